From an optimization exercise on the open Yosys and OpenROAD flow, aimed at small area, a short achievable clock period and few clock cycles per item; shortcuts taken in it are not production practice.
RTL that was checked went through simulation tests only; none was proved equivalent to the original.
Order is by start time. A run may have started before the one above it ended, and the first run may already hold edits.
Not every run is shown, and edits may drop behaviour that the tests do not exercise.
Only the layout flow was run in runs 4 to 6, 12 to 14, 17, 18 and 20 to 24; the RTL was not checked for function there.

### flow/design.v
module seq_mac_unit #(
    parameter int N                  = 41,
    parameter int CLK_DIV_MULTIPLIER = 1
) (
    input  logic           clk_i,
    input  logic           rst_i,
    input  logic           MUL_Start_STRB_i,
    input  logic [2*N-1:0] a_i,
    input  logic [2*N-1:0] b_i,
    input  logic [2*N-1:0] acc_i,
    output logic           MUL_Done_STRB_o,
    output logic [2*N-1:0] out_o,
    output logic           busy_o
);
    localparam int W  = 2 * N;
    localparam int SW = $clog2(N + 1);
    localparam int DW = (CLK_DIV_MULTIPLIER > 1) ? $clog2(CLK_DIV_MULTIPLIER) : 1;
    localparam logic [N-1:0]  N_ONE     = N'(1);
    localparam logic [W-1:0]  W_ONE     = W'(1);
    localparam logic [SW-1:0] STEP_ONE  = SW'(1);
    localparam logic [SW-1:0] LAST_STEP = SW'(N - 1);
    localparam logic [DW-1:0] DIV_ONE   = DW'(1);
    localparam logic [DW-1:0] DIV_LAST  = DW'(CLK_DIV_MULTIPLIER - 1);
    typedef enum logic [1:0] {
        IDLE   = 2'd0,
        RUN    = 2'd1,
        FINISH = 2'd2
    } state_t;
    function automatic logic [N-1:0] magnitude(input logic [N-1:0] v);
        if (v[N-1]) begin
            magnitude = ~v + N_ONE;
        end else begin
            magnitude = v;
        end
    endfunction
    state_t        state_q,  state_d;
    logic [W-1:0]  mcand_q,  mcand_d;
    logic [N-1:0]  mplier_q, mplier_d;
    logic [W-1:0]  prod_q,   prod_d;
    logic [W-1:0]  acc_q,    acc_d;
    logic          sign_q,   sign_d;
    logic [SW-1:0] step_q,   step_d;
    logic [DW-1:0] div_q,    div_d;
    logic [W-1:0]  out_q,    out_d;
    logic          done_q,   done_d;
    logic          busy_q,   busy_d;
    logic [N-1:0]  a_n_s;
    logic [N-1:0]  b_n_s;
    logic          unused_upper_s;
    assign a_n_s = a_i[N-1:0];
    assign b_n_s = b_i[N-1:0];
    assign unused_upper_s = ^{a_i[W-1:N], b_i[W-1:N]};
    always_comb begin
        state_d  = state_q;
        mcand_d  = mcand_q;
        mplier_d = mplier_q;
        prod_d   = prod_q;
        acc_d    = acc_q;
        sign_d   = sign_q;
        step_d   = step_q;
        div_d    = div_q;
        out_d    = out_q;
        done_d   = 1'b0;
        busy_d   = busy_q;
        case (state_q)
            IDLE: begin
                if (MUL_Start_STRB_i) begin
                    state_d  = RUN;
                    mcand_d  = {{N{1'b0}}, magnitude(a_n_s)};
                    mplier_d = magnitude(b_n_s);
                    sign_d   = a_n_s[N-1] ^ b_n_s[N-1];
                    acc_d    = acc_i;
                    prod_d   = {W{1'b0}};
                    step_d   = {SW{1'b0}};
                    div_d    = {DW{1'b0}};
                    busy_d   = 1'b1;
                end else begin
                    state_d  = IDLE;
                end
            end
            RUN: begin
                if (div_q == DIV_LAST) begin
                    div_d = {DW{1'b0}};
                    if (mplier_q[0]) begin
                        prod_d = prod_q + mcand_q;
                    end else begin
                        prod_d = prod_q;
                    end
                    mcand_d  = {mcand_q[W-2:0], 1'b0};
                    mplier_d = {1'b0, mplier_q[N-1:1]};
                    step_d   = step_q + STEP_ONE;
                    if (step_q == LAST_STEP) begin
                        state_d = FINISH;
                    end else begin
                        state_d = RUN;
                    end
                end else begin
                    div_d = div_q + DIV_ONE;
                end
            end
            FINISH: begin
                out_d   = acc_q + (sign_q ? (~prod_q + W_ONE) : prod_q);
                done_d  = 1'b1;
                busy_d  = 1'b0;
                state_d = IDLE;
            end
            default: begin
                state_d = IDLE;
                busy_d  = 1'b0;
            end
        endcase
    end
    always_ff @(posedge clk_i or posedge rst_i) begin
        if (rst_i) begin
            state_q  <= IDLE;
            mcand_q  <= {W{1'b0}};
            mplier_q <= {N{1'b0}};
            prod_q   <= {W{1'b0}};
            acc_q    <= {W{1'b0}};
            sign_q   <= 1'b0;
            step_q   <= {SW{1'b0}};
            div_q    <= {DW{1'b0}};
            out_q    <= {W{1'b0}};
            done_q   <= 1'b0;
            busy_q   <= 1'b0;
        end else begin
            state_q  <= state_d;
            mcand_q  <= mcand_d;
            mplier_q <= mplier_d;
            prod_q   <= prod_d;
            acc_q    <= acc_d;
            sign_q   <= sign_d;
            step_q   <= step_d;
            div_q    <= div_d;
            out_q    <= out_d;
            done_q   <= done_d;
            busy_q   <= busy_d;
        end
    end
    assign out_o           = out_q;
    assign MUL_Done_STRB_o = done_q;
    assign busy_o          = busy_q;
endmodule
### flow/run.sh
#!/bin/bash
# synth_recipe.tcl (not shown) runs the flow's synth.tcl, then flattens the netlist and writes it again
# the make line also repeats each setting of config.mk as NAME=value (left out here)
make -C /OpenROAD-flow-scripts/flow DESIGN_CONFIG=/design/flow/config.mk WORK_HOME=/design/flow/orfs CLKGATE_MAP_FILE= SYNTH_SCRIPT=/design/flow/synth_recipe.tcl finish
### flow/config.mk
export PLATFORM = sky130hd
export DESIGN_NAME = seq_mac_unit
export DESIGN_NICKNAME = seq_mac_unit
export VERILOG_FILES = /design/flow/design.v
export SDC_FILE = /design/flow/constraint.sdc
export NUM_CORES = 4
export LEC_CHECK = 0
export CAP_MARGIN = 20
export CORE_MARGIN = 2
export CORE_UTILIZATION = 40
export SLEW_MARGIN = 20
### flow/constraint.sdc
create_clock -name core_clock -period 8.0 [get_ports {clk_i}]
set_input_delay 1.6000 -clock core_clock [delete_from_list [all_inputs] [get_ports {clk_i}]]
set_output_delay 1.6000 -clock core_clock [all_outputs]
set_load 0.01 [all_outputs]
==> results of run 1 <==
[cell type report]
cell class                 count  area (um^2)  area share [%]
multi-input combinational   2684        16540           52.48
antenna                        3        7.507         0.02382
sequential                   380         9510           30.17
tap                          873         1092           3.465
clock buffer                  62         1260           3.997
inverter                      59        225.2          0.7145
clock inverter                17        217.7          0.6907
timing repair buffer         270         2665           8.455
[critical path, delay by kind of cell (launching register included)]
| family | cells | cell delay, ns |
|---|---|---|
| AO/OA/AOI/OAI | 11 | 2.68 |
| flip-flops | 1 | 0.46 |
| XOR/XNOR | 2 | 0.31 |
| adder cells (fa/ha/maj) | 1 | 0.36 |
| AND/OR/NAND/NOR | 9 | 2.64 |
[per-stage QoR]
step                cell area [um^2]  setup slack (ns)  instances  hold WS [ns]
floorplan                      26930             1.294       3310        0.4497
global placement               30040             1.422       4266        0.4610
detailed placement             30040             1.417       4266        0.4658
CTS                            31510             1.401       4345        0.4826
global route                   31520            0.8945       4347        0.4884
finish                         31520             1.420       4348        0.4759
[cells in the final DEF (no fill, tap or decap), drive strengths merged, types with 44 or more instances in the layout]
| master | Yosys | final |
|---|---|---|
| nand2 | 680 | 680 |
| o21ai | 401 | 401 |
| dfrtp | 380 | 380 |
| a21oi | 257 | 257 |
| clkdlybuf4s50 | 0 | 250 |
| xnor2 | 209 | 209 |
| ha | 171 | 171 |
| nor2 | 143 | 143 |
| xor2 | 109 | 109 |
| a21o | 81 | 81 |
| clkbuf | 182 | 62 |
| inv | 59 | 61 |
| o31ai | 52 | 52 |
| a22oi | 49 | 49 |
| nand4 | 48 | 48 |
| a22o | 45 | 45 |
| nand3 | 44 | 44 |
[synth_stat cells (5+ instances only)]
cell type and n:
sky130_fd_sc_hd__a22o_1 45, sky130_fd_sc_hd__nand4_1 48, sky130_fd_sc_hd__o211ai_1 11, sky130_fd_sc_hd__dfrtp_1 380
sky130_fd_sc_hd__xnor2_1 209, sky130_fd_sc_hd__or4_1 29, sky130_fd_sc_hd__a21oi_1 257, sky130_fd_sc_hd__a221o_1 7
sky130_fd_sc_hd__and2_1 12, sky130_fd_sc_hd__a31oi_1 27, sky130_fd_sc_hd__inv_1 59, sky130_fd_sc_hd__ha_1 171
sky130_fd_sc_hd__o21a_1 13, sky130_fd_sc_hd__xor2_1 109, sky130_fd_sc_hd__or3_1 28, sky130_fd_sc_hd__a21boi_0 8
sky130_fd_sc_hd__and4_1 6, sky130_fd_sc_hd__nor3_1 37, sky130_fd_sc_hd__a211oi_1 6, sky130_fd_sc_hd__nor2b_1 18
sky130_fd_sc_hd__nor4_1 14, sky130_fd_sc_hd__and3_1 11, sky130_fd_sc_hd__o31ai_1 52, sky130_fd_sc_hd__nand3_1 44
sky130_fd_sc_hd__clkbuf_1 182, sky130_fd_sc_hd__or2_2 12, sky130_fd_sc_hd__nor2_1 143, sky130_fd_sc_hd__nand2b_1 20
sky130_fd_sc_hd__o21bai_1 39, sky130_fd_sc_hd__nand2_1 680, sky130_fd_sc_hd__a211o_1 6, sky130_fd_sc_hd__a22oi_1 49
sky130_fd_sc_hd__o221ai_1 5, sky130_fd_sc_hd__o21ai_0 399, sky130_fd_sc_hd__a21o_1 81, sky130_fd_sc_hd__o41ai_1 27
sky130_fd_sc_hd__buf_1 5
[metal layers]
layer,wire [um],share of wire (%)
met2,31210,41
met4,1553,2.0
met1,39990,52
met5,0,0
met3,4119,5.4
[flip-flops by register name, indices dropped and copies added (netlist names), 2 cells and up]
name      flops
mcand_q      82
prod_q       82
out_q        82
mplier_q     41
acc_q        82
step_q        6
state_q       2
[path summary, 6_finish.rpt]
kind,from,end,slack [ns],cells after the start
min in group asynchronous,rst_i,out_q[9],1.51,3
min,out_q[44],out_q[44],0.48,2
max in group asynchronous,rst_i,acc_q[79],4.96,4
min reg2reg,out_q[44],out_q[44],0.48,2
max reg2reg,prod_q[5],out_q[78],1.42,23
max,prod_q[5],out_q[78],1.42,23
[cell families (layout without fill, tap and decap cells)]
kind of cell,count (synthesis),count (layout)
muxes,3,3
DFF,380,380
buffers and inverters,246,408
and+or+nand+nor,1121,1121
adders and majority gates,173,173
xor gates and xnor gates,318,318
other,0,3
AOI/OAI and AO/OA,1069,1069
==> flow_summary.rst, run 1 <==
.. list-table::
   :header-rows: 1

   * - Metric
     - Value
   * - Synth-to-Final Area Change
     - 17.05%
   * - Post-route setup TNS
     - 0 ns
   * - Fraction of post-synthesis cell area in the top cell type by area
     - between 30% and 40%
   * - CP max FO
     - 8
   * - Status
     - no timing/DRC/antenna violations
   * - Number of buffers added by the clock tree synthesis step
     - 45
   * - GR Layer Usage met2
     - 31.01%
   * - HPWL reported at the end of detailed placement
     - 58040 um
   * - Kind of path behind the tightest hold check
     - reg2reg
   * - Starting density of the core
     - 40.24%
   * - Async set-or-reset flop fraction in the synthesized netlist
     - 100.0%
   * - Headroom to the max-slew limit
     - 37.02%
   * - Average vias per placed instance
     - around 5.5
   * - Maximum number of pins on one net before global-route repair
     - ~150
   * - Simple-gate area share of the yosys netlist
     - 18.41%
   * - Largest cells by area after synthesis
     - sky130_fd_sc_hd__dfrtp_1 (35%), sky130_fd_sc_hd__nand2_1 (9.5%), sky130_fd_sc_hd__ha_1 (7.9%), sky130_fd_sc_hd__o21ai_0 (7.4%), sky130_fd_sc_hd__xnor2_1 (6.8%)
   * - Post-CTS clock slew at the launch and capture registers of the worst setup and hold paths
     - 0.06 ns
   * - Slew Limit Fails
     - 0
   * - Synth Register Bits
     - 380
   * - Die Outline Area
     - 0.06942 mm^2
   * - Synthesized-area fraction occupied by ao, oa, aoi and oai cells
     - 24.30%
   * - Data required time at the worst endpoint
     - 8.43 ns
   * - Initial DRC Count
     - 1820
   * - Largest family of logic cells by synthesized area
     - compound AO/OA/AOI/OAI gates
   * - Count of final setup violators
     - 0
   * - Initial antenna violation count
     - 2
   * - Share of the cycle needed by the critical path after routing
     - 82.25%
   * - Number of hold buffers added after cts
     - 0
   * - Clock Path Buffers
     - 3
   * - GR Layer Usage met3
     - 3.087%
   * - Number of hold violations in the final report
     - 0
   * - Crit path cell chain
     - or4_1 -> nor4_2 -> nand2b_1 -> or4_1 -> or2_1 -> or3_1 -> nor2_1 -> nand2_1 -> o31ai_1 -> xnor2_1 -> ha_1 -> a21oi_1 -> nand2_1 -> a221o_1 -> a211o_1 -> a221oi_1 -> a21bo_2 -> a21oi_1 -> o211ai_1 -> a31oi_1 -> o21ai_0 -> xnor2_1 -> o21ai_0
   * - Max-cap check violation count
     - 0
   * - Leading register cell type out of synthesis
     - sky130_fd_sc_hd__dfrtp_1
   * - CTS root buf
     - sky130_fd_sc_hd__clkbuf_16
   * - Fraction of the yosys area taken by sequential cells
     - 35.31%
   * - Pre-Repair DR Iteration Count
     - 6
   * - Drt total wl
     - 76870 um
   * - Total via count after detailed routing
     - 23750
   * - Number of fillers in the final layout
     - 6613
   * - Post-synthesis instance area
     - 0.02693 mm^2
   * - Post-CTS Setup Repair Bufs
     - 0
   * - Kind of start point of the critical path
     - flop
   * - Worst Setup End Kind
     - flop
   * - Total clock sinks
     - 380
   * - Die X-Extent
     - 263.5 um
   * - Post-synthesis average cell area
     - between 8 and 9 um^2
   * - Count of unique library cells instantiated by Yosys
     - 71
   * - Wire length per cell after detailed routing
     - 17.68 um
   * - Standard-cell row count
     - 95
   * - Worst slew pin tran
     - 0.9446 ns
   * - Fraction of layout cells with a size suffix above 1
     - under 10%
   * - Final Net Count
     - 3862
   * - Post-route DRC
     - 0
   * - H-tree depth reported by CTS
     - 2
   * - Most crowded layer after global routing
     - met1
   * - Routability cong.
     - 0.9138
   * - Floorplan die height
     - 263.5 um
   * - Core Footprint
     - 0.06692 mm^2
   * - Biggest area consumer among synthesized cells
     - sky130_fd_sc_hd__dfrtp_1
   * - CTS tree
     - done
   * - Wire length of the first global-routing pass
     - 124300 um
   * - Utilization after layout
     - 47.10%
   * - Via count of the first global-routing pass
     - 22460
   * - Parity-gate share of the synthesized area counting xor and xnor cells
     - 10.34%
   * - RSZ-0062 raised after global routing
     - no
   * - Met1 global-route usage
     - between 30% and 40%
   * - Remaining Overflow, GRT
     - 0
   * - Number of synthesized flops with an enable pin
     - 0
   * - Achievable frequency
     - 152.0 MHz
   * - Classification of the worst setup path
     - reg2reg
   * - Port Buffer Count
     - between 200 and 300
   * - Number of gates given a new drive strength after cts
     - 0
   * - CP Data Arrival Time
     - 7.01 ns
   * - Slowest stage cell on the critical path
     - sky130_fd_sc_hd__or4_1
   * - Clock tree skew after final layout
     - 0.02376 ns
   * - I/O pins
     - 333
   * - Synthesized instance count
     - 3310
   * - Crit path largest cell delay
     - 0.63 ns
   * - Synth Warn #
     - 1
   * - ANT nets after route
     - 0
   * - Global-route total usage across every layer
     - 21.82%
   * - Shortest clock period the worst path allows after layout
     - 6.580 ns
   * - Post-synthesis mux area share
     - 0.1115%
   * - Clock latency at the later pin of the worst-skew pair
     - 0.59 ns
   * - Share of synthesized cell area in full adder, half adder and majority cells
     - 8.094%
Testbench counts, summed over its fixed seeds: cycles 137,600, ops 3,200.
Power of run 1 is not shown: the default activity estimate is doubtful for this run.
==> run 2, diff against run 1 <==
==> flow/design.v (replaced) <==
module seq_mac_unit (
    input  logic        clk_i,
    input  logic        rst_i,
    input  logic        MUL_Start_STRB_i,
    input  logic [81:0] a_i,
    input  logic [81:0] b_i,
    input  logic [81:0] acc_i,
    output logic        MUL_Done_STRB_o,
    output logic [81:0] out_o,
    output logic        busy_o
);
    localparam int K = 6;
    localparam int NSTEP = 7;
    localparam int WH = 46;
    localparam int VW = 48;
    localparam int CW = $clog2(NSTEP + 1);
    logic [40:0] A_q;
    logic [42:0] B_q;        
    logic [81:0] P_q;
    logic [1:0]  e_q;
    logic        busy_q, done_q;
    logic [CW-1:0] cnt_q;
    logic [2:0] x1, x2, neg;
    logic [41:0] ax;         
    assign ax = {A_q[40], A_q};
    logic [41:0] pp0;
    logic [41:0] pp1;
    logic [41:0] pp2;
    assign x1[0]  = B_q[0] ^ B_q[1];
    assign x2[0]  = (B_q[2] & ~B_q[1] & ~B_q[0]) | (~B_q[2] & B_q[1] & B_q[0]);
    assign neg[0] = B_q[2];
    assign pp0    = (({42{x1[0]}} & ax) | ({42{x2[0]}} & {ax[40:0], 1'b0})) ^ {42{neg[0]}};
    assign x1[1]  = B_q[2] ^ B_q[3];
    assign x2[1]  = (B_q[4] & ~B_q[3] & ~B_q[2]) | (~B_q[4] & B_q[3] & B_q[2]);
    assign neg[1] = B_q[4];
    assign pp1    = (({42{x1[1]}} & ax) | ({42{x2[1]}} & {ax[40:0], 1'b0})) ^ {42{neg[1]}};
    assign x1[2]  = B_q[4] ^ B_q[5];
    assign x2[2]  = (B_q[6] & ~B_q[5] & ~B_q[4]) | (~B_q[6] & B_q[5] & B_q[4]);
    assign neg[2] = B_q[6];
    assign pp2    = (({42{x1[2]}} & ax) | ({42{x2[2]}} & {ax[40:0], 1'b0})) ^ {42{neg[2]}};
    logic fs0, fc0, fs1, fc1, fs2, fc2, fs3, fc3, fs4, fc4, fs5, fc5, fs6, fc6, fs7, fc7, fs8, fc8, fs9, fc9, fs10, fc10, fs11, fc11, fs12, fc12, fs13, fc13, fs14, fc14, fs15, fc15, fs16, fc16, fs17, fc17, fs18, fc18, fs19, fc19, fs20, fc20, fs21, fc21, fs22, fc22, fs23, fc23, fs24, fc24, fs25, fc25, fs26, fc26, fs27, fc27, fs28, fc28, fs29, fc29, fs30, fc30, fs31, fc31, fs32, fc32, fs33, fc33, fs34, fc34, fs35, fc35, fs36, fc36, fs37, fc37, fs38, fc38, fs39, fc39, fs40, fc40, fs41, fc41, fs42, fc42, fs43, fc43, fs44, fc44, fs45, fc45, fs46, fc46, fs47, fc47, fs48, fc48, fs49, fc49, fs50, fc50, fs51, fc51, fs52, fc52, fs53, fc53, fs54, fc54, fs55, fc55, fs56, fc56, fs57, fc57, fs58, fc58, fs59, fc59, fs60, fc60, fs61, fc61, fs62, fc62, fs63, fc63, fs64, fc64, fs65, fc65, fs66, fc66, fs67, fc67, fs68, fc68, fs69, fc69, fs70, fc70, fs71, fc71, fs72, fc72, fs73, fc73, fs74, fc74, fs75, fc75, fs76, fc76, fs77, fc77, fs78, fc78, fs79, fc79, fs80, fc80, fs81, fc81, fs82, fc82, fs83, fc83, fs84, fc84, fs85, fc85, fs86, fc86, fs87, fc87, fs88, fc88, fs89, fc89, fs90, fc90, fs91, fc91, fs92, fc92, fs93, fc93, fs94, fc94, fs95, fc95, fs96, fc96, fs97, fc97, fs98, fc98, fs99, fc99, fs100, fc100, fs101, fc101, fs102, fc102, fs103, fc103, fs104, fc104, fs105, fc105, fs106, fc106, fs107, fc107, fs108, fc108, fs109, fc109, fs110, fc110, fs111, fc111, fs112, fc112, fs113, fc113, fs114, fc114, fs115, fc115, fs116, fc116, fs117, fc117, fs118, fc118, fs119, fc119, fs120, fc120, fs121, fc121, fs122, fc122, fs123, fc123, fs124, fc124, fs125, fc125, fs126, fc126, fs127, fc127;
    assign fs0 = P_q[4] ^ neg[2];
    assign fc0 = P_q[4] & neg[2];
    assign fs1 = P_q[5] ^ pp0[5];
    assign fc1 = P_q[5] & pp0[5];
    assign fs2 = P_q[6] ^ pp0[6];
    assign fc2 = P_q[6] & pp0[6];
    assign fs3 = P_q[7] ^ pp0[7];
    assign fc3 = P_q[7] & pp0[7];
    assign fs4 = P_q[8] ^ pp0[8];
    assign fc4 = P_q[8] & pp0[8];
    assign fs5 = P_q[9] ^ pp0[9];
    assign fc5 = P_q[9] & pp0[9];
    assign fs6 = P_q[10] ^ pp0[10];
    assign fc6 = P_q[10] & pp0[10];
    assign fs7 = P_q[11] ^ pp0[11];
    assign fc7 = P_q[11] & pp0[11];
    assign fs8 = P_q[12] ^ pp0[12];
    assign fc8 = P_q[12] & pp0[12];
    assign fs9 = P_q[13] ^ pp0[13];
    assign fc9 = P_q[13] & pp0[13];
    assign fs10 = P_q[14] ^ pp0[14];
    assign fc10 = P_q[14] & pp0[14];
    assign fs11 = P_q[15] ^ pp0[15];
    assign fc11 = P_q[15] & pp0[15];
    assign fs12 = P_q[16] ^ pp0[16];
    assign fc12 = P_q[16] & pp0[16];
    assign fs13 = P_q[17] ^ pp0[17];
    assign fc13 = P_q[17] & pp0[17];
    assign fs14 = P_q[18] ^ pp0[18];
    assign fc14 = P_q[18] & pp0[18];
    assign fs15 = P_q[19] ^ pp0[19];
    assign fc15 = P_q[19] & pp0[19];
    assign fs16 = P_q[20] ^ pp0[20];
    assign fc16 = P_q[20] & pp0[20];
    assign fs17 = P_q[21] ^ pp0[21];
    assign fc17 = P_q[21] & pp0[21];
    assign fs18 = P_q[22] ^ pp0[22];
    assign fc18 = P_q[22] & pp0[22];
    assign fs19 = P_q[23] ^ pp0[23];
    assign fc19 = P_q[23] & pp0[23];
    assign fs20 = P_q[24] ^ pp0[24];
    assign fc20 = P_q[24] & pp0[24];
    assign fs21 = P_q[25] ^ pp0[25];
    assign fc21 = P_q[25] & pp0[25];
    assign fs22 = P_q[26] ^ pp0[26];
    assign fc22 = P_q[26] & pp0[26];
    assign fs23 = P_q[27] ^ pp0[27];
    assign fc23 = P_q[27] & pp0[27];
    assign fs24 = P_q[28] ^ pp0[28];
    assign fc24 = P_q[28] & pp0[28];
    assign fs25 = P_q[29] ^ pp0[29];
    assign fc25 = P_q[29] & pp0[29];
    assign fs26 = P_q[30] ^ pp0[30];
    assign fc26 = P_q[30] & pp0[30];
    assign fs27 = P_q[31] ^ pp0[31];
    assign fc27 = P_q[31] & pp0[31];
    assign fs28 = P_q[32] ^ pp0[32];
    assign fc28 = P_q[32] & pp0[32];
    assign fs29 = P_q[33] ^ pp0[33];
    assign fc29 = P_q[33] & pp0[33];
    assign fs30 = P_q[34] ^ pp0[34];
    assign fc30 = P_q[34] & pp0[34];
    assign fs31 = P_q[35] ^ pp0[35];
    assign fc31 = P_q[35] & pp0[35];
    assign fs32 = P_q[36] ^ pp0[36];
    assign fc32 = P_q[36] & pp0[36];
    assign fs33 = P_q[37] ^ pp0[37];
    assign fc33 = P_q[37] & pp0[37];
    assign fs34 = P_q[38] ^ pp0[38];
    assign fc34 = P_q[38] & pp0[38];
    assign fs35 = P_q[39] ^ pp0[39];
    assign fc35 = P_q[39] & pp0[39];
    assign fs36 = P_q[40] ^ e_q[0] ^ pp0[40];
    assign fc36 = (P_q[40] & e_q[0]) | (P_q[40] & pp0[40]) | (e_q[0] & pp0[40]);
    assign fs37 = P_q[41] ^ ~e_q[1] ^ ~pp0[41];
    assign fc37 = (P_q[41] & ~e_q[1]) | (P_q[41] & ~pp0[41]) | (~e_q[1] & ~pp0[41]);
    assign fs38 = P_q[42] ^ 1'b1;
    assign fc38 = P_q[42] & 1'b1;
    assign fs39 = P_q[2] ^ neg[1];
    assign fc39 = P_q[2] & neg[1];
    assign fs40 = P_q[3] ^ pp0[3];
    assign fc40 = P_q[3] & pp0[3];
    assign fs41 = fs0 ^ pp0[4] ^ pp1[2];
    assign fc41 = (fs0 & pp0[4]) | (fs0 & pp1[2]) | (pp0[4] & pp1[2]);
    assign fs42 = fc0 ^ pp1[3] ^ pp2[1];
    assign fc42 = (fc0 & pp1[3]) | (fc0 & pp2[1]) | (pp1[3] & pp2[1]);
    assign fs43 = pp1[4] ^ pp2[2] ^ fc1;
    assign fc43 = (pp1[4] & pp2[2]) | (pp1[4] & fc1) | (pp2[2] & fc1);
    assign fs44 = pp1[5] ^ pp2[3] ^ fc2;
    assign fc44 = (pp1[5] & pp2[3]) | (pp1[5] & fc2) | (pp2[3] & fc2);
    assign fs45 = pp1[6] ^ pp2[4] ^ fc3;
    assign fc45 = (pp1[6] & pp2[4]) | (pp1[6] & fc3) | (pp2[4] & fc3);
    assign fs46 = pp1[7] ^ pp2[5] ^ fc4;
    assign fc46 = (pp1[7] & pp2[5]) | (pp1[7] & fc4) | (pp2[5] & fc4);
    assign fs47 = pp1[8] ^ pp2[6] ^ fc5;
    assign fc47 = (pp1[8] & pp2[6]) | (pp1[8] & fc5) | (pp2[6] & fc5);
    assign fs48 = pp1[9] ^ pp2[7] ^ fc6;
    assign fc48 = (pp1[9] & pp2[7]) | (pp1[9] & fc6) | (pp2[7] & fc6);
    assign fs49 = pp1[10] ^ pp2[8] ^ fc7;
    assign fc49 = (pp1[10] & pp2[8]) | (pp1[10] & fc7) | (pp2[8] & fc7);
    assign fs50 = pp1[11] ^ pp2[9] ^ fc8;
    assign fc50 = (pp1[11] & pp2[9]) | (pp1[11] & fc8) | (pp2[9] & fc8);
    assign fs51 = pp1[12] ^ pp2[10] ^ fc9;
    assign fc51 = (pp1[12] & pp2[10]) | (pp1[12] & fc9) | (pp2[10] & fc9);
    assign fs52 = pp1[13] ^ pp2[11] ^ fc10;
    assign fc52 = (pp1[13] & pp2[11]) | (pp1[13] & fc10) | (pp2[11] & fc10);
    assign fs53 = pp1[14] ^ pp2[12] ^ fc11;
    assign fc53 = (pp1[14] & pp2[12]) | (pp1[14] & fc11) | (pp2[12] & fc11);
    assign fs54 = pp1[15] ^ pp2[13] ^ fc12;
    assign fc54 = (pp1[15] & pp2[13]) | (pp1[15] & fc12) | (pp2[13] & fc12);
    assign fs55 = pp1[16] ^ pp2[14] ^ fc13;
    assign fc55 = (pp1[16] & pp2[14]) | (pp1[16] & fc13) | (pp2[14] & fc13);
    assign fs56 = pp1[17] ^ pp2[15] ^ fc14;
    assign fc56 = (pp1[17] & pp2[15]) | (pp1[17] & fc14) | (pp2[15] & fc14);
    assign fs57 = pp1[18] ^ pp2[16] ^ fc15;
    assign fc57 = (pp1[18] & pp2[16]) | (pp1[18] & fc15) | (pp2[16] & fc15);
    assign fs58 = pp1[19] ^ pp2[17] ^ fc16;
    assign fc58 = (pp1[19] & pp2[17]) | (pp1[19] & fc16) | (pp2[17] & fc16);
    assign fs59 = pp1[20] ^ pp2[18] ^ fc17;
    assign fc59 = (pp1[20] & pp2[18]) | (pp1[20] & fc17) | (pp2[18] & fc17);
    assign fs60 = pp1[21] ^ pp2[19] ^ fc18;
    assign fc60 = (pp1[21] & pp2[19]) | (pp1[21] & fc18) | (pp2[19] & fc18);
    assign fs61 = pp1[22] ^ pp2[20] ^ fc19;
    assign fc61 = (pp1[22] & pp2[20]) | (pp1[22] & fc19) | (pp2[20] & fc19);
    assign fs62 = pp1[23] ^ pp2[21] ^ fc20;
    assign fc62 = (pp1[23] & pp2[21]) | (pp1[23] & fc20) | (pp2[21] & fc20);
    assign fs63 = pp1[24] ^ pp2[22] ^ fc21;
    assign fc63 = (pp1[24] & pp2[22]) | (pp1[24] & fc21) | (pp2[22] & fc21);
    assign fs64 = pp1[25] ^ pp2[23] ^ fc22;
    assign fc64 = (pp1[25] & pp2[23]) | (pp1[25] & fc22) | (pp2[23] & fc22);
    assign fs65 = pp1[26] ^ pp2[24] ^ fc23;
    assign fc65 = (pp1[26] & pp2[24]) | (pp1[26] & fc23) | (pp2[24] & fc23);
    assign fs66 = pp1[27] ^ pp2[25] ^ fc24;
    assign fc66 = (pp1[27] & pp2[25]) | (pp1[27] & fc24) | (pp2[25] & fc24);
    assign fs67 = pp1[28] ^ pp2[26] ^ fc25;
    assign fc67 = (pp1[28] & pp2[26]) | (pp1[28] & fc25) | (pp2[26] & fc25);
    assign fs68 = pp1[29] ^ pp2[27] ^ fc26;
    assign fc68 = (pp1[29] & pp2[27]) | (pp1[29] & fc26) | (pp2[27] & fc26);
    assign fs69 = pp1[30] ^ pp2[28] ^ fc27;
    assign fc69 = (pp1[30] & pp2[28]) | (pp1[30] & fc27) | (pp2[28] & fc27);
    assign fs70 = pp1[31] ^ pp2[29] ^ fc28;
    assign fc70 = (pp1[31] & pp2[29]) | (pp1[31] & fc28) | (pp2[29] & fc28);
    assign fs71 = pp1[32] ^ pp2[30] ^ fc29;
    assign fc71 = (pp1[32] & pp2[30]) | (pp1[32] & fc29) | (pp2[30] & fc29);
    assign fs72 = pp1[33] ^ pp2[31] ^ fc30;
    assign fc72 = (pp1[33] & pp2[31]) | (pp1[33] & fc30) | (pp2[31] & fc30);
    assign fs73 = pp1[34] ^ pp2[32] ^ fc31;
    assign fc73 = (pp1[34] & pp2[32]) | (pp1[34] & fc31) | (pp2[32] & fc31);
    assign fs74 = pp1[35] ^ pp2[33] ^ fc32;
    assign fc74 = (pp1[35] & pp2[33]) | (pp1[35] & fc32) | (pp2[33] & fc32);
    assign fs75 = pp1[36] ^ pp2[34] ^ fc33;
    assign fc75 = (pp1[36] & pp2[34]) | (pp1[36] & fc33) | (pp2[34] & fc33);
    assign fs76 = pp1[37] ^ pp2[35] ^ fc34;
    assign fc76 = (pp1[37] & pp2[35]) | (pp1[37] & fc34) | (pp2[35] & fc34);
    assign fs77 = pp1[38] ^ pp2[36] ^ fc35;
    assign fc77 = (pp1[38] & pp2[36]) | (pp1[38] & fc35) | (pp2[36] & fc35);
    assign fs78 = pp1[39] ^ pp2[37] ^ fc36;
    assign fc78 = (pp1[39] & pp2[37]) | (pp1[39] & fc36) | (pp2[37] & fc36);
    assign fs79 = fs38 ^ pp1[40] ^ pp2[38];
    assign fc79 = (fs38 & pp1[40]) | (fs38 & pp2[38]) | (pp1[40] & pp2[38]);
    assign fs80 = P_q[43] ^ fc38 ^ ~pp1[41];
    assign fc80 = (P_q[43] & fc38) | (P_q[43] & ~pp1[41]) | (fc38 & ~pp1[41]);
    assign fs81 = P_q[44] ^ 1'b1;
    assign fc81 = P_q[44] & 1'b1;
    assign fs82 = P_q[0] ^ neg[0];
    assign fc82 = P_q[0] & neg[0];
    assign fs83 = P_q[1] ^ pp0[1];
    assign fc83 = P_q[1] & pp0[1];
    assign fs84 = fs39 ^ pp0[2] ^ pp1[0];
    assign fc84 = (fs39 & pp0[2]) | (fs39 & pp1[0]) | (pp0[2] & pp1[0]);
    assign fs85 = fc39 ^ pp1[1] ^ fs40;
    assign fc85 = (fc39 & pp1[1]) | (fc39 & fs40) | (pp1[1] & fs40);
    assign fs86 = pp2[0] ^ fc40 ^ fs41;
    assign fc86 = (pp2[0] & fc40) | (pp2[0] & fs41) | (fc40 & fs41);
    assign fs87 = fs1 ^ fc41 ^ fs42;
    assign fc87 = (fs1 & fc41) | (fs1 & fs42) | (fc41 & fs42);
    assign fs88 = fs2 ^ fc42 ^ fs43;
    assign fc88 = (fs2 & fc42) | (fs2 & fs43) | (fc42 & fs43);
    assign fs89 = fs3 ^ fc43 ^ fs44;
    assign fc89 = (fs3 & fc43) | (fs3 & fs44) | (fc43 & fs44);
    assign fs90 = fs4 ^ fc44 ^ fs45;
    assign fc90 = (fs4 & fc44) | (fs4 & fs45) | (fc44 & fs45);
    assign fs91 = fs5 ^ fc45 ^ fs46;
    assign fc91 = (fs5 & fc45) | (fs5 & fs46) | (fc45 & fs46);
    assign fs92 = fs6 ^ fc46 ^ fs47;
    assign fc92 = (fs6 & fc46) | (fs6 & fs47) | (fc46 & fs47);
    assign fs93 = fs7 ^ fc47 ^ fs48;
    assign fc93 = (fs7 & fc47) | (fs7 & fs48) | (fc47 & fs48);
    assign fs94 = fs8 ^ fc48 ^ fs49;
    assign fc94 = (fs8 & fc48) | (fs8 & fs49) | (fc48 & fs49);
    assign fs95 = fs9 ^ fc49 ^ fs50;
    assign fc95 = (fs9 & fc49) | (fs9 & fs50) | (fc49 & fs50);
    assign fs96 = fs10 ^ fc50 ^ fs51;
    assign fc96 = (fs10 & fc50) | (fs10 & fs51) | (fc50 & fs51);
    assign fs97 = fs11 ^ fc51 ^ fs52;
    assign fc97 = (fs11 & fc51) | (fs11 & fs52) | (fc51 & fs52);
    assign fs98 = fs12 ^ fc52 ^ fs53;
    assign fc98 = (fs12 & fc52) | (fs12 & fs53) | (fc52 & fs53);
    assign fs99 = fs13 ^ fc53 ^ fs54;
    assign fc99 = (fs13 & fc53) | (fs13 & fs54) | (fc53 & fs54);
    assign fs100 = fs14 ^ fc54 ^ fs55;
    assign fc100 = (fs14 & fc54) | (fs14 & fs55) | (fc54 & fs55);
    assign fs101 = fs15 ^ fc55 ^ fs56;
    assign fc101 = (fs15 & fc55) | (fs15 & fs56) | (fc55 & fs56);
    assign fs102 = fs16 ^ fc56 ^ fs57;
    assign fc102 = (fs16 & fc56) | (fs16 & fs57) | (fc56 & fs57);
    assign fs103 = fs17 ^ fc57 ^ fs58;
    assign fc103 = (fs17 & fc57) | (fs17 & fs58) | (fc57 & fs58);
    assign fs104 = fs18 ^ fc58 ^ fs59;
    assign fc104 = (fs18 & fc58) | (fs18 & fs59) | (fc58 & fs59);
    assign fs105 = fs19 ^ fc59 ^ fs60;
    assign fc105 = (fs19 & fc59) | (fs19 & fs60) | (fc59 & fs60);
    assign fs106 = fs20 ^ fc60 ^ fs61;
    assign fc106 = (fs20 & fc60) | (fs20 & fs61) | (fc60 & fs61);
    assign fs107 = fs21 ^ fc61 ^ fs62;
    assign fc107 = (fs21 & fc61) | (fs21 & fs62) | (fc61 & fs62);
    assign fs108 = fs22 ^ fc62 ^ fs63;
    assign fc108 = (fs22 & fc62) | (fs22 & fs63) | (fc62 & fs63);
    assign fs109 = fs23 ^ fc63 ^ fs64;
    assign fc109 = (fs23 & fc63) | (fs23 & fs64) | (fc63 & fs64);
    assign fs110 = fs24 ^ fc64 ^ fs65;
    assign fc110 = (fs24 & fc64) | (fs24 & fs65) | (fc64 & fs65);
    assign fs111 = fs25 ^ fc65 ^ fs66;
    assign fc111 = (fs25 & fc65) | (fs25 & fs66) | (fc65 & fs66);
    assign fs112 = fs26 ^ fc66 ^ fs67;
    assign fc112 = (fs26 & fc66) | (fs26 & fs67) | (fc66 & fs67);
    assign fs113 = fs27 ^ fc67 ^ fs68;
    assign fc113 = (fs27 & fc67) | (fs27 & fs68) | (fc67 & fs68);
    assign fs114 = fs28 ^ fc68 ^ fs69;
    assign fc114 = (fs28 & fc68) | (fs28 & fs69) | (fc68 & fs69);
    assign fs115 = fs29 ^ fc69 ^ fs70;
    assign fc115 = (fs29 & fc69) | (fs29 & fs70) | (fc69 & fs70);
    assign fs116 = fs30 ^ fc70 ^ fs71;
    assign fc116 = (fs30 & fc70) | (fs30 & fs71) | (fc70 & fs71);
    assign fs117 = fs31 ^ fc71 ^ fs72;
    assign fc117 = (fs31 & fc71) | (fs31 & fs72) | (fc71 & fs72);
    assign fs118 = fs32 ^ fc72 ^ fs73;
    assign fc118 = (fs32 & fc72) | (fs32 & fs73) | (fc72 & fs73);
    assign fs119 = fs33 ^ fc73 ^ fs74;
    assign fc119 = (fs33 & fc73) | (fs33 & fs74) | (fc73 & fs74);
    assign fs120 = fs34 ^ fc74 ^ fs75;
    assign fc120 = (fs34 & fc74) | (fs34 & fs75) | (fc74 & fs75);
    assign fs121 = fs35 ^ fc75 ^ fs76;
    assign fc121 = (fs35 & fc75) | (fs35 & fs76) | (fc75 & fs76);
    assign fs122 = fs36 ^ fc76 ^ fs77;
    assign fc122 = (fs36 & fc76) | (fs36 & fs77) | (fc76 & fs77);
    assign fs123 = fs37 ^ fc77 ^ fs78;
    assign fc123 = (fs37 & fc77) | (fs37 & fs78) | (fc77 & fs78);
    assign fs124 = fc37 ^ fs79 ^ fc78;
    assign fc124 = (fc37 & fs79) | (fc37 & fc78) | (fs79 & fc78);
    assign fs125 = pp2[39] ^ fc79 ^ fs80;
    assign fc125 = (pp2[39] & fc79) | (pp2[39] & fs80) | (fc79 & fs80);
    assign fs126 = fs81 ^ pp2[40] ^ fc80;
    assign fc126 = (fs81 & pp2[40]) | (fs81 & fc80) | (pp2[40] & fc80);
    assign fs127 = P_q[45] ^ fc81 ^ ~pp2[41];
    assign fc127 = (P_q[45] & fc81) | (P_q[45] & ~pp2[41]) | (fc81 & ~pp2[41]);
    logic [VW-1:0] rs, rc, V;
    assign rs = {1'b1, fc127, fc126, fc125, fc124, fc123, fc122, fc121, fc120, fc119, fc118, fc117, fc116, fc115, fc114, fc113, fc112, fc111, fc110, fc109, fc108, fc107, fc106, fc105, fc104, fc103, fc102, fc101, fc100, fc99, fc98, fc97, fc96, fc95, fc94, fc93, fc92, fc91, fc90, fc89, fc88, fc87, fc86, fc85, fc84, fc83, fc82, fs82};
    assign rc = {1'b0, 1'b1, fs127, fs126, fs125, fs124, fs123, fs122, fs121, fs120, fs119, fs118, fs117, fs116, fs115, fs114, fs113, fs112, fs111, fs110, fs109, fs108, fs107, fs106, fs105, fs104, fs103, fs102, fs101, fs100, fs99, fs98, fs97, fs96, fs95, fs94, fs93, fs92, fs91, fs90, fs89, fs88, fs87, fs86, fs85, fs84, fs83, pp0[0]};
    assign V = rs + rc;
    wire last   = (cnt_q == CW'(NSTEP - 1));
    wire accept = MUL_Start_STRB_i & ~busy_q;
    always_ff @(posedge clk_i or posedge rst_i) begin
        if (rst_i) begin
            busy_q <= 1'b0;
            done_q <= 1'b0;
            cnt_q  <= '0;
        end else begin
            done_q <= busy_q & last;
            if (busy_q) begin
                busy_q <= ~last;
                cnt_q  <= cnt_q + CW'(1);
            end else begin
                busy_q <= MUL_Start_STRB_i;
                cnt_q  <= '0;
            end
        end
    end
    always_ff @(posedge clk_i) begin
        if (busy_q) begin
            B_q <= {{K{1'b0}}, B_q[42:K]};
            e_q <= V[VW-1:WH];
            P_q <= {V[K-1:0], P_q[81:WH], V[WH-1:K]};
        end else begin
            A_q <= a_i[40:0];
            B_q <= {b_i[40], b_i[40:0], 1'b0};
            e_q <= 2'b00;
            if (MUL_Start_STRB_i) P_q <= acc_i;
        end
    end
    assign out_o = {P_q[39:0], P_q[81:40]};
    assign MUL_Done_STRB_o = done_q;
    assign busy_o = busy_q;
endmodule
==> flow_summary.rst, run 2 <==
.. list-table::
   :header-rows: 1

   * - Metric
     - Value
   * - Biggest area consumer among synthesized cells
     - sky130_fd_sc_hd__edfxtp_1
   * - Max-cap check violation count
     - 0
   * - Number of synthesized flops with an enable pin
     - around 120
   * - Leading register cell type out of synthesis
     - sky130_fd_sc_hd__edfxtp_1
   * - CTS tree
     - done
   * - Kind of path behind the tightest hold check
     - reg2reg
   * - Port Buffer Count
     - 250
   * - Fraction of layout cells with a size suffix above 1
     - a little under a tenth
   * - Synth Warn #
     - 1
   * - ANT nets after route
     - 0
   * - Count of unique library cells instantiated by Yosys
     - 74
   * - Fraction of the yosys area taken by sequential cells
     - 28.48%
   * - Clock Path Buffers
     - 2
   * - Shortest clock period the worst path allows after layout
     - 6.136 ns
   * - Kind of start point of the critical path
     - flop
   * - RSZ-0062 raised after global routing
     - no
   * - Wire length of the first global-routing pass
     - 80430 um
   * - Worst slew pin tran
     - 1.015 ns
   * - Count of final setup violators
     - 0
   * - Floorplan die height
     - 207.1 um
   * - Final Net Count
     - 2439
   * - Clock tree skew after final layout
     - around 0.019 ns
   * - Wire length per cell after detailed routing
     - 20.19 um
   * - Standard-cell row count
     - between 70 and 80
   * - Die Outline Area
     - 0.04289 mm^2
   * - Classification of the worst setup path
     - reg2reg
   * - Share of the cycle needed by the critical path after routing
     - 76.70%
   * - Pre-Repair DR Iteration Count
     - 6
   * - H-tree depth reported by CTS
     - 4
   * - Starting density of the core
     - 40.50%
   * - Startpoint of the most critical setup path
     - B_q[2]
   * - Antenna fix cells
     - 0
   * - Initial antenna violation count
     - 3
   * - Async set-or-reset flop fraction in the synthesized netlist
     - roughly 2.9%
   * - Initial DRC Count
     - 1556
   * - Total clock sinks
     - 172
   * - Origin of the critical flop-to-flop path
     - B_q[2]
   * - Flip-flop count of the largest register after layout
     - 82
   * - Depth of the most critical reg-to-reg path
     - 16
   * - Post-synthesis instance area
     - 0.01650 mm^2
   * - Synth-to-Final Area Change
     - 19.47%
   * - Average vias per placed instance
     - 5.711
   * - Routability cong.
     - 0.9332
   * - Most common cell after layout, fill and taps aside
     - sky130_fd_sc_hd__clkdlybuf4s50_1
   * - Post-CTS clock slew at the launch and capture registers of the worst setup and hold paths
     - about 0.09 ns
   * - Post-route DRC
     - 0
   * - Core Footprint
     - 0.04074 mm^2
   * - CP max FO
     - 83
   * - Achievable frequency
     - 163.0 MHz
   * - Number of gates given a new drive strength after cts
     - 0
   * - Slew Limit Fails
     - 0
   * - CP Data Arrival Time
     - 6.36 ns
   * - Maximum number of pins on one net before global-route repair
     - 87
   * - Critical R2R Capture
     - P_q[36]
   * - Headroom to the max-slew limit
     - 32.36%
   * - Post-CTS Setup Repair Bufs
     - 0
   * - Fraction of post-synthesis cell area in the top cell type by area
     - between 20% and 30%
   * - Top reg by flops
     - P_q
   * - Data required time at the worst endpoint
     - 8.22 ns
   * - Sink of the worst hold path
     - B_q[9]
   * - Total via count after detailed routing
     - 14620
   * - Number of hold violations in the final report
     - 0
   * - Critical hold path startpoint
     - B_q[15]
   * - Setup slack, reg-to-reg
     - 1.86 ns
   * - HPWL reported at the end of detailed placement
     - 37790 um
   * - Number of buffers added by the clock tree synthesis step
     - 17
   * - Worst Setup End Kind
     - flop
   * - Via count of the first global-routing pass
     - 13810
   * - Largest registers in the final layout
     - P_q x82, B_q x42, A_q x41
   * - Top library cells by usage in the layout, fill and taps aside
     - sky130_fd_sc_hd__clkdlybuf4s50_1 (250), sky130_fd_sc_hd__inv_1 (200), sky130_fd_sc_hd__a21oi_1 (198), sky130_fd_sc_hd__nand2_1 (164), sky130_fd_sc_hd__nor2_1 (156)
   * - Most used standard cell by instance count after synthesis
     - sky130_fd_sc_hd__inv_1
   * - Number of hold buffers added after cts
     - 0
   * - CTS root buf
     - sky130_fd_sc_hd__clkbuf_16
   * - Remaining Overflow, GRT
     - 0
   * - Top cells by count, synth
     - sky130_fd_sc_hd__inv_1 (201), sky130_fd_sc_hd__a21oi_1 (198), sky130_fd_sc_hd__nand2_1 (165)
   * - Drt total wl
     - 51690 um
   * - Die X-Extent
     - a little over 200 um
   * - I/O pins
     - 333
   * - Synth Register Bits
     - approximately 170
   * - Synthesized instance count
     - 1915
   * - Status
     - no timing/DRC/antenna violations
   * - Global-route total usage across every layer
     - 23.81%
   * - Clock latency at the later pin of the worst-skew pair
     - around 0.48 ns
   * - Largest cells by area after synthesis
     - sky130_fd_sc_hd__edfxtp_1 (22%), sky130_fd_sc_hd__fa_1 (11%), sky130_fd_sc_hd__mux2_2 (7.2%), sky130_fd_sc_hd__ha_1 (6.7%), sky130_fd_sc_hd__a21oi_1 (6.0%)
   * - Worst hold path cell count
     - 1
   * - Post-synthesis average cell area
     - 8.616 um^2
   * - Post-route setup TNS
     - 0 ns
==> run 2: cell count changes in the layout (fill, tap and decap cells not counted), moves of 78 or more <==
cell | before | now
sky130_fd_sc_hd__dfrtp_1 | 379 | 4
sky130_fd_sc_hd__edfxtp_1 | 0 | 123
sky130_fd_sc_hd__fa_1 | 2 | 87
sky130_fd_sc_hd__ha_1 | 171 | 88
sky130_fd_sc_hd__inv_1 | 58 | 200
sky130_fd_sc_hd__mux2_2 | 0 | 105
sky130_fd_sc_hd__nand2_1 | 679 | 164
sky130_fd_sc_hd__o21ai_0 | 399 | 56
sky130_fd_sc_hd__o22ai_1 | 0 | 78
sky130_fd_sc_hd__xnor2_1 | 209 | 30
sky130_fd_sc_hd__xor2_1 | 109 | 17
==> run 2: cell families (layout without fill, tap and decap cells) <==
| kind of cell | Yosys count | after routing | synth area share (%) |
|---|---|---|---|
| adder cells (fa/ha/maj) | 210 | 210 | 19.35 |
| flip-flops | 172 | 172 | 28.48 |
| AO/OA/AOI/OAI | 554 | 554 | 21.78 |
| multiplexers | 106 | 106 | 7.227 |
| buffers and inverters | 389 | 502 | 9.085 |
| XOR/XNOR | 47 | 47 | 2.495 |
| AND/OR/NAND/NOR | 437 | 437 | 11.58 |
==> run 2: per-stage QoR <==
stage	utilization, %	hold slack (ns)	instances	cell area [um^2]	setup WS (ns)
after global routing	48.39	0.4668	2560	19710	1.490
after floorplan	-	0.4188	1915	16500	3.050
after detailed placement	46.88	0.4424	2528	19100	1.930
final	48.39	0.4543	2560	19710	1.864
after CTS	48.38	0.4600	2560	19710	1.906
after global placement	46.88	0.4373	2528	19100	1.982
==> run 2: worst max path at each step <==
stage | slack, ns | cells after the start | endpoint
4_1_cts | 1.91 | 16 | P_q[36]
5_1_grt | 1.49 | 15 | P_q[25]
6_report | 1.86 | 16 | P_q[36]
3_5_place_dp | 1.93 | 16 | P_q[36]
2_1_floorplan | 3.05 | 21 | P_q[36]
3_3_place_gp | 1.98 | 16 | P_q[36]
==> run 2: cell type report <==
class	instances	area, um^2
Clock buffer	19	464.2
Sequential cell	172	4715
Inverter	202	758.2
Multi-Input combinational cell	1354	10320
Clock inverter	13	143.9
Fill cell	3874	21030
Tap cell	532	665.6
Timing Repair Buffer	268	2641
==> run 2: critical path, stage by stage (launching register included) <==
cell and delay [ns]:
sky130_fd_sc_hd__dfxtp_4 0.92, sky130_fd_sc_hd__and2_2 0.90, sky130_fd_sc_hd__a221oi_1 0.24, sky130_fd_sc_hd__ha_1 0.29
sky130_fd_sc_hd__fa_1 0.53, sky130_fd_sc_hd__inv_1 0.05, sky130_fd_sc_hd__fa_1 0.59, sky130_fd_sc_hd__inv_1 0.06
sky130_fd_sc_hd__ha_1 0.42, sky130_fd_sc_hd__o21ai_1 0.12, sky130_fd_sc_hd__or2_0 0.23, sky130_fd_sc_hd__a311o_2 0.42
sky130_fd_sc_hd__a21oi_4 0.23, sky130_fd_sc_hd__a21oi_2 0.18, sky130_fd_sc_hd__o31ai_2 0.29, sky130_fd_sc_hd__xor2_1 0.11
sky130_fd_sc_hd__mux2_2 0.26
==> run 2: layer usage <==
layer / up-vias / routed length, um / global-route usage, %
li1: 6957 / - / -
met1: 6968 / 24040 / 34.33
met2: 642 / 22190 / 35.38
met3: 50 / 4573 / 6.079
met4: 4 / 860 / 6.207
met5: - / 24 / 0
Testbench counts for the RTL of run 2, summed over its fixed seeds: cycles 25,600, ops 3,200.
Power of run 2 is left out: the tool's default activity adds up to more than one toggle a clock period on the data nets, which glitch-free logic cannot reach.
==> run 3, diff against run 2 <==
==> flow/design.v (replaced) <==
module seq_mac_unit (
    input  logic        clk_i,
    input  logic        rst_i,
    input  logic        MUL_Start_STRB_i,
    input  logic [81:0] a_i,
    input  logic [81:0] b_i,
    input  logic [81:0] acc_i,
    output logic        MUL_Done_STRB_o,
    output logic [81:0] out_o,
    output logic        busy_o
);
    localparam int K = 10;
    localparam int NSTEP = 5;
    localparam int CNTW = $clog2(NSTEP + 1);
    logic [40:0]  A_q;
    logic [50:0] B_q;       
    logic [81:0]  P_q;
    logic [41:0] c_q;
    logic         rc_q;
    logic [K-1:0] RC_q;
    logic         busy_q, done_q, fin_q;
    logic [CNTW-1:0] cnt_q;
    logic [4:0] x1_q, x2_q, neg_q;
    logic [4:0] x1_n, x2_n, neg_n;    
    logic [K:0] nb;
    logic [41:0] ax;
    assign ax = {A_q[40], A_q};
    logic [41:0] pp0;
    logic [41:0] pp1;
    logic [41:0] pp2;
    logic [41:0] pp3;
    logic [41:0] pp4;
    assign nb = busy_q ? B_q[20:10] : {b_i[9:0], 1'b0};
    assign x1_n[0]  = nb[0] ^ nb[1];
    assign x2_n[0]  = (nb[2] & ~nb[1] & ~nb[0]) | (~nb[2] & nb[1] & nb[0]);
    assign neg_n[0] = nb[2];
    assign pp0      = (({42{x1_q[0]}} & ax) | ({42{x2_q[0]}} & {ax[40:0], 1'b0})) ^ {42{neg_q[0]}};
    assign x1_n[1]  = nb[2] ^ nb[3];
    assign x2_n[1]  = (nb[4] & ~nb[3] & ~nb[2]) | (~nb[4] & nb[3] & nb[2]);
    assign neg_n[1] = nb[4];
    assign pp1      = (({42{x1_q[1]}} & ax) | ({42{x2_q[1]}} & {ax[40:0], 1'b0})) ^ {42{neg_q[1]}};
    assign x1_n[2]  = nb[4] ^ nb[5];
    assign x2_n[2]  = (nb[6] & ~nb[5] & ~nb[4]) | (~nb[6] & nb[5] & nb[4]);
    assign neg_n[2] = nb[6];
    assign pp2      = (({42{x1_q[2]}} & ax) | ({42{x2_q[2]}} & {ax[40:0], 1'b0})) ^ {42{neg_q[2]}};
    assign x1_n[3]  = nb[6] ^ nb[7];
    assign x2_n[3]  = (nb[8] & ~nb[7] & ~nb[6]) | (~nb[8] & nb[7] & nb[6]);
    assign neg_n[3] = nb[8];
    assign pp3      = (({42{x1_q[3]}} & ax) | ({42{x2_q[3]}} & {ax[40:0], 1'b0})) ^ {42{neg_q[3]}};
    assign x1_n[4]  = nb[8] ^ nb[9];
    assign x2_n[4]  = (nb[10] & ~nb[9] & ~nb[8]) | (~nb[10] & nb[9] & nb[8]);
    assign neg_n[4] = nb[10];
    assign pp4      = (({42{x1_q[4]}} & ax) | ({42{x2_q[4]}} & {ax[40:0], 1'b0})) ^ {42{neg_q[4]}};
    logic fs0, fc0, fs1, fc1, fs2, fc2, fs3, fc3, fs4, fc4, fs5, fc5, fs6, fc6, fs7, fc7, fs8, fc8, fs9, fc9, fs10, fc10, fs11, fc11, fs12, fc12, fs13, fc13, fs14, fc14, fs15, fc15, fs16, fc16, fs17, fc17, fs18, fc18, fs19, fc19, fs20, fc20, fs21, fc21, fs22, fc22, fs23, fc23, fs24, fc24, fs25, fc25, fs26, fc26, fs27, fc27, fs28, fc28, fs29, fc29, fs30, fc30, fs31, fc31, fs32, fc32, fs33, fc33, fs34, fc34, fs35, fc35, fs36, fc36, fs37, fc37, fs38, fc38, fs39, fc39, fs40, fc40, fs41, fc41, fs42, fc42, fs43, fc43, fs44, fc44, fs45, fc45, fs46, fc46, fs47, fc47, fs48, fc48, fs49, fc49, fs50, fc50, fs51, fc51, fs52, fc52, fs53, fc53, fs54, fc54, fs55, fc55, fs56, fc56, fs57, fc57, fs58, fc58, fs59, fc59, fs60, fc60, fs61, fc61, fs62, fc62, fs63, fc63, fs64, fc64, fs65, fc65, fs66, fc66, fs67, fc67, fs68, fc68, fs69, fc69, fs70, fc70, fs71, fc71, fs72, fc72, fs73, fc73, fs74, fc74, fs75, fc75, fs76, fc76, fs77, fc77, fs78, fc78, fs79, fc79, fs80, fc80, fs81, fc81, fs82, fc82, fs83, fc83, fs84, fc84, fs85, fc85, fs86, fc86, fs87, fc87, fs88, fc88, fs89, fc89, fs90, fc90, fs91, fc91, fs92, fc92, fs93, fc93, fs94, fc94, fs95, fc95, fs96, fc96, fs97, fc97, fs98, fc98, fs99, fc99, fs100, fc100, fs101, fc101, fs102, fc102, fs103, fc103, fs104, fc104, fs105, fc105, fs106, fc106, fs107, fc107, fs108, fc108, fs109, fc109, fs110, fc110, fs111, fc111, fs112, fc112, fs113, fc113, fs114, fc114, fs115, fc115, fs116, fc116, fs117, fc117, fs118, fc118, fs119, fc119, fs120, fc120, fs121, fc121, fs122, fc122, fs123, fc123, fs124, fc124, fs125, fc125, fs126, fc126, fs127, fc127, fs128, fc128, fs129, fc129, fs130, fc130, fs131, fc131, fs132, fc132, fs133, fc133, fs134, fc134, fs135, fc135, fs136, fc136, fs137, fc137, fs138, fc138, fs139, fc139, fs140, fc140, fs141, fc141, fs142, fc142, fs143, fc143, fs144, fc144, fs145, fc145, fs146, fc146, fs147, fc147, fs148, fc148, fs149, fc149, fs150, fc150, fs151, fc151, fs152, fc152, fs153, fc153, fs154, fc154, fs155, fc155, fs156, fc156, fs157, fc157, fs158, fc158, fs159, fc159, fs160, fc160, fs161, fc161, fs162, fc162, fs163, fc163, fs164, fc164, fs165, fc165, fs166, fc166, fs167, fc167, fs168, fc168, fs169, fc169, fs170, fc170, fs171, fc171, fs172, fc172, fs173, fc173, fs174, fc174, fs175, fc175, fs176, fc176, fs177, fc177, fs178, fc178, fs179, fc179, fs180, fc180, fs181, fc181, fs182, fc182, fs183, fc183, fs184, fc184, fs185, fc185, fs186, fc186, fs187, fc187, fs188, fc188, fs189, fc189, fs190, fc190, fs191, fc191, fs192, fc192, fs193, fc193, fs194, fc194, fs195, fc195, fs196, fc196, fs197, fc197, fs198, fc198, fs199, fc199, fs200, fc200, fs201, fc201, fs202, fc202, fs203, fc203, fs204, fc204, fs205, fc205, fs206, fc206, fs207, fc207, fs208, fc208, fs209, fc209, fs210, fc210, fs211, fc211, fs212, fc212, fs213, fc213, fs214, fc214, fs215, fc215, fs216, fc216, fs217, fc217, fs218, fc218, fs219, fc219, fs220, fc220, fs221, fc221, fs222, fc222, fs223, fc223, fs224, fc224, fs225, fc225, fs226, fc226, fs227, fc227, fs228, fc228, fs229, fc229, fs230, fc230, fs231, fc231, fs232, fc232, fs233, fc233, fs234, fc234, fs235, fc235, fs236, fc236, fs237, fc237, fs238, fc238, fs239, fc239, fs240, fc240, fs241, fc241, fs242, fc242, fs243, fc243, fs244, fc244, fs245, fc245, fs246, fc246, fs247, fc247, fs248, fc248, fs249, fc249, fs250, fc250, fs251, fc251, fs252, fc252, fs253, fc253, fs254, fc254, fs255, fc255, fs256, fc256;
    assign fs0 = P_q[6] ^ c_q[6];
    assign fc0 = P_q[6] & c_q[6];
    assign fs1 = P_q[7] ^ c_q[7];
    assign fc1 = P_q[7] & c_q[7];
    assign fs2 = P_q[8] ^ c_q[8] ^ neg_q[4];
    assign fc2 = (P_q[8] & c_q[8]) | (P_q[8] & neg_q[4]) | (c_q[8] & neg_q[4]);
    assign fs3 = pp0[8] ^ pp1[6];
    assign fc3 = pp0[8] & pp1[6];
    assign fs4 = P_q[9] ^ c_q[9] ^ pp0[9];
    assign fc4 = (P_q[9] & c_q[9]) | (P_q[9] & pp0[9]) | (c_q[9] & pp0[9]);
    assign fs5 = pp1[7] ^ pp2[5];
    assign fc5 = pp1[7] & pp2[5];
    assign fs6 = P_q[10] ^ c_q[10] ^ pp0[10];
    assign fc6 = (P_q[10] & c_q[10]) | (P_q[10] & pp0[10]) | (c_q[10] & pp0[10]);
    assign fs7 = pp1[8] ^ pp2[6];
    assign fc7 = pp1[8] & pp2[6];
    assign fs8 = P_q[11] ^ c_q[11] ^ pp0[11];
    assign fc8 = (P_q[11] & c_q[11]) | (P_q[11] & pp0[11]) | (c_q[11] & pp0[11]);
    assign fs9 = pp1[9] ^ pp2[7];
    assign fc9 = pp1[9] & pp2[7];
    assign fs10 = P_q[12] ^ c_q[12] ^ pp0[12];
    assign fc10 = (P_q[12] & c_q[12]) | (P_q[12] & pp0[12]) | (c_q[12] & pp0[12]);
    assign fs11 = pp1[10] ^ pp2[8];
    assign fc11 = pp1[10] & pp2[8];
    assign fs12 = P_q[13] ^ c_q[13] ^ pp0[13];
    assign fc12 = (P_q[13] & c_q[13]) | (P_q[13] & pp0[13]) | (c_q[13] & pp0[13]);
    assign fs13 = pp1[11] ^ pp2[9];
    assign fc13 = pp1[11] & pp2[9];
    assign fs14 = P_q[14] ^ c_q[14] ^ pp0[14];
    assign fc14 = (P_q[14] & c_q[14]) | (P_q[14] & pp0[14]) | (c_q[14] & pp0[14]);
    assign fs15 = pp1[12] ^ pp2[10];
    assign fc15 = pp1[12] & pp2[10];
    assign fs16 = P_q[15] ^ c_q[15] ^ pp0[15];
    assign fc16 = (P_q[15] & c_q[15]) | (P_q[15] & pp0[15]) | (c_q[15] & pp0[15]);
    assign fs17 = pp1[13] ^ pp2[11];
    assign fc17 = pp1[13] & pp2[11];
    assign fs18 = P_q[16] ^ c_q[16] ^ pp0[16];
    assign fc18 = (P_q[16] & c_q[16]) | (P_q[16] & pp0[16]) | (c_q[16] & pp0[16]);
    assign fs19 = pp1[14] ^ pp2[12];
    assign fc19 = pp1[14] & pp2[12];
    assign fs20 = P_q[17] ^ c_q[17] ^ pp0[17];
    assign fc20 = (P_q[17] & c_q[17]) | (P_q[17] & pp0[17]) | (c_q[17] & pp0[17]);
    assign fs21 = pp1[15] ^ pp2[13];
    assign fc21 = pp1[15] & pp2[13];
    assign fs22 = P_q[18] ^ c_q[18] ^ pp0[18];
    assign fc22 = (P_q[18] & c_q[18]) | (P_q[18] & pp0[18]) | (c_q[18] & pp0[18]);
    assign fs23 = pp1[16] ^ pp2[14];
    assign fc23 = pp1[16] & pp2[14];
    assign fs24 = P_q[19] ^ c_q[19] ^ pp0[19];
    assign fc24 = (P_q[19] & c_q[19]) | (P_q[19] & pp0[19]) | (c_q[19] & pp0[19]);
    assign fs25 = pp1[17] ^ pp2[15];
    assign fc25 = pp1[17] & pp2[15];
    assign fs26 = P_q[20] ^ c_q[20] ^ pp0[20];
    assign fc26 = (P_q[20] & c_q[20]) | (P_q[20] & pp0[20]) | (c_q[20] & pp0[20]);
    assign fs27 = pp1[18] ^ pp2[16];
    assign fc27 = pp1[18] & pp2[16];
    assign fs28 = P_q[21] ^ c_q[21] ^ pp0[21];
    assign fc28 = (P_q[21] & c_q[21]) | (P_q[21] & pp0[21]) | (c_q[21] & pp0[21]);
    assign fs29 = pp1[19] ^ pp2[17];
    assign fc29 = pp1[19] & pp2[17];
    assign fs30 = P_q[22] ^ c_q[22] ^ pp0[22];
    assign fc30 = (P_q[22] & c_q[22]) | (P_q[22] & pp0[22]) | (c_q[22] & pp0[22]);
    assign fs31 = pp1[20] ^ pp2[18];
    assign fc31 = pp1[20] & pp2[18];
    assign fs32 = P_q[23] ^ c_q[23] ^ pp0[23];
    assign fc32 = (P_q[23] & c_q[23]) | (P_q[23] & pp0[23]) | (c_q[23] & pp0[23]);
    assign fs33 = pp1[21] ^ pp2[19];
    assign fc33 = pp1[21] & pp2[19];
    assign fs34 = P_q[24] ^ c_q[24] ^ pp0[24];
    assign fc34 = (P_q[24] & c_q[24]) | (P_q[24] & pp0[24]) | (c_q[24] & pp0[24]);
    assign fs35 = pp1[22] ^ pp2[20];
    assign fc35 = pp1[22] & pp2[20];
    assign fs36 = P_q[25] ^ c_q[25] ^ pp0[25];
    assign fc36 = (P_q[25] & c_q[25]) | (P_q[25] & pp0[25]) | (c_q[25] & pp0[25]);
    assign fs37 = pp1[23] ^ pp2[21];
    assign fc37 = pp1[23] & pp2[21];
    assign fs38 = P_q[26] ^ c_q[26] ^ pp0[26];
    assign fc38 = (P_q[26] & c_q[26]) | (P_q[26] & pp0[26]) | (c_q[26] & pp0[26]);
    assign fs39 = pp1[24] ^ pp2[22];
    assign fc39 = pp1[24] & pp2[22];
    assign fs40 = P_q[27] ^ c_q[27] ^ pp0[27];
    assign fc40 = (P_q[27] & c_q[27]) | (P_q[27] & pp0[27]) | (c_q[27] & pp0[27]);
    assign fs41 = pp1[25] ^ pp2[23];
    assign fc41 = pp1[25] & pp2[23];
    assign fs42 = P_q[28] ^ c_q[28] ^ pp0[28];
    assign fc42 = (P_q[28] & c_q[28]) | (P_q[28] & pp0[28]) | (c_q[28] & pp0[28]);
    assign fs43 = pp1[26] ^ pp2[24];
    assign fc43 = pp1[26] & pp2[24];
    assign fs44 = P_q[29] ^ c_q[29] ^ pp0[29];
    assign fc44 = (P_q[29] & c_q[29]) | (P_q[29] & pp0[29]) | (c_q[29] & pp0[29]);
    assign fs45 = pp1[27] ^ pp2[25];
    assign fc45 = pp1[27] & pp2[25];
    assign fs46 = P_q[30] ^ c_q[30] ^ pp0[30];
    assign fc46 = (P_q[30] & c_q[30]) | (P_q[30] & pp0[30]) | (c_q[30] & pp0[30]);
    assign fs47 = pp1[28] ^ pp2[26];
    assign fc47 = pp1[28] & pp2[26];
    assign fs48 = P_q[31] ^ c_q[31] ^ pp0[31];
    assign fc48 = (P_q[31] & c_q[31]) | (P_q[31] & pp0[31]) | (c_q[31] & pp0[31]);
    assign fs49 = pp1[29] ^ pp2[27];
    assign fc49 = pp1[29] & pp2[27];
    assign fs50 = P_q[32] ^ c_q[32] ^ pp0[32];
    assign fc50 = (P_q[32] & c_q[32]) | (P_q[32] & pp0[32]) | (c_q[32] & pp0[32]);
    assign fs51 = pp1[30] ^ pp2[28];
    assign fc51 = pp1[30] & pp2[28];
    assign fs52 = P_q[33] ^ c_q[33] ^ pp0[33];
    assign fc52 = (P_q[33] & c_q[33]) | (P_q[33] & pp0[33]) | (c_q[33] & pp0[33]);
    assign fs53 = pp1[31] ^ pp2[29];
    assign fc53 = pp1[31] & pp2[29];
    assign fs54 = P_q[34] ^ c_q[34] ^ pp0[34];
    assign fc54 = (P_q[34] & c_q[34]) | (P_q[34] & pp0[34]) | (c_q[34] & pp0[34]);
    assign fs55 = pp1[32] ^ pp2[30];
    assign fc55 = pp1[32] & pp2[30];
    assign fs56 = P_q[35] ^ c_q[35] ^ pp0[35];
    assign fc56 = (P_q[35] & c_q[35]) | (P_q[35] & pp0[35]) | (c_q[35] & pp0[35]);
    assign fs57 = pp1[33] ^ pp2[31];
    assign fc57 = pp1[33] & pp2[31];
    assign fs58 = P_q[36] ^ c_q[36] ^ pp0[36];
    assign fc58 = (P_q[36] & c_q[36]) | (P_q[36] & pp0[36]) | (c_q[36] & pp0[36]);
    assign fs59 = pp1[34] ^ pp2[32];
    assign fc59 = pp1[34] & pp2[32];
    assign fs60 = P_q[37] ^ c_q[37] ^ pp0[37];
    assign fc60 = (P_q[37] & c_q[37]) | (P_q[37] & pp0[37]) | (c_q[37] & pp0[37]);
    assign fs61 = pp1[35] ^ pp2[33];
    assign fc61 = pp1[35] & pp2[33];
    assign fs62 = P_q[38] ^ c_q[38] ^ pp0[38];
    assign fc62 = (P_q[38] & c_q[38]) | (P_q[38] & pp0[38]) | (c_q[38] & pp0[38]);
    assign fs63 = pp1[36] ^ pp2[34];
    assign fc63 = pp1[36] & pp2[34];
    assign fs64 = P_q[39] ^ c_q[39] ^ pp0[39];
    assign fc64 = (P_q[39] & c_q[39]) | (P_q[39] & pp0[39]) | (c_q[39] & pp0[39]);
    assign fs65 = pp1[37] ^ pp2[35];
    assign fc65 = pp1[37] & pp2[35];
    assign fs66 = P_q[40] ^ c_q[40] ^ pp0[40];
    assign fc66 = (P_q[40] & c_q[40]) | (P_q[40] & pp0[40]) | (c_q[40] & pp0[40]);
    assign fs67 = pp1[38] ^ pp2[36];
    assign fc67 = pp1[38] & pp2[36];
    assign fs68 = P_q[41] ^ c_q[41] ^ ~pp0[41];
    assign fc68 = (P_q[41] & c_q[41]) | (P_q[41] & ~pp0[41]) | (c_q[41] & ~pp0[41]);
    assign fs69 = pp1[39] ^ pp2[37];
    assign fc69 = pp1[39] & pp2[37];
    assign fs70 = P_q[42] ^ 1'b1 ^ pp1[40];
    assign fc70 = (P_q[42] & 1'b1) | (P_q[42] & pp1[40]) | (1'b1 & pp1[40]);
    assign fs71 = P_q[2] ^ c_q[2];
    assign fc71 = P_q[2] & c_q[2];
    assign fs72 = P_q[3] ^ c_q[3];
    assign fc72 = P_q[3] & c_q[3];
    assign fs73 = P_q[4] ^ c_q[4] ^ neg_q[2];
    assign fc73 = (P_q[4] & c_q[4]) | (P_q[4] & neg_q[2]) | (c_q[4] & neg_q[2]);
    assign fs74 = pp0[4] ^ pp1[2];
    assign fc74 = pp0[4] & pp1[2];
    assign fs75 = P_q[5] ^ c_q[5] ^ pp0[5];
    assign fc75 = (P_q[5] & c_q[5]) | (P_q[5] & pp0[5]) | (c_q[5] & pp0[5]);
    assign fs76 = pp1[3] ^ pp2[1];
    assign fc76 = pp1[3] & pp2[1];
    assign fs77 = neg_q[3] ^ fs0 ^ pp0[6];
    assign fc77 = (neg_q[3] & fs0) | (neg_q[3] & pp0[6]) | (fs0 & pp0[6]);
    assign fs78 = pp1[4] ^ pp2[2] ^ pp3[0];
    assign fc78 = (pp1[4] & pp2[2]) | (pp1[4] & pp3[0]) | (pp2[2] & pp3[0]);
    assign fs79 = fc0 ^ fs1 ^ pp0[7];
    assign fc79 = (fc0 & fs1) | (fc0 & pp0[7]) | (fs1 & pp0[7]);
    assign fs80 = pp1[5] ^ pp2[3] ^ pp3[1];
    assign fc80 = (pp1[5] & pp2[3]) | (pp1[5] & pp3[1]) | (pp2[3] & pp3[1]);
    assign fs81 = fc1 ^ fs2 ^ pp2[4];
    assign fc81 = (fc1 & fs2) | (fc1 & pp2[4]) | (fs2 & pp2[4]);
    assign fs82 = pp3[2] ^ pp4[0] ^ fs3;
    assign fc82 = (pp3[2] & pp4[0]) | (pp3[2] & fs3) | (pp4[0] & fs3);
    assign fs83 = fc2 ^ pp3[3] ^ pp4[1];
    assign fc83 = (fc2 & pp3[3]) | (fc2 & pp4[1]) | (pp3[3] & pp4[1]);
    assign fs84 = fc3 ^ fs5 ^ fs4;
    assign fc84 = (fc3 & fs5) | (fc3 & fs4) | (fs5 & fs4);
    assign fs85 = pp3[4] ^ pp4[2] ^ fc5;
    assign fc85 = (pp3[4] & pp4[2]) | (pp3[4] & fc5) | (pp4[2] & fc5);
    assign fs86 = fs7 ^ fc4 ^ fs6;
    assign fc86 = (fs7 & fc4) | (fs7 & fs6) | (fc4 & fs6);
    assign fs87 = pp3[5] ^ pp4[3] ^ fc7;
    assign fc87 = (pp3[5] & pp4[3]) | (pp3[5] & fc7) | (pp4[3] & fc7);
    assign fs88 = fs9 ^ fc6 ^ fs8;
    assign fc88 = (fs9 & fc6) | (fs9 & fs8) | (fc6 & fs8);
    assign fs89 = pp3[6] ^ pp4[4] ^ fc9;
    assign fc89 = (pp3[6] & pp4[4]) | (pp3[6] & fc9) | (pp4[4] & fc9);
    assign fs90 = fs11 ^ fc8 ^ fs10;
    assign fc90 = (fs11 & fc8) | (fs11 & fs10) | (fc8 & fs10);
    assign fs91 = pp3[7] ^ pp4[5] ^ fc11;
    assign fc91 = (pp3[7] & pp4[5]) | (pp3[7] & fc11) | (pp4[5] & fc11);
    assign fs92 = fs13 ^ fc10 ^ fs12;
    assign fc92 = (fs13 & fc10) | (fs13 & fs12) | (fc10 & fs12);
    assign fs93 = pp3[8] ^ pp4[6] ^ fc13;
    assign fc93 = (pp3[8] & pp4[6]) | (pp3[8] & fc13) | (pp4[6] & fc13);
    assign fs94 = fs15 ^ fc12 ^ fs14;
    assign fc94 = (fs15 & fc12) | (fs15 & fs14) | (fc12 & fs14);
    assign fs95 = pp3[9] ^ pp4[7] ^ fc15;
    assign fc95 = (pp3[9] & pp4[7]) | (pp3[9] & fc15) | (pp4[7] & fc15);
    assign fs96 = fs17 ^ fc14 ^ fs16;
    assign fc96 = (fs17 & fc14) | (fs17 & fs16) | (fc14 & fs16);
    assign fs97 = pp3[10] ^ pp4[8] ^ fc17;
    assign fc97 = (pp3[10] & pp4[8]) | (pp3[10] & fc17) | (pp4[8] & fc17);
    assign fs98 = fs19 ^ fc16 ^ fs18;
    assign fc98 = (fs19 & fc16) | (fs19 & fs18) | (fc16 & fs18);
    assign fs99 = pp3[11] ^ pp4[9] ^ fc19;
    assign fc99 = (pp3[11] & pp4[9]) | (pp3[11] & fc19) | (pp4[9] & fc19);
    assign fs100 = fs21 ^ fc18 ^ fs20;
    assign fc100 = (fs21 & fc18) | (fs21 & fs20) | (fc18 & fs20);
    assign fs101 = pp3[12] ^ pp4[10] ^ fc21;
    assign fc101 = (pp3[12] & pp4[10]) | (pp3[12] & fc21) | (pp4[10] & fc21);
    assign fs102 = fs23 ^ fc20 ^ fs22;
    assign fc102 = (fs23 & fc20) | (fs23 & fs22) | (fc20 & fs22);
    assign fs103 = pp3[13] ^ pp4[11] ^ fc23;
    assign fc103 = (pp3[13] & pp4[11]) | (pp3[13] & fc23) | (pp4[11] & fc23);
    assign fs104 = fs25 ^ fc22 ^ fs24;
    assign fc104 = (fs25 & fc22) | (fs25 & fs24) | (fc22 & fs24);
    assign fs105 = pp3[14] ^ pp4[12] ^ fc25;
    assign fc105 = (pp3[14] & pp4[12]) | (pp3[14] & fc25) | (pp4[12] & fc25);
    assign fs106 = fs27 ^ fc24 ^ fs26;
    assign fc106 = (fs27 & fc24) | (fs27 & fs26) | (fc24 & fs26);
    assign fs107 = pp3[15] ^ pp4[13] ^ fc27;
    assign fc107 = (pp3[15] & pp4[13]) | (pp3[15] & fc27) | (pp4[13] & fc27);
    assign fs108 = fs29 ^ fc26 ^ fs28;
    assign fc108 = (fs29 & fc26) | (fs29 & fs28) | (fc26 & fs28);
    assign fs109 = pp3[16] ^ pp4[14] ^ fc29;
    assign fc109 = (pp3[16] & pp4[14]) | (pp3[16] & fc29) | (pp4[14] & fc29);
    assign fs110 = fs31 ^ fc28 ^ fs30;
    assign fc110 = (fs31 & fc28) | (fs31 & fs30) | (fc28 & fs30);
    assign fs111 = pp3[17] ^ pp4[15] ^ fc31;
    assign fc111 = (pp3[17] & pp4[15]) | (pp3[17] & fc31) | (pp4[15] & fc31);
    assign fs112 = fs33 ^ fc30 ^ fs32;
    assign fc112 = (fs33 & fc30) | (fs33 & fs32) | (fc30 & fs32);
    assign fs113 = pp3[18] ^ pp4[16] ^ fc33;
    assign fc113 = (pp3[18] & pp4[16]) | (pp3[18] & fc33) | (pp4[16] & fc33);
    assign fs114 = fs35 ^ fc32 ^ fs34;
    assign fc114 = (fs35 & fc32) | (fs35 & fs34) | (fc32 & fs34);
    assign fs115 = pp3[19] ^ pp4[17] ^ fc35;
    assign fc115 = (pp3[19] & pp4[17]) | (pp3[19] & fc35) | (pp4[17] & fc35);
    assign fs116 = fs37 ^ fc34 ^ fs36;
    assign fc116 = (fs37 & fc34) | (fs37 & fs36) | (fc34 & fs36);
    assign fs117 = pp3[20] ^ pp4[18] ^ fc37;
    assign fc117 = (pp3[20] & pp4[18]) | (pp3[20] & fc37) | (pp4[18] & fc37);
    assign fs118 = fs39 ^ fc36 ^ fs38;
    assign fc118 = (fs39 & fc36) | (fs39 & fs38) | (fc36 & fs38);
    assign fs119 = pp3[21] ^ pp4[19] ^ fc39;
    assign fc119 = (pp3[21] & pp4[19]) | (pp3[21] & fc39) | (pp4[19] & fc39);
    assign fs120 = fs41 ^ fc38 ^ fs40;
    assign fc120 = (fs41 & fc38) | (fs41 & fs40) | (fc38 & fs40);
    assign fs121 = pp3[22] ^ pp4[20] ^ fc41;
    assign fc121 = (pp3[22] & pp4[20]) | (pp3[22] & fc41) | (pp4[20] & fc41);
    assign fs122 = fs43 ^ fc40 ^ fs42;
    assign fc122 = (fs43 & fc40) | (fs43 & fs42) | (fc40 & fs42);
    assign fs123 = pp3[23] ^ pp4[21] ^ fc43;
    assign fc123 = (pp3[23] & pp4[21]) | (pp3[23] & fc43) | (pp4[21] & fc43);
    assign fs124 = fs45 ^ fc42 ^ fs44;
    assign fc124 = (fs45 & fc42) | (fs45 & fs44) | (fc42 & fs44);
    assign fs125 = pp3[24] ^ pp4[22] ^ fc45;
    assign fc125 = (pp3[24] & pp4[22]) | (pp3[24] & fc45) | (pp4[22] & fc45);
    assign fs126 = fs47 ^ fc44 ^ fs46;
    assign fc126 = (fs47 & fc44) | (fs47 & fs46) | (fc44 & fs46);
    assign fs127 = pp3[25] ^ pp4[23] ^ fc47;
    assign fc127 = (pp3[25] & pp4[23]) | (pp3[25] & fc47) | (pp4[23] & fc47);
    assign fs128 = fs49 ^ fc46 ^ fs48;
    assign fc128 = (fs49 & fc46) | (fs49 & fs48) | (fc46 & fs48);
    assign fs129 = pp3[26] ^ pp4[24] ^ fc49;
    assign fc129 = (pp3[26] & pp4[24]) | (pp3[26] & fc49) | (pp4[24] & fc49);
    assign fs130 = fs51 ^ fc48 ^ fs50;
    assign fc130 = (fs51 & fc48) | (fs51 & fs50) | (fc48 & fs50);
    assign fs131 = pp3[27] ^ pp4[25] ^ fc51;
    assign fc131 = (pp3[27] & pp4[25]) | (pp3[27] & fc51) | (pp4[25] & fc51);
    assign fs132 = fs53 ^ fc50 ^ fs52;
    assign fc132 = (fs53 & fc50) | (fs53 & fs52) | (fc50 & fs52);
    assign fs133 = pp3[28] ^ pp4[26] ^ fc53;
    assign fc133 = (pp3[28] & pp4[26]) | (pp3[28] & fc53) | (pp4[26] & fc53);
    assign fs134 = fs55 ^ fc52 ^ fs54;
    assign fc134 = (fs55 & fc52) | (fs55 & fs54) | (fc52 & fs54);
    assign fs135 = pp3[29] ^ pp4[27] ^ fc55;
    assign fc135 = (pp3[29] & pp4[27]) | (pp3[29] & fc55) | (pp4[27] & fc55);
    assign fs136 = fs57 ^ fc54 ^ fs56;
    assign fc136 = (fs57 & fc54) | (fs57 & fs56) | (fc54 & fs56);
    assign fs137 = pp3[30] ^ pp4[28] ^ fc57;
    assign fc137 = (pp3[30] & pp4[28]) | (pp3[30] & fc57) | (pp4[28] & fc57);
    assign fs138 = fs59 ^ fc56 ^ fs58;
    assign fc138 = (fs59 & fc56) | (fs59 & fs58) | (fc56 & fs58);
    assign fs139 = pp3[31] ^ pp4[29] ^ fc59;
    assign fc139 = (pp3[31] & pp4[29]) | (pp3[31] & fc59) | (pp4[29] & fc59);
    assign fs140 = fs61 ^ fc58 ^ fs60;
    assign fc140 = (fs61 & fc58) | (fs61 & fs60) | (fc58 & fs60);
    assign fs141 = pp3[32] ^ pp4[30] ^ fc61;
    assign fc141 = (pp3[32] & pp4[30]) | (pp3[32] & fc61) | (pp4[30] & fc61);
    assign fs142 = fs63 ^ fc60 ^ fs62;
    assign fc142 = (fs63 & fc60) | (fs63 & fs62) | (fc60 & fs62);
    assign fs143 = pp3[33] ^ pp4[31] ^ fc63;
    assign fc143 = (pp3[33] & pp4[31]) | (pp3[33] & fc63) | (pp4[31] & fc63);
    assign fs144 = fs65 ^ fc62 ^ fs64;
    assign fc144 = (fs65 & fc62) | (fs65 & fs64) | (fc62 & fs64);
    assign fs145 = pp3[34] ^ pp4[32] ^ fc65;
    assign fc145 = (pp3[34] & pp4[32]) | (pp3[34] & fc65) | (pp4[32] & fc65);
    assign fs146 = fs67 ^ fc64 ^ fs66;
    assign fc146 = (fs67 & fc64) | (fs67 & fs66) | (fc64 & fs66);
    assign fs147 = pp3[35] ^ pp4[33] ^ fc67;
    assign fc147 = (pp3[35] & pp4[33]) | (pp3[35] & fc67) | (pp4[33] & fc67);
    assign fs148 = fs69 ^ fc66 ^ fs68;
    assign fc148 = (fs69 & fc66) | (fs69 & fs68) | (fc66 & fs68);
    assign fs149 = pp2[38] ^ pp3[36] ^ pp4[34];
    assign fc149 = (pp2[38] & pp3[36]) | (pp2[38] & pp4[34]) | (pp3[36] & pp4[34]);
    assign fs150 = fc69 ^ fc68 ^ fs70;
    assign fc150 = (fc69 & fc68) | (fc69 & fs70) | (fc68 & fs70);
    assign fs151 = P_q[43] ^ ~pp1[41] ^ pp2[39];
    assign fc151 = (P_q[43] & ~pp1[41]) | (P_q[43] & pp2[39]) | (~pp1[41] & pp2[39]);
    assign fs152 = pp3[37] ^ pp4[35] ^ fc70;
    assign fc152 = (pp3[37] & pp4[35]) | (pp3[37] & fc70) | (pp4[35] & fc70);
    assign fs153 = P_q[44] ^ 1'b1 ^ pp2[40];
    assign fc153 = (P_q[44] & 1'b1) | (P_q[44] & pp2[40]) | (1'b1 & pp2[40]);
    assign fs154 = pp3[38] ^ pp4[36];
    assign fc154 = pp3[38] & pp4[36];
    assign fs155 = P_q[45] ^ ~pp2[41] ^ pp3[39];
    assign fc155 = (P_q[45] & ~pp2[41]) | (P_q[45] & pp3[39]) | (~pp2[41] & pp3[39]);
    assign fs156 = P_q[46] ^ 1'b1;
    assign fc156 = P_q[46] & 1'b1;
    assign fs157 = P_q[0] ^ c_q[0];
    assign fc157 = P_q[0] & c_q[0];
    assign fs158 = P_q[1] ^ c_q[1];
    assign fc158 = P_q[1] & c_q[1];
    assign fs159 = neg_q[1] ^ fs71 ^ pp0[2];
    assign fc159 = (neg_q[1] & fs71) | (neg_q[1] & pp0[2]) | (fs71 & pp0[2]);
    assign fs160 = fc71 ^ fs72 ^ pp0[3];
    assign fc160 = (fc71 & fs72) | (fc71 & pp0[3]) | (fs72 & pp0[3]);
    assign fs161 = fc72 ^ fs73 ^ pp2[0];
    assign fc161 = (fc72 & fs73) | (fc72 & pp2[0]) | (fs73 & pp2[0]);
    assign fs162 = fc73 ^ fc74 ^ fs76;
    assign fc162 = (fc73 & fc74) | (fc73 & fs76) | (fc74 & fs76);
    assign fs163 = fc76 ^ fc75 ^ fs77;
    assign fc163 = (fc76 & fc75) | (fc76 & fs77) | (fc75 & fs77);
    assign fs164 = fc77 ^ fc78 ^ fs79;
    assign fc164 = (fc77 & fc78) | (fc77 & fs79) | (fc78 & fs79);
    assign fs165 = fc79 ^ fc80 ^ fs81;
    assign fc165 = (fc79 & fc80) | (fc79 & fs81) | (fc80 & fs81);
    assign fs166 = fc81 ^ fs83 ^ fc82;
    assign fc166 = (fc81 & fs83) | (fc81 & fc82) | (fs83 & fc82);
    assign fs167 = fc83 ^ fs85 ^ fc84;
    assign fc167 = (fc83 & fs85) | (fc83 & fc84) | (fs85 & fc84);
    assign fs168 = fc85 ^ fs87 ^ fc86;
    assign fc168 = (fc85 & fs87) | (fc85 & fc86) | (fs87 & fc86);
    assign fs169 = fc87 ^ fs89 ^ fc88;
    assign fc169 = (fc87 & fs89) | (fc87 & fc88) | (fs89 & fc88);
    assign fs170 = fc89 ^ fs91 ^ fc90;
    assign fc170 = (fc89 & fs91) | (fc89 & fc90) | (fs91 & fc90);
    assign fs171 = fc91 ^ fs93 ^ fc92;
    assign fc171 = (fc91 & fs93) | (fc91 & fc92) | (fs93 & fc92);
    assign fs172 = fc93 ^ fs95 ^ fc94;
    assign fc172 = (fc93 & fs95) | (fc93 & fc94) | (fs95 & fc94);
    assign fs173 = fc95 ^ fs97 ^ fc96;
    assign fc173 = (fc95 & fs97) | (fc95 & fc96) | (fs97 & fc96);
    assign fs174 = fc97 ^ fs99 ^ fc98;
    assign fc174 = (fc97 & fs99) | (fc97 & fc98) | (fs99 & fc98);
    assign fs175 = fc99 ^ fs101 ^ fc100;
    assign fc175 = (fc99 & fs101) | (fc99 & fc100) | (fs101 & fc100);
    assign fs176 = fc101 ^ fs103 ^ fc102;
    assign fc176 = (fc101 & fs103) | (fc101 & fc102) | (fs103 & fc102);
    assign fs177 = fc103 ^ fs105 ^ fc104;
    assign fc177 = (fc103 & fs105) | (fc103 & fc104) | (fs105 & fc104);
    assign fs178 = fc105 ^ fs107 ^ fc106;
    assign fc178 = (fc105 & fs107) | (fc105 & fc106) | (fs107 & fc106);
    assign fs179 = fc107 ^ fs109 ^ fc108;
    assign fc179 = (fc107 & fs109) | (fc107 & fc108) | (fs109 & fc108);
    assign fs180 = fc109 ^ fs111 ^ fc110;
    assign fc180 = (fc109 & fs111) | (fc109 & fc110) | (fs111 & fc110);
    assign fs181 = fc111 ^ fs113 ^ fc112;
    assign fc181 = (fc111 & fs113) | (fc111 & fc112) | (fs113 & fc112);
    assign fs182 = fc113 ^ fs115 ^ fc114;
    assign fc182 = (fc113 & fs115) | (fc113 & fc114) | (fs115 & fc114);
    assign fs183 = fc115 ^ fs117 ^ fc116;
    assign fc183 = (fc115 & fs117) | (fc115 & fc116) | (fs117 & fc116);
    assign fs184 = fc117 ^ fs119 ^ fc118;
    assign fc184 = (fc117 & fs119) | (fc117 & fc118) | (fs119 & fc118);
    assign fs185 = fc119 ^ fs121 ^ fc120;
    assign fc185 = (fc119 & fs121) | (fc119 & fc120) | (fs121 & fc120);
    assign fs186 = fc121 ^ fs123 ^ fc122;
    assign fc186 = (fc121 & fs123) | (fc121 & fc122) | (fs123 & fc122);
    assign fs187 = fc123 ^ fs125 ^ fc124;
    assign fc187 = (fc123 & fs125) | (fc123 & fc124) | (fs125 & fc124);
    assign fs188 = fc125 ^ fs127 ^ fc126;
    assign fc188 = (fc125 & fs127) | (fc125 & fc126) | (fs127 & fc126);
    assign fs189 = fc127 ^ fs129 ^ fc128;
    assign fc189 = (fc127 & fs129) | (fc127 & fc128) | (fs129 & fc128);
    assign fs190 = fc129 ^ fs131 ^ fc130;
    assign fc190 = (fc129 & fs131) | (fc129 & fc130) | (fs131 & fc130);
    assign fs191 = fc131 ^ fs133 ^ fc132;
    assign fc191 = (fc131 & fs133) | (fc131 & fc132) | (fs133 & fc132);
    assign fs192 = fc133 ^ fs135 ^ fc134;
    assign fc192 = (fc133 & fs135) | (fc133 & fc134) | (fs135 & fc134);
    assign fs193 = fc135 ^ fs137 ^ fc136;
    assign fc193 = (fc135 & fs137) | (fc135 & fc136) | (fs137 & fc136);
    assign fs194 = fc137 ^ fs139 ^ fc138;
    assign fc194 = (fc137 & fs139) | (fc137 & fc138) | (fs139 & fc138);
    assign fs195 = fc139 ^ fs141 ^ fc140;
    assign fc195 = (fc139 & fs141) | (fc139 & fc140) | (fs141 & fc140);
    assign fs196 = fc141 ^ fs143 ^ fc142;
    assign fc196 = (fc141 & fs143) | (fc141 & fc142) | (fs143 & fc142);
    assign fs197 = fc143 ^ fs145 ^ fc144;
    assign fc197 = (fc143 & fs145) | (fc143 & fc144) | (fs145 & fc144);
    assign fs198 = fc145 ^ fs147 ^ fc146;
    assign fc198 = (fc145 & fs147) | (fc145 & fc146) | (fs147 & fc146);
    assign fs199 = fs149 ^ fc147 ^ fc148;
    assign fc199 = (fs149 & fc147) | (fs149 & fc148) | (fc147 & fc148);
    assign fs200 = fc149 ^ fs151 ^ fs152;
    assign fc200 = (fc149 & fs151) | (fc149 & fs152) | (fs151 & fs152);
    assign fs201 = fs154 ^ fc151 ^ fs153;
    assign fc201 = (fs154 & fc151) | (fs154 & fs153) | (fc151 & fs153);
    assign fs202 = pp4[37] ^ fc154 ^ fc153;
    assign fc202 = (pp4[37] & fc154) | (pp4[37] & fc153) | (fc154 & fc153);
    assign fs203 = fs156 ^ pp3[40] ^ pp4[38];
    assign fc203 = (fs156 & pp3[40]) | (fs156 & pp4[38]) | (pp3[40] & pp4[38]);
    assign fs204 = P_q[47] ^ fc156 ^ ~pp3[41];
    assign fc204 = (P_q[47] & fc156) | (P_q[47] & ~pp3[41]) | (fc156 & ~pp3[41]);
    assign fs205 = P_q[48] ^ 1'b1;
    assign fc205 = P_q[48] & 1'b1;
    assign fs206 = neg_q[0] ^ fs157 ^ pp0[0];
    assign fc206 = (neg_q[0] & fs157) | (neg_q[0] & pp0[0]) | (fs157 & pp0[0]);
    assign fs207 = fc157 ^ fs158 ^ pp0[1];
    assign fc207 = (fc157 & fs158) | (fc157 & pp0[1]) | (fs158 & pp0[1]);
    assign fs208 = fc158 ^ pp1[0] ^ fs159;
    assign fc208 = (fc158 & pp1[0]) | (fc158 & fs159) | (pp1[0] & fs159);
    assign fs209 = pp1[1] ^ fc159 ^ fs160;
    assign fc209 = (pp1[1] & fc159) | (pp1[1] & fs160) | (fc159 & fs160);
    assign fs210 = fs74 ^ fc160 ^ fs161;
    assign fc210 = (fs74 & fc160) | (fs74 & fs161) | (fc160 & fs161);
    assign fs211 = fc161 ^ fs75 ^ fs162;
    assign fc211 = (fc161 & fs75) | (fc161 & fs162) | (fs75 & fs162);
    assign fs212 = fs78 ^ fc162 ^ fs163;
    assign fc212 = (fs78 & fc162) | (fs78 & fs163) | (fc162 & fs163);
    assign fs213 = fs80 ^ fc163 ^ fs164;
    assign fc213 = (fs80 & fc163) | (fs80 & fs164) | (fc163 & fs164);
    assign fs214 = fs82 ^ fc164 ^ fs165;
    assign fc214 = (fs82 & fc164) | (fs82 & fs165) | (fc164 & fs165);
    assign fs215 = fc165 ^ fs84 ^ fs166;
    assign fc215 = (fc165 & fs84) | (fc165 & fs166) | (fs84 & fs166);
    assign fs216 = fs86 ^ fc166 ^ fs167;
    assign fc216 = (fs86 & fc166) | (fs86 & fs167) | (fc166 & fs167);
    assign fs217 = fs88 ^ fc167 ^ fs168;
    assign fc217 = (fs88 & fc167) | (fs88 & fs168) | (fc167 & fs168);
    assign fs218 = fs90 ^ fc168 ^ fs169;
    assign fc218 = (fs90 & fc168) | (fs90 & fs169) | (fc168 & fs169);
    assign fs219 = fs92 ^ fc169 ^ fs170;
    assign fc219 = (fs92 & fc169) | (fs92 & fs170) | (fc169 & fs170);
    assign fs220 = fs94 ^ fc170 ^ fs171;
    assign fc220 = (fs94 & fc170) | (fs94 & fs171) | (fc170 & fs171);
    assign fs221 = fs96 ^ fc171 ^ fs172;
    assign fc221 = (fs96 & fc171) | (fs96 & fs172) | (fc171 & fs172);
    assign fs222 = fs98 ^ fc172 ^ fs173;
    assign fc222 = (fs98 & fc172) | (fs98 & fs173) | (fc172 & fs173);
    assign fs223 = fs100 ^ fc173 ^ fs174;
    assign fc223 = (fs100 & fc173) | (fs100 & fs174) | (fc173 & fs174);
    assign fs224 = fs102 ^ fc174 ^ fs175;
    assign fc224 = (fs102 & fc174) | (fs102 & fs175) | (fc174 & fs175);
    assign fs225 = fs104 ^ fc175 ^ fs176;
    assign fc225 = (fs104 & fc175) | (fs104 & fs176) | (fc175 & fs176);
    assign fs226 = fs106 ^ fc176 ^ fs177;
    assign fc226 = (fs106 & fc176) | (fs106 & fs177) | (fc176 & fs177);
    assign fs227 = fs108 ^ fc177 ^ fs178;
    assign fc227 = (fs108 & fc177) | (fs108 & fs178) | (fc177 & fs178);
    assign fs228 = fs110 ^ fc178 ^ fs179;
    assign fc228 = (fs110 & fc178) | (fs110 & fs179) | (fc178 & fs179);
    assign fs229 = fs112 ^ fc179 ^ fs180;
    assign fc229 = (fs112 & fc179) | (fs112 & fs180) | (fc179 & fs180);
    assign fs230 = fs114 ^ fc180 ^ fs181;
    assign fc230 = (fs114 & fc180) | (fs114 & fs181) | (fc180 & fs181);
    assign fs231 = fs116 ^ fc181 ^ fs182;
    assign fc231 = (fs116 & fc181) | (fs116 & fs182) | (fc181 & fs182);
    assign fs232 = fs118 ^ fc182 ^ fs183;
    assign fc232 = (fs118 & fc182) | (fs118 & fs183) | (fc182 & fs183);
    assign fs233 = fs120 ^ fc183 ^ fs184;
    assign fc233 = (fs120 & fc183) | (fs120 & fs184) | (fc183 & fs184);
    assign fs234 = fs122 ^ fc184 ^ fs185;
    assign fc234 = (fs122 & fc184) | (fs122 & fs185) | (fc184 & fs185);
    assign fs235 = fs124 ^ fc185 ^ fs186;
    assign fc235 = (fs124 & fc185) | (fs124 & fs186) | (fc185 & fs186);
    assign fs236 = fs126 ^ fc186 ^ fs187;
    assign fc236 = (fs126 & fc186) | (fs126 & fs187) | (fc186 & fs187);
    assign fs237 = fs128 ^ fc187 ^ fs188;
    assign fc237 = (fs128 & fc187) | (fs128 & fs188) | (fc187 & fs188);
    assign fs238 = fs130 ^ fc188 ^ fs189;
    assign fc238 = (fs130 & fc188) | (fs130 & fs189) | (fc188 & fs189);
    assign fs239 = fs132 ^ fc189 ^ fs190;
    assign fc239 = (fs132 & fc189) | (fs132 & fs190) | (fc189 & fs190);
    assign fs240 = fs134 ^ fc190 ^ fs191;
    assign fc240 = (fs134 & fc190) | (fs134 & fs191) | (fc190 & fs191);
    assign fs241 = fs136 ^ fc191 ^ fs192;
    assign fc241 = (fs136 & fc191) | (fs136 & fs192) | (fc191 & fs192);
    assign fs242 = fs138 ^ fc192 ^ fs193;
    assign fc242 = (fs138 & fc192) | (fs138 & fs193) | (fc192 & fs193);
    assign fs243 = fs140 ^ fc193 ^ fs194;
    assign fc243 = (fs140 & fc193) | (fs140 & fs194) | (fc193 & fs194);
    assign fs244 = fs142 ^ fc194 ^ fs195;
    assign fc244 = (fs142 & fc194) | (fs142 & fs195) | (fc194 & fs195);
    assign fs245 = fs144 ^ fc195 ^ fs196;
    assign fc245 = (fs144 & fc195) | (fs144 & fs196) | (fc195 & fs196);
    assign fs246 = fs146 ^ fc196 ^ fs197;
    assign fc246 = (fs146 & fc196) | (fs146 & fs197) | (fc196 & fs197);
    assign fs247 = fs148 ^ fc197 ^ fs198;
    assign fc247 = (fs148 & fc197) | (fs148 & fs198) | (fc197 & fs198);
    assign fs248 = fs150 ^ fc198 ^ fs199;
    assign fc248 = (fs150 & fc198) | (fs150 & fs199) | (fc198 & fs199);
    assign fs249 = fc150 ^ fc199 ^ fs200;
    assign fc249 = (fc150 & fc199) | (fc150 & fs200) | (fc199 & fs200);
    assign fs250 = fc152 ^ fs201 ^ fc200;
    assign fc250 = (fc152 & fs201) | (fc152 & fc200) | (fs201 & fc200);
    assign fs251 = fs155 ^ fs202 ^ fc201;
    assign fc251 = (fs155 & fs202) | (fs155 & fc201) | (fs202 & fc201);
    assign fs252 = fc155 ^ fs203 ^ fc202;
    assign fc252 = (fc155 & fs203) | (fc155 & fc202) | (fs203 & fc202);
    assign fs253 = pp4[39] ^ fc203 ^ fs204;
    assign fc253 = (pp4[39] & fc203) | (pp4[39] & fs204) | (fc203 & fs204);
    assign fs254 = fs205 ^ pp4[40] ^ fc204;
    assign fc254 = (fs205 & pp4[40]) | (fs205 & fc204) | (pp4[40] & fc204);
    assign fs255 = P_q[49] ^ fc205 ^ ~pp4[41];
    assign fc255 = (P_q[49] & fc205) | (P_q[49] & ~pp4[41]) | (fc205 & ~pp4[41]);
    assign fs256 = P_q[50] ^ 1'b1;
    assign fc256 = P_q[50] & 1'b1;
    logic [51:0] cs_s, cs_c;
    assign cs_s = {1'b0, fc255, fc254, fc253, fc252, fc251, fc250, fc249, fc248, fc247, fc246, fc245, fc244, fc243, fc242, fc241, fc240, fc239, fc238, fc237, fc236, fc235, fc234, fc233, fc232, fc231, fc230, fc229, fc228, fc227, fc226, fc225, fc224, fc223, fc222, fc221, fc220, fc219, fc218, fc217, fc216, fc215, fc214, fc213, fc212, fc211, fc210, fc209, fc208, fc207, fc206, fs206};
    assign cs_c = {fc256, fs256, fs255, fs254, fs253, fs252, fs251, fs250, fs249, fs248, fs247, fs246, fs245, fs244, fs243, fs242, fs241, fs240, fs239, fs238, fs237, fs236, fs235, fs234, fs233, fs232, fs231, fs230, fs229, fs228, fs227, fs226, fs225, fs224, fs223, fs222, fs221, fs220, fs219, fs218, fs217, fs216, fs215, fs214, fs213, fs212, fs211, fs210, fs209, fs208, fs207, 1'b0};
    logic [41:0] X;
    assign X = {P_q[31:0], P_q[81:72]} + {c_q[31:0], RC_q[9:1], rc_q};
    wire rc_n = X[10] ^ P_q[0] ^ c_q[0];
    wire last = (cnt_q == CNTW'(NSTEP - 1));
    logic [81:0] P_step;
    always_comb begin
        P_step = {cs_s[9], cs_s[8], cs_s[7], cs_s[6], cs_s[5], cs_s[4], cs_s[3], cs_s[2], cs_s[1], cs_s[0], X[9], X[8], X[7], X[6], X[5], X[4], X[3], X[2], X[1], X[0], P_q[71], P_q[70], P_q[69], P_q[68], P_q[67], P_q[66], P_q[65], P_q[64], P_q[63], P_q[62], P_q[61], P_q[60], P_q[59], P_q[58], P_q[57], P_q[56], P_q[55], P_q[54], P_q[53], P_q[52], P_q[51], cs_s[50], cs_s[49], cs_s[48], cs_s[47], cs_s[46], cs_s[45], cs_s[44], cs_s[43], cs_s[42], cs_s[41], cs_s[40], cs_s[39], cs_s[38], cs_s[37], cs_s[36], cs_s[35], cs_s[34], cs_s[33], cs_s[32], cs_s[31], cs_s[30], cs_s[29], cs_s[28], cs_s[27], cs_s[26], cs_s[25], cs_s[24], cs_s[23], cs_s[22], cs_s[21], cs_s[20], cs_s[19], cs_s[18], cs_s[17], cs_s[16], cs_s[15], cs_s[14], cs_s[13], cs_s[12], cs_s[11], cs_s[10]};
            P_step[32] = last ? P_q[42] : cs_s[42];
            P_step[33] = last ? P_q[43] : cs_s[43];
            P_step[34] = last ? P_q[44] : cs_s[44];
            P_step[35] = last ? P_q[45] : cs_s[45];
            P_step[36] = last ? P_q[46] : cs_s[46];
            P_step[37] = last ? P_q[47] : cs_s[47];
            P_step[38] = last ? P_q[48] : cs_s[48];
            P_step[39] = last ? P_q[49] : cs_s[49];
            P_step[40] = last ? P_q[50] : cs_s[50];
    end
    always_ff @(posedge clk_i or posedge rst_i) begin
        if (rst_i) begin
            busy_q <= 1'b0;
            done_q <= 1'b0;
            fin_q  <= 1'b0;
            cnt_q  <= '0;
        end else begin
            done_q <= fin_q;
            fin_q  <= busy_q & ~fin_q & last;
            if (busy_q) begin
                busy_q <= ~fin_q;
                cnt_q  <= cnt_q + CNTW'(1);
            end else begin
                busy_q <= MUL_Start_STRB_i;
                cnt_q  <= '0;
            end
        end
    end
    always_ff @(posedge clk_i) begin
        if (busy_q) begin
            B_q  <= {{K{1'b0}}, B_q[50:K]};
            c_q  <= cs_c[51:K];
            rc_q <= rc_n;
            RC_q <= cs_c[9:0];
            x1_q <= x1_n;
            x2_q <= x2_n;
            neg_q <= neg_n;
            if (fin_q) begin
                P_q[31:0] <= X[41:10];
                P_q[81:72] <= X[9:0];
            end else begin
                P_q <= P_step;
            end
        end else begin
            A_q  <= a_i[40:0];
            B_q  <= {{9{b_i[40]}}, b_i[40:0], 1'b0};
            c_q  <= 42'(1) << 41;
            rc_q <= 1'b0;
            RC_q <= '0;
            x1_q <= x1_n;
            x2_q <= x2_n;
            neg_q <= neg_n;
            if (MUL_Start_STRB_i) P_q <= acc_i;
        end
    end
    assign out_o = {P_q[31:0], P_q[81:32]};
    assign MUL_Done_STRB_o = done_q;
    assign busy_o = busy_q;
endmodule
--- a/flow/config.mk
+++ b/flow/config.mk
@@ -7,5 +7,6 @@
 export LEC_CHECK = 0
 export CAP_MARGIN = 20
 export CORE_MARGIN = 2
-export CORE_UTILIZATION = 40
+export CORE_UTILIZATION = 50
+export SETUP_SLACK_MARGIN = 5
 export SLEW_MARGIN = 20
==> flow_summary.rst, run 3 <==
.. list-table::
   :header-rows: 1

   * - Metric
     - Value
   * - Worst slew pin tran
     - 1.095 ns
   * - Routability cong.
     - 0.9127
   * - CP Data Arrival Time
     - between 3 and 4 ns
   * - RSZ-0062 raised after global routing
     - yes
   * - Via count of the first global-routing pass
     - 17250
   * - Starting density of the core
     - 50.36%
   * - Utilization after layout
     - 66.43%
   * - Biggest area consumer among synthesized cells
     - sky130_fd_sc_hd__fa_1
   * - Number of hold violations in the final report
     - 0
   * - CP max FO
     - 7
   * - Wire length per cell after detailed routing
     - 23.48 um
   * - Remaining Overflow, GRT
     - 0
   * - ANT nets after route
     - 0
   * - Fraction of layout cells with a size suffix above 1
     - 27.30%
   * - Total clock sinks
     - 227
   * - Status
     - no timing/DRC/antenna violations
   * - CTS root buf
     - sky130_fd_sc_hd__clkbuf_16
   * - Pre-Repair DR Iteration Count
     - 5
   * - Initial antenna violation count
     - 1
   * - Clock latency at the later pin of the worst-skew pair
     - between 0.5 and 0.6 ns
   * - Slew Limit Fails
     - 0
   * - Synth Register Bits
     - 227
   * - Post-route DRC
     - 0
   * - Classification of the worst setup path
     - reg2reg
   * - Largest registers in the final layout
     - P_q x82, c_q x42, A_q x41
   * - Number of fillers in the final layout
     - 3273
   * - Sink of the worst hold path
     - B_q[30]
   * - Synth-to-Final Area Change
     - 31.91%
   * - Post-route setup TNS
     - 0 ns
   * - CTS tree
     - done
   * - Post-synthesis instance area
     - 0.02047 mm^2
   * - Initial DRC Count
     - 1243
   * - Flip-flop count of the largest register after layout
     - 82
   * - HPWL reported at the end of detailed placement
     - 46800 um
   * - Maximum number of pins on one net before global-route repair
     - 90
   * - Worst hold path cell count
     - 1
   * - Worst setup slack after layout
     - 4.631 ns
   * - Critical R2R Capture
     - P_q[10]
   * - Top cells by count, synth
     - sky130_fd_sc_hd__inv_1 (363), sky130_fd_sc_hd__fa_1 (212), sky130_fd_sc_hd__a22oi_1 (209)
   * - Drt total wl
     - 69290 um
   * - Wire length of the first global-routing pass
     - 103800 um
   * - Most used standard cell by instance count after synthesis
     - sky130_fd_sc_hd__inv_1
   * - Data required time at the worst endpoint
     - 8.29 ns
   * - Kind of path behind the tightest hold check
     - reg2reg
   * - Clock Path Buffers
     - 3
   * - Achievable frequency
     - ~300 MHz
   * - Slowest stage cell on the critical path
     - sky130_fd_sc_hd__fa_2
   * - H-tree depth reported by CTS
     - 1
   * - Port Buffer Count
     - between 200 and 300
   * - Setup slack, reg-to-reg
     - 4.63 ns
   * - Fraction of post-synthesis cell area in the top cell type by area
     - 20.73%
   * - Top library cells by usage in the layout, fill and taps aside
     - sky130_fd_sc_hd__inv_1 (262), sky130_fd_sc_hd__xnor2_1 (185), sky130_fd_sc_hd__clkdlybuf4s50_1 (166), sky130_fd_sc_hd__buf_4 (149), sky130_fd_sc_hd__a22oi_1 (141)
   * - Largest cells by area after synthesis
     - sky130_fd_sc_hd__fa_1 (21%), sky130_fd_sc_hd__edfxtp_1 (18%), sky130_fd_sc_hd__dfxtp_1 (9.6%), sky130_fd_sc_hd__xnor2_1 (7.9%), sky130_fd_sc_hd__a22oi_1 (7.7%)
   * - Die X-Extent
     - roughly 210 um
   * - Headroom to the max-slew limit
     - 26.89%
   * - Count of unique library cells instantiated by Yosys
     - a little under 70
   * - Post-synthesis average cell area
     - 9.904 um^2
   * - Number of hold buffers added after cts
     - 0
   * - Number of synthesized flops with an enable pin
     - 123
   * - Synthesized instance count
     - 2067
   * - Total via count after detailed routing
     - 16620
   * - Post-CTS clock slew at the launch and capture registers of the worst setup and hold paths
     - 0.06 ns
   * - Crit path largest cell delay
     - 0.49 ns
   * - Leading register cell type out of synthesis
     - sky130_fd_sc_hd__edfxtp_1
   * - Die Outline Area
     - between 0.04 and 0.05 mm^2
   * - Crit path cell chain
     - buf_12 -> buf_16 -> a22oi_2 -> xor2_1 -> fa_2 -> inv_2 -> fa_2 -> inv_2 -> fa_1 -> inv_2 -> fa_2 -> mux2i_1 -> a21oi_1
   * - Most common cell after layout, fill and taps aside
     - sky130_fd_sc_hd__inv_1
   * - Share of the cycle needed by the critical path after routing
     - 42.11%
   * - I/O pins
     - approximately 330
   * - Critical hold path startpoint
     - B_q[40]
   * - Worst Setup End Kind
     - flop
   * - Kind of start point of the critical path
     - flop
   * - Average vias per placed instance
     - between 5 and 6
   * - Count of final setup violators
     - 0
   * - Max-cap check violation count
     - 0
   * - Shortest clock period the worst path allows after layout
     - 3.369 ns
   * - Standard-cell row count
     - 74
   * - Origin of the critical flop-to-flop path
     - x1_q[0]
   * - Pre-CTS setup slack
     - 3.714 ns
   * - Floorplan die height
     - 206.3 um
   * - Fraction of the yosys area taken by sequential cells
     - 28.36%
   * - Core Footprint
     - just over 0.04 mm^2
   * - Async set-or-reset flop fraction in the synthesized netlist
     - 2.643%
   * - Final Net Count
     - slightly below 3000
   * - Number of buffers added by the clock tree synthesis step
     - 29
   * - Depth of the most critical reg-to-reg path
     - 13
   * - Synth Warn #
     - 1
   * - Global-route total usage across every layer
     - roughly a third
   * - Top reg by flops
     - P_q
   * - Clock tree skew after final layout
     - 0.02593 ns
==> run 3: cell count changes after synthesis, sizes merged, moves of 54 or more <==
cell,change
fa,+125
xnor2,+155
o22ai,-76
nand2,-110
dfxtp,+54
inv,+163
a221oi,-67
a21oi,-123
a22oi,+181
nor2,-78
==> run 3: what timing repair did <==
action,in CTS,in global routing
pin swaps,202,74
gates cloned,10,0
setup endpoints to repair,211,122
resized for setup,348,75
setup buffers,148,39
==> run 3: kinds of logic (layout without fill, tap and decap cells) <==
logic type | count (synthesis) | in the layout | synth area share (%)
other | 0 | 1 | 0
buffers and inverters | 531 | 882 | 9.926
xor gates and xnor gates | 250 | 250 | 10.70
AOI/OAI and AO/OA | 414 | 414 | 13.93
adders and majority gates | 295 | 295 | 25.81
muxes | 100 | 100 | 5.256
and+or+nand+nor | 250 | 250 | 6.027
DFF | 227 | 227 | 28.36
==> run 3: layer usage <==
metal	vias up	global-route usage, %	part of all wire, %
li1	7474	-	-
met1	8235	42.02	40
met2	757	54.58	48
met3	153	7.190	8.5
met4	0	11.89	3.7
met5	-	0	0
==> run 3: metrics by stage <==
stage	cells	instance area, um^2	hold slack (ns)
detailed placement	2699	23320	0.4400
floorplan	2067	20960	0.4242
global placement	2699	23320	0.4365
global route	2950	27000	0.4555
CTS	2911	26460	0.4492
finish	2951	27000	0.4436
==> run 3: how the worst max path moves through the flow <==
stage                       start      end  depth (start not counted)
final                     x1_q[0]  P_q[10]                         13
after global placement    x1_q[2]  P_q[14]                         11
after CTS                 x2_q[0]  P_q[21]                         14
after global routing      x1_q[0]  P_q[26]                         13
after floorplan           x2_q[0]  P_q[27]                         13
after detailed placement  x1_q[2]  P_q[14]                         11
==> run 3: area by class of cell <==
cell class | instances | area, um^2 | area share [%]
multi-input cells | 1309 | 13440 | 49.78
flip-flops and latches | 227 | 5863 | 21.71
repair buffers | 464 | 4673 | 17.31
inverters | 364 | 1371 | 5.078
clock buffers | 43 | 872.1 | 3.230
well taps | 532 | 665.6 | 2.465
clock inverters | 11 | 113.9 | 0.4216
diodes | 1 | 2.502 | 0.009267
==> run 3: worst max-delay path, delay by kind of cell (launching register included) <==
family                     cells  cell delay (ns)
AOI/OAI and AO/OA              2             0.25
xor gates and xnor gates       1             0.25
adders and majority gates      4             1.54
buffers and inverters          5             0.46
DFF                            1             0.42
muxes                          1             0.15
Testbench counts for the RTL of run 3, summed over its fixed seeds: cycles 22,400, ops 3,200.
Power of run 3 is left out for the same reason.
==> run 4, diff against run 3 <==
==> flow/design.v (replaced) <==
module seq_mac_unit (
    input  logic        clk_i,
    input  logic        rst_i,
    input  logic        MUL_Start_STRB_i,
    input  logic [81:0] a_i,
    input  logic [81:0] b_i,
    input  logic [81:0] acc_i,
    output logic        MUL_Done_STRB_o,
    output logic [81:0] out_o,
    output logic        busy_o
);
    localparam int K = 14;
    localparam int NSTEP = 3;
    localparam int CNTW = $clog2(NSTEP + 1);
    logic [40:0]  A_q;
    logic [42:0] B_q;       
    logic [81:0]  P_q;
    logic [41:0] c_q;
    logic         rc_q;
    logic [K-1:0] RC_q;
    logic         busy_q, done_q, fin_q;
    logic [CNTW-1:0] cnt_q;
    logic [6:0] x1_q, x2_q, neg_q;
    logic [6:0] x1_n, x2_n, neg_n;    
    logic [K:0] nb;
    logic [41:0] ax;
    assign ax = {A_q[40], A_q};
    logic [41:0] pp0;
    logic [41:0] pp1;
    logic [41:0] pp2;
    logic [41:0] pp3;
    logic [41:0] pp4;
    logic [41:0] pp5;
    logic [41:0] pp6;
    assign nb = busy_q ? B_q[28:14] : {b_i[13:0], 1'b0};
    assign x1_n[0]  = nb[0] ^ nb[1];
    assign x2_n[0]  = (nb[2] & ~nb[1] & ~nb[0]) | (~nb[2] & nb[1] & nb[0]);
    assign neg_n[0] = nb[2];
    assign pp0      = (({42{x1_q[0]}} & ax) | ({42{x2_q[0]}} & {ax[40:0], 1'b0})) ^ {42{neg_q[0]}};
    assign x1_n[1]  = nb[2] ^ nb[3];
    assign x2_n[1]  = (nb[4] & ~nb[3] & ~nb[2]) | (~nb[4] & nb[3] & nb[2]);
    assign neg_n[1] = nb[4];
    assign pp1      = (({42{x1_q[1]}} & ax) | ({42{x2_q[1]}} & {ax[40:0], 1'b0})) ^ {42{neg_q[1]}};
    assign x1_n[2]  = nb[4] ^ nb[5];
    assign x2_n[2]  = (nb[6] & ~nb[5] & ~nb[4]) | (~nb[6] & nb[5] & nb[4]);
    assign neg_n[2] = nb[6];
    assign pp2      = (({42{x1_q[2]}} & ax) | ({42{x2_q[2]}} & {ax[40:0], 1'b0})) ^ {42{neg_q[2]}};
    assign x1_n[3]  = nb[6] ^ nb[7];
    assign x2_n[3]  = (nb[8] & ~nb[7] & ~nb[6]) | (~nb[8] & nb[7] & nb[6]);
    assign neg_n[3] = nb[8];
    assign pp3      = (({42{x1_q[3]}} & ax) | ({42{x2_q[3]}} & {ax[40:0], 1'b0})) ^ {42{neg_q[3]}};
    assign x1_n[4]  = nb[8] ^ nb[9];
    assign x2_n[4]  = (nb[10] & ~nb[9] & ~nb[8]) | (~nb[10] & nb[9] & nb[8]);
    assign neg_n[4] = nb[10];
    assign pp4      = (({42{x1_q[4]}} & ax) | ({42{x2_q[4]}} & {ax[40:0], 1'b0})) ^ {42{neg_q[4]}};
    assign x1_n[5]  = nb[10] ^ nb[11];
    assign x2_n[5]  = (nb[12] & ~nb[11] & ~nb[10]) | (~nb[12] & nb[11] & nb[10]);
    assign neg_n[5] = nb[12];
    assign pp5      = (({42{x1_q[5]}} & ax) | ({42{x2_q[5]}} & {ax[40:0], 1'b0})) ^ {42{neg_q[5]}};
    assign x1_n[6]  = nb[12] ^ nb[13];
    assign x2_n[6]  = (nb[14] & ~nb[13] & ~nb[12]) | (~nb[14] & nb[13] & nb[12]);
    assign neg_n[6] = nb[14];
    assign pp6      = (({42{x1_q[6]}} & ax) | ({42{x2_q[6]}} & {ax[40:0], 1'b0})) ^ {42{neg_q[6]}};
    logic fs0, fc0, fs1, fc1, fs2, fc2, fs3, fc3, fs4, fc4, fs5, fc5, fs6, fc6, fs7, fc7, fs8, fc8, fs9, fc9, fs10, fc10, fs11, fc11, fs12, fc12, fs13, fc13, fs14, fc14, fs15, fc15, fs16, fc16, fs17, fc17, fs18, fc18, fs19, fc19, fs20, fc20, fs21, fc21, fs22, fc22, fs23, fc23, fs24, fc24, fs25, fc25, fs26, fc26, fs27, fc27, fs28, fc28, fs29, fc29, fs30, fc30, fs31, fc31, fs32, fc32, fs33, fc33, fs34, fc34, fs35, fc35, fs36, fc36, fs37, fc37, fs38, fc38, fs39, fc39, fs40, fc40, fs41, fc41, fs42, fc42, fs43, fc43, fs44, fc44, fs45, fc45, fs46, fc46, fs47, fc47, fs48, fc48, fs49, fc49, fs50, fc50, fs51, fc51, fs52, fc52, fs53, fc53, fs54, fc54, fs55, fc55, fs56, fc56, fs57, fc57, fs58, fc58, fs59, fc59, fs60, fc60, fs61, fc61, fs62, fc62, fs63, fc63, fs64, fc64, fs65, fc65, fs66, fc66, fs67, fc67, fs68, fc68, fs69, fc69, fs70, fc70, fs71, fc71, fs72, fc72, fs73, fc73, fs74, fc74, fs75, fc75, fs76, fc76, fs77, fc77, fs78, fc78, fs79, fc79, fs80, fc80, fs81, fc81, fs82, fc82, fs83, fc83, fs84, fc84, fs85, fc85, fs86, fc86, fs87, fc87, fs88, fc88, fs89, fc89, fs90, fc90, fs91, fc91, fs92, fc92, fs93, fc93, fs94, fc94, fs95, fc95, fs96, fc96, fs97, fc97, fs98, fc98, fs99, fc99, fs100, fc100, fs101, fc101, fs102, fc102, fs103, fc103, fs104, fc104, fs105, fc105, fs106, fc106, fs107, fc107, fs108, fc108, fs109, fc109, fs110, fc110, fs111, fc111, fs112, fc112, fs113, fc113, fs114, fc114, fs115, fc115, fs116, fc116, fs117, fc117, fs118, fc118, fs119, fc119, fs120, fc120, fs121, fc121, fs122, fc122, fs123, fc123, fs124, fc124, fs125, fc125, fs126, fc126, fs127, fc127, fs128, fc128, fs129, fc129, fs130, fc130, fs131, fc131, fs132, fc132, fs133, fc133, fs134, fc134, fs135, fc135, fs136, fc136, fs137, fc137, fs138, fc138, fs139, fc139, fs140, fc140, fs141, fc141, fs142, fc142, fs143, fc143, fs144, fc144, fs145, fc145, fs146, fc146, fs147, fc147, fs148, fc148, fs149, fc149, fs150, fc150, fs151, fc151, fs152, fc152, fs153, fc153, fs154, fc154, fs155, fc155, fs156, fc156, fs157, fc157, fs158, fc158, fs159, fc159, fs160, fc160, fs161, fc161, fs162, fc162, fs163, fc163, fs164, fc164, fs165, fc165, fs166, fc166, fs167, fc167, fs168, fc168, fs169, fc169, fs170, fc170, fs171, fc171, fs172, fc172, fs173, fc173, fs174, fc174, fs175, fc175, fs176, fc176, fs177, fc177, fs178, fc178, fs179, fc179, fs180, fc180, fs181, fc181, fs182, fc182, fs183, fc183, fs184, fc184, fs185, fc185, fs186, fc186, fs187, fc187, fs188, fc188, fs189, fc189, fs190, fc190, fs191, fc191, fs192, fc192, fs193, fc193, fs194, fc194, fs195, fc195, fs196, fc196, fs197, fc197, fs198, fc198, fs199, fc199, fs200, fc200, fs201, fc201, fs202, fc202, fs203, fc203, fs204, fc204, fs205, fc205, fs206, fc206, fs207, fc207, fs208, fc208, fs209, fc209, fs210, fc210, fs211, fc211, fs212, fc212, fs213, fc213, fs214, fc214, fs215, fc215, fs216, fc216, fs217, fc217, fs218, fc218, fs219, fc219, fs220, fc220, fs221, fc221, fs222, fc222, fs223, fc223, fs224, fc224, fs225, fc225, fs226, fc226, fs227, fc227, fs228, fc228, fs229, fc229, fs230, fc230, fs231, fc231, fs232, fc232, fs233, fc233, fs234, fc234, fs235, fc235, fs236, fc236, fs237, fc237, fs238, fc238, fs239, fc239, fs240, fc240, fs241, fc241, fs242, fc242, fs243, fc243, fs244, fc244, fs245, fc245, fs246, fc246, fs247, fc247, fs248, fc248, fs249, fc249, fs250, fc250, fs251, fc251, fs252, fc252, fs253, fc253, fs254, fc254, fs255, fc255, fs256, fc256, fs257, fc257, fs258, fc258, fs259, fc259, fs260, fc260, fs261, fc261, fs262, fc262, fs263, fc263, fs264, fc264, fs265, fc265, fs266, fc266, fs267, fc267, fs268, fc268, fs269, fc269, fs270, fc270, fs271, fc271, fs272, fc272, fs273, fc273, fs274, fc274, fs275, fc275, fs276, fc276, fs277, fc277, fs278, fc278, fs279, fc279, fs280, fc280, fs281, fc281, fs282, fc282, fs283, fc283, fs284, fc284, fs285, fc285, fs286, fc286, fs287, fc287, fs288, fc288, fs289, fc289, fs290, fc290, fs291, fc291, fs292, fc292, fs293, fc293, fs294, fc294, fs295, fc295, fs296, fc296, fs297, fc297, fs298, fc298, fs299, fc299, fs300, fc300, fs301, fc301, fs302, fc302, fs303, fc303, fs304, fc304, fs305, fc305, fs306, fc306, fs307, fc307, fs308, fc308, fs309, fc309, fs310, fc310, fs311, fc311, fs312, fc312, fs313, fc313, fs314, fc314, fs315, fc315, fs316, fc316, fs317, fc317, fs318, fc318, fs319, fc319, fs320, fc320, fs321, fc321, fs322, fc322, fs323, fc323, fs324, fc324, fs325, fc325, fs326, fc326, fs327, fc327, fs328, fc328, fs329, fc329, fs330, fc330, fs331, fc331, fs332, fc332, fs333, fc333, fs334, fc334, fs335, fc335, fs336, fc336, fs337, fc337, fs338, fc338, fs339, fc339, fs340, fc340, fs341, fc341, fs342, fc342;
    csa_ha ufs0 (.a(P_q[12]), .b(c_q[12]), .s(fs0), .co(fc0));
    csa_ha ufs1 (.a(P_q[13]), .b(c_q[13]), .s(fs1), .co(fc1));
    csa_ha ufs2 (.a(P_q[14]), .b(c_q[14]), .s(fs2), .co(fc2));
    csa_ha ufs3 (.a(P_q[15]), .b(c_q[15]), .s(fs3), .co(fc3));
    csa_ha ufs4 (.a(P_q[16]), .b(c_q[16]), .s(fs4), .co(fc4));
    csa_ha ufs5 (.a(P_q[17]), .b(c_q[17]), .s(fs5), .co(fc5));
    csa_ha ufs6 (.a(P_q[18]), .b(c_q[18]), .s(fs6), .co(fc6));
    csa_ha ufs7 (.a(P_q[19]), .b(c_q[19]), .s(fs7), .co(fc7));
    csa_ha ufs8 (.a(P_q[20]), .b(c_q[20]), .s(fs8), .co(fc8));
    csa_ha ufs9 (.a(P_q[21]), .b(c_q[21]), .s(fs9), .co(fc9));
    csa_ha ufs10 (.a(P_q[22]), .b(c_q[22]), .s(fs10), .co(fc10));
    csa_ha ufs11 (.a(P_q[23]), .b(c_q[23]), .s(fs11), .co(fc11));
    csa_ha ufs12 (.a(P_q[24]), .b(c_q[24]), .s(fs12), .co(fc12));
    csa_ha ufs13 (.a(P_q[25]), .b(c_q[25]), .s(fs13), .co(fc13));
    csa_ha ufs14 (.a(P_q[26]), .b(c_q[26]), .s(fs14), .co(fc14));
    csa_ha ufs15 (.a(P_q[27]), .b(c_q[27]), .s(fs15), .co(fc15));
    csa_ha ufs16 (.a(P_q[28]), .b(c_q[28]), .s(fs16), .co(fc16));
    csa_ha ufs17 (.a(P_q[29]), .b(c_q[29]), .s(fs17), .co(fc17));
    csa_ha ufs18 (.a(P_q[30]), .b(c_q[30]), .s(fs18), .co(fc18));
    csa_ha ufs19 (.a(P_q[31]), .b(c_q[31]), .s(fs19), .co(fc19));
    csa_ha ufs20 (.a(P_q[32]), .b(c_q[32]), .s(fs20), .co(fc20));
    csa_ha ufs21 (.a(P_q[33]), .b(c_q[33]), .s(fs21), .co(fc21));
    csa_ha ufs22 (.a(P_q[34]), .b(c_q[34]), .s(fs22), .co(fc22));
    csa_ha ufs23 (.a(P_q[35]), .b(c_q[35]), .s(fs23), .co(fc23));
    csa_ha ufs24 (.a(P_q[36]), .b(c_q[36]), .s(fs24), .co(fc24));
    csa_ha ufs25 (.a(P_q[37]), .b(c_q[37]), .s(fs25), .co(fc25));
    csa_ha ufs26 (.a(P_q[38]), .b(c_q[38]), .s(fs26), .co(fc26));
    csa_ha ufs27 (.a(P_q[39]), .b(c_q[39]), .s(fs27), .co(fc27));
    csa_ha ufs28 (.a(P_q[40]), .b(c_q[40]), .s(fs28), .co(fc28));
    csa_ha ufs29 (.a(P_q[41]), .b(c_q[41]), .s(fs29), .co(fc29));
    csa_ha ufs30 (.a(P_q[6]), .b(c_q[6]), .s(fs30), .co(fc30));
    csa_ha ufs31 (.a(P_q[7]), .b(c_q[7]), .s(fs31), .co(fc31));
    csa_fa ufs32 (.a(P_q[8]), .b(c_q[8]), .c(neg_q[4]), .s(fs32), .co(fc32));
    csa_ha ufs33 (.a(pp0[8]), .b(pp1[6]), .s(fs33), .co(fc33));
    csa_fa ufs34 (.a(P_q[9]), .b(c_q[9]), .c(pp0[9]), .s(fs34), .co(fc34));
    csa_ha ufs35 (.a(pp1[7]), .b(pp2[5]), .s(fs35), .co(fc35));
    csa_fa ufs36 (.a(P_q[10]), .b(c_q[10]), .c(neg_q[5]), .s(fs36), .co(fc36));
    csa_fa ufs37 (.a(pp0[10]), .b(pp1[8]), .c(pp2[6]), .s(fs37), .co(fc37));
    csa_ha ufs38 (.a(pp3[4]), .b(pp4[2]), .s(fs38), .co(fc38));
    csa_fa ufs39 (.a(P_q[11]), .b(c_q[11]), .c(pp0[11]), .s(fs39), .co(fc39));
    csa_fa ufs40 (.a(pp1[9]), .b(pp2[7]), .c(pp3[5]), .s(fs40), .co(fc40));
    csa_ha ufs41 (.a(pp4[3]), .b(pp5[1]), .s(fs41), .co(fc41));
    csa_fa ufs42 (.a(neg_q[6]), .b(fs0), .c(pp0[12]), .s(fs42), .co(fc42));
    csa_fa ufs43 (.a(pp1[10]), .b(pp2[8]), .c(pp3[6]), .s(fs43), .co(fc43));
    csa_fa ufs44 (.a(pp4[4]), .b(pp5[2]), .c(pp6[0]), .s(fs44), .co(fc44));
    csa_fa ufs45 (.a(fc0), .b(fs1), .c(pp0[13]), .s(fs45), .co(fc45));
    csa_fa ufs46 (.a(pp1[11]), .b(pp2[9]), .c(pp3[7]), .s(fs46), .co(fc46));
    csa_fa ufs47 (.a(pp4[5]), .b(pp5[3]), .c(pp6[1]), .s(fs47), .co(fc47));
    csa_fa ufs48 (.a(fc1), .b(fs2), .c(pp0[14]), .s(fs48), .co(fc48));
    csa_fa ufs49 (.a(pp1[12]), .b(pp2[10]), .c(pp3[8]), .s(fs49), .co(fc49));
    csa_fa ufs50 (.a(pp4[6]), .b(pp5[4]), .c(pp6[2]), .s(fs50), .co(fc50));
    csa_fa ufs51 (.a(fc2), .b(fs3), .c(pp0[15]), .s(fs51), .co(fc51));
    csa_fa ufs52 (.a(pp1[13]), .b(pp2[11]), .c(pp3[9]), .s(fs52), .co(fc52));
    csa_fa ufs53 (.a(pp4[7]), .b(pp5[5]), .c(pp6[3]), .s(fs53), .co(fc53));
    csa_fa ufs54 (.a(fc3), .b(fs4), .c(pp0[16]), .s(fs54), .co(fc54));
    csa_fa ufs55 (.a(pp1[14]), .b(pp2[12]), .c(pp3[10]), .s(fs55), .co(fc55));
    csa_fa ufs56 (.a(pp4[8]), .b(pp5[6]), .c(pp6[4]), .s(fs56), .co(fc56));
    csa_fa ufs57 (.a(fc4), .b(fs5), .c(pp0[17]), .s(fs57), .co(fc57));
    csa_fa ufs58 (.a(pp1[15]), .b(pp2[13]), .c(pp3[11]), .s(fs58), .co(fc58));
    csa_fa ufs59 (.a(pp4[9]), .b(pp5[7]), .c(pp6[5]), .s(fs59), .co(fc59));
    csa_fa ufs60 (.a(fc5), .b(fs6), .c(pp0[18]), .s(fs60), .co(fc60));
    csa_fa ufs61 (.a(pp1[16]), .b(pp2[14]), .c(pp3[12]), .s(fs61), .co(fc61));
    csa_fa ufs62 (.a(pp4[10]), .b(pp5[8]), .c(pp6[6]), .s(fs62), .co(fc62));
    csa_fa ufs63 (.a(fc6), .b(fs7), .c(pp0[19]), .s(fs63), .co(fc63));
    csa_fa ufs64 (.a(pp1[17]), .b(pp2[15]), .c(pp3[13]), .s(fs64), .co(fc64));
    csa_fa ufs65 (.a(pp4[11]), .b(pp5[9]), .c(pp6[7]), .s(fs65), .co(fc65));
    csa_fa ufs66 (.a(fc7), .b(fs8), .c(pp0[20]), .s(fs66), .co(fc66));
    csa_fa ufs67 (.a(pp1[18]), .b(pp2[16]), .c(pp3[14]), .s(fs67), .co(fc67));
    csa_fa ufs68 (.a(pp4[12]), .b(pp5[10]), .c(pp6[8]), .s(fs68), .co(fc68));
    csa_fa ufs69 (.a(fc8), .b(fs9), .c(pp0[21]), .s(fs69), .co(fc69));
    csa_fa ufs70 (.a(pp1[19]), .b(pp2[17]), .c(pp3[15]), .s(fs70), .co(fc70));
    csa_fa ufs71 (.a(pp4[13]), .b(pp5[11]), .c(pp6[9]), .s(fs71), .co(fc71));
    csa_fa ufs72 (.a(fc9), .b(fs10), .c(pp0[22]), .s(fs72), .co(fc72));
    csa_fa ufs73 (.a(pp1[20]), .b(pp2[18]), .c(pp3[16]), .s(fs73), .co(fc73));
    csa_fa ufs74 (.a(pp4[14]), .b(pp5[12]), .c(pp6[10]), .s(fs74), .co(fc74));
    csa_fa ufs75 (.a(fc10), .b(fs11), .c(pp0[23]), .s(fs75), .co(fc75));
    csa_fa ufs76 (.a(pp1[21]), .b(pp2[19]), .c(pp3[17]), .s(fs76), .co(fc76));
    csa_fa ufs77 (.a(pp4[15]), .b(pp5[13]), .c(pp6[11]), .s(fs77), .co(fc77));
    csa_fa ufs78 (.a(fc11), .b(fs12), .c(pp0[24]), .s(fs78), .co(fc78));
    csa_fa ufs79 (.a(pp1[22]), .b(pp2[20]), .c(pp3[18]), .s(fs79), .co(fc79));
    csa_fa ufs80 (.a(pp4[16]), .b(pp5[14]), .c(pp6[12]), .s(fs80), .co(fc80));
    csa_fa ufs81 (.a(fc12), .b(fs13), .c(pp0[25]), .s(fs81), .co(fc81));
    csa_fa ufs82 (.a(pp1[23]), .b(pp2[21]), .c(pp3[19]), .s(fs82), .co(fc82));
    csa_fa ufs83 (.a(pp4[17]), .b(pp5[15]), .c(pp6[13]), .s(fs83), .co(fc83));
    csa_fa ufs84 (.a(fc13), .b(fs14), .c(pp0[26]), .s(fs84), .co(fc84));
    csa_fa ufs85 (.a(pp1[24]), .b(pp2[22]), .c(pp3[20]), .s(fs85), .co(fc85));
    csa_fa ufs86 (.a(pp4[18]), .b(pp5[16]), .c(pp6[14]), .s(fs86), .co(fc86));
    csa_fa ufs87 (.a(fc14), .b(fs15), .c(pp0[27]), .s(fs87), .co(fc87));
    csa_fa ufs88 (.a(pp1[25]), .b(pp2[23]), .c(pp3[21]), .s(fs88), .co(fc88));
    csa_fa ufs89 (.a(pp4[19]), .b(pp5[17]), .c(pp6[15]), .s(fs89), .co(fc89));
    csa_fa ufs90 (.a(fc15), .b(fs16), .c(pp0[28]), .s(fs90), .co(fc90));
    csa_fa ufs91 (.a(pp1[26]), .b(pp2[24]), .c(pp3[22]), .s(fs91), .co(fc91));
    csa_fa ufs92 (.a(pp4[20]), .b(pp5[18]), .c(pp6[16]), .s(fs92), .co(fc92));
    csa_fa ufs93 (.a(fc16), .b(fs17), .c(pp0[29]), .s(fs93), .co(fc93));
    csa_fa ufs94 (.a(pp1[27]), .b(pp2[25]), .c(pp3[23]), .s(fs94), .co(fc94));
    csa_fa ufs95 (.a(pp4[21]), .b(pp5[19]), .c(pp6[17]), .s(fs95), .co(fc95));
    csa_fa ufs96 (.a(fc17), .b(fs18), .c(pp0[30]), .s(fs96), .co(fc96));
    csa_fa ufs97 (.a(pp1[28]), .b(pp2[26]), .c(pp3[24]), .s(fs97), .co(fc97));
    csa_fa ufs98 (.a(pp4[22]), .b(pp5[20]), .c(pp6[18]), .s(fs98), .co(fc98));
    csa_fa ufs99 (.a(fc18), .b(fs19), .c(pp0[31]), .s(fs99), .co(fc99));
    csa_fa ufs100 (.a(pp1[29]), .b(pp2[27]), .c(pp3[25]), .s(fs100), .co(fc100));
    csa_fa ufs101 (.a(pp4[23]), .b(pp5[21]), .c(pp6[19]), .s(fs101), .co(fc101));
    csa_fa ufs102 (.a(fc19), .b(fs20), .c(pp0[32]), .s(fs102), .co(fc102));
    csa_fa ufs103 (.a(pp1[30]), .b(pp2[28]), .c(pp3[26]), .s(fs103), .co(fc103));
    csa_fa ufs104 (.a(pp4[24]), .b(pp5[22]), .c(pp6[20]), .s(fs104), .co(fc104));
    csa_fa ufs105 (.a(fc20), .b(fs21), .c(pp0[33]), .s(fs105), .co(fc105));
    csa_fa ufs106 (.a(pp1[31]), .b(pp2[29]), .c(pp3[27]), .s(fs106), .co(fc106));
    csa_fa ufs107 (.a(pp4[25]), .b(pp5[23]), .c(pp6[21]), .s(fs107), .co(fc107));
    csa_fa ufs108 (.a(fc21), .b(fs22), .c(pp0[34]), .s(fs108), .co(fc108));
    csa_fa ufs109 (.a(pp1[32]), .b(pp2[30]), .c(pp3[28]), .s(fs109), .co(fc109));
    csa_fa ufs110 (.a(pp4[26]), .b(pp5[24]), .c(pp6[22]), .s(fs110), .co(fc110));
    csa_fa ufs111 (.a(fc22), .b(fs23), .c(pp0[35]), .s(fs111), .co(fc111));
    csa_fa ufs112 (.a(pp1[33]), .b(pp2[31]), .c(pp3[29]), .s(fs112), .co(fc112));
    csa_fa ufs113 (.a(pp4[27]), .b(pp5[25]), .c(pp6[23]), .s(fs113), .co(fc113));
    csa_fa ufs114 (.a(fc23), .b(fs24), .c(pp0[36]), .s(fs114), .co(fc114));
    csa_fa ufs115 (.a(pp1[34]), .b(pp2[32]), .c(pp3[30]), .s(fs115), .co(fc115));
    csa_fa ufs116 (.a(pp4[28]), .b(pp5[26]), .c(pp6[24]), .s(fs116), .co(fc116));
    csa_fa ufs117 (.a(fc24), .b(fs25), .c(pp0[37]), .s(fs117), .co(fc117));
    csa_fa ufs118 (.a(pp1[35]), .b(pp2[33]), .c(pp3[31]), .s(fs118), .co(fc118));
    csa_fa ufs119 (.a(pp4[29]), .b(pp5[27]), .c(pp6[25]), .s(fs119), .co(fc119));
    csa_fa ufs120 (.a(fc25), .b(fs26), .c(pp0[38]), .s(fs120), .co(fc120));
    csa_fa ufs121 (.a(pp1[36]), .b(pp2[34]), .c(pp3[32]), .s(fs121), .co(fc121));
    csa_fa ufs122 (.a(pp4[30]), .b(pp5[28]), .c(pp6[26]), .s(fs122), .co(fc122));
    csa_fa ufs123 (.a(fc26), .b(fs27), .c(pp0[39]), .s(fs123), .co(fc123));
    csa_fa ufs124 (.a(pp1[37]), .b(pp2[35]), .c(pp3[33]), .s(fs124), .co(fc124));
    csa_fa ufs125 (.a(pp4[31]), .b(pp5[29]), .c(pp6[27]), .s(fs125), .co(fc125));
    csa_fa ufs126 (.a(fc27), .b(fs28), .c(pp0[40]), .s(fs126), .co(fc126));
    csa_fa ufs127 (.a(pp1[38]), .b(pp2[36]), .c(pp3[34]), .s(fs127), .co(fc127));
    csa_fa ufs128 (.a(pp4[32]), .b(pp5[30]), .c(pp6[28]), .s(fs128), .co(fc128));
    csa_fa ufs129 (.a(fc28), .b(fs29), .c(~pp0[41]), .s(fs129), .co(fc129));
    csa_fa ufs130 (.a(pp1[39]), .b(pp2[37]), .c(pp3[35]), .s(fs130), .co(fc130));
    csa_fa ufs131 (.a(pp4[33]), .b(pp5[31]), .c(pp6[29]), .s(fs131), .co(fc131));
    csa_fa ufs132 (.a(P_q[42]), .b(1'b1), .c(fc29), .s(fs132), .co(fc132));
    csa_fa ufs133 (.a(pp1[40]), .b(pp2[38]), .c(pp3[36]), .s(fs133), .co(fc133));
    csa_fa ufs134 (.a(pp4[34]), .b(pp5[32]), .c(pp6[30]), .s(fs134), .co(fc134));
    csa_fa ufs135 (.a(P_q[43]), .b(~pp1[41]), .c(pp2[39]), .s(fs135), .co(fc135));
    csa_fa ufs136 (.a(pp3[37]), .b(pp4[35]), .c(pp5[33]), .s(fs136), .co(fc136));
    csa_fa ufs137 (.a(P_q[44]), .b(1'b1), .c(pp2[40]), .s(fs137), .co(fc137));
    csa_ha ufs138 (.a(pp3[38]), .b(pp4[36]), .s(fs138), .co(fc138));
    csa_fa ufs139 (.a(P_q[45]), .b(~pp2[41]), .c(pp3[39]), .s(fs139), .co(fc139));
    csa_ha ufs140 (.a(P_q[46]), .b(1'b1), .s(fs140), .co(fc140));
    csa_ha ufs141 (.a(P_q[2]), .b(c_q[2]), .s(fs141), .co(fc141));
    csa_ha ufs142 (.a(P_q[3]), .b(c_q[3]), .s(fs142), .co(fc142));
    csa_fa ufs143 (.a(P_q[4]), .b(c_q[4]), .c(neg_q[2]), .s(fs143), .co(fc143));
    csa_ha ufs144 (.a(pp0[4]), .b(pp1[2]), .s(fs144), .co(fc144));
    csa_fa ufs145 (.a(P_q[5]), .b(c_q[5]), .c(pp0[5]), .s(fs145), .co(fc145));
    csa_ha ufs146 (.a(pp1[3]), .b(pp2[1]), .s(fs146), .co(fc146));
    csa_fa ufs147 (.a(neg_q[3]), .b(fs30), .c(pp0[6]), .s(fs147), .co(fc147));
    csa_fa ufs148 (.a(pp1[4]), .b(pp2[2]), .c(pp3[0]), .s(fs148), .co(fc148));
    csa_fa ufs149 (.a(fc30), .b(fs31), .c(pp0[7]), .s(fs149), .co(fc149));
    csa_fa ufs150 (.a(pp1[5]), .b(pp2[3]), .c(pp3[1]), .s(fs150), .co(fc150));
    csa_fa ufs151 (.a(fc31), .b(fs32), .c(pp2[4]), .s(fs151), .co(fc151));
    csa_fa ufs152 (.a(pp3[2]), .b(pp4[0]), .c(fs33), .s(fs152), .co(fc152));
    csa_fa ufs153 (.a(fc32), .b(pp3[3]), .c(pp4[1]), .s(fs153), .co(fc153));
    csa_fa ufs154 (.a(fc33), .b(fs35), .c(fs34), .s(fs154), .co(fc154));
    csa_fa ufs155 (.a(fs36), .b(pp5[0]), .c(fc35), .s(fs155), .co(fc155));
    csa_fa ufs156 (.a(fs38), .b(fc34), .c(fs37), .s(fs156), .co(fc156));
    csa_fa ufs157 (.a(fc36), .b(fc38), .c(fs41), .s(fs157), .co(fc157));
    csa_fa ufs158 (.a(fc37), .b(fs39), .c(fs40), .s(fs158), .co(fc158));
    csa_fa ufs159 (.a(fc41), .b(fc39), .c(fc40), .s(fs159), .co(fc159));
    csa_fa ufs160 (.a(fs42), .b(fs43), .c(fs44), .s(fs160), .co(fc160));
    csa_fa ufs161 (.a(fc42), .b(fc43), .c(fc44), .s(fs161), .co(fc161));
    csa_fa ufs162 (.a(fs45), .b(fs46), .c(fs47), .s(fs162), .co(fc162));
    csa_fa ufs163 (.a(fc45), .b(fc46), .c(fc47), .s(fs163), .co(fc163));
    csa_fa ufs164 (.a(fs48), .b(fs49), .c(fs50), .s(fs164), .co(fc164));
    csa_fa ufs165 (.a(fc48), .b(fc49), .c(fc50), .s(fs165), .co(fc165));
    csa_fa ufs166 (.a(fs51), .b(fs52), .c(fs53), .s(fs166), .co(fc166));
    csa_fa ufs167 (.a(fc51), .b(fc52), .c(fc53), .s(fs167), .co(fc167));
    csa_fa ufs168 (.a(fs54), .b(fs55), .c(fs56), .s(fs168), .co(fc168));
    csa_fa ufs169 (.a(fc54), .b(fc55), .c(fc56), .s(fs169), .co(fc169));
    csa_fa ufs170 (.a(fs57), .b(fs58), .c(fs59), .s(fs170), .co(fc170));
    csa_fa ufs171 (.a(fc57), .b(fc58), .c(fc59), .s(fs171), .co(fc171));
    csa_fa ufs172 (.a(fs60), .b(fs61), .c(fs62), .s(fs172), .co(fc172));
    csa_fa ufs173 (.a(fc60), .b(fc61), .c(fc62), .s(fs173), .co(fc173));
    csa_fa ufs174 (.a(fs63), .b(fs64), .c(fs65), .s(fs174), .co(fc174));
    csa_fa ufs175 (.a(fc63), .b(fc64), .c(fc65), .s(fs175), .co(fc175));
    csa_fa ufs176 (.a(fs66), .b(fs67), .c(fs68), .s(fs176), .co(fc176));
    csa_fa ufs177 (.a(fc66), .b(fc67), .c(fc68), .s(fs177), .co(fc177));
    csa_fa ufs178 (.a(fs69), .b(fs70), .c(fs71), .s(fs178), .co(fc178));
    csa_fa ufs179 (.a(fc69), .b(fc70), .c(fc71), .s(fs179), .co(fc179));
    csa_fa ufs180 (.a(fs72), .b(fs73), .c(fs74), .s(fs180), .co(fc180));
    csa_fa ufs181 (.a(fc72), .b(fc73), .c(fc74), .s(fs181), .co(fc181));
    csa_fa ufs182 (.a(fs75), .b(fs76), .c(fs77), .s(fs182), .co(fc182));
    csa_fa ufs183 (.a(fc75), .b(fc76), .c(fc77), .s(fs183), .co(fc183));
    csa_fa ufs184 (.a(fs78), .b(fs79), .c(fs80), .s(fs184), .co(fc184));
    csa_fa ufs185 (.a(fc78), .b(fc79), .c(fc80), .s(fs185), .co(fc185));
    csa_fa ufs186 (.a(fs81), .b(fs82), .c(fs83), .s(fs186), .co(fc186));
    csa_fa ufs187 (.a(fc81), .b(fc82), .c(fc83), .s(fs187), .co(fc187));
    csa_fa ufs188 (.a(fs84), .b(fs85), .c(fs86), .s(fs188), .co(fc188));
    csa_fa ufs189 (.a(fc84), .b(fc85), .c(fc86), .s(fs189), .co(fc189));
    csa_fa ufs190 (.a(fs87), .b(fs88), .c(fs89), .s(fs190), .co(fc190));
    csa_fa ufs191 (.a(fc87), .b(fc88), .c(fc89), .s(fs191), .co(fc191));
    csa_fa ufs192 (.a(fs90), .b(fs91), .c(fs92), .s(fs192), .co(fc192));
    csa_fa ufs193 (.a(fc90), .b(fc91), .c(fc92), .s(fs193), .co(fc193));
    csa_fa ufs194 (.a(fs93), .b(fs94), .c(fs95), .s(fs194), .co(fc194));
    csa_fa ufs195 (.a(fc93), .b(fc94), .c(fc95), .s(fs195), .co(fc195));
    csa_fa ufs196 (.a(fs96), .b(fs97), .c(fs98), .s(fs196), .co(fc196));
    csa_fa ufs197 (.a(fc96), .b(fc97), .c(fc98), .s(fs197), .co(fc197));
    csa_fa ufs198 (.a(fs99), .b(fs100), .c(fs101), .s(fs198), .co(fc198));
    csa_fa ufs199 (.a(fc99), .b(fc100), .c(fc101), .s(fs199), .co(fc199));
    csa_fa ufs200 (.a(fs102), .b(fs103), .c(fs104), .s(fs200), .co(fc200));
    csa_fa ufs201 (.a(fc102), .b(fc103), .c(fc104), .s(fs201), .co(fc201));
    csa_fa ufs202 (.a(fs105), .b(fs106), .c(fs107), .s(fs202), .co(fc202));
    csa_fa ufs203 (.a(fc105), .b(fc106), .c(fc107), .s(fs203), .co(fc203));
    csa_fa ufs204 (.a(fs108), .b(fs109), .c(fs110), .s(fs204), .co(fc204));
    csa_fa ufs205 (.a(fc108), .b(fc109), .c(fc110), .s(fs205), .co(fc205));
    csa_fa ufs206 (.a(fs111), .b(fs112), .c(fs113), .s(fs206), .co(fc206));
    csa_fa ufs207 (.a(fc111), .b(fc112), .c(fc113), .s(fs207), .co(fc207));
    csa_fa ufs208 (.a(fs114), .b(fs115), .c(fs116), .s(fs208), .co(fc208));
    csa_fa ufs209 (.a(fc114), .b(fc115), .c(fc116), .s(fs209), .co(fc209));
    csa_fa ufs210 (.a(fs117), .b(fs118), .c(fs119), .s(fs210), .co(fc210));
    csa_fa ufs211 (.a(fc117), .b(fc118), .c(fc119), .s(fs211), .co(fc211));
    csa_fa ufs212 (.a(fs120), .b(fs121), .c(fs122), .s(fs212), .co(fc212));
    csa_fa ufs213 (.a(fc120), .b(fc121), .c(fc122), .s(fs213), .co(fc213));
    csa_fa ufs214 (.a(fs123), .b(fs124), .c(fs125), .s(fs214), .co(fc214));
    csa_fa ufs215 (.a(fc123), .b(fc124), .c(fc125), .s(fs215), .co(fc215));
    csa_fa ufs216 (.a(fs126), .b(fs127), .c(fs128), .s(fs216), .co(fc216));
    csa_fa ufs217 (.a(fc126), .b(fc127), .c(fc128), .s(fs217), .co(fc217));
    csa_fa ufs218 (.a(fs129), .b(fs130), .c(fs131), .s(fs218), .co(fc218));
    csa_fa ufs219 (.a(fs132), .b(fc129), .c(fc130), .s(fs219), .co(fc219));
    csa_fa ufs220 (.a(fc131), .b(fs133), .c(fs134), .s(fs220), .co(fc220));
    csa_fa ufs221 (.a(pp6[31]), .b(fc132), .c(fc133), .s(fs221), .co(fc221));
    csa_fa ufs222 (.a(fc134), .b(fs135), .c(fs136), .s(fs222), .co(fc222));
    csa_fa ufs223 (.a(pp5[34]), .b(pp6[32]), .c(fs138), .s(fs223), .co(fc223));
    csa_fa ufs224 (.a(fc135), .b(fc136), .c(fs137), .s(fs224), .co(fc224));
    csa_fa ufs225 (.a(pp4[37]), .b(pp5[35]), .c(pp6[33]), .s(fs225), .co(fc225));
    csa_fa ufs226 (.a(fc138), .b(fc137), .c(fs139), .s(fs226), .co(fc226));
    csa_fa ufs227 (.a(fs140), .b(pp3[40]), .c(pp4[38]), .s(fs227), .co(fc227));
    csa_fa ufs228 (.a(pp5[36]), .b(pp6[34]), .c(fc139), .s(fs228), .co(fc228));
    csa_fa ufs229 (.a(P_q[47]), .b(fc140), .c(~pp3[41]), .s(fs229), .co(fc229));
    csa_fa ufs230 (.a(pp4[39]), .b(pp5[37]), .c(pp6[35]), .s(fs230), .co(fc230));
    csa_fa ufs231 (.a(P_q[48]), .b(1'b1), .c(pp4[40]), .s(fs231), .co(fc231));
    csa_ha ufs232 (.a(pp5[38]), .b(pp6[36]), .s(fs232), .co(fc232));
    csa_fa ufs233 (.a(P_q[49]), .b(~pp4[41]), .c(pp5[39]), .s(fs233), .co(fc233));
    csa_ha ufs234 (.a(P_q[50]), .b(1'b1), .s(fs234), .co(fc234));
    csa_ha ufs235 (.a(P_q[0]), .b(c_q[0]), .s(fs235), .co(fc235));
    csa_ha ufs236 (.a(P_q[1]), .b(c_q[1]), .s(fs236), .co(fc236));
    csa_fa ufs237 (.a(neg_q[1]), .b(fs141), .c(pp0[2]), .s(fs237), .co(fc237));
    csa_fa ufs238 (.a(fc141), .b(fs142), .c(pp0[3]), .s(fs238), .co(fc238));
    csa_fa ufs239 (.a(fc142), .b(fs143), .c(pp2[0]), .s(fs239), .co(fc239));
    csa_fa ufs240 (.a(fc143), .b(fc144), .c(fs146), .s(fs240), .co(fc240));
    csa_fa ufs241 (.a(fc146), .b(fc145), .c(fs147), .s(fs241), .co(fc241));
    csa_fa ufs242 (.a(fc147), .b(fc148), .c(fs149), .s(fs242), .co(fc242));
    csa_fa ufs243 (.a(fc149), .b(fc150), .c(fs151), .s(fs243), .co(fc243));
    csa_fa ufs244 (.a(fc151), .b(fs153), .c(fc152), .s(fs244), .co(fc244));
    csa_fa ufs245 (.a(fc153), .b(fs155), .c(fc154), .s(fs245), .co(fc245));
    csa_fa ufs246 (.a(fc155), .b(fs157), .c(fc156), .s(fs246), .co(fc246));
    csa_fa ufs247 (.a(fc157), .b(fs159), .c(fc158), .s(fs247), .co(fc247));
    csa_fa ufs248 (.a(fc159), .b(fs161), .c(fc160), .s(fs248), .co(fc248));
    csa_fa ufs249 (.a(fc161), .b(fs163), .c(fc162), .s(fs249), .co(fc249));
    csa_fa ufs250 (.a(fc163), .b(fs165), .c(fc164), .s(fs250), .co(fc250));
    csa_fa ufs251 (.a(fc165), .b(fs167), .c(fc166), .s(fs251), .co(fc251));
    csa_fa ufs252 (.a(fc167), .b(fs169), .c(fc168), .s(fs252), .co(fc252));
    csa_fa ufs253 (.a(fc169), .b(fs171), .c(fc170), .s(fs253), .co(fc253));
    csa_fa ufs254 (.a(fc171), .b(fs173), .c(fc172), .s(fs254), .co(fc254));
    csa_fa ufs255 (.a(fc173), .b(fs175), .c(fc174), .s(fs255), .co(fc255));
    csa_fa ufs256 (.a(fc175), .b(fs177), .c(fc176), .s(fs256), .co(fc256));
    csa_fa ufs257 (.a(fc177), .b(fs179), .c(fc178), .s(fs257), .co(fc257));
    csa_fa ufs258 (.a(fc179), .b(fs181), .c(fc180), .s(fs258), .co(fc258));
    csa_fa ufs259 (.a(fc181), .b(fs183), .c(fc182), .s(fs259), .co(fc259));
    csa_fa ufs260 (.a(fc183), .b(fs185), .c(fc184), .s(fs260), .co(fc260));
    csa_fa ufs261 (.a(fc185), .b(fs187), .c(fc186), .s(fs261), .co(fc261));
    csa_fa ufs262 (.a(fc187), .b(fs189), .c(fc188), .s(fs262), .co(fc262));
    csa_fa ufs263 (.a(fc189), .b(fs191), .c(fc190), .s(fs263), .co(fc263));
    csa_fa ufs264 (.a(fc191), .b(fs193), .c(fc192), .s(fs264), .co(fc264));
    csa_fa ufs265 (.a(fc193), .b(fs195), .c(fc194), .s(fs265), .co(fc265));
    csa_fa ufs266 (.a(fc195), .b(fs197), .c(fc196), .s(fs266), .co(fc266));
    csa_fa ufs267 (.a(fc197), .b(fs199), .c(fc198), .s(fs267), .co(fc267));
    csa_fa ufs268 (.a(fc199), .b(fs201), .c(fc200), .s(fs268), .co(fc268));
    csa_fa ufs269 (.a(fc201), .b(fs203), .c(fc202), .s(fs269), .co(fc269));
    csa_fa ufs270 (.a(fc203), .b(fs205), .c(fc204), .s(fs270), .co(fc270));
    csa_fa ufs271 (.a(fc205), .b(fs207), .c(fc206), .s(fs271), .co(fc271));
    csa_fa ufs272 (.a(fc207), .b(fs209), .c(fc208), .s(fs272), .co(fc272));
    csa_fa ufs273 (.a(fc209), .b(fs211), .c(fc210), .s(fs273), .co(fc273));
    csa_fa ufs274 (.a(fc211), .b(fs213), .c(fc212), .s(fs274), .co(fc274));
    csa_fa ufs275 (.a(fc213), .b(fs215), .c(fc214), .s(fs275), .co(fc275));
    csa_fa ufs276 (.a(fc215), .b(fs217), .c(fc216), .s(fs276), .co(fc276));
    csa_fa ufs277 (.a(fc217), .b(fs219), .c(fc218), .s(fs277), .co(fc277));
    csa_fa ufs278 (.a(fc219), .b(fs221), .c(fc220), .s(fs278), .co(fc278));
    csa_fa ufs279 (.a(fs223), .b(fc221), .c(fc222), .s(fs279), .co(fc279));
    csa_fa ufs280 (.a(fs225), .b(fc223), .c(fc224), .s(fs280), .co(fc280));
    csa_fa ufs281 (.a(fc225), .b(fs227), .c(fs228), .s(fs281), .co(fc281));
    csa_fa ufs282 (.a(fc227), .b(fs229), .c(fs230), .s(fs282), .co(fc282));
    csa_fa ufs283 (.a(fs232), .b(fc229), .c(fc230), .s(fs283), .co(fc283));
    csa_fa ufs284 (.a(pp6[37]), .b(fc232), .c(fc231), .s(fs284), .co(fc284));
    csa_fa ufs285 (.a(fs234), .b(pp5[40]), .c(pp6[38]), .s(fs285), .co(fc285));
    csa_fa ufs286 (.a(P_q[51]), .b(fc234), .c(~pp5[41]), .s(fs286), .co(fc286));
    csa_ha ufs287 (.a(P_q[52]), .b(1'b1), .s(fs287), .co(fc287));
    csa_fa ufs288 (.a(neg_q[0]), .b(fs235), .c(pp0[0]), .s(fs288), .co(fc288));
    csa_fa ufs289 (.a(fc235), .b(fs236), .c(pp0[1]), .s(fs289), .co(fc289));
    csa_fa ufs290 (.a(fc236), .b(pp1[0]), .c(fs237), .s(fs290), .co(fc290));
    csa_fa ufs291 (.a(pp1[1]), .b(fc237), .c(fs238), .s(fs291), .co(fc291));
    csa_fa ufs292 (.a(fs144), .b(fc238), .c(fs239), .s(fs292), .co(fc292));
    csa_fa ufs293 (.a(fc239), .b(fs145), .c(fs240), .s(fs293), .co(fc293));
    csa_fa ufs294 (.a(fs148), .b(fc240), .c(fs241), .s(fs294), .co(fc294));
    csa_fa ufs295 (.a(fs150), .b(fc241), .c(fs242), .s(fs295), .co(fc295));
    csa_fa ufs296 (.a(fs152), .b(fc242), .c(fs243), .s(fs296), .co(fc296));
    csa_fa ufs297 (.a(fc243), .b(fs154), .c(fs244), .s(fs297), .co(fc297));
    csa_fa ufs298 (.a(fs156), .b(fc244), .c(fs245), .s(fs298), .co(fc298));
    csa_fa ufs299 (.a(fs158), .b(fc245), .c(fs246), .s(fs299), .co(fc299));
    csa_fa ufs300 (.a(fs160), .b(fc246), .c(fs247), .s(fs300), .co(fc300));
    csa_fa ufs301 (.a(fs162), .b(fc247), .c(fs248), .s(fs301), .co(fc301));
    csa_fa ufs302 (.a(fs164), .b(fc248), .c(fs249), .s(fs302), .co(fc302));
    csa_fa ufs303 (.a(fs166), .b(fc249), .c(fs250), .s(fs303), .co(fc303));
    csa_fa ufs304 (.a(fs168), .b(fc250), .c(fs251), .s(fs304), .co(fc304));
    csa_fa ufs305 (.a(fs170), .b(fc251), .c(fs252), .s(fs305), .co(fc305));
    csa_fa ufs306 (.a(fs172), .b(fc252), .c(fs253), .s(fs306), .co(fc306));
    csa_fa ufs307 (.a(fs174), .b(fc253), .c(fs254), .s(fs307), .co(fc307));
    csa_fa ufs308 (.a(fs176), .b(fc254), .c(fs255), .s(fs308), .co(fc308));
    csa_fa ufs309 (.a(fs178), .b(fc255), .c(fs256), .s(fs309), .co(fc309));
    csa_fa ufs310 (.a(fs180), .b(fc256), .c(fs257), .s(fs310), .co(fc310));
    csa_fa ufs311 (.a(fs182), .b(fc257), .c(fs258), .s(fs311), .co(fc311));
    csa_fa ufs312 (.a(fs184), .b(fc258), .c(fs259), .s(fs312), .co(fc312));
    csa_fa ufs313 (.a(fs186), .b(fc259), .c(fs260), .s(fs313), .co(fc313));
    csa_fa ufs314 (.a(fs188), .b(fc260), .c(fs261), .s(fs314), .co(fc314));
    csa_fa ufs315 (.a(fs190), .b(fc261), .c(fs262), .s(fs315), .co(fc315));
    csa_fa ufs316 (.a(fs192), .b(fc262), .c(fs263), .s(fs316), .co(fc316));
    csa_fa ufs317 (.a(fs194), .b(fc263), .c(fs264), .s(fs317), .co(fc317));
    csa_fa ufs318 (.a(fs196), .b(fc264), .c(fs265), .s(fs318), .co(fc318));
    csa_fa ufs319 (.a(fs198), .b(fc265), .c(fs266), .s(fs319), .co(fc319));
    csa_fa ufs320 (.a(fs200), .b(fc266), .c(fs267), .s(fs320), .co(fc320));
    csa_fa ufs321 (.a(fs202), .b(fc267), .c(fs268), .s(fs321), .co(fc321));
    csa_fa ufs322 (.a(fs204), .b(fc268), .c(fs269), .s(fs322), .co(fc322));
    csa_fa ufs323 (.a(fs206), .b(fc269), .c(fs270), .s(fs323), .co(fc323));
    csa_fa ufs324 (.a(fs208), .b(fc270), .c(fs271), .s(fs324), .co(fc324));
    csa_fa ufs325 (.a(fs210), .b(fc271), .c(fs272), .s(fs325), .co(fc325));
    csa_fa ufs326 (.a(fs212), .b(fc272), .c(fs273), .s(fs326), .co(fc326));
    csa_fa ufs327 (.a(fs214), .b(fc273), .c(fs274), .s(fs327), .co(fc327));
    csa_fa ufs328 (.a(fs216), .b(fc274), .c(fs275), .s(fs328), .co(fc328));
    csa_fa ufs329 (.a(fs218), .b(fc275), .c(fs276), .s(fs329), .co(fc329));
    csa_fa ufs330 (.a(fs220), .b(fc276), .c(fs277), .s(fs330), .co(fc330));
    csa_fa ufs331 (.a(fs222), .b(fc277), .c(fs278), .s(fs331), .co(fc331));
    csa_fa ufs332 (.a(fs224), .b(fc278), .c(fs279), .s(fs332), .co(fc332));
    csa_fa ufs333 (.a(fs226), .b(fc279), .c(fs280), .s(fs333), .co(fc333));
    csa_fa ufs334 (.a(fc226), .b(fc280), .c(fs281), .s(fs334), .co(fc334));
    csa_fa ufs335 (.a(fc228), .b(fs282), .c(fc281), .s(fs335), .co(fc335));
    csa_fa ufs336 (.a(fs231), .b(fs283), .c(fc282), .s(fs336), .co(fc336));
    csa_fa ufs337 (.a(fs233), .b(fc283), .c(fs284), .s(fs337), .co(fc337));
    csa_fa ufs338 (.a(fc233), .b(fs285), .c(fc284), .s(fs338), .co(fc338));
    csa_fa ufs339 (.a(pp6[39]), .b(fc285), .c(fs286), .s(fs339), .co(fc339));
    csa_fa ufs340 (.a(fs287), .b(pp6[40]), .c(fc286), .s(fs340), .co(fc340));
    csa_fa ufs341 (.a(P_q[53]), .b(fc287), .c(~pp6[41]), .s(fs341), .co(fc341));
    csa_ha ufs342 (.a(P_q[54]), .b(1'b1), .s(fs342), .co(fc342));
    logic [55:0] cs_s, cs_c;
    assign cs_s = {1'b0, fc341, fc340, fc339, fc338, fc337, fc336, fc335, fc334, fc333, fc332, fc331, fc330, fc329, fc328, fc327, fc326, fc325, fc324, fc323, fc322, fc321, fc320, fc319, fc318, fc317, fc316, fc315, fc314, fc313, fc312, fc311, fc310, fc309, fc308, fc307, fc306, fc305, fc304, fc303, fc302, fc301, fc300, fc299, fc298, fc297, fc296, fc295, fc294, fc293, fc292, fc291, fc290, fc289, fc288, fs288};
    assign cs_c = {fc342, fs342, fs341, fs340, fs339, fs338, fs337, fs336, fs335, fs334, fs333, fs332, fs331, fs330, fs329, fs328, fs327, fs326, fs325, fs324, fs323, fs322, fs321, fs320, fs319, fs318, fs317, fs316, fs315, fs314, fs313, fs312, fs311, fs310, fs309, fs308, fs307, fs306, fs305, fs304, fs303, fs302, fs301, fs300, fs299, fs298, fs297, fs296, fs295, fs294, fs293, fs292, fs291, fs290, fs289, 1'b0};
    logic [53:0] X;
    assign X = {P_q[39:0], P_q[81:68]} + {c_q[39:0], RC_q[13:1], rc_q};
    wire rc_n = X[14] ^ P_q[0] ^ c_q[0];
    wire last = (cnt_q == CNTW'(NSTEP - 1));
    logic [81:0] P_step;
    always_comb begin
        P_step = {cs_s[13], cs_s[12], cs_s[11], cs_s[10], cs_s[9], cs_s[8], cs_s[7], cs_s[6], cs_s[5], cs_s[4], cs_s[3], cs_s[2], cs_s[1], cs_s[0], X[13], X[12], X[11], X[10], X[9], X[8], X[7], X[6], X[5], X[4], X[3], X[2], X[1], X[0], P_q[67], P_q[66], P_q[65], P_q[64], P_q[63], P_q[62], P_q[61], P_q[60], P_q[59], P_q[58], P_q[57], P_q[56], P_q[55], cs_s[54], cs_s[53], cs_s[52], cs_s[51], cs_s[50], cs_s[49], cs_s[48], cs_s[47], cs_s[46], cs_s[45], cs_s[44], cs_s[43], cs_s[42], cs_s[41], cs_s[40], cs_s[39], cs_s[38], cs_s[37], cs_s[36], cs_s[35], cs_s[34], cs_s[33], cs_s[32], cs_s[31], cs_s[30], cs_s[29], cs_s[28], cs_s[27], cs_s[26], cs_s[25], cs_s[24], cs_s[23], cs_s[22], cs_s[21], cs_s[20], cs_s[19], cs_s[18], cs_s[17], cs_s[16], cs_s[15], cs_s[14]};
            P_step[40] = last ? P_q[54] : cs_s[54];
    end
    always_ff @(posedge clk_i or posedge rst_i) begin
        if (rst_i) begin
            busy_q <= 1'b0;
            done_q <= 1'b0;
            fin_q  <= 1'b0;
            cnt_q  <= '0;
        end else begin
            done_q <= fin_q;
            fin_q  <= busy_q & ~fin_q & last;
            if (busy_q) begin
                busy_q <= ~fin_q;
                cnt_q  <= cnt_q + CNTW'(1);
            end else begin
                busy_q <= MUL_Start_STRB_i;
                cnt_q  <= '0;
            end
        end
    end
    always_ff @(posedge clk_i) begin
        if (busy_q) begin
            B_q  <= {{K{1'b0}}, B_q[42:K]};
            c_q  <= cs_c[55:K];
            rc_q <= rc_n;
            RC_q <= cs_c[13:0];
            x1_q <= x1_n;
            x2_q <= x2_n;
            neg_q <= neg_n;
            if (fin_q) begin
                P_q[39:0] <= X[53:14];
                P_q[81:68] <= X[13:0];
            end else begin
                P_q <= P_step;
            end
        end else begin
            A_q  <= a_i[40:0];
            B_q  <= {{1{b_i[40]}}, b_i[40:0], 1'b0};
            c_q  <= 42'(1) << 41;
            rc_q <= 1'b0;
            RC_q <= '0;
            x1_q <= x1_n;
            x2_q <= x2_n;
            neg_q <= neg_n;
            if (MUL_Start_STRB_i) P_q <= acc_i;
        end
    end
    assign out_o = {P_q[39:0], P_q[81:40]};
    assign MUL_Done_STRB_o = done_q;
    assign busy_o = busy_q;
endmodule
module csa_fa (input logic a, b, c, output logic s, co);
    assign s  = a ^ b ^ c;
    assign co = (a & b) | (a & c) | (b & c);
endmodule
module csa_ha (input logic a, b, output logic s, co);
    assign s  = a ^ b;
    assign co = a & b;
endmodule
--- a/flow/config.mk
+++ b/flow/config.mk
@@ -10,3 +10,4 @@
 export CORE_UTILIZATION = 50
 export SETUP_SLACK_MARGIN = 5
 export SLEW_MARGIN = 20
+export SYNTH_HIERARCHICAL = 1
==> flow_summary.rst, run 4 <==
.. list-table::
   :header-rows: 1

   * - Metric
     - Value
   * - Status
     - no timing/DRC/antenna violations
   * - Post-synthesis average cell area
     - 10.95 um^2
   * - Shortest clock period the worst path allows after layout
     - about 3.5 ns
   * - Kind of start point of the critical path
     - flop
   * - Routability cong.
     - 0.9697
   * - Top library cells by usage in the layout, fill and taps aside
     - sky130_fd_sc_hd__fa_2 (216), sky130_fd_sc_hd__xnor2_1 (213), sky130_fd_sc_hd__a22oi_2 (213), sky130_fd_sc_hd__buf_4 (203), sky130_fd_sc_hd__clkdlybuf4s50_1 (166)
   * - Floorplan die height
     - roughly 220 um
   * - Most common cell after layout, fill and taps aside
     - sky130_fd_sc_hd__fa_2
   * - Clock latency at the later pin of the worst-skew pair
     - about 0.63 ns
   * - Number of hold violations in the final report
     - 0
   * - Worst slew pin tran
     - 1.027 ns
   * - Crit path cell chain
     - buf_4 -> buf_6 -> buf_16 -> a22oi_2 -> xnor2_2 -> fa_2 -> fa_2 -> fa_2 -> fa_2 -> mux2i_1 -> a21oi_1
   * - Classification of the worst setup path
     - reg2reg
   * - Total via count after detailed routing
     - 21340
   * - H-tree depth reported by CTS
     - 1
   * - Clock Path Buffers
     - 3
   * - Fraction of post-synthesis cell area in the top cell type by area
     - 25.81%
   * - Average vias per placed instance
     - about 6.6
   * - ANT nets after route
     - 0
   * - Headroom to the max-slew limit
     - 31.54%
   * - Synth-to-Final Area Change
     - 53.28%
   * - CP max FO
     - 5
   * - Fraction of layout cells with a size suffix above 1
     - 46.29%
   * - Wire length per cell after detailed routing
     - around 34 um
   * - Final Net Count
     - between 3000 and 4000
   * - Number of buffers added by the clock tree synthesis step
     - 31
   * - Maximum number of pins on one net before global-route repair
     - 89
   * - Total area of multi-input combinational cells
     - 0.01958 mm^2
   * - Critical hold path startpoint
     - B_q[41]
   * - Kind of path behind the tightest hold check
     - reg2reg
   * - Top cells by count, synth
     - sky130_fd_sc_hd__xnor2_1 (324), sky130_fd_sc_hd__fa_1 (296), sky130_fd_sc_hd__a22oi_1 (286)
   * - Largest registers in the final layout
     - P_q x82, c_q x42, A_q x41
   * - Sink of the worst hold path
     - B_q[27]
   * - Depth of the most critical reg-to-reg path
     - 11
   * - Biggest area consumer among synthesized cells
     - sky130_fd_sc_hd__fa_1
   * - CTS root buf
     - sky130_fd_sc_hd__clkbuf_16
   * - Flip-flop count of the largest register after layout
     - 82
   * - Initial DRC Count
     - 2499
   * - Global-route total usage across every layer
     - 45.13%
   * - Data required time at the worst endpoint
     - 8.34 ns
   * - Count of final setup violators
     - 0
   * - Synth Warn #
     - 7
   * - CTS tree
     - done
   * - I/O pins
     - 333
   * - Die X-Extent
     - 218.3 um
   * - Cell family with the largest share of critical-path delay
     - adder cells
   * - Leading register cell type out of synthesis
     - sky130_fd_sc_hd__edfxtp_1
   * - Via count of the first global-routing pass
     - roughly 22000
   * - Synth Register Bits
     - 232
   * - Origin of the critical flop-to-flop path
     - x2_q[3]
   * - Placed instance area
     - 0.02656 mm^2
   * - Number of hold buffers added after cts
     - 0
   * - Total clock sinks
     - ~230
   * - Starting density of the core
     - 50.59%
   * - Synthesized instance count
     - 2097
   * - Die Outline Area
     - 0.04764 mm^2
   * - Pre-Repair DR Iteration Count
     - 6
   * - Number of fillers in the final layout
     - 2834
   * - Fraction of the yosys area taken by sequential cells
     - 25.70%
   * - Core Footprint
     - ~0.045 mm^2
   * - Share of the cycle needed by the critical path after routing
     - 43.98%
   * - Most used standard cell by instance count after synthesis
     - sky130_fd_sc_hd__xnor2_1
   * - Register cell area after layout
     - 0.005984 mm^2
   * - Worst Setup End Kind
     - flop
   * - Worst hold path cell count
     - 2
   * - Max-cap check violation count
     - 0
   * - Total buffers and inverters traversed by the critical path
     - 3
   * - HPWL reported at the end of detailed placement
     - 58260 um
   * - Slowest stage cell on the critical path
     - sky130_fd_sc_hd__fa_2
   * - Post-CTS clock slew at the launch and capture registers of the worst setup and hold paths
     - 0.07 ns
   * - Drt total wl
     - between 100000 and 150000 um
   * - Clock tree skew after final layout
     - 0.01978 ns
   * - Largest cells by area after synthesis
     - sky130_fd_sc_hd__fa_1 (26%), sky130_fd_sc_hd__edfxtp_1 (16%), sky130_fd_sc_hd__xnor2_1 (12%), sky130_fd_sc_hd__a22oi_1 (9.4%), sky130_fd_sc_hd__dfxtp_1 (9.1%)
   * - Wire length of the first global-routing pass
     - 153500 um
   * - Post-route setup TNS
     - 0 ns
   * - Achievable frequency
     - between 200 and 300 MHz
   * - Remaining Overflow, GRT
     - 0
   * - Crit path largest cell delay
     - 0.49 ns
   * - CP Data Arrival Time
     - 3.86 ns
   * - Cell mode on critical path
     - sky130_fd_sc_hd__fa_2
   * - Setup slack, reg-to-reg
     - 4.48 ns
   * - Number of synthesized flops with an enable pin
     - about 120
   * - Top reg by flops
     - P_q
   * - Slew Limit Fails
     - 0
   * - Initial antenna violation count
     - 3
   * - Post-route DRC
     - 0
   * - Critical R2R Capture
     - P_q[24]
   * - Standard-cell row count
     - 78
   * - Critical path depth in cells
     - 11
   * - Final design instance area without fill
     - 0.03519 mm^2
   * - Async set-or-reset flop fraction in the synthesized netlist
     - 2.155%
   * - Count of unique library cells instantiated by Yosys
     - 57
   * - RSZ-0062 raised after global routing
     - yes
   * - Port Buffer Count
     - 250
   * - Post-synthesis instance area
     - around 0.023 mm^2
==> run 4: area by class of cell <==
cell class                 count  share of cell area [%]
antenna                        2                 0.01422
clock buffer                  37                   2.443
inverter                      20                  0.2169
multi-input combinational   1670                   55.64
timing repair buffer         651                   22.07
clock inverter                21                  0.4800
tap                          600                   2.133
sequential                   232                   17.01
==> run 4: logic make-up after synthesis <==
kind of cell    after synthesis  synth area share (%)
mux                          92                 4.229
other cells                   1               0.01633
simple gates                282                 5.984
xor+xnor                    353                 13.47
fa+ha+maj                   398                 31.37
compound gates              538                 15.94
buf+inv                     201                 3.292
flops                       232                 25.70
==> run 4: per-layer routing <==
layer | routed length (um) | part of all wire (%) | track usage, %
met1 | 38510 | 35 | 55.64
met2 | 46950 | 43 | 67.20
met3 | 14820 | 13 | 15.00
met4 | 9594 | 8.7 | 30.66
met5 | 13 | 0.012 | 0
==> run 4: stage by stage <==
stage | hold slack, ns | setup slack [ns] | instances | util (%)
3_5_place_dp | 0.4264 | 3.719 | 2801 | 58.52
4_1_cts | 0.4458 | 4.537 | 3186 | 74.54
2_1_floorplan | 0.3724 | 4.768 | 2103 | -
3_3_place_gp | 0.4073 | 3.719 | 2801 | 58.52
6_report | 0.4491 | 4.482 | 3233 | 77.54
5_1_grt | 0.4701 | 4.430 | 3231 | 77.53
==> run 4: Yosys stat by module (local to each module, per instance) <==
module,cell area [um^2],flip-flops and latches
csa_ha,12.51,0
seq_mac_unit,16450,232
csa_fa,20.02,0
==> run 4: how the worst max path moves through the flow <==
stage | startpoint | to | slack, ns
after floorplan | x1_q[0] | P_q[22] | 4.77
after global placement | neg_q[1] | P_q[12] | 3.72
after detailed placement | neg_q[1] | P_q[12] | 3.72
after CTS | x2_q[3] | P_q[12] | 4.54
after global routing | x2_q[3] | P_q[12] | 4.43
final | x2_q[3] | P_q[24] | 4.48
==> run 4: what timing repair did <==
item                                    in CTS  in global routing
setup buffers                              285                 38
cloned                                      42                  7
hold endpoints to repair                     0                  0
endpoints found under the setup margin     265                112
gates resized for setup                    701                183
pin swaps                                  220                204
==> run 4: tightest hold or removal path: cells and delay by family (launching register included) <==
kind,cells,cell delay (ns)
DFF,1,0.31
AOI/OAI and AO/OA,1,0.06
and+or+nand+nor,1,0.05
Power of run 4 is left out for the same reason.
==> run 5, diff against run 4 <==
--- a/flow/config.mk
+++ b/flow/config.mk
@@ -8,6 +8,6 @@
 export CAP_MARGIN = 20
 export CORE_MARGIN = 2
 export CORE_UTILIZATION = 50
-export SETUP_SLACK_MARGIN = 5
+export SETUP_SLACK_MARGIN = 4.2
 export SLEW_MARGIN = 20
 export SYNTH_HIERARCHICAL = 1
==> flow_summary.rst, run 5 <==
.. list-table::
   :header-rows: 1

   * - Metric
     - Value
   * - Initial antenna violation count
     - 4
   * - Sink of the worst hold path
     - cnt_q[0]
   * - Total clock sinks
     - 232
   * - Placed instance area
     - 0.02577 mm^2
   * - Kind of start point of the critical path
     - flop
   * - Leading register cell type out of synthesis
     - sky130_fd_sc_hd__edfxtp_1
   * - Post-CTS clock slew at the launch and capture registers of the worst setup and hold paths
     - 0.06 ns
   * - CTS tree
     - done
   * - CTS root buf
     - sky130_fd_sc_hd__clkbuf_16
   * - Die X-Extent
     - 218.3 um
   * - Number of hold violations in the final report
     - 0
   * - Headroom to the max-slew limit
     - 31.46%
   * - Total buffers and inverters traversed by the critical path
     - 1
   * - Worst slew pin tran
     - 1.028 ns
   * - Biggest area consumer among synthesized cells
     - sky130_fd_sc_hd__fa_1
   * - Kind of path behind the tightest hold check
     - reg2reg
   * - Synth-to-Final Area Change
     - 21.69%
   * - Starting density of the core
     - 50.59%
   * - Shortest clock period the worst path allows after layout
     - 3.782 ns
   * - Clock Path Buffers
     - 3
   * - Depth of the most critical reg-to-reg path
     - 9
   * - Routability cong.
     - 0.9530
   * - Status
     - no timing/DRC/antenna violations
   * - Final design instance area without fill
     - 0.02794 mm^2
   * - Maximum number of pins on one net before global-route repair
     - 158
   * - Post-synthesis average cell area
     - 10.95 um^2
   * - Synth Warn #
     - 7
   * - Via count of the first global-routing pass
     - between 15000 and 20000
   * - Synth Register Bits
     - between 200 and 250
   * - Setup slack, reg-to-reg
     - approximately 4.2 ns
   * - Top cells by count, synth
     - sky130_fd_sc_hd__xnor2_1 (324), sky130_fd_sc_hd__fa_1 (296), sky130_fd_sc_hd__a22oi_1 (286)
   * - I/O pins
     - 333
   * - Top reg by flops
     - P_q
   * - Pre-Repair DR Iteration Count
     - 5
   * - Global-route total usage across every layer
     - 34.76%
   * - CP max FO
     - 28
   * - ANT nets after route
     - 0
   * - Count of final setup violators
     - 0
   * - Standard-cell row count
     - 78
   * - Initial DRC Count
     - 1747
   * - Drt total wl
     - around 83000 um
   * - Wire length of the first global-routing pass
     - 121600 um
   * - Post-route DRC
     - 0
   * - Fraction of layout cells with a size suffix above 1
     - 9.892%
   * - Max-cap check violation count
     - 0
   * - Fraction of post-synthesis cell area in the top cell type by area
     - 25.81%
   * - Post-synthesis instance area
     - around 0.023 mm^2
   * - Largest cells by area after synthesis
     - sky130_fd_sc_hd__fa_1 (26%), sky130_fd_sc_hd__edfxtp_1 (16%), sky130_fd_sc_hd__xnor2_1 (12%), sky130_fd_sc_hd__a22oi_1 (9.4%), sky130_fd_sc_hd__dfxtp_1 (9.1%)
   * - H-tree depth reported by CTS
     - 1
   * - Most common cell after layout, fill and taps aside
     - sky130_fd_sc_hd__xnor2_1
   * - Number of synthesized flops with an enable pin
     - 123
   * - Post-route setup TNS
     - 0 ns
   * - Final Net Count
     - between 2000 and 3000
   * - Die Outline Area
     - ~0.048 mm^2
   * - Crit path cell chain
     - buf_8 -> xnor2_1 -> fa_1 -> fa_1 -> fa_1 -> fa_1 -> o21ai_0 -> a21oi_1 -> a21o_1
   * - Port Buffer Count
     - 250
   * - Flip-flop count of the largest register after layout
     - between 80 and 90
   * - Floorplan die height
     - between 200 and 250 um
   * - CP Data Arrival Time
     - 4.13 ns
   * - Achievable frequency
     - 264.4 MHz
   * - Share of the cycle needed by the critical path after routing
     - 47.27%
   * - Total via count after detailed routing
     - approximately 18000
   * - Slowest stage cell on the critical path
     - sky130_fd_sc_hd__dfxtp_4
   * - Origin of the critical flop-to-flop path
     - neg_q[4]
   * - Wire length per cell after detailed routing
     - 28.44 um
   * - Worst Setup End Kind
     - flop
   * - Cell mode on critical path
     - sky130_fd_sc_hd__fa_1
   * - Clock latency at the later pin of the worst-skew pair
     - ~0.6 ns
   * - Average vias per placed instance
     - 6.303
   * - Remaining Overflow, GRT
     - 0
   * - Most used standard cell by instance count after synthesis
     - sky130_fd_sc_hd__xnor2_1
   * - Slew Limit Fails
     - 0
   * - RSZ-0062 raised after global routing
     - yes
   * - Fraction of the yosys area taken by sequential cells
     - 25.70%
   * - Worst hold path cell count
     - 1
   * - Critical R2R Capture
     - P_q[9]
   * - Core Footprint
     - roughly 0.045 mm^2
   * - Critical hold path startpoint
     - cnt_q[0]
   * - Data required time at the worst endpoint
     - around 8.4 ns
   * - Async set-or-reset flop fraction in the synthesized netlist
     - 2.155%
   * - Top library cells by usage in the layout, fill and taps aside
     - sky130_fd_sc_hd__xnor2_1 (324), sky130_fd_sc_hd__fa_1 (296), sky130_fd_sc_hd__a22oi_1 (286), sky130_fd_sc_hd__clkdlybuf4s50_1 (250), sky130_fd_sc_hd__edfxtp_1 (123)
   * - Largest registers in the final layout
     - P_q x82, c_q x42, A_q x41
   * - Synthesized instance count
     - 2097
   * - Number of buffers added by the clock tree synthesis step
     - 29
   * - HPWL reported at the end of detailed placement
     - around 57000 um
   * - Clock tree skew after final layout
     - 0.01228 ns
   * - Classification of the worst setup path
     - reg2reg
   * - Cell family with the largest share of critical-path delay
     - adder cells
   * - Count of unique library cells instantiated by Yosys
     - 57
   * - Crit path largest cell delay
     - 0.56 ns
run 5: through the flow:
stage | hold slack (ns) | utilization [%] | instances | setup WS (ns)
3_5_place_dp | 0.4109 | 56.79 | 2798 | 3.485
2_1_floorplan | 0.3724 | - | 2103 | 4.388
3_3_place_gp | 0.4067 | 56.79 | 2798 | 3.538
4_1_cts | 0.4191 | 59.65 | 2872 | 4.135
5_1_grt | 0.4420 | 61.56 | 2927 | 4.153
6_report | 0.4175 | 61.56 | 2928 | 4.218
run 5: how the worst max path moves through the flow:
| stage | start | end | slack [ns] | cells past startpoint |
|---|---|---|---|---|
| 6_report | neg_q[4] | P_q[9] | 4.22 | 9 |
| 3_5_place_dp | x2_q[0] | P_q[9] | 3.49 | 10 |
| 5_1_grt | x1_q[5] | P_q[12] | 4.15 | 10 |
| 3_3_place_gp | x2_q[0] | P_q[9] | 3.54 | 10 |
| 4_1_cts | neg_q[1] | P_q[9] | 4.13 | 9 |
| 2_1_floorplan | neg_q[1] | P_q[22] | 4.39 | 10 |
run 5: what timing repair did:
action,in CTS,in global routing
endpoints found under the setup margin,64,28
setup buffers,21,53
gates resized for setup,39,32
pin swaps,0,3
hold buffers,0,0
run 5: worst register-to-register path, stage by stage, from the launching register on:
cell and delay (ns):
sky130_fd_sc_hd__dfxtp_4 0.56, sky130_fd_sc_hd__buf_8 0.40, sky130_fd_sc_hd__xnor2_1 0.20, sky130_fd_sc_hd__fa_1 0.47, sky130_fd_sc_hd__fa_1 0.53, sky130_fd_sc_hd__fa_1 0.44
sky130_fd_sc_hd__fa_1 0.38, sky130_fd_sc_hd__o21ai_0 0.24, sky130_fd_sc_hd__a21oi_1 0.12, sky130_fd_sc_hd__a21o_1 0.21
run 5: final cells by class:
| type | instances | area, um^2 |
|---|---|---|
| Inverter | 20 | 75.07 |
| Antenna cell | 3 | 7.507 |
| Multi-Input combinational cell | 1670 | 16400 |
| Clock inverter | 15 | 106.4 |
| Sequential cell | 232 | 5934 |
| Timing Repair Buffer | 350 | 3821 |
| Clock buffer | 38 | 842.1 |
| Tap cell | 600 | 750.7 |
| Fill cell | 3776 | 17440 |
run 5: routing by layer:
layer	track usage, %	vias to the layer above	wire length, um
li1	-	7832	-
met5	0	-	0
met3	6.708	227	6501
met2	56.72	1045	39550
met4	13.31	0	3337
met1	45.86	9352	33870
run 5: cells by family (layout without fill, tap and decap cells):
kind of cell / count (synthesis) / count (layout) / synth area share [%]
buffers and inverters: 201 / 423 / 3.292
muxes: 92 / 92 / 4.229
other: 1 / 10 / 0.01633
DFF: 232 / 232 / 25.70
AOI/OAI and AO/OA: 538 / 538 / 15.94
and+or+nand+nor: 282 / 282 / 5.984
xor gates and xnor gates: 353 / 353 / 13.47
adders and majority gates: 398 / 398 / 31.37
run 5: per-module statistics from Yosys, one instance, submodules excluded:
module / flops+latches / cells / times used
seq_mac_unit: 232 / 1754 / 1
csa_fa: 0 / 1 / 295
csa_ha: 0 / 1 / 48
Power of run 5 is left out for the same reason.
==> run 6, diff against run 5 <==
--- a/flow/config.mk
+++ b/flow/config.mk
@@ -8,6 +8,6 @@
 export CAP_MARGIN = 20
 export CORE_MARGIN = 2
 export CORE_UTILIZATION = 50
-export SETUP_SLACK_MARGIN = 4.2
+export SETUP_SLACK_MARGIN = 4.6
 export SLEW_MARGIN = 20
 export SYNTH_HIERARCHICAL = 1
==> flow_summary.rst, run 6 <==
.. list-table::
   :header-rows: 1

   * - Metric
     - Value
   * - Wire length per cell after detailed routing
     - around 31 um
   * - WL met1
     - 35060 um
   * - Die X-Extent
     - around 220 um
   * - Flip-flop count of the largest register after layout
     - 82
   * - Critical hold path startpoint
     - cnt_q[0]
   * - Synth-to-Final Area Change
     - 35.53%
   * - Met2 routed wirelength
     - around 43000 um
   * - Share of synthesized cell area in full adder, half adder and majority cells
     - between 30% and 40%
   * - Count of final setup violators
     - 0
   * - Starting density of the core
     - 50.59%
   * - Via count of the first global-routing pass
     - 19920
   * - Count of unique library cells instantiated by Yosys
     - 57
   * - Classification of the worst setup path
     - reg2reg
   * - Async set-or-reset flop fraction in the synthesized netlist
     - 2.155%
   * - Kind of path behind the tightest hold check
     - reg2reg
   * - Post-synthesis instance area
     - about 0.023 mm^2
   * - Status
     - no timing/DRC/antenna violations
   * - Uppermost routed layer
     - met4
   * - Initial DRC Count
     - 2225
   * - Synth Register Bits
     - 232
   * - Simple-gate area share of the yosys netlist
     - 5.984%
   * - Average vias per placed instance
     - 6.448
   * - Achievable frequency
     - 282.7 MHz
   * - Number of synthesized flops with an enable pin
     - 123
   * - Max-cap check violation count
     - 0
   * - Routability cong.
     - 0.9159
   * - Remaining Overflow, GRT
     - 0
   * - Critical R2R Capture
     - P_q[7]
   * - Parity-gate share of the synthesized area counting xor and xnor cells
     - 13.47%
   * - Post-route setup TNS
     - 0 ns
   * - Top library cells by usage in the layout, fill and taps aside
     - sky130_fd_sc_hd__xnor2_1 (296), sky130_fd_sc_hd__clkdlybuf4s50_1 (250), sky130_fd_sc_hd__a22oi_1 (205), sky130_fd_sc_hd__fa_1 (177), sky130_fd_sc_hd__edfxtp_1 (123)
   * - Post-synthesis mux area share
     - under 10%
   * - Slew Limit Fails
     - 0
   * - CTS tree
     - done
   * - Initial antenna violation count
     - 3
   * - Headroom to the max-slew limit
     - 32.50%
   * - Kind of start point of the critical path
     - flop
   * - Leading register cell type out of synthesis
     - sky130_fd_sc_hd__edfxtp_1
   * - Final Net Count
     - about 3000
   * - ANT nets after route
     - 0
   * - H-tree depth reported by CTS
     - 1
   * - Depth of the most critical reg-to-reg path
     - 10
   * - Shortest clock period the worst path allows after layout
     - ~3.5 ns
   * - Worst Setup End Kind
     - flop
   * - Worst setup slack after layout
     - 4.463 ns
   * - Fraction of layout cells with a size suffix above 1
     - 26.37%
   * - CTS root buf
     - sky130_fd_sc_hd__clkbuf_16
   * - RSZ-0062 raised after global routing
     - yes
   * - Port Buffer Count
     - 250
   * - Top cells by count, synth
     - sky130_fd_sc_hd__xnor2_1 (324), sky130_fd_sc_hd__fa_1 (296), sky130_fd_sc_hd__a22oi_1 (286)
   * - Fraction of the yosys area taken by sequential cells
     - between 20% and 30%
   * - I/O pins
     - around 330
   * - Biggest area consumer among synthesized cells
     - sky130_fd_sc_hd__fa_1
   * - Most common cell after layout, fill and taps aside
     - sky130_fd_sc_hd__xnor2_1
   * - Fraction of post-synthesis cell area in the top cell type by area
     - 25.81%
   * - Total clock sinks
     - 232
   * - Synth Warn #
     - 7
   * - Top reg by flops
     - P_q
   * - Data required time at the worst endpoint
     - around 8.3 ns
   * - Setup slack, reg-to-reg
     - between 4 and 5 ns
   * - Die Outline Area
     - 0.04764 mm^2
   * - Synthesized instance count
     - 2097
   * - Core Footprint
     - 0.04538 mm^2
   * - Clock Path Buffers
     - 3
   * - Standard-cell row count
     - 78
   * - Share of the cycle needed by the critical path after routing
     - 44.21%
   * - Number of hold violations in the final report
     - 0
   * - Floorplan die height
     - 218.3 um
   * - Sink of the worst hold path
     - cnt_q[0]
   * - Largest family of logic cells by synthesized area
     - adder cells
   * - Drt total wl
     - about 95000 um
   * - Total via count after detailed routing
     - just under 20000
   * - Most used standard cell by instance count after synthesis
     - sky130_fd_sc_hd__xnor2_1
   * - Met3 routed wirelength
     - 10820 um
   * - HPWL reported at the end of detailed placement
     - approximately 57000 um
   * - Synthesized-area fraction occupied by ao, oa, aoi and oai cells
     - roughly 16%
   * - Largest cells by area after synthesis
     - sky130_fd_sc_hd__fa_1 (26%), sky130_fd_sc_hd__edfxtp_1 (16%), sky130_fd_sc_hd__xnor2_1 (12%), sky130_fd_sc_hd__a22oi_1 (9.4%), sky130_fd_sc_hd__dfxtp_1 (9.1%)
   * - Global-route total usage across every layer
     - 37.53%
   * - Pre-Repair DR Iteration Count
     - 5
   * - Post-route DRC
     - 0
   * - Wire length of the first global-routing pass
     - about 130000 um
   * - Post-CTS clock slew at the launch and capture registers of the worst setup and hold paths
     - 0.06 ns
   * - Clock latency at the later pin of the worst-skew pair
     - 0.60 ns
   * - Post-synthesis average cell area
     - 10.95 um^2
   * - Maximum number of pins on one net before global-route repair
     - ~180
   * - Number of buffers added by the clock tree synthesis step
     - 29
   * - Number of fillers in the final layout
     - 3439
   * - Pre-CTS setup slack
     - 3.633 ns
   * - Clock tree skew after final layout
     - 0.01907 ns
   * - CP max FO
     - 6
   * - Worst slew pin tran
     - 1.012 ns
   * - Worst hold path cell count
     - 1
   * - Origin of the critical flop-to-flop path
     - A_q[17]
   * - Largest registers in the final layout
     - P_q x82, c_q x42, A_q x41
   * - CP Data Arrival Time
     - about 3.8 ns
-- run 6: cell counts after synthesis --
No cell type changed its count.
-- run 6: critical path: stages, from the launching register on --
cell and delay [ns]:
sky130_fd_sc_hd__edfxtp_1 0.40, sky130_fd_sc_hd__buf_6 0.14, sky130_fd_sc_hd__buf_12 0.13, sky130_fd_sc_hd__a22oi_1 0.23, sky130_fd_sc_hd__xnor2_1 0.16, sky130_fd_sc_hd__fa_1 0.48, sky130_fd_sc_hd__fa_2 0.58, sky130_fd_sc_hd__fa_2 0.45
sky130_fd_sc_hd__fa_2 0.38, sky130_fd_sc_hd__mux2i_2 0.19, sky130_fd_sc_hd__a21oi_1 0.09
-- run 6: worst max-delay path by stage --
stage / from / end / slack, ns / cells after the start
2_1_floorplan: x1_q[4] / P_q[12] / 4.58 / 11
3_3_place_gp: x1_q[0] / P_q[12] / 3.64 / 10
3_5_place_dp: x1_q[0] / P_q[12] / 3.63 / 10
4_1_cts: A_q[17] / P_q[12] / 4.48 / 12
5_1_grt: A_q[17] / P_q[7] / 4.39 / 10
6_report: A_q[17] / P_q[7] / 4.46 / 10
-- run 6: timing repair --
action | in CTS | in global routing
gates resized for setup | 231 | 213
cloned | 10 | 16
pin swaps | 70 | 123
endpoints found under the hold margin | 0 | 0
setup buffers | 129 | 43
hold buffers | 0 | 0
endpoints found under the setup margin | 93 | 44
-- run 6: metal layers --
| metal | GRT usage (%) | vias to the layer above |
|---|---|---|
| met5 | 0 | - |
| met4 | 17.17 | 0 |
| met3 | 7.711 | 360 |
| met2 | 60.21 | 1366 |
| met1 | 48.97 | 9883 |
| li1 | - | 8077 |
-- run 6: kinds of logic (layout without fill, tap and decap cells) --
group           count (synthesis)  in the layout
xor+xnor                      353            353
simple gates                  282            282
buf+inv                       201            548
flops                         232            232
other cells                     1             10
fa+ha+maj                     398            398
compound gates                538            538
mux                            92             92
-- run 6: area by class of cell --
type | instances | area [um^2] | share of cell area, %
multi-input combinational | 1670 | 17800 | 57.22
sequential | 232 | 5969 | 19.19
timing repair buffer | 474 | 5584 | 17.95
clock buffer | 39 | 783.3 | 2.517
tap | 600 | 750.7 | 2.413
clock inverter | 15 | 141.4 | 0.4544
inverter | 20 | 75.07 | 0.2413
antenna | 3 | 7.507 | 0.02413
-- run 6: Yosys stat by module, one instance, submodules excluded --
module | cell area [um^2] | copies in the design | cells
csa_fa | 20.02 | 295 | 1
seq_mac_unit | 16450 | 1 | 1754
csa_ha | 12.51 | 48 | 1
-- run 6: per-stage QoR --
| stage | hold slack, ns | std cells | util, % | instance area, um^2 |
|---|---|---|---|---|
| 3_3_place_gp | 0.4094 | 2798 | 56.82 | 25790 |
| 3_5_place_dp | 0.4152 | 2798 | 56.82 | 25790 |
| 4_1_cts | 0.4309 | 2991 | 64.88 | 29440 |
| 5_1_grt | 0.4445 | 3052 | 68.56 | 31110 |
| 2_1_floorplan | 0.3724 | 2103 | - | 23020 |
| 6_report | 0.4278 | 3053 | 68.56 | 31110 |
Power of run 6 is left out for the same reason.
==> run 7, diff against run 6 <==
--- a/flow/design.v
+++ b/flow/design.v
@@ -13,7 +13,7 @@
     localparam int NSTEP = 3;
     localparam int CNTW = $clog2(NSTEP + 1);
     logic [40:0]  A_q;
-    logic [42:0] B_q;       
+    logic [28:0] B_q;    
     logic [81:0]  P_q;
     logic [41:0] c_q;
     logic         rc_q;
@@ -21,6 +21,7 @@
     logic         busy_q, done_q, fin_q;
     logic [CNTW-1:0] cnt_q;
     logic [6:0] x1_q, x2_q, neg_q;
+    logic [6:0] x1b_q, x2b_q, negb_q;
     logic [6:0] x1_n, x2_n, neg_n;    
     logic [K:0] nb;
     logic [41:0] ax;
@@ -32,35 +33,42 @@
     logic [41:0] pp4;
     logic [41:0] pp5;
     logic [41:0] pp6;
-    assign nb = busy_q ? B_q[28:14] : {b_i[13:0], 1'b0};
+    assign nb = busy_q ? B_q[14:0] : {b_i[13:0], 1'b0};
     assign x1_n[0]  = nb[0] ^ nb[1];
     assign x2_n[0]  = (nb[2] & ~nb[1] & ~nb[0]) | (~nb[2] & nb[1] & nb[0]);
     assign neg_n[0] = nb[2];
-    assign pp0      = (({42{x1_q[0]}} & ax) | ({42{x2_q[0]}} & {ax[40:0], 1'b0})) ^ {42{neg_q[0]}};
+    assign pp0[20:0]  = (({21{x1_q[0]}} & ax[20:0]) | ({21{x2_q[0]}} & {ax[19:0], 1'b0})) ^ {21{neg_q[0]}};
+    assign pp0[41:21] = (({21{~x1b_q[0]}} & ax[41:21]) | ({21{~x2b_q[0]}} & ax[40:20])) ^ {21{~negb_q[0]}};
     assign x1_n[1]  = nb[2] ^ nb[3];
     assign x2_n[1]  = (nb[4] & ~nb[3] & ~nb[2]) | (~nb[4] & nb[3] & nb[2]);
     assign neg_n[1] = nb[4];
-    assign pp1      = (({42{x1_q[1]}} & ax) | ({42{x2_q[1]}} & {ax[40:0], 1'b0})) ^ {42{neg_q[1]}};
+    assign pp1[20:0]  = (({21{x1_q[1]}} & ax[20:0]) | ({21{x2_q[1]}} & {ax[19:0], 1'b0})) ^ {21{neg_q[1]}};
+    assign pp1[41:21] = (({21{~x1b_q[1]}} & ax[41:21]) | ({21{~x2b_q[1]}} & ax[40:20])) ^ {21{~negb_q[1]}};
     assign x1_n[2]  = nb[4] ^ nb[5];
     assign x2_n[2]  = (nb[6] & ~nb[5] & ~nb[4]) | (~nb[6] & nb[5] & nb[4]);
     assign neg_n[2] = nb[6];
-    assign pp2      = (({42{x1_q[2]}} & ax) | ({42{x2_q[2]}} & {ax[40:0], 1'b0})) ^ {42{neg_q[2]}};
+    assign pp2[20:0]  = (({21{x1_q[2]}} & ax[20:0]) | ({21{x2_q[2]}} & {ax[19:0], 1'b0})) ^ {21{neg_q[2]}};
+    assign pp2[41:21] = (({21{~x1b_q[2]}} & ax[41:21]) | ({21{~x2b_q[2]}} & ax[40:20])) ^ {21{~negb_q[2]}};
     assign x1_n[3]  = nb[6] ^ nb[7];
     assign x2_n[3]  = (nb[8] & ~nb[7] & ~nb[6]) | (~nb[8] & nb[7] & nb[6]);
     assign neg_n[3] = nb[8];
-    assign pp3      = (({42{x1_q[3]}} & ax) | ({42{x2_q[3]}} & {ax[40:0], 1'b0})) ^ {42{neg_q[3]}};
+    assign pp3[20:0]  = (({21{x1_q[3]}} & ax[20:0]) | ({21{x2_q[3]}} & {ax[19:0], 1'b0})) ^ {21{neg_q[3]}};
+    assign pp3[41:21] = (({21{~x1b_q[3]}} & ax[41:21]) | ({21{~x2b_q[3]}} & ax[40:20])) ^ {21{~negb_q[3]}};
     assign x1_n[4]  = nb[8] ^ nb[9];
     assign x2_n[4]  = (nb[10] & ~nb[9] & ~nb[8]) | (~nb[10] & nb[9] & nb[8]);
     assign neg_n[4] = nb[10];
-    assign pp4      = (({42{x1_q[4]}} & ax) | ({42{x2_q[4]}} & {ax[40:0], 1'b0})) ^ {42{neg_q[4]}};
+    assign pp4[20:0]  = (({21{x1_q[4]}} & ax[20:0]) | ({21{x2_q[4]}} & {ax[19:0], 1'b0})) ^ {21{neg_q[4]}};
+    assign pp4[41:21] = (({21{~x1b_q[4]}} & ax[41:21]) | ({21{~x2b_q[4]}} & ax[40:20])) ^ {21{~negb_q[4]}};
     assign x1_n[5]  = nb[10] ^ nb[11];
     assign x2_n[5]  = (nb[12] & ~nb[11] & ~nb[10]) | (~nb[12] & nb[11] & nb[10]);
     assign neg_n[5] = nb[12];
-    assign pp5      = (({42{x1_q[5]}} & ax) | ({42{x2_q[5]}} & {ax[40:0], 1'b0})) ^ {42{neg_q[5]}};
+    assign pp5[20:0]  = (({21{x1_q[5]}} & ax[20:0]) | ({21{x2_q[5]}} & {ax[19:0], 1'b0})) ^ {21{neg_q[5]}};
+    assign pp5[41:21] = (({21{~x1b_q[5]}} & ax[41:21]) | ({21{~x2b_q[5]}} & ax[40:20])) ^ {21{~negb_q[5]}};
     assign x1_n[6]  = nb[12] ^ nb[13];
     assign x2_n[6]  = (nb[14] & ~nb[13] & ~nb[12]) | (~nb[14] & nb[13] & nb[12]);
     assign neg_n[6] = nb[14];
-    assign pp6      = (({42{x1_q[6]}} & ax) | ({42{x2_q[6]}} & {ax[40:0], 1'b0})) ^ {42{neg_q[6]}};
+    assign pp6[20:0]  = (({21{x1_q[6]}} & ax[20:0]) | ({21{x2_q[6]}} & {ax[19:0], 1'b0})) ^ {21{neg_q[6]}};
+    assign pp6[41:21] = (({21{~x1b_q[6]}} & ax[41:21]) | ({21{~x2b_q[6]}} & ax[40:20])) ^ {21{~negb_q[6]}};
     logic fs0, fc0, fs1, fc1, fs2, fc2, fs3, fc3, fs4, fc4, fs5, fc5, fs6, fc6, fs7, fc7, fs8, fc8, fs9, fc9, fs10, fc10, fs11, fc11, fs12, fc12, fs13, fc13, fs14, fc14, fs15, fc15, fs16, fc16, fs17, fc17, fs18, fc18, fs19, fc19, fs20, fc20, fs21, fc21, fs22, fc22, fs23, fc23, fs24, fc24, fs25, fc25, fs26, fc26, fs27, fc27, fs28, fc28, fs29, fc29, fs30, fc30, fs31, fc31, fs32, fc32, fs33, fc33, fs34, fc34, fs35, fc35, fs36, fc36, fs37, fc37, fs38, fc38, fs39, fc39, fs40, fc40, fs41, fc41, fs42, fc42, fs43, fc43, fs44, fc44, fs45, fc45, fs46, fc46, fs47, fc47, fs48, fc48, fs49, fc49, fs50, fc50, fs51, fc51, fs52, fc52, fs53, fc53, fs54, fc54, fs55, fc55, fs56, fc56, fs57, fc57, fs58, fc58, fs59, fc59, fs60, fc60, fs61, fc61, fs62, fc62, fs63, fc63, fs64, fc64, fs65, fc65, fs66, fc66, fs67, fc67, fs68, fc68, fs69, fc69, fs70, fc70, fs71, fc71, fs72, fc72, fs73, fc73, fs74, fc74, fs75, fc75, fs76, fc76, fs77, fc77, fs78, fc78, fs79, fc79, fs80, fc80, fs81, fc81, fs82, fc82, fs83, fc83, fs84, fc84, fs85, fc85, fs86, fc86, fs87, fc87, fs88, fc88, fs89, fc89, fs90, fc90, fs91, fc91, fs92, fc92, fs93, fc93, fs94, fc94, fs95, fc95, fs96, fc96, fs97, fc97, fs98, fc98, fs99, fc99, fs100, fc100, fs101, fc101, fs102, fc102, fs103, fc103, fs104, fc104, fs105, fc105, fs106, fc106, fs107, fc107, fs108, fc108, fs109, fc109, fs110, fc110, fs111, fc111, fs112, fc112, fs113, fc113, fs114, fc114, fs115, fc115, fs116, fc116, fs117, fc117, fs118, fc118, fs119, fc119, fs120, fc120, fs121, fc121, fs122, fc122, fs123, fc123, fs124, fc124, fs125, fc125, fs126, fc126, fs127, fc127, fs128, fc128, fs129, fc129, fs130, fc130, fs131, fc131, fs132, fc132, fs133, fc133, fs134, fc134, fs135, fc135, fs136, fc136, fs137, fc137, fs138, fc138, fs139, fc139, fs140, fc140, fs141, fc141, fs142, fc142, fs143, fc143, fs144, fc144, fs145, fc145, fs146, fc146, fs147, fc147, fs148, fc148, fs149, fc149, fs150, fc150, fs151, fc151, fs152, fc152, fs153, fc153, fs154, fc154, fs155, fc155, fs156, fc156, fs157, fc157, fs158, fc158, fs159, fc159, fs160, fc160, fs161, fc161, fs162, fc162, fs163, fc163, fs164, fc164, fs165, fc165, fs166, fc166, fs167, fc167, fs168, fc168, fs169, fc169, fs170, fc170, fs171, fc171, fs172, fc172, fs173, fc173, fs174, fc174, fs175, fc175, fs176, fc176, fs177, fc177, fs178, fc178, fs179, fc179, fs180, fc180, fs181, fc181, fs182, fc182, fs183, fc183, fs184, fc184, fs185, fc185, fs186, fc186, fs187, fc187, fs188, fc188, fs189, fc189, fs190, fc190, fs191, fc191, fs192, fc192, fs193, fc193, fs194, fc194, fs195, fc195, fs196, fc196, fs197, fc197, fs198, fc198, fs199, fc199, fs200, fc200, fs201, fc201, fs202, fc202, fs203, fc203, fs204, fc204, fs205, fc205, fs206, fc206, fs207, fc207, fs208, fc208, fs209, fc209, fs210, fc210, fs211, fc211, fs212, fc212, fs213, fc213, fs214, fc214, fs215, fc215, fs216, fc216, fs217, fc217, fs218, fc218, fs219, fc219, fs220, fc220, fs221, fc221, fs222, fc222, fs223, fc223, fs224, fc224, fs225, fc225, fs226, fc226, fs227, fc227, fs228, fc228, fs229, fc229, fs230, fc230, fs231, fc231, fs232, fc232, fs233, fc233, fs234, fc234, fs235, fc235, fs236, fc236, fs237, fc237, fs238, fc238, fs239, fc239, fs240, fc240, fs241, fc241, fs242, fc242, fs243, fc243, fs244, fc244, fs245, fc245, fs246, fc246, fs247, fc247, fs248, fc248, fs249, fc249, fs250, fc250, fs251, fc251, fs252, fc252, fs253, fc253, fs254, fc254, fs255, fc255, fs256, fc256, fs257, fc257, fs258, fc258, fs259, fc259, fs260, fc260, fs261, fc261, fs262, fc262, fs263, fc263, fs264, fc264, fs265, fc265, fs266, fc266, fs267, fc267, fs268, fc268, fs269, fc269, fs270, fc270, fs271, fc271, fs272, fc272, fs273, fc273, fs274, fc274, fs275, fc275, fs276, fc276, fs277, fc277, fs278, fc278, fs279, fc279, fs280, fc280, fs281, fc281, fs282, fc282, fs283, fc283, fs284, fc284, fs285, fc285, fs286, fc286, fs287, fc287, fs288, fc288, fs289, fc289, fs290, fc290, fs291, fc291, fs292, fc292, fs293, fc293, fs294, fc294, fs295, fc295, fs296, fc296, fs297, fc297, fs298, fc298, fs299, fc299, fs300, fc300, fs301, fc301, fs302, fc302, fs303, fc303, fs304, fc304, fs305, fc305, fs306, fc306, fs307, fc307, fs308, fc308, fs309, fc309, fs310, fc310, fs311, fc311, fs312, fc312, fs313, fc313, fs314, fc314, fs315, fc315, fs316, fc316, fs317, fc317, fs318, fc318, fs319, fc319, fs320, fc320, fs321, fc321, fs322, fc322, fs323, fc323, fs324, fc324, fs325, fc325, fs326, fc326, fs327, fc327, fs328, fc328, fs329, fc329, fs330, fc330, fs331, fc331, fs332, fc332, fs333, fc333, fs334, fc334, fs335, fc335, fs336, fc336, fs337, fc337, fs338, fc338, fs339, fc339, fs340, fc340, fs341, fc341, fs342, fc342;
     csa_ha ufs0 (.a(P_q[12]), .b(c_q[12]), .s(fs0), .co(fc0));
     csa_ha ufs1 (.a(P_q[13]), .b(c_q[13]), .s(fs1), .co(fc1));
@@ -435,31 +443,48 @@
             end
         end
     end
+    localparam logic [81:0] LATE = 82'b1111111111111100000000000000000000000000011111111111111111111111111111111111111111;
+    localparam logic [81:0] OVLM = 82'b0000000000000000000000000000000000000000010000000000000000000000000000000000000000;
+    logic [81:0] P_alt, P_d, P_late_sel;
+    always_comb begin
+        P_alt = busy_q ? P_q : acc_i;
+        if (fin_q) begin
+            P_alt[39:0] = X[53:14];
+            P_alt[81:68] = X[13:0];
+        end else if (busy_q) begin
+            P_alt = P_step;
+            if (last) P_alt[40] = P_q[54];
+        end
+        P_late_sel = {82{busy_q & ~fin_q}} & LATE & ~({82{last}} & OVLM);
+        P_d = (P_late_sel & P_step) | (~P_late_sel & P_alt);
+    end
+    always_ff @(posedge clk_i) begin
+        if (busy_q | MUL_Start_STRB_i) P_q <= P_d;
+    end
     always_ff @(posedge clk_i) begin
         if (busy_q) begin
-            B_q  <= {{K{1'b0}}, B_q[42:K]};
+            B_q  <= {{K{B_q[28]}}, B_q[28:K]};
             c_q  <= cs_c[55:K];
             rc_q <= rc_n;
             RC_q <= cs_c[13:0];
             x1_q <= x1_n;
             x2_q <= x2_n;
             neg_q <= neg_n;
-            if (fin_q) begin
-                P_q[39:0] <= X[53:14];
-                P_q[81:68] <= X[13:0];
-            end else begin
-                P_q <= P_step;
-            end
+            x1b_q <= ~x1_n;
+            x2b_q <= ~x2_n;
+            negb_q <= ~neg_n;
         end else begin
             A_q  <= a_i[40:0];
-            B_q  <= {{1{b_i[40]}}, b_i[40:0], 1'b0};
+            B_q  <= {b_i[40], b_i[40:13]};
             c_q  <= 42'(1) << 41;
             rc_q <= 1'b0;
             RC_q <= '0;
             x1_q <= x1_n;
             x2_q <= x2_n;
             neg_q <= neg_n;
-            if (MUL_Start_STRB_i) P_q <= acc_i;
+            x1b_q <= ~x1_n;
+            x2b_q <= ~x2_n;
+            negb_q <= ~neg_n;
         end
     end
     assign out_o = {P_q[39:0], P_q[81:40]};
==> flow/flow/run.sh (new file) <==
#!/bin/bash
# Own flow: the standard layout (standard.sh, unchanged synthesis and
# steps), with one change: the port buffers that ORFS inserts before global
# placement are plain sky130_fd_sc_hd__buf_1 cells instead of the default
# choice. Every input and output port still gets its own buffer.
# The full make output goes to standard.log; ORFS's per-step logs stay
# under orfs/logs/.
set -euo pipefail
bash standard.sh "BUFFER_PORTS_ARGS=-buffer_cell sky130_fd_sc_hd__buf_1" finish > standard.log 2>&1
==> flow/standard.sh (new file) <==
#!/bin/bash
# synth_recipe.tcl (not shown) runs the flow's synth.tcl, then flattens the netlist and writes it again
# the make line also repeats each setting of config.mk as NAME=value (left out here)
make -C /OpenROAD-flow-scripts/flow DESIGN_CONFIG=/design/flow/config.mk WORK_HOME=/design/flow/orfs CLKGATE_MAP_FILE= SYNTH_SCRIPT=/design/flow/synth_recipe.tcl "${@:-finish}"
--- a/flow/config.mk
+++ b/flow/config.mk
@@ -8,6 +8,6 @@
 export CAP_MARGIN = 20
 export CORE_MARGIN = 2
 export CORE_UTILIZATION = 50
-export SETUP_SLACK_MARGIN = 4.6
+export SETUP_SLACK_MARGIN = 4.0
 export SLEW_MARGIN = 20
 export SYNTH_HIERARCHICAL = 1
removed: flow/run.sh
==> flow_summary.rst, run 7 <==
.. list-table::
   :header-rows: 1

   * - Metric
     - Value
   * - Kind of start point of the critical path
     - flop
   * - Antenna fix cells
     - 0
   * - Wire length of the first global-routing pass
     - roughly 110000 um
   * - Achievable frequency
     - ~260 MHz
   * - Port Buffer Count
     - 250
   * - Global-route total usage across every layer
     - 30.47%
   * - Maximum number of pins on one net before global-route repair
     - 80
   * - Largest cells by area after synthesis
     - sky130_fd_sc_hd__fa_1 (25%), sky130_fd_sc_hd__edfxtp_1 (15%), sky130_fd_sc_hd__xnor2_1 (12%), sky130_fd_sc_hd__dfxtp_1 (10%), sky130_fd_sc_hd__ha_1 (5.3%)
   * - Wire length per cell after detailed routing
     - 25.36 um
   * - Headroom to the max-slew limit
     - a little over a quarter
   * - Routability cong.
     - 0.9187
   * - Clock tree skew after final layout
     - ~0.028 ns
   * - Met2 routed wirelength
     - between 30000 and 40000 um
   * - Count of final setup violators
     - 0
   * - Floorplan die height
     - 223.3 um
   * - Post-synthesis instance area
     - 0.02404 mm^2
   * - Max-cap check violation count
     - 0
   * - Total area of multi-input combinational cells
     - 0.01667 mm^2
   * - CTS tree
     - done
   * - Total via count after detailed routing
     - 18400
   * - Drt total wl
     - roughly 76000 um
   * - Worst Setup End Kind
     - flop
   * - Die Outline Area
     - 0.04985 mm^2
   * - I/O pins
     - 333
   * - Synth-to-Final Area Change
     - 9.369%
   * - Sink of the worst hold path
     - cnt_q[0]
   * - Uppermost routed layer
     - met4
   * - Parity-gate share of the synthesized area counting xor and xnor cells
     - around 13%
   * - Depth of the most critical reg-to-reg path
     - 8
   * - Post-route DRC
     - 0
   * - Initial DRC Count
     - 1784
   * - Utilization after layout
     - 55.18%
   * - Fraction of the yosys area taken by sequential cells
     - a little over a quarter
   * - Post-route setup TNS
     - 0 ns
   * - Critical hold path startpoint
     - cnt_q[0]
   * - Slew Limit Fails
     - 0
   * - Register cell area after layout
     - 0.006391 mm^2
   * - Biggest area consumer among synthesized cells
     - sky130_fd_sc_hd__fa_1
   * - Number of buffers added by the clock tree synthesis step
     - 34
   * - Via count of the first global-routing pass
     - 18550
   * - Starting density of the core
     - 50.45%
   * - RSZ-0062 raised after global routing
     - no
   * - Fraction of post-synthesis cell area in the top cell type by area
     - 24.65%
   * - H-tree depth reported by CTS
     - 2
   * - Remaining Overflow, GRT
     - 0
   * - Clock latency at the later pin of the worst-skew pair
     - ~0.56 ns
   * - Simple-gate area share of the yosys netlist
     - 6.340%
   * - Number of fillers in the final layout
     - 4251
   * - Die X-Extent
     - 223.3 um
   * - Flip-flop count of the largest register after layout
     - 69
   * - Critical R2R Capture
     - P_q[11]
   * - Met3 routed wirelength
     - approximately 5300 um
   * - Total clock sinks
     - roughly 250
   * - Setup slack, reg-to-reg
     - approximately 4.1 ns
   * - Worst slew pin tran
     - 1.097 ns
   * - Synthesized-area fraction occupied by ao, oa, aoi and oai cells
     - 17.24%
   * - Classification of the worst setup path
     - reg2reg
   * - Largest registers in the final layout
     - P_q x69, c_q x42, A_q x41
   * - Top library cells by usage in the layout, fill and taps aside
     - sky130_fd_sc_hd__xnor2_1 (333), sky130_fd_sc_hd__fa_1 (296), sky130_fd_sc_hd__buf_1 (250), sky130_fd_sc_hd__o22ai_1 (143), sky130_fd_sc_hd__a22oi_1 (140)
   * - Post-CTS Setup Repair Bufs
     - 0
   * - Async set-or-reset flop fraction in the synthesized netlist
     - roughly 2.0%
   * - Clock Path Buffers
     - 3
   * - Worst hold path cell count
     - 1
   * - Shortest clock period the worst path allows after layout
     - around 4 ns
   * - Share of synthesized cell area in full adder, half adder and majority cells
     - about 30%
   * - Largest family of logic cells by synthesized area
     - adder cells
   * - Status
     - no timing/DRC/antenna violations
   * - CP max FO
     - 21
   * - Synth Register Bits
     - 254
   * - Share of the cycle needed by the critical path after routing
     - 48.75%
   * - Top reg by flops
     - P_q
   * - Pre-Repair DR Iteration Count
     - 6
   * - Top cells by count, synth
     - sky130_fd_sc_hd__xnor2_1 (333), sky130_fd_sc_hd__fa_1 (296), sky130_fd_sc_hd__clkbuf_1 (165)
   * - Standard-cell row count
     - 80
   * - Kind of path behind the tightest hold check
     - reg2reg
   * - Average vias per placed instance
     - 6.108
   * - Post-synthesis mux area share
     - 2.925%
   * - ANT nets after route
     - 0
   * - Tightest hold margin
     - 0.4196 ns
   * - Synth Warn #
     - 7
   * - Post-CTS clock slew at the launch and capture registers of the worst setup and hold paths
     - about 0.06 ns
   * - WL met1
     - about 32000 um
   * - Number of synthesized flops with an enable pin
     - 124
   * - Data required time at the worst endpoint
     - between 8 and 9 ns
   * - Count of unique library cells instantiated by Yosys
     - 76
   * - Most used standard cell by instance count after synthesis
     - sky130_fd_sc_hd__xnor2_1
   * - Number of hold violations in the final report
     - 0
   * - Fraction of layout cells with a size suffix above 1
     - 6.672%
   * - Core Footprint
     - 0.04765 mm^2
   * - Most common cell after layout, fill and taps aside
     - sky130_fd_sc_hd__xnor2_1
   * - Origin of the critical flop-to-flop path
     - x1b_q[1]
   * - Initial antenna violation count
     - 0
   * - Leading register cell type out of synthesis
     - sky130_fd_sc_hd__dfxtp_1
   * - CTS root buf
     - sky130_fd_sc_hd__clkbuf_16
   * - Synthesized instance count
     - 2263
   * - HPWL reported at the end of detailed placement
     - 58540 um
   * - CP Data Arrival Time
     - 4.15 ns
   * - Final Net Count
     - between 3000 and 4000
   * - Post-synthesis average cell area
     - 10.62 um^2
==> run 7: cell count changes after synthesis, sizes merged, moves of 25 or more <==
cell   before  now
nor2       86   53
o22ai       2  143
inv        20   72
o21ai      51   76
a22oi     286  140
nand2      65  122
==> run 7: worst max-delay path by stage <==
stage | start | endpoint | slack (ns) | cells after the start
floorplan | B_q[0] | P_q[14] | 4.51 | 10
global placement | x1_q[2] | P_q[0] | 3.93 | 8
detailed placement | x1_q[2] | P_q[0] | 3.86 | 8
CTS | x2_q[1] | P_q[0] | 3.95 | 8
global route | x1b_q[2] | P_q[33] | 4.00 | 9
finish | x1b_q[1] | P_q[11] | 4.10 | 8
==> run 7: layout make-up <==
type                    instances  area share [%]
flip-flops and latches        254           24.31
clock inverters                19          0.6806
repair buffers                268           4.098
well taps                     615           2.927
inverters                      72           1.028
clock buffers                  43           3.560
multi-input cells            1742           63.40
==> run 7: kinds of logic after synthesis <==
family | count (synthesis)
AO/OA/AOI/OAI | 606
XOR/XNOR | 350
adder cells (fa/ha/maj) | 398
buffers and inverters | 273
flip-flops | 254
multiplexers | 67
other | 1
AND/OR/NAND/NOR | 314
==> run 7: repair_timing <==
action	4_1_cts	5_1_grt
hold buffers	0	0
cloned	0	0
gates resized for setup	6	21
endpoints found under the setup margin	11	27
==> run 7: metal layers <==
layer,GRT usage [%],up-vias
li1,-,8166
met1,41.66,9231
met2,50.24,849
met3,4.109,158
met4,10.26,0
met5,0,-
==> run 7: per-stage QoR <==
stage / cell area (um^2) / std cells / worst slack (ns)
2_1_floorplan: 24060 / 2269 / 4.512
3_3_place_gp: 25140 / 2951 / 3.931
3_5_place_dp: 25140 / 2951 / 3.862
4_1_cts: 26260 / 3013 / 3.954
5_1_grt: 26290 / 3013 / 4.001
6_report: 26290 / 3013 / 4.100
==> run 7: worst max-delay path: stages, from the launching register on <==
cell and delay, ns:
sky130_fd_sc_hd__dfxtp_1 0.85, sky130_fd_sc_hd__o22ai_1 0.20, sky130_fd_sc_hd__xnor2_1 0.34, sky130_fd_sc_hd__fa_1 0.48
sky130_fd_sc_hd__fa_1 0.42, sky130_fd_sc_hd__fa_1 0.46, sky130_fd_sc_hd__fa_1 0.37, sky130_fd_sc_hd__a211oi_1 0.41
sky130_fd_sc_hd__a21oi_1 0.07
==> run 7: Yosys stat by module, one instance, submodules excluded <==
module        cells  flip-flops and latches  copies in the design
csa_fa            1                       0                   295
csa_ha            1                       0                    48
seq_mac_unit   1920                     254                     1
Testbench counts for the RTL of run 7, summed over its fixed seeds: cycles 16,000, ops 3,200.
Power of run 7 is left out for the same reason.
==> run 8, diff against run 7 <==
--- a/flow/config.mk
+++ b/flow/config.mk
@@ -8,6 +8,6 @@
 export CAP_MARGIN = 20
 export CORE_MARGIN = 2
 export CORE_UTILIZATION = 50
-export SETUP_SLACK_MARGIN = 4.0
+export SETUP_SLACK_MARGIN = 4.4
 export SLEW_MARGIN = 20
 export SYNTH_HIERARCHICAL = 1
==> flow_summary.rst, run 8 <==
.. list-table::
   :header-rows: 1

   * - Metric
     - Value
   * - Top reg by flops
     - P_q
   * - Share of the cycle needed by the critical path after routing
     - 45.28%
   * - Critical path depth in cells
     - 10
   * - RSZ-0062 raised after global routing
     - yes
   * - Wire length per cell after detailed routing
     - 25.08 um
   * - Worst hold path cell count
     - 1
   * - Top cells by count, synth
     - sky130_fd_sc_hd__xnor2_1 (333), sky130_fd_sc_hd__fa_1 (296), sky130_fd_sc_hd__clkbuf_1 (165)
   * - Number of buffers added by the clock tree synthesis step
     - 34
   * - Most common cell after layout, fill and taps aside
     - sky130_fd_sc_hd__xnor2_1
   * - Total buffers and inverters traversed by the critical path
     - 1
   * - Status
     - no timing/DRC/antenna violations
   * - Clock latency at the later pin of the worst-skew pair
     - 0.56 ns
   * - Synth Warn #
     - 7
   * - Number of fillers in the final layout
     - 4104
   * - Global-route total usage across every layer
     - 30.90%
   * - HPWL reported at the end of detailed placement
     - 58540 um
   * - Number of hold buffers added after cts
     - 0
   * - Synth Register Bits
     - 254
   * - Final design instance area without fill
     - between 0.02 and 0.03 mm^2
   * - Maximum number of pins on one net before global-route repair
     - 80
   * - Total clock sinks
     - around 250
   * - Remaining Overflow, GRT
     - 0
   * - Achievable frequency
     - 276.1 MHz
   * - Cell family with the largest share of critical-path delay
     - adder cells
   * - Clock Path Buffers
     - 3
   * - Wire length of the first global-routing pass
     - 116300 um
   * - Largest cells by area after synthesis
     - sky130_fd_sc_hd__fa_1 (25%), sky130_fd_sc_hd__edfxtp_1 (15%), sky130_fd_sc_hd__xnor2_1 (12%), sky130_fd_sc_hd__dfxtp_1 (10%), sky130_fd_sc_hd__ha_1 (5.3%)
   * - Post-synthesis average cell area
     - 10.62 um^2
   * - Average vias per placed instance
     - around 6
   * - Shortest clock period the worst path allows after layout
     - around 3.6 ns
   * - Drt total wl
     - 78640 um
   * - Die X-Extent
     - approximately 220 um
   * - Count of unique library cells instantiated by Yosys
     - 76
   * - Number of hold violations in the final report
     - 0
   * - Data required time at the worst endpoint
     - approximately 8.3 ns
   * - CTS tree
     - done
   * - Antenna fix cells
     - 0
   * - Fraction of the yosys area taken by sequential cells
     - roughly a quarter
   * - Depth of the most critical reg-to-reg path
     - 10
   * - Top library cells by usage in the layout, fill and taps aside
     - sky130_fd_sc_hd__xnor2_1 (328), sky130_fd_sc_hd__fa_1 (280), sky130_fd_sc_hd__buf_1 (250), sky130_fd_sc_hd__a22oi_1 (136), sky130_fd_sc_hd__o22ai_1 (128)
   * - CTS root buf
     - sky130_fd_sc_hd__clkbuf_16
   * - Slew Limit Fails
     - 0
   * - Fraction of post-synthesis cell area in the top cell type by area
     - 24.65%
   * - Starting density of the core
     - 50.45%
   * - Kind of path behind the tightest hold check
     - reg2reg
   * - Fraction of layout cells with a size suffix above 1
     - 14.25%
   * - Synthesized instance count
     - 2263
   * - Final Net Count
     - 3141
   * - Worst Setup End Kind
     - flop
   * - Post-route DRC
     - 0
   * - Initial antenna violation count
     - 0
   * - Biggest area consumer among synthesized cells
     - sky130_fd_sc_hd__fa_1
   * - CP max FO
     - 4
   * - Number of synthesized flops with an enable pin
     - 124
   * - Worst slew pin tran
     - between 1 and 1.5 ns
   * - Leading register cell type out of synthesis
     - sky130_fd_sc_hd__dfxtp_1
   * - Flip-flop count of the largest register after layout
     - 69
   * - H-tree depth reported by CTS
     - 2
   * - Post-CTS clock slew at the launch and capture registers of the worst setup and hold paths
     - around 0.06 ns
   * - Clock tree skew after final layout
     - roughly 0.032 ns
   * - Standard-cell row count
     - 80
   * - I/O pins
     - 333
   * - Largest registers in the final layout
     - P_q x69, c_q x42, A_q x41
   * - Count of final setup violators
     - 0
   * - CP Data Arrival Time
     - just under 4 ns
   * - Crit path largest cell delay
     - 0.47 ns
   * - Classification of the worst setup path
     - reg2reg
   * - Async set-or-reset flop fraction in the synthesized netlist
     - 1.969%
   * - Port Buffer Count
     - 250
   * - ANT nets after route
     - 0
   * - Most used standard cell by instance count after synthesis
     - sky130_fd_sc_hd__xnor2_1
   * - Max-cap check violation count
     - 0
   * - Routability cong.
     - 0.9187
   * - Initial DRC Count
     - 2108
   * - Floorplan die height
     - 223.3 um
   * - Cell mode on critical path
     - sky130_fd_sc_hd__fa_1
   * - Crit path cell chain
     - clkinvlp_2 -> o22ai_1 -> xnor2_1 -> fa_1 -> fa_1 -> fa_1 -> fa_1 -> mux2_2 -> o22ai_1 -> nor3_1
   * - Placed instance area
     - 0.02514 mm^2
   * - Total via count after detailed routing
     - roughly 19000
   * - Headroom to the max-slew limit
     - between 20% and 30%
   * - Slowest stage cell on the critical path
     - sky130_fd_sc_hd__fa_1
   * - Post-route setup TNS
     - 0 ns
   * - Core Footprint
     - between 0.04 and 0.05 mm^2
   * - Pre-Repair DR Iteration Count
     - 6
   * - Kind of start point of the critical path
     - flop
   * - Die Outline Area
     - ~0.050 mm^2
   * - Via count of the first global-routing pass
     - 18960
   * - Synth-to-Final Area Change
     - 15.87%
   * - Post-synthesis instance area
     - about 0.024 mm^2
-- run 8: cell counts after synthesis --
No cell type changed its count.
-- run 8: through the flow --
stage / instances / worst slack [ns] / util [%] / hold WS, ns
after global routing: 3135 / 4.247 / 58.46 / 0.4515
after global placement: 2951 / 3.931 / 52.76 / 0.4078
after CTS: 3078 / 4.286 / 56.78 / 0.4205
after detailed placement: 2951 / 3.862 / 52.76 / 0.4115
after floorplan: 2269 / 4.512 / - / 0.3968
final: 3135 / 4.378 / 58.46 / 0.4205
-- run 8: modules after synthesis (local to each module, per instance) --
module	cells inside	times used	cell area (um^2)	flip-flops and latches
csa_fa	1	295	20.02	0
csa_ha	1	48	12.51	0
seq_mac_unit	1920	1	17530	254
-- run 8: path summary, 6_finish.rpt --
path / from / end / slack, ns
min reg2reg: cnt_q[0] / cnt_q[0] / 0.42
max in group asynchronous: rst_i / fin_q / 6.83
max: A_q[38] / P_q[32] / 4.38
max reg2reg: A_q[38] / P_q[32] / 4.38
min in group asynchronous: rst_i / done_q / 0.94
min: cnt_q[0] / cnt_q[0] / 0.42
-- run 8: final cells by class --
| cell class | count | area [um^2] | share of cell area [%] |
|---|---|---|---|
| Timing Repair Buffer | 380 | 2142 | 7.691 |
| Clock inverter | 19 | 178.9 | 0.6424 |
| Inverter | 72 | 344.1 | 1.235 |
| Sequential cell | 254 | 6465 | 23.21 |
| Timing Repair inverter | 10 | 72.57 | 0.2605 |
| Clock buffer | 43 | 935.9 | 3.360 |
| Tap cell | 615 | 769.5 | 2.763 |
| Multi-Input combinational cell | 1742 | 16950 | 60.84 |
-- run 8: timing repair --
action | 4_1_cts | 5_1_grt
setup buffers | 65 | 47
pin swaps | 0 | 19
gates resized for setup | 56 | 94
setup endpoints to repair | 62 | 38
hold endpoints to repair | 0 | 0
cloned | 0 | 10
-- run 8: logic make-up after synthesis --
logic type / Yosys count / synth area share [%]
XOR/XNOR: 350 / 12.75
other: 1 / 0.01560
AO/OA/AOI/OAI: 606 / 17.24
multiplexers: 67 / 2.925
adder cells (fa/ha/maj): 398 / 29.96
buffers and inverters: 273 / 4.346
flip-flops: 254 / 26.42
AND/OR/NAND/NOR: 314 / 6.340
-- run 8: routing by layer --
metal	wire length [um]	GRT usage, %
met5	0	0
met2	37860	51.70
met3	5445	4.188
met1	32650	41.77
met4	2689	9.935
Power of run 8 is left out for the same reason.
==> run 9, diff against run 8 <==
--- a/flow/config.mk
+++ b/flow/config.mk
@@ -7,7 +7,8 @@
 export LEC_CHECK = 0
 export CAP_MARGIN = 20
 export CORE_MARGIN = 2
-export CORE_UTILIZATION = 50
-export SETUP_SLACK_MARGIN = 4.4
+export CORE_UTILIZATION = 65
+export PLACE_DENSITY = 0.75
+export SETUP_SLACK_MARGIN = 4.3
 export SLEW_MARGIN = 20
 export SYNTH_HIERARCHICAL = 1
==> flow_summary.rst, run 9 <==
.. list-table::
   :header-rows: 1

   * - Metric
     - Value
   * - Worst setup slack after layout
     - ~4.3 ns
   * - Fraction of layout cells with a size suffix above 1
     - 11.22%
   * - Startpoint of the most critical setup path
     - A_q[32]
   * - Shortest clock period the worst path allows after layout
     - 3.742 ns
   * - Number of fillers in the final layout
     - roughly 2600
   * - Count of unique library cells instantiated by Yosys
     - 76
   * - Drt total wl
     - 75850 um
   * - Synth Warn #
     - 7
   * - Antenna fix cells
     - 0
   * - Max-cap check violation count
     - 0
   * - Worst Setup End Kind
     - flop
   * - Count of final setup violators
     - 0
   * - Clock latency at the later pin of the worst-skew pair
     - 0.59 ns
   * - Met2 routed wirelength
     - 35680 um
   * - HPWL reported at the end of detailed placement
     - 54560 um
   * - Flip-flop count of the largest register after layout
     - 69
   * - Synth-to-Final Area Change
     - 12.72%
   * - Most used standard cell by instance count after synthesis
     - sky130_fd_sc_hd__xnor2_1
   * - Simple-gate area share of the yosys netlist
     - 6.340%
   * - Worst slew pin tran
     - 1.087 ns
   * - Total via count after detailed routing
     - between 15000 and 20000
   * - Leading register cell type out of synthesis
     - sky130_fd_sc_hd__dfxtp_1
   * - Slew Limit Fails
     - 0
   * - Headroom to the max-slew limit
     - 27.54%
   * - Standard-cell row count
     - 70
   * - I/O pins
     - 333
   * - Total area of multi-input combinational cells
     - between 0.015 and 0.02 mm^2
   * - RSZ-0062 raised after global routing
     - yes
   * - Parity-gate share of the synthesized area counting xor and xnor cells
     - 12.75%
   * - Data required time at the worst endpoint
     - between 8 and 9 ns
   * - Total clock sinks
     - 254
   * - Register cell area after layout
     - between 0.006 and 0.007 mm^2
   * - Post-route DRC
     - 0
   * - Largest family of logic cells by synthesized area
     - adder cells
   * - Core Footprint
     - 0.03652 mm^2
   * - Pre-CTS setup slack
     - 3.878 ns
   * - Post-synthesis average cell area
     - 10.62 um^2
   * - Pre-Repair DR Iteration Count
     - 6
   * - Setup slack, reg-to-reg
     - roughly 4.3 ns
   * - Wire length per cell after detailed routing
     - approximately 26 um
   * - Largest registers in the final layout
     - P_q x69, c_q x42, A_q x41
   * - Share of the cycle needed by the critical path after routing
     - 46.78%
   * - Post-CTS clock slew at the launch and capture registers of the worst setup and hold paths
     - around 0.060 ns
   * - Starting density of the core
     - approximately two thirds
   * - Most common cell after layout, fill and taps aside
     - sky130_fd_sc_hd__xnor2_1
   * - Classification of the worst setup path
     - reg2reg
   * - Final Net Count
     - 3110
   * - Number of synthesized flops with an enable pin
     - between 100 and 150
   * - Biggest area consumer among synthesized cells
     - sky130_fd_sc_hd__fa_1
   * - Post-synthesis mux area share
     - roughly 2.9%
   * - Utilization after layout
     - 74.19%
   * - Port Buffer Count
     - 250
   * - Fraction of the yosys area taken by sequential cells
     - 26.42%
   * - Status
     - no timing/DRC/antenna violations
   * - ANT nets after route
     - 0
   * - Top cells by count, synth
     - sky130_fd_sc_hd__xnor2_1 (333), sky130_fd_sc_hd__fa_1 (296), sky130_fd_sc_hd__clkbuf_1 (165)
   * - Largest cells by area after synthesis
     - sky130_fd_sc_hd__fa_1 (25%), sky130_fd_sc_hd__edfxtp_1 (15%), sky130_fd_sc_hd__xnor2_1 (12%), sky130_fd_sc_hd__dfxtp_1 (10%), sky130_fd_sc_hd__ha_1 (5.3%)
   * - Initial DRC Count
     - 2375
   * - Via count of the first global-routing pass
     - about 19000
   * - Average vias per placed instance
     - 6.570
   * - Remaining Overflow, GRT
     - 0
   * - Uppermost routed layer
     - met5
   * - Die X-Extent
     - about 200 um
   * - Share of synthesized cell area in full adder, half adder and majority cells
     - 29.96%
   * - CP max FO
     - 7
   * - Depth of the most critical reg-to-reg path
     - 11
   * - H-tree depth reported by CTS
     - 1
   * - Post-synthesis instance area
     - 0.02404 mm^2
   * - Number of buffers added by the clock tree synthesis step
     - 30
   * - Number of hold violations in the final report
     - 0
   * - Floorplan die height
     - 196.3 um
   * - Synth Register Bits
     - 254
   * - Top library cells by usage in the layout, fill and taps aside
     - sky130_fd_sc_hd__xnor2_1 (333), sky130_fd_sc_hd__fa_1 (296), sky130_fd_sc_hd__buf_1 (250), sky130_fd_sc_hd__o22ai_1 (141), sky130_fd_sc_hd__a22oi_1 (140)
   * - Fraction of post-synthesis cell area in the top cell type by area
     - 24.65%
   * - Synthesized-area fraction occupied by ao, oa, aoi and oai cells
     - between 15 and 20%
   * - Worst setup path endpoint
     - P_q[33]
   * - Routability cong.
     - ~0.99
   * - CTS root buf
     - sky130_fd_sc_hd__clkbuf_16
   * - Kind of path behind the tightest hold check
     - reg2reg
   * - Initial antenna violation count
     - 1
   * - Die Outline Area
     - about 0.039 mm^2
   * - Synthesized instance count
     - ~2300
   * - CP Data Arrival Time
     - between 4 and 5 ns
   * - Clock Path Buffers
     - 3
   * - Global-route total usage across every layer
     - 38.38%
   * - Wire length of the first global-routing pass
     - 112500 um
   * - Achievable frequency
     - 267.2 MHz
   * - Top reg by flops
     - P_q
   * - Number of hold buffers added after cts
     - 0
   * - Kind of start point of the critical path
     - flop
   * - Maximum number of pins on one net before global-route repair
     - 76
   * - Origin of the critical flop-to-flop path
     - A_q[32]
   * - Clock tree skew after final layout
     - 0.02281 ns
   * - Met3 routed wirelength
     - 7687 um
   * - CTS tree
     - done
   * - Async set-or-reset flop fraction in the synthesized netlist
     - 1.969%
   * - Post-route setup TNS
     - 0 ns
   * - WL met1
     - roughly 29000 um
   * - Critical R2R Capture
     - P_q[33]
run 9: worst max-delay path: stages (launching register included):
cell and delay, ns:
sky130_fd_sc_hd__edfxtp_1 0.39, sky130_fd_sc_hd__buf_4 0.15, sky130_fd_sc_hd__clkinvlp_4 0.17, sky130_fd_sc_hd__o22ai_1 0.28, sky130_fd_sc_hd__xnor2_1 0.16, sky130_fd_sc_hd__fa_1 0.43, sky130_fd_sc_hd__fa_1 0.43, sky130_fd_sc_hd__fa_1 0.40
sky130_fd_sc_hd__fa_1 0.45, sky130_fd_sc_hd__mux2_2 0.32, sky130_fd_sc_hd__o221ai_1 0.20, sky130_fd_sc_hd__a211oi_1 0.07
run 9: worst min-delay path by stage:
| stage | startpoint | to | slack, ns | cells after the start |
|---|---|---|---|---|
| 6_report | cnt_q[0] | cnt_q[0] | 0.44 | 1 |
| 5_1_grt | cnt_q[0] | cnt_q[0] | 0.46 | 1 |
| 4_1_cts | cnt_q[0] | cnt_q[0] | 0.44 | 1 |
| 3_5_place_dp | B_q[23] | B_q[9] | 0.44 | 1 |
| 3_3_place_gp | cnt_q[0] | cnt_q[0] | 0.41 | 1 |
| 2_1_floorplan | cnt_q[0] | cnt_q[0] | 0.40 | 1 |
run 9: cell families after synthesis:
| group | count (synthesis) |
|---|---|
| AO/OA/AOI/OAI | 606 |
| adder cells (fa/ha/maj) | 398 |
| XOR/XNOR | 350 |
| AND/OR/NAND/NOR | 314 |
| buffers and inverters | 273 |
| flip-flops | 254 |
| multiplexers | 67 |
| other | 1 |
run 9: area by class of cell:
| cell class | count | share of cell area, % |
|---|---|---|
| Multi-Input combinational cell | 1742 | 61.62 |
| Timing Repair inverter | 7 | 0.1755 |
| Sequential cell | 254 | 23.79 |
| Inverter | 72 | 1.261 |
| Clock inverter | 19 | 0.6696 |
| Timing Repair Buffer | 356 | 7.148 |
| Clock buffer | 37 | 3.177 |
| Tap cell | 468 | 2.161 |
run 9: layer usage:
layer / global-route usage, % / vias to the layer above
li1: - / 8362
met1: 51.96 / 9457
met2: 62.39 / 1298
met3: 6.258 / 295
met4: 14.96 / 2
met5: 0 / -
run 9: through the flow:
stage	cell area, um^2	hold WS [ns]	instances
after global placement	24940	0.4078	2800
after global routing	27090	0.4561	2955
after CTS	26360	0.4353	2883
final	27090	0.4384	2955
after detailed placement	24940	0.4383	2800
after floorplan	24060	0.3968	2269
run 9: per-module statistics from Yosys, one instance, submodules excluded:
module,cells,copies in the design,flops+latches
csa_fa,1,295,0
csa_ha,1,48,0
seq_mac_unit,1920,1,254
run 9: what timing repair did:
action,4_1_cts,5_1_grt
gates resized for setup,40,38
setup buffers,26,65
gates cloned,1,7
endpoints found under the setup margin,47,29
pin swaps,0,2
Power of run 9 is left out for the same reason.
==> run 10, diff against run 9 <==
--- a/flow/config.mk
+++ b/flow/config.mk
@@ -7,8 +7,7 @@
 export LEC_CHECK = 0
 export CAP_MARGIN = 20
 export CORE_MARGIN = 2
-export CORE_UTILIZATION = 65
-export PLACE_DENSITY = 0.75
-export SETUP_SLACK_MARGIN = 4.3
+export CORE_UTILIZATION = 50
+export SETUP_SLACK_MARGIN = 4.2
 export SLEW_MARGIN = 20
 export SYNTH_HIERARCHICAL = 1
==> flow_summary.rst, run 10 <==
.. list-table::
   :header-rows: 1

   * - Metric
     - Value
   * - Largest family of logic cells by synthesized area
     - adder cells
   * - Post-synthesis mux area share
     - 2.925%
   * - Maximum number of pins on one net before global-route repair
     - 80
   * - Synth-to-Final Area Change
     - 11.53%
   * - Fraction of the yosys area taken by sequential cells
     - 26.42%
   * - Largest cells by area after synthesis
     - sky130_fd_sc_hd__fa_1 (25%), sky130_fd_sc_hd__edfxtp_1 (15%), sky130_fd_sc_hd__xnor2_1 (12%), sky130_fd_sc_hd__dfxtp_1 (10%), sky130_fd_sc_hd__ha_1 (5.3%)
   * - Slowest stage cell on the critical path
     - sky130_fd_sc_hd__dfxtp_2
   * - Max-cap check violation count
     - 0
   * - Synthesized instance count
     - about 2300
   * - Antenna fix cells
     - 0
   * - Synthesized-area fraction occupied by ao, oa, aoi and oai cells
     - 17.24%
   * - Kind of path behind the tightest hold check
     - reg2reg
   * - Crit path largest cell delay
     - 0.67 ns
   * - Top cells by count, synth
     - sky130_fd_sc_hd__xnor2_1 (333), sky130_fd_sc_hd__fa_1 (296), sky130_fd_sc_hd__clkbuf_1 (165)
   * - Async set-or-reset flop fraction in the synthesized netlist
     - just under 2%
   * - Number of hold violations in the final report
     - 0
   * - Number of hold buffers added after cts
     - 0
   * - Wire length per cell after detailed routing
     - 25.25 um
   * - Number of synthesized flops with an enable pin
     - 124
   * - Worst Setup End Kind
     - flop
   * - Clock latency at the later pin of the worst-skew pair
     - 0.56 ns
   * - Classification of the worst setup path
     - reg2reg
   * - Post-synthesis instance area
     - around 0.024 mm^2
   * - Data required time at the worst endpoint
     - approximately 8.3 ns
   * - Total buffers and inverters traversed by the critical path
     - 0
   * - Kind of start point of the critical path
     - flop
   * - Synth Warn #
     - 7
   * - Cell family with the largest share of critical-path delay
     - adder cells
   * - Remaining Overflow, GRT
     - 0
   * - Total clock sinks
     - between 200 and 300
   * - Cell mode on critical path
     - sky130_fd_sc_hd__fa_1
   * - Drt total wl
     - slightly below 80000 um
   * - CP Data Arrival Time
     - around 4.0 ns
   * - Die X-Extent
     - 223.3 um
   * - Crit path cell chain
     - a22oi_1 -> xnor2_1 -> fa_1 -> fa_1 -> fa_1 -> fa_1 -> mux2i_1 -> o21ai_0
   * - Port Buffer Count
     - 250
   * - Largest registers in the final layout
     - P_q x69, c_q x42, A_q x41
   * - CP max FO
     - 20
   * - Post-CTS clock slew at the launch and capture registers of the worst setup and hold paths
     - 0.06 ns
   * - Standard-cell row count
     - 80
   * - Share of the cycle needed by the critical path after routing
     - roughly 47%
   * - ANT nets after route
     - 0
   * - Parity-gate share of the synthesized area counting xor and xnor cells
     - 12.75%
   * - Post-route setup TNS
     - 0 ns
   * - Starting density of the core
     - 50.45%
   * - Worst slew pin tran
     - around 1.1 ns
   * - Post-route DRC
     - 0
   * - Top reg by flops
     - P_q
   * - CTS tree
     - done
   * - Shortest clock period the worst path allows after layout
     - 3.738 ns
   * - HPWL reported at the end of detailed placement
     - 58540 um
   * - Number of fillers in the final layout
     - around 4200
   * - Fraction of layout cells with a size suffix above 1
     - 8.915%
   * - Initial antenna violation count
     - 0
   * - Average vias per placed instance
     - roughly 6.1
   * - Fraction of post-synthesis cell area in the top cell type by area
     - 24.65%
   * - Top library cells by usage in the layout, fill and taps aside
     - sky130_fd_sc_hd__xnor2_1 (333), sky130_fd_sc_hd__fa_1 (296), sky130_fd_sc_hd__buf_1 (250), sky130_fd_sc_hd__o22ai_1 (143), sky130_fd_sc_hd__a22oi_1 (140)
   * - Status
     - no timing/DRC/antenna violations
   * - Count of final setup violators
     - 0
   * - Initial DRC Count
     - 1899
   * - Post-synthesis average cell area
     - 10.62 um^2
   * - Total via count after detailed routing
     - about 19000
   * - Global-route total usage across every layer
     - 30.49%
   * - Uppermost routed layer
     - met4
   * - Via count of the first global-routing pass
     - approximately 19000
   * - Achievable frequency
     - 267.5 MHz
   * - Wire length of the first global-routing pass
     - 114700 um
   * - CTS root buf
     - sky130_fd_sc_hd__clkbuf_16
   * - Core Footprint
     - ~0.048 mm^2
   * - Leading register cell type out of synthesis
     - sky130_fd_sc_hd__dfxtp_1
   * - Flip-flop count of the largest register after layout
     - 69
   * - Clock Path Buffers
     - 3
   * - H-tree depth reported by CTS
     - 2
   * - Floorplan die height
     - 223.3 um
   * - Final Net Count
     - 3055
   * - Count of unique library cells instantiated by Yosys
     - 76
   * - Most common cell after layout, fill and taps aside
     - sky130_fd_sc_hd__xnor2_1
   * - Routability cong.
     - 0.9187
   * - Met3 routed wirelength
     - 5403 um
   * - Clock tree skew after final layout
     - ~0.029 ns
   * - Slew Limit Fails
     - 0
   * - Pre-Repair DR Iteration Count
     - 5
   * - WL met1
     - ~32000 um
   * - Simple-gate area share of the yosys netlist
     - under 10%
   * - Most used standard cell by instance count after synthesis
     - sky130_fd_sc_hd__xnor2_1
   * - Met2 routed wirelength
     - around 37000 um
   * - Synth Register Bits
     - 254
   * - Share of synthesized cell area in full adder, half adder and majority cells
     - 29.96%
   * - Headroom to the max-slew limit
     - 26.69%
   * - Number of buffers added by the clock tree synthesis step
     - 34
   * - Biggest area consumer among synthesized cells
     - sky130_fd_sc_hd__fa_1
   * - Die Outline Area
     - 0.04985 mm^2
   * - RSZ-0062 raised after global routing
     - yes
   * - I/O pins
     - about 330
-- run 10: per-module statistics from Yosys (local to each module, per instance) --
module	flops+latches	times used	cells inside
seq_mac_unit	254	1	1920
csa_ha	0	48	1
csa_fa	0	295	1
-- run 10: final timing paths --
kind	cells past startpoint	to	slack, ns	start
setup / recovery	8	P_q[0]	4.26	x2_q[1]
hold / removal	1	cnt_q[0]	0.42	cnt_q[0]
setup reg to reg	8	P_q[0]	4.26	x2_q[1]
hold reg to reg	1	cnt_q[0]	0.42	cnt_q[0]
max in group asynchronous	2	fin_q	6.83	rst_i
min in group asynchronous	2	done_q	0.94	rst_i
-- run 10: cell families (layout without fill, tap and decap cells) --
group | after synthesis | after routing
AOI/OAI and AO/OA | 606 | 606
adders and majority gates | 398 | 398
xor gates and xnor gates | 350 | 350
and+or+nand+nor | 314 | 314
buffers and inverters | 273 | 438
DFF | 254 | 254
muxes | 67 | 67
other | 1 | 7
-- run 10: layout make-up --
| type | instances | area, um^2 | area share, % |
|---|---|---|---|
| clock inverter | 19 | 178.9 | 0.6674 |
| tap | 615 | 769.5 | 2.870 |
| inverter | 72 | 330.3 | 1.232 |
| multi-input combinational | 1742 | 16670 | 62.18 |
| timing repair buffer | 304 | 1521 | 5.675 |
| clock buffer | 43 | 935.9 | 3.491 |
| sequential | 254 | 6402 | 23.88 |
-- run 10: metal layers --
layer  GRT usage, %  vias to the layer above
met4          10.22                        0
li1               -                     8229
met2          50.42                      918
met3          4.109                      147
met1          41.56                     9300
met5              0                        -
-- run 10: stage by stage --
step           hold WS [ns]  setup WS [ns]  util [%]  cell area [um^2]  cells
2_1_floorplan        0.3968          4.512         -             24060   2269
3_5_place_dp         0.4115          3.862     52.76             25140   2951
3_3_place_gp         0.4078          3.931     52.76             25140   2951
6_report             0.4194          4.262     56.27             26810   3049
5_1_grt              0.4516          4.156     56.27             26810   3049
4_1_cts              0.4205          4.188     55.26             26330   3016
-- run 10: repair_timing --
action / 4_1_cts / 5_1_grt
setup buffers: 3 / 33
setup endpoints to repair: 33 / 27
pin swaps: 0 / 0
resized for setup: 29 / 24
-- run 10: worst reg2reg max path, stage by stage (launching register included) --
cell and delay (ns):
sky130_fd_sc_hd__dfxtp_2 0.67, sky130_fd_sc_hd__a22oi_1 0.20, sky130_fd_sc_hd__xnor2_1 0.19, sky130_fd_sc_hd__fa_1 0.49
sky130_fd_sc_hd__fa_1 0.55, sky130_fd_sc_hd__fa_1 0.45, sky130_fd_sc_hd__fa_1 0.38, sky130_fd_sc_hd__mux2i_1 0.39
sky130_fd_sc_hd__o21ai_0 0.13
Power of run 10 is left out for the same reason.
==> run 11, diff against run 10 <==
--- a/flow/config.mk
+++ b/flow/config.mk
@@ -8,6 +8,7 @@
 export CAP_MARGIN = 20
 export CORE_MARGIN = 2
 export CORE_UTILIZATION = 50
+export CTS_BUF_LIST = sky130_fd_sc_hd__clkbuf_8
 export SETUP_SLACK_MARGIN = 4.2
 export SLEW_MARGIN = 20
 export SYNTH_HIERARCHICAL = 1
==> flow_summary.rst, run 11 <==
.. list-table::
   :header-rows: 1

   * - Metric
     - Value
   * - Kind of start point of the critical path
     - flop
   * - CTS tree
     - done
   * - Fraction of the yosys area taken by sequential cells
     - 26.42%
   * - Synth Register Bits
     - 254
   * - Synthesized instance count
     - 2263
   * - Setup slack, reg-to-reg
     - 4.20 ns
   * - Crit path largest cell delay
     - ~0.7 ns
   * - Die X-Extent
     - between 200 and 250 um
   * - Number of synthesized flops with an enable pin
     - approximately 120
   * - Synth Warn #
     - 7
   * - Number of fillers in the final layout
     - 4246
   * - Biggest area consumer among synthesized cells
     - sky130_fd_sc_hd__fa_1
   * - Kind of path behind the tightest hold check
     - reg2reg
   * - Fraction of layout cells with a size suffix above 1
     - about a tenth
   * - Number of hold violations in the final report
     - 0
   * - Async set-or-reset flop fraction in the synthesized netlist
     - 1.969%
   * - Remaining Overflow, GRT
     - 0
   * - Routability cong.
     - 0.9187
   * - Share of the cycle needed by the critical path after routing
     - 47.56%
   * - Most common cell after layout, fill and taps aside
     - sky130_fd_sc_hd__xnor2_1
   * - Number of cells in the design after placement
     - 2951
   * - Crit path cell chain
     - a22oi_1 -> xnor2_1 -> fa_1 -> fa_1 -> fa_1 -> fa_1 -> mux2i_1 -> o21ai_0
   * - Worst setup slack after layout
     - between 4 and 5 ns
   * - CP Data Arrival Time
     - ~4.2 ns
   * - Synth-to-Final Area Change
     - 10.72%
   * - Number of hold buffers added after cts
     - 0
   * - Initial antenna violation count
     - 0
   * - Post-synthesis average cell area
     - 10.62 um^2
   * - Slew Limit Fails
     - 0
   * - Worst slew pin tran
     - 1.100 ns
   * - Top cells by count, synth
     - sky130_fd_sc_hd__xnor2_1 (333), sky130_fd_sc_hd__fa_1 (296), sky130_fd_sc_hd__clkbuf_1 (165)
   * - Global-route total usage across every layer
     - 30.57%
   * - Fraction of post-synthesis cell area in the top cell type by area
     - between 20 and 25%
   * - Max-cap check violation count
     - 0
   * - Clock Path Buffers
     - 3
   * - Total clock sinks
     - roughly 250
   * - Flip-flop count of the largest register after layout
     - 69
   * - Starting density of the core
     - 50.45%
   * - H-tree depth reported by CTS
     - 2
   * - Count of final setup violators
     - 0
   * - Post-route DRC
     - 0
   * - Floorplan die height
     - 223.3 um
   * - Clock tree skew after final layout
     - 0.04686 ns
   * - Initial DRC Count
     - 1904
   * - CTS root buf
     - sky130_fd_sc_hd__clkbuf_8
   * - Largest registers in the final layout
     - P_q x69, c_q x42, A_q x41
   * - Worst Setup End Kind
     - flop
   * - CP max FO
     - 21
   * - Leading register cell type out of synthesis
     - sky130_fd_sc_hd__dfxtp_1
   * - Drt total wl
     - 76810 um
   * - ANT nets after route
     - 0
   * - Clock latency at the later pin of the worst-skew pair
     - 0.63 ns
   * - Most used standard cell by instance count after synthesis
     - sky130_fd_sc_hd__xnor2_1
   * - HPWL reported at the end of detailed placement
     - 58540 um
   * - RSZ-0062 raised after global routing
     - yes
   * - Wire length of the first global-routing pass
     - 114700 um
   * - Final Net Count
     - between 3000 and 4000
   * - Number of buffers added by the clock tree synthesis step
     - 48
   * - Standard-cell row count
     - 80
   * - Average vias per placed instance
     - 6.049
   * - Cell mode on critical path
     - sky130_fd_sc_hd__fa_1
   * - Wire length per cell after detailed routing
     - 25.01 um
   * - Status
     - no timing/DRC/antenna violations
   * - Core Footprint
     - between 0.04 and 0.05 mm^2
   * - Slowest stage cell on the critical path
     - sky130_fd_sc_hd__dfxtp_2
   * - Antenna fix cells
     - 0
   * - I/O pins
     - 333
   * - Achievable frequency
     - 262.8 MHz
   * - Headroom to the max-slew limit
     - 26.65%
   * - Post-route setup TNS
     - 0 ns
   * - Data required time at the worst endpoint
     - between 8 and 9 ns
   * - Post-synthesis instance area
     - 0.02404 mm^2
   * - Pre-Repair DR Iteration Count
     - 5
   * - Port Buffer Count
     - 250
   * - Shortest clock period the worst path allows after layout
     - 3.805 ns
   * - Maximum number of pins on one net before global-route repair
     - 80
   * - Via count of the first global-routing pass
     - 18700
   * - Count of unique library cells instantiated by Yosys
     - 76
   * - Top reg by flops
     - P_q
   * - Layout Cells excl Fill
     - just over 3000
   * - Pre-CTS setup slack
     - 3.862 ns
   * - Post-CTS clock slew at the launch and capture registers of the worst setup and hold paths
     - 0.06 ns
   * - Total via count after detailed routing
     - about 19000
   * - Die Outline Area
     - about 0.050 mm^2
   * - Cell family with the largest share of critical-path delay
     - adder cells
   * - Top library cells by usage in the layout, fill and taps aside
     - sky130_fd_sc_hd__xnor2_1 (333), sky130_fd_sc_hd__fa_1 (296), sky130_fd_sc_hd__buf_1 (250), sky130_fd_sc_hd__o22ai_1 (143), sky130_fd_sc_hd__a22oi_1 (140)
   * - Total buffers and inverters traversed by the critical path
     - 0
   * - Classification of the worst setup path
     - reg2reg
   * - Largest cells by area after synthesis
     - sky130_fd_sc_hd__fa_1 (25%), sky130_fd_sc_hd__edfxtp_1 (15%), sky130_fd_sc_hd__xnor2_1 (12%), sky130_fd_sc_hd__dfxtp_1 (10%), sky130_fd_sc_hd__ha_1 (5.3%)
==> run 11: cell counts after synthesis <==
No cell type changed its count.
==> run 11: worst register-to-register path, stage by stage (launching register included) <==
cell and delay (ns):
sky130_fd_sc_hd__dfxtp_2 0.70, sky130_fd_sc_hd__a22oi_1 0.24, sky130_fd_sc_hd__xnor2_1 0.19, sky130_fd_sc_hd__fa_1 0.48, sky130_fd_sc_hd__fa_1 0.55, sky130_fd_sc_hd__fa_1 0.44, sky130_fd_sc_hd__fa_1 0.38, sky130_fd_sc_hd__mux2i_1 0.43
sky130_fd_sc_hd__o21ai_0 0.14
==> run 11: per-layer routing <==
metal	vias up	global-route usage, %	part of all wire [%]
li1	8258	-	-
met1	9299	41.08	41
met2	847	49.65	47
met3	173	5.321	7.5
met4	0	11.72	4.1
met5	-	0	0
==> run 11: final cells by class <==
| type | instances | area, um^2 | area share, % |
|---|---|---|---|
| clock buffer | 60 | 825.8 | 3.103 |
| timing repair buffer | 298 | 1426 | 5.359 |
| sequential | 254 | 6395 | 24.03 |
| clock inverter | 30 | 198.9 | 0.7475 |
| inverter | 72 | 326.6 | 1.227 |
| multi-input combinational | 1742 | 16670 | 62.64 |
| tap | 615 | 769.5 | 2.891 |
==> run 11: path summary, 6_finish.rpt <==
check,start,endpoint,depth (start not counted)
max,x1_q[1],P_q[0],8
min,cnt_q[0],cnt_q[0],1
max reg2reg,x1_q[1],P_q[0],8
min reg2reg,cnt_q[0],cnt_q[0],1
max in group asynchronous,rst_i,fin_q,2
min in group asynchronous,rst_i,done_q,2
==> run 11: cell families after synthesis <==
family	count (synthesis)	synth area share, %
buffers and inverters	273	4.346
AND/OR/NAND/NOR	314	6.340
multiplexers	67	2.925
AO/OA/AOI/OAI	606	17.24
XOR/XNOR	350	12.75
flip-flops	254	26.42
adder cells (fa/ha/maj)	398	29.96
other	1	0.01560
==> run 11: timing repair <==
| action | 4_1_cts | 5_1_grt |
|---|---|---|
| setup endpoints to repair | 31 | 20 |
| setup buffers | 4 | 26 |
| gates resized for setup | 30 | 18 |
==> run 11: per-module statistics from Yosys, one instance, submodules excluded <==
module        cell area [um^2]  flops+latches
seq_mac_unit             17530            254
csa_ha                   12.51              0
csa_fa                   20.02              0
==> run 11: per-stage QoR <==
step | instance area [um^2] | util [%] | hold slack, ns
CTS | 26270 | 55.13 | 0.4209
detailed placement | 25140 | 52.76 | 0.4115
global placement | 25140 | 52.76 | 0.4078
floorplan | 24060 | - | 0.3968
global route | 26610 | 55.86 | 0.4524
finish | 26610 | 55.86 | 0.4204
Power of run 11 is left out for the same reason.
==> run 12, diff against run 11 <==
--- a/flow/design.v
+++ b/flow/design.v
@@ -34,82 +34,92 @@
     logic [41:0] pp5;
     logic [41:0] pp6;
     assign nb = busy_q ? B_q[14:0] : {b_i[13:0], 1'b0};
+    wire last = (cnt_q == CNTW'(NSTEP - 1));
+    wire sel_ld = busy_q ? (~last & ~fin_q) : MUL_Start_STRB_i;
+    logic [6:0] ppm;    
     assign x1_n[0]  = nb[0] ^ nb[1];
     assign x2_n[0]  = (nb[2] & ~nb[1] & ~nb[0]) | (~nb[2] & nb[1] & nb[0]);
     assign neg_n[0] = nb[2];
     assign pp0[20:0]  = (({21{x1_q[0]}} & ax[20:0]) | ({21{x2_q[0]}} & {ax[19:0], 1'b0})) ^ {21{neg_q[0]}};
     assign pp0[41:21] = (({21{~x1b_q[0]}} & ax[41:21]) | ({21{~x2b_q[0]}} & ax[40:20])) ^ {21{~negb_q[0]}};
+    assign ppm[0] = ((~x1b_q[0] & ax[41]) | (~x2b_q[0] & ax[40])) ^ (busy_q & negb_q[0]);
     assign x1_n[1]  = nb[2] ^ nb[3];
     assign x2_n[1]  = (nb[4] & ~nb[3] & ~nb[2]) | (~nb[4] & nb[3] & nb[2]);
     assign neg_n[1] = nb[4];
     assign pp1[20:0]  = (({21{x1_q[1]}} & ax[20:0]) | ({21{x2_q[1]}} & {ax[19:0], 1'b0})) ^ {21{neg_q[1]}};
     assign pp1[41:21] = (({21{~x1b_q[1]}} & ax[41:21]) | ({21{~x2b_q[1]}} & ax[40:20])) ^ {21{~negb_q[1]}};
+    assign ppm[1] = ((~x1b_q[1] & ax[41]) | (~x2b_q[1] & ax[40])) ^ (busy_q & negb_q[1]);
     assign x1_n[2]  = nb[4] ^ nb[5];
     assign x2_n[2]  = (nb[6] & ~nb[5] & ~nb[4]) | (~nb[6] & nb[5] & nb[4]);
     assign neg_n[2] = nb[6];
     assign pp2[20:0]  = (({21{x1_q[2]}} & ax[20:0]) | ({21{x2_q[2]}} & {ax[19:0], 1'b0})) ^ {21{neg_q[2]}};
     assign pp2[41:21] = (({21{~x1b_q[2]}} & ax[41:21]) | ({21{~x2b_q[2]}} & ax[40:20])) ^ {21{~negb_q[2]}};
+    assign ppm[2] = ((~x1b_q[2] & ax[41]) | (~x2b_q[2] & ax[40])) ^ (busy_q & negb_q[2]);
     assign x1_n[3]  = nb[6] ^ nb[7];
     assign x2_n[3]  = (nb[8] & ~nb[7] & ~nb[6]) | (~nb[8] & nb[7] & nb[6]);
     assign neg_n[3] = nb[8];
     assign pp3[20:0]  = (({21{x1_q[3]}} & ax[20:0]) | ({21{x2_q[3]}} & {ax[19:0], 1'b0})) ^ {21{neg_q[3]}};
     assign pp3[41:21] = (({21{~x1b_q[3]}} & ax[41:21]) | ({21{~x2b_q[3]}} & ax[40:20])) ^ {21{~negb_q[3]}};
+    assign ppm[3] = ((~x1b_q[3] & ax[41]) | (~x2b_q[3] & ax[40])) ^ (busy_q & negb_q[3]);
     assign x1_n[4]  = nb[8] ^ nb[9];
     assign x2_n[4]  = (nb[10] & ~nb[9] & ~nb[8]) | (~nb[10] & nb[9] & nb[8]);
     assign neg_n[4] = nb[10];
     assign pp4[20:0]  = (({21{x1_q[4]}} & ax[20:0]) | ({21{x2_q[4]}} & {ax[19:0], 1'b0})) ^ {21{neg_q[4]}};
     assign pp4[41:21] = (({21{~x1b_q[4]}} & ax[41:21]) | ({21{~x2b_q[4]}} & ax[40:20])) ^ {21{~negb_q[4]}};
+    assign ppm[4] = ((~x1b_q[4] & ax[41]) | (~x2b_q[4] & ax[40])) ^ (busy_q & negb_q[4]);
     assign x1_n[5]  = nb[10] ^ nb[11];
     assign x2_n[5]  = (nb[12] & ~nb[11] & ~nb[10]) | (~nb[12] & nb[11] & nb[10]);
     assign neg_n[5] = nb[12];
     assign pp5[20:0]  = (({21{x1_q[5]}} & ax[20:0]) | ({21{x2_q[5]}} & {ax[19:0], 1'b0})) ^ {21{neg_q[5]}};
     assign pp5[41:21] = (({21{~x1b_q[5]}} & ax[41:21]) | ({21{~x2b_q[5]}} & ax[40:20])) ^ {21{~negb_q[5]}};
+    assign ppm[5] = ((~x1b_q[5] & ax[41]) | (~x2b_q[5] & ax[40])) ^ (busy_q & negb_q[5]);
     assign x1_n[6]  = nb[12] ^ nb[13];
     assign x2_n[6]  = (nb[14] & ~nb[13] & ~nb[12]) | (~nb[14] & nb[13] & nb[12]);
     assign neg_n[6] = nb[14];
     assign pp6[20:0]  = (({21{x1_q[6]}} & ax[20:0]) | ({21{x2_q[6]}} & {ax[19:0], 1'b0})) ^ {21{neg_q[6]}};
     assign pp6[41:21] = (({21{~x1b_q[6]}} & ax[41:21]) | ({21{~x2b_q[6]}} & ax[40:20])) ^ {21{~negb_q[6]}};
+    assign ppm[6] = ((~x1b_q[6] & ax[41]) | (~x2b_q[6] & ax[40])) ^ (busy_q & negb_q[6]);
     logic fs0, fc0, fs1, fc1, fs2, fc2, fs3, fc3, fs4, fc4, fs5, fc5, fs6, fc6, fs7, fc7, fs8, fc8, fs9, fc9, fs10, fc10, fs11, fc11, fs12, fc12, fs13, fc13, fs14, fc14, fs15, fc15, fs16, fc16, fs17, fc17, fs18, fc18, fs19, fc19, fs20, fc20, fs21, fc21, fs22, fc22, fs23, fc23, fs24, fc24, fs25, fc25, fs26, fc26, fs27, fc27, fs28, fc28, fs29, fc29, fs30, fc30, fs31, fc31, fs32, fc32, fs33, fc33, fs34, fc34, fs35, fc35, fs36, fc36, fs37, fc37, fs38, fc38, fs39, fc39, fs40, fc40, fs41, fc41, fs42, fc42, fs43, fc43, fs44, fc44, fs45, fc45, fs46, fc46, fs47, fc47, fs48, fc48, fs49, fc49, fs50, fc50, fs51, fc51, fs52, fc52, fs53, fc53, fs54, fc54, fs55, fc55, fs56, fc56, fs57, fc57, fs58, fc58, fs59, fc59, fs60, fc60, fs61, fc61, fs62, fc62, fs63, fc63, fs64, fc64, fs65, fc65, fs66, fc66, fs67, fc67, fs68, fc68, fs69, fc69, fs70, fc70, fs71, fc71, fs72, fc72, fs73, fc73, fs74, fc74, fs75, fc75, fs76, fc76, fs77, fc77, fs78, fc78, fs79, fc79, fs80, fc80, fs81, fc81, fs82, fc82, fs83, fc83, fs84, fc84, fs85, fc85, fs86, fc86, fs87, fc87, fs88, fc88, fs89, fc89, fs90, fc90, fs91, fc91, fs92, fc92, fs93, fc93, fs94, fc94, fs95, fc95, fs96, fc96, fs97, fc97, fs98, fc98, fs99, fc99, fs100, fc100, fs101, fc101, fs102, fc102, fs103, fc103, fs104, fc104, fs105, fc105, fs106, fc106, fs107, fc107, fs108, fc108, fs109, fc109, fs110, fc110, fs111, fc111, fs112, fc112, fs113, fc113, fs114, fc114, fs115, fc115, fs116, fc116, fs117, fc117, fs118, fc118, fs119, fc119, fs120, fc120, fs121, fc121, fs122, fc122, fs123, fc123, fs124, fc124, fs125, fc125, fs126, fc126, fs127, fc127, fs128, fc128, fs129, fc129, fs130, fc130, fs131, fc131, fs132, fc132, fs133, fc133, fs134, fc134, fs135, fc135, fs136, fc136, fs137, fc137, fs138, fc138, fs139, fc139, fs140, fc140, fs141, fc141, fs142, fc142, fs143, fc143, fs144, fc144, fs145, fc145, fs146, fc146, fs147, fc147, fs148, fc148, fs149, fc149, fs150, fc150, fs151, fc151, fs152, fc152, fs153, fc153, fs154, fc154, fs155, fc155, fs156, fc156, fs157, fc157, fs158, fc158, fs159, fc159, fs160, fc160, fs161, fc161, fs162, fc162, fs163, fc163, fs164, fc164, fs165, fc165, fs166, fc166, fs167, fc167, fs168, fc168, fs169, fc169, fs170, fc170, fs171, fc171, fs172, fc172, fs173, fc173, fs174, fc174, fs175, fc175, fs176, fc176, fs177, fc177, fs178, fc178, fs179, fc179, fs180, fc180, fs181, fc181, fs182, fc182, fs183, fc183, fs184, fc184, fs185, fc185, fs186, fc186, fs187, fc187, fs188, fc188, fs189, fc189, fs190, fc190, fs191, fc191, fs192, fc192, fs193, fc193, fs194, fc194, fs195, fc195, fs196, fc196, fs197, fc197, fs198, fc198, fs199, fc199, fs200, fc200, fs201, fc201, fs202, fc202, fs203, fc203, fs204, fc204, fs205, fc205, fs206, fc206, fs207, fc207, fs208, fc208, fs209, fc209, fs210, fc210, fs211, fc211, fs212, fc212, fs213, fc213, fs214, fc214, fs215, fc215, fs216, fc216, fs217, fc217, fs218, fc218, fs219, fc219, fs220, fc220, fs221, fc221, fs222, fc222, fs223, fc223, fs224, fc224, fs225, fc225, fs226, fc226, fs227, fc227, fs228, fc228, fs229, fc229, fs230, fc230, fs231, fc231, fs232, fc232, fs233, fc233, fs234, fc234, fs235, fc235, fs236, fc236, fs237, fc237, fs238, fc238, fs239, fc239, fs240, fc240, fs241, fc241, fs242, fc242, fs243, fc243, fs244, fc244, fs245, fc245, fs246, fc246, fs247, fc247, fs248, fc248, fs249, fc249, fs250, fc250, fs251, fc251, fs252, fc252, fs253, fc253, fs254, fc254, fs255, fc255, fs256, fc256, fs257, fc257, fs258, fc258, fs259, fc259, fs260, fc260, fs261, fc261, fs262, fc262, fs263, fc263, fs264, fc264, fs265, fc265, fs266, fc266, fs267, fc267, fs268, fc268, fs269, fc269, fs270, fc270, fs271, fc271, fs272, fc272, fs273, fc273, fs274, fc274, fs275, fc275, fs276, fc276, fs277, fc277, fs278, fc278, fs279, fc279, fs280, fc280, fs281, fc281, fs282, fc282, fs283, fc283, fs284, fc284, fs285, fc285, fs286, fc286, fs287, fc287, fs288, fc288, fs289, fc289, fs290, fc290, fs291, fc291, fs292, fc292, fs293, fc293, fs294, fc294, fs295, fc295, fs296, fc296, fs297, fc297, fs298, fc298, fs299, fc299, fs300, fc300, fs301, fc301, fs302, fc302, fs303, fc303, fs304, fc304, fs305, fc305, fs306, fc306, fs307, fc307, fs308, fc308, fs309, fc309, fs310, fc310, fs311, fc311, fs312, fc312, fs313, fc313, fs314, fc314, fs315, fc315, fs316, fc316, fs317, fc317, fs318, fc318, fs319, fc319, fs320, fc320, fs321, fc321, fs322, fc322, fs323, fc323, fs324, fc324, fs325, fc325, fs326, fc326, fs327, fc327, fs328, fc328, fs329, fc329, fs330, fc330, fs331, fc331, fs332, fc332, fs333, fc333, fs334, fc334, fs335, fc335, fs336, fc336, fs337, fc337, fs338, fc338, fs339, fc339, fs340, fc340, fs341, fc341, fs342, fc342;
-    csa_ha ufs0 (.a(P_q[12]), .b(c_q[12]), .s(fs0), .co(fc0));
-    csa_ha ufs1 (.a(P_q[13]), .b(c_q[13]), .s(fs1), .co(fc1));
-    csa_ha ufs2 (.a(P_q[14]), .b(c_q[14]), .s(fs2), .co(fc2));
-    csa_ha ufs3 (.a(P_q[15]), .b(c_q[15]), .s(fs3), .co(fc3));
-    csa_ha ufs4 (.a(P_q[16]), .b(c_q[16]), .s(fs4), .co(fc4));
-    csa_ha ufs5 (.a(P_q[17]), .b(c_q[17]), .s(fs5), .co(fc5));
-    csa_ha ufs6 (.a(P_q[18]), .b(c_q[18]), .s(fs6), .co(fc6));
-    csa_ha ufs7 (.a(P_q[19]), .b(c_q[19]), .s(fs7), .co(fc7));
-    csa_ha ufs8 (.a(P_q[20]), .b(c_q[20]), .s(fs8), .co(fc8));
-    csa_ha ufs9 (.a(P_q[21]), .b(c_q[21]), .s(fs9), .co(fc9));
-    csa_ha ufs10 (.a(P_q[22]), .b(c_q[22]), .s(fs10), .co(fc10));
-    csa_ha ufs11 (.a(P_q[23]), .b(c_q[23]), .s(fs11), .co(fc11));
-    csa_ha ufs12 (.a(P_q[24]), .b(c_q[24]), .s(fs12), .co(fc12));
-    csa_ha ufs13 (.a(P_q[25]), .b(c_q[25]), .s(fs13), .co(fc13));
-    csa_ha ufs14 (.a(P_q[26]), .b(c_q[26]), .s(fs14), .co(fc14));
-    csa_ha ufs15 (.a(P_q[27]), .b(c_q[27]), .s(fs15), .co(fc15));
-    csa_ha ufs16 (.a(P_q[28]), .b(c_q[28]), .s(fs16), .co(fc16));
-    csa_ha ufs17 (.a(P_q[29]), .b(c_q[29]), .s(fs17), .co(fc17));
-    csa_ha ufs18 (.a(P_q[30]), .b(c_q[30]), .s(fs18), .co(fc18));
-    csa_ha ufs19 (.a(P_q[31]), .b(c_q[31]), .s(fs19), .co(fc19));
-    csa_ha ufs20 (.a(P_q[32]), .b(c_q[32]), .s(fs20), .co(fc20));
-    csa_ha ufs21 (.a(P_q[33]), .b(c_q[33]), .s(fs21), .co(fc21));
-    csa_ha ufs22 (.a(P_q[34]), .b(c_q[34]), .s(fs22), .co(fc22));
-    csa_ha ufs23 (.a(P_q[35]), .b(c_q[35]), .s(fs23), .co(fc23));
-    csa_ha ufs24 (.a(P_q[36]), .b(c_q[36]), .s(fs24), .co(fc24));
-    csa_ha ufs25 (.a(P_q[37]), .b(c_q[37]), .s(fs25), .co(fc25));
-    csa_ha ufs26 (.a(P_q[38]), .b(c_q[38]), .s(fs26), .co(fc26));
-    csa_ha ufs27 (.a(P_q[39]), .b(c_q[39]), .s(fs27), .co(fc27));
-    csa_ha ufs28 (.a(P_q[40]), .b(c_q[40]), .s(fs28), .co(fc28));
-    csa_ha ufs29 (.a(P_q[41]), .b(c_q[41]), .s(fs29), .co(fc29));
-    csa_ha ufs30 (.a(P_q[6]), .b(c_q[6]), .s(fs30), .co(fc30));
-    csa_ha ufs31 (.a(P_q[7]), .b(c_q[7]), .s(fs31), .co(fc31));
-    csa_fa ufs32 (.a(P_q[8]), .b(c_q[8]), .c(neg_q[4]), .s(fs32), .co(fc32));
+    csa_ha ufs0 (.a(c_q[12]), .b(Pin[12]), .s(fs0), .co(fc0));
+    csa_ha ufs1 (.a(c_q[13]), .b(Pin[13]), .s(fs1), .co(fc1));
+    csa_ha ufs2 (.a(c_q[14]), .b(Pin[14]), .s(fs2), .co(fc2));
+    csa_ha ufs3 (.a(c_q[15]), .b(Pin[15]), .s(fs3), .co(fc3));
+    csa_ha ufs4 (.a(c_q[16]), .b(Pin[16]), .s(fs4), .co(fc4));
+    csa_ha ufs5 (.a(c_q[17]), .b(Pin[17]), .s(fs5), .co(fc5));
+    csa_ha ufs6 (.a(c_q[18]), .b(Pin[18]), .s(fs6), .co(fc6));
+    csa_ha ufs7 (.a(c_q[19]), .b(Pin[19]), .s(fs7), .co(fc7));
+    csa_ha ufs8 (.a(c_q[20]), .b(Pin[20]), .s(fs8), .co(fc8));
+    csa_ha ufs9 (.a(c_q[21]), .b(Pin[21]), .s(fs9), .co(fc9));
+    csa_ha ufs10 (.a(c_q[22]), .b(Pin[22]), .s(fs10), .co(fc10));
+    csa_ha ufs11 (.a(c_q[23]), .b(Pin[23]), .s(fs11), .co(fc11));
+    csa_ha ufs12 (.a(c_q[24]), .b(Pin[24]), .s(fs12), .co(fc12));
+    csa_ha ufs13 (.a(c_q[25]), .b(Pin[25]), .s(fs13), .co(fc13));
+    csa_ha ufs14 (.a(c_q[26]), .b(Pin[26]), .s(fs14), .co(fc14));
+    csa_ha ufs15 (.a(c_q[27]), .b(Pin[27]), .s(fs15), .co(fc15));
+    csa_ha ufs16 (.a(c_q[28]), .b(Pin[28]), .s(fs16), .co(fc16));
+    csa_ha ufs17 (.a(c_q[29]), .b(Pin[29]), .s(fs17), .co(fc17));
+    csa_ha ufs18 (.a(c_q[30]), .b(Pin[30]), .s(fs18), .co(fc18));
+    csa_ha ufs19 (.a(c_q[31]), .b(Pin[31]), .s(fs19), .co(fc19));
+    csa_ha ufs20 (.a(c_q[32]), .b(Pin[32]), .s(fs20), .co(fc20));
+    csa_ha ufs21 (.a(c_q[33]), .b(Pin[33]), .s(fs21), .co(fc21));
+    csa_ha ufs22 (.a(c_q[34]), .b(Pin[34]), .s(fs22), .co(fc22));
+    csa_ha ufs23 (.a(c_q[35]), .b(Pin[35]), .s(fs23), .co(fc23));
+    csa_ha ufs24 (.a(c_q[36]), .b(Pin[36]), .s(fs24), .co(fc24));
+    csa_ha ufs25 (.a(c_q[37]), .b(Pin[37]), .s(fs25), .co(fc25));
+    csa_ha ufs26 (.a(c_q[38]), .b(Pin[38]), .s(fs26), .co(fc26));
+    csa_ha ufs27 (.a(c_q[39]), .b(Pin[39]), .s(fs27), .co(fc27));
+    csa_ha ufs28 (.a(c_q[40]), .b(Pin[40]), .s(fs28), .co(fc28));
+    csa_ha ufs29 (.a(c_q[41]), .b(Pin[41]), .s(fs29), .co(fc29));
+    csa_ha ufs30 (.a(c_q[6]), .b(Pin[6]), .s(fs30), .co(fc30));
+    csa_ha ufs31 (.a(c_q[7]), .b(Pin[7]), .s(fs31), .co(fc31));
+    csa_fa ufs32 (.a(c_q[8]), .b(Pin[8]), .c(neg_q[4]), .s(fs32), .co(fc32));
     csa_ha ufs33 (.a(pp0[8]), .b(pp1[6]), .s(fs33), .co(fc33));
-    csa_fa ufs34 (.a(P_q[9]), .b(c_q[9]), .c(pp0[9]), .s(fs34), .co(fc34));
+    csa_fa ufs34 (.a(c_q[9]), .b(Pin[9]), .c(pp0[9]), .s(fs34), .co(fc34));
     csa_ha ufs35 (.a(pp1[7]), .b(pp2[5]), .s(fs35), .co(fc35));
-    csa_fa ufs36 (.a(P_q[10]), .b(c_q[10]), .c(neg_q[5]), .s(fs36), .co(fc36));
+    csa_fa ufs36 (.a(c_q[10]), .b(Pin[10]), .c(neg_q[5]), .s(fs36), .co(fc36));
     csa_fa ufs37 (.a(pp0[10]), .b(pp1[8]), .c(pp2[6]), .s(fs37), .co(fc37));
     csa_ha ufs38 (.a(pp3[4]), .b(pp4[2]), .s(fs38), .co(fc38));
-    csa_fa ufs39 (.a(P_q[11]), .b(c_q[11]), .c(pp0[11]), .s(fs39), .co(fc39));
+    csa_fa ufs39 (.a(c_q[11]), .b(Pin[11]), .c(pp0[11]), .s(fs39), .co(fc39));
     csa_fa ufs40 (.a(pp1[9]), .b(pp2[7]), .c(pp3[5]), .s(fs40), .co(fc40));
     csa_ha ufs41 (.a(pp4[3]), .b(pp5[1]), .s(fs41), .co(fc41));
     csa_fa ufs42 (.a(neg_q[6]), .b(fs0), .c(pp0[12]), .s(fs42), .co(fc42));
@@ -199,23 +209,23 @@
     csa_fa ufs126 (.a(fc27), .b(fs28), .c(pp0[40]), .s(fs126), .co(fc126));
     csa_fa ufs127 (.a(pp1[38]), .b(pp2[36]), .c(pp3[34]), .s(fs127), .co(fc127));
     csa_fa ufs128 (.a(pp4[32]), .b(pp5[30]), .c(pp6[28]), .s(fs128), .co(fc128));
-    csa_fa ufs129 (.a(fc28), .b(fs29), .c(~pp0[41]), .s(fs129), .co(fc129));
+    csa_fa ufs129 (.a(fc28), .b(fs29), .c(ppm[0]), .s(fs129), .co(fc129));
     csa_fa ufs130 (.a(pp1[39]), .b(pp2[37]), .c(pp3[35]), .s(fs130), .co(fc130));
     csa_fa ufs131 (.a(pp4[33]), .b(pp5[31]), .c(pp6[29]), .s(fs131), .co(fc131));
-    csa_fa ufs132 (.a(P_q[42]), .b(1'b1), .c(fc29), .s(fs132), .co(fc132));
+    csa_fa ufs132 (.a(busy_q), .b(Pin[42]), .c(fc29), .s(fs132), .co(fc132));
     csa_fa ufs133 (.a(pp1[40]), .b(pp2[38]), .c(pp3[36]), .s(fs133), .co(fc133));
     csa_fa ufs134 (.a(pp4[34]), .b(pp5[32]), .c(pp6[30]), .s(fs134), .co(fc134));
-    csa_fa ufs135 (.a(P_q[43]), .b(~pp1[41]), .c(pp2[39]), .s(fs135), .co(fc135));
+    csa_fa ufs135 (.a(Pin[43]), .b(ppm[1]), .c(pp2[39]), .s(fs135), .co(fc135));
     csa_fa ufs136 (.a(pp3[37]), .b(pp4[35]), .c(pp5[33]), .s(fs136), .co(fc136));
-    csa_fa ufs137 (.a(P_q[44]), .b(1'b1), .c(pp2[40]), .s(fs137), .co(fc137));
+    csa_fa ufs137 (.a(busy_q), .b(Pin[44]), .c(pp2[40]), .s(fs137), .co(fc137));
     csa_ha ufs138 (.a(pp3[38]), .b(pp4[36]), .s(fs138), .co(fc138));
-    csa_fa ufs139 (.a(P_q[45]), .b(~pp2[41]), .c(pp3[39]), .s(fs139), .co(fc139));
-    csa_ha ufs140 (.a(P_q[46]), .b(1'b1), .s(fs140), .co(fc140));
-    csa_ha ufs141 (.a(P_q[2]), .b(c_q[2]), .s(fs141), .co(fc141));
-    csa_ha ufs142 (.a(P_q[3]), .b(c_q[3]), .s(fs142), .co(fc142));
-    csa_fa ufs143 (.a(P_q[4]), .b(c_q[4]), .c(neg_q[2]), .s(fs143), .co(fc143));
+    csa_fa ufs139 (.a(Pin[45]), .b(ppm[2]), .c(pp3[39]), .s(fs139), .co(fc139));
+    csa_ha ufs140 (.a(busy_q), .b(Pin[46]), .s(fs140), .co(fc140));
+    csa_ha ufs141 (.a(c_q[2]), .b(Pin[2]), .s(fs141), .co(fc141));
+    csa_ha ufs142 (.a(c_q[3]), .b(Pin[3]), .s(fs142), .co(fc142));
+    csa_fa ufs143 (.a(c_q[4]), .b(Pin[4]), .c(neg_q[2]), .s(fs143), .co(fc143));
     csa_ha ufs144 (.a(pp0[4]), .b(pp1[2]), .s(fs144), .co(fc144));
-    csa_fa ufs145 (.a(P_q[5]), .b(c_q[5]), .c(pp0[5]), .s(fs145), .co(fc145));
+    csa_fa ufs145 (.a(c_q[5]), .b(Pin[5]), .c(pp0[5]), .s(fs145), .co(fc145));
     csa_ha ufs146 (.a(pp1[3]), .b(pp2[1]), .s(fs146), .co(fc146));
     csa_fa ufs147 (.a(neg_q[3]), .b(fs30), .c(pp0[6]), .s(fs147), .co(fc147));
     csa_fa ufs148 (.a(pp1[4]), .b(pp2[2]), .c(pp3[0]), .s(fs148), .co(fc148));
@@ -299,14 +309,14 @@
     csa_fa ufs226 (.a(fc138), .b(fc137), .c(fs139), .s(fs226), .co(fc226));
     csa_fa ufs227 (.a(fs140), .b(pp3[40]), .c(pp4[38]), .s(fs227), .co(fc227));
     csa_fa ufs228 (.a(pp5[36]), .b(pp6[34]), .c(fc139), .s(fs228), .co(fc228));
-    csa_fa ufs229 (.a(P_q[47]), .b(fc140), .c(~pp3[41]), .s(fs229), .co(fc229));
+    csa_fa ufs229 (.a(Pin[47]), .b(fc140), .c(ppm[3]), .s(fs229), .co(fc229));
     csa_fa ufs230 (.a(pp4[39]), .b(pp5[37]), .c(pp6[35]), .s(fs230), .co(fc230));
-    csa_fa ufs231 (.a(P_q[48]), .b(1'b1), .c(pp4[40]), .s(fs231), .co(fc231));
+    csa_fa ufs231 (.a(busy_q), .b(Pin[48]), .c(pp4[40]), .s(fs231), .co(fc231));
     csa_ha ufs232 (.a(pp5[38]), .b(pp6[36]), .s(fs232), .co(fc232));
-    csa_fa ufs233 (.a(P_q[49]), .b(~pp4[41]), .c(pp5[39]), .s(fs233), .co(fc233));
-    csa_ha ufs234 (.a(P_q[50]), .b(1'b1), .s(fs234), .co(fc234));
-    csa_ha ufs235 (.a(P_q[0]), .b(c_q[0]), .s(fs235), .co(fc235));
-    csa_ha ufs236 (.a(P_q[1]), .b(c_q[1]), .s(fs236), .co(fc236));
+    csa_fa ufs233 (.a(Pin[49]), .b(ppm[4]), .c(pp5[39]), .s(fs233), .co(fc233));
+    csa_ha ufs234 (.a(busy_q), .b(Pin[50]), .s(fs234), .co(fc234));
+    csa_ha ufs235 (.a(c_q[0]), .b(Pin[0]), .s(fs235), .co(fc235));
+    csa_ha ufs236 (.a(c_q[1]), .b(Pin[1]), .s(fs236), .co(fc236));
     csa_fa ufs237 (.a(neg_q[1]), .b(fs141), .c(pp0[2]), .s(fs237), .co(fc237));
     csa_fa ufs238 (.a(fc141), .b(fs142), .c(pp0[3]), .s(fs238), .co(fc238));
     csa_fa ufs239 (.a(fc142), .b(fs143), .c(pp2[0]), .s(fs239), .co(fc239));
@@ -356,8 +366,8 @@
     csa_fa ufs283 (.a(fs232), .b(fc229), .c(fc230), .s(fs283), .co(fc283));
     csa_fa ufs284 (.a(pp6[37]), .b(fc232), .c(fc231), .s(fs284), .co(fc284));
     csa_fa ufs285 (.a(fs234), .b(pp5[40]), .c(pp6[38]), .s(fs285), .co(fc285));
-    csa_fa ufs286 (.a(P_q[51]), .b(fc234), .c(~pp5[41]), .s(fs286), .co(fc286));
-    csa_ha ufs287 (.a(P_q[52]), .b(1'b1), .s(fs287), .co(fc287));
+    csa_fa ufs286 (.a(Pin[51]), .b(fc234), .c(ppm[5]), .s(fs286), .co(fc286));
+    csa_ha ufs287 (.a(busy_q), .b(Pin[52]), .s(fs287), .co(fc287));
     csa_fa ufs288 (.a(neg_q[0]), .b(fs235), .c(pp0[0]), .s(fs288), .co(fc288));
     csa_fa ufs289 (.a(fc235), .b(fs236), .c(pp0[1]), .s(fs289), .co(fc289));
     csa_fa ufs290 (.a(fc236), .b(pp1[0]), .c(fs237), .s(fs290), .co(fc290));
@@ -411,15 +421,18 @@
     csa_fa ufs338 (.a(fc233), .b(fs285), .c(fc284), .s(fs338), .co(fc338));
     csa_fa ufs339 (.a(pp6[39]), .b(fc285), .c(fs286), .s(fs339), .co(fc339));
     csa_fa ufs340 (.a(fs287), .b(pp6[40]), .c(fc286), .s(fs340), .co(fc340));
-    csa_fa ufs341 (.a(P_q[53]), .b(fc287), .c(~pp6[41]), .s(fs341), .co(fc341));
-    csa_ha ufs342 (.a(P_q[54]), .b(1'b1), .s(fs342), .co(fc342));
+    csa_fa ufs341 (.a(Pin[53]), .b(fc287), .c(ppm[6]), .s(fs341), .co(fc341));
+    csa_ha ufs342 (.a(busy_q), .b(Pin[54]), .s(fs342), .co(fc342));
     logic [55:0] cs_s, cs_c;
     assign cs_s = {1'b0, fc341, fc340, fc339, fc338, fc337, fc336, fc335, fc334, fc333, fc332, fc331, fc330, fc329, fc328, fc327, fc326, fc325, fc324, fc323, fc322, fc321, fc320, fc319, fc318, fc317, fc316, fc315, fc314, fc313, fc312, fc311, fc310, fc309, fc308, fc307, fc306, fc305, fc304, fc303, fc302, fc301, fc300, fc299, fc298, fc297, fc296, fc295, fc294, fc293, fc292, fc291, fc290, fc289, fc288, fs288};
     assign cs_c = {fc342, fs342, fs341, fs340, fs339, fs338, fs337, fs336, fs335, fs334, fs333, fs332, fs331, fs330, fs329, fs328, fs327, fs326, fs325, fs324, fs323, fs322, fs321, fs320, fs319, fs318, fs317, fs316, fs315, fs314, fs313, fs312, fs311, fs310, fs309, fs308, fs307, fs306, fs305, fs304, fs303, fs302, fs301, fs300, fs299, fs298, fs297, fs296, fs295, fs294, fs293, fs292, fs291, fs290, fs289, 1'b0};
     logic [53:0] X;
     assign X = {P_q[39:0], P_q[81:68]} + {c_q[39:0], RC_q[13:1], rc_q};
     wire rc_n = X[14] ^ P_q[0] ^ c_q[0];
-    wire last = (cnt_q == CNTW'(NSTEP - 1));
+    logic [54:0] Pin;
+    logic [81:0] acc_rl;
+    assign acc_rl = {acc_i[67:0], acc_i[81:68]};
+    assign Pin = busy_q ? P_q[54:0] : acc_rl[54:0];
     logic [81:0] P_step;
     always_comb begin
         P_step = {cs_s[13], cs_s[12], cs_s[11], cs_s[10], cs_s[9], cs_s[8], cs_s[7], cs_s[6], cs_s[5], cs_s[4], cs_s[3], cs_s[2], cs_s[1], cs_s[0], X[13], X[12], X[11], X[10], X[9], X[8], X[7], X[6], X[5], X[4], X[3], X[2], X[1], X[0], P_q[67], P_q[66], P_q[65], P_q[64], P_q[63], P_q[62], P_q[61], P_q[60], P_q[59], P_q[58], P_q[57], P_q[56], P_q[55], cs_s[54], cs_s[53], cs_s[52], cs_s[51], cs_s[50], cs_s[49], cs_s[48], cs_s[47], cs_s[46], cs_s[45], cs_s[44], cs_s[43], cs_s[42], cs_s[41], cs_s[40], cs_s[39], cs_s[38], cs_s[37], cs_s[36], cs_s[35], cs_s[34], cs_s[33], cs_s[32], cs_s[31], cs_s[30], cs_s[29], cs_s[28], cs_s[27], cs_s[26], cs_s[25], cs_s[24], cs_s[23], cs_s[22], cs_s[21], cs_s[20], cs_s[19], cs_s[18], cs_s[17], cs_s[16], cs_s[15], cs_s[14]};
@@ -445,46 +458,53 @@
     end
     localparam logic [81:0] LATE = 82'b1111111111111100000000000000000000000000011111111111111111111111111111111111111111;
     localparam logic [81:0] OVLM = 82'b0000000000000000000000000000000000000000010000000000000000000000000000000000000000;
-    logic [81:0] P_alt, P_d, P_late_sel;
+    logic [81:0] P_tree, P_alt, P_d, P_late_sel;
+    assign P_tree = {cs_s[13], cs_s[12], cs_s[11], cs_s[10], cs_s[9], cs_s[8], cs_s[7], cs_s[6], cs_s[5], cs_s[4], cs_s[3], cs_s[2], cs_s[1], cs_s[0], 1'b0, 1'b0, 1'b0, 1'b0, 1'b0, 1'b0, 1'b0, 1'b0, 1'b0, 1'b0, 1'b0, 1'b0, 1'b0, 1'b0, 1'b0, 1'b0, 1'b0, 1'b0, 1'b0, 1'b0, 1'b0, 1'b0, 1'b0, 1'b0, 1'b0, 1'b0, 1'b0, cs_s[54], cs_s[53], cs_s[52], cs_s[51], cs_s[50], cs_s[49], cs_s[48], cs_s[47], cs_s[46], cs_s[45], cs_s[44], cs_s[43], cs_s[42], cs_s[41], cs_s[40], cs_s[39], cs_s[38], cs_s[37], cs_s[36], cs_s[35], cs_s[34], cs_s[33], cs_s[32], cs_s[31], cs_s[30], cs_s[29], cs_s[28], cs_s[27], cs_s[26], cs_s[25], cs_s[24], cs_s[23], cs_s[22], cs_s[21], cs_s[20], cs_s[19], cs_s[18], cs_s[17], cs_s[16], cs_s[15], cs_s[14]};
     always_comb begin
-        P_alt = busy_q ? P_q : acc_i;
+        P_alt = busy_q ? P_step : acc_i;
         if (fin_q) begin
+            P_alt = P_q;
             P_alt[39:0] = X[53:14];
             P_alt[81:68] = X[13:0];
-        end else if (busy_q) begin
-            P_alt = P_step;
-            if (last) P_alt[40] = P_q[54];
         end
-        P_late_sel = {82{busy_q & ~fin_q}} & LATE & ~({82{last}} & OVLM);
-        P_d = (P_late_sel & P_step) | (~P_late_sel & P_alt);
+        P_late_sel = LATE & ~{82{fin_q}} & ~({82{busy_q & last}} & OVLM);
+        P_d = (P_late_sel & P_tree) | (~P_late_sel & P_alt);
     end
     always_ff @(posedge clk_i) begin
         if (busy_q | MUL_Start_STRB_i) P_q <= P_d;
     end
+    always_ff @(posedge clk_i or posedge rst_i) begin
+        if (rst_i) begin
+            x1_q  <= '0;
+            x2_q  <= '0;
+            neg_q <= '0;
+            x1b_q  <= '1;
+            x2b_q  <= '1;
+            negb_q <= '1;
+            c_q   <= '0;
+        end else begin
+            x1_q  <= x1_n & {7{sel_ld}};
+            x2_q  <= x2_n & {7{sel_ld}};
+            neg_q <= neg_n & {7{sel_ld}};
+            x1b_q  <= ~(x1_n & {7{sel_ld}});
+            x2b_q  <= ~(x2_n & {7{sel_ld}});
+            negb_q <= ~(neg_n & {7{sel_ld}});
+            if (busy_q)
+                c_q <= fin_q ? '0 : cs_c[55:K];
+            else
+                c_q <= (cs_c[55:K] & {42{MUL_Start_STRB_i}}) | {MUL_Start_STRB_i, 41'b0};
+        end
+    end
     always_ff @(posedge clk_i) begin
         if (busy_q) begin
             B_q  <= {{K{B_q[28]}}, B_q[28:K]};
-            c_q  <= cs_c[55:K];
             rc_q <= rc_n;
             RC_q <= cs_c[13:0];
-            x1_q <= x1_n;
-            x2_q <= x2_n;
-            neg_q <= neg_n;
-            x1b_q <= ~x1_n;
-            x2b_q <= ~x2_n;
-            negb_q <= ~neg_n;
         end else begin
             A_q  <= a_i[40:0];
             B_q  <= {b_i[40], b_i[40:13]};
-            c_q  <= 42'(1) << 41;
             rc_q <= 1'b0;
-            RC_q <= '0;
-            x1_q <= x1_n;
-            x2_q <= x2_n;
-            neg_q <= neg_n;
-            x1b_q <= ~x1_n;
-            x2b_q <= ~x2_n;
-            negb_q <= ~neg_n;
+            RC_q <= cs_c[13:0];
         end
     end
     assign out_o = {P_q[39:0], P_q[81:40]};
--- a/flow/config.mk
+++ b/flow/config.mk
@@ -8,7 +8,6 @@
 export CAP_MARGIN = 20
 export CORE_MARGIN = 2
 export CORE_UTILIZATION = 50
-export CTS_BUF_LIST = sky130_fd_sc_hd__clkbuf_8
 export SETUP_SLACK_MARGIN = 4.2
 export SLEW_MARGIN = 20
 export SYNTH_HIERARCHICAL = 1
==> flow_summary.rst, run 12 <==
.. list-table::
   :header-rows: 1

   * - Metric
     - Value
   * - Parity-gate share of the synthesized area counting xor and xnor cells
     - 12.80%
   * - HPWL reported at the end of detailed placement
     - approximately 60000 um
   * - Standard-cell row count
     - 81
   * - Post-route setup TNS
     - 0 ns
   * - Synth-to-Final Area Change
     - 13.61%
   * - CP Data Arrival Time
     - 4.29 ns
   * - Worst setup path endpoint
     - P_q[26]
   * - Post-synthesis instance area
     - 0.02449 mm^2
   * - Biggest area consumer among synthesized cells
     - sky130_fd_sc_hd__fa_1
   * - RSZ-0062 raised after global routing
     - yes
   * - Top reg by flops
     - P_q
   * - Number of buffers added by the clock tree synthesis step
     - 30
   * - Worst slew pin tran
     - 0.9385 ns
   * - Post-synthesis average cell area
     - 11.15 um^2
   * - Pre-Repair DR Iteration Count
     - 6
   * - Leading register cell type out of synthesis
     - sky130_fd_sc_hd__edfxtp_1
   * - Remaining Overflow, GRT
     - 0
   * - Post-synthesis mux area share
     - 6.831%
   * - Largest registers in the final layout
     - P_q x81, c_q x42, A_q x41
   * - Initial antenna violation count
     - 0
   * - Flip-flop count of the largest register after layout
     - 81
   * - Post-route DRC
     - 0
   * - Status
     - no timing/DRC/antenna violations
   * - Fraction of the yosys area taken by sequential cells
     - 27.84%
   * - Kind of path behind the tightest hold check
     - reg2reg
   * - Number of hold buffers added after cts
     - 0
   * - Setup slack, reg-to-reg
     - 4.10 ns
   * - ANT nets after route
     - 0
   * - Wire length of the first global-routing pass
     - 116800 um
   * - Core Footprint
     - 0.04865 mm^2
   * - Routability cong.
     - 0.9105
   * - Max-cap check violation count
     - 0
   * - Die Outline Area
     - 0.05076 mm^2
   * - Synthesized instance count
     - around 2200
   * - Number of synthesized flops with an enable pin
     - 124
   * - Port Buffer Count
     - 250
   * - Post-CTS clock slew at the launch and capture registers of the worst setup and hold paths
     - 0.06 ns
   * - Worst setup slack after layout
     - 4.048 ns
   * - Origin of the critical flop-to-flop path
     - busy_q
   * - Share of synthesized cell area in full adder, half adder and majority cells
     - 29.41%
   * - Total clock sinks
     - 255
   * - CTS root buf
     - sky130_fd_sc_hd__clkbuf_16
   * - Die X-Extent
     - 225.3 um
   * - Achievable frequency
     - 253.0 MHz
   * - Simple-gate area share of the yosys netlist
     - 5.375%
   * - Average vias per placed instance
     - 6.144
   * - Count of final setup violators
     - 0
   * - Final Net Count
     - 2973
   * - Clock tree skew after final layout
     - 0.05145 ns
   * - Drt total wl
     - 79500 um
   * - I/O pins
     - 333
   * - Async set-or-reset flop fraction in the synthesized netlist
     - 34.90%
   * - Starting density of the core
     - 50.34%
   * - Most used standard cell by instance count after synthesis
     - sky130_fd_sc_hd__xnor2_1
   * - Startpoint of the most critical setup path
     - acc_i[24]
   * - Pre-CTS setup slack
     - 3.436 ns
   * - Antenna fix cells
     - 0
   * - Total via count after detailed routing
     - between 15000 and 20000
   * - CTS tree
     - done
   * - Top cells by count, synth
     - sky130_fd_sc_hd__xnor2_1 (327), sky130_fd_sc_hd__fa_1 (296), sky130_fd_sc_hd__clkbuf_1 (156)
   * - Headroom to the max-slew limit
     - 37.43%
   * - Synth Warn #
     - 7
   * - Number of hold violations in the final report
     - 0
   * - Data required time at the worst endpoint
     - 8.33 ns
   * - Largest family of logic cells by synthesized area
     - adder cells
   * - Most common cell after layout, fill and taps aside
     - sky130_fd_sc_hd__xnor2_1
   * - Critical R2R Capture
     - P_q[26]
   * - Initial DRC Count
     - 1841
   * - Kind of start point of the critical path
     - primary input
   * - Synthesized-area fraction occupied by ao, oa, aoi and oai cells
     - about 14%
   * - Fraction of post-synthesis cell area in the top cell type by area
     - 24.20%
   * - Classification of the worst setup path
     - in2reg
   * - Clock Path Buffers
     - 3
   * - Largest cells by area after synthesis
     - sky130_fd_sc_hd__fa_1 (24%), sky130_fd_sc_hd__edfxtp_1 (15%), sky130_fd_sc_hd__xnor2_1 (12%), sky130_fd_sc_hd__dfrtp_1 (6.9%), sky130_fd_sc_hd__mux2_2 (6.7%)
   * - Count of unique library cells instantiated by Yosys
     - between 60 and 70
   * - Clock latency at the later pin of the worst-skew pair
     - 0.63 ns
   * - Synth Register Bits
     - 255
   * - Depth of the most critical reg-to-reg path
     - 9
   * - Shortest clock period the worst path allows after layout
     - 3.952 ns
   * - Share of the cycle needed by the critical path after routing
     - between 40% and 50%
   * - Floorplan die height
     - roughly 230 um
   * - Top library cells by usage in the layout, fill and taps aside
     - sky130_fd_sc_hd__xnor2_1 (327), sky130_fd_sc_hd__buf_1 (250), sky130_fd_sc_hd__fa_1 (168), sky130_fd_sc_hd__o22ai_1 (142), sky130_fd_sc_hd__a22oi_1 (140)
   * - Tightest hold margin
     - 0.4267 ns
   * - CP max FO
     - 1
   * - Fraction of layout cells with a size suffix above 1
     - 19.23%
   * - Via count of the first global-routing pass
     - 18500
   * - Wire length per cell after detailed routing
     - 26.75 um
   * - Global-route total usage across every layer
     - 31.19%
   * - H-tree depth reported by CTS
     - 1
   * - Worst Setup End Kind
     - flop
   * - Utilization after layout
     - 57.19%
   * - Maximum number of pins on one net before global-route repair
     - 81
   * - Slew Limit Fails
     - 0
## run 12: changes by cell type after synthesis, sizes merged, moves of 13 or more
cell,change
a211oi,-21
a21oi,-26
and2,-14
dfrtp,+63
dfstp,+21
dfxtp,-83
mux2,+119
mux2i,-37
nand2,-13
nor2b,-14
xor2,+14
## run 12: stage by stage
step           cell area [um^2]  instances
6_report                  27820       2972
5_1_grt                   27820       2972
4_1_cts                   27680       2968
3_5_place_dp              26470       2901
3_3_place_gp              26470       2901
2_1_floorplan             25330       2196
## run 12: timing repair
action	in CTS	in global routing
hold endpoints to repair	0	0
setup buffers	10	3
gates cloned	1	1
endpoints found under the setup margin	66	45
gates resized for setup	9	21
pin swaps	5	12
## run 12: per-layer routing
layer,share of wire [%],GRT usage [%],routed length (um),up-vias
met4,3.4,10.10,2737,0
met3,8.8,6.701,6994,142
met2,47,49.79,37230,883
li1,-,-,-,7955
met1,41,42.53,32540,9280
met5,0,0,0,-
## run 12: critical path, stage by stage
cell and delay, ns:
sky130_fd_sc_hd__buf_1 0.07, sky130_fd_sc_hd__mux2_4 0.30, sky130_fd_sc_hd__ha_4 0.24, sky130_fd_sc_hd__fa_2 0.39
sky130_fd_sc_hd__fa_1 0.52, sky130_fd_sc_hd__fa_1 0.47, sky130_fd_sc_hd__fa_2 0.41, sky130_fd_sc_hd__mux2_2 0.28
## run 12: kinds of logic (layout without fill, tap and decap cells)
logic type               count (synthesis)  count (layout)
AO/OA/AOI/OAI                          506             506
adder cells (fa/ha/maj)                398             398
XOR/XNOR                               358             358
AND/OR/NAND/NOR                        273             273
buffers and inverters                  257             411
flip-flops                             255             255
multiplexers                           149             149
## run 12: worst min path at each step
stage / start / end / slack, ns / depth (start not counted)
after detailed placement: cnt_q[0] / cnt_q[0] / 0.42 / 1
after floorplan: fin_q / done_q / 0.35 / 0
after global placement: cnt_q[0] / cnt_q[0] / 0.41 / 1
after CTS: cnt_q[0] / cnt_q[0] / 0.43 / 1
after global routing: cnt_q[0] / cnt_q[0] / 0.44 / 1
final: cnt_q[0] / cnt_q[0] / 0.43 / 1
## run 12: layout make-up
cell class,instances,area (um^2)
Clock inverter,20,170.2
Multi-Input combinational cell,1684,17630
Clock buffer,36,855.8
Timing Repair Buffer,279,1267
Fill cell,4204,20830
Tap cell,622,778.2
Sequential cell,255,6830
Inverter,76,289.0
## run 12: Yosys stat by module, one instance, submodules excluded
| module | flops+latches | area, um^2 | cells |
|---|---|---|---|
| csa_fa | 0 | 20.02 | 1 |
| csa_ha | 0 | 12.51 | 1 |
| seq_mac_unit | 255 | 17980 | 1853 |
Power of run 12 is left out for the same reason.
==> run 13, diff against run 12 <==
--- a/flow/config.mk
+++ b/flow/config.mk
@@ -8,6 +8,6 @@
 export CAP_MARGIN = 20
 export CORE_MARGIN = 2
 export CORE_UTILIZATION = 50
-export SETUP_SLACK_MARGIN = 4.2
+export SETUP_SLACK_MARGIN = 4.5
 export SLEW_MARGIN = 20
 export SYNTH_HIERARCHICAL = 1
==> flow_summary.rst, run 13 <==
.. list-table::
   :header-rows: 1

   * - Metric
     - Value
   * - Kind of path behind the tightest hold check
     - reg2reg
   * - ANT nets after route
     - 0
   * - Total clock sinks
     - ~260
   * - Async set-or-reset flop fraction in the synthesized netlist
     - 34.90%
   * - Leading register cell type out of synthesis
     - sky130_fd_sc_hd__edfxtp_1
   * - HPWL reported at the end of detailed placement
     - 59300 um
   * - Largest registers in the final layout
     - P_q x81, c_q x42, A_q x41
   * - CTS tree
     - done
   * - CP max FO
     - 1
   * - Fraction of post-synthesis cell area in the top cell type by area
     - 24.20%
   * - Floorplan die height
     - 225.3 um
   * - CP Data Arrival Time
     - 4.28 ns
   * - Post-synthesis average cell area
     - between 10 and 15 um^2
   * - Share of the cycle needed by the critical path after routing
     - 49.52%
   * - Global-route total usage across every layer
     - 31.52%
   * - Routability cong.
     - between 0.8 and 0.9
   * - Cell mode on critical path
     - sky130_fd_sc_hd__fa_2
   * - Average vias per placed instance
     - 6.125
   * - Most used standard cell by instance count after synthesis
     - sky130_fd_sc_hd__xnor2_1
   * - Die X-Extent
     - 225.3 um
   * - Count of final setup violators
     - 0
   * - Worst Setup End Kind
     - flop
   * - Wire length per cell after detailed routing
     - about 27 um
   * - Crit path cell chain
     - buf_1 -> mux2_4 -> ha_4 -> fa_2 -> fa_2 -> fa_1 -> fa_2 -> mux2_2
   * - Worst setup slack after layout
     - slightly above 4 ns
   * - Synth Warn #
     - 7
   * - Classification of the worst setup path
     - in2reg
   * - Via count of the first global-routing pass
     - 18800
   * - Die Outline Area
     - 0.05076 mm^2
   * - Maximum number of pins on one net before global-route repair
     - 85
   * - Top cells by count, synth
     - sky130_fd_sc_hd__xnor2_1 (327), sky130_fd_sc_hd__fa_1 (296), sky130_fd_sc_hd__clkbuf_1 (156)
   * - Initial DRC Count
     - 1662
   * - Slowest stage cell on the critical path
     - sky130_fd_sc_hd__fa_2
   * - Data required time at the worst endpoint
     - 8.32 ns
   * - Headroom to the max-slew limit
     - 33.02%
   * - Kind of start point of the critical path
     - primary input
   * - Clock latency at the later pin of the worst-skew pair
     - 0.61 ns
   * - Shortest clock period the worst path allows after layout
     - a little under 4 ns
   * - Number of buffers added by the clock tree synthesis step
     - 30
   * - Number of hold violations in the final report
     - 0
   * - Biggest area consumer among synthesized cells
     - sky130_fd_sc_hd__fa_1
   * - Final Net Count
     - 2982
   * - Starting density of the core
     - 50.34%
   * - H-tree depth reported by CTS
     - 1
   * - Post-route DRC
     - 0
   * - Initial antenna violation count
     - 3
   * - I/O pins
     - around 330
   * - Antenna fix cells
     - 0
   * - Max-cap check violation count
     - 0
   * - Standard-cell row count
     - 81
   * - Wire length of the first global-routing pass
     - 119100 um
   * - Most common cell after layout, fill and taps aside
     - sky130_fd_sc_hd__xnor2_1
   * - Core Footprint
     - 0.04865 mm^2
   * - Fraction of layout cells with a size suffix above 1
     - 22.04%
   * - Number of synthesized flops with an enable pin
     - 124
   * - Top reg by flops
     - P_q
   * - Clock Path Buffers
     - 3
   * - RSZ-0062 raised after global routing
     - yes
   * - Status
     - no timing/DRC/antenna violations
   * - Remaining Overflow, GRT
     - 0
   * - Synth Register Bits
     - 255
   * - Synthesized instance count
     - between 2000 and 2500
   * - Top library cells by usage in the layout, fill and taps aside
     - sky130_fd_sc_hd__xnor2_1 (324), sky130_fd_sc_hd__buf_1 (249), sky130_fd_sc_hd__fa_2 (152), sky130_fd_sc_hd__fa_1 (144), sky130_fd_sc_hd__o22ai_1 (142)
   * - Post-synthesis instance area
     - 0.02449 mm^2
   * - Total via count after detailed routing
     - 18260
   * - Pre-CTS setup slack
     - between 3 and 4 ns
   * - Crit path largest cell delay
     - roughly 0.54 ns
   * - Post-route setup TNS
     - 0 ns
   * - Slew Limit Fails
     - 0
   * - Worst slew pin tran
     - 1.005 ns
   * - Post-CTS clock slew at the launch and capture registers of the worst setup and hold paths
     - 0.06 ns
   * - Drt total wl
     - 79340 um
   * - Largest cells by area after synthesis
     - sky130_fd_sc_hd__fa_1 (24%), sky130_fd_sc_hd__edfxtp_1 (15%), sky130_fd_sc_hd__xnor2_1 (12%), sky130_fd_sc_hd__dfrtp_1 (6.9%), sky130_fd_sc_hd__mux2_2 (6.7%)
   * - Flip-flop count of the largest register after layout
     - 81
   * - CTS root buf
     - sky130_fd_sc_hd__clkbuf_16
   * - Fraction of the yosys area taken by sequential cells
     - ~28%
   * - Pre-Repair DR Iteration Count
     - 6
   * - Clock tree skew after final layout
     - 0.05018 ns
   * - Port Buffer Count
     - 250
   * - Synth-to-Final Area Change
     - 14.84%
   * - Achievable frequency
     - 252.4 MHz
   * - Count of unique library cells instantiated by Yosys
     - 64
-- run 13: cell counts after synthesis --
Identical to the previous run, type by type.
-- run 13: layout make-up --
type	instances	area, um^2
clock buffers	39	829.5
clock inverters	17	147.6
fillers	4105	20520
inverters	76	300.3
multi-input cells	1684	17900
flip-flops and latches	255	6863
well taps	622	778.2
repair buffers	288	1309
-- run 13: path summary, 6_finish.rpt --
check,from,to,slack (ns),depth (start not counted)
worst max register to register,A_q[31],P_q[27],4.17,8
max in group asynchronous,rst_i,busy_q,5.60,3
worst min-delay path,cnt_q[0],cnt_q[0],0.42,1
min in group asynchronous,rst_i,done_q,1.10,2
worst max-delay path,acc_i[25],P_q[27],4.04,8
worst min register to register,cnt_q[0],cnt_q[0],0.42,1
-- run 13: logic make-up after synthesis --
group / Yosys count / share of synthesized area (%)
AOI/OAI and AO/OA: 506 / 13.79
xor gates and xnor gates: 358 / 12.80
adders and majority gates: 398 / 29.41
buffers and inverters: 257 / 3.949
DFF: 255 / 27.84
muxes: 149 / 6.831
and+or+nand+nor: 273 / 5.375
-- run 13: through the flow --
step	instances	area (um^2)	util (%)	hold slack, ns
3_5_place_dp	2901	26510	54.50	0.4116
5_1_grt	2981	28120	57.81	0.4496
3_3_place_gp	2901	26510	54.50	0.4083
2_1_floorplan	2196	25370	-	0.3519
6_report	2981	28120	57.81	0.4161
4_1_cts	2977	27920	57.39	0.4206
-- run 13: repair_timing --
action                     4_1_cts  5_1_grt
hold buffers                     0        0
setup buffers                   20        4
setup endpoints to repair      140       96
gates resized for setup         55       54
pin swaps                       23       30
-- run 13: Yosys stat by module, one instance, submodules excluded --
module | flip-flops and latches | cells | cell area [um^2]
seq_mac_unit | 255 | 1853 | 17980
csa_fa | 0 | 1 | 20.02
csa_ha | 0 | 1 | 12.51
-- run 13: routing by layer --
| layer | global-route usage (%) | vias to the layer above | share of wire (%) |
|---|---|---|---|
| met5 | 0 | - | 0.062 |
| met4 | 8.289 | 6 | 3.1 |
| met3 | 5.997 | 134 | 7.5 |
| met2 | 50.53 | 849 | 47 |
| met1 | 44.08 | 9290 | 42 |
| li1 | - | 7980 | - |
-- run 13: worst max-delay path, delay by kind of cell --
kind                       cells  cell delay, ns
adders and majority gates      5            2.03
muxes                          2            0.57
buffers and inverters          1            0.08
Power of run 13 is left out for the same reason.
==> run 14, diff against run 13 <==
--- a/flow/design.v
+++ b/flow/design.v
@@ -21,7 +21,6 @@
     logic         busy_q, done_q, fin_q;
     logic [CNTW-1:0] cnt_q;
     logic [6:0] x1_q, x2_q, neg_q;
-    logic [6:0] x1b_q, x2b_q, negb_q;
     logic [6:0] x1_n, x2_n, neg_n;    
     logic [K:0] nb;
     logic [41:0] ax;
@@ -34,92 +33,75 @@
     logic [41:0] pp5;
     logic [41:0] pp6;
     assign nb = busy_q ? B_q[14:0] : {b_i[13:0], 1'b0};
-    wire last = (cnt_q == CNTW'(NSTEP - 1));
-    wire sel_ld = busy_q ? (~last & ~fin_q) : MUL_Start_STRB_i;
-    logic [6:0] ppm;    
     assign x1_n[0]  = nb[0] ^ nb[1];
     assign x2_n[0]  = (nb[2] & ~nb[1] & ~nb[0]) | (~nb[2] & nb[1] & nb[0]);
     assign neg_n[0] = nb[2];
-    assign pp0[20:0]  = (({21{x1_q[0]}} & ax[20:0]) | ({21{x2_q[0]}} & {ax[19:0], 1'b0})) ^ {21{neg_q[0]}};
-    assign pp0[41:21] = (({21{~x1b_q[0]}} & ax[41:21]) | ({21{~x2b_q[0]}} & ax[40:20])) ^ {21{~negb_q[0]}};
-    assign ppm[0] = ((~x1b_q[0] & ax[41]) | (~x2b_q[0] & ax[40])) ^ (busy_q & negb_q[0]);
+    assign pp0      = (({42{x1_q[0]}} & ax) | ({42{x2_q[0]}} & {ax[40:0], 1'b0})) ^ {42{neg_q[0]}};
     assign x1_n[1]  = nb[2] ^ nb[3];
     assign x2_n[1]  = (nb[4] & ~nb[3] & ~nb[2]) | (~nb[4] & nb[3] & nb[2]);
     assign neg_n[1] = nb[4];
-    assign pp1[20:0]  = (({21{x1_q[1]}} & ax[20:0]) | ({21{x2_q[1]}} & {ax[19:0], 1'b0})) ^ {21{neg_q[1]}};
-    assign pp1[41:21] = (({21{~x1b_q[1]}} & ax[41:21]) | ({21{~x2b_q[1]}} & ax[40:20])) ^ {21{~negb_q[1]}};
-    assign ppm[1] = ((~x1b_q[1] & ax[41]) | (~x2b_q[1] & ax[40])) ^ (busy_q & negb_q[1]);
+    assign pp1      = (({42{x1_q[1]}} & ax) | ({42{x2_q[1]}} & {ax[40:0], 1'b0})) ^ {42{neg_q[1]}};
     assign x1_n[2]  = nb[4] ^ nb[5];
     assign x2_n[2]  = (nb[6] & ~nb[5] & ~nb[4]) | (~nb[6] & nb[5] & nb[4]);
     assign neg_n[2] = nb[6];
-    assign pp2[20:0]  = (({21{x1_q[2]}} & ax[20:0]) | ({21{x2_q[2]}} & {ax[19:0], 1'b0})) ^ {21{neg_q[2]}};
-    assign pp2[41:21] = (({21{~x1b_q[2]}} & ax[41:21]) | ({21{~x2b_q[2]}} & ax[40:20])) ^ {21{~negb_q[2]}};
-    assign ppm[2] = ((~x1b_q[2] & ax[41]) | (~x2b_q[2] & ax[40])) ^ (busy_q & negb_q[2]);
+    assign pp2      = (({42{x1_q[2]}} & ax) | ({42{x2_q[2]}} & {ax[40:0], 1'b0})) ^ {42{neg_q[2]}};
     assign x1_n[3]  = nb[6] ^ nb[7];
     assign x2_n[3]  = (nb[8] & ~nb[7] & ~nb[6]) | (~nb[8] & nb[7] & nb[6]);
     assign neg_n[3] = nb[8];
-    assign pp3[20:0]  = (({21{x1_q[3]}} & ax[20:0]) | ({21{x2_q[3]}} & {ax[19:0], 1'b0})) ^ {21{neg_q[3]}};
-    assign pp3[41:21] = (({21{~x1b_q[3]}} & ax[41:21]) | ({21{~x2b_q[3]}} & ax[40:20])) ^ {21{~negb_q[3]}};
-    assign ppm[3] = ((~x1b_q[3] & ax[41]) | (~x2b_q[3] & ax[40])) ^ (busy_q & negb_q[3]);
+    assign pp3      = (({42{x1_q[3]}} & ax) | ({42{x2_q[3]}} & {ax[40:0], 1'b0})) ^ {42{neg_q[3]}};
     assign x1_n[4]  = nb[8] ^ nb[9];
     assign x2_n[4]  = (nb[10] & ~nb[9] & ~nb[8]) | (~nb[10] & nb[9] & nb[8]);
     assign neg_n[4] = nb[10];
-    assign pp4[20:0]  = (({21{x1_q[4]}} & ax[20:0]) | ({21{x2_q[4]}} & {ax[19:0], 1'b0})) ^ {21{neg_q[4]}};
-    assign pp4[41:21] = (({21{~x1b_q[4]}} & ax[41:21]) | ({21{~x2b_q[4]}} & ax[40:20])) ^ {21{~negb_q[4]}};
-    assign ppm[4] = ((~x1b_q[4] & ax[41]) | (~x2b_q[4] & ax[40])) ^ (busy_q & negb_q[4]);
+    assign pp4      = (({42{x1_q[4]}} & ax) | ({42{x2_q[4]}} & {ax[40:0], 1'b0})) ^ {42{neg_q[4]}};
     assign x1_n[5]  = nb[10] ^ nb[11];
     assign x2_n[5]  = (nb[12] & ~nb[11] & ~nb[10]) | (~nb[12] & nb[11] & nb[10]);
     assign neg_n[5] = nb[12];
-    assign pp5[20:0]  = (({21{x1_q[5]}} & ax[20:0]) | ({21{x2_q[5]}} & {ax[19:0], 1'b0})) ^ {21{neg_q[5]}};
-    assign pp5[41:21] = (({21{~x1b_q[5]}} & ax[41:21]) | ({21{~x2b_q[5]}} & ax[40:20])) ^ {21{~negb_q[5]}};
-    assign ppm[5] = ((~x1b_q[5] & ax[41]) | (~x2b_q[5] & ax[40])) ^ (busy_q & negb_q[5]);
+    assign pp5      = (({42{x1_q[5]}} & ax) | ({42{x2_q[5]}} & {ax[40:0], 1'b0})) ^ {42{neg_q[5]}};
     assign x1_n[6]  = nb[12] ^ nb[13];
     assign x2_n[6]  = (nb[14] & ~nb[13] & ~nb[12]) | (~nb[14] & nb[13] & nb[12]);
     assign neg_n[6] = nb[14];
-    assign pp6[20:0]  = (({21{x1_q[6]}} & ax[20:0]) | ({21{x2_q[6]}} & {ax[19:0], 1'b0})) ^ {21{neg_q[6]}};
-    assign pp6[41:21] = (({21{~x1b_q[6]}} & ax[41:21]) | ({21{~x2b_q[6]}} & ax[40:20])) ^ {21{~negb_q[6]}};
-    assign ppm[6] = ((~x1b_q[6] & ax[41]) | (~x2b_q[6] & ax[40])) ^ (busy_q & negb_q[6]);
+    assign pp6      = (({42{x1_q[6]}} & ax) | ({42{x2_q[6]}} & {ax[40:0], 1'b0})) ^ {42{neg_q[6]}};
     logic fs0, fc0, fs1, fc1, fs2, fc2, fs3, fc3, fs4, fc4, fs5, fc5, fs6, fc6, fs7, fc7, fs8, fc8, fs9, fc9, fs10, fc10, fs11, fc11, fs12, fc12, fs13, fc13, fs14, fc14, fs15, fc15, fs16, fc16, fs17, fc17, fs18, fc18, fs19, fc19, fs20, fc20, fs21, fc21, fs22, fc22, fs23, fc23, fs24, fc24, fs25, fc25, fs26, fc26, fs27, fc27, fs28, fc28, fs29, fc29, fs30, fc30, fs31, fc31, fs32, fc32, fs33, fc33, fs34, fc34, fs35, fc35, fs36, fc36, fs37, fc37, fs38, fc38, fs39, fc39, fs40, fc40, fs41, fc41, fs42, fc42, fs43, fc43, fs44, fc44, fs45, fc45, fs46, fc46, fs47, fc47, fs48, fc48, fs49, fc49, fs50, fc50, fs51, fc51, fs52, fc52, fs53, fc53, fs54, fc54, fs55, fc55, fs56, fc56, fs57, fc57, fs58, fc58, fs59, fc59, fs60, fc60, fs61, fc61, fs62, fc62, fs63, fc63, fs64, fc64, fs65, fc65, fs66, fc66, fs67, fc67, fs68, fc68, fs69, fc69, fs70, fc70, fs71, fc71, fs72, fc72, fs73, fc73, fs74, fc74, fs75, fc75, fs76, fc76, fs77, fc77, fs78, fc78, fs79, fc79, fs80, fc80, fs81, fc81, fs82, fc82, fs83, fc83, fs84, fc84, fs85, fc85, fs86, fc86, fs87, fc87, fs88, fc88, fs89, fc89, fs90, fc90, fs91, fc91, fs92, fc92, fs93, fc93, fs94, fc94, fs95, fc95, fs96, fc96, fs97, fc97, fs98, fc98, fs99, fc99, fs100, fc100, fs101, fc101, fs102, fc102, fs103, fc103, fs104, fc104, fs105, fc105, fs106, fc106, fs107, fc107, fs108, fc108, fs109, fc109, fs110, fc110, fs111, fc111, fs112, fc112, fs113, fc113, fs114, fc114, fs115, fc115, fs116, fc116, fs117, fc117, fs118, fc118, fs119, fc119, fs120, fc120, fs121, fc121, fs122, fc122, fs123, fc123, fs124, fc124, fs125, fc125, fs126, fc126, fs127, fc127, fs128, fc128, fs129, fc129, fs130, fc130, fs131, fc131, fs132, fc132, fs133, fc133, fs134, fc134, fs135, fc135, fs136, fc136, fs137, fc137, fs138, fc138, fs139, fc139, fs140, fc140, fs141, fc141, fs142, fc142, fs143, fc143, fs144, fc144, fs145, fc145, fs146, fc146, fs147, fc147, fs148, fc148, fs149, fc149, fs150, fc150, fs151, fc151, fs152, fc152, fs153, fc153, fs154, fc154, fs155, fc155, fs156, fc156, fs157, fc157, fs158, fc158, fs159, fc159, fs160, fc160, fs161, fc161, fs162, fc162, fs163, fc163, fs164, fc164, fs165, fc165, fs166, fc166, fs167, fc167, fs168, fc168, fs169, fc169, fs170, fc170, fs171, fc171, fs172, fc172, fs173, fc173, fs174, fc174, fs175, fc175, fs176, fc176, fs177, fc177, fs178, fc178, fs179, fc179, fs180, fc180, fs181, fc181, fs182, fc182, fs183, fc183, fs184, fc184, fs185, fc185, fs186, fc186, fs187, fc187, fs188, fc188, fs189, fc189, fs190, fc190, fs191, fc191, fs192, fc192, fs193, fc193, fs194, fc194, fs195, fc195, fs196, fc196, fs197, fc197, fs198, fc198, fs199, fc199, fs200, fc200, fs201, fc201, fs202, fc202, fs203, fc203, fs204, fc204, fs205, fc205, fs206, fc206, fs207, fc207, fs208, fc208, fs209, fc209, fs210, fc210, fs211, fc211, fs212, fc212, fs213, fc213, fs214, fc214, fs215, fc215, fs216, fc216, fs217, fc217, fs218, fc218, fs219, fc219, fs220, fc220, fs221, fc221, fs222, fc222, fs223, fc223, fs224, fc224, fs225, fc225, fs226, fc226, fs227, fc227, fs228, fc228, fs229, fc229, fs230, fc230, fs231, fc231, fs232, fc232, fs233, fc233, fs234, fc234, fs235, fc235, fs236, fc236, fs237, fc237, fs238, fc238, fs239, fc239, fs240, fc240, fs241, fc241, fs242, fc242, fs243, fc243, fs244, fc244, fs245, fc245, fs246, fc246, fs247, fc247, fs248, fc248, fs249, fc249, fs250, fc250, fs251, fc251, fs252, fc252, fs253, fc253, fs254, fc254, fs255, fc255, fs256, fc256, fs257, fc257, fs258, fc258, fs259, fc259, fs260, fc260, fs261, fc261, fs262, fc262, fs263, fc263, fs264, fc264, fs265, fc265, fs266, fc266, fs267, fc267, fs268, fc268, fs269, fc269, fs270, fc270, fs271, fc271, fs272, fc272, fs273, fc273, fs274, fc274, fs275, fc275, fs276, fc276, fs277, fc277, fs278, fc278, fs279, fc279, fs280, fc280, fs281, fc281, fs282, fc282, fs283, fc283, fs284, fc284, fs285, fc285, fs286, fc286, fs287, fc287, fs288, fc288, fs289, fc289, fs290, fc290, fs291, fc291, fs292, fc292, fs293, fc293, fs294, fc294, fs295, fc295, fs296, fc296, fs297, fc297, fs298, fc298, fs299, fc299, fs300, fc300, fs301, fc301, fs302, fc302, fs303, fc303, fs304, fc304, fs305, fc305, fs306, fc306, fs307, fc307, fs308, fc308, fs309, fc309, fs310, fc310, fs311, fc311, fs312, fc312, fs313, fc313, fs314, fc314, fs315, fc315, fs316, fc316, fs317, fc317, fs318, fc318, fs319, fc319, fs320, fc320, fs321, fc321, fs322, fc322, fs323, fc323, fs324, fc324, fs325, fc325, fs326, fc326, fs327, fc327, fs328, fc328, fs329, fc329, fs330, fc330, fs331, fc331, fs332, fc332, fs333, fc333, fs334, fc334, fs335, fc335, fs336, fc336, fs337, fc337, fs338, fc338, fs339, fc339, fs340, fc340, fs341, fc341, fs342, fc342;
-    csa_ha ufs0 (.a(c_q[12]), .b(Pin[12]), .s(fs0), .co(fc0));
-    csa_ha ufs1 (.a(c_q[13]), .b(Pin[13]), .s(fs1), .co(fc1));
-    csa_ha ufs2 (.a(c_q[14]), .b(Pin[14]), .s(fs2), .co(fc2));
-    csa_ha ufs3 (.a(c_q[15]), .b(Pin[15]), .s(fs3), .co(fc3));
-    csa_ha ufs4 (.a(c_q[16]), .b(Pin[16]), .s(fs4), .co(fc4));
-    csa_ha ufs5 (.a(c_q[17]), .b(Pin[17]), .s(fs5), .co(fc5));
-    csa_ha ufs6 (.a(c_q[18]), .b(Pin[18]), .s(fs6), .co(fc6));
-    csa_ha ufs7 (.a(c_q[19]), .b(Pin[19]), .s(fs7), .co(fc7));
-    csa_ha ufs8 (.a(c_q[20]), .b(Pin[20]), .s(fs8), .co(fc8));
-    csa_ha ufs9 (.a(c_q[21]), .b(Pin[21]), .s(fs9), .co(fc9));
-    csa_ha ufs10 (.a(c_q[22]), .b(Pin[22]), .s(fs10), .co(fc10));
-    csa_ha ufs11 (.a(c_q[23]), .b(Pin[23]), .s(fs11), .co(fc11));
-    csa_ha ufs12 (.a(c_q[24]), .b(Pin[24]), .s(fs12), .co(fc12));
-    csa_ha ufs13 (.a(c_q[25]), .b(Pin[25]), .s(fs13), .co(fc13));
-    csa_ha ufs14 (.a(c_q[26]), .b(Pin[26]), .s(fs14), .co(fc14));
-    csa_ha ufs15 (.a(c_q[27]), .b(Pin[27]), .s(fs15), .co(fc15));
-    csa_ha ufs16 (.a(c_q[28]), .b(Pin[28]), .s(fs16), .co(fc16));
-    csa_ha ufs17 (.a(c_q[29]), .b(Pin[29]), .s(fs17), .co(fc17));
-    csa_ha ufs18 (.a(c_q[30]), .b(Pin[30]), .s(fs18), .co(fc18));
-    csa_ha ufs19 (.a(c_q[31]), .b(Pin[31]), .s(fs19), .co(fc19));
-    csa_ha ufs20 (.a(c_q[32]), .b(Pin[32]), .s(fs20), .co(fc20));
-    csa_ha ufs21 (.a(c_q[33]), .b(Pin[33]), .s(fs21), .co(fc21));
-    csa_ha ufs22 (.a(c_q[34]), .b(Pin[34]), .s(fs22), .co(fc22));
-    csa_ha ufs23 (.a(c_q[35]), .b(Pin[35]), .s(fs23), .co(fc23));
-    csa_ha ufs24 (.a(c_q[36]), .b(Pin[36]), .s(fs24), .co(fc24));
-    csa_ha ufs25 (.a(c_q[37]), .b(Pin[37]), .s(fs25), .co(fc25));
-    csa_ha ufs26 (.a(c_q[38]), .b(Pin[38]), .s(fs26), .co(fc26));
-    csa_ha ufs27 (.a(c_q[39]), .b(Pin[39]), .s(fs27), .co(fc27));
-    csa_ha ufs28 (.a(c_q[40]), .b(Pin[40]), .s(fs28), .co(fc28));
-    csa_ha ufs29 (.a(c_q[41]), .b(Pin[41]), .s(fs29), .co(fc29));
-    csa_ha ufs30 (.a(c_q[6]), .b(Pin[6]), .s(fs30), .co(fc30));
-    csa_ha ufs31 (.a(c_q[7]), .b(Pin[7]), .s(fs31), .co(fc31));
-    csa_fa ufs32 (.a(c_q[8]), .b(Pin[8]), .c(neg_q[4]), .s(fs32), .co(fc32));
+    csa_ha ufs0 (.a(P_q[12]), .b(c_q[12]), .s(fs0), .co(fc0));
+    csa_ha ufs1 (.a(P_q[13]), .b(c_q[13]), .s(fs1), .co(fc1));
+    csa_ha ufs2 (.a(P_q[14]), .b(c_q[14]), .s(fs2), .co(fc2));
+    csa_ha ufs3 (.a(P_q[15]), .b(c_q[15]), .s(fs3), .co(fc3));
+    csa_ha ufs4 (.a(P_q[16]), .b(c_q[16]), .s(fs4), .co(fc4));
+    csa_ha ufs5 (.a(P_q[17]), .b(c_q[17]), .s(fs5), .co(fc5));
+    csa_ha ufs6 (.a(P_q[18]), .b(c_q[18]), .s(fs6), .co(fc6));
+    csa_ha ufs7 (.a(P_q[19]), .b(c_q[19]), .s(fs7), .co(fc7));
+    csa_ha ufs8 (.a(P_q[20]), .b(c_q[20]), .s(fs8), .co(fc8));
+    csa_ha ufs9 (.a(P_q[21]), .b(c_q[21]), .s(fs9), .co(fc9));
+    csa_ha ufs10 (.a(P_q[22]), .b(c_q[22]), .s(fs10), .co(fc10));
+    csa_ha ufs11 (.a(P_q[23]), .b(c_q[23]), .s(fs11), .co(fc11));
+    csa_ha ufs12 (.a(P_q[24]), .b(c_q[24]), .s(fs12), .co(fc12));
+    csa_ha ufs13 (.a(P_q[25]), .b(c_q[25]), .s(fs13), .co(fc13));
+    csa_ha ufs14 (.a(P_q[26]), .b(c_q[26]), .s(fs14), .co(fc14));
+    csa_ha ufs15 (.a(P_q[27]), .b(c_q[27]), .s(fs15), .co(fc15));
+    csa_ha ufs16 (.a(P_q[28]), .b(c_q[28]), .s(fs16), .co(fc16));
+    csa_ha ufs17 (.a(P_q[29]), .b(c_q[29]), .s(fs17), .co(fc17));
+    csa_ha ufs18 (.a(P_q[30]), .b(c_q[30]), .s(fs18), .co(fc18));
+    csa_ha ufs19 (.a(P_q[31]), .b(c_q[31]), .s(fs19), .co(fc19));
+    csa_ha ufs20 (.a(P_q[32]), .b(c_q[32]), .s(fs20), .co(fc20));
+    csa_ha ufs21 (.a(P_q[33]), .b(c_q[33]), .s(fs21), .co(fc21));
+    csa_ha ufs22 (.a(P_q[34]), .b(c_q[34]), .s(fs22), .co(fc22));
+    csa_ha ufs23 (.a(P_q[35]), .b(c_q[35]), .s(fs23), .co(fc23));
+    csa_ha ufs24 (.a(P_q[36]), .b(c_q[36]), .s(fs24), .co(fc24));
+    csa_ha ufs25 (.a(P_q[37]), .b(c_q[37]), .s(fs25), .co(fc25));
+    csa_ha ufs26 (.a(P_q[38]), .b(c_q[38]), .s(fs26), .co(fc26));
+    csa_ha ufs27 (.a(P_q[39]), .b(c_q[39]), .s(fs27), .co(fc27));
+    csa_ha ufs28 (.a(P_q[40]), .b(c_q[40]), .s(fs28), .co(fc28));
+    csa_ha ufs29 (.a(P_q[41]), .b(c_q[41]), .s(fs29), .co(fc29));
+    csa_ha ufs30 (.a(P_q[6]), .b(c_q[6]), .s(fs30), .co(fc30));
+    csa_ha ufs31 (.a(P_q[7]), .b(c_q[7]), .s(fs31), .co(fc31));
+    csa_fa ufs32 (.a(P_q[8]), .b(c_q[8]), .c(neg_q[4]), .s(fs32), .co(fc32));
     csa_ha ufs33 (.a(pp0[8]), .b(pp1[6]), .s(fs33), .co(fc33));
-    csa_fa ufs34 (.a(c_q[9]), .b(Pin[9]), .c(pp0[9]), .s(fs34), .co(fc34));
+    csa_fa ufs34 (.a(P_q[9]), .b(c_q[9]), .c(pp0[9]), .s(fs34), .co(fc34));
     csa_ha ufs35 (.a(pp1[7]), .b(pp2[5]), .s(fs35), .co(fc35));
-    csa_fa ufs36 (.a(c_q[10]), .b(Pin[10]), .c(neg_q[5]), .s(fs36), .co(fc36));
+    csa_fa ufs36 (.a(P_q[10]), .b(c_q[10]), .c(neg_q[5]), .s(fs36), .co(fc36));
     csa_fa ufs37 (.a(pp0[10]), .b(pp1[8]), .c(pp2[6]), .s(fs37), .co(fc37));
     csa_ha ufs38 (.a(pp3[4]), .b(pp4[2]), .s(fs38), .co(fc38));
-    csa_fa ufs39 (.a(c_q[11]), .b(Pin[11]), .c(pp0[11]), .s(fs39), .co(fc39));
+    csa_fa ufs39 (.a(P_q[11]), .b(c_q[11]), .c(pp0[11]), .s(fs39), .co(fc39));
     csa_fa ufs40 (.a(pp1[9]), .b(pp2[7]), .c(pp3[5]), .s(fs40), .co(fc40));
     csa_ha ufs41 (.a(pp4[3]), .b(pp5[1]), .s(fs41), .co(fc41));
     csa_fa ufs42 (.a(neg_q[6]), .b(fs0), .c(pp0[12]), .s(fs42), .co(fc42));
@@ -209,23 +191,23 @@
     csa_fa ufs126 (.a(fc27), .b(fs28), .c(pp0[40]), .s(fs126), .co(fc126));
     csa_fa ufs127 (.a(pp1[38]), .b(pp2[36]), .c(pp3[34]), .s(fs127), .co(fc127));
     csa_fa ufs128 (.a(pp4[32]), .b(pp5[30]), .c(pp6[28]), .s(fs128), .co(fc128));
-    csa_fa ufs129 (.a(fc28), .b(fs29), .c(ppm[0]), .s(fs129), .co(fc129));
+    csa_fa ufs129 (.a(fc28), .b(fs29), .c(~pp0[41]), .s(fs129), .co(fc129));
     csa_fa ufs130 (.a(pp1[39]), .b(pp2[37]), .c(pp3[35]), .s(fs130), .co(fc130));
     csa_fa ufs131 (.a(pp4[33]), .b(pp5[31]), .c(pp6[29]), .s(fs131), .co(fc131));
-    csa_fa ufs132 (.a(busy_q), .b(Pin[42]), .c(fc29), .s(fs132), .co(fc132));
+    csa_fa ufs132 (.a(P_q[42]), .b(1'b1), .c(fc29), .s(fs132), .co(fc132));
     csa_fa ufs133 (.a(pp1[40]), .b(pp2[38]), .c(pp3[36]), .s(fs133), .co(fc133));
     csa_fa ufs134 (.a(pp4[34]), .b(pp5[32]), .c(pp6[30]), .s(fs134), .co(fc134));
-    csa_fa ufs135 (.a(Pin[43]), .b(ppm[1]), .c(pp2[39]), .s(fs135), .co(fc135));
+    csa_fa ufs135 (.a(P_q[43]), .b(~pp1[41]), .c(pp2[39]), .s(fs135), .co(fc135));
     csa_fa ufs136 (.a(pp3[37]), .b(pp4[35]), .c(pp5[33]), .s(fs136), .co(fc136));
-    csa_fa ufs137 (.a(busy_q), .b(Pin[44]), .c(pp2[40]), .s(fs137), .co(fc137));
+    csa_fa ufs137 (.a(P_q[44]), .b(1'b1), .c(pp2[40]), .s(fs137), .co(fc137));
     csa_ha ufs138 (.a(pp3[38]), .b(pp4[36]), .s(fs138), .co(fc138));
-    csa_fa ufs139 (.a(Pin[45]), .b(ppm[2]), .c(pp3[39]), .s(fs139), .co(fc139));
-    csa_ha ufs140 (.a(busy_q), .b(Pin[46]), .s(fs140), .co(fc140));
-    csa_ha ufs141 (.a(c_q[2]), .b(Pin[2]), .s(fs141), .co(fc141));
-    csa_ha ufs142 (.a(c_q[3]), .b(Pin[3]), .s(fs142), .co(fc142));
-    csa_fa ufs143 (.a(c_q[4]), .b(Pin[4]), .c(neg_q[2]), .s(fs143), .co(fc143));
+    csa_fa ufs139 (.a(P_q[45]), .b(~pp2[41]), .c(pp3[39]), .s(fs139), .co(fc139));
+    csa_ha ufs140 (.a(P_q[46]), .b(1'b1), .s(fs140), .co(fc140));
+    csa_ha ufs141 (.a(P_q[2]), .b(c_q[2]), .s(fs141), .co(fc141));
+    csa_ha ufs142 (.a(P_q[3]), .b(c_q[3]), .s(fs142), .co(fc142));
+    csa_fa ufs143 (.a(P_q[4]), .b(c_q[4]), .c(neg_q[2]), .s(fs143), .co(fc143));
     csa_ha ufs144 (.a(pp0[4]), .b(pp1[2]), .s(fs144), .co(fc144));
-    csa_fa ufs145 (.a(c_q[5]), .b(Pin[5]), .c(pp0[5]), .s(fs145), .co(fc145));
+    csa_fa ufs145 (.a(P_q[5]), .b(c_q[5]), .c(pp0[5]), .s(fs145), .co(fc145));
     csa_ha ufs146 (.a(pp1[3]), .b(pp2[1]), .s(fs146), .co(fc146));
     csa_fa ufs147 (.a(neg_q[3]), .b(fs30), .c(pp0[6]), .s(fs147), .co(fc147));
     csa_fa ufs148 (.a(pp1[4]), .b(pp2[2]), .c(pp3[0]), .s(fs148), .co(fc148));
@@ -309,14 +291,14 @@
     csa_fa ufs226 (.a(fc138), .b(fc137), .c(fs139), .s(fs226), .co(fc226));
     csa_fa ufs227 (.a(fs140), .b(pp3[40]), .c(pp4[38]), .s(fs227), .co(fc227));
     csa_fa ufs228 (.a(pp5[36]), .b(pp6[34]), .c(fc139), .s(fs228), .co(fc228));
-    csa_fa ufs229 (.a(Pin[47]), .b(fc140), .c(ppm[3]), .s(fs229), .co(fc229));
+    csa_fa ufs229 (.a(P_q[47]), .b(fc140), .c(~pp3[41]), .s(fs229), .co(fc229));
     csa_fa ufs230 (.a(pp4[39]), .b(pp5[37]), .c(pp6[35]), .s(fs230), .co(fc230));
-    csa_fa ufs231 (.a(busy_q), .b(Pin[48]), .c(pp4[40]), .s(fs231), .co(fc231));
+    csa_fa ufs231 (.a(P_q[48]), .b(1'b1), .c(pp4[40]), .s(fs231), .co(fc231));
     csa_ha ufs232 (.a(pp5[38]), .b(pp6[36]), .s(fs232), .co(fc232));
-    csa_fa ufs233 (.a(Pin[49]), .b(ppm[4]), .c(pp5[39]), .s(fs233), .co(fc233));
-    csa_ha ufs234 (.a(busy_q), .b(Pin[50]), .s(fs234), .co(fc234));
-    csa_ha ufs235 (.a(c_q[0]), .b(Pin[0]), .s(fs235), .co(fc235));
-    csa_ha ufs236 (.a(c_q[1]), .b(Pin[1]), .s(fs236), .co(fc236));
+    csa_fa ufs233 (.a(P_q[49]), .b(~pp4[41]), .c(pp5[39]), .s(fs233), .co(fc233));
+    csa_ha ufs234 (.a(P_q[50]), .b(1'b1), .s(fs234), .co(fc234));
+    csa_ha ufs235 (.a(P_q[0]), .b(c_q[0]), .s(fs235), .co(fc235));
+    csa_ha ufs236 (.a(P_q[1]), .b(c_q[1]), .s(fs236), .co(fc236));
     csa_fa ufs237 (.a(neg_q[1]), .b(fs141), .c(pp0[2]), .s(fs237), .co(fc237));
     csa_fa ufs238 (.a(fc141), .b(fs142), .c(pp0[3]), .s(fs238), .co(fc238));
     csa_fa ufs239 (.a(fc142), .b(fs143), .c(pp2[0]), .s(fs239), .co(fc239));
@@ -366,8 +348,8 @@
     csa_fa ufs283 (.a(fs232), .b(fc229), .c(fc230), .s(fs283), .co(fc283));
     csa_fa ufs284 (.a(pp6[37]), .b(fc232), .c(fc231), .s(fs284), .co(fc284));
     csa_fa ufs285 (.a(fs234), .b(pp5[40]), .c(pp6[38]), .s(fs285), .co(fc285));
-    csa_fa ufs286 (.a(Pin[51]), .b(fc234), .c(ppm[5]), .s(fs286), .co(fc286));
-    csa_ha ufs287 (.a(busy_q), .b(Pin[52]), .s(fs287), .co(fc287));
+    csa_fa ufs286 (.a(P_q[51]), .b(fc234), .c(~pp5[41]), .s(fs286), .co(fc286));
+    csa_ha ufs287 (.a(P_q[52]), .b(1'b1), .s(fs287), .co(fc287));
     csa_fa ufs288 (.a(neg_q[0]), .b(fs235), .c(pp0[0]), .s(fs288), .co(fc288));
     csa_fa ufs289 (.a(fc235), .b(fs236), .c(pp0[1]), .s(fs289), .co(fc289));
     csa_fa ufs290 (.a(fc236), .b(pp1[0]), .c(fs237), .s(fs290), .co(fc290));
@@ -421,18 +403,15 @@
     csa_fa ufs338 (.a(fc233), .b(fs285), .c(fc284), .s(fs338), .co(fc338));
     csa_fa ufs339 (.a(pp6[39]), .b(fc285), .c(fs286), .s(fs339), .co(fc339));
     csa_fa ufs340 (.a(fs287), .b(pp6[40]), .c(fc286), .s(fs340), .co(fc340));
-    csa_fa ufs341 (.a(Pin[53]), .b(fc287), .c(ppm[6]), .s(fs341), .co(fc341));
-    csa_ha ufs342 (.a(busy_q), .b(Pin[54]), .s(fs342), .co(fc342));
+    csa_fa ufs341 (.a(P_q[53]), .b(fc287), .c(~pp6[41]), .s(fs341), .co(fc341));
+    csa_ha ufs342 (.a(P_q[54]), .b(1'b1), .s(fs342), .co(fc342));
     logic [55:0] cs_s, cs_c;
     assign cs_s = {1'b0, fc341, fc340, fc339, fc338, fc337, fc336, fc335, fc334, fc333, fc332, fc331, fc330, fc329, fc328, fc327, fc326, fc325, fc324, fc323, fc322, fc321, fc320, fc319, fc318, fc317, fc316, fc315, fc314, fc313, fc312, fc311, fc310, fc309, fc308, fc307, fc306, fc305, fc304, fc303, fc302, fc301, fc300, fc299, fc298, fc297, fc296, fc295, fc294, fc293, fc292, fc291, fc290, fc289, fc288, fs288};
     assign cs_c = {fc342, fs342, fs341, fs340, fs339, fs338, fs337, fs336, fs335, fs334, fs333, fs332, fs331, fs330, fs329, fs328, fs327, fs326, fs325, fs324, fs323, fs322, fs321, fs320, fs319, fs318, fs317, fs316, fs315, fs314, fs313, fs312, fs311, fs310, fs309, fs308, fs307, fs306, fs305, fs304, fs303, fs302, fs301, fs300, fs299, fs298, fs297, fs296, fs295, fs294, fs293, fs292, fs291, fs290, fs289, 1'b0};
     logic [53:0] X;
     assign X = {P_q[39:0], P_q[81:68]} + {c_q[39:0], RC_q[13:1], rc_q};
     wire rc_n = X[14] ^ P_q[0] ^ c_q[0];
-    logic [54:0] Pin;
-    logic [81:0] acc_rl;
-    assign acc_rl = {acc_i[67:0], acc_i[81:68]};
-    assign Pin = busy_q ? P_q[54:0] : acc_rl[54:0];
+    wire last = (cnt_q == CNTW'(NSTEP - 1));
     logic [81:0] P_step;
     always_comb begin
         P_step = {cs_s[13], cs_s[12], cs_s[11], cs_s[10], cs_s[9], cs_s[8], cs_s[7], cs_s[6], cs_s[5], cs_s[4], cs_s[3], cs_s[2], cs_s[1], cs_s[0], X[13], X[12], X[11], X[10], X[9], X[8], X[7], X[6], X[5], X[4], X[3], X[2], X[1], X[0], P_q[67], P_q[66], P_q[65], P_q[64], P_q[63], P_q[62], P_q[61], P_q[60], P_q[59], P_q[58], P_q[57], P_q[56], P_q[55], cs_s[54], cs_s[53], cs_s[52], cs_s[51], cs_s[50], cs_s[49], cs_s[48], cs_s[47], cs_s[46], cs_s[45], cs_s[44], cs_s[43], cs_s[42], cs_s[41], cs_s[40], cs_s[39], cs_s[38], cs_s[37], cs_s[36], cs_s[35], cs_s[34], cs_s[33], cs_s[32], cs_s[31], cs_s[30], cs_s[29], cs_s[28], cs_s[27], cs_s[26], cs_s[25], cs_s[24], cs_s[23], cs_s[22], cs_s[21], cs_s[20], cs_s[19], cs_s[18], cs_s[17], cs_s[16], cs_s[15], cs_s[14]};
@@ -458,53 +437,40 @@
     end
     localparam logic [81:0] LATE = 82'b1111111111111100000000000000000000000000011111111111111111111111111111111111111111;
     localparam logic [81:0] OVLM = 82'b0000000000000000000000000000000000000000010000000000000000000000000000000000000000;
-    logic [81:0] P_tree, P_alt, P_d, P_late_sel;
-    assign P_tree = {cs_s[13], cs_s[12], cs_s[11], cs_s[10], cs_s[9], cs_s[8], cs_s[7], cs_s[6], cs_s[5], cs_s[4], cs_s[3], cs_s[2], cs_s[1], cs_s[0], 1'b0, 1'b0, 1'b0, 1'b0, 1'b0, 1'b0, 1'b0, 1'b0, 1'b0, 1'b0, 1'b0, 1'b0, 1'b0, 1'b0, 1'b0, 1'b0, 1'b0, 1'b0, 1'b0, 1'b0, 1'b0, 1'b0, 1'b0, 1'b0, 1'b0, 1'b0, 1'b0, cs_s[54], cs_s[53], cs_s[52], cs_s[51], cs_s[50], cs_s[49], cs_s[48], cs_s[47], cs_s[46], cs_s[45], cs_s[44], cs_s[43], cs_s[42], cs_s[41], cs_s[40], cs_s[39], cs_s[38], cs_s[37], cs_s[36], cs_s[35], cs_s[34], cs_s[33], cs_s[32], cs_s[31], cs_s[30], cs_s[29], cs_s[28], cs_s[27], cs_s[26], cs_s[25], cs_s[24], cs_s[23], cs_s[22], cs_s[21], cs_s[20], cs_s[19], cs_s[18], cs_s[17], cs_s[16], cs_s[15], cs_s[14]};
+    logic [81:0] P_alt, P_d, P_late_sel;
     always_comb begin
-        P_alt = busy_q ? P_step : acc_i;
+        P_alt = busy_q ? P_q : acc_i;
         if (fin_q) begin
-            P_alt = P_q;
             P_alt[39:0] = X[53:14];
             P_alt[81:68] = X[13:0];
+        end else if (busy_q) begin
+            P_alt = P_step;
+            if (last) P_alt[40] = P_q[54];
         end
-        P_late_sel = LATE & ~{82{fin_q}} & ~({82{busy_q & last}} & OVLM);
-        P_d = (P_late_sel & P_tree) | (~P_late_sel & P_alt);
+        P_late_sel = {82{busy_q & ~fin_q}} & LATE & ~({82{last}} & OVLM);
+        P_d = (P_late_sel & P_step) | (~P_late_sel & P_alt);
     end
     always_ff @(posedge clk_i) begin
         if (busy_q | MUL_Start_STRB_i) P_q <= P_d;
     end
-    always_ff @(posedge clk_i or posedge rst_i) begin
-        if (rst_i) begin
-            x1_q  <= '0;
-            x2_q  <= '0;
-            neg_q <= '0;
-            x1b_q  <= '1;
-            x2b_q  <= '1;
-            negb_q <= '1;
-            c_q   <= '0;
-        end else begin
-            x1_q  <= x1_n & {7{sel_ld}};
-            x2_q  <= x2_n & {7{sel_ld}};
-            neg_q <= neg_n & {7{sel_ld}};
-            x1b_q  <= ~(x1_n & {7{sel_ld}});
-            x2b_q  <= ~(x2_n & {7{sel_ld}});
-            negb_q <= ~(neg_n & {7{sel_ld}});
-            if (busy_q)
-                c_q <= fin_q ? '0 : cs_c[55:K];
-            else
-                c_q <= (cs_c[55:K] & {42{MUL_Start_STRB_i}}) | {MUL_Start_STRB_i, 41'b0};
-        end
-    end
     always_ff @(posedge clk_i) begin
         if (busy_q) begin
             B_q  <= {{K{B_q[28]}}, B_q[28:K]};
+            c_q  <= cs_c[55:K];
             rc_q <= rc_n;
             RC_q <= cs_c[13:0];
+            x1_q <= x1_n;
+            x2_q <= x2_n;
+            neg_q <= neg_n;
         end else begin
             A_q  <= a_i[40:0];
             B_q  <= {b_i[40], b_i[40:13]};
+            c_q  <= 42'(1) << 41;
             rc_q <= 1'b0;
-            RC_q <= cs_c[13:0];
+            RC_q <= '0;
+            x1_q <= x1_n;
+            x2_q <= x2_n;
+            neg_q <= neg_n;
         end
     end
     assign out_o = {P_q[39:0], P_q[81:40]};
--- a/flow/config.mk
+++ b/flow/config.mk
@@ -8,6 +8,6 @@
 export CAP_MARGIN = 20
 export CORE_MARGIN = 2
 export CORE_UTILIZATION = 50
-export SETUP_SLACK_MARGIN = 4.5
+export SETUP_SLACK_MARGIN = 4.2
 export SLEW_MARGIN = 20
 export SYNTH_HIERARCHICAL = 1
==> flow_summary.rst, run 14 <==
.. list-table::
   :header-rows: 1

   * - Metric
     - Value
   * - Classification of the worst setup path
     - reg2reg
   * - Number of hold buffers added after cts
     - 0
   * - Number of hold violations in the final report
     - 0
   * - I/O pins
     - 333
   * - Kind of path behind the tightest hold check
     - reg2reg
   * - RSZ-0062 raised after global routing
     - yes
   * - Max-cap check violation count
     - 0
   * - Flip-flop count of the largest register after layout
     - 69
   * - Post-route setup TNS
     - 0 ns
   * - Drt total wl
     - 82640 um
   * - Initial DRC Count
     - 2113
   * - Headroom to the max-slew limit
     - a little under two fifths
   * - CP Data Arrival Time
     - 4.10 ns
   * - Largest registers in the final layout
     - P_q x69, c_q x42, A_q x41
   * - Worst slew pin tran
     - 0.9361 ns
   * - Critical hold path startpoint
     - cnt_q[0]
   * - Most common cell after layout, fill and taps aside
     - sky130_fd_sc_hd__xnor2_1
   * - Slew Limit Fails
     - 0
   * - Wire length of the first global-routing pass
     - 121800 um
   * - Total via count after detailed routing
     - 19160
   * - Startpoint of the most critical setup path
     - x2_q[4]
   * - Average vias per placed instance
     - 6.374
   * - Count of final setup violators
     - 0
   * - Shortest clock period the worst path allows after layout
     - 3.756 ns
   * - Routability cong.
     - ~0.95
   * - H-tree depth reported by CTS
     - 1
   * - Achievable frequency
     - 266.2 MHz
   * - Number of buffers added by the clock tree synthesis step
     - 29
   * - Via count of the first global-routing pass
     - 19380
   * - Initial antenna violation count
     - 3
   * - Kind of start point of the critical path
     - flop
   * - Count of unique library cells instantiated by Yosys
     - 65
   * - Total clock sinks
     - 233
   * - Number of synthesized flops with an enable pin
     - 124
   * - Fraction of post-synthesis cell area in the top cell type by area
     - roughly a quarter
   * - Share of the cycle needed by the critical path after routing
     - 46.95%
   * - Top cells by count, synth
     - sky130_fd_sc_hd__xnor2_1 (317), sky130_fd_sc_hd__fa_1 (296), sky130_fd_sc_hd__a22oi_1 (280)
   * - CP max FO
     - 41
   * - Core Footprint
     - approximately 0.046 mm^2
   * - Leading register cell type out of synthesis
     - sky130_fd_sc_hd__edfxtp_1
   * - Async set-or-reset flop fraction in the synthesized netlist
     - 2.146%
   * - Floorplan die height
     - 220.8 um
   * - Post-synthesis instance area
     - around 0.024 mm^2
   * - Post-synthesis average cell area
     - 10.78 um^2
   * - Clock latency at the later pin of the worst-skew pair
     - 0.60 ns
   * - Clock tree skew after final layout
     - 0.01468 ns
   * - Origin of the critical flop-to-flop path
     - x2_q[4]
   * - ANT nets after route
     - 0
   * - Most used standard cell by instance count after synthesis
     - sky130_fd_sc_hd__xnor2_1
   * - Data required time at the worst endpoint
     - 8.34 ns
   * - Starting density of the core
     - between 50% and 60%
   * - Wire length per cell after detailed routing
     - 27.49 um
   * - Synth Register Bits
     - 233
   * - Post-route DRC
     - 0
   * - Remaining Overflow, GRT
     - 0
   * - Fraction of the yosys area taken by sequential cells
     - 25.24%
   * - HPWL reported at the end of detailed placement
     - ~57000 um
   * - Worst Setup End Kind
     - flop
   * - Biggest area consumer among synthesized cells
     - sky130_fd_sc_hd__fa_1
   * - Final Net Count
     - just over 3000
   * - Synthesized instance count
     - 2180
   * - Standard-cell row count
     - 79
   * - Port Buffer Count
     - 250
   * - Clock Path Buffers
     - 3
   * - Largest cells by area after synthesis
     - sky130_fd_sc_hd__fa_1 (25%), sky130_fd_sc_hd__edfxtp_1 (16%), sky130_fd_sc_hd__xnor2_1 (12%), sky130_fd_sc_hd__a22oi_1 (8.9%), sky130_fd_sc_hd__dfxtp_1 (8.9%)
   * - Synth-to-Final Area Change
     - 14.82%
   * - Setup slack, reg-to-reg
     - 4.24 ns
   * - Top reg by flops
     - P_q
   * - Fraction of layout cells with a size suffix above 1
     - 8.636%
   * - Status
     - no timing/DRC/antenna violations
   * - CTS root buf
     - sky130_fd_sc_hd__clkbuf_16
   * - Die Outline Area
     - between 0.04 and 0.05 mm^2
   * - Synth Warn #
     - 7
   * - Post-CTS clock slew at the launch and capture registers of the worst setup and hold paths
     - 0.06 ns
   * - Global-route total usage across every layer
     - 33.69%
   * - CTS tree
     - done
   * - Maximum number of pins on one net before global-route repair
     - 78
   * - Die X-Extent
     - between 200 and 250 um
   * - Pre-Repair DR Iteration Count
     - 6
   * - Top library cells by usage in the layout, fill and taps aside
     - sky130_fd_sc_hd__xnor2_1 (317), sky130_fd_sc_hd__fa_1 (296), sky130_fd_sc_hd__a22oi_1 (280), sky130_fd_sc_hd__buf_1 (250), sky130_fd_sc_hd__edfxtp_1 (124)
-- run 14: cell types whose count changed after synthesis, sizes merged, moves of 23 or more --
cell   delta
mux2    -126
nand2    -28
a21oi    +23
mux2i    +50
dfrtp    -63
inv      -36
o22ai   -138
dfxtp    +62
a22oi   +140
-- run 14: kinds of logic after synthesis --
kind of cell | count (synthesis) | share of synthesized area [%]
simple gates | 290 | 6.165
xor+xnor | 349 | 13.01
flops | 233 | 25.24
compound gates | 600 | 17.92
mux | 73 | 3.211
fa+ha+maj | 398 | 30.65
other cells | 1 | 0.01596
buf+inv | 236 | 3.796
-- run 14: per-module statistics from Yosys, one instance, submodules excluded --
module        flip-flops and latches  copies in the design  cells inside  area [um^2]
seq_mac_unit                     233                     1          1837        16990
csa_fa                             0                   295             1        20.02
csa_ha                             0                    48             1        12.51
-- run 14: final timing paths --
| check | to | depth (start not counted) |
|---|---|---|
| worst max-delay path | P_q[30] | 10 |
| max in group asynchronous | fin_q | 2 |
| worst max register to register | P_q[30] | 10 |
| worst min register to register | cnt_q[0] | 1 |
| worst min-delay path | cnt_q[0] | 1 |
| min in group asynchronous | busy_q | 2 |
-- run 14: what timing repair did --
| action | 4_1_cts | 5_1_grt |
|---|---|---|
| cloned | 0 | 0 |
| setup buffers | 23 | 53 |
| resized for setup | 24 | 34 |
| pin swaps | 1 | 0 |
| setup endpoints to repair | 81 | 32 |
-- run 14: layout make-up --
type                    count  area, um^2
fillers                  4072       19470
multi-input cells        1717       16710
flip-flops and latches    233        5971
repair buffers            354        2331
clock buffers              33       782.0
well taps                 607       759.5
clock inverters            21       274.0
inverters                  39       146.4
diodes                      2       5.005
-- run 14: per-stage QoR --
| stage | setup slack (ns) | std cells | instance area, um^2 | utilization, % | hold slack (ns) |
|---|---|---|---|---|---|
| floorplan | 4.399 | 2186 | 23520 | - | 0.3968 |
| global placement | 3.447 | 2874 | 24700 | 53.18 | 0.4079 |
| detailed placement | 3.321 | 2874 | 24700 | 53.18 | 0.4188 |
| CTS | 4.126 | 2951 | 26100 | 56.18 | 0.4287 |
| global route | 4.121 | 3006 | 26980 | 58.08 | 0.4500 |
| finish | 4.244 | 3006 | 26980 | 58.08 | 0.4305 |
-- run 14: worst max-delay path, stage by stage (launching register included) --
cell and delay (ns):
sky130_fd_sc_hd__dfxtp_1 0.32, sky130_fd_sc_hd__buf_6 0.41, sky130_fd_sc_hd__a22oi_1 0.16, sky130_fd_sc_hd__xnor2_1 0.19, sky130_fd_sc_hd__fa_1 0.49, sky130_fd_sc_hd__fa_1 0.46, sky130_fd_sc_hd__fa_1 0.45, sky130_fd_sc_hd__fa_1 0.39
sky130_fd_sc_hd__a211oi_2 0.39, sky130_fd_sc_hd__a311oi_1 0.09, sky130_fd_sc_hd__o311a_1 0.13
-- run 14: layer usage --
layer,track usage (%),share of wire [%]
met5,0,0
met2,55.31,48
met1,44.31,39
met4,14.07,4.4
met3,5.526,8.6
Power of run 14 is left out for the same reason.
==> run 15, diff against run 14 <==
==> flow/design.v: back to that of run 7 <==
--- a/flow/config.mk
+++ b/flow/config.mk
@@ -8,6 +8,7 @@
 export CAP_MARGIN = 20
 export CORE_MARGIN = 2
 export CORE_UTILIZATION = 50
+export GPL_ROUTABILITY_DRIVEN = 0
 export SETUP_SLACK_MARGIN = 4.2
 export SLEW_MARGIN = 20
 export SYNTH_HIERARCHICAL = 1
==> flow_summary.rst, run 15 <==
.. list-table::
   :header-rows: 1

   * - Metric
     - Value
   * - Crit path largest cell delay
     - 0.54 ns
   * - Post-route DRC
     - 0
   * - Synth Warn #
     - 7
   * - Synth-to-Final Area Change
     - 12.09%
   * - Floorplan die height
     - ~220 um
   * - Kind of path behind the tightest hold check
     - reg2reg
   * - Final Net Count
     - 3064
   * - Kind of start point of the critical path
     - flop
   * - CTS tree
     - done
   * - Top library cells by usage in the layout, fill and taps aside
     - sky130_fd_sc_hd__xnor2_1 (333), sky130_fd_sc_hd__fa_1 (296), sky130_fd_sc_hd__buf_1 (250), sky130_fd_sc_hd__o22ai_1 (143), sky130_fd_sc_hd__a22oi_1 (140)
   * - Fraction of layout cells with a size suffix above 1
     - 9.128%
   * - Post-synthesis average cell area
     - ~11 um^2
   * - Clock latency at the later pin of the worst-skew pair
     - 0.56 ns
   * - Standard-cell row count
     - 80
   * - Die Outline Area
     - 0.04985 mm^2
   * - Headroom to the max-slew limit
     - 27.16%
   * - Slowest stage cell on the critical path
     - sky130_fd_sc_hd__fa_1
   * - Status
     - no timing/DRC/antenna violations
   * - CTS root buf
     - sky130_fd_sc_hd__clkbuf_16
   * - HPWL reported at the end of detailed placement
     - 58040 um
   * - Starting density of the core
     - 50.45%
   * - GR Layer Usage met3
     - approximately 4.2%
   * - Wire length per cell after detailed routing
     - 24.85 um
   * - Biggest area consumer among synthesized cells
     - sky130_fd_sc_hd__fa_1
   * - H-tree depth reported by CTS
     - 2
   * - Total clock sinks
     - 254
   * - Utilization after layout
     - between 50% and 60%
   * - Top reg by flops
     - P_q
   * - Wire length of the first global-routing pass
     - 115300 um
   * - Average vias per placed instance
     - 6.060
   * - Async set-or-reset flop fraction in the synthesized netlist
     - 1.969%
   * - Cell mode on critical path
     - sky130_fd_sc_hd__fa_1
   * - Count of final setup violators
     - 0
   * - Largest registers in the final layout
     - P_q x69, c_q x42, A_q x41
   * - Fraction of the yosys area taken by sequential cells
     - 26.42%
   * - Setup slack, reg-to-reg
     - 4.29 ns
   * - Post-route setup TNS
     - 0 ns
   * - Synthesized instance count
     - ~2300
   * - Share of the cycle needed by the critical path after routing
     - 46.34%
   * - Fraction of post-synthesis cell area in the top cell type by area
     - 24.65%
   * - Antenna fix cells
     - 0
   * - Pre-Repair DR Iteration Count
     - 5
   * - Total buffers and inverters traversed by the critical path
     - 1
   * - Total via count after detailed routing
     - about 19000
   * - Die X-Extent
     - around 220 um
   * - Count of unique library cells instantiated by Yosys
     - between 70 and 80
   * - Core Footprint
     - approximately 0.048 mm^2
   * - Drt total wl
     - between 70000 and 80000 um
   * - Cell family with the largest share of critical-path delay
     - adder cells
   * - CP Data Arrival Time
     - roughly 4.0 ns
   * - Top cells by count, synth
     - sky130_fd_sc_hd__xnor2_1 (333), sky130_fd_sc_hd__fa_1 (296), sky130_fd_sc_hd__clkbuf_1 (165)
   * - Most crowded layer after global routing
     - met2
   * - ANT nets after route
     - 0
   * - I/O pins
     - 333
   * - Number of buffers added by the clock tree synthesis step
     - 34
   * - Via count of the first global-routing pass
     - 18760
   * - Number of synthesized flops with an enable pin
     - 124
   * - Most common cell after layout, fill and taps aside
     - sky130_fd_sc_hd__xnor2_1
   * - Achievable frequency
     - around 270 MHz
   * - Port Buffer Count
     - 250
   * - Data required time at the worst endpoint
     - 8.29 ns
   * - Initial antenna violation count
     - 0
   * - Largest cells by area after synthesis
     - sky130_fd_sc_hd__fa_1 (25%), sky130_fd_sc_hd__edfxtp_1 (15%), sky130_fd_sc_hd__xnor2_1 (12%), sky130_fd_sc_hd__dfxtp_1 (10%), sky130_fd_sc_hd__ha_1 (5.3%)
   * - Worst Setup End Kind
     - flop
   * - Max-cap check violation count
     - 0
   * - Worst slew pin tran
     - 1.093 ns
   * - Maximum number of pins on one net before global-route repair
     - 135
   * - Initial DRC Count
     - ~1900
   * - Synth Register Bits
     - 254
   * - Met1 global-route usage
     - 42.29%
   * - Remaining Overflow, GRT
     - 0
   * - Leading register cell type out of synthesis
     - sky130_fd_sc_hd__dfxtp_1
   * - Crit path cell chain
     - clkinvlp_4 -> o22ai_1 -> xnor2_1 -> fa_1 -> fa_1 -> fa_1 -> fa_1 -> mux2_2 -> o22ai_1 -> nor3_1
   * - Slew Limit Fails
     - 0
   * - Most used standard cell by instance count after synthesis
     - sky130_fd_sc_hd__xnor2_1
   * - Clock tree skew after final layout
     - 0.02526 ns
   * - GR Layer Usage met2
     - 48.79%
   * - RSZ-0062 raised after global routing
     - yes
   * - Global-route total usage across every layer
     - 30.53%
   * - CP max FO
     - 14
   * - Shortest clock period the worst path allows after layout
     - 3.707 ns
   * - Flip-flop count of the largest register after layout
     - 69
   * - Classification of the worst setup path
     - reg2reg
   * - Number of hold violations in the final report
     - 0
   * - Post-CTS clock slew at the launch and capture registers of the worst setup and hold paths
     - 0.06 ns
   * - Post-synthesis instance area
     - 0.02404 mm^2
   * - Clock Path Buffers
     - 3
## run 15: worst reg2reg max path: stages (launching register included)
cell	delay [ns]
sky130_fd_sc_hd__edfxtp_1	0.37
sky130_fd_sc_hd__clkinvlp_4	0.29
sky130_fd_sc_hd__o22ai_1	0.29
sky130_fd_sc_hd__xnor2_1	0.13
sky130_fd_sc_hd__fa_1	0.54
sky130_fd_sc_hd__fa_1	0.43
sky130_fd_sc_hd__fa_1	0.41
sky130_fd_sc_hd__fa_1	0.42
sky130_fd_sc_hd__mux2_2	0.32
sky130_fd_sc_hd__o22ai_1	0.19
sky130_fd_sc_hd__nor3_1	0.08
## run 15: per-stage QoR
stage	area (um^2)	setup WS (ns)	std cells	hold slack, ns
2_1_floorplan	24060	4.512	2269	0.3968
3_3_place_gp	25140	3.937	2949	0.4081
3_5_place_dp	25140	3.883	2949	0.4138
4_1_cts	26360	4.204	3013	0.4233
5_1_grt	26940	4.178	3058	0.4389
6_report	26940	4.293	3058	0.4198
## run 15: final cells by class
| type | instances | area (um^2) |
|---|---|---|
| Clock buffer | 46 | 947.2 |
| Clock inverter | 16 | 207.7 |
| Fill cell | 4198 | 20700 |
| Inverter | 72 | 341.6 |
| Multi-Input combinational cell | 1742 | 16670 |
| Sequential cell | 254 | 6412 |
| Tap cell | 615 | 769.5 |
| Timing Repair Buffer | 313 | 1599 |
## run 15: per-module statistics from Yosys (local to each module, per instance)
module        cells  flip-flops and latches  cell area, um^2  copies in the design
csa_fa            1                       0            20.02                   295
csa_ha            1                       0            12.51                    48
seq_mac_unit   1920                     254            17530                     1
## run 15: routing by layer
metal  part of all wire, %  vias up  wire, um
li1                      -     8240         -
met1                    43     9315     32430
met2                    47      819     35550
met3                   6.4      159      4845
met4                   4.2        0      3171
met5                     0        -         0
## run 15: kinds of logic after synthesis
logic type / after synthesis / synth area share (%)
AO/OA/AOI/OAI: 606 / 17.24
buffers and inverters: 273 / 4.346
adder cells (fa/ha/maj): 398 / 29.96
flip-flops: 254 / 26.42
XOR/XNOR: 350 / 12.75
AND/OR/NAND/NOR: 314 / 6.340
other: 1 / 0.01560
multiplexers: 67 / 2.925
## run 15: final timing paths
check                           startpoint        to  depth (start not counted)
worst max-delay path               A_q[37]   P_q[32]                         10
worst min-delay path              cnt_q[0]  cnt_q[0]                          1
worst max register to register     A_q[37]   P_q[32]                         10
worst min register to register    cnt_q[0]  cnt_q[0]                          1
max in group asynchronous            rst_i     fin_q                          2
min in group asynchronous            rst_i    busy_q                          2
## run 15: timing repair
item	CTS	global route
setup endpoints to repair	28	30
hold endpoints to repair	0	0
gates resized for setup	26	30
pin swaps	0	0
setup buffers	2	45
hold buffers	0	0
Testbench counts for the RTL of run 15, summed over its fixed seeds: cycles 16,000, ops 3,200.
Power of run 15 is left out for the same reason.
==> run 16, diff against run 15 <==
--- a/flow/design.v
+++ b/flow/design.v
@@ -417,7 +417,9 @@
     assign cs_s = {1'b0, fc341, fc340, fc339, fc338, fc337, fc336, fc335, fc334, fc333, fc332, fc331, fc330, fc329, fc328, fc327, fc326, fc325, fc324, fc323, fc322, fc321, fc320, fc319, fc318, fc317, fc316, fc315, fc314, fc313, fc312, fc311, fc310, fc309, fc308, fc307, fc306, fc305, fc304, fc303, fc302, fc301, fc300, fc299, fc298, fc297, fc296, fc295, fc294, fc293, fc292, fc291, fc290, fc289, fc288, fs288};
     assign cs_c = {fc342, fs342, fs341, fs340, fs339, fs338, fs337, fs336, fs335, fs334, fs333, fs332, fs331, fs330, fs329, fs328, fs327, fs326, fs325, fs324, fs323, fs322, fs321, fs320, fs319, fs318, fs317, fs316, fs315, fs314, fs313, fs312, fs311, fs310, fs309, fs308, fs307, fs306, fs305, fs304, fs303, fs302, fs301, fs300, fs299, fs298, fs297, fs296, fs295, fs294, fs293, fs292, fs291, fs290, fs289, 1'b0};
     logic [53:0] X;
-    assign X = {P_q[39:0], P_q[81:68]} + {c_q[39:0], RC_q[13:1], rc_q};
+    logic X_co;
+    prefix_add u_xadd (.a({P_q[39:0], P_q[81:68]}), .b({c_q[39:0], RC_q[13:1], rc_q}),
+                       .ci(1'b0), .s(X), .co(X_co));
     wire rc_n = X[14] ^ P_q[0] ^ c_q[0];
     wire last = (cnt_q == CNTW'(NSTEP - 1));
     logic [81:0] P_step;
@@ -499,3 +501,305 @@
     assign s  = a ^ b;
     assign co = a & b;
 endmodule
+module prefix_add (input logic [53:0] a, b, input logic ci, output logic [53:0] s, output logic co);
+    logic [53:0] p, g;
+    assign p = a ^ b;
+    assign g = a & b;
+    wire g0c = g[0] | (p[0] & ci);
+    wire G0 = g[1] | (p[1] & g0c);
+    wire G1 = g[3] | (p[3] & g[2]);
+    wire Q1 = p[3] & p[2];
+    wire G2 = g[5] | (p[5] & g[4]);
+    wire Q2 = p[5] & p[4];
+    wire G3 = g[7] | (p[7] & g[6]);
+    wire Q3 = p[7] & p[6];
+    wire G4 = g[9] | (p[9] & g[8]);
+    wire Q4 = p[9] & p[8];
+    wire G5 = g[11] | (p[11] & g[10]);
+    wire Q5 = p[11] & p[10];
+    wire G6 = g[13] | (p[13] & g[12]);
+    wire Q6 = p[13] & p[12];
+    wire G7 = g[15] | (p[15] & g[14]);
+    wire Q7 = p[15] & p[14];
+    wire G8 = g[17] | (p[17] & g[16]);
+    wire Q8 = p[17] & p[16];
+    wire G9 = g[19] | (p[19] & g[18]);
+    wire Q9 = p[19] & p[18];
+    wire G10 = g[21] | (p[21] & g[20]);
+    wire Q10 = p[21] & p[20];
+    wire G11 = g[23] | (p[23] & g[22]);
+    wire Q11 = p[23] & p[22];
+    wire G12 = g[25] | (p[25] & g[24]);
+    wire Q12 = p[25] & p[24];
+    wire G13 = g[27] | (p[27] & g[26]);
+    wire Q13 = p[27] & p[26];
+    wire G14 = g[29] | (p[29] & g[28]);
+    wire Q14 = p[29] & p[28];
+    wire G15 = g[31] | (p[31] & g[30]);
+    wire Q15 = p[31] & p[30];
+    wire G16 = g[33] | (p[33] & g[32]);
+    wire Q16 = p[33] & p[32];
+    wire G17 = g[35] | (p[35] & g[34]);
+    wire Q17 = p[35] & p[34];
+    wire G18 = g[37] | (p[37] & g[36]);
+    wire Q18 = p[37] & p[36];
+    wire G19 = g[39] | (p[39] & g[38]);
+    wire Q19 = p[39] & p[38];
+    wire G20 = g[41] | (p[41] & g[40]);
+    wire Q20 = p[41] & p[40];
+    wire G21 = g[43] | (p[43] & g[42]);
+    wire Q21 = p[43] & p[42];
+    wire G22 = g[45] | (p[45] & g[44]);
+    wire Q22 = p[45] & p[44];
+    wire G23 = g[47] | (p[47] & g[46]);
+    wire Q23 = p[47] & p[46];
+    wire G24 = g[49] | (p[49] & g[48]);
+    wire Q24 = p[49] & p[48];
+    wire G25 = g[51] | (p[51] & g[50]);
+    wire Q25 = p[51] & p[50];
+    wire G26 = g[53] | (p[53] & g[52]);
+    wire Q26 = p[53] & p[52];
+    wire G27 = g[2] | (p[2] & G0);
+    wire G28 = G1 | (Q1 & G0);
+    wire G29 = g[6] | (p[6] & G2);
+    wire Q29 = p[6] & Q2;
+    wire G30 = G3 | (Q3 & G2);
+    wire Q30 = Q3 & Q2;
+    wire G31 = g[10] | (p[10] & G4);
+    wire Q31 = p[10] & Q4;
+    wire G32 = G5 | (Q5 & G4);
+    wire Q32 = Q5 & Q4;
+    wire G33 = g[14] | (p[14] & G6);
+    wire Q33 = p[14] & Q6;
+    wire G34 = G7 | (Q7 & G6);
+    wire Q34 = Q7 & Q6;
+    wire G35 = g[18] | (p[18] & G8);
+    wire Q35 = p[18] & Q8;
+    wire G36 = G9 | (Q9 & G8);
+    wire Q36 = Q9 & Q8;
+    wire G37 = g[22] | (p[22] & G10);
+    wire Q37 = p[22] & Q10;
+    wire G38 = G11 | (Q11 & G10);
+    wire Q38 = Q11 & Q10;
+    wire G39 = g[26] | (p[26] & G12);
+    wire Q39 = p[26] & Q12;
+    wire G40 = G13 | (Q13 & G12);
+    wire Q40 = Q13 & Q12;
+    wire G41 = g[30] | (p[30] & G14);
+    wire Q41 = p[30] & Q14;
+    wire G42 = G15 | (Q15 & G14);
+    wire Q42 = Q15 & Q14;
+    wire G43 = g[34] | (p[34] & G16);
+    wire Q43 = p[34] & Q16;
+    wire G44 = G17 | (Q17 & G16);
+    wire Q44 = Q17 & Q16;
+    wire G45 = g[38] | (p[38] & G18);
+    wire Q45 = p[38] & Q18;
+    wire G46 = G19 | (Q19 & G18);
+    wire Q46 = Q19 & Q18;
+    wire G47 = g[42] | (p[42] & G20);
+    wire Q47 = p[42] & Q20;
+    wire G48 = G21 | (Q21 & G20);
+    wire Q48 = Q21 & Q20;
+    wire G49 = g[46] | (p[46] & G22);
+    wire Q49 = p[46] & Q22;
+    wire G50 = G23 | (Q23 & G22);
+    wire Q50 = Q23 & Q22;
+    wire G51 = g[50] | (p[50] & G24);
+    wire Q51 = p[50] & Q24;
+    wire G52 = G25 | (Q25 & G24);
+    wire Q52 = Q25 & Q24;
+    wire G53 = g[4] | (p[4] & G28);
+    wire G54 = G2 | (Q2 & G28);
+    wire G55 = G29 | (Q29 & G28);
+    wire G56 = G30 | (Q30 & G28);
+    wire G57 = g[12] | (p[12] & G32);
+    wire Q57 = p[12] & Q32;
+    wire G58 = G6 | (Q6 & G32);
+    wire Q58 = Q6 & Q32;
+    wire G59 = G33 | (Q33 & G32);
+    wire Q59 = Q33 & Q32;
+    wire G60 = G34 | (Q34 & G32);
+    wire Q60 = Q34 & Q32;
+    wire G61 = g[20] | (p[20] & G36);
+    wire Q61 = p[20] & Q36;
+    wire G62 = G10 | (Q10 & G36);
+    wire Q62 = Q10 & Q36;
+    wire G63 = G37 | (Q37 & G36);
+    wire Q63 = Q37 & Q36;
+    wire G64 = G38 | (Q38 & G36);
+    wire Q64 = Q38 & Q36;
+    wire G65 = g[28] | (p[28] & G40);
+    wire Q65 = p[28] & Q40;
+    wire G66 = G14 | (Q14 & G40);
+    wire Q66 = Q14 & Q40;
+    wire G67 = G41 | (Q41 & G40);
+    wire Q67 = Q41 & Q40;
+    wire G68 = G42 | (Q42 & G40);
+    wire Q68 = Q42 & Q40;
+    wire G69 = g[36] | (p[36] & G44);
+    wire Q69 = p[36] & Q44;
+    wire G70 = G18 | (Q18 & G44);
+    wire Q70 = Q18 & Q44;
+    wire G71 = G45 | (Q45 & G44);
+    wire Q71 = Q45 & Q44;
+    wire G72 = G46 | (Q46 & G44);
+    wire Q72 = Q46 & Q44;
+    wire G73 = g[44] | (p[44] & G48);
+    wire Q73 = p[44] & Q48;
+    wire G74 = G22 | (Q22 & G48);
+    wire Q74 = Q22 & Q48;
+    wire G75 = G49 | (Q49 & G48);
+    wire Q75 = Q49 & Q48;
+    wire G76 = G50 | (Q50 & G48);
+    wire Q76 = Q50 & Q48;
+    wire G77 = g[52] | (p[52] & G52);
+    wire Q77 = p[52] & Q52;
+    wire G78 = G26 | (Q26 & G52);
+    wire Q78 = Q26 & Q52;
+    wire G79 = g[8] | (p[8] & G56);
+    wire G80 = G4 | (Q4 & G56);
+    wire G81 = G31 | (Q31 & G56);
+    wire G82 = G32 | (Q32 & G56);
+    wire G83 = G57 | (Q57 & G56);
+    wire G84 = G58 | (Q58 & G56);
+    wire G85 = G59 | (Q59 & G56);
+    wire G86 = G60 | (Q60 & G56);
+    wire G87 = g[24] | (p[24] & G64);
+    wire Q87 = p[24] & Q64;
+    wire G88 = G12 | (Q12 & G64);
+    wire Q88 = Q12 & Q64;
+    wire G89 = G39 | (Q39 & G64);
+    wire Q89 = Q39 & Q64;
+    wire G90 = G40 | (Q40 & G64);
+    wire Q90 = Q40 & Q64;
+    wire G91 = G65 | (Q65 & G64);
+    wire Q91 = Q65 & Q64;
+    wire G92 = G66 | (Q66 & G64);
+    wire Q92 = Q66 & Q64;
+    wire G93 = G67 | (Q67 & G64);
+    wire Q93 = Q67 & Q64;
+    wire G94 = G68 | (Q68 & G64);
+    wire Q94 = Q68 & Q64;
+    wire G95 = g[40] | (p[40] & G72);
+    wire Q95 = p[40] & Q72;
+    wire G96 = G20 | (Q20 & G72);
+    wire Q96 = Q20 & Q72;
+    wire G97 = G47 | (Q47 & G72);
+    wire Q97 = Q47 & Q72;
+    wire G98 = G48 | (Q48 & G72);
+    wire Q98 = Q48 & Q72;
+    wire G99 = G73 | (Q73 & G72);
+    wire Q99 = Q73 & Q72;
+    wire G100 = G74 | (Q74 & G72);
+    wire Q100 = Q74 & Q72;
+    wire G101 = G75 | (Q75 & G72);
+    wire Q101 = Q75 & Q72;
+    wire G102 = G76 | (Q76 & G72);
+    wire Q102 = Q76 & Q72;
+    wire G103 = g[16] | (p[16] & G86);
+    wire G104 = G8 | (Q8 & G86);
+    wire G105 = G35 | (Q35 & G86);
+    wire G106 = G36 | (Q36 & G86);
+    wire G107 = G61 | (Q61 & G86);
+    wire G108 = G62 | (Q62 & G86);
+    wire G109 = G63 | (Q63 & G86);
+    wire G110 = G64 | (Q64 & G86);
+    wire G111 = G87 | (Q87 & G86);
+    wire G112 = G88 | (Q88 & G86);
+    wire G113 = G89 | (Q89 & G86);
+    wire G114 = G90 | (Q90 & G86);
+    wire G115 = G91 | (Q91 & G86);
+    wire G116 = G92 | (Q92 & G86);
+    wire G117 = G93 | (Q93 & G86);
+    wire G118 = G94 | (Q94 & G86);
+    wire G119 = g[48] | (p[48] & G102);
+    wire Q119 = p[48] & Q102;
+    wire G120 = G24 | (Q24 & G102);
+    wire Q120 = Q24 & Q102;
+    wire G121 = G51 | (Q51 & G102);
+    wire Q121 = Q51 & Q102;
+    wire G122 = G52 | (Q52 & G102);
+    wire Q122 = Q52 & Q102;
+    wire G123 = G77 | (Q77 & G102);
+    wire Q123 = Q77 & Q102;
+    wire G124 = G78 | (Q78 & G102);
+    wire Q124 = Q78 & Q102;
+    wire G125 = g[32] | (p[32] & G118);
+    wire G126 = G16 | (Q16 & G118);
+    wire G127 = G43 | (Q43 & G118);
+    wire G128 = G44 | (Q44 & G118);
+    wire G129 = G69 | (Q69 & G118);
+    wire G130 = G70 | (Q70 & G118);
+    wire G131 = G71 | (Q71 & G118);
+    wire G132 = G72 | (Q72 & G118);
+    wire G133 = G95 | (Q95 & G118);
+    wire G134 = G96 | (Q96 & G118);
+    wire G135 = G97 | (Q97 & G118);
+    wire G136 = G98 | (Q98 & G118);
+    wire G137 = G99 | (Q99 & G118);
+    wire G138 = G100 | (Q100 & G118);
+    wire G139 = G101 | (Q101 & G118);
+    wire G140 = G102 | (Q102 & G118);
+    wire G141 = G119 | (Q119 & G118);
+    wire G142 = G120 | (Q120 & G118);
+    wire G143 = G121 | (Q121 & G118);
+    wire G144 = G122 | (Q122 & G118);
+    wire G145 = G123 | (Q123 & G118);
+    wire G146 = G124 | (Q124 & G118);
+    assign s[0] = p[0] ^ ci;
+    assign s[1] = p[1] ^ g0c;
+    assign s[2] = p[2] ^ G0;
+    assign s[3] = p[3] ^ G27;
+    assign s[4] = p[4] ^ G28;
+    assign s[5] = p[5] ^ G53;
+    assign s[6] = p[6] ^ G54;
+    assign s[7] = p[7] ^ G55;
+    assign s[8] = p[8] ^ G56;
+    assign s[9] = p[9] ^ G79;
+    assign s[10] = p[10] ^ G80;
+    assign s[11] = p[11] ^ G81;
+    assign s[12] = p[12] ^ G82;
+    assign s[13] = p[13] ^ G83;
+    assign s[14] = p[14] ^ G84;
+    assign s[15] = p[15] ^ G85;
+    assign s[16] = p[16] ^ G86;
+    assign s[17] = p[17] ^ G103;
+    assign s[18] = p[18] ^ G104;
+    assign s[19] = p[19] ^ G105;
+    assign s[20] = p[20] ^ G106;
+    assign s[21] = p[21] ^ G107;
+    assign s[22] = p[22] ^ G108;
+    assign s[23] = p[23] ^ G109;
+    assign s[24] = p[24] ^ G110;
+    assign s[25] = p[25] ^ G111;
+    assign s[26] = p[26] ^ G112;
+    assign s[27] = p[27] ^ G113;
+    assign s[28] = p[28] ^ G114;
+    assign s[29] = p[29] ^ G115;
+    assign s[30] = p[30] ^ G116;
+    assign s[31] = p[31] ^ G117;
+    assign s[32] = p[32] ^ G118;
+    assign s[33] = p[33] ^ G125;
+    assign s[34] = p[34] ^ G126;
+    assign s[35] = p[35] ^ G127;
+    assign s[36] = p[36] ^ G128;
+    assign s[37] = p[37] ^ G129;
+    assign s[38] = p[38] ^ G130;
+    assign s[39] = p[39] ^ G131;
+    assign s[40] = p[40] ^ G132;
+    assign s[41] = p[41] ^ G133;
+    assign s[42] = p[42] ^ G134;
+    assign s[43] = p[43] ^ G135;
+    assign s[44] = p[44] ^ G136;
+    assign s[45] = p[45] ^ G137;
+    assign s[46] = p[46] ^ G138;
+    assign s[47] = p[47] ^ G139;
+    assign s[48] = p[48] ^ G140;
+    assign s[49] = p[49] ^ G141;
+    assign s[50] = p[50] ^ G142;
+    assign s[51] = p[51] ^ G143;
+    assign s[52] = p[52] ^ G144;
+    assign s[53] = p[53] ^ G145;
+    assign co = G146;
+endmodule
--- a/flow/config.mk
+++ b/flow/config.mk
@@ -8,7 +8,6 @@
 export CAP_MARGIN = 20
 export CORE_MARGIN = 2
 export CORE_UTILIZATION = 50
-export GPL_ROUTABILITY_DRIVEN = 0
 export SETUP_SLACK_MARGIN = 4.2
 export SLEW_MARGIN = 20
 export SYNTH_HIERARCHICAL = 1
==> flow_summary.rst, run 16 <==
.. list-table::
   :header-rows: 1

   * - Metric
     - Value
   * - Status
     - no timing/DRC/antenna violations
   * - Max-cap check violation count
     - 0
   * - H-tree depth reported by CTS
     - 1
   * - Synthesized instance count
     - 2084
   * - CTS tree
     - done
   * - Origin of the critical flop-to-flop path
     - A_q[20]
   * - Cell mode on critical path
     - sky130_fd_sc_hd__fa_1
   * - CP Data Arrival Time
     - about 4.0 ns
   * - CP max FO
     - 8
   * - Count of final setup violators
     - 0
   * - Post-synthesis average cell area
     - 11.19 um^2
   * - Average vias per placed instance
     - roughly 5.9
   * - Post-route DRC
     - 0
   * - Die Outline Area
     - 0.04838 mm^2
   * - Worst slew pin tran
     - 1.121 ns
   * - Post-synthesis instance area
     - 0.02332 mm^2
   * - Final Net Count
     - 2876
   * - Achievable frequency
     - roughly 270 MHz
   * - Critical R2R Capture
     - P_q[9]
   * - Largest registers in the final layout
     - P_q x68, c_q x42, A_q x41
   * - Global-route total usage across every layer
     - 29.17%
   * - Wire length per cell after detailed routing
     - 24.50 um
   * - Total clock sinks
     - 254
   * - Flip-flop count of the largest register after layout
     - 68
   * - Share of the cycle needed by the critical path after routing
     - a little under half
   * - Total buffers and inverters traversed by the critical path
     - 1
   * - Crit path largest cell delay
     - between 0.5 and 0.6 ns
   * - Kind of start point of the critical path
     - flop
   * - Fraction of layout cells with a size suffix above 1
     - 8.274%
   * - Starting density of the core
     - 50.41%
   * - CTS root buf
     - sky130_fd_sc_hd__clkbuf_16
   * - Clock tree skew after final layout
     - 0.01635 ns
   * - Sink of the worst hold path
     - cnt_q[0]
   * - Wire length of the first global-routing pass
     - 105900 um
   * - RSZ-0062 raised after global routing
     - yes
   * - Post-CTS clock slew at the launch and capture registers of the worst setup and hold paths
     - 0.06 ns
   * - Port Buffer Count
     - 250
   * - Most common cell after layout, fill and taps aside
     - sky130_fd_sc_hd__xnor2_1
   * - Initial DRC Count
     - 1689
   * - Top reg by flops
     - P_q
   * - Pre-Repair DR Iteration Count
     - 6
   * - Remaining Overflow, GRT
     - 0
   * - Routability cong.
     - 0.9110
   * - Setup slack, reg-to-reg
     - 4.31 ns
   * - I/O pins
     - 333
   * - Drt total wl
     - 69970 um
   * - Total via count after detailed routing
     - 16890
   * - Number of hold buffers added after cts
     - 0
   * - Post-route setup TNS
     - 0 ns
   * - Crit path cell chain
     - inv_1 -> o22ai_1 -> xnor2_1 -> fa_1 -> fa_1 -> fa_1 -> fa_1 -> mux2i_1 -> o21ai_0
   * - Clock latency at the later pin of the worst-skew pair
     - around 0.60 ns
   * - ANT nets after route
     - 0
   * - Maximum number of pins on one net before global-route repair
     - 80
   * - Clock Path Buffers
     - 3
   * - Worst Setup End Kind
     - flop
   * - Number of hold violations in the final report
     - 0
   * - HPWL reported at the end of detailed placement
     - 51640 um
   * - Classification of the worst setup path
     - reg2reg
   * - Die X-Extent
     - between 200 and 250 um
   * - Cell family with the largest share of critical-path delay
     - adder cells
   * - Standard-cell row count
     - 79
   * - Data required time at the worst endpoint
     - 8.32 ns
   * - Floorplan die height
     - 220.0 um
   * - Slowest stage cell on the critical path
     - sky130_fd_sc_hd__edfxtp_1
   * - Depth of the most critical reg-to-reg path
     - 9
   * - Critical hold path startpoint
     - cnt_q[0]
   * - Via count of the first global-routing pass
     - 17420
   * - Core Footprint
     - approximately 0.046 mm^2
   * - Headroom to the max-slew limit
     - 25.30%
   * - Worst hold path cell count
     - 1
   * - Kind of path behind the tightest hold check
     - reg2reg
   * - Top library cells by usage in the layout, fill and taps aside
     - sky130_fd_sc_hd__xnor2_1 (323), sky130_fd_sc_hd__fa_1 (301), sky130_fd_sc_hd__buf_1 (250), sky130_fd_sc_hd__o22ai_1 (142), sky130_fd_sc_hd__a22oi_1 (140)
   * - Shortest clock period the worst path allows after layout
     - ~3.7 ns
   * - Synth Warn #
     - 7
   * - Synth-to-Final Area Change
     - 9.819%
   * - Slew Limit Fails
     - 0
   * - Initial antenna violation count
     - 1
   * - Number of buffers added by the clock tree synthesis step
     - 31
run 16: area by class of cell:
| class | count | area [um^2] |
|---|---|---|
| diodes | 1 | 2.502 |
| fillers | 4098 | 20650 |
| clock buffers | 43 | 897.1 |
| well taps | 607 | 759.5 |
| multi-input cells | 1582 | 15940 |
| repair buffers | 279 | 1184 |
| clock inverters | 14 | 107.6 |
| flip-flops and latches | 254 | 6394 |
| inverters | 76 | 327.8 |
run 16: metrics by stage:
step	std cells	hold WS [ns]	util, %	cell area (um^2)	setup slack, ns
2_1_floorplan	2090	0.3487	-	23340	4.665
3_3_place_gp	2790	0.4073	52.77	24410	3.993
3_5_place_dp	2790	0.4215	52.77	24410	3.955
4_1_cts	2851	0.4299	55.10	25490	4.185
5_1_grt	2856	0.4601	55.36	25610	4.166
6_report	2856	0.4274	55.36	25610	4.307
run 16: repair_timing:
| action | 4_1_cts | 5_1_grt |
|---|---|---|
| setup buffers | 4 | 4 |
| endpoints found under the setup margin | 37 | 40 |
| resized for setup | 16 | 31 |
| endpoints found under the hold margin | 0 | 0 |
| pin swaps | 1 | 7 |
run 16: layer usage:
layer | wire length [um] | global-route usage, %
met1 | 29430 | 40.82
met2 | 32980 | 46.37
met3 | 5312 | 4.886
met4 | 2238 | 9.172
met5 | 0 | 0
run 16: worst max-delay path by stage:
stage,startpoint,slack [ns],to,cells past startpoint
floorplan,P_q[68],4.66,P_q[39],15
global placement,P_q[68],3.99,P_q[39],16
detailed placement,P_q[68],3.95,P_q[39],16
CTS,busy_q,4.19,busy_o,2
global route,P_q[68],4.17,P_q[29],19
finish,A_q[20],4.31,P_q[9],9
Testbench counts for the RTL of run 16, summed over its fixed seeds: cycles 16,000, ops 3,200.
Power of run 16 is left out for the same reason.
==> run 17, diff against run 16 <==
--- a/flow/design.v
+++ b/flow/design.v
@@ -21,7 +21,6 @@
     logic         busy_q, done_q, fin_q;
     logic [CNTW-1:0] cnt_q;
     logic [6:0] x1_q, x2_q, neg_q;
-    logic [6:0] x1b_q, x2b_q, negb_q;
     logic [6:0] x1_n, x2_n, neg_n;    
     logic [K:0] nb;
     logic [41:0] ax;
@@ -37,38 +36,31 @@
     assign x1_n[0]  = nb[0] ^ nb[1];
     assign x2_n[0]  = (nb[2] & ~nb[1] & ~nb[0]) | (~nb[2] & nb[1] & nb[0]);
     assign neg_n[0] = nb[2];
-    assign pp0[20:0]  = (({21{x1_q[0]}} & ax[20:0]) | ({21{x2_q[0]}} & {ax[19:0], 1'b0})) ^ {21{neg_q[0]}};
-    assign pp0[41:21] = (({21{~x1b_q[0]}} & ax[41:21]) | ({21{~x2b_q[0]}} & ax[40:20])) ^ {21{~negb_q[0]}};
+    assign pp0      = (({42{x1_q[0]}} & ax) | ({42{x2_q[0]}} & {ax[40:0], 1'b0})) ^ {42{neg_q[0]}};
     assign x1_n[1]  = nb[2] ^ nb[3];
     assign x2_n[1]  = (nb[4] & ~nb[3] & ~nb[2]) | (~nb[4] & nb[3] & nb[2]);
     assign neg_n[1] = nb[4];
-    assign pp1[20:0]  = (({21{x1_q[1]}} & ax[20:0]) | ({21{x2_q[1]}} & {ax[19:0], 1'b0})) ^ {21{neg_q[1]}};
-    assign pp1[41:21] = (({21{~x1b_q[1]}} & ax[41:21]) | ({21{~x2b_q[1]}} & ax[40:20])) ^ {21{~negb_q[1]}};
+    assign pp1      = (({42{x1_q[1]}} & ax) | ({42{x2_q[1]}} & {ax[40:0], 1'b0})) ^ {42{neg_q[1]}};
     assign x1_n[2]  = nb[4] ^ nb[5];
     assign x2_n[2]  = (nb[6] & ~nb[5] & ~nb[4]) | (~nb[6] & nb[5] & nb[4]);
     assign neg_n[2] = nb[6];
-    assign pp2[20:0]  = (({21{x1_q[2]}} & ax[20:0]) | ({21{x2_q[2]}} & {ax[19:0], 1'b0})) ^ {21{neg_q[2]}};
-    assign pp2[41:21] = (({21{~x1b_q[2]}} & ax[41:21]) | ({21{~x2b_q[2]}} & ax[40:20])) ^ {21{~negb_q[2]}};
+    assign pp2      = (({42{x1_q[2]}} & ax) | ({42{x2_q[2]}} & {ax[40:0], 1'b0})) ^ {42{neg_q[2]}};
     assign x1_n[3]  = nb[6] ^ nb[7];
     assign x2_n[3]  = (nb[8] & ~nb[7] & ~nb[6]) | (~nb[8] & nb[7] & nb[6]);
     assign neg_n[3] = nb[8];
-    assign pp3[20:0]  = (({21{x1_q[3]}} & ax[20:0]) | ({21{x2_q[3]}} & {ax[19:0], 1'b0})) ^ {21{neg_q[3]}};
-    assign pp3[41:21] = (({21{~x1b_q[3]}} & ax[41:21]) | ({21{~x2b_q[3]}} & ax[40:20])) ^ {21{~negb_q[3]}};
+    assign pp3      = (({42{x1_q[3]}} & ax) | ({42{x2_q[3]}} & {ax[40:0], 1'b0})) ^ {42{neg_q[3]}};
     assign x1_n[4]  = nb[8] ^ nb[9];
     assign x2_n[4]  = (nb[10] & ~nb[9] & ~nb[8]) | (~nb[10] & nb[9] & nb[8]);
     assign neg_n[4] = nb[10];
-    assign pp4[20:0]  = (({21{x1_q[4]}} & ax[20:0]) | ({21{x2_q[4]}} & {ax[19:0], 1'b0})) ^ {21{neg_q[4]}};
-    assign pp4[41:21] = (({21{~x1b_q[4]}} & ax[41:21]) | ({21{~x2b_q[4]}} & ax[40:20])) ^ {21{~negb_q[4]}};
+    assign pp4      = (({42{x1_q[4]}} & ax) | ({42{x2_q[4]}} & {ax[40:0], 1'b0})) ^ {42{neg_q[4]}};
     assign x1_n[5]  = nb[10] ^ nb[11];
     assign x2_n[5]  = (nb[12] & ~nb[11] & ~nb[10]) | (~nb[12] & nb[11] & nb[10]);
     assign neg_n[5] = nb[12];
-    assign pp5[20:0]  = (({21{x1_q[5]}} & ax[20:0]) | ({21{x2_q[5]}} & {ax[19:0], 1'b0})) ^ {21{neg_q[5]}};
-    assign pp5[41:21] = (({21{~x1b_q[5]}} & ax[41:21]) | ({21{~x2b_q[5]}} & ax[40:20])) ^ {21{~negb_q[5]}};
+    assign pp5      = (({42{x1_q[5]}} & ax) | ({42{x2_q[5]}} & {ax[40:0], 1'b0})) ^ {42{neg_q[5]}};
     assign x1_n[6]  = nb[12] ^ nb[13];
     assign x2_n[6]  = (nb[14] & ~nb[13] & ~nb[12]) | (~nb[14] & nb[13] & nb[12]);
     assign neg_n[6] = nb[14];
-    assign pp6[20:0]  = (({21{x1_q[6]}} & ax[20:0]) | ({21{x2_q[6]}} & {ax[19:0], 1'b0})) ^ {21{neg_q[6]}};
-    assign pp6[41:21] = (({21{~x1b_q[6]}} & ax[41:21]) | ({21{~x2b_q[6]}} & ax[40:20])) ^ {21{~negb_q[6]}};
+    assign pp6      = (({42{x1_q[6]}} & ax) | ({42{x2_q[6]}} & {ax[40:0], 1'b0})) ^ {42{neg_q[6]}};
     logic fs0, fc0, fs1, fc1, fs2, fc2, fs3, fc3, fs4, fc4, fs5, fc5, fs6, fc6, fs7, fc7, fs8, fc8, fs9, fc9, fs10, fc10, fs11, fc11, fs12, fc12, fs13, fc13, fs14, fc14, fs15, fc15, fs16, fc16, fs17, fc17, fs18, fc18, fs19, fc19, fs20, fc20, fs21, fc21, fs22, fc22, fs23, fc23, fs24, fc24, fs25, fc25, fs26, fc26, fs27, fc27, fs28, fc28, fs29, fc29, fs30, fc30, fs31, fc31, fs32, fc32, fs33, fc33, fs34, fc34, fs35, fc35, fs36, fc36, fs37, fc37, fs38, fc38, fs39, fc39, fs40, fc40, fs41, fc41, fs42, fc42, fs43, fc43, fs44, fc44, fs45, fc45, fs46, fc46, fs47, fc47, fs48, fc48, fs49, fc49, fs50, fc50, fs51, fc51, fs52, fc52, fs53, fc53, fs54, fc54, fs55, fc55, fs56, fc56, fs57, fc57, fs58, fc58, fs59, fc59, fs60, fc60, fs61, fc61, fs62, fc62, fs63, fc63, fs64, fc64, fs65, fc65, fs66, fc66, fs67, fc67, fs68, fc68, fs69, fc69, fs70, fc70, fs71, fc71, fs72, fc72, fs73, fc73, fs74, fc74, fs75, fc75, fs76, fc76, fs77, fc77, fs78, fc78, fs79, fc79, fs80, fc80, fs81, fc81, fs82, fc82, fs83, fc83, fs84, fc84, fs85, fc85, fs86, fc86, fs87, fc87, fs88, fc88, fs89, fc89, fs90, fc90, fs91, fc91, fs92, fc92, fs93, fc93, fs94, fc94, fs95, fc95, fs96, fc96, fs97, fc97, fs98, fc98, fs99, fc99, fs100, fc100, fs101, fc101, fs102, fc102, fs103, fc103, fs104, fc104, fs105, fc105, fs106, fc106, fs107, fc107, fs108, fc108, fs109, fc109, fs110, fc110, fs111, fc111, fs112, fc112, fs113, fc113, fs114, fc114, fs115, fc115, fs116, fc116, fs117, fc117, fs118, fc118, fs119, fc119, fs120, fc120, fs121, fc121, fs122, fc122, fs123, fc123, fs124, fc124, fs125, fc125, fs126, fc126, fs127, fc127, fs128, fc128, fs129, fc129, fs130, fc130, fs131, fc131, fs132, fc132, fs133, fc133, fs134, fc134, fs135, fc135, fs136, fc136, fs137, fc137, fs138, fc138, fs139, fc139, fs140, fc140, fs141, fc141, fs142, fc142, fs143, fc143, fs144, fc144, fs145, fc145, fs146, fc146, fs147, fc147, fs148, fc148, fs149, fc149, fs150, fc150, fs151, fc151, fs152, fc152, fs153, fc153, fs154, fc154, fs155, fc155, fs156, fc156, fs157, fc157, fs158, fc158, fs159, fc159, fs160, fc160, fs161, fc161, fs162, fc162, fs163, fc163, fs164, fc164, fs165, fc165, fs166, fc166, fs167, fc167, fs168, fc168, fs169, fc169, fs170, fc170, fs171, fc171, fs172, fc172, fs173, fc173, fs174, fc174, fs175, fc175, fs176, fc176, fs177, fc177, fs178, fc178, fs179, fc179, fs180, fc180, fs181, fc181, fs182, fc182, fs183, fc183, fs184, fc184, fs185, fc185, fs186, fc186, fs187, fc187, fs188, fc188, fs189, fc189, fs190, fc190, fs191, fc191, fs192, fc192, fs193, fc193, fs194, fc194, fs195, fc195, fs196, fc196, fs197, fc197, fs198, fc198, fs199, fc199, fs200, fc200, fs201, fc201, fs202, fc202, fs203, fc203, fs204, fc204, fs205, fc205, fs206, fc206, fs207, fc207, fs208, fc208, fs209, fc209, fs210, fc210, fs211, fc211, fs212, fc212, fs213, fc213, fs214, fc214, fs215, fc215, fs216, fc216, fs217, fc217, fs218, fc218, fs219, fc219, fs220, fc220, fs221, fc221, fs222, fc222, fs223, fc223, fs224, fc224, fs225, fc225, fs226, fc226, fs227, fc227, fs228, fc228, fs229, fc229, fs230, fc230, fs231, fc231, fs232, fc232, fs233, fc233, fs234, fc234, fs235, fc235, fs236, fc236, fs237, fc237, fs238, fc238, fs239, fc239, fs240, fc240, fs241, fc241, fs242, fc242, fs243, fc243, fs244, fc244, fs245, fc245, fs246, fc246, fs247, fc247, fs248, fc248, fs249, fc249, fs250, fc250, fs251, fc251, fs252, fc252, fs253, fc253, fs254, fc254, fs255, fc255, fs256, fc256, fs257, fc257, fs258, fc258, fs259, fc259, fs260, fc260, fs261, fc261, fs262, fc262, fs263, fc263, fs264, fc264, fs265, fc265, fs266, fc266, fs267, fc267, fs268, fc268, fs269, fc269, fs270, fc270, fs271, fc271, fs272, fc272, fs273, fc273, fs274, fc274, fs275, fc275, fs276, fc276, fs277, fc277, fs278, fc278, fs279, fc279, fs280, fc280, fs281, fc281, fs282, fc282, fs283, fc283, fs284, fc284, fs285, fc285, fs286, fc286, fs287, fc287, fs288, fc288, fs289, fc289, fs290, fc290, fs291, fc291, fs292, fc292, fs293, fc293, fs294, fc294, fs295, fc295, fs296, fc296, fs297, fc297, fs298, fc298, fs299, fc299, fs300, fc300, fs301, fc301, fs302, fc302, fs303, fc303, fs304, fc304, fs305, fc305, fs306, fc306, fs307, fc307, fs308, fc308, fs309, fc309, fs310, fc310, fs311, fc311, fs312, fc312, fs313, fc313, fs314, fc314, fs315, fc315, fs316, fc316, fs317, fc317, fs318, fc318, fs319, fc319, fs320, fc320, fs321, fc321, fs322, fc322, fs323, fc323, fs324, fc324, fs325, fc325, fs326, fc326, fs327, fc327, fs328, fc328, fs329, fc329, fs330, fc330, fs331, fc331, fs332, fc332, fs333, fc333, fs334, fc334, fs335, fc335, fs336, fc336, fs337, fc337, fs338, fc338, fs339, fc339, fs340, fc340, fs341, fc341, fs342, fc342;
     csa_ha ufs0 (.a(P_q[12]), .b(c_q[12]), .s(fs0), .co(fc0));
     csa_ha ufs1 (.a(P_q[13]), .b(c_q[13]), .s(fs1), .co(fc1));
@@ -472,9 +464,6 @@
             x1_q <= x1_n;
             x2_q <= x2_n;
             neg_q <= neg_n;
-            x1b_q <= ~x1_n;
-            x2b_q <= ~x2_n;
-            negb_q <= ~neg_n;
         end else begin
             A_q  <= a_i[40:0];
             B_q  <= {b_i[40], b_i[40:13]};
@@ -484,9 +473,6 @@
             x1_q <= x1_n;
             x2_q <= x2_n;
             neg_q <= neg_n;
-            x1b_q <= ~x1_n;
-            x2b_q <= ~x2_n;
-            negb_q <= ~neg_n;
         end
     end
     assign out_o = {P_q[39:0], P_q[81:40]};
==> flow_summary.rst, run 17 <==
.. list-table::
   :header-rows: 1

   * - Metric
     - Value
   * - Status
     - no timing/DRC/antenna violations
   * - Total clock sinks
     - 233
   * - GR Layer Usage met2
     - 48.43%
   * - Post-CTS clock slew at the launch and capture registers of the worst setup and hold paths
     - 0.07 ns
   * - Cell mode on critical path
     - sky130_fd_sc_hd__fa_1
   * - Slowest stage cell on the critical path
     - sky130_fd_sc_hd__dfxtp_2
   * - Share of the cycle needed by the critical path after routing
     - between 40% and 50%
   * - Post-route setup TNS
     - 0 ns
   * - Top reg by flops
     - P_q
   * - I/O pins
     - 333
   * - Drt total wl
     - around 73000 um
   * - ANT nets after route
     - 0
   * - Max-cap check violation count
     - 0
   * - Wire length of the first global-routing pass
     - 110700 um
   * - Floorplan die height
     - ~220 um
   * - Count of final setup violators
     - 0
   * - Achievable frequency
     - 268.2 MHz
   * - Standard-cell row count
     - between 70 and 80
   * - Starting density of the core
     - 50.63%
   * - Met1 global-route usage
     - 42.54%
   * - Post-synthesis instance area
     - 0.02298 mm^2
   * - Final Net Count
     - 2855
   * - HPWL reported at the end of detailed placement
     - 51870 um
   * - Global-route total usage across every layer
     - 31.03%
   * - Flip-flop count of the largest register after layout
     - 68
   * - Top library cells by usage in the layout, fill and taps aside
     - sky130_fd_sc_hd__xnor2_1 (315), sky130_fd_sc_hd__fa_1 (302), sky130_fd_sc_hd__a22oi_1 (280), sky130_fd_sc_hd__buf_1 (250), sky130_fd_sc_hd__edfxtp_1 (124)
   * - Clock Path Buffers
     - 3
   * - Wire length per cell after detailed routing
     - 25.97 um
   * - Core Footprint
     - about 0.045 mm^2
   * - Die Outline Area
     - 0.04769 mm^2
   * - Most crowded layer after global routing
     - met2
   * - H-tree depth reported by CTS
     - 1
   * - Worst slew pin tran
     - 0.9553 ns
   * - Port Buffer Count
     - 250
   * - Via count of the first global-routing pass
     - between 15000 and 20000
   * - Pre-Repair DR Iteration Count
     - 6
   * - Routability cong.
     - 0.8812
   * - Fraction of layout cells with a size suffix above 1
     - 6.020%
   * - Worst Setup End Kind
     - flop
   * - Remaining Overflow, GRT
     - 0
   * - Number of hold violations in the final report
     - 0
   * - Classification of the worst setup path
     - reg2reg
   * - Kind of path behind the tightest hold check
     - reg2reg
   * - Largest registers in the final layout
     - P_q x68, c_q x42, A_q x41
   * - Clock latency at the later pin of the worst-skew pair
     - 0.62 ns
   * - Number of buffers added by the clock tree synthesis step
     - 29
   * - Synthesized instance count
     - about 2100
   * - Clock tree skew after final layout
     - 0.02827 ns
   * - Number of fillers in the final layout
     - 3987
   * - Synth-to-Final Area Change
     - 10.90%
   * - Headroom to the max-slew limit
     - 36.31%
   * - Slew Limit Fails
     - 0
   * - Synth Warn #
     - 7
   * - Initial DRC Count
     - 1658
   * - CP Data Arrival Time
     - 4.07 ns
   * - Post-synthesis average cell area
     - 11.21 um^2
   * - RSZ-0062 raised after global routing
     - yes
   * - Post-route DRC
     - 0
   * - Kind of start point of the critical path
     - flop
   * - Crit path cell chain
     - buf_8 -> xnor2_1 -> fa_1 -> fa_1 -> fa_1 -> fa_1 -> mux2i_1 -> o21ai_1
   * - GR Layer Usage met3
     - 7.196%
   * - Initial antenna violation count
     - 4
   * - Shortest clock period the worst path allows after layout
     - around 3.7 ns
   * - CTS tree
     - done
   * - Total via count after detailed routing
     - 17190
   * - CTS root buf
     - sky130_fd_sc_hd__clkbuf_16
   * - CP max FO
     - 36
   * - Maximum number of pins on one net before global-route repair
     - between 70 and 80
   * - Crit path largest cell delay
     - 0.59 ns
   * - Most common cell after layout, fill and taps aside
     - sky130_fd_sc_hd__xnor2_1
   * - Die X-Extent
     - between 200 and 250 um
   * - Data required time at the worst endpoint
     - 8.34 ns
   * - Average vias per placed instance
     - 6.079
## run 17: metrics by stage
| stage | cell area [um^2] | hold WS [ns] | worst slack, ns | cells | util, % |
|---|---|---|---|---|---|
| 2_1_floorplan | 23000 | 0.3548 | 4.823 | 2056 | - |
| 3_3_place_gp | 24040 | 0.4087 | 3.937 | 2754 | 52.97 |
| 3_5_place_dp | 24040 | 0.4084 | 3.824 | 2754 | 52.97 |
| 4_1_cts | 25090 | 0.4164 | 4.202 | 2808 | 55.29 |
| 5_1_grt | 25480 | 0.4533 | 4.136 | 2826 | 56.14 |
| 6_report | 25480 | 0.4165 | 4.272 | 2827 | 56.15 |
## run 17: layer usage
metal | part of all wire, % | up-vias | routed length (um)
met5 | 0.069 | - | 51
met3 | 9.2 | 158 | 6750
met4 | 4.0 | 8 | 2937
li1 | - | 7500 | -
met2 | 46 | 859 | 33450
met1 | 41 | 8661 | 30230
## run 17: worst paths after layout
path,from,to,slack [ns],depth (start not counted)
worst max-delay path,B_q[0],P_q[25],4.27,8
worst min-delay path,cnt_q[0],cnt_q[0],0.42,1
worst max register to register,B_q[0],P_q[25],4.27,8
worst min register to register,cnt_q[0],cnt_q[0],0.42,1
max in group asynchronous,rst_i,fin_q,6.92,2
min in group asynchronous,rst_i,busy_q,0.87,2
## run 17: critical path: cells and delay by family, from the launching register on
family / cells / cell delay [ns]
adders and majority gates: 4 / 1.81
xor gates and xnor gates: 1 / 0.21
buffers and inverters: 1 / 0.41
AOI/OAI and AO/OA: 1 / 0.09
muxes: 1 / 0.32
DFF: 1 / 0.59
## run 17: layout make-up
cell class,instances,area (um^2),share of cell area [%]
tap,600,750.7,2.946
multi-input combinational,1591,16020,62.87
timing repair buffer,294,1523,5.976
sequential,233,5952,23.36
inverter,54,202.7,0.7955
clock buffer,45,942.2,3.698
clock inverter,9,88.84,0.3486
antenna,1,2.502,0.009821
## run 17: what timing repair did
action	4_1_cts	5_1_grt
endpoints found under the setup margin	44	32
setup buffers	0	17
hold buffers	0	0
pin swaps	0	2
endpoints found under the hold margin	0	0
gates cloned	0	0
resized for setup	7	23
Power of run 17 is left out for the same reason.
## Run 18: large edit since run 17, in outline
flow/design.v: 791 -> 1098 lines; modules unchanged: 3
  seq_mac_unit: edited, 481 -> 782 lines, shown in part
  booth_sel: new, 3 lines
  booth_sel_n: new, 3 lines
==> module seq_mac_unit, changes in run 18, first 20 of 393 lines <==
@@ -36,31 +36,332 @@
     assign x1_n[0]  = nb[0] ^ nb[1];
     assign x2_n[0]  = (nb[2] & ~nb[1] & ~nb[0]) | (~nb[2] & nb[1] & nb[0]);
     assign neg_n[0] = nb[2];
-    assign pp0      = (({42{x1_q[0]}} & ax) | ({42{x2_q[0]}} & {ax[40:0], 1'b0})) ^ {42{neg_q[0]}};
+    logic ppn0_41;
+    booth_sel ub0_0 (.x1(x1_q[0]), .x2(x2_q[0]), .a1(ax[0]), .a0(1'b0), .neg(neg_q[0]), .pp(pp0[0]));
+    booth_sel ub0_1 (.x1(x1_q[0]), .x2(x2_q[0]), .a1(ax[1]), .a0(ax[0]), .neg(neg_q[0]), .pp(pp0[1]));
+    booth_sel ub0_2 (.x1(x1_q[0]), .x2(x2_q[0]), .a1(ax[2]), .a0(ax[1]), .neg(neg_q[0]), .pp(pp0[2]));
+    booth_sel ub0_3 (.x1(x1_q[0]), .x2(x2_q[0]), .a1(ax[3]), .a0(ax[2]), .neg(neg_q[0]), .pp(pp0[3]));
+    booth_sel ub0_4 (.x1(x1_q[0]), .x2(x2_q[0]), .a1(ax[4]), .a0(ax[3]), .neg(neg_q[0]), .pp(pp0[4]));
+    booth_sel ub0_5 (.x1(x1_q[0]), .x2(x2_q[0]), .a1(ax[5]), .a0(ax[4]), .neg(neg_q[0]), .pp(pp0[5]));
+    booth_sel ub0_6 (.x1(x1_q[0]), .x2(x2_q[0]), .a1(ax[6]), .a0(ax[5]), .neg(neg_q[0]), .pp(pp0[6]));
+    booth_sel ub0_7 (.x1(x1_q[0]), .x2(x2_q[0]), .a1(ax[7]), .a0(ax[6]), .neg(neg_q[0]), .pp(pp0[7]));
+    booth_sel ub0_8 (.x1(x1_q[0]), .x2(x2_q[0]), .a1(ax[8]), .a0(ax[7]), .neg(neg_q[0]), .pp(pp0[8]));
+    booth_sel ub0_9 (.x1(x1_q[0]), .x2(x2_q[0]), .a1(ax[9]), .a0(ax[8]), .neg(neg_q[0]), .pp(pp0[9]));
+    booth_sel ub0_10 (.x1(x1_q[0]), .x2(x2_q[0]), .a1(ax[10]), .a0(ax[9]), .neg(neg_q[0]), .pp(pp0[10]));
+    booth_sel ub0_11 (.x1(x1_q[0]), .x2(x2_q[0]), .a1(ax[11]), .a0(ax[10]), .neg(neg_q[0]), .pp(pp0[11]));
+    booth_sel ub0_12 (.x1(x1_q[0]), .x2(x2_q[0]), .a1(ax[12]), .a0(ax[11]), .neg(neg_q[0]), .pp(pp0[12]));
+    booth_sel ub0_13 (.x1(x1_q[0]), .x2(x2_q[0]), .a1(ax[13]), .a0(ax[12]), .neg(neg_q[0]), .pp(pp0[13]));
==> module booth_sel as of run 18 <==
module booth_sel (input logic x1, x2, a1, a0, neg, output logic pp);
    assign pp = ((x1 & a1) | (x2 & a0)) ^ neg;
endmodule
==> module booth_sel_n as of run 18 <==
module booth_sel_n (input logic x1, x2, a1, a0, neg, output logic ppn);
    assign ppn = ~(((x1 & a1) | (x2 & a0)) ^ neg);
endmodule
--- a/flow/config.mk
+++ b/flow/config.mk
@@ -8,6 +8,6 @@
 export CAP_MARGIN = 20
 export CORE_MARGIN = 2
 export CORE_UTILIZATION = 50
-export SETUP_SLACK_MARGIN = 4.2
+export SETUP_SLACK_MARGIN = 4.5
 export SLEW_MARGIN = 20
 export SYNTH_HIERARCHICAL = 1
==> flow_summary.rst, run 18 <==
.. list-table::
   :header-rows: 1

   * - Metric
     - Value
   * - Die X-Extent
     - around 220 um
   * - H-tree depth reported by CTS
     - 1
   * - Synth-to-Final Area Change
     - 22.34%
   * - Maximum number of pins on one net before global-route repair
     - 114
   * - Count of final setup violators
     - 0
   * - Initial DRC Count
     - 1475
   * - CP Data Arrival Time
     - roughly 3.8 ns
   * - Flip-flop count of the largest register after layout
     - 68
   * - RSZ-0062 raised after global routing
     - yes
   * - Largest registers in the final layout
     - P_q x68, c_q x42, A_q x41
   * - Die Outline Area
     - 0.04956 mm^2
   * - Drt total wl
     - 83660 um
   * - Wire length of the first global-routing pass
     - 120300 um
   * - Floorplan die height
     - around 220 um
   * - Clock Path Buffers
     - 3
   * - Depth of the most critical reg-to-reg path
     - 9
   * - Max-cap check violation count
     - 0
   * - Top library cells by usage in the layout, fill and taps aside
     - sky130_fd_sc_hd__xnor2_1 (307), sky130_fd_sc_hd__a22oi_2 (294), sky130_fd_sc_hd__fa_1 (278), sky130_fd_sc_hd__buf_1 (250), sky130_fd_sc_hd__edfxtp_1 (124)
   * - Total clock sinks
     - 233
   * - Kind of path behind the tightest hold check
     - reg2reg
   * - Number of fillers in the final layout
     - 3842
   * - ANT nets after route
     - 0
   * - Port Buffer Count
     - 250
   * - Share of the cycle needed by the critical path after routing
     - 43.81%
   * - Headroom to the max-slew limit
     - 32.86%
   * - Routability cong.
     - between 0.8 and 0.9
   * - Total via count after detailed routing
     - roughly 18000
   * - Setup slack, reg-to-reg
     - 4.50 ns
   * - Post-route DRC
     - 0
   * - CTS tree
     - done
   * - CTS root buf
     - sky130_fd_sc_hd__clkbuf_16
   * - Most common cell after layout, fill and taps aside
     - sky130_fd_sc_hd__xnor2_1
   * - Initial antenna violation count
     - 1
   * - I/O pins
     - 333
   * - Post-synthesis instance area
     - between 0.02 and 0.025 mm^2
   * - Via count of the first global-routing pass
     - 18670
   * - Clock tree skew after final layout
     - 0.04825 ns
   * - CP max FO
     - 21
   * - Pre-Repair DR Iteration Count
     - 5
   * - Shortest clock period the worst path allows after layout
     - 3.504 ns
   * - Worst hold path cell count
     - 1
   * - Worst slew pin tran
     - 1.007 ns
   * - Data required time at the worst endpoint
     - 8.33 ns
   * - Remaining Overflow, GRT
     - 0
   * - Fraction of layout cells with a size suffix above 1
     - 25.88%
   * - Status
     - no timing/DRC/antenna violations
   * - Kind of start point of the critical path
     - flop
   * - Post-synthesis average cell area
     - 12.51 um^2
   * - HPWL reported at the end of detailed placement
     - 53110 um
   * - Synth Warn #
     - 7
   * - Wire length per cell after detailed routing
     - 28.15 um
   * - Post-CTS clock slew at the launch and capture registers of the worst setup and hold paths
     - 0.06 ns
   * - Average vias per placed instance
     - 6.126
   * - Synthesized instance count
     - approximately 1900
   * - Antenna fix cells
     - 0
   * - Post-route setup TNS
     - 0 ns
   * - Number of buffers added by the clock tree synthesis step
     - 28
   * - Slew Limit Fails
     - 0
   * - Global-route total usage across every layer
     - 32.71%
   * - Classification of the worst setup path
     - reg2reg
   * - Standard-cell row count
     - 80
   * - Clock latency at the later pin of the worst-skew pair
     - 0.61 ns
   * - Core Footprint
     - 0.04745 mm^2
   * - Achievable frequency
     - 285.4 MHz
   * - Final Net Count
     - 2987
   * - Worst Setup End Kind
     - flop
   * - Number of hold buffers added after cts
     - 0
   * - Starting density of the core
     - 50.37%
   * - Top reg by flops
     - P_q
   * - Number of hold violations in the final report
     - 0
-- run 18: changes by cell type in the layout (fill, tap and decap cells not counted), sizes merged --
cell	delta
diode	-1
clkinv	-3
buf	+116
o21ai	-7
nand2	-7
a22oi	+14
clkbuf	+11
conb	+7
-- run 18: path summary, 6_finish.rpt --
| path | start | endpoint |
|---|---|---|
| max | A_q[40] | P_q[32] |
| max reg2reg | A_q[40] | P_q[32] |
| min reg2reg | B_q[25] | B_q[11] |
| min in group asynchronous | rst_i | fin_q |
| min | B_q[25] | B_q[11] |
| max in group asynchronous | rst_i | busy_q |
-- run 18: timing repair --
item	CTS	global route
setup endpoints to repair	80	44
setup buffers	129	12
cloned	0	10
pin swaps	3	14
resized for setup	53	61
-- run 18: final cells by class --
type,count,area (um^2),share of cell area [%]
clock buffers,46,860.8,2.944
clock inverters,6,88.84,0.3038
flip-flops and latches,233,6000,20.52
inverters,54,202.7,0.6933
multi-input cells,1598,17810,60.92
well taps,615,769.5,2.632
repair buffers,420,3505,11.99
-- run 18: worst max-delay path: stages (launching register included) --
cell and delay, ns:
sky130_fd_sc_hd__edfxtp_1 0.39, sky130_fd_sc_hd__buf_8 0.20, sky130_fd_sc_hd__a22oi_2 0.19, sky130_fd_sc_hd__xor2_1 0.23, sky130_fd_sc_hd__fa_1 0.50, sky130_fd_sc_hd__fa_1 0.44
sky130_fd_sc_hd__fa_1 0.40, sky130_fd_sc_hd__fa_1 0.49, sky130_fd_sc_hd__mux2i_1 0.29, sky130_fd_sc_hd__o21ai_1 0.10
-- run 18: layer usage --
layer / track usage (%) / wire length [um]
met3: 5.832 / 7215
met5: 0 / 0
met2: 52.67 / 38520
met4: 10.74 / 3292
met1: 44.85 / 34630
-- run 18: metrics by stage --
step           worst slack, ns  std cells  area, um^2  util (%)  hold WS [ns]
2_1_floorplan            4.502       1924       23980         -        0.3548
3_3_place_gp             3.719       2768       25590     53.94        0.4098
3_5_place_dp             3.698       2769       25620     54.00        0.4135
4_1_cts                  4.501       2950       28590     60.27        0.4223
5_1_grt                  4.374       2972       29240     61.62        0.4631
6_report                 4.496       2972       29240     61.62        0.4528
Power of run 18 is left out for the same reason.
==> run 19, diff against run 18 <==
==> flow/design.v: back to that of run 16 <==
--- a/flow/config.mk
+++ b/flow/config.mk
@@ -8,6 +8,7 @@
 export CAP_MARGIN = 20
 export CORE_MARGIN = 2
 export CORE_UTILIZATION = 50
-export SETUP_SLACK_MARGIN = 4.5
+export CTS_BUF_LIST = sky130_fd_sc_hd__clkbuf_8
+export SETUP_SLACK_MARGIN = 4.3
 export SLEW_MARGIN = 20
 export SYNTH_HIERARCHICAL = 1
==> flow_summary.rst, run 19 <==
.. list-table::
   :header-rows: 1

   * - Metric
     - Value
   * - Clock tree skew after final layout
     - 0.05331 ns
   * - Kind of path behind the tightest hold check
     - reg2reg
   * - Cell family with the largest share of critical-path delay
     - adder cells
   * - Number of hold violations in the final report
     - 0
   * - Share of the cycle needed by the critical path after routing
     - 46.19%
   * - Post-route setup TNS
     - 0 ns
   * - Via count of the first global-routing pass
     - 17610
   * - Worst slew pin tran
     - ~1.1 ns
   * - ANT nets after route
     - 0
   * - I/O pins
     - 333
   * - Clock Path Buffers
     - 3
   * - Wire length per cell after detailed routing
     - 24.43 um
   * - Routability cong.
     - approximately 0.91
   * - Remaining Overflow, GRT
     - 0
   * - Shortest clock period the worst path allows after layout
     - between 3 and 4 ns
   * - Total clock sinks
     - 254
   * - Most common cell after layout, fill and taps aside
     - sky130_fd_sc_hd__xnor2_1
   * - Crit path largest cell delay
     - about 0.52 ns
   * - Port Buffer Count
     - 250
   * - Post-synthesis average cell area
     - 11.19 um^2
   * - Fraction of layout cells with a size suffix above 1
     - between 10% and 20%
   * - Number of buffers added by the clock tree synthesis step
     - 48
   * - CP max FO
     - 7
   * - Classification of the worst setup path
     - reg2reg
   * - Number of hold buffers added after cts
     - 0
   * - HPWL reported at the end of detailed placement
     - 51640 um
   * - Count of final setup violators
     - 0
   * - Headroom to the max-slew limit
     - between 20% and 30%
   * - Top reg by flops
     - P_q
   * - Die X-Extent
     - 220.0 um
   * - Post-synthesis instance area
     - 0.02332 mm^2
   * - Data required time at the worst endpoint
     - 8.37 ns
   * - H-tree depth reported by CTS
     - 2
   * - Crit path cell chain
     - clkinvlp_4 -> o22ai_2 -> xnor2_1 -> fa_1 -> fa_1 -> fa_1 -> fa_1 -> mux2i_1 -> o21ai_0
   * - Status
     - no timing/DRC/antenna violations
   * - CTS root buf
     - sky130_fd_sc_hd__clkbuf_8
   * - Starting density of the core
     - 50.41%
   * - Post-route DRC
     - 0
   * - Synth Warn #
     - 7
   * - Synth-to-Final Area Change
     - 12.88%
   * - Average vias per placed instance
     - 5.915
   * - Clock latency at the later pin of the worst-skew pair
     - ~0.69 ns
   * - Core Footprint
     - 0.04626 mm^2
   * - Slew Limit Fails
     - 0
   * - Initial DRC Count
     - ~1800
   * - Total via count after detailed routing
     - 17340
   * - Initial antenna violation count
     - 1
   * - Top library cells by usage in the layout, fill and taps aside
     - sky130_fd_sc_hd__xnor2_1 (323), sky130_fd_sc_hd__fa_1 (296), sky130_fd_sc_hd__buf_1 (250), sky130_fd_sc_hd__o22ai_1 (140), sky130_fd_sc_hd__a22oi_1 (140)
   * - Worst Setup End Kind
     - flop
   * - Wire length of the first global-routing pass
     - between 100000 and 150000 um
   * - Global-route total usage across every layer
     - 29.64%
   * - CTS tree
     - done
   * - Flip-flop count of the largest register after layout
     - slightly below 70
   * - CP Data Arrival Time
     - approximately 4.1 ns
   * - Slowest stage cell on the critical path
     - sky130_fd_sc_hd__fa_1
   * - Max-cap check violation count
     - 0
   * - Kind of start point of the critical path
     - flop
   * - Post-CTS clock slew at the launch and capture registers of the worst setup and hold paths
     - ~0.060 ns
   * - Die Outline Area
     - 0.04838 mm^2
   * - Drt total wl
     - 71610 um
   * - Cell mode on critical path
     - sky130_fd_sc_hd__fa_1
   * - Total buffers and inverters traversed by the critical path
     - 1
   * - Achievable frequency
     - 270.6 MHz
   * - Largest registers in the final layout
     - P_q x68, c_q x42, A_q x41
   * - Synthesized instance count
     - between 2000 and 2500
   * - Final Net Count
     - 2935
   * - Maximum number of pins on one net before global-route repair
     - 80
   * - Pre-Repair DR Iteration Count
     - 6
   * - RSZ-0062 raised after global routing
     - yes
   * - Floorplan die height
     - 220.0 um
   * - Utilization after layout
     - roughly 57%
   * - Standard-cell row count
     - 79
-- run 19: metrics by stage --
stage / hold slack [ns] / area [um^2] / instances / setup slack [ns]
floorplan: 0.3487 / 23340 / 2090 / 4.665
global placement: 0.4073 / 24410 / 2790 / 3.993
detailed placement: 0.4215 / 24410 / 2790 / 3.955
CTS: 0.4301 / 25610 / 2886 / 4.239
global route: 0.4512 / 26320 / 2931 / 4.203
finish: 0.4245 / 26320 / 2931 / 4.305
-- run 19: layout make-up --
class | instances | area (um^2)
fillers | 4087 | 19940
repair inverters | 1 | 7.507
clock inverters | 29 | 229.0
repair buffers | 320 | 1727
diodes | 1 | 2.502
clock buffers | 61 | 839.6
well taps | 607 | 759.5
inverters | 76 | 365.4
multi-input cells | 1582 | 15990
flip-flops and latches | 254 | 6402
-- run 19: path summary, 6_finish.rpt --
kind	cells past startpoint	from	end	slack, ns
worst max-delay path	9	A_q[21]	P_q[9]	4.31
worst min-delay path	1	cnt_q[0]	cnt_q[0]	0.42
worst max register to register	9	A_q[21]	P_q[9]	4.31
worst min register to register	1	cnt_q[0]	cnt_q[0]	0.42
max in group asynchronous	2	rst_i	busy_q	6.98
min in group asynchronous	2	rst_i	done_q	0.81
-- run 19: routing by layer --
layer	global-route usage, %	routed length [um]
met5	0	0
met4	10.74	2862
met3	5.010	6013
met2	46.81	33560
met1	41.17	29180
-- run 19: repair_timing --
action,CTS,global route
pin swaps,2,18
endpoints found under the setup margin,47,40
resized for setup,31,48
setup buffers,6,43
endpoints found under the hold margin,0,0
cloned,0,1
Testbench counts for the RTL of run 19, summed over its fixed seeds: cycles 16,000, ops 3,200.
Power of run 19 is left out for the same reason.
==> run 20, diff against run 19 <==
--- a/flow/design.v
+++ b/flow/design.v
@@ -21,11 +21,14 @@
     logic         busy_q, done_q, fin_q;
     logic [CNTW-1:0] cnt_q;
     logic [6:0] x1_q, x2_q, neg_q;
-    logic [6:0] x1b_q, x2b_q, negb_q;
     logic [6:0] x1_n, x2_n, neg_n;    
     logic [K:0] nb;
     logic [41:0] ax;
     assign ax = {A_q[40], A_q};
+    logic [40:0] An_q;
+    logic [41:0] axn;
+    assign axn = {An_q[40], An_q};
+    localparam logic [6:0] SINV = 7'b1110000;
     logic [41:0] pp0;
     logic [41:0] pp1;
     logic [41:0] pp2;
@@ -37,38 +40,31 @@
     assign x1_n[0]  = nb[0] ^ nb[1];
     assign x2_n[0]  = (nb[2] & ~nb[1] & ~nb[0]) | (~nb[2] & nb[1] & nb[0]);
     assign neg_n[0] = nb[2];
-    assign pp0[20:0]  = (({21{x1_q[0]}} & ax[20:0]) | ({21{x2_q[0]}} & {ax[19:0], 1'b0})) ^ {21{neg_q[0]}};
-    assign pp0[41:21] = (({21{~x1b_q[0]}} & ax[41:21]) | ({21{~x2b_q[0]}} & ax[40:20])) ^ {21{~negb_q[0]}};
+    assign pp0      = (({42{x1_q[0]}} & ax) | ({42{x2_q[0]}} & {ax[40:0], 1'b0})) ^ {42{neg_q[0]}};
     assign x1_n[1]  = nb[2] ^ nb[3];
     assign x2_n[1]  = (nb[4] & ~nb[3] & ~nb[2]) | (~nb[4] & nb[3] & nb[2]);
     assign neg_n[1] = nb[4];
-    assign pp1[20:0]  = (({21{x1_q[1]}} & ax[20:0]) | ({21{x2_q[1]}} & {ax[19:0], 1'b0})) ^ {21{neg_q[1]}};
-    assign pp1[41:21] = (({21{~x1b_q[1]}} & ax[41:21]) | ({21{~x2b_q[1]}} & ax[40:20])) ^ {21{~negb_q[1]}};
+    assign pp1      = (({42{x1_q[1]}} & ax) | ({42{x2_q[1]}} & {ax[40:0], 1'b0})) ^ {42{neg_q[1]}};
     assign x1_n[2]  = nb[4] ^ nb[5];
     assign x2_n[2]  = (nb[6] & ~nb[5] & ~nb[4]) | (~nb[6] & nb[5] & nb[4]);
     assign neg_n[2] = nb[6];
-    assign pp2[20:0]  = (({21{x1_q[2]}} & ax[20:0]) | ({21{x2_q[2]}} & {ax[19:0], 1'b0})) ^ {21{neg_q[2]}};
-    assign pp2[41:21] = (({21{~x1b_q[2]}} & ax[41:21]) | ({21{~x2b_q[2]}} & ax[40:20])) ^ {21{~negb_q[2]}};
+    assign pp2      = (({42{x1_q[2]}} & ax) | ({42{x2_q[2]}} & {ax[40:0], 1'b0})) ^ {42{neg_q[2]}};
     assign x1_n[3]  = nb[6] ^ nb[7];
     assign x2_n[3]  = (nb[8] & ~nb[7] & ~nb[6]) | (~nb[8] & nb[7] & nb[6]);
     assign neg_n[3] = nb[8];
-    assign pp3[20:0]  = (({21{x1_q[3]}} & ax[20:0]) | ({21{x2_q[3]}} & {ax[19:0], 1'b0})) ^ {21{neg_q[3]}};
-    assign pp3[41:21] = (({21{~x1b_q[3]}} & ax[41:21]) | ({21{~x2b_q[3]}} & ax[40:20])) ^ {21{~negb_q[3]}};
+    assign pp3      = (({42{x1_q[3]}} & ax) | ({42{x2_q[3]}} & {ax[40:0], 1'b0})) ^ {42{neg_q[3]}};
     assign x1_n[4]  = nb[8] ^ nb[9];
     assign x2_n[4]  = (nb[10] & ~nb[9] & ~nb[8]) | (~nb[10] & nb[9] & nb[8]);
     assign neg_n[4] = nb[10];
-    assign pp4[20:0]  = (({21{x1_q[4]}} & ax[20:0]) | ({21{x2_q[4]}} & {ax[19:0], 1'b0})) ^ {21{neg_q[4]}};
-    assign pp4[41:21] = (({21{~x1b_q[4]}} & ax[41:21]) | ({21{~x2b_q[4]}} & ax[40:20])) ^ {21{~negb_q[4]}};
+    assign pp4      = ~(({42{x1_q[4]}} | axn) & ({42{x2_q[4]}} | {axn[40:0], 1'b1})) ^ {42{~neg_q[4]}};
     assign x1_n[5]  = nb[10] ^ nb[11];
     assign x2_n[5]  = (nb[12] & ~nb[11] & ~nb[10]) | (~nb[12] & nb[11] & nb[10]);
     assign neg_n[5] = nb[12];
-    assign pp5[20:0]  = (({21{x1_q[5]}} & ax[20:0]) | ({21{x2_q[5]}} & {ax[19:0], 1'b0})) ^ {21{neg_q[5]}};
-    assign pp5[41:21] = (({21{~x1b_q[5]}} & ax[41:21]) | ({21{~x2b_q[5]}} & ax[40:20])) ^ {21{~negb_q[5]}};
+    assign pp5      = ~(({42{x1_q[5]}} | axn) & ({42{x2_q[5]}} | {axn[40:0], 1'b1})) ^ {42{~neg_q[5]}};
     assign x1_n[6]  = nb[12] ^ nb[13];
     assign x2_n[6]  = (nb[14] & ~nb[13] & ~nb[12]) | (~nb[14] & nb[13] & nb[12]);
     assign neg_n[6] = nb[14];
-    assign pp6[20:0]  = (({21{x1_q[6]}} & ax[20:0]) | ({21{x2_q[6]}} & {ax[19:0], 1'b0})) ^ {21{neg_q[6]}};
-    assign pp6[41:21] = (({21{~x1b_q[6]}} & ax[41:21]) | ({21{~x2b_q[6]}} & ax[40:20])) ^ {21{~negb_q[6]}};
+    assign pp6      = ~(({42{x1_q[6]}} | axn) & ({42{x2_q[6]}} | {axn[40:0], 1'b1})) ^ {42{~neg_q[6]}};
     logic fs0, fc0, fs1, fc1, fs2, fc2, fs3, fc3, fs4, fc4, fs5, fc5, fs6, fc6, fs7, fc7, fs8, fc8, fs9, fc9, fs10, fc10, fs11, fc11, fs12, fc12, fs13, fc13, fs14, fc14, fs15, fc15, fs16, fc16, fs17, fc17, fs18, fc18, fs19, fc19, fs20, fc20, fs21, fc21, fs22, fc22, fs23, fc23, fs24, fc24, fs25, fc25, fs26, fc26, fs27, fc27, fs28, fc28, fs29, fc29, fs30, fc30, fs31, fc31, fs32, fc32, fs33, fc33, fs34, fc34, fs35, fc35, fs36, fc36, fs37, fc37, fs38, fc38, fs39, fc39, fs40, fc40, fs41, fc41, fs42, fc42, fs43, fc43, fs44, fc44, fs45, fc45, fs46, fc46, fs47, fc47, fs48, fc48, fs49, fc49, fs50, fc50, fs51, fc51, fs52, fc52, fs53, fc53, fs54, fc54, fs55, fc55, fs56, fc56, fs57, fc57, fs58, fc58, fs59, fc59, fs60, fc60, fs61, fc61, fs62, fc62, fs63, fc63, fs64, fc64, fs65, fc65, fs66, fc66, fs67, fc67, fs68, fc68, fs69, fc69, fs70, fc70, fs71, fc71, fs72, fc72, fs73, fc73, fs74, fc74, fs75, fc75, fs76, fc76, fs77, fc77, fs78, fc78, fs79, fc79, fs80, fc80, fs81, fc81, fs82, fc82, fs83, fc83, fs84, fc84, fs85, fc85, fs86, fc86, fs87, fc87, fs88, fc88, fs89, fc89, fs90, fc90, fs91, fc91, fs92, fc92, fs93, fc93, fs94, fc94, fs95, fc95, fs96, fc96, fs97, fc97, fs98, fc98, fs99, fc99, fs100, fc100, fs101, fc101, fs102, fc102, fs103, fc103, fs104, fc104, fs105, fc105, fs106, fc106, fs107, fc107, fs108, fc108, fs109, fc109, fs110, fc110, fs111, fc111, fs112, fc112, fs113, fc113, fs114, fc114, fs115, fc115, fs116, fc116, fs117, fc117, fs118, fc118, fs119, fc119, fs120, fc120, fs121, fc121, fs122, fc122, fs123, fc123, fs124, fc124, fs125, fc125, fs126, fc126, fs127, fc127, fs128, fc128, fs129, fc129, fs130, fc130, fs131, fc131, fs132, fc132, fs133, fc133, fs134, fc134, fs135, fc135, fs136, fc136, fs137, fc137, fs138, fc138, fs139, fc139, fs140, fc140, fs141, fc141, fs142, fc142, fs143, fc143, fs144, fc144, fs145, fc145, fs146, fc146, fs147, fc147, fs148, fc148, fs149, fc149, fs150, fc150, fs151, fc151, fs152, fc152, fs153, fc153, fs154, fc154, fs155, fc155, fs156, fc156, fs157, fc157, fs158, fc158, fs159, fc159, fs160, fc160, fs161, fc161, fs162, fc162, fs163, fc163, fs164, fc164, fs165, fc165, fs166, fc166, fs167, fc167, fs168, fc168, fs169, fc169, fs170, fc170, fs171, fc171, fs172, fc172, fs173, fc173, fs174, fc174, fs175, fc175, fs176, fc176, fs177, fc177, fs178, fc178, fs179, fc179, fs180, fc180, fs181, fc181, fs182, fc182, fs183, fc183, fs184, fc184, fs185, fc185, fs186, fc186, fs187, fc187, fs188, fc188, fs189, fc189, fs190, fc190, fs191, fc191, fs192, fc192, fs193, fc193, fs194, fc194, fs195, fc195, fs196, fc196, fs197, fc197, fs198, fc198, fs199, fc199, fs200, fc200, fs201, fc201, fs202, fc202, fs203, fc203, fs204, fc204, fs205, fc205, fs206, fc206, fs207, fc207, fs208, fc208, fs209, fc209, fs210, fc210, fs211, fc211, fs212, fc212, fs213, fc213, fs214, fc214, fs215, fc215, fs216, fc216, fs217, fc217, fs218, fc218, fs219, fc219, fs220, fc220, fs221, fc221, fs222, fc222, fs223, fc223, fs224, fc224, fs225, fc225, fs226, fc226, fs227, fc227, fs228, fc228, fs229, fc229, fs230, fc230, fs231, fc231, fs232, fc232, fs233, fc233, fs234, fc234, fs235, fc235, fs236, fc236, fs237, fc237, fs238, fc238, fs239, fc239, fs240, fc240, fs241, fc241, fs242, fc242, fs243, fc243, fs244, fc244, fs245, fc245, fs246, fc246, fs247, fc247, fs248, fc248, fs249, fc249, fs250, fc250, fs251, fc251, fs252, fc252, fs253, fc253, fs254, fc254, fs255, fc255, fs256, fc256, fs257, fc257, fs258, fc258, fs259, fc259, fs260, fc260, fs261, fc261, fs262, fc262, fs263, fc263, fs264, fc264, fs265, fc265, fs266, fc266, fs267, fc267, fs268, fc268, fs269, fc269, fs270, fc270, fs271, fc271, fs272, fc272, fs273, fc273, fs274, fc274, fs275, fc275, fs276, fc276, fs277, fc277, fs278, fc278, fs279, fc279, fs280, fc280, fs281, fc281, fs282, fc282, fs283, fc283, fs284, fc284, fs285, fc285, fs286, fc286, fs287, fc287, fs288, fc288, fs289, fc289, fs290, fc290, fs291, fc291, fs292, fc292, fs293, fc293, fs294, fc294, fs295, fc295, fs296, fc296, fs297, fc297, fs298, fc298, fs299, fc299, fs300, fc300, fs301, fc301, fs302, fc302, fs303, fc303, fs304, fc304, fs305, fc305, fs306, fc306, fs307, fc307, fs308, fc308, fs309, fc309, fs310, fc310, fs311, fc311, fs312, fc312, fs313, fc313, fs314, fc314, fs315, fc315, fs316, fc316, fs317, fc317, fs318, fc318, fs319, fc319, fs320, fc320, fs321, fc321, fs322, fc322, fs323, fc323, fs324, fc324, fs325, fc325, fs326, fc326, fs327, fc327, fs328, fc328, fs329, fc329, fs330, fc330, fs331, fc331, fs332, fc332, fs333, fc333, fs334, fc334, fs335, fc335, fs336, fc336, fs337, fc337, fs338, fc338, fs339, fc339, fs340, fc340, fs341, fc341, fs342, fc342;
     csa_ha ufs0 (.a(P_q[12]), .b(c_q[12]), .s(fs0), .co(fc0));
     csa_ha ufs1 (.a(P_q[13]), .b(c_q[13]), .s(fs1), .co(fc1));
@@ -102,17 +98,17 @@
     csa_ha ufs29 (.a(P_q[41]), .b(c_q[41]), .s(fs29), .co(fc29));
     csa_ha ufs30 (.a(P_q[6]), .b(c_q[6]), .s(fs30), .co(fc30));
     csa_ha ufs31 (.a(P_q[7]), .b(c_q[7]), .s(fs31), .co(fc31));
-    csa_fa ufs32 (.a(P_q[8]), .b(c_q[8]), .c(neg_q[4]), .s(fs32), .co(fc32));
+    csa_fa ufs32 (.a(P_q[8]), .b(c_q[8]), .c(~neg_q[4]), .s(fs32), .co(fc32));
     csa_ha ufs33 (.a(pp0[8]), .b(pp1[6]), .s(fs33), .co(fc33));
     csa_fa ufs34 (.a(P_q[9]), .b(c_q[9]), .c(pp0[9]), .s(fs34), .co(fc34));
     csa_ha ufs35 (.a(pp1[7]), .b(pp2[5]), .s(fs35), .co(fc35));
-    csa_fa ufs36 (.a(P_q[10]), .b(c_q[10]), .c(neg_q[5]), .s(fs36), .co(fc36));
+    csa_fa ufs36 (.a(P_q[10]), .b(c_q[10]), .c(~neg_q[5]), .s(fs36), .co(fc36));
     csa_fa ufs37 (.a(pp0[10]), .b(pp1[8]), .c(pp2[6]), .s(fs37), .co(fc37));
     csa_ha ufs38 (.a(pp3[4]), .b(pp4[2]), .s(fs38), .co(fc38));
     csa_fa ufs39 (.a(P_q[11]), .b(c_q[11]), .c(pp0[11]), .s(fs39), .co(fc39));
     csa_fa ufs40 (.a(pp1[9]), .b(pp2[7]), .c(pp3[5]), .s(fs40), .co(fc40));
     csa_ha ufs41 (.a(pp4[3]), .b(pp5[1]), .s(fs41), .co(fc41));
-    csa_fa ufs42 (.a(neg_q[6]), .b(fs0), .c(pp0[12]), .s(fs42), .co(fc42));
+    csa_fa ufs42 (.a(~neg_q[6]), .b(fs0), .c(pp0[12]), .s(fs42), .co(fc42));
     csa_fa ufs43 (.a(pp1[10]), .b(pp2[8]), .c(pp3[6]), .s(fs43), .co(fc43));
     csa_fa ufs44 (.a(pp4[4]), .b(pp5[2]), .c(pp6[0]), .s(fs44), .co(fc44));
     csa_fa ufs45 (.a(fc0), .b(fs1), .c(pp0[13]), .s(fs45), .co(fc45));
@@ -469,24 +465,19 @@
             c_q  <= cs_c[55:K];
             rc_q <= rc_n;
             RC_q <= cs_c[13:0];
-            x1_q <= x1_n;
-            x2_q <= x2_n;
-            neg_q <= neg_n;
-            x1b_q <= ~x1_n;
-            x2b_q <= ~x2_n;
-            negb_q <= ~neg_n;
+            x1_q <= x1_n ^ SINV;
+            x2_q <= x2_n ^ SINV;
+            neg_q <= neg_n ^ SINV;
         end else begin
             A_q  <= a_i[40:0];
+            An_q <= ~a_i[40:0];
             B_q  <= {b_i[40], b_i[40:13]};
             c_q  <= 42'(1) << 41;
             rc_q <= 1'b0;
             RC_q <= '0;
-            x1_q <= x1_n;
-            x2_q <= x2_n;
-            neg_q <= neg_n;
-            x1b_q <= ~x1_n;
-            x2b_q <= ~x2_n;
-            negb_q <= ~neg_n;
+            x1_q <= x1_n ^ SINV;
+            x2_q <= x2_n ^ SINV;
+            neg_q <= neg_n ^ SINV;
         end
     end
     assign out_o = {P_q[39:0], P_q[81:40]};
--- a/flow/config.mk
+++ b/flow/config.mk
@@ -8,7 +8,6 @@
 export CAP_MARGIN = 20
 export CORE_MARGIN = 2
 export CORE_UTILIZATION = 50
-export CTS_BUF_LIST = sky130_fd_sc_hd__clkbuf_8
-export SETUP_SLACK_MARGIN = 4.3
+export SETUP_SLACK_MARGIN = 4.2
 export SLEW_MARGIN = 20
 export SYNTH_HIERARCHICAL = 1
==> flow_summary.rst, run 20 <==
.. list-table::
   :header-rows: 1

   * - Metric
     - Value
   * - Initial antenna violation count
     - 3
   * - Global-route total usage across every layer
     - 29.58%
   * - ANT nets after route
     - 0
   * - Total clock sinks
     - 275
   * - Synth-to-Final Area Change
     - 9.909%
   * - CP max FO
     - 22
   * - Total via count after detailed routing
     - 17650
   * - Number of hold violations in the final report
     - 0
   * - Maximum number of pins on one net before global-route repair
     - 74
   * - Kind of start point of the critical path
     - flop
   * - Post-CTS clock slew at the launch and capture registers of the worst setup and hold paths
     - ~0.060 ns
   * - Clock tree skew after final layout
     - roughly 0.022 ns
   * - Synthesized instance count
     - 2137
   * - Standard-cell row count
     - 80
   * - Worst Setup End Kind
     - flop
   * - Status
     - no timing/DRC/antenna violations
   * - Post-synthesis instance area
     - 0.02429 mm^2
   * - Wire length per cell after detailed routing
     - 25.37 um
   * - HPWL reported at the end of detailed placement
     - ~54000 um
   * - Data required time at the worst endpoint
     - 8.29 ns
   * - Top library cells by usage in the layout, fill and taps aside
     - sky130_fd_sc_hd__xnor2_1 (318), sky130_fd_sc_hd__fa_1 (302), sky130_fd_sc_hd__buf_1 (250), sky130_fd_sc_hd__edfxtp_1 (165), sky130_fd_sc_hd__a22oi_1 (161)
   * - Floorplan die height
     - roughly 220 um
   * - Top reg by flops
     - P_q
   * - Core Footprint
     - approximately 0.048 mm^2
   * - CTS root buf
     - sky130_fd_sc_hd__clkbuf_16
   * - Die Outline Area
     - 0.05037 mm^2
   * - CTS tree
     - done
   * - Final Net Count
     - between 2000 and 3000
   * - Worst slew pin tran
     - 1.091 ns
   * - RSZ-0062 raised after global routing
     - no
   * - Post-route setup TNS
     - 0 ns
   * - Setup slack, reg-to-reg
     - around 4.3 ns
   * - Post-route DRC
     - 0
   * - Total area of multi-input combinational cells
     - 0.01592 mm^2
   * - Wire length of the first global-routing pass
     - around 110000 um
   * - Register cell area after layout
     - 0.007211 mm^2
   * - Via count of the first global-routing pass
     - 18120
   * - Post-synthesis average cell area
     - 11.37 um^2
   * - Most common cell after layout, fill and taps aside
     - sky130_fd_sc_hd__xnor2_1
   * - CP Data Arrival Time
     - 4.00 ns
   * - Largest registers in the final layout
     - P_q x68, c_q x42
   * - Flip-flop count of the largest register after layout
     - 68
   * - Clock Path Buffers
     - 3
   * - Die X-Extent
     - between 200 and 250 um
   * - Port Buffer Count
     - 250
   * - Initial DRC Count
     - ~1700
   * - Shortest clock period the worst path allows after layout
     - between 3 and 4 ns
   * - Max-cap check violation count
     - 0
   * - Number of buffers added by the clock tree synthesis step
     - 35
   * - Slew Limit Fails
     - 0
   * - H-tree depth reported by CTS
     - 2
   * - Pre-Repair DR Iteration Count
     - 7
   * - Starting density of the core
     - 50.77%
   * - Number of fillers in the final layout
     - 4185
   * - Count of final setup violators
     - 0
   * - Classification of the worst setup path
     - reg2reg
   * - Share of the cycle needed by the critical path after routing
     - 46.36%
   * - Fraction of layout cells with a size suffix above 1
     - roughly 5.8%
   * - Routability cong.
     - 0.9102
   * - Remaining Overflow, GRT
     - 0
   * - Drt total wl
     - around 74000 um
   * - I/O pins
     - 333
   * - Headroom to the max-slew limit
     - 27.26%
   * - Clock latency at the later pin of the worst-skew pair
     - around 0.57 ns
   * - Kind of path behind the tightest hold check
     - reg2reg
   * - Average vias per placed instance
     - 6.038
   * - Synth Warn #
     - 7
   * - Achievable frequency
     - 269.6 MHz
run 20: area by class of cell:
class	count	area share, %
well taps	615	2.882
clock buffers	46	3.660
inverters	97	1.373
diodes	1	0.009372
multi-input cells	1591	59.63
repair buffers	280	4.822
clock inverters	18	0.6232
flip-flops and latches	275	27.01
run 20: worst paths after layout:
check,startpoint,end,cells after the start
setup reg to reg,x1_q[3],P_q[2],9
setup / recovery,x1_q[3],P_q[2],9
max in group asynchronous,rst_i,fin_q,2
hold / removal,cnt_q[0],cnt_q[0],1
min in group asynchronous,rst_i,cnt_q[1],2
hold reg to reg,cnt_q[0],cnt_q[0],1
run 20: stage by stage:
stage          cell area, um^2  hold slack [ns]  std cells  setup WS, ns  util [%]
2_1_floorplan            24320           0.3548       2143         4.823         -
3_3_place_gp             25340           0.4098       2852         3.782     52.96
3_5_place_dp             25340           0.4165       2852         3.749     52.96
4_1_cts                  26570           0.4324       2917         4.225     55.52
5_1_grt                  26700           0.4430       2923         4.222     55.81
6_report                 26700           0.4340       2923         4.291     55.81
run 20: per-layer routing:
metal	track usage, %	vias up	share of wire (%)
li1	-	7766	-
met1	40.90	8891	41
met2	46.62	854	46
met3	6.911	136	9.5
met4	8.716	2	3.0
met5	0	-	0.016
run 20: worst max-delay path, cell delays in order (launching register included):
cell	delay (ns)
sky130_fd_sc_hd__dfxtp_4	0.56
sky130_fd_sc_hd__buf_4	0.36
sky130_fd_sc_hd__a22oi_1	0.17
sky130_fd_sc_hd__xnor2_1	0.17
sky130_fd_sc_hd__fa_1	0.41
sky130_fd_sc_hd__fa_1	0.51
sky130_fd_sc_hd__fa_1	0.48
sky130_fd_sc_hd__fa_1	0.50
sky130_fd_sc_hd__mux2i_1	0.17
sky130_fd_sc_hd__o21ai_1	0.07
run 20: what timing repair did:
| action | in CTS | in global routing |
|---|---|---|
| pin swaps | 0 | 2 |
| endpoints found under the hold margin | 0 | 0 |
| hold buffers | 0 | 0 |
| setup buffers | 0 | 5 |
| resized for setup | 16 | 19 |
| setup endpoints to repair | 60 | 21 |
| cloned | 1 | 0 |
Power of run 20 is left out for the same reason.
==> run 21, diff against run 20 <==
--- a/flow/config.mk
+++ b/flow/config.mk
@@ -8,6 +8,6 @@
 export CAP_MARGIN = 20
 export CORE_MARGIN = 2
 export CORE_UTILIZATION = 50
-export SETUP_SLACK_MARGIN = 4.2
+export SETUP_SLACK_MARGIN = 4.5
 export SLEW_MARGIN = 20
 export SYNTH_HIERARCHICAL = 1
==> flow_summary.rst, run 21 <==
.. list-table::
   :header-rows: 1

   * - Metric
     - Value
   * - Setup slack, reg-to-reg
     - 4.56 ns
   * - Flip-flop count of the largest register after layout
     - between 60 and 70
   * - Maximum number of pins on one net before global-route repair
     - between 70 and 80
   * - Wire length per cell after detailed routing
     - 26.66 um
   * - Synthesized instance count
     - 2137
   * - GR Layer Usage met2
     - 47.77%
   * - Kind of path behind the tightest hold check
     - reg2reg
   * - Post-route setup TNS
     - 0 ns
   * - Worst Setup End Kind
     - output port
   * - Number of fillers in the final layout
     - a little over 4000
   * - Pre-Repair DR Iteration Count
     - 5
   * - Post-synthesis average cell area
     - between 10 and 15 um^2
   * - Via count of the first global-routing pass
     - ~18000
   * - Standard-cell row count
     - 80
   * - Drt total wl
     - 79350 um
   * - Initial DRC Count
     - about 2000
   * - Remaining Overflow, GRT
     - 0
   * - Most common cell after layout, fill and taps aside
     - sky130_fd_sc_hd__xnor2_1
   * - CTS tree
     - done
   * - Shortest clock period the worst path allows after layout
     - around 3.5 ns
   * - Total clock sinks
     - 275
   * - Clock Path Buffers
     - 3
   * - Synth Warn #
     - 7
   * - Total via count after detailed routing
     - 18110
   * - Initial antenna violation count
     - 3
   * - Final Net Count
     - just under 3000
   * - Global-route total usage across every layer
     - 30.31%
   * - I/O pins
     - approximately 330
   * - Share of the cycle needed by the critical path after routing
     - 43.22%
   * - Count of final setup violators
     - 0
   * - Top library cells by usage in the layout, fill and taps aside
     - sky130_fd_sc_hd__xnor2_1 (317), sky130_fd_sc_hd__fa_1 (287), sky130_fd_sc_hd__buf_1 (250), sky130_fd_sc_hd__edfxtp_1 (165), sky130_fd_sc_hd__a22oi_1 (150)
   * - Synth-to-Final Area Change
     - 14.07%
   * - Routability cong.
     - 0.9102
   * - Largest registers in the final layout
     - P_q x68, c_q x42
   * - CP Data Arrival Time
     - around 1.9 ns
   * - Fraction of layout cells with a size suffix above 1
     - a little under 10%
   * - Floorplan die height
     - 224.4 um
   * - Clock latency at the later pin of the worst-skew pair
     - 0.57 ns
   * - Die Outline Area
     - around 0.050 mm^2
   * - CP max FO
     - 37
   * - Clock tree skew after final layout
     - 0.01962 ns
   * - Classification of the worst setup path
     - reg2out
   * - GR Layer Usage met3
     - 7.133%
   * - Core Footprint
     - 0.04785 mm^2
   * - Max-cap check violation count
     - 0
   * - Headroom to the max-slew limit
     - 26.64%
   * - Top reg by flops
     - P_q
   * - Die X-Extent
     - 224.4 um
   * - H-tree depth reported by CTS
     - 2
   * - Slew Limit Fails
     - 0
   * - Post-route DRC
     - 0
   * - Port Buffer Count
     - between 200 and 300
   * - Data required time at the worst endpoint
     - around 6.4 ns
   * - Total area of multi-input combinational cells
     - around 0.016 mm^2
   * - Starting density of the core
     - 50.77%
   * - ANT nets after route
     - 0
   * - RSZ-0062 raised after global routing
     - yes
   * - Post-CTS clock slew at the launch and capture registers of the worst setup and hold paths
     - 0.06 ns
   * - Tightest hold margin
     - around 0.43 ns
   * - Met1 global-route usage
     - 41.93%
   * - Register cell area after layout
     - 0.007239 mm^2
   * - CTS root buf
     - sky130_fd_sc_hd__clkbuf_16
   * - Post-synthesis instance area
     - approximately 0.024 mm^2
   * - Average vias per placed instance
     - 6.085
   * - Worst slew pin tran
     - between 1 and 1.5 ns
   * - Most crowded layer after global routing
     - met2
   * - Number of buffers added by the clock tree synthesis step
     - 35
   * - Number of hold violations in the final report
     - 0
   * - Status
     - no timing/DRC/antenna violations
   * - HPWL reported at the end of detailed placement
     - roughly 54000 um
   * - Kind of start point of the critical path
     - flop
   * - Wire length of the first global-routing pass
     - 113400 um
   * - Achievable frequency
     - around 290 MHz
run 21: cell types whose count changed in the layout (fill, tap and decap cells not counted), moves of 7 or more:
| cell | change |
|---|---|
| sky130_fd_sc_hd__dfxtp_1 | -9 |
| sky130_fd_sc_hd__buf_6 | -12 |
| sky130_fd_sc_hd__a22oi_1 | -11 |
| sky130_fd_sc_hd__fa_2 | +15 |
| sky130_fd_sc_hd__dfxtp_4 | +7 |
| sky130_fd_sc_hd__a22oi_2 | +11 |
| sky130_fd_sc_hd__clkbuf_16 | +10 |
| sky130_fd_sc_hd__buf_12 | +18 |
| sky130_fd_sc_hd__fa_1 | -15 |
| sky130_fd_sc_hd__buf_4 | +30 |
run 21: repair_timing:
item                       CTS  global route
setup endpoints to repair   83            39
gates resized for setup     61            76
pin swaps                    6            18
setup buffers               18            26
cloned                       2            10
hold buffers                 0             0
run 21: critical path, cell delays in order (launching register included):
cell and delay [ns]:
sky130_fd_sc_hd__dfrtp_4 0.74, sky130_fd_sc_hd__buf_16 0.35, sky130_fd_sc_hd__buf_1 0.19
run 21: path summary, 6_finish.rpt:
kind,endpoint,cells after the start,start
max in group asynchronous,fin_q,2,rst_i
max,busy_o,2,busy_q
min,cnt_q[0],1,cnt_q[0]
min reg2reg,cnt_q[0],1,cnt_q[0]
min in group asynchronous,cnt_q[1],2,rst_i
max reg2reg,P_q[33],9,A_q[37]
run 21: layout make-up:
type	count	share of cell area [%]
Multi-Input combinational cell	1591	58.15
Sequential cell	275	26.12
Timing Repair Buffer	330	7.459
Clock buffer	46	3.526
Tap cell	615	2.777
Inverter	97	1.323
Clock inverter	18	0.6005
Antenna cell	4	0.03612
run 21: stage by stage:
stage                     util (%)  setup slack [ns]  cells  cell area, um^2
final                        57.92             4.542   2976            27710
after global routing         57.91             4.455   2974            27710
after CTS                    56.42             4.520   2936            26990
after detailed placement     52.96             3.749   2852            25340
after global placement       52.96             3.782   2852            25340
after floorplan                  -             4.823   2143            24320
run 21: layer usage:
| metal | vias to the layer above | part of all wire [%] |
|---|---|---|
| li1 | 7877 | - |
| met1 | 9101 | 41 |
| met2 | 961 | 45 |
| met3 | 169 | 10 |
| met4 | 0 | 3.5 |
| met5 | - | 0 |
Power of run 21 is left out for the same reason.
==> run 22, diff against run 21 <==
--- a/flow/design.v
+++ b/flow/design.v
@@ -18,17 +18,13 @@
     logic [41:0] c_q;
     logic         rc_q;
     logic [K-1:0] RC_q;
-    logic         busy_q, done_q, fin_q;
+    logic         busy_q, done_q;
     logic [CNTW-1:0] cnt_q;
     logic [6:0] x1_q, x2_q, neg_q;
     logic [6:0] x1_n, x2_n, neg_n;    
     logic [K:0] nb;
     logic [41:0] ax;
     assign ax = {A_q[40], A_q};
-    logic [40:0] An_q;
-    logic [41:0] axn;
-    assign axn = {An_q[40], An_q};
-    localparam logic [6:0] SINV = 7'b1110000;
     logic [41:0] pp0;
     logic [41:0] pp1;
     logic [41:0] pp2;
@@ -56,15 +52,15 @@
     assign x1_n[4]  = nb[8] ^ nb[9];
     assign x2_n[4]  = (nb[10] & ~nb[9] & ~nb[8]) | (~nb[10] & nb[9] & nb[8]);
     assign neg_n[4] = nb[10];
-    assign pp4      = ~(({42{x1_q[4]}} | axn) & ({42{x2_q[4]}} | {axn[40:0], 1'b1})) ^ {42{~neg_q[4]}};
+    assign pp4      = (({42{x1_q[4]}} & ax) | ({42{x2_q[4]}} & {ax[40:0], 1'b0})) ^ {42{neg_q[4]}};
     assign x1_n[5]  = nb[10] ^ nb[11];
     assign x2_n[5]  = (nb[12] & ~nb[11] & ~nb[10]) | (~nb[12] & nb[11] & nb[10]);
     assign neg_n[5] = nb[12];
-    assign pp5      = ~(({42{x1_q[5]}} | axn) & ({42{x2_q[5]}} | {axn[40:0], 1'b1})) ^ {42{~neg_q[5]}};
+    assign pp5      = (({42{x1_q[5]}} & ax) | ({42{x2_q[5]}} & {ax[40:0], 1'b0})) ^ {42{neg_q[5]}};
     assign x1_n[6]  = nb[12] ^ nb[13];
     assign x2_n[6]  = (nb[14] & ~nb[13] & ~nb[12]) | (~nb[14] & nb[13] & nb[12]);
     assign neg_n[6] = nb[14];
-    assign pp6      = ~(({42{x1_q[6]}} | axn) & ({42{x2_q[6]}} | {axn[40:0], 1'b1})) ^ {42{~neg_q[6]}};
+    assign pp6      = (({42{x1_q[6]}} & ax) | ({42{x2_q[6]}} & {ax[40:0], 1'b0})) ^ {42{neg_q[6]}};
     logic fs0, fc0, fs1, fc1, fs2, fc2, fs3, fc3, fs4, fc4, fs5, fc5, fs6, fc6, fs7, fc7, fs8, fc8, fs9, fc9, fs10, fc10, fs11, fc11, fs12, fc12, fs13, fc13, fs14, fc14, fs15, fc15, fs16, fc16, fs17, fc17, fs18, fc18, fs19, fc19, fs20, fc20, fs21, fc21, fs22, fc22, fs23, fc23, fs24, fc24, fs25, fc25, fs26, fc26, fs27, fc27, fs28, fc28, fs29, fc29, fs30, fc30, fs31, fc31, fs32, fc32, fs33, fc33, fs34, fc34, fs35, fc35, fs36, fc36, fs37, fc37, fs38, fc38, fs39, fc39, fs40, fc40, fs41, fc41, fs42, fc42, fs43, fc43, fs44, fc44, fs45, fc45, fs46, fc46, fs47, fc47, fs48, fc48, fs49, fc49, fs50, fc50, fs51, fc51, fs52, fc52, fs53, fc53, fs54, fc54, fs55, fc55, fs56, fc56, fs57, fc57, fs58, fc58, fs59, fc59, fs60, fc60, fs61, fc61, fs62, fc62, fs63, fc63, fs64, fc64, fs65, fc65, fs66, fc66, fs67, fc67, fs68, fc68, fs69, fc69, fs70, fc70, fs71, fc71, fs72, fc72, fs73, fc73, fs74, fc74, fs75, fc75, fs76, fc76, fs77, fc77, fs78, fc78, fs79, fc79, fs80, fc80, fs81, fc81, fs82, fc82, fs83, fc83, fs84, fc84, fs85, fc85, fs86, fc86, fs87, fc87, fs88, fc88, fs89, fc89, fs90, fc90, fs91, fc91, fs92, fc92, fs93, fc93, fs94, fc94, fs95, fc95, fs96, fc96, fs97, fc97, fs98, fc98, fs99, fc99, fs100, fc100, fs101, fc101, fs102, fc102, fs103, fc103, fs104, fc104, fs105, fc105, fs106, fc106, fs107, fc107, fs108, fc108, fs109, fc109, fs110, fc110, fs111, fc111, fs112, fc112, fs113, fc113, fs114, fc114, fs115, fc115, fs116, fc116, fs117, fc117, fs118, fc118, fs119, fc119, fs120, fc120, fs121, fc121, fs122, fc122, fs123, fc123, fs124, fc124, fs125, fc125, fs126, fc126, fs127, fc127, fs128, fc128, fs129, fc129, fs130, fc130, fs131, fc131, fs132, fc132, fs133, fc133, fs134, fc134, fs135, fc135, fs136, fc136, fs137, fc137, fs138, fc138, fs139, fc139, fs140, fc140, fs141, fc141, fs142, fc142, fs143, fc143, fs144, fc144, fs145, fc145, fs146, fc146, fs147, fc147, fs148, fc148, fs149, fc149, fs150, fc150, fs151, fc151, fs152, fc152, fs153, fc153, fs154, fc154, fs155, fc155, fs156, fc156, fs157, fc157, fs158, fc158, fs159, fc159, fs160, fc160, fs161, fc161, fs162, fc162, fs163, fc163, fs164, fc164, fs165, fc165, fs166, fc166, fs167, fc167, fs168, fc168, fs169, fc169, fs170, fc170, fs171, fc171, fs172, fc172, fs173, fc173, fs174, fc174, fs175, fc175, fs176, fc176, fs177, fc177, fs178, fc178, fs179, fc179, fs180, fc180, fs181, fc181, fs182, fc182, fs183, fc183, fs184, fc184, fs185, fc185, fs186, fc186, fs187, fc187, fs188, fc188, fs189, fc189, fs190, fc190, fs191, fc191, fs192, fc192, fs193, fc193, fs194, fc194, fs195, fc195, fs196, fc196, fs197, fc197, fs198, fc198, fs199, fc199, fs200, fc200, fs201, fc201, fs202, fc202, fs203, fc203, fs204, fc204, fs205, fc205, fs206, fc206, fs207, fc207, fs208, fc208, fs209, fc209, fs210, fc210, fs211, fc211, fs212, fc212, fs213, fc213, fs214, fc214, fs215, fc215, fs216, fc216, fs217, fc217, fs218, fc218, fs219, fc219, fs220, fc220, fs221, fc221, fs222, fc222, fs223, fc223, fs224, fc224, fs225, fc225, fs226, fc226, fs227, fc227, fs228, fc228, fs229, fc229, fs230, fc230, fs231, fc231, fs232, fc232, fs233, fc233, fs234, fc234, fs235, fc235, fs236, fc236, fs237, fc237, fs238, fc238, fs239, fc239, fs240, fc240, fs241, fc241, fs242, fc242, fs243, fc243, fs244, fc244, fs245, fc245, fs246, fc246, fs247, fc247, fs248, fc248, fs249, fc249, fs250, fc250, fs251, fc251, fs252, fc252, fs253, fc253, fs254, fc254, fs255, fc255, fs256, fc256, fs257, fc257, fs258, fc258, fs259, fc259, fs260, fc260, fs261, fc261, fs262, fc262, fs263, fc263, fs264, fc264, fs265, fc265, fs266, fc266, fs267, fc267, fs268, fc268, fs269, fc269, fs270, fc270, fs271, fc271, fs272, fc272, fs273, fc273, fs274, fc274, fs275, fc275, fs276, fc276, fs277, fc277, fs278, fc278, fs279, fc279, fs280, fc280, fs281, fc281, fs282, fc282, fs283, fc283, fs284, fc284, fs285, fc285, fs286, fc286, fs287, fc287, fs288, fc288, fs289, fc289, fs290, fc290, fs291, fc291, fs292, fc292, fs293, fc293, fs294, fc294, fs295, fc295, fs296, fc296, fs297, fc297, fs298, fc298, fs299, fc299, fs300, fc300, fs301, fc301, fs302, fc302, fs303, fc303, fs304, fc304, fs305, fc305, fs306, fc306, fs307, fc307, fs308, fc308, fs309, fc309, fs310, fc310, fs311, fc311, fs312, fc312, fs313, fc313, fs314, fc314, fs315, fc315, fs316, fc316, fs317, fc317, fs318, fc318, fs319, fc319, fs320, fc320, fs321, fc321, fs322, fc322, fs323, fc323, fs324, fc324, fs325, fc325, fs326, fc326, fs327, fc327, fs328, fc328, fs329, fc329, fs330, fc330, fs331, fc331, fs332, fc332, fs333, fc333, fs334, fc334, fs335, fc335, fs336, fc336, fs337, fc337, fs338, fc338, fs339, fc339, fs340, fc340, fs341, fc341, fs342, fc342;
     csa_ha ufs0 (.a(P_q[12]), .b(c_q[12]), .s(fs0), .co(fc0));
     csa_ha ufs1 (.a(P_q[13]), .b(c_q[13]), .s(fs1), .co(fc1));
@@ -98,17 +94,17 @@
     csa_ha ufs29 (.a(P_q[41]), .b(c_q[41]), .s(fs29), .co(fc29));
     csa_ha ufs30 (.a(P_q[6]), .b(c_q[6]), .s(fs30), .co(fc30));
     csa_ha ufs31 (.a(P_q[7]), .b(c_q[7]), .s(fs31), .co(fc31));
-    csa_fa ufs32 (.a(P_q[8]), .b(c_q[8]), .c(~neg_q[4]), .s(fs32), .co(fc32));
+    csa_fa ufs32 (.a(P_q[8]), .b(c_q[8]), .c(neg_q[4]), .s(fs32), .co(fc32));
     csa_ha ufs33 (.a(pp0[8]), .b(pp1[6]), .s(fs33), .co(fc33));
     csa_fa ufs34 (.a(P_q[9]), .b(c_q[9]), .c(pp0[9]), .s(fs34), .co(fc34));
     csa_ha ufs35 (.a(pp1[7]), .b(pp2[5]), .s(fs35), .co(fc35));
-    csa_fa ufs36 (.a(P_q[10]), .b(c_q[10]), .c(~neg_q[5]), .s(fs36), .co(fc36));
+    csa_fa ufs36 (.a(P_q[10]), .b(c_q[10]), .c(neg_q[5]), .s(fs36), .co(fc36));
     csa_fa ufs37 (.a(pp0[10]), .b(pp1[8]), .c(pp2[6]), .s(fs37), .co(fc37));
     csa_ha ufs38 (.a(pp3[4]), .b(pp4[2]), .s(fs38), .co(fc38));
     csa_fa ufs39 (.a(P_q[11]), .b(c_q[11]), .c(pp0[11]), .s(fs39), .co(fc39));
     csa_fa ufs40 (.a(pp1[9]), .b(pp2[7]), .c(pp3[5]), .s(fs40), .co(fc40));
     csa_ha ufs41 (.a(pp4[3]), .b(pp5[1]), .s(fs41), .co(fc41));
-    csa_fa ufs42 (.a(~neg_q[6]), .b(fs0), .c(pp0[12]), .s(fs42), .co(fc42));
+    csa_fa ufs42 (.a(neg_q[6]), .b(fs0), .c(pp0[12]), .s(fs42), .co(fc42));
     csa_fa ufs43 (.a(pp1[10]), .b(pp2[8]), .c(pp3[6]), .s(fs43), .co(fc43));
     csa_fa ufs44 (.a(pp4[4]), .b(pp5[2]), .c(pp6[0]), .s(fs44), .co(fc44));
     csa_fa ufs45 (.a(fc0), .b(fs1), .c(pp0[13]), .s(fs45), .co(fc45));
@@ -427,13 +423,11 @@
         if (rst_i) begin
             busy_q <= 1'b0;
             done_q <= 1'b0;
-            fin_q  <= 1'b0;
             cnt_q  <= '0;
         end else begin
-            done_q <= fin_q;
-            fin_q  <= busy_q & ~fin_q & last;
+            done_q <= busy_q & last;
             if (busy_q) begin
-                busy_q <= ~fin_q;
+                busy_q <= ~last;
                 cnt_q  <= cnt_q + CNTW'(1);
             end else begin
                 busy_q <= MUL_Start_STRB_i;
@@ -445,15 +439,9 @@
     localparam logic [81:0] OVLM = 82'b0000000000000000000000000000000000000000010000000000000000000000000000000000000000;
     logic [81:0] P_alt, P_d, P_late_sel;
     always_comb begin
-        P_alt = busy_q ? P_q : acc_i;
-        if (fin_q) begin
-            P_alt[39:0] = X[53:14];
-            P_alt[81:68] = X[13:0];
-        end else if (busy_q) begin
-            P_alt = P_step;
-            if (last) P_alt[40] = P_q[54];
-        end
-        P_late_sel = {82{busy_q & ~fin_q}} & LATE & ~({82{last}} & OVLM);
+        P_alt = busy_q ? P_step : acc_i;
+        if (busy_q & last) P_alt[40] = P_q[54];
+        P_late_sel = {82{busy_q}} & LATE & ~({82{last}} & OVLM);
         P_d = (P_late_sel & P_step) | (~P_late_sel & P_alt);
     end
     always_ff @(posedge clk_i) begin
@@ -465,22 +453,23 @@
             c_q  <= cs_c[55:K];
             rc_q <= rc_n;
             RC_q <= cs_c[13:0];
-            x1_q <= x1_n ^ SINV;
-            x2_q <= x2_n ^ SINV;
-            neg_q <= neg_n ^ SINV;
+            x1_q <= x1_n;
+            x2_q <= x2_n;
+            neg_q <= neg_n;
         end else begin
             A_q  <= a_i[40:0];
-            An_q <= ~a_i[40:0];
             B_q  <= {b_i[40], b_i[40:13]};
-            c_q  <= 42'(1) << 41;
-            rc_q <= 1'b0;
-            RC_q <= '0;
-            x1_q <= x1_n ^ SINV;
-            x2_q <= x2_n ^ SINV;
-            neg_q <= neg_n ^ SINV;
+            if (MUL_Start_STRB_i) begin
+                c_q  <= 42'(1) << 41;
+                rc_q <= 1'b0;
+                RC_q <= '0;
+            end
+            x1_q <= x1_n;
+            x2_q <= x2_n;
+            neg_q <= neg_n;
         end
     end
-    assign out_o = {P_q[39:0], P_q[81:40]};
+    assign out_o = {X[53:0], P_q[67:40]};
     assign MUL_Done_STRB_o = done_q;
     assign busy_o = busy_q;
 endmodule
--- a/flow/config.mk
+++ b/flow/config.mk
@@ -8,6 +8,6 @@
 export CAP_MARGIN = 20
 export CORE_MARGIN = 2
 export CORE_UTILIZATION = 50
-export SETUP_SLACK_MARGIN = 4.5
+export SETUP_SLACK_MARGIN = 3.8
 export SLEW_MARGIN = 20
 export SYNTH_HIERARCHICAL = 1
==> flow_summary.rst, run 22 <==
.. list-table::
   :header-rows: 1

   * - Metric
     - Value
   * - Flip-flop count of the largest register after layout
     - 82
   * - Remaining Overflow, GRT
     - 0
   * - Slew Limit Fails
     - 0
   * - Post-route DRC
     - 0
   * - Synth Warn #
     - 7
   * - Standard-cell row count
     - 78
   * - Count of final setup violators
     - 0
   * - Classification of the worst setup path
     - reg2out
   * - CTS root buf
     - sky130_fd_sc_hd__clkbuf_16
   * - Final Net Count
     - about 2700
   * - Synth-to-Final Area Change
     - 13.04%
   * - Post-synthesis instance area
     - 0.02306 mm^2
   * - Starting density of the core
     - approximately half
   * - Number of fillers in the final layout
     - 3951
   * - Register cell area after layout
     - 0.006494 mm^2
   * - Pre-CTS setup slack
     - 2.547 ns
   * - Pre-Repair DR Iteration Count
     - 6
   * - Max-cap check violation count
     - 0
   * - Headroom to the max-slew limit
     - 22.40%
   * - Clock latency at the later pin of the worst-skew pair
     - 0.59 ns
   * - Startpoint of the most critical setup path
     - P_q[68]
   * - Wire length per cell after detailed routing
     - 25.95 um
   * - Worst setup slack after layout
     - 2.577 ns
   * - I/O pins
     - 333
   * - Utilization after layout
     - 57.32%
   * - Maximum number of pins on one net before global-route repair
     - 75
   * - Kind of start point of the critical path
     - flop
   * - Total via count after detailed routing
     - 16180
   * - Drt total wl
     - 70270 um
   * - Worst slew pin tran
     - 1.164 ns
   * - Critical hold path startpoint
     - cnt_q[0]
   * - Synthesized instance count
     - 1922
   * - Total area of multi-input combinational cells
     - roughly 0.016 mm^2
   * - Top reg by flops
     - P_q
   * - Kind of path behind the tightest hold check
     - reg2reg
   * - Clock Path Buffers
     - 3
   * - Global-route total usage across every layer
     - 29.84%
   * - Most common cell after layout, fill and taps aside
     - sky130_fd_sc_hd__xnor2_1
   * - CP max FO
     - 4
   * - CP Data Arrival Time
     - 3.82 ns
   * - Origin of the critical flop-to-flop path
     - x2_q[0]
   * - Placed instance area
     - 0.02407 mm^2
   * - Initial DRC Count
     - 1613
   * - Number of hold violations in the final report
     - 0
   * - Average vias per placed instance
     - 5.975
   * - Core Footprint
     - around 0.045 mm^2
   * - HPWL reported at the end of detailed placement
     - 49620 um
   * - H-tree depth reported by CTS
     - 1
   * - Shortest clock period the worst path allows after layout
     - 5.423 ns
   * - Post-route setup TNS
     - 0 ns
   * - Share of the cycle needed by the critical path after routing
     - 67.79%
   * - Final design instance area without fill
     - 0.02607 mm^2
   * - Initial antenna violation count
     - 1
   * - Floorplan die height
     - 218.8 um
   * - ANT nets after route
     - 0
   * - Achievable frequency
     - 184.4 MHz
   * - Die X-Extent
     - 218.8 um
   * - Fraction of layout cells with a size suffix above 1
     - about 17%
   * - Post-synthesis average cell area
     - around 12 um^2
   * - RSZ-0062 raised after global routing
     - yes
   * - Status
     - no timing/DRC/antenna violations
   * - CTS tree
     - done
   * - Data required time at the worst endpoint
     - 6.40 ns
   * - Total clock sinks
     - between 200 and 250
   * - Largest registers in the final layout
     - P_q x82, c_q x42, A_q x41
   * - Worst Setup End Kind
     - output port
   * - Port Buffer Count
     - 250
   * - Clock tree skew after final layout
     - 0.02216 ns
   * - Antenna fix cells
     - 0
   * - Post-CTS clock slew at the launch and capture registers of the worst setup and hold paths
     - 0.06 ns
   * - Routability cong.
     - 0.9030
   * - Number of buffers added by the clock tree synthesis step
     - 29
   * - Top library cells by usage in the layout, fill and taps aside
     - sky130_fd_sc_hd__xnor2_1 (308), sky130_fd_sc_hd__fa_1 (296), sky130_fd_sc_hd__a22oi_1 (280), sky130_fd_sc_hd__buf_1 (203), sky130_fd_sc_hd__edfxtp_1 (180)
   * - Wire length of the first global-routing pass
     - 106200 um
   * - Via count of the first global-routing pass
     - 17270
   * - Die Outline Area
     - between 0.04 and 0.05 mm^2
-- run 22: routing by layer --
metal	share of wire, %	track usage [%]	vias to the layer above
met2	47	47.61	771
met3	8.0	5.748	153
met5	0.023	0	-
li1	-	-	7090
met1	40	40.39	8164
met4	4.4	11.49	2
-- run 22: repair_timing --
| action | CTS | global route |
|---|---|---|
| setup endpoints to repair | 61 | 53 |
| hold buffers | 0 | 0 |
| setup buffers | 36 | 12 |
| pin swaps | 50 | 40 |
| resized for setup | 124 | 51 |
-- run 22: final timing paths --
check	slack (ns)	cells after the start	to
max reg2reg	4.00	7	P_q[2]
max in group asynchronous	6.96	2	busy_q
min	0.43	1	cnt_q[0]
min in group asynchronous	0.87	2	cnt_q[1]
min reg2reg	0.43	1	cnt_q[0]
max	2.58	17	out_o[74]
-- run 22: worst max-delay path, cell delays in order, from the launching register on --
cell                       delay, ns
sky130_fd_sc_hd__edfxtp_1       0.37
sky130_fd_sc_hd__inv_2          0.07
sky130_fd_sc_hd__fa_2           0.19
sky130_fd_sc_hd__inv_2          0.04
sky130_fd_sc_hd__fa_2           0.37
sky130_fd_sc_hd__a211oi_2       0.25
sky130_fd_sc_hd__o211ai_1       0.19
sky130_fd_sc_hd__nand4_1        0.18
sky130_fd_sc_hd__buf_6          0.13
sky130_fd_sc_hd__buf_6          0.10
sky130_fd_sc_hd__a21boi_4       0.05
sky130_fd_sc_hd__buf_12         0.14
sky130_fd_sc_hd__o21ai_4        0.22
sky130_fd_sc_hd__a31oi_4        0.17
sky130_fd_sc_hd__buf_6          0.16
sky130_fd_sc_hd__o41ai_4        0.32
sky130_fd_sc_hd__xnor2_1        0.15
sky130_fd_sc_hd__buf_2          0.15
-- run 22: area by class of cell --
type                    count  share of cell area [%]
repair buffers            315                   6.307
clock buffers              35                   3.110
well taps                 600                   2.880
multi-input cells        1454                   61.54
flip-flops and latches    232                   24.91
clock inverters            19                  0.4848
inverters                  53                  0.7632
-- run 22: per-stage QoR --
| stage | instances | hold WS, ns |
|---|---|---|
| after floorplan | 1928 | 0.3968 |
| after global placement | 2606 | 0.4095 |
| after detailed placement | 2606 | 0.4102 |
| after CTS | 2696 | 0.4259 |
| after global routing | 2708 | 0.4369 |
| final | 2708 | 0.4279 |
Power of run 22 is left out for the same reason.
==> run 23, diff against run 22 <==
--- a/flow/config.mk
+++ b/flow/config.mk
@@ -8,6 +8,6 @@
 export CAP_MARGIN = 20
 export CORE_MARGIN = 2
 export CORE_UTILIZATION = 50
-export SETUP_SLACK_MARGIN = 3.8
+export SETUP_SLACK_MARGIN = 4.1
 export SLEW_MARGIN = 20
 export SYNTH_HIERARCHICAL = 1
==> flow_summary.rst, run 23 <==
.. list-table::
   :header-rows: 1

   * - Metric
     - Value
   * - Status
     - no timing/DRC/antenna violations
   * - Total area of multi-input combinational cells
     - 0.01604 mm^2
   * - Count of final setup violators
     - 0
   * - Largest registers in the final layout
     - P_q x82, c_q x42, A_q x41
   * - Post-synthesis instance area
     - 0.02306 mm^2
   * - Critical hold path startpoint
     - cnt_q[0]
   * - Total clock sinks
     - between 200 and 250
   * - Startpoint of the most critical setup path
     - RC_q[9]
   * - Post-CTS clock slew at the launch and capture registers of the worst setup and hold paths
     - roughly 0.060 ns
   * - Achievable frequency
     - around 190 MHz
   * - I/O pins
     - 333
   * - Standard-cell row count
     - 78
   * - Synth Warn #
     - 7
   * - Floorplan die height
     - 218.8 um
   * - Post-route DRC
     - 0
   * - Antenna fix cells
     - 0
   * - Fraction of layout cells with a size suffix above 1
     - 16.68%
   * - Shortest clock period the worst path allows after layout
     - 5.332 ns
   * - Remaining Overflow, GRT
     - 0
   * - Slew Limit Fails
     - 0
   * - Data required time at the worst endpoint
     - 6.40 ns
   * - Clock tree skew after final layout
     - about 0.025 ns
   * - Wire length of the first global-routing pass
     - 106200 um
   * - Number of buffers added by the clock tree synthesis step
     - 27
   * - Worst Setup End Kind
     - output port
   * - Routability cong.
     - 0.8929
   * - Via count of the first global-routing pass
     - 17030
   * - Wire length per cell after detailed routing
     - 26.14 um
   * - Synthesized instance count
     - 1922
   * - CP max FO
     - 6
   * - Post-route setup TNS
     - 0 ns
   * - Maximum number of pins on one net before global-route repair
     - a little under 70
   * - RSZ-0062 raised after global routing
     - yes
   * - H-tree depth reported by CTS
     - 1
   * - Post-synthesis average cell area
     - 12.00 um^2
   * - Total via count after detailed routing
     - 16200
   * - Die Outline Area
     - 0.04786 mm^2
   * - Global-route total usage across every layer
     - 29.85%
   * - Share of the cycle needed by the critical path after routing
     - 66.66%
   * - Average vias per placed instance
     - 6.003
   * - Final Net Count
     - 2732
   * - Max-cap check violation count
     - 0
   * - Drt total wl
     - 70520 um
   * - Worst slew pin tran
     - 0.9514 ns
   * - Starting density of the core
     - 50.71%
   * - CTS root buf
     - sky130_fd_sc_hd__clkbuf_16
   * - Top reg by flops
     - P_q
   * - Headroom to the max-slew limit
     - between 30% and 40%
   * - HPWL reported at the end of detailed placement
     - just over 50000 um
   * - Clock latency at the later pin of the worst-skew pair
     - 0.59 ns
   * - Kind of start point of the critical path
     - flop
   * - Kind of path behind the tightest hold check
     - reg2reg
   * - Die X-Extent
     - around 220 um
   * - Register cell area after layout
     - 0.006507 mm^2
   * - Depth of the most critical reg-to-reg path
     - 19
   * - ANT nets after route
     - 0
   * - Number of fillers in the final layout
     - a little under 4000
   * - Synth-to-Final Area Change
     - 12.96%
   * - Critical R2R Capture
     - rc_q
   * - Port Buffer Count
     - 250
   * - Flip-flop count of the largest register after layout
     - 82
   * - Initial DRC Count
     - around 1400
   * - Top library cells by usage in the layout, fill and taps aside
     - sky130_fd_sc_hd__xnor2_1 (308), sky130_fd_sc_hd__fa_1 (295), sky130_fd_sc_hd__a22oi_1 (280), sky130_fd_sc_hd__buf_1 (207), sky130_fd_sc_hd__edfxtp_1 (180)
   * - Worst hold path cell count
     - 1
   * - Core Footprint
     - about 0.045 mm^2
   * - CTS tree
     - done
   * - Setup slack, reg-to-reg
     - 4.21 ns
   * - Initial antenna violation count
     - 1
   * - Classification of the worst setup path
     - reg2out
   * - Most common cell after layout, fill and taps aside
     - sky130_fd_sc_hd__xnor2_1
   * - Pre-Repair DR Iteration Count
     - 6
   * - Origin of the critical flop-to-flop path
     - rc_q
   * - Number of hold violations in the final report
     - 0
   * - Clock Path Buffers
     - 3
   * - Sink of the worst hold path
     - cnt_q[0]
   * - CP Data Arrival Time
     - 3.73 ns
==> run 23: what timing repair did <==
item / in CTS / in global routing
resized for setup: 82 / 61
pin swaps: 29 / 26
hold buffers: 0 / 0
cloned: 0 / 0
setup buffers: 26 / 14
setup endpoints to repair: 114 / 102
==> run 23: final cells by class <==
type                            count  area share [%]
Inverter                           53          0.7637
Sequential cell                   232           24.98
Tap cell                          600           2.882
Multi-Input combinational cell   1454           61.58
Timing Repair Buffer              311           6.057
Clock buffer                       34           3.141
Clock inverter                     14          0.6004
==> run 23: worst max-delay path: stages (launching register included) <==
cell	delay, ns
sky130_fd_sc_hd__edfxtp_1	0.45
sky130_fd_sc_hd__ha_4	0.29
sky130_fd_sc_hd__a21o_1	0.21
sky130_fd_sc_hd__a221o_1	0.35
sky130_fd_sc_hd__a221oi_4	0.26
sky130_fd_sc_hd__buf_4	0.22
sky130_fd_sc_hd__a21bo_4	0.21
sky130_fd_sc_hd__a211oi_2	0.09
sky130_fd_sc_hd__a211o_4	0.36
sky130_fd_sc_hd__or4_4	0.44
sky130_fd_sc_hd__o311ai_2	0.09
sky130_fd_sc_hd__buf_2	0.17
==> run 23: how the worst max path moves through the flow <==
stage	to	slack, ns	depth (start not counted)
floorplan	out_o[65]	3.85	9
global placement	out_o[73]	2.59	13
detailed placement	out_o[73]	2.57	13
CTS	out_o[78]	2.73	9
global route	out_o[73]	2.54	15
finish	out_o[78]	2.67	11
==> run 23: stage by stage <==
stage | setup slack [ns] | utilization, % | cell area, um^2 | hold WS, ns | instances
finish | 2.668 | 57.28 | 26050 | 0.4239 | 2698
global route | 2.544 | 57.28 | 26050 | 0.4433 | 2698
CTS | 2.728 | 56.56 | 25720 | 0.4219 | 2684
detailed placement | 2.572 | 53.34 | 24260 | 0.4128 | 2610
global placement | 2.594 | 53.34 | 24260 | 0.4075 | 2610
floorplan | 3.846 | - | 23290 | 0.3968 | 1928
==> run 23: per-layer routing <==
metal	GRT usage, %	vias up	part of all wire (%)
li1	-	7079	-
met3	5.762	122	8.3
met5	0	-	0.017
met4	9.324	2	3.4
met2	47.49	779	47
met1	41.39	8214	41
Power of run 23 is left out for the same reason.
==> run 24, diff against run 23 <==
==> flow/design.v: back to that of run 20 <==
--- a/flow/config.mk
+++ b/flow/config.mk
@@ -8,6 +8,6 @@
 export CAP_MARGIN = 20
 export CORE_MARGIN = 2
 export CORE_UTILIZATION = 50
-export SETUP_SLACK_MARGIN = 4.1
+export SETUP_SLACK_MARGIN = 4.35
 export SLEW_MARGIN = 20
 export SYNTH_HIERARCHICAL = 1
==> flow_summary.rst, run 24 <==
.. list-table::
   :header-rows: 1

   * - Metric
     - Value
   * - Status
     - no timing/DRC/antenna violations
   * - Post-synthesis instance area
     - 0.02429 mm^2
   * - Total via count after detailed routing
     - 17630
   * - Clock latency at the later pin of the worst-skew pair
     - 0.57 ns
   * - Number of hold violations in the final report
     - 0
   * - Remaining Overflow, GRT
     - 0
   * - CP max FO
     - 73
   * - Largest registers in the final layout
     - P_q x68, c_q x42
   * - Number of hold buffers added after cts
     - 0
   * - Maximum number of pins on one net before global-route repair
     - 74
   * - Sink of the worst hold path
     - cnt_q[0]
   * - Worst Setup End Kind
     - output port
   * - Top library cells by usage in the layout, fill and taps aside
     - sky130_fd_sc_hd__xnor2_1 (318), sky130_fd_sc_hd__fa_1 (301), sky130_fd_sc_hd__buf_1 (250), sky130_fd_sc_hd__edfxtp_1 (165), sky130_fd_sc_hd__a22oi_1 (161)
   * - Max-cap check violation count
     - 0
   * - Origin of the critical flop-to-flop path
     - x1_q[4]
   * - Slew Limit Fails
     - 0
   * - Average vias per placed instance
     - around 6
   * - Clock Path Buffers
     - 3
   * - Synth Warn #
     - 7
   * - Floorplan die height
     - 224.4 um
   * - Die X-Extent
     - 224.4 um
   * - ANT nets after route
     - 0
   * - Global-route total usage across every layer
     - 29.79%
   * - Wire length per cell after detailed routing
     - 25.60 um
   * - Setup slack, reg-to-reg
     - 4.44 ns
   * - Port Buffer Count
     - 250
   * - Shortest clock period the worst path allows after layout
     - 3.574 ns
   * - H-tree depth reported by CTS
     - 2
   * - Core Footprint
     - 0.04785 mm^2
   * - Wire length of the first global-routing pass
     - 111700 um
   * - Achievable frequency
     - 279.8 MHz
   * - I/O pins
     - 333
   * - Synth-to-Final Area Change
     - 10.71%
   * - Critical R2R Capture
     - P_q[5]
   * - Startpoint of the most critical setup path
     - busy_q
   * - Initial antenna violation count
     - 3
   * - Pre-Repair DR Iteration Count
     - 7
   * - Data required time at the worst endpoint
     - 6.40 ns
   * - Via count of the first global-routing pass
     - 18220
   * - Final Net Count
     - just under 3000
   * - Post-route DRC
     - 0
   * - Clock tree skew after final layout
     - 0.02148 ns
   * - Share of the cycle needed by the critical path after routing
     - 44.68%
   * - Post-CTS clock slew at the launch and capture registers of the worst setup and hold paths
     - 0.06 ns
   * - Initial DRC Count
     - 1658
   * - Flip-flop count of the largest register after layout
     - 68
   * - Most common cell after layout, fill and taps aside
     - sky130_fd_sc_hd__xnor2_1
   * - CTS tree
     - done
   * - HPWL reported at the end of detailed placement
     - 53790 um
   * - Kind of path behind the tightest hold check
     - reg2reg
   * - Post-synthesis average cell area
     - 11.37 um^2
   * - Routability cong.
     - a little over 0.9
   * - Fraction of layout cells with a size suffix above 1
     - between 6 and 7%
   * - Worst hold path cell count
     - 1
   * - Worst slew pin tran
     - 1.094 ns
   * - Top reg by flops
     - P_q
   * - Kind of start point of the critical path
     - flop
   * - Post-route setup TNS
     - 0 ns
   * - Critical hold path startpoint
     - cnt_q[0]
   * - CTS root buf
     - sky130_fd_sc_hd__clkbuf_16
   * - Standard-cell row count
     - 80
   * - Starting density of the core
     - 50.77%
   * - Synthesized instance count
     - between 2000 and 2500
   * - Number of buffers added by the clock tree synthesis step
     - 35
   * - Classification of the worst setup path
     - reg2out
   * - Depth of the most critical reg-to-reg path
     - 9
   * - Total clock sinks
     - 275
   * - Count of final setup violators
     - 0
   * - Drt total wl
     - 75030 um
   * - RSZ-0062 raised after global routing
     - yes
   * - Die Outline Area
     - 0.05037 mm^2
   * - Headroom to the max-slew limit
     - between 20% and 30%
   * - CP Data Arrival Time
     - 1.97 ns
run 24: per-stage QoR:
| step | worst slack (ns) | instances | utilization, % | hold WS (ns) | instance area, um^2 |
|---|---|---|---|---|---|
| finish | 4.426 | 2931 | 56.21 | 0.4306 | 26890 |
| global route | 4.308 | 2930 | 56.21 | 0.4430 | 26890 |
| CTS | 4.335 | 2919 | 55.74 | 0.4324 | 26670 |
| detailed placement | 3.749 | 2852 | 52.96 | 0.4165 | 25340 |
| global placement | 3.782 | 2852 | 52.96 | 0.4098 | 25340 |
| floorplan | 4.823 | 2143 | - | 0.3548 | 24320 |
run 24: area by class of cell:
class / count / area, um^2
timing repair buffer: 287 / 1459
sequential: 275 / 7212
antenna: 2 / 5.005
inverter: 97 / 366.6
fill: 4157 / 20950
clock inverter: 18 / 166.4
multi-input combinational: 1591 / 15940
tap: 615 / 769.5
clock buffer: 46 / 977.2
run 24: routing by layer:
metal,up-vias,part of all wire [%],GRT usage [%]
met5,-,0.016,0
met4,2,2.7,8.673
met3,127,9.3,7.120
met2,824,47,46.98
met1,8894,41,41.10
li1,7786,-,-
run 24: worst max-delay path by stage:
stage,end,cells after the start
floorplan,P_q[5],9
global placement,P_q[2],9
detailed placement,P_q[2],9
CTS,P_q[31],11
global route,P_q[31],11
finish,busy_o,2
run 24: critical path, stage by stage (launching register included):
cell	delay [ns]
sky130_fd_sc_hd__dfrtp_4	0.72
sky130_fd_sc_hd__buf_16	0.41
sky130_fd_sc_hd__buf_1	0.20
run 24: repair_timing:
item,in CTS,in global routing
pin swaps,0,4
setup endpoints to repair,72,38
gates resized for setup,34,35
gates cloned,1,1
setup buffers,2,9
Power of run 24 is left out for the same reason.
==> run 25, diff against run 24 <==
==> flow/design.v: back to that of run 16 <==
==> flow_summary.rst, run 25 <==
.. list-table::
   :header-rows: 1

   * - Metric
     - Value
   * - ANT nets after route
     - 0
   * - Number of fillers in the final layout
     - between 4000 and 5000
   * - Status
     - no timing/DRC/antenna violations
   * - Clock Path Buffers
     - 3
   * - Routability cong.
     - 0.9110
   * - Port Buffer Count
     - 250
   * - Synth-to-Final Area Change
     - 13.27%
   * - Shortest clock period the worst path allows after layout
     - 3.621 ns
   * - Largest registers in the final layout
     - P_q x68, c_q x42, A_q x41
   * - Number of hold violations in the final report
     - 0
   * - Achievable frequency
     - ~280 MHz
   * - CP max FO
     - 4
   * - Flip-flop count of the largest register after layout
     - 68
   * - HPWL reported at the end of detailed placement
     - 51640 um
   * - Top reg by flops
     - P_q
   * - Most common cell after layout, fill and taps aside
     - sky130_fd_sc_hd__xnor2_1
   * - Drt total wl
     - approximately 70000 um
   * - Kind of start point of the critical path
     - flop
   * - Global-route total usage across every layer
     - 29.18%
   * - Total clock sinks
     - 254
   * - Post-route setup TNS
     - 0 ns
   * - Number of buffers added by the clock tree synthesis step
     - 31
   * - Headroom to the max-slew limit
     - between 20% and 30%
   * - Maximum number of pins on one net before global-route repair
     - 80
   * - Synth Warn #
     - 7
   * - Average vias per placed instance
     - 5.917
   * - CP Data Arrival Time
     - 3.95 ns
   * - Total via count after detailed routing
     - about 17000
   * - Via count of the first global-routing pass
     - 17460
   * - Clock tree skew after final layout
     - 0.01885 ns
   * - Wire length of the first global-routing pass
     - 105900 um
   * - Share of the cycle needed by the critical path after routing
     - 45.26%
   * - Kind of path behind the tightest hold check
     - reg2reg
   * - Standard-cell row count
     - 79
   * - Synthesized instance count
     - between 2000 and 2500
   * - H-tree depth reported by CTS
     - 1
   * - Floorplan die height
     - around 220 um
   * - Wire length per cell after detailed routing
     - between 20 and 25 um
   * - Pre-Repair DR Iteration Count
     - 6
   * - Post-synthesis instance area
     - 0.02332 mm^2
   * - Worst Setup End Kind
     - flop
   * - Number of hold buffers added after cts
     - 0
   * - CTS tree
     - done
   * - Post-synthesis average cell area
     - 11.19 um^2
   * - Die Outline Area
     - about 0.048 mm^2
   * - Worst slew pin tran
     - 1.121 ns
   * - Fraction of layout cells with a size suffix above 1
     - 11.20%
   * - Starting density of the core
     - between 50% and 60%
   * - Clock latency at the later pin of the worst-skew pair
     - 0.61 ns
   * - Max-cap check violation count
     - 0
   * - Post-route DRC
     - 0
   * - Setup slack, reg-to-reg
     - around 4.4 ns
   * - Data required time at the worst endpoint
     - 8.33 ns
   * - Core Footprint
     - between 0.04 and 0.05 mm^2
   * - Final Net Count
     - ~3000
   * - Count of final setup violators
     - 0
   * - Top library cells by usage in the layout, fill and taps aside
     - sky130_fd_sc_hd__xnor2_1 (323), sky130_fd_sc_hd__fa_1 (298), sky130_fd_sc_hd__buf_1 (250), sky130_fd_sc_hd__o22ai_1 (141), sky130_fd_sc_hd__a22oi_1 (140)
   * - Remaining Overflow, GRT
     - 0
   * - Classification of the worst setup path
     - reg2reg
   * - Initial DRC Count
     - roughly 1600
   * - Die X-Extent
     - 220.0 um
   * - I/O pins
     - about 330
   * - Slew Limit Fails
     - 0
   * - Initial antenna violation count
     - 1
   * - Post-CTS clock slew at the launch and capture registers of the worst setup and hold paths
     - 0.06 ns
   * - RSZ-0062 raised after global routing
     - yes
   * - CTS root buf
     - sky130_fd_sc_hd__clkbuf_16
## run 25: worst max-delay path, cell delays in order, from the launching register on
cell                       delay (ns)
sky130_fd_sc_hd__edfxtp_1        0.40
sky130_fd_sc_hd__inv_2           0.07
sky130_fd_sc_hd__fa_2            0.18
sky130_fd_sc_hd__inv_2           0.04
sky130_fd_sc_hd__fa_2            0.39
sky130_fd_sc_hd__a211oi_4        0.25
sky130_fd_sc_hd__nor3_2          0.07
sky130_fd_sc_hd__buf_4           0.17
sky130_fd_sc_hd__o21ai_2         0.11
sky130_fd_sc_hd__nand2_2         0.07
sky130_fd_sc_hd__a221o_2         0.47
sky130_fd_sc_hd__a41oi_4         0.23
sky130_fd_sc_hd__buf_12          0.16
sky130_fd_sc_hd__buf_6           0.11
sky130_fd_sc_hd__buf_6           0.09
sky130_fd_sc_hd__o21ba_4         0.14
sky130_fd_sc_hd__o21bai_1        0.08
sky130_fd_sc_hd__xor2_1          0.16
sky130_fd_sc_hd__nand2_1         0.07
sky130_fd_sc_hd__o21ai_1         0.07
## run 25: metal layers
layer / share of wire (%) / GRT usage (%) / vias to the layer above
met5: 0 / 0 / -
met4: 3.3 / 8.926 / 0
met3: 8.0 / 4.845 / 139
met2: 47 / 46.62 / 791
met1: 42 / 40.78 / 8627
li1: - / - / 7619
## run 25: metrics by stage
step	area, um^2	hold WS (ns)	utilization [%]	setup WS [ns]	std cells
6_report	26420	0.4242	57.10	4.379	2903
5_1_grt	26420	0.4601	57.10	4.223	2903
4_1_cts	25600	0.4299	55.33	4.328	2856
3_5_place_dp	24410	0.4215	52.77	3.955	2790
3_3_place_gp	24410	0.4073	52.77	3.993	2790
2_1_floorplan	23340	0.3487	-	4.665	2090
## run 25: what timing repair did
item                                    in CTS  in global routing
cloned                                       0                  1
gates resized for setup                     37                 49
pin swaps                                    4                 20
endpoints found under the setup margin      53                 41
setup buffers                                9                 45
## run 25: path summary, 6_finish.rpt
| path | cells after the start | endpoint | from |
|---|---|---|---|
| setup reg to reg | 19 | P_q[29] | P_q[68] |
| max in group asynchronous | 2 | fin_q | rst_i |
| min in group asynchronous | 2 | busy_q | rst_i |
| hold reg to reg | 1 | cnt_q[0] | cnt_q[0] |
| setup / recovery | 19 | P_q[29] | P_q[68] |
| hold / removal | 1 | cnt_q[0] | cnt_q[0] |
## run 25: area by class of cell
type | instances | area (um^2) | area share, %
clock buffers | 43 | 897.1 | 3.396
diodes | 1 | 2.502 | 0.009473
repair inverters | 1 | 7.507 | 0.02842
clock inverters | 14 | 107.6 | 0.4074
multi-input cells | 1582 | 15990 | 60.54
repair buffers | 325 | 1867 | 7.067
flip-flops and latches | 254 | 6412 | 24.28
inverters | 76 | 369.1 | 1.397
well taps | 607 | 759.5 | 2.875
Testbench counts for the RTL of run 25, summed over its fixed seeds: cycles 16,000, ops 3,200.
Power of run 25 is left out for the same reason.

-- separate check: timing with driven ports --
In the flow no input, the clock included, has a driving cell. The finished layouts below were timed again as built, in two steps.
Step 1: set_driving_cell puts a clkbuf_16 on clk_i and a buf_2 on each other input, an assumption about the parent block.
Step 2 moves the port delays by t, midway between the first and last clock arrival at a register: inputs arrive t later, outputs are due t later. That takes back most of the time a late clock gives input paths.
Three values: ideal ports, drivers, drivers and shift; two values: the first two.
run | t, ns | slack for setup (ns) | hold WS [ns] | pins driven straight from the clock port
run 1 | 0.634 | 1.420 / 1.420 / 1.420 | 0.476 / 0.476 / 0.476 | 1
run 2 | 0.528 | 1.864 / 1.864 / 1.864 | 0.454 / 0.454 / 0.454 | 1
run 3 | 0.635 | 4.631 / 4.631 / 4.485 | 0.444 / 0.444 / 0.444 | 1
run 4 | 0.678 | 4.482 / 4.482 / 4.482 | 0.449 / 0.449 / 0.449 | 1
run 5 | 0.649 | 4.218 / 4.218 / 4.113 | 0.418 / 0.418 / 0.418 | 1
run 6 | 0.653 | 4.463 / 4.463 / 4.213 | 0.428 / 0.428 / 0.428 | 1
run 7 | 0.602 | 4.100 / 4.100 / 4.100 | 0.420 / 0.420 / 0.420 | 1
run 8 | 0.605 | 4.377 / 4.377 / 4.377 | 0.421 / 0.421 / 0.421 | 1
run 9 | 0.635 | 4.258 / 4.258 / 4.258 | 0.438 / 0.438 / 0.438 | 1
run 10 | 0.603 | 4.262 / 4.262 / 4.262 | 0.419 / 0.419 / 0.419 | 1
run 11 | 0.663 | 4.195 / 4.195 / 4.195 | 0.420 / 0.420 / 0.420 | 1
run 12 | 0.662 | 4.048 / 4.086 / 3.424 | 0.427 / 0.427 / 0.427 | 1
run 13 | 0.646 | 4.039 / 4.075 / 3.429 | 0.416 / 0.416 / 0.416 | 1
run 14 | 0.653 | 4.244 / 4.244 / 4.244 | 0.431 / 0.431 / 0.431 | 1
run 15 | 0.602 | 4.293 / 4.293 / 4.293 | 0.420 / 0.420 / 0.420 | 1
run 16 | 0.655 | 4.307 / 4.284 / 4.307 | 0.427 / 0.427 / 0.427 | 1
run 17 | 0.659 | 4.272 / 4.272 / 4.272 | 0.416 / 0.416 / 0.416 | 1
run 18 | 0.647 | 4.496 / 4.496 / 4.496 | 0.453 / 0.453 / 0.453 | 1
run 19 | 0.722 | 4.305 / 4.305 / 4.305 | 0.425 / 0.425 / 0.425 | 1
run 20 | 0.614 | 4.291 / 4.248 / 4.291 | 0.434 / 0.434 / 0.434 | 1
run 21 | 0.616 | 4.542 / 4.484 / 4.565 | 0.431 / 0.431 / 0.431 | 1
run 22 | 0.642 | 2.577 / 2.517 / 3.159 | 0.428 / 0.428 / 0.428 | 1
run 23 | 0.641 | 2.668 / 2.609 / 3.250 | 0.424 / 0.424 / 0.424 | 1
run 24 | 0.614 | 4.426 / 4.369 / 4.445 | 0.431 / 0.431 / 0.431 | 1
run 25 | 0.657 | 4.379 / 4.379 / 4.379 | 0.424 / 0.424 / 0.424 | 1
After both steps setup and hold are still met in every run listed. For run 12, which loses most, drivers alone change the setup slack by +0.038 ns; drivers and shift together by -0.624 ns.
